From an optimization exercise on the open Yosys and OpenROAD flow, aimed at small area, a short achievable clock period and few clock cycles per item; shortcuts taken in it are not production practice. RTL that was checked went through simulation tests only; none was proved equivalent to the original. The runs stand in the order in which they began. Some may have run side by side, so a run need not build on the results above it, and the first need not be the original design. Some runs may be left out. An edit can pass the tests and still lose a function that they never use. For runs 5, 6, 9 and 21, only the layout was checked, not whether the RTL still works.

**flow/design.v**
```verilog
module ai_density_engine #(
    parameter int                     GRID       = 10,
    parameter int                     NUM_SHIPS  = 5,
    parameter logic [4*NUM_SHIPS-1:0] SHIP_LENS  = {4'd2, 4'd3, 4'd3, 4'd4, 4'd5},
    parameter int                     CW         = 8,
    parameter int                     HIT_WEIGHT = 4
) (
    input  logic                  clock,
    input  logic                  reset,
    input  logic [1:0]            addr,
    input  logic                  write_en,
    input  logic [GRID*GRID-1:0]  data_in,
    output logic                  wait_request,
    output logic [GRID*GRID+3:0]  data_out
);
    localparam int N  = GRID * GRID;
    localparam int IW = $clog2(N);
    localparam int RW = $clog2(GRID + 1);
    localparam int SW = (NUM_SHIPS > 1) ? $clog2(NUM_SHIPS) : 1;
    localparam int WW = CW + 16;
    localparam int BOOST_ON = 1;
    localparam int             BOOST = HIT_WEIGHT * BOOST_ON;
    localparam logic [CW-1:0]  CMAX  = '1;
    typedef enum logic [2:0] {S_CLEAR, S_IDLE, S_PLACE, S_SCAN, S_DONE} state_t;
    state_t               state;
    logic [N-1:0]         fired;
    logic [N-1:0]         hit;
    logic [NUM_SHIPS-1:0] ships;
    logic [CW-1:0]        cnt      [N];
    logic [CW-1:0]        cnt_next [N];
    logic [SW-1:0]        ship_idx;
    logic                 orient;
    logic [RW-1:0]        org_row;
    logic [RW-1:0]        org_col;
    logic [IW-1:0]        scan_idx;
    logic [IW-1:0]        best_idx;
    logic [CW-1:0]        best_val;
    logic                 found;
    logic                 res_valid;
    logic [IW-1:0]        res_idx;
    logic [CW-1:0]        res_max;
    logic                 wait_r;
    logic                 to_idle;
    logic [3:0]           cur_len;
    logic [N-1:0]         span;
    logic                 fits;
    logic                 cand_ok;
    int                   hit_cnt;
    logic [WW-1:0]        weight;
    logic                 scan_better;
    assign cur_len = SHIP_LENS[4*ship_idx +: 4];
    always_comb begin
        span = '0;
        for (int r = 0; r < GRID; r++) begin
            for (int c = 0; c < GRID; c++) begin
                if (orient)
                    span[r*GRID+c] = (c == int'(org_col)) && (r >= int'(org_row)) &&
                                     (r < int'(org_row) + int'(cur_len));
                else
                    span[r*GRID+c] = (r == int'(org_row)) && (c >= int'(org_col)) &&
                                     (c < int'(org_col) + int'(cur_len));
            end
        end
    end
    always_comb begin
        hit_cnt = 0;
        for (int i = 0; i < N; i++)
            if (span[i] && hit[i]) hit_cnt = hit_cnt + 1;
    end
    assign fits    = orient ? (int'(org_row) + int'(cur_len) <= GRID)
                            : (int'(org_col) + int'(cur_len) <= GRID);
    assign cand_ok = ships[ship_idx] && fits && ((span & fired & ~hit) == '0);
    assign weight  = WW'(1 + BOOST * hit_cnt);
    logic [WW-1:0] cnt_sum [N];
    always_comb begin
        for (int i = 0; i < N; i++) begin
            cnt_sum[i]  = WW'(cnt[i]) + weight;
            cnt_next[i] = cnt[i];
            if (cand_ok && span[i] && !fired[i])
                cnt_next[i] = (cnt_sum[i] > WW'(CMAX)) ? CMAX : cnt_sum[i][CW-1:0];
        end
    end
    assign scan_better = !fired[scan_idx] && (!found || (cnt[scan_idx] > best_val));
    always_comb begin
        data_out = '0;
        case (addr)
            2'd0:    data_out[CW+IW:0]        = {res_valid, res_idx, res_max};
            2'd1:    data_out[N-1:0]          = fired;
            2'd2:    data_out[N-1:0]          = hit;
            default: data_out[NUM_SHIPS-1:0]  = ships;
        endcase
    end
    assign wait_request = wait_r;
    always_ff @(posedge clock) begin
        if (reset) begin
            state     <= S_CLEAR;
            fired     <= '0;
            hit       <= '0;
            ships     <= '0;
            for (int i = 0; i < N; i++) cnt[i] <= '0;
            ship_idx  <= '0;
            orient    <= 1'b0;
            org_row   <= '0;
            org_col   <= '0;
            scan_idx  <= '0;
            best_idx  <= '0;
            best_val  <= '0;
            found     <= 1'b0;
            res_valid <= 1'b0;
            res_idx   <= '0;
            res_max   <= '0;
            wait_r    <= 1'b1;
            to_idle   <= 1'b1;
        end else begin
            case (state)
                S_CLEAR: begin
                    for (int i = 0; i < N; i++) cnt[i] <= '0;
                    ship_idx <= '0;
                    orient   <= 1'b0;
                    org_row  <= '0;
                    org_col  <= '0;
                    scan_idx <= '0;
                    best_idx <= '0;
                    best_val <= '0;
                    found    <= 1'b0;
                    if (to_idle) begin
                        state  <= S_IDLE;
                        wait_r <= 1'b0;
                    end else begin
                        state  <= S_PLACE;
                    end
                end
                S_IDLE: begin
                    if (write_en) begin
                        case (addr)
                            2'd0: begin
                                res_valid <= 1'b0;
                                res_idx   <= '0;
                                res_max   <= '0;
                                to_idle   <= 1'b0;
                                wait_r    <= 1'b1;
                                state     <= S_CLEAR;
                            end
                            2'd1:    fired <= data_in;
                            2'd2:    hit   <= data_in;
                            default: ships <= data_in[NUM_SHIPS-1:0];
                        endcase
                    end
                end
                S_PLACE: begin
                    for (int i = 0; i < N; i++) cnt[i] <= cnt_next[i];
                    if (org_col == RW'(GRID - 1)) begin
                        org_col <= '0;
                        if (org_row == RW'(GRID - 1)) begin
                            org_row <= '0;
                            if (orient) begin
                                orient <= 1'b0;
                                if (ship_idx == SW'(NUM_SHIPS - 1)) state <= S_SCAN;
                                else ship_idx <= ship_idx + 1'b1;
                            end else begin
                                orient <= 1'b1;
                            end
                        end else begin
                            org_row <= org_row + 1'b1;
                        end
                    end else begin
                        org_col <= org_col + 1'b1;
                    end
                end
                S_SCAN: begin
                    if (scan_better) begin
                        found    <= 1'b1;
                        best_idx <= scan_idx;
                        best_val <= cnt[scan_idx];
                    end
                    if (scan_idx == IW'(N - 1)) state <= S_DONE;
                    else scan_idx <= scan_idx + 1'b1;
                end
                S_DONE: begin
                    res_valid <= found;
                    res_idx   <= found ? best_idx : '1;
                    res_max   <= found ? best_val : '0;
                    wait_r    <= 1'b0;
                    state     <= S_IDLE;
                end
                default: state <= S_CLEAR;
            endcase
        end
    end
endmodule
```
**flow/run.sh**
```bash
#!/bin/bash
# synth_recipe.tcl (not shown) runs the flow's synth.tcl, then flattens the netlist and writes it again
# the make line also repeats each setting of config.mk as NAME=value (left out here)
make -C /OpenROAD-flow-scripts/flow DESIGN_CONFIG=/design/flow/config.mk WORK_HOME=/design/flow/orfs CLKGATE_MAP_FILE= SYNTH_SCRIPT=/design/flow/synth_recipe.tcl finish
```
**flow/config.mk**
```make
export PLATFORM = sky130hd
export DESIGN_NAME = ai_density_engine
export DESIGN_NICKNAME = ai_density_engine
export VERILOG_FILES = /design/flow/design.v
export SDC_FILE = /design/flow/constraint.sdc
export NUM_CORES = 4
export LEC_CHECK = 0
export CAP_MARGIN = 20
export CORE_MARGIN = 2
export CORE_UTILIZATION = 40
export SLEW_MARGIN = 20
```
**flow/constraint.sdc**
```tcl
create_clock -name core_clock -period 70.0 [get_ports {clock}]
set_input_delay 14.0000 -clock core_clock [delete_from_list [all_inputs] [get_ports {clock}]]
set_output_delay 14.0000 -clock core_clock [all_outputs]
set_load 0.01 [all_outputs]
```
==> results_dict.tcl, run 1 <==
set metrics [dict create \
    grt.overflow.total 0 \
    numCtsBuffers 139 \
    grt_util_met1_pct 49.1 \
    avgSynthCellArea_sq_um 7.81 \
    use_met3_pct 11.2 \
    ant_nets 0 \
    crit_type "reg -> reg" \
    worst_path_most_repeated_cell "ha_1" \
    crit_path_top_delay_cell "or4b_4" \
    synth_top_area_share_pct 21.0 \
    grt_max_degree 171 \
    synth-main-ff-cell "dfxtp_1" \
    die_w_um 507 \
    cts.clk_slew.worst_paths_ns 0.06 \
    r2r_cells 347 \
    cts-root-buf "clkbuf_16" \
    multiInputGateArea_sq_um 76900 \
    coreArea_sq_um 252000 \
    synth_edf_count 0 \
    busiest_layer "met2" \
    num-fill-cells 25310 \
    grt_pass1_vias 97417 \
    vias 107588 \
    required_ns 70.70 \
    initial_core_util_pct 40.2 \
    max_freq_mhz 15.3 \
    regArea_sq_um 21200 \
    final_hold_viol_count 0 \
    hold_path.class "reg -> reg" \
    ys_warn_count 4 \
    skew_ns 0.0550 \
    synth-seq-area-share_pct 21.0 \
    finalMaxSlewViolations 0 \
    clock-sinks 1061 \
    cts_tree "done" \
    wire_per_inst_um 32.9 \
    yosys-top-cells-area "dfxtp_1, ha_1, xnor2_1" \
    max_stage_delay_ns 0.58 \
    antenna_found_initial 63 \
    top_level_ports 210 \
    end_kind "flip-flop" \
    syn_area_sq_um 101000 \
    post-route-period-util_pct 93.7 \
    use_met2_pct 59.0 \
    clk_path_buf_depth 3 \
    reg2reg_slack_ns 4.43 \
    port_buffers 205 \
    viasPerCell 6.53 \
    clk_latency_ns 0.85 \
    relSlewSlack_pct 6.71 \
    drc 0 \
    crit_fanout 51 \
    status "complete, no violations" \
    cts_hold_buffers 0 \
    fp.dieH_um 507 \
    synth_cells 12964 \
    tns_ns 0 \
    num-nets-final 14027 \
    post-dp-hpwl_um 410000 \
    synth_seq_cells 1061 \
    wirelength_um 541000 \
    drv_cap 0 \
    grt_pass1_wl_um 743000 \
    synthArstFlopShare_pct 0 \
    rows 184 \
    startpoint_type "flip-flop" \
    die-area_sq_um 257000 \
    first_pass_iters 9 \
    fin_crit_ns 65.57 \
    cp_data_arrival_time_ns 66.27 \
    place_congestion 1.09 \
    track_usage_pct 39.9 \
    yosysTopAreaCell "dfxtp_1" \
    synth.distinct_cells 130 \
    hold_depth 2 \
    h-tree-depth 4 \
    setup_viol 0 \
    worstMarginPinSlew_ns 1.39 \
    drt_iter0_markers 13522 \
    area_growth_pct 12.0 \
    drive_above_1_share_pct 7.53 \
]
[layout by cell type (no fill, tap or decap), drive strengths merged, types with 96 or more instances in the layout]
master            n
a21o            159
a21oi          1012
a221oi          591
a22o            137
a22oi           255
a31oi           186
buf             318
clkbuf          214
clkdlybuf4s50   204
dfxtp          1061
ha              931
inv             433
nand2          1725
nand2b          241
nand3           221
nand4           136
nor2            824
nor2b           321
nor3            258
nor4            367
o21a            168
o21ai           454
o21bai          130
or3             153
xnor2           774
xnor3            96
xor2            327
[cells in the mapped netlist (81+ instances only)]
cell type / instances
a21o_1: 159
a21oi_1: 1011
a221oi_1: 588
a22o_1: 137
a22oi_1: 254
a31oi_1: 184
and2_1: 91
and3_1: 94
clkbuf_1: 489
dfxtp_1: 1061
ha_1: 931
inv_1: 421
nand2_1: 1724
nand2b_1: 241
nand3_1: 220
nand4_1: 136
nor2_1: 816
nor2b_1: 321
nor3_1: 240
nor3b_1: 81
nor4_1: 364
o21a_1: 167
o21ai_0: 315
o21ai_1: 136
o21bai_1: 130
o22ai_1: 82
or3_1: 153
or4_1: 83
xnor2_1: 739
xor2_1: 317
[registers in the layout, indices dropped and copies added, names as in the netlist, 3 cells and up]
register  count
best_val      8
hit         100
ship_idx      3
fired       100
res_idx       7
state         3
scan_idx      7
org_row       4
best_idx      7
org_col       4
ships         5
cnt         800
res_max       8
[cell type report]
class,count,share of cell area (%)
Clock inverter,40,0.450
Tap cell,3348,3.69
Timing Repair Buffer,527,4.26
Sequential cell,1061,18.7
Clock buffer,209,3.62
Inverter,426,1.41
Multi-Input combinational cell,10834,67.8
Antenna cell,27,0.0595
[through the flow]
stage	std cells	hold WS (ns)	cell area [sq um]	util (%)	worst slack (ns)
final	16472	0.471	113000	45.1	4.43
after global routing	16452	0.492	113000	45.1	-0.258
after CTS	16405	0.476	112000	44.6	1.60
after detailed placement	16156	0.468	108000	42.8	1.82
after global placement	16154	0.460	108000	42.8	2.94
after floorplan	12967	0.443	101000	-	5.11
[worst max-delay path: cells and delay by family, from the launching register on]
family | cells | cell delay [ns]
flip-flops | 1 | 0.40
AND/OR/NAND/NOR | 101 | 12.89
AO/OA/AOI/OAI | 97 | 15.08
adder cells (fa/ha/maj) | 101 | 29.74
buffers and inverters | 30 | 2.76
XOR/XNOR | 3 | 0.60
multiplexers | 15 | 3.67
[kinds of logic after synthesis]
family          after synthesis  synth area share, %
simple gates               4778                 23.3
compound gates             3777                 25.9
xor+xnor                   1208                 12.4
buf+inv                    1074                 4.11
flops                      1061                 21.0
fa+ha+maj                   937                 11.6
mux                         128                 1.70
other cells                   1              0.00370
[routing by layer]
metal / vias to the layer above / share of wire (%)
met5: - / 0.047
met4: 44 / 9.4
met3: 1584 / 11
met2: 5919 / 41
met1: 51752 / 38
li1: 48289 / -
[timing repair]
action | CTS | global route
endpoints found under the setup margin | 0 | 800
setup buffers | 0 | 31
hold endpoints to repair | 0 | 0
resized for setup | 0 | 182
[worst paths after layout]
check,start,end
setup / recovery,ship_idx[1],cnt[5][5]
hold / removal,best_idx[6],res_idx[6]
setup reg to reg,ship_idx[1],cnt[5][5]
hold reg to reg,best_idx[6],res_idx[6]
Testbench counts, summed over its fixed seeds: cycles 212,544, queries 192.
Power of run 1 is not shown: the default activity estimate is doubtful for this run.
==> run 2, diff against run 1 <==
==> flow/design.v (replaced) <==
module ai_density_line_pos (
    input  logic [3:0] mb,
    input  logic [3:0] hb,
    input  logic [3:0] ma,
    input  logic [3:0] ha,
    input  logic       hs,
    input  logic       s5,
    input  logic       s4,
    input  logic [1:0] s3,
    input  logic       s2,
    output logic [8:0] d
);
    logic [5:0] n;
    logic [6:0] k;
    always_comb begin
        n = '0;
        k = '0;
        for (int l = 2; l <= 5; l++) begin
            for (int o = 0; o < l; o++) begin
                logic ok;
                logic [1:0] w;
                ok = 1'b1;
                for (int j = 1; j <= o; j++)     ok = ok & ~mb[j-1];
                for (int j = 1; j <= l-1-o; j++) ok = ok & ~ma[j-1];
                case (l)
                    5:       w = {1'b0, s5 & ok};
                    4:       w = {1'b0, s4 & ok};
                    3:       w = ok ? s3 : 2'd0;
                    default: w = {1'b0, s2 & ok};
                endcase
                n = n + 6'(w);
                for (int j = 1; j <= o; j++)     k = k + (hb[j-1] ? 7'(w) : 7'd0);
                for (int j = 1; j <= l-1-o; j++) k = k + (ha[j-1] ? 7'(w) : 7'd0);
            end
        end
        if (hs) k = k + 7'(n);
        d = 9'(n) + {k, 2'b00};
    end
endmodule
module ai_density_engine #(
    parameter int                     GRID       = 10,
    parameter int                     NUM_SHIPS  = 5,
    parameter logic [4*NUM_SHIPS-1:0] SHIP_LENS  = {4'd2, 4'd3, 4'd3, 4'd4, 4'd5},
    parameter int                     CW         = 8,
    parameter int                     HIT_WEIGHT = 4
) (
    input  logic                  clock,
    input  logic                  reset,
    input  logic [1:0]            addr,
    input  logic                  write_en,
    input  logic [GRID*GRID-1:0]  data_in,
    output logic                  wait_request,
    output logic [GRID*GRID+3:0]  data_out
);
    localparam int N = 100;
    logic [N-1:0] fired;       
    logic [N-1:0] hit;
    logic [4:0]   ships;
    logic         busy;
    logic [3:0]   rcnt;
    logic         res_valid;
    logic [6:0]   res_idx;
    logic [7:0]   res_max;
    logic         start;
    logic [3:0]   row;
    logic [N-1:0] miss;
    assign start = !busy && write_en && (addr == 2'd0);
    assign row   = busy ? rcnt : 4'd0;
    assign miss  = fired & ~hit;
    logic [3:0] hmb [10], hhb [10], hma [10], hha [10];
    logic [3:0] vmb [10], vhb [10], vma [10], vha [10];
    logic [8:0] dh [10], dv [10];
    always_comb begin
        for (int c = 0; c < 10; c++) begin
            for (int d = 1; d <= 4; d++) begin
                if (c - d >= 0) begin hmb[c][d-1] = miss[c-d]; hhb[c][d-1] = hit[c-d]; end
                else            begin hmb[c][d-1] = 1'b1;      hhb[c][d-1] = 1'b0;     end
                if (c + d <= 9) begin hma[c][d-1] = miss[c+d]; hha[c][d-1] = hit[c+d]; end
                else            begin hma[c][d-1] = 1'b1;      hha[c][d-1] = 1'b0;     end
                if (int'(row) >= d) begin
                    vmb[c][d-1] = miss[(10-d)*10+c]; vhb[c][d-1] = hit[(10-d)*10+c];
                end else begin
                    vmb[c][d-1] = 1'b1;              vhb[c][d-1] = 1'b0;
                end
                if (int'(row) + d <= 9) begin
                    vma[c][d-1] = miss[d*10+c];      vha[c][d-1] = hit[d*10+c];
                end else begin
                    vma[c][d-1] = 1'b1;              vha[c][d-1] = 1'b0;
                end
            end
        end
    end
    for (genvar c = 0; c < 10; c++) begin : g_cell
        ai_density_line_pos u_h (.mb(hmb[c]), .hb(hhb[c]), .ma(hma[c]), .ha(hha[c]), .hs(hit[c]),
            .s5(ships[0]), .s4(ships[1]), .s3({ships[2] & ships[3], ships[2] ^ ships[3]}),
            .s2(ships[4]), .d(dh[c]));
        ai_density_line_pos u_v (.mb(vmb[c]), .hb(vhb[c]), .ma(vma[c]), .ha(vha[c]), .hs(hit[c]),
            .s5(ships[0]), .s4(ships[1]), .s3({ships[2] & ships[3], ships[2] ^ ships[3]}),
            .s2(ships[4]), .d(dv[c]));
    end
    logic       bfound;
    logic [6:0] bidx;
    logic [7:0] bval;
    always_comb begin
        logic [9:0] s;
        logic [7:0] v;
        bfound = busy & res_valid;
        bidx   = busy ? res_idx : 7'd127;
        bval   = busy ? res_max : 8'd0;
        for (int c = 0; c < 10; c++) begin
            s = {1'b0, dh[c]} + {1'b0, dv[c]};
            v = (s[9:8] != 2'b00) ? 8'hff : s[7:0];
            if (!fired[c] && (!bfound || v > bval)) begin
                bfound = 1'b1;
                bidx   = 7'(row * 10 + c);
                bval   = v;
            end
        end
    end
    always_comb begin
        data_out = '0;
        case (addr)
            2'd0:    data_out[15:0] = {res_valid, res_idx, res_max};
            2'd1:    data_out[N-1:0] = fired;
            2'd2:    data_out[N-1:0] = hit;
            default: data_out[4:0] = ships;
        endcase
    end
    assign wait_request = busy;
    always_ff @(posedge clock) begin
        if (reset) begin
            fired     <= '0;
            hit       <= '0;
            ships     <= '0;
            busy      <= 1'b0;
            rcnt      <= '0;
            res_valid <= 1'b0;
            res_idx   <= '0;
            res_max   <= '0;
        end else if (busy || start) begin
            fired     <= {fired[9:0], fired[N-1:10]};
            hit       <= {hit[9:0], hit[N-1:10]};
            res_valid <= bfound;
            res_idx   <= bidx;
            res_max   <= bval;
            rcnt      <= row + 4'd1;
            busy      <= (row != 4'd9);
        end else if (write_en) begin
            case (addr)
                2'd1:    fired <= data_in;
                2'd2:    hit   <= data_in;
                2'd3:    ships <= data_in[4:0];
                default: ;
            endcase
        end
    end
endmodule
--- a/flow/config.mk
+++ b/flow/config.mk
@@ -5,6 +5,7 @@
 export SDC_FILE = /design/flow/constraint.sdc
 export NUM_CORES = 4
 export LEC_CHECK = 0
+export ABC_AREA = 1
 export CAP_MARGIN = 20
 export CORE_MARGIN = 2
 export CORE_UTILIZATION = 40
==> run 2 against run 1 <==
Net effect:
- first-iteration DRC count down 60%
- maximum frequency grew 110%
- via count down 49%
- design area shrank 43%
- clock-buffer cell count decreased by 175
==> results_dict.tcl, run 2 <==
set metrics [dict create \
    ant_nets 0 \
    h-tree-depth 1 \
    startpoint_type "input pin" \
    rows 141 \
    cts-root-buf "clkbuf_16" \
    drc 0 \
    drv_cap 0 \
    post-route-period-util_pct 45.6 \
    synth_seq_cells 226 \
    cts_tree "done" \
    synth-seq-area-share_pct 7.61 \
    setup_viol 0 \
    grt.overflow.total 0 \
    die_w_um 390 \
    skew_ns 0.0221 \
    clk_path_buf_depth 3 \
    numCtsBuffers 25 \
    startpoint "addr[0]" \
    synth-main-ff-cell "dfxtp_1" \
    finalMaxSlewViolations 0 \
    synthTopCellsByCount "nand2_1, inv_1, fa_1, nor2_1, ha_1" \
    setup_slack_ns 38.09 \
    required_ns 56.00 \
    crit_type "in -> out" \
    place_ws_ns 38.23 \
    cts.clk_slew.worst_paths_ns 0.07 \
    synth_cells 8277 \
    initial_core_util_pct 40.3 \
    rsz0062_at_grt "false" \
    wirelength_um 222000 \
    clk_latency_ns 0.58 \
    clock-sinks 226 \
    track_usage_pct 28.8 \
    synth.distinct_cells 69 \
    yosys-top-cells-area "fa_1, ha_1, nand2_1" \
    vias 55079 \
    die-area_sq_um 152000 \
    grt_pass1_vias 53871 \
    crit_fanout 85 \
    place_congestion 1.00 \
    num-nets-final 9939 \
    port_buffers 205 \
    cts_resized 0 \
    timing.rr.start "busy" \
    post-dp-hpwl_um 187000 \
    final_hold_viol_count 0 \
    wire_per_inst_um 21.5 \
    grt_pass1_wl_um 332000 \
    most-common-layout-cells "nand2_1, inv_1, fa_1" \
    cts_setup_buffers 0 \
    first_pass_iters 8 \
    cp_data_arrival_time_ns 17.91 \
    yosysTopAreaCell "fa_1" \
    relSlewSlack_pct 4.70 \
    drt_iter0_markers 5441 \
    drive_above_1_share_pct 4.54 \
    top_regs "fired: 100 flops, hit: 100 flops, res_max: 8 flops" \
    crit_chain "clkdlybuf4s50_1 > inv_1 > ha_4 > inv_1 > o22ai_1 > a21oi_1 > o21ai_0 > clkdlybuf4s50_1" \
    worstMarginPinSlew_ns 1.43 \
    final_common_cell "nand2_1" \
    synth_most_common_cell "nand2_1" \
    place_area_sq_um 63600 \
    synth_edf_count 0 \
    crit_path_top_delay_cell "inv_1" \
    design_area_sq_um 64400 \
    ys_warn_count 20 \
    cts_hold_buffers 0 \
    end_kind "primary output" \
    viasPerCell 5.35 \
    synthArstFlopShare_pct 0 \
    fin_crit_ns 31.91 \
    grt_max_degree 201 \
    syn_area_sq_um 59500 \
    num-fill-cells 15211 \
    fp.dieH_um 390 \
    antenna_found_initial 18 \
    area_growth_pct 8.32 \
    hp-start "fired[58]" \
    tns_ns 0 \
    status "complete, no violations" \
    avgSynthCellArea_sq_um 7.19 \
    max_stage_delay_ns 0.77 \
    max_freq_mhz 31.3 \
    synth_top_area_share_pct 28.0 \
    top_level_ports 210 \
    coreArea_sq_um 148000 \
    fin_util_pct 43.6 \
    hold_path.class "reg -> reg" \
]
-- run 2: changes by cell type after synthesis, sizes merged, moves of 255 or more --
cell,change
dfxtp,-835
a221oi,-583
inv,+1363
fa,+829
nor4,-361
nor2b,-321
xnor2,-664
ha,-263
a22oi,-255
clkbuf,-276
a21oi,-607
-- run 2: metal layers --
layer,share of wire (%),global-route usage (%)
met3,9.2,5.22
met1,42,39.7
met2,44,44.9
met5,0.020,0
met4,4.6,10.6
-- run 2: worst paths after layout --
check	end	slack (ns)	depth (start not counted)
setup / recovery	data_out[3]	38.09	8
hold / removal	fired[48]	0.51	2
setup reg to reg	res_idx[1]	40.86	145
hold reg to reg	fired[48]	0.51	2
-- run 2: metrics by stage --
stage	std cells	hold WS [ns]
2_1_floorplan	8282	0.454
3_3_place_gp	10238	0.494
3_5_place_dp	10238	0.495
4_1_cts	10283	0.507
5_1_grt	10290	0.543
6_report	10292	0.509
-- run 2: cells by family (layout without fill, tap and decap cells) --
| logic type | after synthesis | in the layout | share of synthesized area (%) |
|---|---|---|---|
| fa+ha+maj | 1499 | 1499 | 42.0 |
| simple gates | 2996 | 2996 | 21.4 |
| flops | 226 | 226 | 7.61 |
| other cells | 1 | 15 | 0.00630 |
| xor+xnor | 304 | 304 | 4.48 |
| compound gates | 1193 | 1193 | 11.3 |
| buf+inv | 2058 | 2129 | 13.2 |
-- run 2: area by class of cell --
type	instances	area (sq um)	share of cell area [%]
Inverter	1799	6760	10.5
Clock buffer	34	719	1.12
Clock inverter	11	104	0.161
Sequential cell	226	4530	7.02
Antenna cell	9	22.5	0.0350
Tap cell	1930	2410	3.75
Timing Repair Buffer	285	2670	4.14
Multi-Input combinational cell	5998	47200	73.3
-- run 2: critical path: cells and delay by family --
family                   cells  cell delay [ns]
buffers and inverters        4             2.15
adder cells (fa/ha/maj)      1             0.72
AO/OA/AOI/OAI                3             1.00
Testbench counts for the RTL of run 2, summed over its fixed seeds: cycles 2,688, queries 192.
Power of run 2 is not shown: the default activity estimate is doubtful for this run.
==> run 3, diff against run 2 <==
==> flow/design.v (replaced) <==
module ai_density_row (
    input  logic [9:0]      m,
    input  logic [9:0]      h,
    input  logic            s5,
    input  logic            s4,
    input  logic [1:0]      s3,
    input  logic            s2,
    output logic [9:0][8:0] d
);
    always_comb begin
        for (int i = 0; i < 10; i++) d[i] = '0;
        for (int l = 2; l <= 5; l++) begin
            for (int c = 0; c + l <= 10; c++) begin
                logic       ok;
                logic [2:0] k;
                logic [1:0] mult;
                logic [5:0] w;
                ok = 1'b1;
                k  = '0;
                for (int j = 0; j < l; j++) begin
                    ok = ok & ~m[c+j];
                    k  = k + 3'(h[c+j]);
                end
                mult = (l == 5) ? {1'b0, s5} : (l == 4) ? {1'b0, s4} : (l == 3) ? s3 : {1'b0, s2};
                w = ok ? (6'd1 + {1'b0, k, 2'b00}) * 6'(mult) : 6'd0;
                for (int j = 0; j < l; j++) d[c+j] = d[c+j] + 9'(w);
            end
        end
    end
endmodule
module ai_density_col (
    input  logic [3:0] mb,
    input  logic [3:0] hb,
    input  logic [3:0] ma,
    input  logic [3:0] ha,
    input  logic       hs,
    input  logic       s5,
    input  logic       s4,
    input  logic [1:0] s3,
    input  logic       s2,
    output logic [8:0] d
);
    logic [4:0] fl, fr;
    logic [1:0] m [6];
    logic [2:0] gl [5], gr [5];
    logic [4:0] tl [5], tr [5];
    logic [4:0] n;
    logic [6:0] k;
    always_comb begin
        m[0] = '0; m[1] = '0; m[2] = {1'b0, s2}; m[3] = s3; m[4] = {1'b0, s4}; m[5] = {1'b0, s5};
        fl[0] = 1'b1;
        fr[0] = 1'b1;
        for (int j = 1; j <= 4; j++) begin
            fl[j] = fl[j-1] & ~mb[j-1];
            fr[j] = fr[j-1] & ~ma[j-1];
        end
        for (int o = 0; o <= 4; o++) begin
            gl[o] = '0;
            gr[o] = '0;
            for (int r = 0; r <= 4 - o; r++) begin
                gl[o] = gl[o] + ((fl[o] & fr[r]) ? 3'(m[o+r+1]) : 3'd0);
                gr[o] = gr[o] + ((fr[o] & fl[r]) ? 3'(m[o+r+1]) : 3'd0);
            end
        end
        tl[4] = 5'(gl[4]);
        tr[4] = 5'(gr[4]);
        for (int o = 3; o >= 1; o--) begin
            tl[o] = tl[o+1] + 5'(gl[o]);
            tr[o] = tr[o+1] + 5'(gr[o]);
        end
        tl[0] = '0;
        tr[0] = '0;
        n = tl[1] + 5'(gl[0]);
        k = hs ? 7'(n) : 7'd0;
        for (int j = 1; j <= 4; j++)
            k = k + (hb[j-1] ? 7'(tl[j]) : 7'd0) + (ha[j-1] ? 7'(tr[j]) : 7'd0);
        d = 9'(n) + {k, 2'b00};
    end
endmodule
module ai_density_engine #(
    parameter int                     GRID       = 10,
    parameter int                     NUM_SHIPS  = 5,
    parameter logic [4*NUM_SHIPS-1:0] SHIP_LENS  = {4'd2, 4'd3, 4'd3, 4'd4, 4'd5},
    parameter int                     CW         = 8,
    parameter int                     HIT_WEIGHT = 4
) (
    input  logic                  clock,
    input  logic                  reset,
    input  logic [1:0]            addr,
    input  logic                  write_en,
    input  logic [GRID*GRID-1:0]  data_in,
    output logic                  wait_request,
    output logic [GRID*GRID+3:0]  data_out
);
    localparam int N = 100;
    logic [N-1:0] fired;       
    logic [N-1:0] hit;
    logic [4:0]   ships;
    logic         busy;
    logic [3:0]   rcnt;
    logic         res_valid;
    logic [6:0]   res_idx;
    logic [7:0]   res_max;
    logic         start;
    logic [3:0]   row;
    logic [N-1:0] miss;
    logic [1:0]   s3;
    assign start = !busy && write_en && (addr == 2'd0);
    assign row   = busy ? rcnt : 4'd0;
    assign miss  = fired & ~hit;
    assign s3    = {ships[2] & ships[3], ships[2] ^ ships[3]};
    logic [3:0] vmb [10], vhb [10], vma [10], vha [10];
    always_comb begin
        for (int c = 0; c < 10; c++) begin
            for (int d = 1; d <= 4; d++) begin
                if (int'(row) >= d) begin
                    vmb[c][d-1] = miss[(10-d)*10+c]; vhb[c][d-1] = hit[(10-d)*10+c];
                end else begin
                    vmb[c][d-1] = 1'b1;              vhb[c][d-1] = 1'b0;
                end
                if (int'(row) + d <= 9) begin
                    vma[c][d-1] = miss[d*10+c];      vha[c][d-1] = hit[d*10+c];
                end else begin
                    vma[c][d-1] = 1'b1;              vha[c][d-1] = 1'b0;
                end
            end
        end
    end
    logic [9:0][8:0] dh;
    logic [8:0]      dv [10];
    ai_density_row u_h (.m(miss[9:0]), .h(hit[9:0]), .s5(ships[0]), .s4(ships[1]), .s3(s3),
        .s2(ships[4]), .d(dh));
    for (genvar c = 0; c < 10; c++) begin : g_cell
        ai_density_col u_v (.mb(vmb[c]), .hb(vhb[c]), .ma(vma[c]), .ha(vha[c]), .hs(hit[c]),
            .s5(ships[0]), .s4(ships[1]), .s3(s3), .s2(ships[4]), .d(dv[c]));
    end
    logic [10:0] cand;
    logic [7:0]  val [11];
    logic [10:0] alive;
    logic [7:0]  bmax;
    logic        bfound;
    logic [6:0]  bidx;
    always_comb begin
        logic [9:0] s;
        cand[0] = busy & res_valid;
        val[0]  = res_max;
        for (int c = 0; c < 10; c++) begin
            s = {1'b0, dh[c]} + {1'b0, dv[c]};
            cand[c+1] = !fired[c];
            val[c+1]  = (s[9:8] != 2'b00) ? 8'hff : s[7:0];
        end
        alive = cand;
        for (int b = 7; b >= 0; b--) begin
            logic [10:0] one;
            for (int j = 0; j < 11; j++) one[j] = alive[j] & val[j][b];
            bmax[b] = |one;
            if (|one) alive = one;
        end
        bfound = |cand;
        bidx   = 7'd127;
        for (int j = 10; j >= 1; j--)
            if (alive[j]) bidx = 7'(row * 10 + j - 1);
        if (alive[0]) bidx = res_idx;
        if (!bfound) bmax = '0;
    end
    always_comb begin
        data_out = '0;
        case (addr)
            2'd0:    data_out[15:0] = {res_valid, res_idx, res_max};
            2'd1:    data_out[N-1:0] = fired;
            2'd2:    data_out[N-1:0] = hit;
            default: data_out[4:0] = ships;
        endcase
    end
    assign wait_request = busy;
    always_ff @(posedge clock) begin
        if (reset) begin
            fired     <= '0;
            hit       <= '0;
            ships     <= '0;
            busy      <= 1'b0;
            rcnt      <= '0;
            res_valid <= 1'b0;
            res_idx   <= '0;
            res_max   <= '0;
        end else if (busy || start) begin
            fired     <= {fired[9:0], fired[N-1:10]};
            hit       <= {hit[9:0], hit[N-1:10]};
            res_valid <= bfound;
            res_idx   <= bidx;
            res_max   <= bmax;
            rcnt      <= row + 4'd1;
            busy      <= (row != 4'd9);
        end else if (write_en) begin
            case (addr)
                2'd1:    fired <= data_in;
                2'd2:    hit   <= data_in;
                2'd3:    ships <= data_in[4:0];
                default: ;
            endcase
        end
    end
endmodule
==> run 3 against run 2 <==
Net effect:
- still clean on timing, DRC and antenna
- clock skew rose by 0.0020 ns
- die area fell by 11%
- flip-flop and latch count did not move
- critical path depth did not move
- register-to-register slack improved by 9.1 ns
- area after synthesis fell by 11%
- sequential share of layout area rose by 0.77 points
- final cell count fell by 11%
- critical path type unchanged
- highest routed layer unchanged
==> results_dict.tcl, run 3 <==
set metrics [dict create \
    startpoint "addr[1]" \
    area_growth_pct 9.26 \
    hp-start "res_idx[5]" \
    crit_fanout 90 \
    ant_nets 0 \
    tns_ns 0 \
    grt_pass1_wl_um 296000 \
    whs_ns 0.484 \
    avgSynthCellArea_sq_um 7.33 \
    final_hold_viol_count 0 \
    max_freq_mhz 31.0 \
    post-dp-hpwl_um 168000 \
    antenna_found_initial 20 \
    yosys-top-cells-area "fa_1, ha_1, inv_1" \
    synth_top_area_share_pct 25.8 \
    most-common-layout-cells "inv_1, nand2_1, ha_1" \
    synthTopCellsByCount "inv_1, nand2_1, ha_1, fa_1, nor2_1" \
    place_congestion 1.00 \
    wire_per_inst_um 21.7 \
    cp_data_arrival_time_ns 18.24 \
    die-area_sq_um 136000 \
    timing.rr.start "busy" \
    initial_core_util_pct 40.4 \
    port_buffers 205 \
    synth-main-ff-cell "dfxtp_1" \
    rsz0062_at_grt "false" \
    first_pass_iters 6 \
    r2r_cells 93 \
    grt_max_degree 216 \
    cts_tree "done" \
    rows 133 \
    grt_pass1_vias 47451 \
    crit_type "in -> out" \
    top_regs "fired: 100 flops, hit: 100 flops, res_max: 8 flops" \
    hold_depth 2 \
    startpoint_type "input pin" \
    h-tree-depth 1 \
    drc 0 \
    synthArstFlopShare_pct 0 \
    numCtsBuffers 25 \
    clk_latency_ns 0.59 \
    grt.overflow.total 0 \
    wirelength_um 198000 \
    top_level_ports 210 \
    coreArea_sq_um 132000 \
    clock-sinks 226 \
    synth.distinct_cells 62 \
    cts_hold_buffers 0 \
    finalMaxSlewViolations 0 \
    synth_edf_count 0 \
    worstMarginPinSlew_ns 1.16 \
    clk_path_buf_depth 3 \
    track_usage_pct 28.8 \
    required_ns 56.00 \
    cts.clk_slew.worst_paths_ns 0.08 \
    final_common_cell "inv_1" \
    synth_most_common_cell "inv_1" \
    die_w_um 369 \
    relSlewSlack_pct 22.8 \
    skew_ns 0.0241 \
    ys_warn_count 19 \
    drt_iter0_markers 4366 \
    cts_resized 0 \
    synth_seq_cells 226 \
    vias 48104 \
    drv_cap 0 \
    post-route-period-util_pct 46.1 \
    yosysTopAreaCell "fa_1" \
    num-nets-final 8888 \
    setup_viol 0 \
    viasPerCell 5.26 \
    syn_area_sq_um 53200 \
    cts-root-buf "clkbuf_16" \
    cts_setup_buffers 0 \
    synth-seq-area-share_pct 8.51 \
    fp.dieH_um 369 \
    synth_cells 7258 \
    drive_above_1_share_pct 4.15 \
    end_kind "primary output" \
    hold_path.class "reg -> reg" \
    status "complete, no violations" \
    fin_crit_ns 32.24 \
]
-- run 3: cell count changes after synthesis, moves of 46 or more --
cell	delta
nand4_1	+53
inv_1	-145
xor2_1	-85
nand2_1	-249
o21ai_0	-113
ha_1	+64
nor2_1	-181
clkbuf_1	-46
a21oi_1	-77
fa_1	-145
-- run 3: per-layer routing --
metal | wire (um) | vias up | track usage (%) | part of all wire (%)
met3 | 17500 | 449 | 4.81 | 8.8
li1 | - | 22788 | - | -
met4 | 11900 | 16 | 13.8 | 6.0
met2 | 85700 | 2004 | 45.3 | 43
met1 | 83000 | 22847 | 38.5 | 42
met5 | 111 | - | 0 | 0.056
-- run 3: per-stage QoR --
step                      instances  utilization [%]  setup slack, ns  instance area [sq um]
after detailed placement       9093             43.5            37.96                  57200
final                          9142             44.1            37.76                  58100
after CTS                      9137             44.1            37.95                  58100
after global placement         9093             43.5            38.10                  57200
after floorplan                7261                -            40.70                  53200
after global routing           9137             44.1            37.73                  58100
-- run 3: area by class of cell --
class	instances	area [sq um]
Inverter	1624	6110
Timing Repair Buffer	258	2470
Antenna cell	5	12.5
Clock buffer	35	743
Fill cell	13438	73500
Tap cell	1755	2200
Sequential cell	226	4530
Clock inverter	9	139
Multi-Input combinational cell	5230	41900
-- run 3: worst max-delay path: stages --
cell and delay (ns):
clkdlybuf4s50_1 0.55, inv_1 0.18, ha_4 0.88, inv_1 0.70, o22ai_1 0.35, a21oi_1 0.06, o21ai_0 0.81, clkdlybuf4s50_1 0.70
-- run 3: path summary, 6_finish.rpt --
check / endpoint / slack [ns]
worst max-delay path: data_out[2] / 37.76
worst min-delay path: res_idx[5] / 0.48
worst max register to register: res_idx[1] / 50.01
worst min register to register: res_idx[5] / 0.48
-- run 3: cells by family (layout without fill, tap and decap cells) --
group	after synthesis	after routing	share of synthesized area [%]
and+or+nand+nor	2565	2565	20.9
buffers and inverters	1805	1926	12.8
adders and majority gates	1418	1418	43.1
AOI/OAI and AO/OA	994	994	10.7
xor gates and xnor gates	249	249	4.10
DFF	226	226	8.51
other	1	9	0.00705
Testbench counts for the RTL of run 3, summed over its fixed seeds: cycles 2,688, queries 192.
Power of run 3 is not shown: the default activity estimate is doubtful for this run.
==> run 4, diff against run 3 <==
--- a/flow/design.v
+++ b/flow/design.v
@@ -7,14 +7,15 @@
     input  logic            s2,
     output logic [9:0][8:0] d
 );
-    always_comb begin
-        for (int i = 0; i < 10; i++) d[i] = '0;
+    logic [5:0] w [2:5][10];
+    always_comb begin
+        for (int l = 2; l <= 5; l++)
+            for (int c = 0; c < 10; c++) w[l][c] = '0;
         for (int l = 2; l <= 5; l++) begin
             for (int c = 0; c + l <= 10; c++) begin
                 logic       ok;
                 logic [2:0] k;
                 logic [1:0] mult;
-                logic [5:0] w;
                 ok = 1'b1;
                 k  = '0;
                 for (int j = 0; j < l; j++) begin
@@ -22,8 +23,23 @@
                     k  = k + 3'(h[c+j]);
                 end
                 mult = (l == 5) ? {1'b0, s5} : (l == 4) ? {1'b0, s4} : (l == 3) ? s3 : {1'b0, s2};
-                w = ok ? (6'd1 + {1'b0, k, 2'b00}) * 6'(mult) : 6'd0;
-                for (int j = 0; j < l; j++) d[c+j] = d[c+j] + 9'(w);
+                w[l][c] = ok ? (6'd1 + {1'b0, k, 2'b00}) * 6'(mult) : 6'd0;
+            end
+        end
+        d[0] = 9'(w[2][0]) + 9'(w[3][0]) + 9'(w[4][0]) + 9'(w[5][0]);
+        for (int i = 1; i <= 4; i++) begin
+            d[i] = d[i-1];
+            for (int l = 2; l <= 5; l++) begin
+                if (i + l <= 10) d[i] = d[i] + 9'(w[l][i]);
+                if (i - l >= 0)  d[i] = d[i] - 9'(w[l][i-l]);
+            end
+        end
+        d[9] = 9'(w[2][8]) + 9'(w[3][7]) + 9'(w[4][6]) + 9'(w[5][5]);
+        for (int i = 8; i >= 5; i--) begin
+            d[i] = d[i+1];
+            for (int l = 2; l <= 5; l++) begin
+                if (i - l + 1 >= 0)  d[i] = d[i] + 9'(w[l][i-l+1]);
+                if (i + 1 + l <= 10) d[i] = d[i] - 9'(w[l][i+1]);
             end
         end
     end
@@ -163,41 +179,50 @@
         if (alive[0]) bidx = res_idx;
         if (!bfound) bmax = '0;
     end
-    always_comb begin
-        data_out = '0;
-        case (addr)
-            2'd0:    data_out[15:0] = {res_valid, res_idx, res_max};
-            2'd1:    data_out[N-1:0] = fired;
-            2'd2:    data_out[N-1:0] = hit;
-            default: data_out[4:0] = ships;
-        endcase
+    logic sel0, sel1, sel2, sel3;
+    assign sel0 = (addr == 2'd0);
+    assign sel1 = (addr == 2'd1);
+    assign sel2 = (addr == 2'd2);
+    assign sel3 = (addr == 2'd3);
+    always_comb begin
+        logic [15:0] res_word;
+        res_word = {res_valid, res_idx, res_max};
+        for (int i = 0; i < N; i++) begin
+            data_out[i] = (sel1 & fired[i]) | (sel2 & hit[i]);
+            if (i < 16) data_out[i] = data_out[i] | (sel0 & res_word[i]);
+            if (i < 5)  data_out[i] = data_out[i] | (sel3 & ships[i]);
+        end
+        data_out[N+3:N] = '0;
     end
     assign wait_request = busy;
+    logic         rot;
+    logic         ld_fired, ld_hit, ld_ships;
+    logic [N-1:0] din;
+    assign rot      = busy | start;
+    assign ld_fired = reset | (!busy && write_en && addr == 2'd1);
+    assign ld_hit   = reset | (!busy && write_en && addr == 2'd2);
+    assign ld_ships = reset | (!busy && write_en && addr == 2'd3);
+    assign din      = reset ? '0 : data_in;
+    always_ff @(posedge clock) begin
+        if (ld_fired)     fired <= din;
+        else if (rot)     fired <= {fired[9:0], fired[N-1:10]};
+        if (ld_hit)       hit <= din;
+        else if (rot)     hit <= {hit[9:0], hit[N-1:10]};
+        if (ld_ships)     ships <= din[4:0];
+    end
     always_ff @(posedge clock) begin
         if (reset) begin
-            fired     <= '0;
-            hit       <= '0;
-            ships     <= '0;
             busy      <= 1'b0;
             rcnt      <= '0;
             res_valid <= 1'b0;
             res_idx   <= '0;
             res_max   <= '0;
-        end else if (busy || start) begin
-            fired     <= {fired[9:0], fired[N-1:10]};
-            hit       <= {hit[9:0], hit[N-1:10]};
+        end else if (rot) begin
             res_valid <= bfound;
             res_idx   <= bidx;
             res_max   <= bmax;
             rcnt      <= row + 4'd1;
             busy      <= (row != 4'd9);
-        end else if (write_en) begin
-            case (addr)
-                2'd1:    fired <= data_in;
-                2'd2:    hit   <= data_in;
-                2'd3:    ships <= data_in[4:0];
-                default: ;
-            endcase
         end
     end
 endmodule
==> run 4 against run 3 <==
Net effect:
- critical path depth is 2 lower
- non-clock buffer count is 5 higher
- core utilization grew 0.19 points
- global-route usage is 0.79 points lower
- final cell count is 9.7% lower
- critical path type unchanged
==> results_dict.tcl, run 4 <==
set metrics [dict create \
    max_freq_mhz 32.3 \
    synth_edf_count 205 \
    drc 0 \
    final_common_cell "inv_1" \
    vias 43122 \
    die-area_sq_um 125000 \
    final_hold_viol_count 0 \
    wirelength_um 178000 \
    synth.distinct_cells 56 \
    setup_slack_ns 39.07 \
    cts_hold_buffers 0 \
    track_usage_pct 28.0 \
    drive_above_1_share_pct 3.80 \
    synth_cells 6444 \
    crit_type "in -> out" \
    ys_warn_count 20 \
    tns_ns 0 \
    yosys-top-cells-area "fa_1, ha_1, edfxtp_1" \
    grt_max_degree 98 \
    use_met2_pct 44.1 \
    yosysTopAreaCell "fa_1" \
    first_pass_iters 6 \
    num-nets-final 7962 \
    crit_chain "clkdlybuf4s50_1 > inv_1 > nor2_1 > inv_4 > o211ai_1 > clkdlybuf4s50_1" \
    fp.dieH_um 354 \
    synth_most_common_cell "inv_1" \
    antenna_found_initial 5 \
    synthTopCellsByCount "inv_1, nand2_1, ha_1, fa_1, nor2_1" \
    worstMarginPinSlew_ns 1.10 \
    finalMaxSlewViolations 0 \
    cp_data_arrival_time_ns 16.93 \
    synth_seq_cells 226 \
    post-dp-hpwl_um 151000 \
    synth-seq-area-share_pct 13.4 \
    num-fill-cells 12514 \
    required_ns 56.00 \
    use_met3_pct 3.91 \
    coreArea_sq_um 122000 \
    max_stage_delay_ns 0.64 \
    fin_crit_ns 30.93 \
    viasPerCell 5.22 \
    worst_path_most_repeated_cell "clkdlybuf4s50_1" \
    startpoint_type "input pin" \
    synth_top_area_share_pct 22.3 \
    wire_per_inst_um 21.5 \
    drt_iter0_markers 3634 \
    port_buffers 205 \
    crit_fanout 96 \
    synth-main-ff-cell "edfxtp_1" \
    top_level_ports 210 \
    top_regs "fired: 100 flops, hit: 100 flops, res_max: 8 flops" \
    most-common-layout-cells "inv_1, nand2_1, ha_1" \
    cts.clk_slew.worst_paths_ns 0.08 \
    place_congestion 0.998 \
    cts_tree "done" \
    rsz0062_at_grt "false" \
    whs_ns 0.512 \
    relSlewSlack_pct 26.8 \
    grt_util_met1_pct 38.6 \
    die_w_um 354 \
    drv_cap 0 \
    avgSynthCellArea_sq_um 7.61 \
    design_area_sq_um 54000 \
    area_growth_pct 9.96 \
    grt.overflow.total 0 \
    busiest_layer "met2" \
    grt_pass1_vias 42749 \
    rows 128 \
    end_kind "primary output" \
    status "complete, no violations" \
    cts-root-buf "clkbuf_16" \
    skew_ns 0.0209 \
    clock-sinks 226 \
    h-tree-depth 1 \
    cts_resized 0 \
    synthArstFlopShare_pct 0 \
    clk_path_buf_depth 3 \
    grt_pass1_wl_um 265000 \
    clk_latency_ns 0.60 \
    initial_core_util_pct 40.3 \
    post-route-period-util_pct 44.2 \
    place_area_sq_um 53100 \
    place_ws_ns 39.06 \
    crit_path_top_delay_cell "clkdlybuf4s50_1" \
    setup_viol 0 \
    cts_setup_buffers 0 \
    hold_path.class "reg -> reg" \
    syn_area_sq_um 49100 \
    ant_nets 0 \
    numCtsBuffers 25 \
]
==> run 4: path summary, 6_finish.rpt <==
path	from	endpoint	slack (ns)	cells past startpoint
setup / recovery	addr[0]	data_out[8]	39.07	6
hold / removal	rcnt[3]	rcnt[3]	0.51	2
setup reg to reg	hit[2]	res_idx[4]	46.53	105
hold reg to reg	rcnt[3]	rcnt[3]	0.51	2
==> run 4: cells by family (layout without fill, tap and decap cells) <==
family / count (synthesis) / in the layout / synth area share (%)
compound gates: 807 / 807 / 9.30
xor+xnor: 262 / 262 / 4.69
fa+ha+maj: 1248 / 1248 / 40.2
buf+inv: 1622 / 1802 / 12.5
flops: 226 / 226 / 13.4
other cells: 1 / 7 / 0.00764
simple gates: 2278 / 2278 / 20.0
==> run 4: layer usage <==
layer	part of all wire, %	vias to the layer above
met3	8.2	372
met5	0.013	-
met4	5.1	4
met2	43	1779
li1	-	20515
met1	43	20452
==> run 4: final cells by class <==
class                      instances  area [sq um]  area share (%)
multi-input combinational       4599         36400            67.5
clock inverter                    20           181           0.336
clock buffer                      25           626            1.16
tap                             1625          2030            3.77
antenna                            3          7.51          0.0139
timing repair buffer             263          2480            4.61
sequential                       226          6580            12.2
inverter                        1494          5620            10.4
==> run 4: metrics by stage <==
| stage | instances | util (%) |
|---|---|---|
| 6_report | 8255 | 44.3 |
| 5_1_grt | 8253 | 44.3 |
| 4_1_cts | 8252 | 44.3 |
| 3_5_place_dp | 8207 | 43.7 |
| 3_3_place_gp | 8207 | 43.7 |
| 2_1_floorplan | 6447 | - |
==> run 4: critical path: cells and delay by family <==
family	cells	cell delay [ns]
compound gates	1	0.62
buf+inv	4	1.78
simple gates	1	0.51
Testbench counts for the RTL of run 4, summed over its fixed seeds: cycles 2,688, queries 192.
Power of run 4 is left out: the tool's default activity adds up to more than one toggle a clock period on the data nets, which glitch-free logic cannot reach.
==> run 5, diff against run 4 <==
--- a/flow/design.v
+++ b/flow/design.v
@@ -196,33 +196,40 @@
     end
     assign wait_request = busy;
     logic         rot;
-    logic         ld_fired, ld_hit, ld_ships;
-    logic [N-1:0] din;
+    logic         clr;
+    logic         ld_fired, ld_hit;
+    logic [9:0]   keep;
     assign rot      = busy | start;
-    assign ld_fired = reset | (!busy && write_en && addr == 2'd1);
-    assign ld_hit   = reset | (!busy && write_en && addr == 2'd2);
-    assign ld_ships = reset | (!busy && write_en && addr == 2'd3);
-    assign din      = reset ? '0 : data_in;
+    assign ld_fired = !busy && write_en && addr == 2'd1;
+    assign ld_hit   = !busy && write_en && addr == 2'd2;
+    assign keep     = {10{~clr}};
     always_ff @(posedge clock) begin
-        if (ld_fired)     fired <= din;
-        else if (rot)     fired <= {fired[9:0], fired[N-1:10]};
-        if (ld_hit)       hit <= din;
-        else if (rot)     hit <= {hit[9:0], hit[N-1:10]};
-        if (ld_ships)     ships <= din[4:0];
+        if (ld_fired)     fired <= data_in;
+        else if (rot)     fired <= {fired[9:0] & keep, fired[N-1:10]};
+        if (ld_hit)       hit <= data_in;
+        else if (rot)     hit <= {hit[9:0] & keep, hit[N-1:10]};
     end
     always_ff @(posedge clock) begin
         if (reset) begin
-            busy      <= 1'b0;
+            busy      <= 1'b1;
+            clr       <= 1'b1;
             rcnt      <= '0;
+            ships     <= '0;
             res_valid <= 1'b0;
             res_idx   <= '0;
             res_max   <= '0;
-        end else if (rot) begin
-            res_valid <= bfound;
-            res_idx   <= bidx;
-            res_max   <= bmax;
-            rcnt      <= row + 4'd1;
-            busy      <= (row != 4'd9);
+        end else begin
+            if (!busy && write_en && addr == 2'd3) ships <= data_in[4:0];
+            if (rot) begin
+                rcnt <= row + 4'd1;
+                busy <= (row != 4'd9);
+                if (row == 4'd9) clr <= 1'b0;
+                if (!clr) begin
+                    res_valid <= bfound;
+                    res_idx   <= bidx;
+                    res_max   <= bmax;
+                end
+            end
         end
     end
 endmodule
--- a/flow/config.mk
+++ b/flow/config.mk
@@ -6,7 +6,7 @@
 export NUM_CORES = 4
 export LEC_CHECK = 0
 export ABC_AREA = 1
-export CAP_MARGIN = 20
+export CAP_MARGIN = 60
 export CORE_MARGIN = 2
-export CORE_UTILIZATION = 40
-export SLEW_MARGIN = 20
+export CORE_UTILIZATION = 60
+export SLEW_MARGIN = 60
==> run 5 against run 4 <==
Net effect:
- critical path type unchanged
- first-iteration DRC count up 12%
- sequential share of layout area up 0.081 points
- still clean on timing, DRC and antenna
- clock skew up 0.00067 ns
- core utilization up 22 points
- maximum frequency up 0.28%
- flip-flop and latch count up 1
- non-clock buffer count up 2
- synthesized cell count down 0.74%
- clock-buffer cell count up 4
==> results_dict.tcl, run 5 <==
set metrics [dict create \
    synth.distinct_cells 56 \
    grt.overflow.total 0 \
    syn_area_sq_um 48800 \
    initial_core_util_pct 60.6 \
    drc 0 \
    avgSynthCellArea_sq_um 7.63 \
    synth_most_common_cell "inv_1" \
    cp_data_arrival_time_ns 16.84 \
    crit_fanout 48 \
    cts_tree "done" \
    fin_crit_ns 30.84 \
    fp.dieH_um 289 \
    post-dp-hpwl_um 143000 \
    port_buffers 205 \
    grt_pass1_vias 42403 \
    setup_slack_ns 39.16 \
    rows 104 \
    cts.clk_slew.worst_paths_ns 0.07 \
    diodes 0 \
    fin_util_pct 66.2 \
    numCtsBuffers 25 \
    synth_top_area_share_pct 22.4 \
    synth_seq_cells 227 \
    die_w_um 289 \
    num-nets-final 7923 \
    top_level_ports 210 \
    vias 43597 \
    wire_per_inst_um 22.1 \
    place_ws_ns 39.26 \
    h-tree-depth 1 \
    startpoint_type "input pin" \
    synthTopCellsByCount "inv_1, nand2_1, ha_1, fa_1, nor2_1" \
    place_area_sq_um 52400 \
    clock-sinks 227 \
    worstMarginPinSlew_ns 0.606 \
    skew_ns 0.0216 \
    synth-seq-area-share_pct 13.4 \
    coreArea_sq_um 80500 \
    cts-root-buf "clkbuf_16" \
    area_growth_pct 9.39 \
    top_regs "fired: 100 flops, hit: 100 flops, res_max: 8 flops" \
    clk_latency_ns 0.56 \
    viasPerCell 5.70 \
    most-common-layout-cells "inv_1, nand2_1, ha_1" \
    synth_cells 6396 \
    crit_type "in -> out" \
    cts_resized 0 \
    final_hold_viol_count 0 \
    synth_edf_count 200 \
    drt_iter0_markers 4061 \
    hold_path.class "reg -> reg" \
    drive_above_1_share_pct 4.22 \
    finalMaxSlewViolations 0 \
    first_pass_iters 6 \
    ant_nets 0 \
    post-route-period-util_pct 44.1 \
    design_area_sq_um 53400 \
    grt_max_degree 105 \
    tns_ns 0 \
    cts_hold_buffers 0 \
    yosys-top-cells-area "fa_1, ha_1, edfxtp_1" \
    synthArstFlopShare_pct 0 \
    antenna_found_initial 2 \
    ys_warn_count 20 \
    relSlewSlack_pct 59.6 \
    synth-main-ff-cell "edfxtp_1" \
    status "complete, no violations" \
    wirelength_um 169000 \
    track_usage_pct 40.4 \
    end_kind "primary output" \
    place_congestion 1.04 \
    grt_pass1_wl_um 253000 \
    drv_cap 0 \
    required_ns 56.00 \
    final_common_cell "inv_1" \
    clk_path_buf_depth 3 \
    die-area_sq_um 83600 \
    yosysTopAreaCell "fa_1" \
    cts_setup_buffers 0 \
    setup_viol 0 \
    rsz0062_at_grt "false" \
    max_freq_mhz 32.4 \
]
[run 5: changes by cell type in the layout (fill, tap and decap cells not counted), sizes merged, moves of 6 or more]
cell    delta
o21ai     +59
dfxtp      +6
nand4      +9
a211oi     -6
nor2      -74
o21bai     +6
inv       -47
nand3      +6
nand2     +50
o22ai     -59
a22o       +9
[run 5: cell families after synthesis]
group	synth area share (%)
AOI/OAI and AO/OA	9.41
other	0.00769
and+or+nand+nor	19.9
DFF	13.4
xor gates and xnor gates	4.67
adders and majority gates	40.4
buffers and inverters	12.2
[run 5: worst max-delay path: stages]
cell	delay (ns)
clkdlybuf4s50_1	0.56
inv_1	0.10
nor2_4	0.15
buf_6	0.19
clkinv_2	0.39
buf_4	0.44
o22ai_1	0.25
a21oi_1	0.06
o21ai_0	0.10
clkdlybuf4s50_1	0.58
[run 5: stage by stage]
stage,hold WS [ns],std cells
final,0.489,7646
after global routing,0.508,7646
after global placement,0.453,7596
after CTS,0.490,7645
after detailed placement,0.479,7601
after floorplan,0.446,6399
[run 5: final timing paths]
path | startpoint | endpoint | slack (ns) | cells past startpoint
worst min-delay path | rcnt[3] | rcnt[3] | 0.49 | 2
worst min register to register | rcnt[3] | rcnt[3] | 0.49 | 2
worst max-delay path | addr[1] | data_out[0] | 39.16 | 10
worst max register to register | hit[1] | res_idx[2] | 46.45 | 107
[run 5: area by class of cell]
class / count / area [sq um]
multi-input cells: 4603 / 36700
fillers: 7167 / 27200
flip-flops and latches: 227 / 6550
inverters: 1447 / 5440
repair buffers: 265 / 2570
well taps: 1060 / 1330
clock buffers: 29 / 641
clock inverters: 15 / 181
[run 5: layer usage]
| layer | up-vias | GRT usage (%) | share of wire (%) |
|---|---|---|---|
| li1 | 20414 | - | - |
| met1 | 20777 | 55.5 | 41 |
| met2 | 2040 | 63.0 | 43 |
| met3 | 364 | 8.32 | 11 |
| met4 | 2 | 15.3 | 4.7 |
| met5 | - | 0 | 0.0077 |
Power of run 5 is not shown: the default activity estimate is doubtful for this run.
==> run 6, diff against run 5 <==
--- a/flow/config.mk
+++ b/flow/config.mk
@@ -6,7 +6,7 @@
 export NUM_CORES = 4
 export LEC_CHECK = 0
 export ABC_AREA = 1
-export CAP_MARGIN = 60
+export CAP_MARGIN = 20
 export CORE_MARGIN = 2
 export CORE_UTILIZATION = 60
-export SLEW_MARGIN = 60
+export SLEW_MARGIN = 20
==> run 6 against run 5 <==
Net effect:
- non-clock buffer count shrank 6
- clock skew grew 0.0033 ns
- hold slack lost 0.015 ns
- core utilization shrank 0.52 points
==> results_dict.tcl, run 6 <==
set metrics [dict create \
    area_growth_pct 8.52 \
    busiest_layer "met2" \
    use_met3_pct 8.18 \
    max_freq_mhz 31.7 \
    worst_path_most_repeated_cell "clkdlybuf4s50_1" \
    track_usage_pct 40.6 \
    syn_area_sq_um 48800 \
    worstMarginPinSlew_ns 1.17 \
    hold_path.class "reg -> reg" \
    grt_util_met1_pct 55.9 \
    place_congestion 1.04 \
    antenna_found_initial 6 \
    cts_resized 0 \
    required_ns 56.00 \
    synth_top_area_share_pct 22.4 \
    end_kind "primary output" \
    top_regs "fired: 100 flops, hit: 100 flops, res_max: 8 flops" \
    port_buffers 205 \
    setup_slack_ns 38.43 \
    startpoint_type "input pin" \
    tns_ns 0 \
    synthTopCellsByCount "inv_1, nand2_1, ha_1, fa_1, nor2_1" \
    wirelength_um 169000 \
    drt_iter0_markers 4341 \
    reg2reg_slack_ns 46.17 \
    coreArea_sq_um 80500 \
    die_w_um 289 \
    num-nets-final 7916 \
    drv_cap 0 \
    skew_ns 0.0249 \
    synth-xor-area-share_pct 4.67 \
    die-area_sq_um 83600 \
    finalMaxSlewViolations 0 \
    top_level_ports 210 \
    initial_core_util_pct 60.6 \
    avgSynthCellArea_sq_um 7.63 \
    synth_cells 6396 \
    post-dp-hpwl_um 143000 \
    rows 104 \
    setup_viol 0 \
    dp.cells 7596 \
    grt_max_degree 105 \
    relSlewSlack_pct 21.7 \
    synth_compound_area_share_pct 9.41 \
    viasPerCell 5.70 \
    wire_per_inst_um 22.2 \
    synth_fa_ha_area_share_pct 40.4 \
    synth_seq_cells 227 \
    final_common_cell "inv_1" \
    cts_setup_buffers 0 \
    most-common-layout-cells "inv_1, nand2_1, ha_1" \
    cts_hold_buffers 0 \
    cts.clk_slew.worst_paths_ns 0.07 \
    cts-root-buf "clkbuf_16" \
    clock-sinks 227 \
    crit_chain "clkdlybuf4s50_1 > inv_1 > nor2_4 > inv_2 > buf_4 > o22ai_1 > a21oi_1 > o21ai_0 > clkdlybuf4s50_1" \
    max_stage_delay_ns 0.88 \
    ant_nets 0 \
    yosysTopAreaCell "fa_1" \
    r2r_cells 106 \
    grt_pass1_vias 42450 \
    grt.overflow.total 0 \
    crit_fanout 48 \
    stdcell_count 7643 \
    yosys-top-cells-area "fa_1, ha_1, edfxtp_1" \
    post-route-period-util_pct 45.1 \
    ys_warn_count 20 \
    cts_tree "done" \
    hold_depth 2 \
    fin_crit_ns 31.57 \
    numCtsBuffers 24 \
    synth_most_common_cell "inv_1" \
    regArea_sq_um 6550 \
    synth-seq-area-share_pct 13.4 \
    num-fill-cells 7233 \
    rsz0062_at_grt "false" \
    synth_edf_count 200 \
    synth_comb_area_leader "adder cells" \
    synth.area.mux_share_pct 0 \
    synth-main-ff-cell "edfxtp_1" \
    first_pass_iters 6 \
    vias 43565 \
    place_ws_ns 38.57 \
    use_met2_pct 63.8 \
    synth.distinct_cells 56 \
    cp_data_arrival_time_ns 17.57 \
    synthArstFlopShare_pct 0 \
    multiInputGateArea_sq_um 36400 \
    status "complete, no violations" \
    clk_path_buf_depth 3 \
    drive_above_1_share_pct 3.48 \
    fp.dieH_um 289 \
    crit_type "in -> out" \
    grt_pass1_wl_um 254000 \
    drc 0 \
    crit_path_top_delay_cell "nor2_4" \
    final_hold_viol_count 0 \
    h-tree-depth 1 \
    synthSimpleGateAreaFrac_pct 19.9 \
    clk_latency_ns 0.56 \
]
-- run 6: cells by family (layout without fill, tap and decap cells) --
logic type               after synthesis  in the layout
flip-flops                           227            227
other                                  1              7
XOR/XNOR                             260            260
AND/OR/NAND/NOR                     2268           2268
AO/OA/AOI/OAI                        822            822
adder cells (fa/ha/maj)             1249           1249
buffers and inverters               1569           1750
-- run 6: worst max-delay path, delay by kind of cell --
kind / cells / cell delay [ns]
buffers and inverters: 5 / 2.25
AND/OR/NAND/NOR: 1 / 0.88
AO/OA/AOI/OAI: 3 / 0.41
-- run 6: per-stage QoR --
step           hold WS, ns  utilization, %  instance area (sq um)
2_1_floorplan        0.446               -                  48800
3_3_place_gp         0.453            64.7                  52200
3_5_place_dp         0.464            64.7                  52200
4_1_cts              0.474            65.7                  52900
5_1_grt              0.497            65.7                  52900
6_report             0.473            65.7                  52900
-- run 6: final timing paths --
path / start / endpoint
worst max register to register: hit[1] / res_idx[5]
worst min-delay path: clr / clr
worst min register to register: clr / clr
worst max-delay path: addr[1] / data_out[0]
-- run 6: routing by layer --
metal / part of all wire [%] / wire length [um]
met5: 0.021 / 35
met1: 41 / 69600
met3: 11 / 18400
met2: 44 / 74100
met4: 4.2 / 7170
-- run 6: layout make-up --
type	count	area share (%)
multi-input combinational	4603	68.7
sequential	227	12.4
inverter	1447	10.3
timing repair buffer	259	4.64
tap	1060	2.51
clock buffer	30	1.22
clock inverter	14	0.241
antenna	3	0.0142
Power of run 6 is not shown: the default activity estimate is doubtful for this run.
==> run 7, diff against run 6 <==
--- a/flow/design.v
+++ b/flow/design.v
@@ -44,54 +44,349 @@
         end
     end
 endmodule
+module ai_fa (
+    input  logic a,
+    input  logic b,
+    input  logic c,
+    output logic s,
+    output logic co
+);
+    assign s  = a ^ b ^ c;
+    assign co = (a & b) | (c & (a ^ b));
+endmodule
+module ai_ha (
+    input  logic a,
+    input  logic b,
+    output logic s,
+    output logic co
+);
+    assign s  = a ^ b;
+    assign co = a & b;
+endmodule
 module ai_density_col (
     input  logic [3:0] mb,
     input  logic [3:0] hb,
     input  logic [3:0] ma,
     input  logic [3:0] ha,
+    input  logic [3:0] ob,
+    input  logic [3:0] oa,
     input  logic       hs,
     input  logic       s5,
     input  logic       s4,
-    input  logic [1:0] s3,
+    input  logic       s3a,
+    input  logic       s3b,
     input  logic       s2,
-    output logic [8:0] d
+    input  logic [8:0] hin,
+    output logic [9:0] d
 );
     logic [4:0] fl, fr;
-    logic [1:0] m [6];
-    logic [2:0] gl [5], gr [5];
-    logic [4:0] tl [5], tr [5];
-    logic [4:0] n;
-    logic [6:0] k;
     always_comb begin
-        m[0] = '0; m[1] = '0; m[2] = {1'b0, s2}; m[3] = s3; m[4] = {1'b0, s4}; m[5] = {1'b0, s5};
         fl[0] = 1'b1;
         fr[0] = 1'b1;
         for (int j = 1; j <= 4; j++) begin
-            fl[j] = fl[j-1] & ~mb[j-1];
-            fr[j] = fr[j-1] & ~ma[j-1];
+            fl[j] = fl[j-1] & ~mb[j-1] & ~ob[j-1];
+            fr[j] = fr[j-1] & ~ma[j-1] & ~oa[j-1];
         end
-        for (int o = 0; o <= 4; o++) begin
-            gl[o] = '0;
-            gr[o] = '0;
-            for (int r = 0; r <= 4 - o; r++) begin
-                gl[o] = gl[o] + ((fl[o] & fr[r]) ? 3'(m[o+r+1]) : 3'd0);
-                gr[o] = gr[o] + ((fr[o] & fl[r]) ? 3'(m[o+r+1]) : 3'd0);
-            end
-        end
-        tl[4] = 5'(gl[4]);
-        tr[4] = 5'(gr[4]);
-        for (int o = 3; o >= 1; o--) begin
-            tl[o] = tl[o+1] + 5'(gl[o]);
-            tr[o] = tr[o+1] + 5'(gr[o]);
-        end
-        tl[0] = '0;
-        tr[0] = '0;
-        n = tl[1] + 5'(gl[0]);
-        k = hs ? 7'(n) : 7'd0;
-        for (int j = 1; j <= 4; j++)
-            k = k + (hb[j-1] ? 7'(tl[j]) : 7'd0) + (ha[j-1] ? 7'(tr[j]) : 7'd0);
-        d = 9'(n) + {k, 2'b00};
     end
+    logic gl_0_1_s2;
+    logic gl_0_2_s3a;
+    logic gl_0_2_s3b;
+    logic gl_0_3_s4;
+    logic gl_0_4_s5;
+    logic gl_1_0_s2;
+    logic gl_1_1_s3a;
+    logic gl_1_1_s3b;
+    logic gl_1_2_s4;
+    logic gl_1_3_s5;
+    logic gl_2_0_s3a;
+    logic gl_2_0_s3b;
+    logic gl_2_1_s4;
+    logic gl_2_2_s5;
+    logic gl_3_0_s4;
+    logic gl_3_1_s5;
+    logic gl_4_0_s5;
+    logic gr_0_1_s2;
+    logic gr_0_2_s3a;
+    logic gr_0_2_s3b;
+    logic gr_0_3_s4;
+    logic gr_0_4_s5;
+    logic gr_1_0_s2;
+    logic gr_1_1_s3a;
+    logic gr_1_1_s3b;
+    logic gr_1_2_s4;
+    logic gr_1_3_s5;
+    logic gr_2_0_s3a;
+    logic gr_2_0_s3b;
+    logic gr_2_1_s4;
+    logic gr_2_2_s5;
+    logic gr_3_0_s4;
+    logic gr_3_1_s5;
+    logic gr_4_0_s5;
+    logic hsn_0;
+    logic hsn_1;
+    logic hsn_2;
+    logic hsn_3;
+    logic hsn_4;
+    logic kl_1_0;
+    logic kl_1_1;
+    logic kl_1_2;
+    logic kl_1_3;
+    logic kr_1_0;
+    logic kr_1_1;
+    logic kr_1_2;
+    logic kr_1_3;
+    logic kl_2_0;
+    logic kl_2_1;
+    logic kl_2_2;
+    logic kr_2_0;
+    logic kr_2_1;
+    logic kr_2_2;
+    logic kl_3_0;
+    logic kl_3_1;
+    logic kr_3_0;
+    logic kr_3_1;
+    logic kl_4_0;
+    logic kr_4_0;
+    logic t1;
+    logic t2;
+    logic t3;
+    logic t4;
+    logic t5;
+    logic t6;
+    logic t7;
+    logic t8;
+    logic t9;
+    logic t10;
+    logic t11;
+    logic t12;
+    logic t13;
+    logic t14;
+    logic t15;
+    logic t16;
+    logic t17;
+    logic t18;
+    logic t19;
+    logic t20;
+    logic t21;
+    logic t22;
+    logic t23;
+    logic t24;
+    logic t25;
+    logic t26;
+    logic t27;
+    logic t28;
+    logic t29;
+    logic t30;
+    logic t31;
+    logic t32;
+    logic t33;
+    logic t34;
+    logic t35;
+    logic t36;
+    logic t37;
+    logic t38;
+    logic t39;
+    logic t40;
+    logic t41;
+    logic t42;
+    logic t43;
+    logic t44;
+    logic t45;
+    logic t46;
+    logic t47;
+    logic t48;
+    logic t49;
+    logic t50;
+    logic t51;
+    logic t52;
+    logic t53;
+    logic t54;
+    logic t55;
+    logic t56;
+    logic t57;
+    logic t58;
+    logic t59;
+    logic t60;
+    logic t61;
+    logic t62;
+    logic t63;
+    logic t64;
+    logic t65;
+    logic t66;
+    logic t67;
+    logic t68;
+    logic t69;
+    logic t70;
+    logic t71;
+    logic t72;
+    logic t73;
+    logic t74;
+    logic t75;
+    logic t76;
+    logic t77;
+    logic t78;
+    logic t79;
+    logic t80;
+    logic t81;
+    logic t82;
+    logic t83;
+    logic t84;
+    logic t85;
+    logic t86;
+    logic t87;
+    logic t88;
+    logic t89;
+    logic t90;
+    logic t91;
+    logic t92;
+    logic t93;
+    logic t94;
+    logic t95;
+    logic t96;
+    logic t97;
+    logic t98;
+    logic t99;
+    logic t100;
+    logic t101;
+    logic t102;
+    logic t103;
+    logic t104;
+    logic t105;
+    logic t106;
+    logic t107;
+    logic t108;
+    logic t109;
+    logic t110;
+    logic t111;
+    logic t112;
+    logic t113;
+    logic t114;
+    logic t115;
+    logic t116;
+    logic t117;
+    logic t118;
+    logic t119;
+    logic t120;
+    assign gl_0_1_s2 = fl[0] & fr[1] & s2;
+    assign gl_0_2_s3a = fl[0] & fr[2] & s3a;
+    assign gl_0_2_s3b = fl[0] & fr[2] & s3b;
+    assign gl_0_3_s4 = fl[0] & fr[3] & s4;
+    assign gl_0_4_s5 = fl[0] & fr[4] & s5;
+    assign gl_1_0_s2 = fl[1] & fr[0] & s2;
+    assign gl_1_1_s3a = fl[1] & fr[1] & s3a;
+    assign gl_1_1_s3b = fl[1] & fr[1] & s3b;
+    assign gl_1_2_s4 = fl[1] & fr[2] & s4;
+    assign gl_1_3_s5 = fl[1] & fr[3] & s5;
+    assign gl_2_0_s3a = fl[2] & fr[0] & s3a;
+    assign gl_2_0_s3b = fl[2] & fr[0] & s3b;
+    assign gl_2_1_s4 = fl[2] & fr[1] & s4;
+    assign gl_2_2_s5 = fl[2] & fr[2] & s5;
+    assign gl_3_0_s4 = fl[3] & fr[0] & s4;
+    assign gl_3_1_s5 = fl[3] & fr[1] & s5;
+    assign gl_4_0_s5 = fl[4] & fr[0] & s5;
+    assign gr_0_1_s2 = fr[0] & fl[1] & s2;
+    assign gr_0_2_s3a = fr[0] & fl[2] & s3a;
+    assign gr_0_2_s3b = fr[0] & fl[2] & s3b;
+    assign gr_0_3_s4 = fr[0] & fl[3] & s4;
+    assign gr_0_4_s5 = fr[0] & fl[4] & s5;
+    assign gr_1_0_s2 = fr[1] & fl[0] & s2;
+    assign gr_1_1_s3a = fr[1] & fl[1] & s3a;
+    assign gr_1_1_s3b = fr[1] & fl[1] & s3b;
+    assign gr_1_2_s4 = fr[1] & fl[2] & s4;
+    assign gr_1_3_s5 = fr[1] & fl[3] & s5;
+    assign gr_2_0_s3a = fr[2] & fl[0] & s3a;
+    assign gr_2_0_s3b = fr[2] & fl[0] & s3b;
+    assign gr_2_1_s4 = fr[2] & fl[1] & s4;
+    assign gr_2_2_s5 = fr[2] & fl[2] & s5;
+    assign gr_3_0_s4 = fr[3] & fl[0] & s4;
+    assign gr_3_1_s5 = fr[3] & fl[1] & s5;
+    assign gr_4_0_s5 = fr[4] & fl[0] & s5;
+    assign hsn_0 = hs & t25;
+    assign hsn_1 = hs & t29;
+    assign hsn_2 = hs & t31;
+    assign hsn_3 = hs & t33;
+    assign hsn_4 = hs & t34;
+    assign kl_1_0 = hb[0] & t13;
+    assign kl_1_1 = hb[0] & t17;
+    assign kl_1_2 = hb[0] & t19;
+    assign kl_1_3 = hb[0] & t20;
+    assign kr_1_0 = ha[0] & t47;
+    assign kr_1_1 = ha[0] & t51;
+    assign kr_1_2 = ha[0] & t53;
+    assign kr_1_3 = ha[0] & t54;
+    assign kl_2_0 = hb[1] & t5;
+    assign kl_2_1 = hb[1] & t7;
+    assign kl_2_2 = hb[1] & t8;
+    assign kr_2_0 = ha[1] & t39;
+    assign kr_2_1 = ha[1] & t41;
+    assign kr_2_2 = ha[1] & t42;
+    assign kl_3_0 = hb[2] & t1;
+    assign kl_3_1 = hb[2] & t2;
+    assign kr_3_0 = ha[2] & t35;
+    assign kr_3_1 = ha[2] & t36;
+    assign kl_4_0 = hb[3] & gl_4_0_s5;
+    assign kr_4_0 = ha[3] & gr_4_0_s5;
+    ai_fa u_t1 (.a(gl_4_0_s5), .b(gl_3_0_s4), .c(gl_3_1_s5), .s(t1), .co(t2));
+    ai_fa u_t3 (.a(t1), .b(gl_2_0_s3a), .c(gl_2_0_s3b), .s(t3), .co(t4));
+    ai_fa u_t5 (.a(gl_2_1_s4), .b(gl_2_2_s5), .c(t3), .s(t5), .co(t6));
+    ai_fa u_t7 (.a(t2), .b(t4), .c(t6), .s(t7), .co(t8));
+    ai_fa u_t9 (.a(t5), .b(gl_1_0_s2), .c(gl_1_1_s3a), .s(t9), .co(t10));
+    ai_fa u_t11 (.a(gl_1_1_s3b), .b(gl_1_2_s4), .c(gl_1_3_s5), .s(t11), .co(t12));
+    ai_ha u_t13 (.a(t9), .b(t11), .s(t13), .co(t14));
+    ai_fa u_t15 (.a(t7), .b(t10), .c(t12), .s(t15), .co(t16));
+    ai_ha u_t17 (.a(t14), .b(t15), .s(t17), .co(t18));
+    ai_fa u_t19 (.a(t8), .b(t16), .c(t18), .s(t19), .co(t20));
+    ai_fa u_t21 (.a(t13), .b(gl_0_1_s2), .c(gl_0_2_s3a), .s(t21), .co(t22));
+    ai_fa u_t23 (.a(gl_0_2_s3b), .b(gl_0_3_s4), .c(gl_0_4_s5), .s(t23), .co(t24));
+    ai_ha u_t25 (.a(t21), .b(t23), .s(t25), .co(t26));
+    ai_fa u_t27 (.a(t17), .b(t22), .c(t24), .s(t27), .co(t28));
+    ai_ha u_t29 (.a(t26), .b(t27), .s(t29), .co(t30));
+    ai_fa u_t31 (.a(t19), .b(t28), .c(t30), .s(t31), .co(t32));
+    ai_ha u_t33 (.a(t20), .b(t32), .s(t33), .co(t34));
+    ai_fa u_t35 (.a(gr_4_0_s5), .b(gr_3_0_s4), .c(gr_3_1_s5), .s(t35), .co(t36));
+    ai_fa u_t37 (.a(t35), .b(gr_2_0_s3a), .c(gr_2_0_s3b), .s(t37), .co(t38));
+    ai_fa u_t39 (.a(gr_2_1_s4), .b(gr_2_2_s5), .c(t37), .s(t39), .co(t40));
+    ai_fa u_t41 (.a(t36), .b(t38), .c(t40), .s(t41), .co(t42));
+    ai_fa u_t43 (.a(t39), .b(gr_1_0_s2), .c(gr_1_1_s3a), .s(t43), .co(t44));
+    ai_fa u_t45 (.a(gr_1_1_s3b), .b(gr_1_2_s4), .c(gr_1_3_s5), .s(t45), .co(t46));
+    ai_ha u_t47 (.a(t43), .b(t45), .s(t47), .co(t48));
+    ai_fa u_t49 (.a(t41), .b(t44), .c(t46), .s(t49), .co(t50));
+    ai_ha u_t51 (.a(t48), .b(t49), .s(t51), .co(t52));
+    ai_fa u_t53 (.a(t42), .b(t50), .c(t52), .s(t53), .co(t54));
+    ai_ha u_t55 (.a(hin[0]), .b(t25), .s(t55), .co(t56));
+    ai_fa u_t57 (.a(hin[1]), .b(t29), .c(t56), .s(t57), .co(t58));
+    ai_fa u_t59 (.a(hin[2]), .b(hsn_0), .c(t31), .s(t59), .co(t60));
+    ai_fa u_t61 (.a(kl_1_0), .b(kr_1_0), .c(kl_2_0), .s(t61), .co(t62));
+    ai_fa u_t63 (.a(kr_2_0), .b(kl_3_0), .c(kr_3_0), .s(t63), .co(t64));
+    ai_fa u_t65 (.a(kl_4_0), .b(kr_4_0), .c(t58), .s(t65), .co(t66));
+    ai_fa u_t67 (.a(t59), .b(t61), .c(t63), .s(t67), .co(t68));
+    ai_ha u_t69 (.a(t65), .b(t67), .s(t69), .co(t70));
+    ai_fa u_t71 (.a(hin[3]), .b(hsn_1), .c(t33), .s(t71), .co(t72));
+    ai_fa u_t73 (.a(kl_1_1), .b(kr_1_1), .c(kl_2_1), .s(t73), .co(t74));
+    ai_fa u_t75 (.a(kr_2_1), .b(kl_3_1), .c(kr_3_1), .s(t75), .co(t76));
+    ai_fa u_t77 (.a(t60), .b(t62), .c(t64), .s(t77), .co(t78));
+    ai_fa u_t79 (.a(t66), .b(t68), .c(t70), .s(t79), .co(t80));
+    ai_fa u_t81 (.a(t71), .b(t73), .c(t75), .s(t81), .co(t82));
+    ai_fa u_t83 (.a(t77), .b(t79), .c(t81), .s(t83), .co(t84));
+    ai_fa u_t85 (.a(hin[4]), .b(hsn_2), .c(t34), .s(t85), .co(t86));
+    ai_fa u_t87 (.a(kl_1_2), .b(kr_1_2), .c(kl_2_2), .s(t87), .co(t88));
+    ai_fa u_t89 (.a(kr_2_2), .b(t72), .c(t74), .s(t89), .co(t90));
+    ai_fa u_t91 (.a(t76), .b(t78), .c(t80), .s(t91), .co(t92));
+    ai_fa u_t93 (.a(t82), .b(t84), .c(t85), .s(t93), .co(t94));
+    ai_fa u_t95 (.a(t87), .b(t89), .c(t91), .s(t95), .co(t96));
+    ai_ha u_t97 (.a(t93), .b(t95), .s(t97), .co(t98));
+    ai_fa u_t99 (.a(hin[5]), .b(hsn_3), .c(kl_1_3), .s(t99), .co(t100));
+    ai_fa u_t101 (.a(kr_1_3), .b(t86), .c(t88), .s(t101), .co(t102));
+    ai_fa u_t103 (.a(t90), .b(t92), .c(t94), .s(t103), .co(t104));
+    ai_fa u_t105 (.a(t96), .b(t98), .c(t99), .s(t105), .co(t106));
+    ai_fa u_t107 (.a(t101), .b(t103), .c(t105), .s(t107), .co(t108));
+    ai_fa u_t109 (.a(hin[6]), .b(hsn_4), .c(t100), .s(t109), .co(t110));
+    ai_fa u_t111 (.a(t102), .b(t104), .c(t106), .s(t111), .co(t112));
+    ai_fa u_t113 (.a(t108), .b(t109), .c(t111), .s(t113), .co(t114));
+    ai_fa u_t115 (.a(hin[7]), .b(t110), .c(t112), .s(t115), .co(t116));
+    ai_ha u_t117 (.a(t114), .b(t115), .s(t117), .co(t118));
+    ai_fa u_t119 (.a(hin[8]), .b(t116), .c(t118), .s(t119), .co(t120));
+    assign d = {t120, t119, t117, t113, t107, t97, t83, t69, t57, t55};
 endmodule
 module ai_density_engine #(
     parameter int                     GRID       = 10,
@@ -126,29 +421,27 @@
     assign miss  = fired & ~hit;
     assign s3    = {ships[2] & ships[3], ships[2] ^ ships[3]};
     logic [3:0] vmb [10], vhb [10], vma [10], vha [10];
+    logic [3:0] vob, voa;
     always_comb begin
+        for (int d = 1; d <= 4; d++) begin
+            vob[d-1] = !(int'(row) >= d);
+            voa[d-1] = !(int'(row) + d <= 9);
+        end
         for (int c = 0; c < 10; c++) begin
             for (int d = 1; d <= 4; d++) begin
-                if (int'(row) >= d) begin
-                    vmb[c][d-1] = miss[(10-d)*10+c]; vhb[c][d-1] = hit[(10-d)*10+c];
-                end else begin
-                    vmb[c][d-1] = 1'b1;              vhb[c][d-1] = 1'b0;
-                end
-                if (int'(row) + d <= 9) begin
-                    vma[c][d-1] = miss[d*10+c];      vha[c][d-1] = hit[d*10+c];
-                end else begin
-                    vma[c][d-1] = 1'b1;              vha[c][d-1] = 1'b0;
-                end
+                vmb[c][d-1] = miss[(10-d)*10+c]; vhb[c][d-1] = hit[(10-d)*10+c];
+                vma[c][d-1] = miss[d*10+c];      vha[c][d-1] = hit[d*10+c];
             end
         end
     end
     logic [9:0][8:0] dh;
-    logic [8:0]      dv [10];
+    logic [9:0]      dsum [10];
     ai_density_row u_h (.m(miss[9:0]), .h(hit[9:0]), .s5(ships[0]), .s4(ships[1]), .s3(s3),
         .s2(ships[4]), .d(dh));
     for (genvar c = 0; c < 10; c++) begin : g_cell
-        ai_density_col u_v (.mb(vmb[c]), .hb(vhb[c]), .ma(vma[c]), .ha(vha[c]), .hs(hit[c]),
-            .s5(ships[0]), .s4(ships[1]), .s3(s3), .s2(ships[4]), .d(dv[c]));
+        ai_density_col u_v (.mb(vmb[c]), .hb(vhb[c]), .ma(vma[c]), .ha(vha[c]), .ob(vob), .oa(voa),
+            .hs(hit[c]), .s5(ships[0]), .s4(ships[1]), .s3a(ships[2]), .s3b(ships[3]),
+            .s2(ships[4]), .hin(dh[c]), .d(dsum[c]));
     end
     logic [10:0] cand;
     logic [7:0]  val [11];
@@ -157,13 +450,11 @@
     logic        bfound;
     logic [6:0]  bidx;
     always_comb begin
-        logic [9:0] s;
         cand[0] = busy & res_valid;
         val[0]  = res_max;
         for (int c = 0; c < 10; c++) begin
-            s = {1'b0, dh[c]} + {1'b0, dv[c]};
             cand[c+1] = !fired[c];
-            val[c+1]  = (s[9:8] != 2'b00) ? 8'hff : s[7:0];
+            val[c+1]  = (dsum[c][9:8] != 2'b00) ? 8'hff : dsum[c][7:0];
         end
         alive = cand;
         for (int b = 7; b >= 0; b--) begin
--- a/flow/config.mk
+++ b/flow/config.mk
@@ -8,5 +8,6 @@
 export ABC_AREA = 1
 export CAP_MARGIN = 20
 export CORE_MARGIN = 2
-export CORE_UTILIZATION = 60
+export CORE_UTILIZATION = 40
 export SLEW_MARGIN = 20
+export SYNTH_HIERARCHICAL = 1
==> run 7 against run 6 <==
Net effect:
- routed wire length fell by 18%
- final cell count down 17%
- flip-flop and latch count stayed put
- critical endpoint unchanged
==> results_dict.tcl, run 7 <==
set metrics [dict create \
    synthArstFlopShare_pct 0 \
    viasPerCell 5.16 \
    post-route-period-util_pct 43.9 \
    die_w_um 324 \
    crit_type "in -> out" \
    wirelength_um 139000 \
    synth_seq_cells 227 \
    clock-sinks 227 \
    startpoint_type "input pin" \
    ant_nets 0 \
    grt_pass1_wl_um 208000 \
    syn_area_sq_um 41100 \
    crit_fanout 101 \
    relSlewSlack_pct 23.4 \
    grt.overflow.total 0 \
    avgSynthCellArea_sq_um 8.45 \
    num-fill-cells 10305 \
    synth_most_common_cell "nand2_1" \
    cts.clk_slew.worst_paths_ns 0.06 \
    num-nets-final 6050 \
    numCtsBuffers 24 \
    design_area_sq_um 44900 \
    synth_cells 4863 \
    cts_setup_buffers 0 \
    tns_ns 0 \
    yosys-top-cells-area "fa_1, edfxtp_1, ha_1" \
    clk_latency_ns 0.57 \
    yosysTopAreaCell "fa_1" \
    hp-start "clr" \
    top_level_ports 210 \
    end_kind "primary output" \
    port_buffers 205 \
    synthTopCellsByCount "nand2_1, inv_1, fa_1, nor2_1, ha_1" \
    hold_path.class "reg -> reg" \
    coreArea_sq_um 102000 \
    area_growth_pct 9.24 \
    cts_tree "done" \
    place_congestion 0.943 \
    cts-root-buf "clkbuf_16" \
    dp.cells 6286 \
    drc 0 \
    skew_ns 0.0191 \
    place_area_sq_um 44100 \
    grt_max_degree 109 \
    required_ns 56.00 \
    setup_viol 0 \
    track_usage_pct 26.2 \
    final_hold_viol_count 0 \
    r2r_cells 100 \
    antenna_found_initial 5 \
    fin_crit_ns 30.72 \
    max_freq_mhz 32.5 \
    rsz0062_at_grt "false" \
    cp_data_arrival_time_ns 16.72 \
    wire_per_inst_um 22.0 \
    status "complete, no violations" \
    synth.distinct_cells 57 \
    first_pass_iters 5 \
    drv_cap 0 \
    top_regs "fired: 100 flops, hit: 100 flops, res_max: 8 flops" \
    post-dp-hpwl_um 119000 \
    die-area_sq_um 105000 \
    cts_hold_buffers 0 \
    startpoint "addr[1]" \
    finalMaxSlewViolations 0 \
    most-common-layout-cells "nand2_1, inv_1, fa_1" \
    hold_depth 2 \
    synth_top_area_share_pct 32.7 \
    worstMarginPinSlew_ns 1.15 \
    synth_edf_count 200 \
    initial_core_util_pct 40.3 \
    cts_resized 0 \
    rows 117 \
    stdcell_count 6336 \
    clk_path_buf_depth 3 \
    final_common_cell "nand2_1" \
    drt_iter0_markers 2656 \
    h-tree-depth 1 \
    ys_warn_count 21 \
    drive_above_1_share_pct 8.14 \
    vias 32683 \
    synth-main-ff-cell "edfxtp_1" \
    fp.dieH_um 324 \
    grt_pass1_vias 33011 \
    timing.rr.start "fired[7]" \
    synth-seq-area-share_pct 15.9 \
]
[run 7: stage by stage]
stage / hold WS, ns / util, % / worst slack (ns)
floorplan: 0.450 / - / 41.03
global placement: 0.459 / 43.2 / 39.37
detailed placement: 0.472 / 43.2 / 39.33
CTS: 0.481 / 44.0 / 39.32
global route: 0.511 / 44.0 / 39.16
finish: 0.480 / 44.0 / 39.28
[run 7: worst paths after layout]
kind	to	slack (ns)
setup / recovery	data_out[0]	39.28
hold / removal	clr	0.48
setup reg to reg	res_idx[5]	43.52
hold reg to reg	clr	0.48
[run 7: cell families (layout without fill, tap and decap cells)]
group	after synthesis	after routing	share of synthesized area, %
XOR/XNOR	70	70	1.55
adder cells (fa/ha/maj)	1001	1001	42.7
flip-flops	227	227	15.9
AO/OA/AOI/OAI	470	470	6.37
AND/OR/NAND/NOR	1879	1879	21.3
other	2	12	0.0183
buffers and inverters	1214	1309	12.1
[run 7: per-module statistics from Yosys (local to each module, per instance)]
module / copies in the design / flops+latches / area (sq um) / cells inside
ai_density_row: 1 / 0 / 10300 / 1290
ai_density_engine: 1 / 227 / 14700 / 1963
ai_density_col: 10 / 0 / 494 / 101
ai_ha: 110 / 0 / 12.5 / 1
ai_fa: 490 / 0 / 20.0 / 1
[run 7: worst max-delay path: stages]
cell	delay, ns
clkdlybuf4s50_1	0.53
inv_1	0.09
nor2_4	0.07
buf_4	0.86
nand2_1	0.12
o2111ai_1	0.31
clkdlybuf4s50_1	0.72
[run 7: routing by layer]
layer / up-vias / share of wire (%) / global-route usage (%) / wire (um)
li1: 15027 / - / - / -
met4: 0 / 3.2 / 7.27 / 4460
met2: 1135 / 47 / 43.0 / 65500
met5: - / 0 / 0 / 0
met3: 199 / 6.9 / 3.72 / 9570
met1: 16322 / 43 / 36.3 / 59600
[run 7: layout make-up]
class	instances	area, sq um	share of cell area [%]
Clock buffer	36	717	1.60
Inverter	1027	3860	8.60
Timing Repair Buffer	238	2300	5.12
Sequential cell	227	6550	14.6
Clock inverter	8	75.1	0.167
Tap cell	1368	1710	3.81
Multi-Input combinational cell	3426	29700	66.1
Antenna cell	6	15.0	0.0335
Testbench counts for the RTL of run 7, summed over its fixed seeds: cycles 2,688, queries 192.
Power of run 7 is not shown: the default activity estimate is doubtful for this run.
==> run 8, diff against run 7 <==
--- a/flow/design.v
+++ b/flow/design.v
@@ -3,46 +3,1652 @@
     input  logic [9:0]      h,
     input  logic            s5,
     input  logic            s4,
-    input  logic [1:0]      s3,
+    input  logic            s3a,
+    input  logic            s3b,
     input  logic            s2,
     output logic [9:0][8:0] d
 );
-    logic [5:0] w [2:5][10];
-    always_comb begin
-        for (int l = 2; l <= 5; l++)
-            for (int c = 0; c < 10; c++) w[l][c] = '0;
-        for (int l = 2; l <= 5; l++) begin
-            for (int c = 0; c + l <= 10; c++) begin
-                logic       ok;
-                logic [2:0] k;
-                logic [1:0] mult;
-                ok = 1'b1;
-                k  = '0;
-                for (int j = 0; j < l; j++) begin
-                    ok = ok & ~m[c+j];
-                    k  = k + 3'(h[c+j]);
-                end
-                mult = (l == 5) ? {1'b0, s5} : (l == 4) ? {1'b0, s4} : (l == 3) ? s3 : {1'b0, s2};
-                w[l][c] = ok ? (6'd1 + {1'b0, k, 2'b00}) * 6'(mult) : 6'd0;
-            end
-        end
-        d[0] = 9'(w[2][0]) + 9'(w[3][0]) + 9'(w[4][0]) + 9'(w[5][0]);
-        for (int i = 1; i <= 4; i++) begin
-            d[i] = d[i-1];
-            for (int l = 2; l <= 5; l++) begin
-                if (i + l <= 10) d[i] = d[i] + 9'(w[l][i]);
-                if (i - l >= 0)  d[i] = d[i] - 9'(w[l][i-l]);
-            end
-        end
-        d[9] = 9'(w[2][8]) + 9'(w[3][7]) + 9'(w[4][6]) + 9'(w[5][5]);
-        for (int i = 8; i >= 5; i--) begin
-            d[i] = d[i+1];
-            for (int l = 2; l <= 5; l++) begin
-                if (i - l + 1 >= 0)  d[i] = d[i] + 9'(w[l][i-l+1]);
-                if (i + 1 + l <= 10) d[i] = d[i] - 9'(w[l][i+1]);
-            end
-        end
-    end
+    logic v2_0;
+    logic v2_1;
+    logic v2_2;
+    logic v2_3;
+    logic v2_4;
+    logic v2_5;
+    logic v2_6;
+    logic v2_7;
+    logic v2_8;
+    logic v3_0;
+    logic v3_1;
+    logic v3_2;
+    logic v3_3;
+    logic v3_4;
+    logic v3_5;
+    logic v3_6;
+    logic v3_7;
+    logic v4_0;
+    logic v4_1;
+    logic v4_2;
+    logic v4_3;
+    logic v4_4;
+    logic v4_5;
+    logic v4_6;
+    logic v5_0;
+    logic v5_1;
+    logic v5_2;
+    logic v5_3;
+    logic v5_4;
+    logic v5_5;
+    logic t2_0_s2;
+    logic u2_0_s2_0;
+    logic u2_0_s2_1;
+    logic t2_1_s2;
+    logic u2_1_s2_0;
+    logic u2_1_s2_1;
+    logic t2_2_s2;
+    logic u2_2_s2_0;
+    logic u2_2_s2_1;
+    logic t2_3_s2;
+    logic u2_3_s2_0;
+    logic u2_3_s2_1;
+    logic t2_4_s2;
+    logic u2_4_s2_0;
+    logic u2_4_s2_1;
+    logic t2_5_s2;
+    logic u2_5_s2_0;
+    logic u2_5_s2_1;
+    logic t2_6_s2;
+    logic u2_6_s2_0;
+    logic u2_6_s2_1;
+    logic t2_7_s2;
+    logic u2_7_s2_0;
+    logic u2_7_s2_1;
+    logic t2_8_s2;
+    logic u2_8_s2_0;
+    logic u2_8_s2_1;
+    logic t3_0_s3a;
+    logic u3_0_s3a_0;
+    logic u3_0_s3a_1;
+    logic t3_0_s3b;
+    logic u3_0_s3b_0;
+    logic u3_0_s3b_1;
+    logic t3_1_s3a;
+    logic u3_1_s3a_0;
+    logic u3_1_s3a_1;
+    logic t3_1_s3b;
+    logic u3_1_s3b_0;
+    logic u3_1_s3b_1;
+    logic t3_2_s3a;
+    logic u3_2_s3a_0;
+    logic u3_2_s3a_1;
+    logic t3_2_s3b;
+    logic u3_2_s3b_0;
+    logic u3_2_s3b_1;
+    logic t3_3_s3a;
+    logic u3_3_s3a_0;
+    logic u3_3_s3a_1;
+    logic t3_3_s3b;
+    logic u3_3_s3b_0;
+    logic u3_3_s3b_1;
+    logic t3_4_s3a;
+    logic u3_4_s3a_0;
+    logic u3_4_s3a_1;
+    logic t3_4_s3b;
+    logic u3_4_s3b_0;
+    logic u3_4_s3b_1;
+    logic t3_5_s3a;
+    logic u3_5_s3a_0;
+    logic u3_5_s3a_1;
+    logic t3_5_s3b;
+    logic u3_5_s3b_0;
+    logic u3_5_s3b_1;
+    logic t3_6_s3a;
+    logic u3_6_s3a_0;
+    logic u3_6_s3a_1;
+    logic t3_6_s3b;
+    logic u3_6_s3b_0;
+    logic u3_6_s3b_1;
+    logic t3_7_s3a;
+    logic u3_7_s3a_0;
+    logic u3_7_s3a_1;
+    logic t3_7_s3b;
+    logic u3_7_s3b_0;
+    logic u3_7_s3b_1;
+    logic t4_0_s4;
+    logic u4_0_s4_0;
+    logic u4_0_s4_1;
+    logic u4_0_s4_2;
+    logic t4_1_s4;
+    logic u4_1_s4_0;
+    logic u4_1_s4_1;
+    logic u4_1_s4_2;
+    logic t4_2_s4;
+    logic u4_2_s4_0;
+    logic u4_2_s4_1;
+    logic u4_2_s4_2;
+    logic t4_3_s4;
+    logic u4_3_s4_0;
+    logic u4_3_s4_1;
+    logic u4_3_s4_2;
+    logic t4_4_s4;
+    logic u4_4_s4_0;
+    logic u4_4_s4_1;
+    logic u4_4_s4_2;
+    logic t4_5_s4;
+    logic u4_5_s4_0;
+    logic u4_5_s4_1;
+    logic u4_5_s4_2;
+    logic t4_6_s4;
+    logic u4_6_s4_0;
+    logic u4_6_s4_1;
+    logic u4_6_s4_2;
+    logic t5_0_s5;
+    logic u5_0_s5_0;
+    logic u5_0_s5_1;
+    logic u5_0_s5_2;
+    logic t5_1_s5;
+    logic u5_1_s5_0;
+    logic u5_1_s5_1;
+    logic u5_1_s5_2;
+    logic t5_2_s5;
+    logic u5_2_s5_0;
+    logic u5_2_s5_1;
+    logic u5_2_s5_2;
+    logic t5_3_s5;
+    logic u5_3_s5_0;
+    logic u5_3_s5_1;
+    logic u5_3_s5_2;
+    logic t5_4_s5;
+    logic u5_4_s5_0;
+    logic u5_4_s5_1;
+    logic u5_4_s5_2;
+    logic t5_5_s5;
+    logic u5_5_s5_0;
+    logic u5_5_s5_1;
+    logic u5_5_s5_2;
+    logic t189i;
+    logic t190i;
+    logic t191i;
+    logic t192x;
+    logic t193o;
+    logic t200x;
+    logic t201o;
+    logic t228x;
+    logic t229o;
+    logic t238x;
+    logic t239o;
+    logic t244x;
+    logic t245o;
+    logic t248x;
+    logic t249o;
+    logic t252x;
+    logic t253o;
+    logic t256i;
+    logic t257i;
+    logic t258i;
+    logic t259i;
+    logic t260i;
+    logic t261i;
+    logic t262i;
+    logic t263i;
+    logic t264i;
+    logic t265x;
+    logic t266o;
+    logic t293x;
+    logic t294o;
+    logic t309x;
+    logic t310o;
+    logic t327x;
+    logic t328o;
+    logic t331x;
+    logic t332o;
+    logic t335x;
+    logic t336o;
+    logic t339i;
+    logic t340i;
+    logic t341i;
+    logic t342i;
+    logic t343i;
+    logic t344i;
+    logic t345i;
+    logic t346i;
+    logic t347i;
+    logic t348i;
+    logic t349i;
+    logic t350i;
+    logic t351i;
+    logic t368x;
+    logic t369o;
+    logic t382x;
+    logic t383o;
+    logic t400x;
+    logic t401o;
+    logic t414x;
+    logic t415o;
+    logic t426x;
+    logic t427o;
+    logic t430x;
+    logic t431o;
+    logic t508i;
+    logic t509i;
+    logic t510i;
+    logic t511x;
+    logic t512o;
+    logic t519x;
+    logic t520o;
+    logic t547x;
+    logic t548o;
+    logic t557x;
+    logic t558o;
+    logic t563x;
+    logic t564o;
+    logic t567x;
+    logic t568o;
+    logic t571x;
+    logic t572o;
+    logic t575i;
+    logic t576i;
+    logic t577i;
+    logic t578i;
+    logic t579i;
+    logic t580i;
+    logic t581i;
+    logic t582i;
+    logic t583i;
+    logic t584x;
+    logic t585o;
+    logic t612x;
+    logic t613o;
+    logic t628x;
+    logic t629o;
+    logic t646x;
+    logic t647o;
+    logic t650x;
+    logic t651o;
+    logic t654x;
+    logic t655o;
+    logic t658i;
+    logic t659i;
+    logic t660i;
+    logic t661i;
+    logic t662i;
+    logic t663i;
+    logic t664i;
+    logic t665i;
+    logic t666i;
+    logic t667i;
+    logic t668i;
+    logic t669i;
+    logic t670i;
+    logic t687x;
+    logic t688o;
+    logic t701x;
+    logic t702o;
+    logic t719x;
+    logic t720o;
+    logic t733x;
+    logic t734o;
+    logic t745x;
+    logic t746o;
+    logic t749x;
+    logic t750o;
+    logic t1;
+    logic t2;
+    logic t3;
+    logic t4;
+    logic t5;
+    logic t6;
+    logic t7;
+    logic t8;
+    logic t9;
+    logic t10;
+    logic t11;
+    logic t12;
+    logic t13;
+    logic t14;
+    logic t15;
+    logic t16;
+    logic t17;
+    logic t18;
+    logic t19;
+    logic t20;
+    logic t21;
+    logic t22;
+    logic t23;
+    logic t24;
+    logic t25;
+    logic t26;
+    logic t27;
+    logic t28;
+    logic t29;
+    logic t30;
+    logic t31;
+    logic t32;
+    logic t33;
+    logic t34;
+    logic t35;
+    logic t36;
+    logic t37;
+    logic t38;
+    logic t39;
+    logic t40;
+    logic t41;
+    logic t42;
+    logic t43;
+    logic t44;
+    logic t45;
+    logic t46;
+    logic t47;
+    logic t48;
+    logic t49;
+    logic t50;
+    logic t51;
+    logic t52;
+    logic t53;
+    logic t54;
+    logic t55;
+    logic t56;
+    logic t57;
+    logic t58;
+    logic t59;
+    logic t60;
+    logic t61;
+    logic t62;
+    logic t63;
+    logic t64;
+    logic t65;
+    logic t66;
+    logic t67;
+    logic t68;
+    logic t69;
+    logic t70;
+    logic t71;
+    logic t72;
+    logic t73;
+    logic t74;
+    logic t75;
+    logic t76;
+    logic t77;
+    logic t78;
+    logic t79;
+    logic t80;
+    logic t81;
+    logic t82;
+    logic t83;
+    logic t84;
+    logic t85;
+    logic t86;
+    logic t87;
+    logic t88;
+    logic t89;
+    logic t90;
+    logic t91;
+    logic t92;
+    logic t93;
+    logic t94;
+    logic t95;
+    logic t96;
+    logic t97;
+    logic t98;
+    logic t99;
+    logic t100;
+    logic t101;
+    logic t102;
+    logic t103;
+    logic t104;
+    logic t105;
+    logic t106;
+    logic t107;
+    logic t108;
+    logic t109;
+    logic t110;
+    logic t111;
+    logic t112;
+    logic t113;
+    logic t114;
+    logic t115;
+    logic t116;
+    logic t117;
+    logic t118;
+    logic t119;
+    logic t120;
+    logic t121;
+    logic t122;
+    logic t123;
+    logic t124;
+    logic t125;
+    logic t126;
+    logic t127;
+    logic t128;
+    logic t129;
+    logic t130;
+    logic t131;
+    logic t132;
+    logic t133;
+    logic t134;
+    logic t135;
+    logic t136;
+    logic t137;
+    logic t138;
+    logic t139;
+    logic t140;
+    logic t141;
+    logic t142;
+    logic t143;
+    logic t144;
+    logic t145;
+    logic t146;
+    logic t147;
+    logic t148;
+    logic t149;
+    logic t150;
+    logic t151;
+    logic t152;
+    logic t153;
+    logic t154;
+    logic t155;
+    logic t156;
+    logic t157;
+    logic t158;
+    logic t159;
+    logic t160;
+    logic t161;
+    logic t162;
+    logic t163;
+    logic t164;
+    logic t165;
+    logic t166;
+    logic t167;
+    logic t168;
+    logic t169;
+    logic t170;
+    logic t171;
+    logic t172;
+    logic t173;
+    logic t174;
+    logic t175;
+    logic t176;
+    logic t177;
+    logic t178;
+    logic t179;
+    logic t180;
+    logic t181;
+    logic t182;
+    logic t183;
+    logic t184;
+    logic t185;
+    logic t186;
+    logic t187;
+    logic t188;
+    logic t189;
+    logic t190;
+    logic t191;
+    logic t192;
+    logic t193;
+    logic t194;
+    logic t195;
+    logic t196;
+    logic t197;
+    logic t198;
+    logic t199;
+    logic t200;
+    logic t201;
+    logic t202;
+    logic t203;
+    logic t204;
+    logic t205;
+    logic t206;
+    logic t207;
+    logic t208;
+    logic t209;
+    logic t210;
+    logic t211;
+    logic t212;
+    logic t213;
+    logic t214;
+    logic t215;
+    logic t216;
+    logic t217;
+    logic t218;
+    logic t219;
+    logic t220;
+    logic t221;
+    logic t222;
+    logic t223;
+    logic t224;
+    logic t225;
+    logic t226;
+    logic t227;
+    logic t228;
+    logic t229;
+    logic t230;
+    logic t231;
+    logic t232;
+    logic t233;
+    logic t234;
+    logic t235;
+    logic t236;
+    logic t237;
+    logic t238;
+    logic t239;
+    logic t240;
+    logic t241;
+    logic t242;
+    logic t243;
+    logic t244;
+    logic t245;
+    logic t246;
+    logic t247;
+    logic t248;
+    logic t249;
+    logic t250;
+    logic t251;
+    logic t252;
+    logic t253;
+    logic t254;
+    logic t255;
+    logic t256;
+    logic t257;
+    logic t258;
+    logic t259;
+    logic t260;
+    logic t261;
+    logic t262;
+    logic t263;
+    logic t264;
+    logic t265;
+    logic t266;
+    logic t267;
+    logic t268;
+    logic t269;
+    logic t270;
+    logic t271;
+    logic t272;
+    logic t273;
+    logic t274;
+    logic t275;
+    logic t276;
+    logic t277;
+    logic t278;
+    logic t279;
+    logic t280;
+    logic t281;
+    logic t282;
+    logic t283;
+    logic t284;
+    logic t285;
+    logic t286;
+    logic t287;
+    logic t288;
+    logic t289;
+    logic t290;
+    logic t291;
+    logic t292;
+    logic t293;
+    logic t294;
+    logic t295;
+    logic t296;
+    logic t297;
+    logic t298;
+    logic t299;
+    logic t300;
+    logic t301;
+    logic t302;
+    logic t303;
+    logic t304;
+    logic t305;
+    logic t306;
+    logic t307;
+    logic t308;
+    logic t309;
+    logic t310;
+    logic t311;
+    logic t312;
+    logic t313;
+    logic t314;
+    logic t315;
+    logic t316;
+    logic t317;
+    logic t318;
+    logic t319;
+    logic t320;
+    logic t321;
+    logic t322;
+    logic t323;
+    logic t324;
+    logic t325;
+    logic t326;
+    logic t327;
+    logic t328;
+    logic t329;
+    logic t330;
+    logic t331;
+    logic t332;
+    logic t333;
+    logic t334;
+    logic t335;
+    logic t336;
+    logic t337;
+    logic t338;
+    logic t339;
+    logic t340;
+    logic t341;
+    logic t342;
+    logic t343;
+    logic t344;
+    logic t345;
+    logic t346;
+    logic t347;
+    logic t348;
+    logic t349;
+    logic t350;
+    logic t351;
+    logic t352;
+    logic t353;
+    logic t354;
+    logic t355;
+    logic t356;
+    logic t357;
+    logic t358;
+    logic t359;
+    logic t360;
+    logic t361;
+    logic t362;
+    logic t363;
+    logic t364;
+    logic t365;
+    logic t366;
+    logic t367;
+    logic t368;
+    logic t369;
+    logic t370;
+    logic t371;
+    logic t372;
+    logic t373;
+    logic t374;
+    logic t375;
+    logic t376;
+    logic t377;
+    logic t378;
+    logic t379;
+    logic t380;
+    logic t381;
+    logic t382;
+    logic t383;
+    logic t384;
+    logic t385;
+    logic t386;
+    logic t387;
+    logic t388;
+    logic t389;
+    logic t390;
+    logic t391;
+    logic t392;
+    logic t393;
+    logic t394;
+    logic t395;
+    logic t396;
+    logic t397;
+    logic t398;
+    logic t399;
+    logic t400;
+    logic t401;
+    logic t402;
+    logic t403;
+    logic t404;
+    logic t405;
+    logic t406;
+    logic t407;
+    logic t408;
+    logic t409;
+    logic t410;
+    logic t411;
+    logic t412;
+    logic t413;
+    logic t414;
+    logic t415;
+    logic t416;
+    logic t417;
+    logic t418;
+    logic t419;
+    logic t420;
+    logic t421;
+    logic t422;
+    logic t423;
+    logic t424;
+    logic t425;
+    logic t426;
+    logic t427;
+    logic t428;
+    logic t429;
+    logic t430;
+    logic t431;
+    logic t432;
+    logic t433;
+    logic t434;
+    logic t435;
+    logic t436;
+    logic t437;
+    logic t438;
+    logic t439;
+    logic t440;
+    logic t441;
+    logic t442;
+    logic t443;
+    logic t444;
+    logic t445;
+    logic t446;
+    logic t447;
+    logic t448;
+    logic t449;
+    logic t450;
+    logic t451;
+    logic t452;
+    logic t453;
+    logic t454;
+    logic t455;
+    logic t456;
+    logic t457;
+    logic t458;
+    logic t459;
+    logic t460;
+    logic t461;
+    logic t462;
+    logic t463;
+    logic t464;
+    logic t465;
+    logic t466;
+    logic t467;
+    logic t468;
+    logic t469;
+    logic t470;
+    logic t471;
+    logic t472;
+    logic t473;
+    logic t474;
+    logic t475;
+    logic t476;
+    logic t477;
+    logic t478;
+    logic t479;
+    logic t480;
+    logic t481;
+    logic t482;
+    logic t483;
+    logic t484;
+    logic t485;
+    logic t486;
+    logic t487;
+    logic t488;
+    logic t489;
+    logic t490;
+    logic t491;
+    logic t492;
+    logic t493;
+    logic t494;
+    logic t495;
+    logic t496;
+    logic t497;
+    logic t498;
+    logic t499;
+    logic t500;
+    logic t501;
+    logic t502;
+    logic t503;
+    logic t504;
+    logic t505;
+    logic t506;
+    logic t507;
+    logic t508;
+    logic t509;
+    logic t510;
+    logic t511;
+    logic t512;
+    logic t513;
+    logic t514;
+    logic t515;
+    logic t516;
+    logic t517;
+    logic t518;
+    logic t519;
+    logic t520;
+    logic t521;
+    logic t522;
+    logic t523;
+    logic t524;
+    logic t525;
+    logic t526;
+    logic t527;
+    logic t528;
+    logic t529;
+    logic t530;
+    logic t531;
+    logic t532;
+    logic t533;
+    logic t534;
+    logic t535;
+    logic t536;
+    logic t537;
+    logic t538;
+    logic t539;
+    logic t540;
+    logic t541;
+    logic t542;
+    logic t543;
+    logic t544;
+    logic t545;
+    logic t546;
+    logic t547;
+    logic t548;
+    logic t549;
+    logic t550;
+    logic t551;
+    logic t552;
+    logic t553;
+    logic t554;
+    logic t555;
+    logic t556;
+    logic t557;
+    logic t558;
+    logic t559;
+    logic t560;
+    logic t561;
+    logic t562;
+    logic t563;
+    logic t564;
+    logic t565;
+    logic t566;
+    logic t567;
+    logic t568;
+    logic t569;
+    logic t570;
+    logic t571;
+    logic t572;
+    logic t573;
+    logic t574;
+    logic t575;
+    logic t576;
+    logic t577;
+    logic t578;
+    logic t579;
+    logic t580;
+    logic t581;
+    logic t582;
+    logic t583;
+    logic t584;
+    logic t585;
+    logic t586;
+    logic t587;
+    logic t588;
+    logic t589;
+    logic t590;
+    logic t591;
+    logic t592;
+    logic t593;
+    logic t594;
+    logic t595;
+    logic t596;
+    logic t597;
+    logic t598;
+    logic t599;
+    logic t600;
+    logic t601;
+    logic t602;
+    logic t603;
+    logic t604;
+    logic t605;
+    logic t606;
+    logic t607;
+    logic t608;
+    logic t609;
+    logic t610;
+    logic t611;
+    logic t612;
+    logic t613;
+    logic t614;
+    logic t615;
+    logic t616;
+    logic t617;
+    logic t618;
+    logic t619;
+    logic t620;
+    logic t621;
+    logic t622;
+    logic t623;
+    logic t624;
+    logic t625;
+    logic t626;
+    logic t627;
+    logic t628;
+    logic t629;
+    logic t630;
+    logic t631;
+    logic t632;
+    logic t633;
+    logic t634;
+    logic t635;
+    logic t636;
+    logic t637;
+    logic t638;
+    logic t639;
+    logic t640;
+    logic t641;
+    logic t642;
+    logic t643;
+    logic t644;
+    logic t645;
+    logic t646;
+    logic t647;
+    logic t648;
+    logic t649;
+    logic t650;
+    logic t651;
+    logic t652;
+    logic t653;
+    logic t654;
+    logic t655;
+    logic t656;
+    logic t657;
+    logic t658;
+    logic t659;
+    logic t660;
+    logic t661;
+    logic t662;
+    logic t663;
+    logic t664;
+    logic t665;
+    logic t666;
+    logic t667;
+    logic t668;
+    logic t669;
+    logic t670;
+    logic t671;
+    logic t672;
+    logic t673;
+    logic t674;
+    logic t675;
+    logic t676;
+    logic t677;
+    logic t678;
+    logic t679;
+    logic t680;
+    logic t681;
+    logic t682;
+    logic t683;
+    logic t684;
+    logic t685;
+    logic t686;
+    logic t687;
+    logic t688;
+    logic t689;
+    logic t690;
+    logic t691;
+    logic t692;
+    logic t693;
+    logic t694;
+    logic t695;
+    logic t696;
+    logic t697;
+    logic t698;
+    logic t699;
+    logic t700;
+    logic t701;
+    logic t702;
+    logic t703;
+    logic t704;
+    logic t705;
+    logic t706;
+    logic t707;
+    logic t708;
+    logic t709;
+    logic t710;
+    logic t711;
+    logic t712;
+    logic t713;
+    logic t714;
+    logic t715;
+    logic t716;
+    logic t717;
+    logic t718;
+    logic t719;
+    logic t720;
+    logic t721;
+    logic t722;
+    logic t723;
+    logic t724;
+    logic t725;
+    logic t726;
+    logic t727;
+    logic t728;
+    logic t729;
+    logic t730;
+    logic t731;
+    logic t732;
+    logic t733;
+    logic t734;
+    logic t735;
+    logic t736;
+    logic t737;
+    logic t738;
+    logic t739;
+    logic t740;
+    logic t741;
+    logic t742;
+    logic t743;
+    logic t744;
+    logic t745;
+    logic t746;
+    logic t747;
+    logic t748;
+    logic t749;
+    logic t750;
+    logic t751;
+    logic t752;
+    assign v2_0 = ~m[0] & ~m[1];
+    assign v2_1 = ~m[1] & ~m[2];
+    assign v2_2 = ~m[2] & ~m[3];
+    assign v2_3 = ~m[3] & ~m[4];
+    assign v2_4 = ~m[4] & ~m[5];
+    assign v2_5 = ~m[5] & ~m[6];
+    assign v2_6 = ~m[6] & ~m[7];
+    assign v2_7 = ~m[7] & ~m[8];
+    assign v2_8 = ~m[8] & ~m[9];
+    assign v3_0 = ~m[0] & ~m[1] & ~m[2];
+    assign v3_1 = ~m[1] & ~m[2] & ~m[3];
+    assign v3_2 = ~m[2] & ~m[3] & ~m[4];
+    assign v3_3 = ~m[3] & ~m[4] & ~m[5];
+    assign v3_4 = ~m[4] & ~m[5] & ~m[6];
+    assign v3_5 = ~m[5] & ~m[6] & ~m[7];
+    assign v3_6 = ~m[6] & ~m[7] & ~m[8];
+    assign v3_7 = ~m[7] & ~m[8] & ~m[9];
+    assign v4_0 = ~m[0] & ~m[1] & ~m[2] & ~m[3];
+    assign v4_1 = ~m[1] & ~m[2] & ~m[3] & ~m[4];
+    assign v4_2 = ~m[2] & ~m[3] & ~m[4] & ~m[5];
+    assign v4_3 = ~m[3] & ~m[4] & ~m[5] & ~m[6];
+    assign v4_4 = ~m[4] & ~m[5] & ~m[6] & ~m[7];
+    assign v4_5 = ~m[5] & ~m[6] & ~m[7] & ~m[8];
+    assign v4_6 = ~m[6] & ~m[7] & ~m[8] & ~m[9];
+    assign v5_0 = ~m[0] & ~m[1] & ~m[2] & ~m[3] & ~m[4];
+    assign v5_1 = ~m[1] & ~m[2] & ~m[3] & ~m[4] & ~m[5];
+    assign v5_2 = ~m[2] & ~m[3] & ~m[4] & ~m[5] & ~m[6];
+    assign v5_3 = ~m[3] & ~m[4] & ~m[5] & ~m[6] & ~m[7];
+    assign v5_4 = ~m[4] & ~m[5] & ~m[6] & ~m[7] & ~m[8];
+    assign v5_5 = ~m[5] & ~m[6] & ~m[7] & ~m[8] & ~m[9];
+    assign t2_0_s2 = v2_0 & s2;
+    assign u2_0_s2_0 = t2_0_s2 & t1;
+    assign u2_0_s2_1 = t2_0_s2 & t2;
+    assign t2_1_s2 = v2_1 & s2;
+    assign u2_1_s2_0 = t2_1_s2 & t3;
+    assign u2_1_s2_1 = t2_1_s2 & t4;
+    assign t2_2_s2 = v2_2 & s2;
+    assign u2_2_s2_0 = t2_2_s2 & t5;
+    assign u2_2_s2_1 = t2_2_s2 & t6;
+    assign t2_3_s2 = v2_3 & s2;
+    assign u2_3_s2_0 = t2_3_s2 & t7;
+    assign u2_3_s2_1 = t2_3_s2 & t8;
+    assign t2_4_s2 = v2_4 & s2;
+    assign u2_4_s2_0 = t2_4_s2 & t9;
+    assign u2_4_s2_1 = t2_4_s2 & t10;
+    assign t2_5_s2 = v2_5 & s2;
+    assign u2_5_s2_0 = t2_5_s2 & t11;
+    assign u2_5_s2_1 = t2_5_s2 & t12;
+    assign t2_6_s2 = v2_6 & s2;
+    assign u2_6_s2_0 = t2_6_s2 & t13;
+    assign u2_6_s2_1 = t2_6_s2 & t14;
+    assign t2_7_s2 = v2_7 & s2;
+    assign u2_7_s2_0 = t2_7_s2 & t15;
+    assign u2_7_s2_1 = t2_7_s2 & t16;
+    assign t2_8_s2 = v2_8 & s2;
+    assign u2_8_s2_0 = t2_8_s2 & t17;
+    assign u2_8_s2_1 = t2_8_s2 & t18;
+    assign t3_0_s3a = v3_0 & s3a;
+    assign u3_0_s3a_0 = t3_0_s3a & t19;
+    assign u3_0_s3a_1 = t3_0_s3a & t21;
+    assign t3_0_s3b = v3_0 & s3b;
+    assign u3_0_s3b_0 = t3_0_s3b & t19;
+    assign u3_0_s3b_1 = t3_0_s3b & t21;
+    assign t3_1_s3a = v3_1 & s3a;
+    assign u3_1_s3a_0 = t3_1_s3a & t23;
+    assign u3_1_s3a_1 = t3_1_s3a & t25;
+    assign t3_1_s3b = v3_1 & s3b;
+    assign u3_1_s3b_0 = t3_1_s3b & t23;
+    assign u3_1_s3b_1 = t3_1_s3b & t25;
+    assign t3_2_s3a = v3_2 & s3a;
+    assign u3_2_s3a_0 = t3_2_s3a & t27;
+    assign u3_2_s3a_1 = t3_2_s3a & t29;
+    assign t3_2_s3b = v3_2 & s3b;
+    assign u3_2_s3b_0 = t3_2_s3b & t27;
+    assign u3_2_s3b_1 = t3_2_s3b & t29;
+    assign t3_3_s3a = v3_3 & s3a;
+    assign u3_3_s3a_0 = t3_3_s3a & t31;
+    assign u3_3_s3a_1 = t3_3_s3a & t33;
+    assign t3_3_s3b = v3_3 & s3b;
+    assign u3_3_s3b_0 = t3_3_s3b & t31;
+    assign u3_3_s3b_1 = t3_3_s3b & t33;
+    assign t3_4_s3a = v3_4 & s3a;
+    assign u3_4_s3a_0 = t3_4_s3a & t35;
+    assign u3_4_s3a_1 = t3_4_s3a & t37;
+    assign t3_4_s3b = v3_4 & s3b;
+    assign u3_4_s3b_0 = t3_4_s3b & t35;
+    assign u3_4_s3b_1 = t3_4_s3b & t37;
+    assign t3_5_s3a = v3_5 & s3a;
+    assign u3_5_s3a_0 = t3_5_s3a & t39;
+    assign u3_5_s3a_1 = t3_5_s3a & t41;
+    assign t3_5_s3b = v3_5 & s3b;
+    assign u3_5_s3b_0 = t3_5_s3b & t39;
+    assign u3_5_s3b_1 = t3_5_s3b & t41;
+    assign t3_6_s3a = v3_6 & s3a;
+    assign u3_6_s3a_0 = t3_6_s3a & t43;
+    assign u3_6_s3a_1 = t3_6_s3a & t45;
+    assign t3_6_s3b = v3_6 & s3b;
+    assign u3_6_s3b_0 = t3_6_s3b & t43;
+    assign u3_6_s3b_1 = t3_6_s3b & t45;
+    assign t3_7_s3a = v3_7 & s3a;
+    assign u3_7_s3a_0 = t3_7_s3a & t47;
+    assign u3_7_s3a_1 = t3_7_s3a & t49;
+    assign t3_7_s3b = v3_7 & s3b;
+    assign u3_7_s3b_0 = t3_7_s3b & t47;
+    assign u3_7_s3b_1 = t3_7_s3b & t49;
+    assign t4_0_s4 = v4_0 & s4;
+    assign u4_0_s4_0 = t4_0_s4 & t51;
+    assign u4_0_s4_1 = t4_0_s4 & t53;
+    assign u4_0_s4_2 = t4_0_s4 & t54;
+    assign t4_1_s4 = v4_1 & s4;
+    assign u4_1_s4_0 = t4_1_s4 & t55;
+    assign u4_1_s4_1 = t4_1_s4 & t57;
+    assign u4_1_s4_2 = t4_1_s4 & t58;
+    assign t4_2_s4 = v4_2 & s4;
+    assign u4_2_s4_0 = t4_2_s4 & t59;
+    assign u4_2_s4_1 = t4_2_s4 & t61;
+    assign u4_2_s4_2 = t4_2_s4 & t62;
+    assign t4_3_s4 = v4_3 & s4;
+    assign u4_3_s4_0 = t4_3_s4 & t63;
+    assign u4_3_s4_1 = t4_3_s4 & t65;
+    assign u4_3_s4_2 = t4_3_s4 & t66;
+    assign t4_4_s4 = v4_4 & s4;
+    assign u4_4_s4_0 = t4_4_s4 & t67;
+    assign u4_4_s4_1 = t4_4_s4 & t69;
+    assign u4_4_s4_2 = t4_4_s4 & t70;
+    assign t4_5_s4 = v4_5 & s4;
+    assign u4_5_s4_0 = t4_5_s4 & t71;
+    assign u4_5_s4_1 = t4_5_s4 & t73;
+    assign u4_5_s4_2 = t4_5_s4 & t74;
+    assign t4_6_s4 = v4_6 & s4;
+    assign u4_6_s4_0 = t4_6_s4 & t75;
+    assign u4_6_s4_1 = t4_6_s4 & t77;
+    assign u4_6_s4_2 = t4_6_s4 & t78;
+    assign t5_0_s5 = v5_0 & s5;
+    assign u5_0_s5_0 = t5_0_s5 & t79;
+    assign u5_0_s5_1 = t5_0_s5 & t81;
+    assign u5_0_s5_2 = t5_0_s5 & t83;
+    assign t5_1_s5 = v5_1 & s5;
+    assign u5_1_s5_0 = t5_1_s5 & t85;
+    assign u5_1_s5_1 = t5_1_s5 & t87;
+    assign u5_1_s5_2 = t5_1_s5 & t89;
+    assign t5_2_s5 = v5_2 & s5;
+    assign u5_2_s5_0 = t5_2_s5 & t91;
+    assign u5_2_s5_1 = t5_2_s5 & t93;
+    assign u5_2_s5_2 = t5_2_s5 & t95;
+    assign t5_3_s5 = v5_3 & s5;
+    assign u5_3_s5_0 = t5_3_s5 & t97;
+    assign u5_3_s5_1 = t5_3_s5 & t99;
+    assign u5_3_s5_2 = t5_3_s5 & t101;
+    assign t5_4_s5 = v5_4 & s5;
+    assign u5_4_s5_0 = t5_4_s5 & t103;
+    assign u5_4_s5_1 = t5_4_s5 & t105;
+    assign u5_4_s5_2 = t5_4_s5 & t107;
+    assign t5_5_s5 = v5_5 & s5;
+    assign u5_5_s5_0 = t5_5_s5 & t109;
+    assign u5_5_s5_1 = t5_5_s5 & t111;
+    assign u5_5_s5_2 = t5_5_s5 & t113;
+    assign t189i = ~t2_0_s2;
+    assign t190i = ~u2_0_s2_0;
+    assign t191i = ~u2_0_s2_1;
+    assign t192x = ~(t147 ^ t2_2_s2);
+    assign t193o = t147 | t2_2_s2;
+    assign t200x = ~(t151 ^ t193o);
+    assign t201o = t151 | t193o;
+    assign t228x = ~(t177 ^ u4_2_s4_2);
+    assign t229o = t177 | u4_2_s4_2;
+    assign t238x = ~(t181 ^ t229o);
+    assign t239o = t181 | t229o;
+    assign t244x = ~(t183 ^ t239o);
+    assign t245o = t183 | t239o;
+    assign t248x = ~(t185 ^ t245o);
+    assign t249o = t185 | t245o;
+    assign t252x = ~(t187 ^ t249o);
+    assign t253o = t187 | t249o;
+    assign t256i = ~t2_1_s2;
+    assign t257i = ~u2_1_s2_0;
+    assign t258i = ~u2_1_s2_1;
+    assign t259i = ~t3_0_s3a;
+    assign t260i = ~u3_0_s3a_0;
+    assign t261i = ~u3_0_s3a_1;
+    assign t262i = ~t3_0_s3b;
+    assign t263i = ~u3_0_s3b_0;
+    assign t264i = ~u3_0_s3b_1;
+    assign t265x = ~(t198 ^ t2_3_s2);
+    assign t266o = t198 | t2_3_s2;
+    assign t293x = ~(t226 ^ u2_3_s2_1);
+    assign t294o = t226 | u2_3_s2_1;
+    assign t309x = ~(t236 ^ u4_3_s4_2);
+    assign t310o = t236 | u4_3_s4_2;
+    assign t327x = ~(t246 ^ t322);
+    assign t328o = t246 | t322;
+    assign t331x = ~(t250 ^ t328o);
+    assign t332o = t250 | t328o;
+    assign t335x = ~(t254 ^ t332o);
+    assign t336o = t254 | t332o;
+    assign t339i = ~t2_2_s2;
+    assign t340i = ~u2_2_s2_0;
+    assign t341i = ~u2_2_s2_1;
+    assign t342i = ~t3_1_s3a;
+    assign t343i = ~u3_1_s3a_0;
+    assign t344i = ~u3_1_s3a_1;
+    assign t345i = ~t3_1_s3b;
+    assign t346i = ~u3_1_s3b_0;
+    assign t347i = ~u3_1_s3b_1;
+    assign t348i = ~t4_0_s4;
+    assign t349i = ~u4_0_s4_0;
+    assign t350i = ~u4_0_s4_1;
+    assign t351i = ~u4_0_s4_2;
+    assign t368x = ~(t291 ^ u2_4_s2_0);
+    assign t369o = t291 | u2_4_s2_0;
+    assign t382x = ~(t307 ^ u2_4_s2_1);
+    assign t383o = t307 | u2_4_s2_1;
+    assign t400x = ~(t319 ^ u4_4_s4_2);
+    assign t401o = t319 | u4_4_s4_2;
+    assign t414x = ~(t325 ^ t401o);
+    assign t415o = t325 | t401o;
+    assign t426x = ~(t333 ^ t423);
+    assign t427o = t333 | t423;
+    assign t430x = ~(t337 ^ t427o);
+    assign t431o = t337 | t427o;
+    assign t508i = ~t2_8_s2;
+    assign t509i = ~u2_8_s2_0;
+    assign t510i = ~u2_8_s2_1;
+    assign t511x = ~(t466 ^ t2_6_s2);
+    assign t512o = t466 | t2_6_s2;
+    assign t519x = ~(t470 ^ t512o);
+    assign t520o = t470 | t512o;
+    assign t547x = ~(t496 ^ u4_4_s4_2);
+    assign t548o = t496 | u4_4_s4_2;
+    assign t557x = ~(t500 ^ t548o);
+    assign t558o = t500 | t548o;
+    assign t563x = ~(t502 ^ t558o);
+    assign t564o = t502 | t558o;
+    assign t567x = ~(t504 ^ t564o);
+    assign t568o = t504 | t564o;
+    assign t571x = ~(t506 ^ t568o);
+    assign t572o = t506 | t568o;
+    assign t575i = ~t2_7_s2;
+    assign t576i = ~u2_7_s2_0;
+    assign t577i = ~u2_7_s2_1;
+    assign t578i = ~t3_7_s3a;
+    assign t579i = ~u3_7_s3a_0;
+    assign t580i = ~u3_7_s3a_1;
+    assign t581i = ~t3_7_s3b;
+    assign t582i = ~u3_7_s3b_0;
+    assign t583i = ~u3_7_s3b_1;
+    assign t584x = ~(t517 ^ t2_5_s2);
+    assign t585o = t517 | t2_5_s2;
+    assign t612x = ~(t545 ^ u2_5_s2_1);
+    assign t613o = t545 | u2_5_s2_1;
+    assign t628x = ~(t555 ^ u4_3_s4_2);
+    assign t629o = t555 | u4_3_s4_2;
+    assign t646x = ~(t565 ^ t641);
+    assign t647o = t565 | t641;
+    assign t650x = ~(t569 ^ t647o);
+    assign t651o = t569 | t647o;
+    assign t654x = ~(t573 ^ t651o);
+    assign t655o = t573 | t651o;
+    assign t658i = ~t2_6_s2;
+    assign t659i = ~u2_6_s2_0;
+    assign t660i = ~u2_6_s2_1;
+    assign t661i = ~t3_6_s3a;
+    assign t662i = ~u3_6_s3a_0;
+    assign t663i = ~u3_6_s3a_1;
+    assign t664i = ~t3_6_s3b;
+    assign t665i = ~u3_6_s3b_0;
+    assign t666i = ~u3_6_s3b_1;
+    assign t667i = ~t4_6_s4;
+    assign t668i = ~u4_6_s4_0;
+    assign t669i = ~u4_6_s4_1;
+    assign t670i = ~u4_6_s4_2;
+    assign t687x = ~(t610 ^ u2_4_s2_0);
+    assign t688o = t610 | u2_4_s2_0;
+    assign t701x = ~(t626 ^ u2_4_s2_1);
+    assign t702o = t626 | u2_4_s2_1;
+    assign t719x = ~(t638 ^ u4_2_s4_2);
+    assign t720o = t638 | u4_2_s4_2;
+    assign t733x = ~(t644 ^ t720o);
+    assign t734o = t644 | t720o;
+    assign t745x = ~(t652 ^ t742);
+    assign t746o = t652 | t742;
+    assign t749x = ~(t656 ^ t746o);
+    assign t750o = t656 | t746o;
+    ai_ha u_t1 (.a(h[0]), .b(h[1]), .s(t1), .co(t2));
+    ai_ha u_t3 (.a(h[1]), .b(h[2]), .s(t3), .co(t4));
+    ai_ha u_t5 (.a(h[2]), .b(h[3]), .s(t5), .co(t6));
+    ai_ha u_t7 (.a(h[3]), .b(h[4]), .s(t7), .co(t8));
+    ai_ha u_t9 (.a(h[4]), .b(h[5]), .s(t9), .co(t10));
+    ai_ha u_t11 (.a(h[5]), .b(h[6]), .s(t11), .co(t12));
+    ai_ha u_t13 (.a(h[6]), .b(h[7]), .s(t13), .co(t14));
+    ai_ha u_t15 (.a(h[7]), .b(h[8]), .s(t15), .co(t16));
+    ai_ha u_t17 (.a(h[8]), .b(h[9]), .s(t17), .co(t18));
+    ai_ha u_t19 (.a(t1), .b(h[2]), .s(t19), .co(t20));
+    ai_ha u_t21 (.a(t2), .b(t20), .s(t21), .co(t22));
+    ai_ha u_t23 (.a(t3), .b(h[3]), .s(t23), .co(t24));
+    ai_ha u_t25 (.a(t4), .b(t24), .s(t25), .co(t26));
+    ai_ha u_t27 (.a(t5), .b(h[4]), .s(t27), .co(t28));
+    ai_ha u_t29 (.a(t6), .b(t28), .s(t29), .co(t30));
+    ai_ha u_t31 (.a(t7), .b(h[5]), .s(t31), .co(t32));
+    ai_ha u_t33 (.a(t8), .b(t32), .s(t33), .co(t34));
+    ai_ha u_t35 (.a(t9), .b(h[6]), .s(t35), .co(t36));
+    ai_ha u_t37 (.a(t10), .b(t36), .s(t37), .co(t38));
+    ai_ha u_t39 (.a(t11), .b(h[7]), .s(t39), .co(t40));
+    ai_ha u_t41 (.a(t12), .b(t40), .s(t41), .co(t42));
+    ai_ha u_t43 (.a(t13), .b(h[8]), .s(t43), .co(t44));
+    ai_ha u_t45 (.a(t14), .b(t44), .s(t45), .co(t46));
+    ai_ha u_t47 (.a(t15), .b(h[9]), .s(t47), .co(t48));
+    ai_ha u_t49 (.a(t16), .b(t48), .s(t49), .co(t50));
+    ai_ha u_t51 (.a(t1), .b(t5), .s(t51), .co(t52));
+    ai_fa u_t53 (.a(t2), .b(t6), .c(t52), .s(t53), .co(t54));
+    ai_ha u_t55 (.a(t3), .b(t7), .s(t55), .co(t56));
+    ai_fa u_t57 (.a(t4), .b(t8), .c(t56), .s(t57), .co(t58));
+    ai_ha u_t59 (.a(t5), .b(t9), .s(t59), .co(t60));
+    ai_fa u_t61 (.a(t6), .b(t10), .c(t60), .s(t61), .co(t62));
+    ai_ha u_t63 (.a(t7), .b(t11), .s(t63), .co(t64));
+    ai_fa u_t65 (.a(t8), .b(t12), .c(t64), .s(t65), .co(t66));
+    ai_ha u_t67 (.a(t9), .b(t13), .s(t67), .co(t68));
+    ai_fa u_t69 (.a(t10), .b(t14), .c(t68), .s(t69), .co(t70));
+    ai_ha u_t71 (.a(t11), .b(t15), .s(t71), .co(t72));
+    ai_fa u_t73 (.a(t12), .b(t16), .c(t72), .s(t73), .co(t74));
+    ai_ha u_t75 (.a(t13), .b(t17), .s(t75), .co(t76));
+    ai_fa u_t77 (.a(t14), .b(t18), .c(t76), .s(t77), .co(t78));
+    ai_ha u_t79 (.a(t51), .b(h[4]), .s(t79), .co(t80));
+    ai_ha u_t81 (.a(t53), .b(t80), .s(t81), .co(t82));
+    ai_ha u_t83 (.a(t54), .b(t82), .s(t83), .co(t84));
+    ai_ha u_t85 (.a(t55), .b(h[5]), .s(t85), .co(t86));
+    ai_ha u_t87 (.a(t57), .b(t86), .s(t87), .co(t88));
+    ai_ha u_t89 (.a(t58), .b(t88), .s(t89), .co(t90));
+    ai_ha u_t91 (.a(t59), .b(h[6]), .s(t91), .co(t92));
+    ai_ha u_t93 (.a(t61), .b(t92), .s(t93), .co(t94));
+    ai_ha u_t95 (.a(t62), .b(t94), .s(t95), .co(t96));
+    ai_ha u_t97 (.a(t63), .b(h[7]), .s(t97), .co(t98));
+    ai_ha u_t99 (.a(t65), .b(t98), .s(t99), .co(t100));
+    ai_ha u_t101 (.a(t66), .b(t100), .s(t101), .co(t102));
+    ai_ha u_t103 (.a(t67), .b(h[8]), .s(t103), .co(t104));
+    ai_ha u_t105 (.a(t69), .b(t104), .s(t105), .co(t106));
+    ai_ha u_t107 (.a(t70), .b(t106), .s(t107), .co(t108));
+    ai_ha u_t109 (.a(t71), .b(h[9]), .s(t109), .co(t110));
+    ai_ha u_t111 (.a(t73), .b(t110), .s(t111), .co(t112));
+    ai_ha u_t113 (.a(t74), .b(t112), .s(t113), .co(t114));
+    ai_fa u_t115 (.a(t2_0_s2), .b(t3_0_s3a), .c(t3_0_s3b), .s(t115), .co(t116));
+    ai_fa u_t117 (.a(t4_0_s4), .b(t5_0_s5), .c(t115), .s(t117), .co(t118));
+    ai_ha u_t119 (.a(t116), .b(t118), .s(t119), .co(t120));
+    ai_fa u_t121 (.a(u2_0_s2_0), .b(u3_0_s3a_0), .c(u3_0_s3b_0), .s(t121), .co(t122));
+    ai_fa u_t123 (.a(u4_0_s4_0), .b(u5_0_s5_0), .c(t120), .s(t123), .co(t124));
+    ai_ha u_t125 (.a(t121), .b(t123), .s(t125), .co(t126));
+    ai_fa u_t127 (.a(u2_0_s2_1), .b(u3_0_s3a_1), .c(u3_0_s3b_1), .s(t127), .co(t128));
+    ai_fa u_t129 (.a(u4_0_s4_1), .b(u5_0_s5_1), .c(t122), .s(t129), .co(t130));
+    ai_fa u_t131 (.a(t124), .b(t126), .c(t127), .s(t131), .co(t132));
+    ai_ha u_t133 (.a(t129), .b(t131), .s(t133), .co(t134));
+    ai_fa u_t135 (.a(u4_0_s4_2), .b(u5_0_s5_2), .c(t128), .s(t135), .co(t136));
+    ai_fa u_t137 (.a(t130), .b(t132), .c(t134), .s(t137), .co(t138));
+    ai_ha u_t139 (.a(t135), .b(t137), .s(t139), .co(t140));
+    ai_fa u_t141 (.a(t136), .b(t138), .c(t140), .s(t141), .co(t142));
+    ai_fa u_t143 (.a(t117), .b(t2_1_s2), .c(t3_1_s3a), .s(t143), .co(t144));
+    ai_fa u_t145 (.a(t3_1_s3b), .b(t4_1_s4), .c(t5_1_s5), .s(t145), .co(t146));
+    ai_ha u_t147 (.a(t143), .b(t145), .s(t147), .co(t148));
+    ai_fa u_t149 (.a(t119), .b(t144), .c(t146), .s(t149), .co(t150));
+    ai_ha u_t151 (.a(t148), .b(t149), .s(t151), .co(t152));
+    ai_fa u_t153 (.a(t125), .b(u2_1_s2_0), .c(u3_1_s3a_0), .s(t153), .co(t154));
+    ai_fa u_t155 (.a(u3_1_s3b_0), .b(u4_1_s4_0), .c(u5_1_s5_0), .s(t155), .co(t156));
+    ai_fa u_t157 (.a(t150), .b(t152), .c(t153), .s(t157), .co(t158));
+    ai_ha u_t159 (.a(t155), .b(t157), .s(t159), .co(t160));
+    ai_fa u_t161 (.a(t133), .b(u2_1_s2_1), .c(u3_1_s3a_1), .s(t161), .co(t162));
+    ai_fa u_t163 (.a(u3_1_s3b_1), .b(u4_1_s4_1), .c(u5_1_s5_1), .s(t163), .co(t164));
+    ai_fa u_t165 (.a(t154), .b(t156), .c(t158), .s(t165), .co(t166));
+    ai_fa u_t167 (.a(t160), .b(t161), .c(t163), .s(t167), .co(t168));
+    ai_ha u_t169 (.a(t165), .b(t167), .s(t169), .co(t170));
+    ai_fa u_t171 (.a(t139), .b(u4_1_s4_2), .c(u5_1_s5_2), .s(t171), .co(t172));
+    ai_fa u_t173 (.a(t162), .b(t164), .c(t166), .s(t173), .co(t174));
+    ai_fa u_t175 (.a(t168), .b(t170), .c(t171), .s(t175), .co(t176));
+    ai_ha u_t177 (.a(t173), .b(t175), .s(t177), .co(t178));
+    ai_fa u_t179 (.a(t141), .b(t172), .c(t174), .s(t179), .co(t180));
+    ai_fa u_t181 (.a(t176), .b(t178), .c(t179), .s(t181), .co(t182));
+    ai_fa u_t183 (.a(t142), .b(t180), .c(t182), .s(t183), .co(t184));
+    ai_ha u_t185 (.a(1'b0), .b(t184), .s(t185), .co(t186));
+    ai_ha u_t187 (.a(1'b0), .b(t186), .s(t187), .co(t188));
+    ai_fa u_t194 (.a(t3_2_s3a), .b(t3_2_s3b), .c(t4_2_s4), .s(t194), .co(t195));
+    ai_fa u_t196 (.a(t5_2_s5), .b(t189i), .c(t192x), .s(t196), .co(t197));
+    ai_ha u_t198 (.a(t194), .b(t196), .s(t198), .co(t199));
+    ai_fa u_t202 (.a(t195), .b(t197), .c(t199), .s(t202), .co(t203));
+    ai_ha u_t204 (.a(t200x), .b(t202), .s(t204), .co(t205));
+    ai_fa u_t206 (.a(t159), .b(u2_2_s2_0), .c(u3_2_s3a_0), .s(t206), .co(t207));
+    ai_fa u_t208 (.a(u3_2_s3b_0), .b(u4_2_s4_0), .c(u5_2_s5_0), .s(t208), .co(t209));
+    ai_fa u_t210 (.a(t190i), .b(t201o), .c(t203), .s(t210), .co(t211));
+    ai_fa u_t212 (.a(t205), .b(t206), .c(t208), .s(t212), .co(t213));
+    ai_ha u_t214 (.a(t210), .b(t212), .s(t214), .co(t215));
+    ai_fa u_t216 (.a(t169), .b(u2_2_s2_1), .c(u3_2_s3a_1), .s(t216), .co(t217));
+    ai_fa u_t218 (.a(u3_2_s3b_1), .b(u4_2_s4_1), .c(u5_2_s5_1), .s(t218), .co(t219));
+    ai_fa u_t220 (.a(t191i), .b(t207), .c(t209), .s(t220), .co(t221));
+    ai_fa u_t222 (.a(t211), .b(t213), .c(t215), .s(t222), .co(t223));
+    ai_fa u_t224 (.a(t216), .b(t218), .c(t220), .s(t224), .co(t225));
+    ai_ha u_t226 (.a(t222), .b(t224), .s(t226), .co(t227));
+    ai_fa u_t230 (.a(u5_2_s5_2), .b(t217), .c(t219), .s(t230), .co(t231));
+    ai_fa u_t232 (.a(t221), .b(t223), .c(t225), .s(t232), .co(t233));
+    ai_fa u_t234 (.a(t227), .b(t228x), .c(t230), .s(t234), .co(t235));
+    ai_ha u_t236 (.a(t232), .b(t234), .s(t236), .co(t237));
+    ai_fa u_t240 (.a(t231), .b(t233), .c(t235), .s(t240), .co(t241));
+    ai_fa u_t242 (.a(t237), .b(t238x), .c(t240), .s(t242), .co(t243));
+    ai_fa u_t246 (.a(t241), .b(t243), .c(t244x), .s(t246), .co(t247));
+    ai_ha u_t250 (.a(t247), .b(t248x), .s(t250), .co(t251));
+    ai_ha u_t254 (.a(t251), .b(t252x), .s(t254), .co(t255));
+    ai_fa u_t267 (.a(t3_3_s3a), .b(t3_3_s3b), .c(t4_3_s4), .s(t267), .co(t268));
+    ai_fa u_t269 (.a(t5_3_s5), .b(t256i), .c(t259i), .s(t269), .co(t270));
+    ai_fa u_t271 (.a(t262i), .b(t265x), .c(t267), .s(t271), .co(t272));
+    ai_ha u_t273 (.a(t269), .b(t271), .s(t273), .co(t274));
+    ai_fa u_t275 (.a(t204), .b(t266o), .c(t268), .s(t275), .co(t276));
+    ai_fa u_t277 (.a(t270), .b(t272), .c(t274), .s(t277), .co(t278));
+    ai_ha u_t279 (.a(t275), .b(t277), .s(t279), .co(t280));
+    ai_fa u_t281 (.a(t214), .b(u2_3_s2_0), .c(u3_3_s3a_0), .s(t281), .co(t282));
+    ai_fa u_t283 (.a(u3_3_s3b_0), .b(u4_3_s4_0), .c(u5_3_s5_0), .s(t283), .co(t284));
+    ai_fa u_t285 (.a(t257i), .b(t260i), .c(t263i), .s(t285), .co(t286));
+    ai_fa u_t287 (.a(t276), .b(t278), .c(t280), .s(t287), .co(t288));
+    ai_fa u_t289 (.a(t281), .b(t283), .c(t285), .s(t289), .co(t290));
+    ai_ha u_t291 (.a(t287), .b(t289), .s(t291), .co(t292));
+    ai_fa u_t295 (.a(u3_3_s3a_1), .b(u3_3_s3b_1), .c(u4_3_s4_1), .s(t295), .co(t296));
+    ai_fa u_t297 (.a(u5_3_s5_1), .b(t258i), .c(t261i), .s(t297), .co(t298));
+    ai_fa u_t299 (.a(t264i), .b(t282), .c(t284), .s(t299), .co(t300));
+    ai_fa u_t301 (.a(t286), .b(t288), .c(t290), .s(t301), .co(t302));
+    ai_fa u_t303 (.a(t292), .b(t293x), .c(t295), .s(t303), .co(t304));
+    ai_fa u_t305 (.a(t297), .b(t299), .c(t301), .s(t305), .co(t306));
+    ai_ha u_t307 (.a(t303), .b(t305), .s(t307), .co(t308));
+    ai_fa u_t311 (.a(u5_3_s5_2), .b(t294o), .c(t296), .s(t311), .co(t312));
+    ai_fa u_t313 (.a(t298), .b(t300), .c(t302), .s(t313), .co(t314));
+    ai_fa u_t315 (.a(t304), .b(t306), .c(t308), .s(t315), .co(t316));
+    ai_fa u_t317 (.a(t309x), .b(t311), .c(t313), .s(t317), .co(t318));
+    ai_ha u_t319 (.a(t315), .b(t317), .s(t319), .co(t320));
+    ai_fa u_t321 (.a(t242), .b(t310o), .c(t312), .s(t321), .co(t322));
+    ai_fa u_t323 (.a(t314), .b(t316), .c(t318), .s(t323), .co(t324));
+    ai_fa u_t325 (.a(t320), .b(t321), .c(t323), .s(t325), .co(t326));
+    ai_fa u_t329 (.a(t324), .b(t326), .c(t327x), .s(t329), .co(t330));
+    ai_ha u_t333 (.a(t330), .b(t331x), .s(t333), .co(t334));
+    ai_ha u_t337 (.a(t334), .b(t335x), .s(t337), .co(t338));
+    ai_fa u_t352 (.a(t273), .b(t2_4_s2), .c(t3_4_s3a), .s(t352), .co(t353));
+    ai_fa u_t354 (.a(t3_4_s3b), .b(t4_4_s4), .c(t5_4_s5), .s(t354), .co(t355));
+    ai_fa u_t356 (.a(t339i), .b(t342i), .c(t345i), .s(t356), .co(t357));
+    ai_fa u_t358 (.a(t348i), .b(t352), .c(t354), .s(t358), .co(t359));
+    ai_ha u_t360 (.a(t356), .b(t358), .s(t360), .co(t361));
+    ai_fa u_t362 (.a(t279), .b(t353), .c(t355), .s(t362), .co(t363));
+    ai_fa u_t364 (.a(t357), .b(t359), .c(t361), .s(t364), .co(t365));
+    ai_ha u_t366 (.a(t362), .b(t364), .s(t366), .co(t367));
+    ai_fa u_t370 (.a(u3_4_s3a_0), .b(u3_4_s3b_0), .c(u4_4_s4_0), .s(t370), .co(t371));
+    ai_fa u_t372 (.a(u5_4_s5_0), .b(t340i), .c(t343i), .s(t372), .co(t373));
+    ai_fa u_t374 (.a(t346i), .b(t349i), .c(t363), .s(t374), .co(t375));
+    ai_fa u_t376 (.a(t365), .b(t367), .c(t368x), .s(t376), .co(t377));
+    ai_fa u_t378 (.a(t370), .b(t372), .c(t374), .s(t378), .co(t379));
+    ai_ha u_t380 (.a(t376), .b(t378), .s(t380), .co(t381));
+    ai_fa u_t384 (.a(u3_4_s3a_1), .b(u3_4_s3b_1), .c(u4_4_s4_1), .s(t384), .co(t385));
+    ai_fa u_t386 (.a(u5_4_s5_1), .b(t341i), .c(t344i), .s(t386), .co(t387));
+    ai_fa u_t388 (.a(t347i), .b(t350i), .c(t369o), .s(t388), .co(t389));
+    ai_fa u_t390 (.a(t371), .b(t373), .c(t375), .s(t390), .co(t391));
+    ai_fa u_t392 (.a(t377), .b(t379), .c(t381), .s(t392), .co(t393));
+    ai_fa u_t394 (.a(t382x), .b(t384), .c(t386), .s(t394), .co(t395));
+    ai_fa u_t396 (.a(t388), .b(t390), .c(t392), .s(t396), .co(t397));
+    ai_ha u_t398 (.a(t394), .b(t396), .s(t398), .co(t399));
+    ai_fa u_t402 (.a(u5_4_s5_2), .b(t351i), .c(t383o), .s(t402), .co(t403));
+    ai_fa u_t404 (.a(t385), .b(t387), .c(t389), .s(t404), .co(t405));
+    ai_fa u_t406 (.a(t391), .b(t393), .c(t395), .s(t406), .co(t407));
+    ai_fa u_t408 (.a(t397), .b(t399), .c(t400x), .s(t408), .co(t409));
+    ai_fa u_t410 (.a(t402), .b(t404), .c(t406), .s(t410), .co(t411));
+    ai_ha u_t412 (.a(t408), .b(t410), .s(t412), .co(t413));
+    ai_fa u_t416 (.a(t403), .b(t405), .c(t407), .s(t416), .co(t417));
+    ai_fa u_t418 (.a(t409), .b(t411), .c(t413), .s(t418), .co(t419));
+    ai_fa u_t420 (.a(t414x), .b(t416), .c(t418), .s(t420), .co(t421));
+    ai_fa u_t422 (.a(t329), .b(t415o), .c(t417), .s(t422), .co(t423));
+    ai_fa u_t424 (.a(t419), .b(t421), .c(t422), .s(t424), .co(t425));
+    ai_ha u_t428 (.a(t425), .b(t426x), .s(t428), .co(t429));
+    ai_ha u_t432 (.a(t429), .b(t430x), .s(t432), .co(t433));
+    ai_fa u_t434 (.a(t2_8_s2), .b(t3_7_s3a), .c(t3_7_s3b), .s(t434), .co(t435));
+    ai_fa u_t436 (.a(t4_6_s4), .b(t5_5_s5), .c(t434), .s(t436), .co(t437));
+    ai_ha u_t438 (.a(t435), .b(t437), .s(t438), .co(t439));
+    ai_fa u_t440 (.a(u2_8_s2_0), .b(u3_7_s3a_0), .c(u3_7_s3b_0), .s(t440), .co(t441));
+    ai_fa u_t442 (.a(u4_6_s4_0), .b(u5_5_s5_0), .c(t439), .s(t442), .co(t443));
+    ai_ha u_t444 (.a(t440), .b(t442), .s(t444), .co(t445));
+    ai_fa u_t446 (.a(u2_8_s2_1), .b(u3_7_s3a_1), .c(u3_7_s3b_1), .s(t446), .co(t447));
+    ai_fa u_t448 (.a(u4_6_s4_1), .b(u5_5_s5_1), .c(t441), .s(t448), .co(t449));
+    ai_fa u_t450 (.a(t443), .b(t445), .c(t446), .s(t450), .co(t451));
+    ai_ha u_t452 (.a(t448), .b(t450), .s(t452), .co(t453));
+    ai_fa u_t454 (.a(u4_6_s4_2), .b(u5_5_s5_2), .c(t447), .s(t454), .co(t455));
+    ai_fa u_t456 (.a(t449), .b(t451), .c(t453), .s(t456), .co(t457));
+    ai_ha u_t458 (.a(t454), .b(t456), .s(t458), .co(t459));
+    ai_fa u_t460 (.a(t455), .b(t457), .c(t459), .s(t460), .co(t461));
+    ai_fa u_t462 (.a(t436), .b(t2_7_s2), .c(t3_6_s3a), .s(t462), .co(t463));
+    ai_fa u_t464 (.a(t3_6_s3b), .b(t4_5_s4), .c(t5_4_s5), .s(t464), .co(t465));
+    ai_ha u_t466 (.a(t462), .b(t464), .s(t466), .co(t467));
+    ai_fa u_t468 (.a(t438), .b(t463), .c(t465), .s(t468), .co(t469));
+    ai_ha u_t470 (.a(t467), .b(t468), .s(t470), .co(t471));
+    ai_fa u_t472 (.a(t444), .b(u2_7_s2_0), .c(u3_6_s3a_0), .s(t472), .co(t473));
+    ai_fa u_t474 (.a(u3_6_s3b_0), .b(u4_5_s4_0), .c(u5_4_s5_0), .s(t474), .co(t475));
+    ai_fa u_t476 (.a(t469), .b(t471), .c(t472), .s(t476), .co(t477));
+    ai_ha u_t478 (.a(t474), .b(t476), .s(t478), .co(t479));
+    ai_fa u_t480 (.a(t452), .b(u2_7_s2_1), .c(u3_6_s3a_1), .s(t480), .co(t481));
+    ai_fa u_t482 (.a(u3_6_s3b_1), .b(u4_5_s4_1), .c(u5_4_s5_1), .s(t482), .co(t483));
+    ai_fa u_t484 (.a(t473), .b(t475), .c(t477), .s(t484), .co(t485));
+    ai_fa u_t486 (.a(t479), .b(t480), .c(t482), .s(t486), .co(t487));
+    ai_ha u_t488 (.a(t484), .b(t486), .s(t488), .co(t489));
+    ai_fa u_t490 (.a(t458), .b(u4_5_s4_2), .c(u5_4_s5_2), .s(t490), .co(t491));
+    ai_fa u_t492 (.a(t481), .b(t483), .c(t485), .s(t492), .co(t493));
+    ai_fa u_t494 (.a(t487), .b(t489), .c(t490), .s(t494), .co(t495));
+    ai_ha u_t496 (.a(t492), .b(t494), .s(t496), .co(t497));
+    ai_fa u_t498 (.a(t460), .b(t491), .c(t493), .s(t498), .co(t499));
+    ai_fa u_t500 (.a(t495), .b(t497), .c(t498), .s(t500), .co(t501));
+    ai_fa u_t502 (.a(t461), .b(t499), .c(t501), .s(t502), .co(t503));
+    ai_ha u_t504 (.a(1'b0), .b(t503), .s(t504), .co(t505));
+    ai_ha u_t506 (.a(1'b0), .b(t505), .s(t506), .co(t507));
+    ai_fa u_t513 (.a(t3_5_s3a), .b(t3_5_s3b), .c(t4_4_s4), .s(t513), .co(t514));
+    ai_fa u_t515 (.a(t5_3_s5), .b(t508i), .c(t511x), .s(t515), .co(t516));
+    ai_ha u_t517 (.a(t513), .b(t515), .s(t517), .co(t518));
+    ai_fa u_t521 (.a(t514), .b(t516), .c(t518), .s(t521), .co(t522));
+    ai_ha u_t523 (.a(t519x), .b(t521), .s(t523), .co(t524));
+    ai_fa u_t525 (.a(t478), .b(u2_6_s2_0), .c(u3_5_s3a_0), .s(t525), .co(t526));
+    ai_fa u_t527 (.a(u3_5_s3b_0), .b(u4_4_s4_0), .c(u5_3_s5_0), .s(t527), .co(t528));
+    ai_fa u_t529 (.a(t509i), .b(t520o), .c(t522), .s(t529), .co(t530));
+    ai_fa u_t531 (.a(t524), .b(t525), .c(t527), .s(t531), .co(t532));
+    ai_ha u_t533 (.a(t529), .b(t531), .s(t533), .co(t534));
+    ai_fa u_t535 (.a(t488), .b(u2_6_s2_1), .c(u3_5_s3a_1), .s(t535), .co(t536));
+    ai_fa u_t537 (.a(u3_5_s3b_1), .b(u4_4_s4_1), .c(u5_3_s5_1), .s(t537), .co(t538));
+    ai_fa u_t539 (.a(t510i), .b(t526), .c(t528), .s(t539), .co(t540));
+    ai_fa u_t541 (.a(t530), .b(t532), .c(t534), .s(t541), .co(t542));
+    ai_fa u_t543 (.a(t535), .b(t537), .c(t539), .s(t543), .co(t544));
+    ai_ha u_t545 (.a(t541), .b(t543), .s(t545), .co(t546));
+    ai_fa u_t549 (.a(u5_3_s5_2), .b(t536), .c(t538), .s(t549), .co(t550));
+    ai_fa u_t551 (.a(t540), .b(t542), .c(t544), .s(t551), .co(t552));
+    ai_fa u_t553 (.a(t546), .b(t547x), .c(t549), .s(t553), .co(t554));
+    ai_ha u_t555 (.a(t551), .b(t553), .s(t555), .co(t556));
+    ai_fa u_t559 (.a(t550), .b(t552), .c(t554), .s(t559), .co(t560));
+    ai_fa u_t561 (.a(t556), .b(t557x), .c(t559), .s(t561), .co(t562));
+    ai_fa u_t565 (.a(t560), .b(t562), .c(t563x), .s(t565), .co(t566));
+    ai_ha u_t569 (.a(t566), .b(t567x), .s(t569), .co(t570));
+    ai_ha u_t573 (.a(t570), .b(t571x), .s(t573), .co(t574));
+    ai_fa u_t586 (.a(t3_4_s3a), .b(t3_4_s3b), .c(t4_3_s4), .s(t586), .co(t587));
+    ai_fa u_t588 (.a(t5_2_s5), .b(t575i), .c(t578i), .s(t588), .co(t589));
+    ai_fa u_t590 (.a(t581i), .b(t584x), .c(t586), .s(t590), .co(t591));
+    ai_ha u_t592 (.a(t588), .b(t590), .s(t592), .co(t593));
+    ai_fa u_t594 (.a(t523), .b(t585o), .c(t587), .s(t594), .co(t595));
+    ai_fa u_t596 (.a(t589), .b(t591), .c(t593), .s(t596), .co(t597));
+    ai_ha u_t598 (.a(t594), .b(t596), .s(t598), .co(t599));
+    ai_fa u_t600 (.a(t533), .b(u2_5_s2_0), .c(u3_4_s3a_0), .s(t600), .co(t601));
+    ai_fa u_t602 (.a(u3_4_s3b_0), .b(u4_3_s4_0), .c(u5_2_s5_0), .s(t602), .co(t603));
+    ai_fa u_t604 (.a(t576i), .b(t579i), .c(t582i), .s(t604), .co(t605));
+    ai_fa u_t606 (.a(t595), .b(t597), .c(t599), .s(t606), .co(t607));
+    ai_fa u_t608 (.a(t600), .b(t602), .c(t604), .s(t608), .co(t609));
+    ai_ha u_t610 (.a(t606), .b(t608), .s(t610), .co(t611));
+    ai_fa u_t614 (.a(u3_4_s3a_1), .b(u3_4_s3b_1), .c(u4_3_s4_1), .s(t614), .co(t615));
+    ai_fa u_t616 (.a(u5_2_s5_1), .b(t577i), .c(t580i), .s(t616), .co(t617));
+    ai_fa u_t618 (.a(t583i), .b(t601), .c(t603), .s(t618), .co(t619));
+    ai_fa u_t620 (.a(t605), .b(t607), .c(t609), .s(t620), .co(t621));
+    ai_fa u_t622 (.a(t611), .b(t612x), .c(t614), .s(t622), .co(t623));
+    ai_fa u_t624 (.a(t616), .b(t618), .c(t620), .s(t624), .co(t625));
+    ai_ha u_t626 (.a(t622), .b(t624), .s(t626), .co(t627));
+    ai_fa u_t630 (.a(u5_2_s5_2), .b(t613o), .c(t615), .s(t630), .co(t631));
+    ai_fa u_t632 (.a(t617), .b(t619), .c(t621), .s(t632), .co(t633));
+    ai_fa u_t634 (.a(t623), .b(t625), .c(t627), .s(t634), .co(t635));
+    ai_fa u_t636 (.a(t628x), .b(t630), .c(t632), .s(t636), .co(t637));
+    ai_ha u_t638 (.a(t634), .b(t636), .s(t638), .co(t639));
+    ai_fa u_t640 (.a(t561), .b(t629o), .c(t631), .s(t640), .co(t641));
+    ai_fa u_t642 (.a(t633), .b(t635), .c(t637), .s(t642), .co(t643));
+    ai_fa u_t644 (.a(t639), .b(t640), .c(t642), .s(t644), .co(t645));
+    ai_fa u_t648 (.a(t643), .b(t645), .c(t646x), .s(t648), .co(t649));
+    ai_ha u_t652 (.a(t649), .b(t650x), .s(t652), .co(t653));
+    ai_ha u_t656 (.a(t653), .b(t654x), .s(t656), .co(t657));
+    ai_fa u_t671 (.a(t592), .b(t2_4_s2), .c(t3_3_s3a), .s(t671), .co(t672));
+    ai_fa u_t673 (.a(t3_3_s3b), .b(t4_2_s4), .c(t5_1_s5), .s(t673), .co(t674));
+    ai_fa u_t675 (.a(t658i), .b(t661i), .c(t664i), .s(t675), .co(t676));
+    ai_fa u_t677 (.a(t667i), .b(t671), .c(t673), .s(t677), .co(t678));
+    ai_ha u_t679 (.a(t675), .b(t677), .s(t679), .co(t680));
+    ai_fa u_t681 (.a(t598), .b(t672), .c(t674), .s(t681), .co(t682));
+    ai_fa u_t683 (.a(t676), .b(t678), .c(t680), .s(t683), .co(t684));
+    ai_ha u_t685 (.a(t681), .b(t683), .s(t685), .co(t686));
+    ai_fa u_t689 (.a(u3_3_s3a_0), .b(u3_3_s3b_0), .c(u4_2_s4_0), .s(t689), .co(t690));
+    ai_fa u_t691 (.a(u5_1_s5_0), .b(t659i), .c(t662i), .s(t691), .co(t692));
+    ai_fa u_t693 (.a(t665i), .b(t668i), .c(t682), .s(t693), .co(t694));
+    ai_fa u_t695 (.a(t684), .b(t686), .c(t687x), .s(t695), .co(t696));
+    ai_fa u_t697 (.a(t689), .b(t691), .c(t693), .s(t697), .co(t698));
+    ai_ha u_t699 (.a(t695), .b(t697), .s(t699), .co(t700));
+    ai_fa u_t703 (.a(u3_3_s3a_1), .b(u3_3_s3b_1), .c(u4_2_s4_1), .s(t703), .co(t704));
+    ai_fa u_t705 (.a(u5_1_s5_1), .b(t660i), .c(t663i), .s(t705), .co(t706));
+    ai_fa u_t707 (.a(t666i), .b(t669i), .c(t688o), .s(t707), .co(t708));
+    ai_fa u_t709 (.a(t690), .b(t692), .c(t694), .s(t709), .co(t710));
+    ai_fa u_t711 (.a(t696), .b(t698), .c(t700), .s(t711), .co(t712));
+    ai_fa u_t713 (.a(t701x), .b(t703), .c(t705), .s(t713), .co(t714));
+    ai_fa u_t715 (.a(t707), .b(t709), .c(t711), .s(t715), .co(t716));
+    ai_ha u_t717 (.a(t713), .b(t715), .s(t717), .co(t718));
+    ai_fa u_t721 (.a(u5_1_s5_2), .b(t670i), .c(t702o), .s(t721), .co(t722));
+    ai_fa u_t723 (.a(t704), .b(t706), .c(t708), .s(t723), .co(t724));
+    ai_fa u_t725 (.a(t710), .b(t712), .c(t714), .s(t725), .co(t726));
+    ai_fa u_t727 (.a(t716), .b(t718), .c(t719x), .s(t727), .co(t728));
+    ai_fa u_t729 (.a(t721), .b(t723), .c(t725), .s(t729), .co(t730));
+    ai_ha u_t731 (.a(t727), .b(t729), .s(t731), .co(t732));
+    ai_fa u_t735 (.a(t722), .b(t724), .c(t726), .s(t735), .co(t736));
+    ai_fa u_t737 (.a(t728), .b(t730), .c(t732), .s(t737), .co(t738));
+    ai_fa u_t739 (.a(t733x), .b(t735), .c(t737), .s(t739), .co(t740));
+    ai_fa u_t741 (.a(t648), .b(t734o), .c(t736), .s(t741), .co(t742));
+    ai_fa u_t743 (.a(t738), .b(t740), .c(t741), .s(t743), .co(t744));
+    ai_ha u_t747 (.a(t744), .b(t745x), .s(t747), .co(t748));
+    ai_ha u_t751 (.a(t748), .b(t749x), .s(t751), .co(t752));
+    assign d[0] = {1'b0, 1'b0, t142, t141, t139, t133, t125, t119, t117};
+    assign d[1] = {t187, t185, t183, t181, t177, t169, t159, t151, t147};
+    assign d[2] = {t254, t250, t246, t242, t236, t226, t214, t204, t198};
+    assign d[3] = {t337, t333, t329, t325, t319, t307, t291, t279, t273};
+    assign d[4] = {t432, t428, t424, t420, t412, t398, t380, t366, t360};
+    assign d[5] = {t751, t747, t743, t739, t731, t717, t699, t685, t679};
+    assign d[6] = {t656, t652, t648, t644, t638, t626, t610, t598, t592};
+    assign d[7] = {t573, t569, t565, t561, t555, t545, t533, t523, t517};
+    assign d[8] = {t506, t504, t502, t500, t496, t488, t478, t470, t466};
+    assign d[9] = {1'b0, 1'b0, t461, t460, t458, t452, t444, t438, t436};
 endmodule
 module ai_fa (
     input  logic a,
@@ -415,11 +2021,9 @@
     logic         start;
     logic [3:0]   row;
     logic [N-1:0] miss;
-    logic [1:0]   s3;
     assign start = !busy && write_en && (addr == 2'd0);
     assign row   = busy ? rcnt : 4'd0;
     assign miss  = fired & ~hit;
-    assign s3    = {ships[2] & ships[3], ships[2] ^ ships[3]};
     logic [3:0] vmb [10], vhb [10], vma [10], vha [10];
     logic [3:0] vob, voa;
     always_comb begin
@@ -436,8 +2040,8 @@
     end
     logic [9:0][8:0] dh;
     logic [9:0]      dsum [10];
-    ai_density_row u_h (.m(miss[9:0]), .h(hit[9:0]), .s5(ships[0]), .s4(ships[1]), .s3(s3),
-        .s2(ships[4]), .d(dh));
+    ai_density_row u_h (.m(miss[9:0]), .h(hit[9:0]), .s5(ships[0]), .s4(ships[1]), .s3a(ships[2]),
+        .s3b(ships[3]), .s2(ships[4]), .d(dh));
     for (genvar c = 0; c < 10; c++) begin : g_cell
         ai_density_col u_v (.mb(vmb[c]), .hb(vhb[c]), .ma(vma[c]), .ha(vha[c]), .ob(vob), .oa(voa),
             .hs(hit[c]), .s5(ships[0]), .s4(ships[1]), .s3a(ships[2]), .s3b(ships[3]),
--- a/flow/config.mk
+++ b/flow/config.mk
@@ -6,8 +6,8 @@
 export NUM_CORES = 4
 export LEC_CHECK = 0
 export ABC_AREA = 1
-export CAP_MARGIN = 20
+export CAP_MARGIN = 60
 export CORE_MARGIN = 2
-export CORE_UTILIZATION = 40
-export SLEW_MARGIN = 20
+export CORE_UTILIZATION = 60
+export SLEW_MARGIN = 60
 export SYNTH_HIERARCHICAL = 1
==> run 8 against run 7 <==
Net effect:
- maximum frequency increased by 1.0%
- flip-flop and latch count stayed put
- core utilization is 21 points higher
- die area shrank 37%
- clock skew shrank 0.0047 ns
- largest cell class unchanged
==> results_dict.tcl, run 8 <==
set metrics [dict create \
    required_ns 56.00 \
    crit_type "in -> out" \
    numCtsBuffers 25 \
    drt_iter0_markers 2921 \
    area_growth_pct 7.17 \
    relSlewSlack_pct 61.7 \
    cp.depth 7 \
    track_usage_pct 39.5 \
    drv_cap 0 \
    r2r_cells 85 \
    ys_warn_count 19 \
    die_w_um 258 \
    tns_ns 0 \
    synth_edf_count 200 \
    cts_tree "done" \
    synthArstFlopShare_pct 0 \
    final_common_cell "nand2_1" \
    synth-seq-area-share_pct 16.9 \
    crit_chain "clkdlybuf4s50_1 > inv_1 > nor2_4 > inv_2 > clkbuf_8 > o2111ai_1 > clkdlybuf4s50_1" \
    setup_viol 0 \
    synth.distinct_cells 50 \
    worst_path_most_repeated_cell "clkdlybuf4s50_1" \
    critPathTopFamily "buffers and inverters" \
    final_hold_viol_count 0 \
    crit_path_top_delay_cell "clkdlybuf4s50_1" \
    wirelength_um 129000 \
    hold_depth 2 \
    multiInputGateArea_sq_um 27500 \
    reg2reg_slack_ns 48.84 \
    ant_nets 0 \
    rows 93 \
    status "complete, no violations" \
    vias 29654 \
    syn_area_sq_um 38800 \
    skew_ns 0.0144 \
    place_congestion 1.01 \
    startpoint_type "input pin" \
    first_pass_iters 6 \
    grt_pass1_wl_um 192000 \
    cp_data_arrival_time_ns 16.40 \
    clock-sinks 227 \
    num-nets-final 5441 \
    coreArea_sq_um 64200 \
    viasPerCell 5.64 \
    post-route-period-util_pct 43.4 \
    cts_setup_buffers 0 \
    cts_resized 0 \
    max_stage_delay_ns 0.58 \
    drive_above_1_share_pct 9.58 \
    top_level_ports 210 \
    port_buffers 205 \
    clk_path_buf_depth 3 \
    worstMarginPinSlew_ns 0.573 \
    synth_top_area_share_pct 35.6 \
    synth_seq_cells 227 \
    grt_max_degree 109 \
    yosysTopAreaCell "fa_1" \
    finalMaxSlewViolations 0 \
    wire_per_inst_um 24.5 \
    fin_crit_ns 30.40 \
    avgSynthCellArea_sq_um 8.89 \
    yosys-top-cells-area "fa_1, edfxtp_1, ha_1" \
    grt_pass1_vias 30684 \
    path_buf_inv 5 \
    h-tree-depth 1 \
    fp.dieH_um 258 \
    synth-main-ff-cell "edfxtp_1" \
    synth_most_common_cell "nand2_1" \
    post-dp-hpwl_um 111000 \
    cts_hold_buffers 0 \
    hp-start "rcnt[2]" \
    end_kind "primary output" \
    hold_path.class "reg -> reg" \
    most-common-layout-cells "nand2_1, inv_1, fa_1" \
    cts.clk_slew.worst_paths_ns 0.06 \
    drc 0 \
    crit_fanout 90 \
    num-fill-cells 5583 \
    regArea_sq_um 6550 \
    antenna_found_initial 12 \
    max_freq_mhz 32.9 \
    top_regs "fired: 100 flops, hit: 100 flops, res_max: 8 flops" \
    rsz0062_at_grt "false" \
    synth_cells 4365 \
    die-area_sq_um 66700 \
    cts-root-buf "clkbuf_16" \
    timing.rr.start "hit[2]" \
    initial_core_util_pct 60.4 \
    clk_latency_ns 0.56 \
    grt.overflow.total 0 \
    synthTopCellsByCount "nand2_1, inv_1, fa_1, nor2_1, o21ai_0" \
    startpoint "addr[0]" \
]
[run 8: cell types whose count changed in the layout (fill, tap and decap cells not counted), sizes merged, moves of 20 or more]
cell   before  now
inv      1027  837
nand2    1074  906
ha        331  272
a21oi      88   44
xor2       47   16
nand3     127   97
nor2      495  474
fa        670  690
xnor2      23    3
[run 8: area by class of cell]
cell class / instances / share of cell area [%]
Antenna cell: 11 / 0.0662
Clock buffer: 31 / 1.61
Clock inverter: 15 / 0.430
Inverter: 837 / 7.56
Multi-Input combinational cell: 3041 / 66.2
Sequential cell: 227 / 15.7
Tap cell: 855 / 2.57
Timing Repair Buffer: 242 / 5.85
[run 8: worst paths after layout]
path	end
setup / recovery	data_out[1]
hold / removal	rcnt[2]
setup reg to reg	res_idx[2]
hold reg to reg	rcnt[2]
[run 8: tightest hold or removal path, cell delays in order, from the launching register on]
cell and delay (ns):
dfxtp_1 0.32, nand2_1 0.06, a21oi_1 0.06
[run 8: stage by stage]
| step | cell area, sq um | utilization [%] | hold slack [ns] | setup WS [ns] | cells |
|---|---|---|---|---|---|
| after floorplan | 38900 | - | 0.446 | 41.06 | 4375 |
| after global placement | 40500 | 63.0 | 0.456 | 39.09 | 5195 |
| after detailed placement | 40700 | 63.3 | 0.476 | 39.71 | 5200 |
| after CTS | 41500 | 64.6 | 0.485 | 39.71 | 5246 |
| after global routing | 41600 | 64.8 | 0.500 | 39.48 | 5258 |
| final | 41600 | 64.8 | 0.491 | 39.60 | 5259 |
[run 8: cell families after synthesis]
family,after synthesis,share of synthesized area [%]
AOI/OAI and AO/OA,397,5.62
other,2,0.0193
adders and majority gates,962,44.4
and+or+nand+nor,1651,20.1
buffers and inverters,1107,12.6
DFF,227,16.9
xor gates and xnor gates,19,0.429
[run 8: per-layer routing]
| layer | GRT usage, % | wire length [um] | share of wire, % | up-vias |
|---|---|---|---|---|
| li1 | - | - | - | 13288 |
| met5 | 0 | 17 | 0.013 | - |
| met2 | 64.2 | 60600 | 47 | 1370 |
| met3 | 7.10 | 11300 | 8.8 | 278 |
| met4 | 18.3 | 7290 | 5.7 | 2 |
| met1 | 52.0 | 49600 | 38 | 14716 |
[run 8: per-module statistics from Yosys, one instance, submodules excluded]
| module | times used | cells inside |
|---|---|---|
| ai_ha | 224 | 1 |
| ai_density_col | 10 | 101 |
| ai_density_engine | 1 | 1951 |
| ai_density_row | 1 | 491 |
| ai_fa | 689 | 1 |
Testbench counts for the RTL of run 8, summed over its fixed seeds: cycles 2,688, queries 192.
Power of run 8 is not shown: the default activity estimate is doubtful for this run.
==> run 9, diff against run 8 <==
--- a/flow/design.v
+++ b/flow/design.v
@@ -1,5 +1,5 @@
 module ai_density_row (
-    input  logic [9:0]      m,
+    input  logic [9:0]      f,
     input  logic [9:0]      h,
     input  logic            s5,
     input  logic            s4,
@@ -1043,36 +1043,36 @@
     logic t750;
     logic t751;
     logic t752;
-    assign v2_0 = ~m[0] & ~m[1];
-    assign v2_1 = ~m[1] & ~m[2];
-    assign v2_2 = ~m[2] & ~m[3];
-    assign v2_3 = ~m[3] & ~m[4];
-    assign v2_4 = ~m[4] & ~m[5];
-    assign v2_5 = ~m[5] & ~m[6];
-    assign v2_6 = ~m[6] & ~m[7];
-    assign v2_7 = ~m[7] & ~m[8];
-    assign v2_8 = ~m[8] & ~m[9];
-    assign v3_0 = ~m[0] & ~m[1] & ~m[2];
-    assign v3_1 = ~m[1] & ~m[2] & ~m[3];
-    assign v3_2 = ~m[2] & ~m[3] & ~m[4];
-    assign v3_3 = ~m[3] & ~m[4] & ~m[5];
-    assign v3_4 = ~m[4] & ~m[5] & ~m[6];
-    assign v3_5 = ~m[5] & ~m[6] & ~m[7];
-    assign v3_6 = ~m[6] & ~m[7] & ~m[8];
-    assign v3_7 = ~m[7] & ~m[8] & ~m[9];
-    assign v4_0 = ~m[0] & ~m[1] & ~m[2] & ~m[3];
-    assign v4_1 = ~m[1] & ~m[2] & ~m[3] & ~m[4];
-    assign v4_2 = ~m[2] & ~m[3] & ~m[4] & ~m[5];
-    assign v4_3 = ~m[3] & ~m[4] & ~m[5] & ~m[6];
-    assign v4_4 = ~m[4] & ~m[5] & ~m[6] & ~m[7];
-    assign v4_5 = ~m[5] & ~m[6] & ~m[7] & ~m[8];
-    assign v4_6 = ~m[6] & ~m[7] & ~m[8] & ~m[9];
-    assign v5_0 = ~m[0] & ~m[1] & ~m[2] & ~m[3] & ~m[4];
-    assign v5_1 = ~m[1] & ~m[2] & ~m[3] & ~m[4] & ~m[5];
-    assign v5_2 = ~m[2] & ~m[3] & ~m[4] & ~m[5] & ~m[6];
-    assign v5_3 = ~m[3] & ~m[4] & ~m[5] & ~m[6] & ~m[7];
-    assign v5_4 = ~m[4] & ~m[5] & ~m[6] & ~m[7] & ~m[8];
-    assign v5_5 = ~m[5] & ~m[6] & ~m[7] & ~m[8] & ~m[9];
+    assign v2_0 = (~f[0] | h[0]) & (~f[1] | h[1]);
+    assign v2_1 = (~f[1] | h[1]) & (~f[2] | h[2]);
+    assign v2_2 = (~f[2] | h[2]) & (~f[3] | h[3]);
+    assign v2_3 = (~f[3] | h[3]) & (~f[4] | h[4]);
+    assign v2_4 = (~f[4] | h[4]) & (~f[5] | h[5]);
+    assign v2_5 = (~f[5] | h[5]) & (~f[6] | h[6]);
+    assign v2_6 = (~f[6] | h[6]) & (~f[7] | h[7]);
+    assign v2_7 = (~f[7] | h[7]) & (~f[8] | h[8]);
+    assign v2_8 = (~f[8] | h[8]) & (~f[9] | h[9]);
+    assign v3_0 = (~f[0] | h[0]) & (~f[1] | h[1]) & (~f[2] | h[2]);
+    assign v3_1 = (~f[1] | h[1]) & (~f[2] | h[2]) & (~f[3] | h[3]);
+    assign v3_2 = (~f[2] | h[2]) & (~f[3] | h[3]) & (~f[4] | h[4]);
+    assign v3_3 = (~f[3] | h[3]) & (~f[4] | h[4]) & (~f[5] | h[5]);
+    assign v3_4 = (~f[4] | h[4]) & (~f[5] | h[5]) & (~f[6] | h[6]);
+    assign v3_5 = (~f[5] | h[5]) & (~f[6] | h[6]) & (~f[7] | h[7]);
+    assign v3_6 = (~f[6] | h[6]) & (~f[7] | h[7]) & (~f[8] | h[8]);
+    assign v3_7 = (~f[7] | h[7]) & (~f[8] | h[8]) & (~f[9] | h[9]);
+    assign v4_0 = (~f[0] | h[0]) & (~f[1] | h[1]) & (~f[2] | h[2]) & (~f[3] | h[3]);
+    assign v4_1 = (~f[1] | h[1]) & (~f[2] | h[2]) & (~f[3] | h[3]) & (~f[4] | h[4]);
+    assign v4_2 = (~f[2] | h[2]) & (~f[3] | h[3]) & (~f[4] | h[4]) & (~f[5] | h[5]);
+    assign v4_3 = (~f[3] | h[3]) & (~f[4] | h[4]) & (~f[5] | h[5]) & (~f[6] | h[6]);
+    assign v4_4 = (~f[4] | h[4]) & (~f[5] | h[5]) & (~f[6] | h[6]) & (~f[7] | h[7]);
+    assign v4_5 = (~f[5] | h[5]) & (~f[6] | h[6]) & (~f[7] | h[7]) & (~f[8] | h[8]);
+    assign v4_6 = (~f[6] | h[6]) & (~f[7] | h[7]) & (~f[8] | h[8]) & (~f[9] | h[9]);
+    assign v5_0 = (~f[0] | h[0]) & (~f[1] | h[1]) & (~f[2] | h[2]) & (~f[3] | h[3]) & (~f[4] | h[4]);
+    assign v5_1 = (~f[1] | h[1]) & (~f[2] | h[2]) & (~f[3] | h[3]) & (~f[4] | h[4]) & (~f[5] | h[5]);
+    assign v5_2 = (~f[2] | h[2]) & (~f[3] | h[3]) & (~f[4] | h[4]) & (~f[5] | h[5]) & (~f[6] | h[6]);
+    assign v5_3 = (~f[3] | h[3]) & (~f[4] | h[4]) & (~f[5] | h[5]) & (~f[6] | h[6]) & (~f[7] | h[7]);
+    assign v5_4 = (~f[4] | h[4]) & (~f[5] | h[5]) & (~f[6] | h[6]) & (~f[7] | h[7]) & (~f[8] | h[8]);
+    assign v5_5 = (~f[5] | h[5]) & (~f[6] | h[6]) & (~f[7] | h[7]) & (~f[8] | h[8]) & (~f[9] | h[9]);
     assign t2_0_s2 = v2_0 & s2;
     assign u2_0_s2_0 = t2_0_s2 & t1;
     assign u2_0_s2_1 = t2_0_s2 & t2;
@@ -1670,9 +1670,9 @@
     assign co = a & b;
 endmodule
 module ai_density_col (
-    input  logic [3:0] mb,
+    input  logic [3:0] fb,
     input  logic [3:0] hb,
-    input  logic [3:0] ma,
+    input  logic [3:0] fa,
     input  logic [3:0] ha,
     input  logic [3:0] ob,
     input  logic [3:0] oa,
@@ -1690,8 +1690,8 @@
         fl[0] = 1'b1;
         fr[0] = 1'b1;
         for (int j = 1; j <= 4; j++) begin
-            fl[j] = fl[j-1] & ~mb[j-1] & ~ob[j-1];
-            fr[j] = fr[j-1] & ~ma[j-1] & ~oa[j-1];
+            fl[j] = fl[j-1] & (~fb[j-1] | hb[j-1]) & ~ob[j-1];
+            fr[j] = fr[j-1] & (~fa[j-1] | ha[j-1]) & ~oa[j-1];
         end
     end
     logic gl_0_1_s2;
@@ -2020,11 +2020,9 @@
     logic [7:0]   res_max;
     logic         start;
     logic [3:0]   row;
-    logic [N-1:0] miss;
     assign start = !busy && write_en && (addr == 2'd0);
     assign row   = busy ? rcnt : 4'd0;
-    assign miss  = fired & ~hit;
-    logic [3:0] vmb [10], vhb [10], vma [10], vha [10];
+    logic [3:0] vfb [10], vhb [10], vfa [10], vha [10];
     logic [3:0] vob, voa;
     always_comb begin
         for (int d = 1; d <= 4; d++) begin
@@ -2033,17 +2031,17 @@
         end
         for (int c = 0; c < 10; c++) begin
             for (int d = 1; d <= 4; d++) begin
-                vmb[c][d-1] = miss[(10-d)*10+c]; vhb[c][d-1] = hit[(10-d)*10+c];
-                vma[c][d-1] = miss[d*10+c];      vha[c][d-1] = hit[d*10+c];
+                vfb[c][d-1] = fired[(10-d)*10+c]; vhb[c][d-1] = hit[(10-d)*10+c];
+                vfa[c][d-1] = fired[d*10+c];      vha[c][d-1] = hit[d*10+c];
             end
         end
     end
     logic [9:0][8:0] dh;
     logic [9:0]      dsum [10];
-    ai_density_row u_h (.m(miss[9:0]), .h(hit[9:0]), .s5(ships[0]), .s4(ships[1]), .s3a(ships[2]),
+    ai_density_row u_h (.f(fired[9:0]), .h(hit[9:0]), .s5(ships[0]), .s4(ships[1]), .s3a(ships[2]),
         .s3b(ships[3]), .s2(ships[4]), .d(dh));
     for (genvar c = 0; c < 10; c++) begin : g_cell
-        ai_density_col u_v (.mb(vmb[c]), .hb(vhb[c]), .ma(vma[c]), .ha(vha[c]), .ob(vob), .oa(voa),
+        ai_density_col u_v (.fb(vfb[c]), .hb(vhb[c]), .fa(vfa[c]), .ha(vha[c]), .ob(vob), .oa(voa),
             .hs(hit[c]), .s5(ships[0]), .s4(ships[1]), .s3a(ships[2]), .s3b(ships[3]),
             .s2(ships[4]), .hin(dh[c]), .d(dsum[c]));
     end
==> run 9 against run 8 <==
Net effect:
- still clean
- critical path depth is the same
- register-to-register slack gained 0.37 ns
- hold slack lost 0.018 ns
- die area grew 0.30%
- synthesized cell count grew 1.0%
- sequential share of layout area is essentially flat
- via count grew 0.76%
- clock skew grew 0.0056 ns
- area after synthesis grew 0.31%
- routed wire length grew 4.1%
- clock-buffer cell count grew 3
- global-route usage grew 1.5 points
- critical endpoint is now data_out[94]
==> results_dict.tcl, run 9 <==
set metrics [dict create \
    status "complete, no violations" \
    final_hold_viol_count 0 \
    drive_above_1_share_pct 8.29 \
    synth_cells 4409 \
    grt_util_met1_pct 55.0 \
    cts.clk_slew.worst_paths_ns 0.06 \
    use_met2_pct 64.1 \
    synth_top_area_share_pct 35.5 \
    most-common-layout-cells "nand2_1, inv_1, fa_1" \
    synth_seq_cells 227 \
    startpoint "addr[1]" \
    yosysTopAreaCell "fa_1" \
    syn_area_sq_um 38900 \
    first_pass_iters 7 \
    yosys-top-cells-area "fa_1, edfxtp_1, nand2_1" \
    crit_type "in -> out" \
    drv_cap 0 \
    crit_fanout 68 \
    coreArea_sq_um 64300 \
    top_level_ports 210 \
    cts_setup_buffers 0 \
    post-route-period-util_pct 43.6 \
    cp_data_arrival_time_ns 16.53 \
    max_freq_mhz 32.8 \
    top_regs "fired: 100 flops, hit: 100 flops, res_max: 8 flops" \
    clk_path_buf_depth 3 \
    synth-seq-area-share_pct 16.8 \
    hold_path.class "reg -> reg" \
    finalMaxSlewViolations 0 \
    end_kind "primary output" \
    rsz0062_at_grt "false" \
    clock-sinks 227 \
    die-area_sq_um 66900 \
    synth.distinct_cells 46 \
    skew_ns 0.0200 \
    synthTopCellsByCount "nand2_1, inv_1, fa_1, nor2_1, ha_1" \
    rows 93 \
    initial_core_util_pct 60.5 \
    tns_ns 0 \
    worstMarginPinSlew_ns 0.618 \
    place_congestion 1.02 \
    drt_iter0_markers 3212 \
    hp-start "rcnt[2]" \
    timing.rr.start "fired[7]" \
    setup_viol 0 \
    synth_edf_count 200 \
    fp.dieH_um 259 \
    area_growth_pct 7.02 \
    ys_warn_count 19 \
    clk_latency_ns 0.57 \
    relSlewSlack_pct 58.8 \
    viasPerCell 5.64 \
    num-fill-cells 5524 \
    h-tree-depth 1 \
    post-dp-hpwl_um 117000 \
    num-nets-final 5491 \
    cts-root-buf "clkbuf_16" \
    synth_most_common_cell "nand2_1" \
    grt_max_degree 107 \
    grt.overflow.total 0 \
    grt_pass1_vias 30465 \
    track_usage_pct 41.0 \
    synthArstFlopShare_pct 0 \
    vias 29879 \
    synth-main-ff-cell "edfxtp_1" \
    use_met3_pct 9.16 \
    busiest_layer "met2" \
    final_common_cell "nand2_1" \
    antenna_found_initial 8 \
    required_ns 56.00 \
    numCtsBuffers 25 \
    startpoint_type "input pin" \
    cts_resized 0 \
    wirelength_um 134000 \
    drc 0 \
    wire_per_inst_um 25.3 \
    die_w_um 259 \
    fin_crit_ns 30.53 \
    grt_pass1_wl_um 198000 \
    port_buffers 205 \
    cts_hold_buffers 0 \
    avgSynthCellArea_sq_um 8.83 \
    ant_nets 0 \
    cts_tree "done" \
]
==> run 9: changes by cell type in the layout (fill, tap and decap cells not counted), moves of 40 or more <==
cell / change
inv_1: +55
nor2_1: -68
o21ai_0: -77
nand2_1: +55
a22o_1: +74
nor3_2: -40
==> run 9: layer usage <==
| metal | part of all wire, % | up-vias |
|---|---|---|
| met5 | 0.044 | - |
| met4 | 5.6 | 10 |
| met3 | 10 | 315 |
| met2 | 45 | 1525 |
| met1 | 39 | 14621 |
| li1 | - | 13408 |
==> run 9: stage by stage <==
step                cell area [sq um]  instances  hold slack, ns  util (%)  worst slack, ns
detailed placement              40800       5248           0.463      63.4            39.54
finish                          41700       5299           0.474      64.8            39.47
global route                    41700       5296           0.490      64.7            39.42
CTS                             41600       5292           0.472      64.6            39.51
floorplan                       39000       4419           0.446         -            41.03
global placement                40700       5243           0.459      63.2            39.41
==> run 9: worst paths after layout <==
kind / slack, ns / to / cells past startpoint
worst max-delay path: 39.47 / data_out[94] / 7
worst min-delay path: 0.47 / rcnt[2] / 2
worst max register to register: 49.21 / res_idx[0] / 80
worst min register to register: 0.47 / rcnt[2] / 2
==> run 9: area by class of cell <==
type	instances	area, sq um	share of cell area, %
clock inverters	10	92.6	0.222
diodes	3	7.51	0.0180
clock buffers	34	683	1.64
flip-flops and latches	227	6550	15.7
inverters	915	3440	8.25
multi-input cells	3007	27300	65.6
repair buffers	248	2490	5.97
well taps	855	1070	2.57
==> run 9: worst max-delay path: stages <==
cell	delay, ns
clkdlybuf4s50_1	0.58
inv_1	0.10
nor2_4	0.41
clkbuf_8	0.34
buf_16	0.27
a22o_1	0.20
clkdlybuf4s50_1	0.55
==> run 9: modules after synthesis (local to each module, per instance) <==
module | cells inside | flip-flops and latches | cell area [sq um]
ai_fa | 1 | 0 | 20.0
ai_density_row | 515 | 0 | 2740
ai_ha | 1 | 0 | 12.5
ai_density_col | 126 | 0 | 557
ai_density_engine | 1721 | 227 | 14000
==> run 9: cell families after synthesis <==
logic type      count (synthesis)  synth area share (%)
compound gates                409                  6.33
other cells                     2                0.0193
xor+xnor                       18                 0.405
fa+ha+maj                     962                  44.2
simple gates                 1606                  18.9
buf+inv                      1185                  13.3
flops                         227                  16.8
Power of run 9 is not shown: the default activity estimate is doubtful for this run.
==> run 10, diff against run 9 <==
--- a/flow/design.v
+++ b/flow/design.v
@@ -1994,6 +1994,17 @@
     ai_fa u_t119 (.a(hin[8]), .b(t116), .c(t118), .s(t119), .co(t120));
     assign d = {t120, t119, t117, t113, t107, t97, t83, t69, t57, t55};
 endmodule
+module ai_keep (
+    input  logic alive,
+    input  logic v,
+    input  logic s,
+    input  logic nany,
+    output logic one,
+    output logic next
+);
+    assign one  = alive & (v | s);
+    assign next = alive & (v | s | nany);
+endmodule
 module ai_density_engine #(
     parameter int                     GRID       = 10,
     parameter int                     NUM_SHIPS  = 5,
@@ -2046,31 +2057,47 @@
             .s2(ships[4]), .hin(dh[c]), .d(dsum[c]));
     end
     logic [10:0] cand;
+    logic [10:0] sat;
     logic [7:0]  val [11];
-    logic [10:0] alive;
+    logic [10:0] alive [9];
+    logic [10:0] one [8];
+    logic [7:0]  nany;
     logic [7:0]  bmax;
     logic        bfound;
     logic [6:0]  bidx;
     always_comb begin
         cand[0] = busy & res_valid;
         val[0]  = res_max;
+        sat[0]  = 1'b0;
         for (int c = 0; c < 10; c++) begin
             cand[c+1] = !fired[c];
-            val[c+1]  = (dsum[c][9:8] != 2'b00) ? 8'hff : dsum[c][7:0];
+            val[c+1]  = dsum[c][7:0];
+            sat[c+1]  = dsum[c][9] | dsum[c][8];
         end
-        alive = cand;
-        for (int b = 7; b >= 0; b--) begin
-            logic [10:0] one;
-            for (int j = 0; j < 11; j++) one[j] = alive[j] & val[j][b];
-            bmax[b] = |one;
-            if (|one) alive = one;
+    end
+    assign alive[8] = cand;
+    for (genvar b = 7; b >= 0; b--) begin : g_lvl
+        for (genvar j = 0; j < 11; j++) begin : g_cand
+            ai_keep u_keep (.alive(alive[b+1][j]), .v(val[j][b]), .s(sat[j]), .nany(nany[b]),
+                .one(one[b][j]), .next(alive[b][j]));
         end
+        assign bmax[b] = |one[b];
+        assign nany[b] = ~bmax[b];
+    end
+    always_comb begin
+        logic [3:0] col;
+        logic       inrow;
         bfound = |cand;
-        bidx   = 7'd127;
+        col    = '0;
+        inrow  = 1'b0;
         for (int j = 10; j >= 1; j--)
-            if (alive[j]) bidx = 7'(row * 10 + j - 1);
-        if (alive[0]) bidx = res_idx;
-        if (!bfound) bmax = '0;
+            if (alive[0][j]) begin
+                col   = 4'(j - 1);
+                inrow = 1'b1;
+            end
+        if (alive[0][0]) bidx = res_idx;
+        else if (inrow)  bidx = 7'(row * 10 + col);
+        else             bidx = 7'd127;
     end
     logic sel0, sel1, sel2, sel3;
     assign sel0 = (addr == 2'd0);
@@ -2097,10 +2124,10 @@
     assign ld_hit   = !busy && write_en && addr == 2'd2;
     assign keep     = {10{~clr}};
     always_ff @(posedge clock) begin
-        if (ld_fired)     fired <= data_in;
-        else if (rot)     fired <= {fired[9:0] & keep, fired[N-1:10]};
-        if (ld_hit)       hit <= data_in;
-        else if (rot)     hit <= {hit[9:0] & keep, hit[N-1:10]};
+        if (ld_fired | rot)
+            fired <= (data_in & {N{ld_fired}}) | ({fired[9:0] & keep, fired[N-1:10]} & {N{rot}});
+        if (ld_hit | rot)
+            hit <= (data_in & {N{ld_hit}}) | ({hit[9:0] & keep, hit[N-1:10]} & {N{rot}});
     end
     always_ff @(posedge clock) begin
         if (reset) begin
==> run 10 against run 9 <==
Net effect:
- non-clock buffer count is 5 lower
- critical endpoint is now data_out[15]
- hold slack improved by 0.0013 ns
- highest routed layer unchanged
- register-to-register slack worse by 4.1 ns
- design area shrank 2.1%
- flip-flop and latch count stayed put
- first-iteration DRC count shrank 1.4%
- clock skew grew 0.0018 ns
- maximum frequency is 0.23% higher
==> results_dict.tcl, run 10 <==
set metrics [dict create \
    drt_iter0_markers 3168 \
    crit_path_top_delay_cell "clkdlybuf4s50_1" \
    crit_fanout 96 \
    dp.cells 5042 \
    rows 92 \
    worst_path_most_repeated_cell "clkdlybuf4s50_1" \
    worstMarginPinSlew_ns 0.650 \
    antenna_found_initial 9 \
    crit_type "in -> out" \
    drc 0 \
    num-fill-cells 5428 \
    post-dp-hpwl_um 107000 \
    first_pass_iters 7 \
    synth_seq_cells 227 \
    stdcell_count 5096 \
    drv_cap 0 \
    startpoint_type "input pin" \
    viasPerCell 5.59 \
    max_stage_delay_ns 0.66 \
    area_growth_pct 7.21 \
    final_common_cell "inv_1" \
    cp_data_arrival_time_ns 16.46 \
    synth-seq-area-share_pct 17.2 \
    status "complete, no violations" \
    cts-root-buf "clkbuf_16" \
    numCtsBuffers 24 \
    h-tree-depth 1 \
    vias 28507 \
    post-route-period-util_pct 43.5 \
    ys_warn_count 22 \
    yosysTopAreaCell "fa_1" \
    drive_above_1_share_pct 8.37 \
    coreArea_sq_um 62900 \
    synth.distinct_cells 41 \
    cts_tree "done" \
    clk_latency_ns 0.55 \
    die_w_um 256 \
    fp.dieH_um 256 \
    top_level_ports 210 \
    end_kind "primary output" \
    avgSynthCellArea_sq_um 9.06 \
    skew_ns 0.0218 \
    relSlewSlack_pct 56.5 \
    grt_pass1_vias 29595 \
    crit_chain "clkdlybuf4s50_1 > nor2_4 > clkinv_8 > o221ai_1 > clkdlybuf4s50_1" \
    syn_area_sq_um 38100 \
    top_regs "fired: 100 flops, hit: 100 flops, res_max: 8 flops" \
    grt.overflow.total 0 \
    clk_path_buf_depth 3 \
    cts_hold_buffers 0 \
    tns_ns 0 \
    wire_per_inst_um 24.5 \
    setup_slack_ns 39.54 \
    synth_most_common_cell "inv_1" \
    fin_crit_ns 30.46 \
    clock-sinks 227 \
    cts_setup_buffers 0 \
    rsz0062_at_grt "false" \
    synth_cells 4203 \
    cts_resized 0 \
    wirelength_um 125000 \
    initial_core_util_pct 60.6 \
    final_hold_viol_count 0 \
    yosys-top-cells-area "fa_1, edfxtp_1, inv_1" \
    place_congestion 1.01 \
    port_buffers 205 \
    max_freq_mhz 32.8 \
    die-area_sq_um 65500 \
    synth-main-ff-cell "edfxtp_1" \
    setup_viol 0 \
    synthArstFlopShare_pct 0 \
    grt_pass1_wl_um 187000 \
    synth_edf_count 200 \
    track_usage_pct 38.7 \
    ant_nets 0 \
    place_ws_ns 39.60 \
    finalMaxSlewViolations 0 \
    cts.clk_slew.worst_paths_ns 0.07 \
    num-nets-final 5292 \
    most-common-layout-cells "inv_1, fa_1, nand2_1" \
    required_ns 56.00 \
    hold_path.class "reg -> reg" \
    synthTopCellsByCount "inv_1, fa_1, nand2_1, o22ai_1, ha_1" \
    synth_top_area_share_pct 36.3 \
    grt_max_degree 101 \
]
-- run 10: cell types whose count changed after synthesis, moves of 51 or more --
cell     delta
nand4_1    -51
o22ai_1   +282
nor2_1     -53
nand2_1   -268
a22o_1     -84
inv_1     +230
o21ai_0   -198
o21ai_2    +80
-- run 10: worst paths after layout --
| kind | startpoint | endpoint | slack [ns] | cells after the start |
|---|---|---|---|---|
| max | addr[0] | data_out[15] | 39.54 | 5 |
| min | rcnt[3] | rcnt[3] | 0.48 | 2 |
| max reg2reg | ships[2] | res_idx[5] | 45.16 | 101 |
| min reg2reg | rcnt[3] | rcnt[3] | 0.48 | 2 |
-- run 10: stage by stage --
step           hold slack (ns)  util (%)  cell area (sq um)
5_1_grt                  0.480      64.9              40800
2_1_floorplan            0.438         -              38100
6_report                 0.475      64.9              40800
3_3_place_gp             0.452      63.1              39700
3_5_place_dp             0.458      63.5              39900
4_1_cts                  0.468      64.8              40700
-- run 10: cell type report --
type / instances / area [sq um] / share of cell area (%)
multi-input cells: 2599 / 25700 / 62.9
flip-flops and latches: 227 / 6550 / 16.0
inverters: 1130 / 4260 / 10.4
repair buffers: 243 / 2440 / 5.98
well taps: 846 / 1060 / 2.59
clock buffers: 30 / 686 / 1.68
clock inverters: 13 / 110 / 0.270
diodes: 8 / 20.0 / 0.0491
-- run 10: modules after synthesis (local to each module, per instance) --
| module | times used | flip-flops and latches | cells | cell area [sq um] |
|---|---|---|---|---|
| ai_fa | 689 | 0 | 1 | 20.0 |
| ai_ha | 224 | 0 | 1 | 12.5 |
| ai_density_row | 1 | 0 | 515 | 2740 |
| ai_density_col | 10 | 0 | 126 | 557 |
| ai_density_engine | 1 | 227 | 1163 | 11400 |
| ai_keep | 88 | 0 | 4 | 20.0 |
-- run 10: per-layer routing --
layer / track usage, % / part of all wire, % / vias up
met5: 0 / 0.024 / -
met4: 12.0 / 3.5 / 4
met3: 10.2 / 12 / 200
met2: 56.0 / 42 / 1559
met1: 57.3 / 42 / 13995
li1: - / - / 12749
-- run 10: worst max-delay path, delay by kind of cell --
| family | cells | cell delay (ns) |
|---|---|---|
| and+or+nand+nor | 1 | 0.43 |
| buffers and inverters | 3 | 1.64 |
| AOI/OAI and AO/OA | 1 | 0.36 |
-- run 10: cell families (layout without fill, tap and decap cells) --
logic type | count (synthesis) | in the layout | synth area share [%]
other | 2 | 28 | 0.0197
xor gates and xnor gates | 13 | 13 | 0.299
DFF | 227 | 227 | 17.2
adders and majority gates | 962 | 962 | 45.2
buffers and inverters | 1395 | 1416 | 15.9
and+or+nand+nor | 1137 | 1137 | 13.2
AOI/OAI and AO/OA | 467 | 467 | 8.16
Testbench counts for the RTL of run 10, summed over its fixed seeds: cycles 2,688, queries 192.
Power of run 10 is not shown: the default activity estimate is doubtful for this run.
==> run 11, diff against run 10 <==
--- a/flow/config.mk
+++ b/flow/config.mk
@@ -8,6 +8,6 @@
 export ABC_AREA = 1
 export CAP_MARGIN = 60
 export CORE_MARGIN = 2
-export CORE_UTILIZATION = 60
+export CORE_UTILIZATION = 75
 export SLEW_MARGIN = 60
 export SYNTH_HIERARCHICAL = 1
==> run 11 against run 10 <==
Net effect:
- via count up 6.6%
- design area is 0.82% lower
- setup slack worse by 0.27 ns
- clock-buffer cell count is 2 lower
- first-iteration DRC count is 53% higher
- register-to-register slack lost 0.44 ns
- highest routed layer unchanged
==> results_dict.tcl, run 11 <==
set metrics [dict create \
    status "complete, no violations" \
    cts_tree "done" \
    ant_nets 0 \
    startpoint_type "input pin" \
    finalMaxSlewViolations 0 \
    initial_core_util_pct 75.9 \
    coreArea_sq_um 50200 \
    ys_warn_count 22 \
    reg2reg_slack_ns 44.72 \
    avgSynthCellArea_sq_um 9.06 \
    fin_crit_ns 30.73 \
    die-area_sq_um 52600 \
    clock-sinks 227 \
    setup_viol 0 \
    post-dp-hpwl_um 104000 \
    reg2reg_to "res_idx[5]" \
    syn_area_sq_um 38100 \
    yosysTopAreaCell "fa_1" \
    drc 0 \
    synth.distinct_cells 41 \
    most-common-layout-cells "inv_1, fa_1, nand2_1" \
    rows 82 \
    num-nets-final 5287 \
    cts_resized 0 \
    port_buffers 205 \
    grt.overflow.total 0 \
    endpoint "data_out[2]" \
    synthArstFlopShare_pct 0 \
    tns_ns 0 \
    grt_pass1_wl_um 186000 \
    startpoint "addr[0]" \
    synth_most_common_cell "inv_1" \
    grt_max_degree 96 \
    area_growth_pct 6.33 \
    timing.rr.start "ships[4]" \
    synthTopCellsByCount "inv_1, fa_1, nand2_1, o22ai_1, ha_1" \
    grt_pass1_vias 31113 \
    relSlewSlack_pct 57.8 \
    wire_per_inst_um 25.4 \
    wirelength_um 125000 \
    cts.clk_slew.worst_paths_ns 0.07 \
    synth_top_area_share_pct 36.3 \
    rsz0062_at_grt "false" \
    synth_cells 4203 \
    cts-root-buf "clkbuf_16" \
    multiInputGateArea_sq_um 25700 \
    drive_above_1_share_pct 8.19 \
    crit_fanout 58 \
    end_kind "primary output" \
    viasPerCell 6.19 \
    crit_type "in -> out" \
    top_regs "fired: 100 flops, hit: 100 flops, res_max: 8 flops" \
    clk_path_buf_depth 3 \
    num-fill-cells 3179 \
    max_freq_mhz 32.5 \
    r2r_cells 102 \
    vias 30384 \
    final_common_cell "inv_1" \
    post-route-period-util_pct 43.9 \
    yosys-top-cells-area "fa_1, edfxtp_1, inv_1" \
    worstMarginPinSlew_ns 0.628 \
    track_usage_pct 48.2 \
    place_congestion 1.03 \
    numCtsBuffers 22 \
    clk_latency_ns 0.55 \
    drt_iter0_markers 4833 \
    cp_data_arrival_time_ns 16.73 \
    antenna_found_initial 7 \
    fp.dieH_um 229 \
    first_pass_iters 7 \
    final_hold_viol_count 0 \
    synth-seq-area-share_pct 17.2 \
    required_ns 56.00 \
    h-tree-depth 1 \
    top_level_ports 210 \
    die_w_um 229 \
    skew_ns 0.0163 \
    cts_setup_buffers 0 \
    cts_hold_buffers 0 \
    hold_path.class "reg -> reg" \
    drv_cap 0 \
    synth_edf_count 200 \
    regArea_sq_um 6550 \
    synth-main-ff-cell "edfxtp_1" \
    synth_seq_cells 227 \
]
==> run 11: cell types whose count changed in the layout (fill, tap and decap cells not counted), moves of 3 or more <==
cell     delta
a21oi_1     -3
a21oi_2     +3
buf_4       -4
diode_2     -6
nor2_1      +3
nor2_2      -3
nor3_1      +5
nor3_2      -5
==> run 11: cell type report <==
type | count | share of cell area, %
multi-input combinational | 2599 | 63.4
inverter | 1130 | 10.5
tap | 672 | 2.08
antenna | 2 | 0.0124
timing repair buffer | 240 | 5.88
sequential | 227 | 16.2
clock inverter | 12 | 0.343
clock buffer | 28 | 1.57
==> run 11: how the worst min path moves through the flow <==
stage / start / endpoint / slack [ns] / depth (start not counted)
global route: rcnt[3] / rcnt[3] / 0.53 / 2
finish: rcnt[3] / rcnt[3] / 0.48 / 2
global placement: rcnt[3] / rcnt[3] / 0.45 / 2
floorplan: rcnt[3] / rcnt[3] / 0.44 / 2
detailed placement: rcnt[3] / rcnt[3] / 0.46 / 2
CTS: rcnt[3] / rcnt[3] / 0.47 / 2
==> run 11: cell families after synthesis <==
group,after synthesis,share of synthesized area (%)
fa+ha+maj,962,45.2
compound gates,467,8.16
simple gates,1137,13.2
other cells,2,0.0197
xor+xnor,13,0.299
flops,227,17.2
buf+inv,1395,15.9
==> run 11: modules after synthesis (local to each module, per instance) <==
| module | copies in the design | cells inside | flops+latches |
|---|---|---|---|
| ai_fa | 689 | 1 | 0 |
| ai_keep | 88 | 4 | 0 |
| ai_density_engine | 1 | 1163 | 227 |
| ai_density_col | 10 | 126 | 0 |
| ai_density_row | 1 | 515 | 0 |
| ai_ha | 224 | 1 | 0 |
==> run 11: per-stage QoR <==
stage / cells / area (sq um) / hold WS, ns / setup WS (ns) / utilization (%)
after floorplan: 4221 / 38100 / 0.438 / 41.18 / -
final: 4910 / 40500 / 0.478 / 39.27 / 80.7
after detailed placement: 4867 / 39600 / 0.463 / 39.13 / 79.0
after global placement: 4859 / 39500 / 0.454 / 39.25 / 78.7
after global routing: 4910 / 40500 / 0.525 / 39.17 / 80.7
after CTS: 4907 / 40400 / 0.474 / 39.11 / 80.5
==> run 11: critical path, cell delays in order <==
cell             delay, ns
clkdlybuf4s50_1       0.78
nor2_4                0.16
inv_4                 0.36
buf_6                 0.44
o22ai_1               0.15
a221o_1               0.31
clkdlybuf4s50_1       0.51
==> run 11: metal layers <==
layer | global-route usage [%] | share of wire [%]
met2 | 68.7 | 41
met3 | 17.8 | 16
met1 | 65.3 | 36
met5 | 1.01 | 0.13
met4 | 23.7 | 6.3
Power of run 11 is not shown: the default activity estimate is doubtful for this run.
==> run 12, diff against run 11 <==
==> flow/design.v (replaced) <==
module ai_fa (
    input  logic a,
    input  logic b,
    input  logic c,
    output logic s,
    output logic co
);
    assign s  = a ^ b ^ c;
    assign co = (a & b) | (c & (a ^ b));
endmodule
module ai_ha (
    input  logic a,
    input  logic b,
    output logic s,
    output logic co
);
    assign s  = a ^ b;
    assign co = a & b;
endmodule
module ai_keep (
    input  logic alive,
    input  logic v,
    input  logic s,
    input  logic nany,
    output logic one,
    output logic next
);
    assign one  = alive & (v | s);
    assign next = alive & (v | s | nany);
endmodule
module ai_density_engine #(
    parameter int                     GRID       = 10,
    parameter int                     NUM_SHIPS  = 5,
    parameter logic [4*NUM_SHIPS-1:0] SHIP_LENS  = {4'd2, 4'd3, 4'd3, 4'd4, 4'd5},
    parameter int                     CW         = 8,
    parameter int                     HIT_WEIGHT = 4
) (
    input  logic                  clock,
    input  logic                  reset,
    input  logic [1:0]            addr,
    input  logic                  write_en,
    input  logic [GRID*GRID-1:0]  data_in,
    output logic                  wait_request,
    output logic [GRID*GRID+3:0]  data_out
);
    localparam int N = 100;
    logic [N-1:0] fired;       
    logic [N-1:0] hit;
    logic [4:0]   ships;
    logic         busy;
    logic [3:0]   rcnt;
    logic         res_valid;
    logic [6:0]   res_idx;
    logic [7:0]   res_max;
    logic         start;
    logic [3:0]   row;
    assign start = !busy && write_en && (addr == 2'd0);
    assign row   = busy ? rcnt : 4'd0;
    logic [3:0] vfb [10], vhb [10], vfa [10], vha [10];
    logic [3:0] vob, voa;
    always_comb begin
        for (int d = 1; d <= 4; d++) begin
            vob[d-1] = !(int'(row) >= d);
            voa[d-1] = !(int'(row) + d <= 9);
        end
        for (int c = 0; c < 10; c++) begin
            for (int d = 1; d <= 4; d++) begin
                vfb[c][d-1] = fired[(10-d)*10+c]; vhb[c][d-1] = hit[(10-d)*10+c];
                vfa[c][d-1] = fired[d*10+c];      vha[c][d-1] = hit[d*10+c];
            end
        end
    end
    logic [9:0][8:0] dh;
    logic [9:0]      dsum [10];
    if (1) begin : g_row
        logic [9:0] f, h;
        logic       s5, s4, s3a, s3b, s2;
        assign f   = fired[9:0];
        assign h   = hit[9:0];
        assign s5  = ships[0];
        assign s4  = ships[1];
        assign s3a = ships[2];
        assign s3b = ships[3];
        assign s2  = ships[4];
        logic v2_0;
        logic v2_1;
        logic v2_2;
        logic v2_3;
        logic v2_4;
        logic v2_5;
        logic v2_6;
        logic v2_7;
        logic v2_8;
        logic v3_0;
        logic v3_1;
        logic v3_2;
        logic v3_3;
        logic v3_4;
        logic v3_5;
        logic v3_6;
        logic v3_7;
        logic v4_0;
        logic v4_1;
        logic v4_2;
        logic v4_3;
        logic v4_4;
        logic v4_5;
        logic v4_6;
        logic v5_0;
        logic v5_1;
        logic v5_2;
        logic v5_3;
        logic v5_4;
        logic v5_5;
        logic t2_0_s2;
        logic u2_0_s2_0;
        logic u2_0_s2_1;
        logic t2_1_s2;
        logic u2_1_s2_0;
        logic u2_1_s2_1;
        logic t2_2_s2;
        logic u2_2_s2_0;
        logic u2_2_s2_1;
        logic t2_3_s2;
        logic u2_3_s2_0;
        logic u2_3_s2_1;
        logic t2_4_s2;
        logic u2_4_s2_0;
        logic u2_4_s2_1;
        logic t2_5_s2;
        logic u2_5_s2_0;
        logic u2_5_s2_1;
        logic t2_6_s2;
        logic u2_6_s2_0;
        logic u2_6_s2_1;
        logic t2_7_s2;
        logic u2_7_s2_0;
        logic u2_7_s2_1;
        logic t2_8_s2;
        logic u2_8_s2_0;
        logic u2_8_s2_1;
        logic t3_0_s3a;
        logic u3_0_s3a_0;
        logic u3_0_s3a_1;
        logic t3_0_s3b;
        logic u3_0_s3b_0;
        logic u3_0_s3b_1;
        logic t3_1_s3a;
        logic u3_1_s3a_0;
        logic u3_1_s3a_1;
        logic t3_1_s3b;
        logic u3_1_s3b_0;
        logic u3_1_s3b_1;
        logic t3_2_s3a;
        logic u3_2_s3a_0;
        logic u3_2_s3a_1;
        logic t3_2_s3b;
        logic u3_2_s3b_0;
        logic u3_2_s3b_1;
        logic t3_3_s3a;
        logic u3_3_s3a_0;
        logic u3_3_s3a_1;
        logic t3_3_s3b;
        logic u3_3_s3b_0;
        logic u3_3_s3b_1;
        logic t3_4_s3a;
        logic u3_4_s3a_0;
        logic u3_4_s3a_1;
        logic t3_4_s3b;
        logic u3_4_s3b_0;
        logic u3_4_s3b_1;
        logic t3_5_s3a;
        logic u3_5_s3a_0;
        logic u3_5_s3a_1;
        logic t3_5_s3b;
        logic u3_5_s3b_0;
        logic u3_5_s3b_1;
        logic t3_6_s3a;
        logic u3_6_s3a_0;
        logic u3_6_s3a_1;
        logic t3_6_s3b;
        logic u3_6_s3b_0;
        logic u3_6_s3b_1;
        logic t3_7_s3a;
        logic u3_7_s3a_0;
        logic u3_7_s3a_1;
        logic t3_7_s3b;
        logic u3_7_s3b_0;
        logic u3_7_s3b_1;
        logic t4_0_s4;
        logic u4_0_s4_0;
        logic u4_0_s4_1;
        logic u4_0_s4_2;
        logic t4_1_s4;
        logic u4_1_s4_0;
        logic u4_1_s4_1;
        logic u4_1_s4_2;
        logic t4_2_s4;
        logic u4_2_s4_0;
        logic u4_2_s4_1;
        logic u4_2_s4_2;
        logic t4_3_s4;
        logic u4_3_s4_0;
        logic u4_3_s4_1;
        logic u4_3_s4_2;
        logic t4_4_s4;
        logic u4_4_s4_0;
        logic u4_4_s4_1;
        logic u4_4_s4_2;
        logic t4_5_s4;
        logic u4_5_s4_0;
        logic u4_5_s4_1;
        logic u4_5_s4_2;
        logic t4_6_s4;
        logic u4_6_s4_0;
        logic u4_6_s4_1;
        logic u4_6_s4_2;
        logic t5_0_s5;
        logic u5_0_s5_0;
        logic u5_0_s5_1;
        logic u5_0_s5_2;
        logic t5_1_s5;
        logic u5_1_s5_0;
        logic u5_1_s5_1;
        logic u5_1_s5_2;
        logic t5_2_s5;
        logic u5_2_s5_0;
        logic u5_2_s5_1;
        logic u5_2_s5_2;
        logic t5_3_s5;
        logic u5_3_s5_0;
        logic u5_3_s5_1;
        logic u5_3_s5_2;
        logic t5_4_s5;
        logic u5_4_s5_0;
        logic u5_4_s5_1;
        logic u5_4_s5_2;
        logic t5_5_s5;
        logic u5_5_s5_0;
        logic u5_5_s5_1;
        logic u5_5_s5_2;
        logic t189i;
        logic t190i;
        logic t191i;
        logic t192x;
        logic t193o;
        logic t200x;
        logic t201o;
        logic t228x;
        logic t229o;
        logic t238x;
        logic t239o;
        logic t244x;
        logic t245o;
        logic t248x;
        logic t249o;
        logic t252x;
        logic t253o;
        logic t256i;
        logic t257i;
        logic t258i;
        logic t259i;
        logic t260i;
        logic t261i;
        logic t262i;
        logic t263i;
        logic t264i;
        logic t265x;
        logic t266o;
        logic t293x;
        logic t294o;
        logic t309x;
        logic t310o;
        logic t327x;
        logic t328o;
        logic t331x;
        logic t332o;
        logic t335x;
        logic t336o;
        logic t339i;
        logic t340i;
        logic t341i;
        logic t342i;
        logic t343i;
        logic t344i;
        logic t345i;
        logic t346i;
        logic t347i;
        logic t348i;
        logic t349i;
        logic t350i;
        logic t351i;
        logic t368x;
        logic t369o;
        logic t382x;
        logic t383o;
        logic t400x;
        logic t401o;
        logic t414x;
        logic t415o;
        logic t426x;
        logic t427o;
        logic t430x;
        logic t431o;
        logic t508i;
        logic t509i;
        logic t510i;
        logic t511x;
        logic t512o;
        logic t519x;
        logic t520o;
        logic t547x;
        logic t548o;
        logic t557x;
        logic t558o;
        logic t563x;
        logic t564o;
        logic t567x;
        logic t568o;
        logic t571x;
        logic t572o;
        logic t575i;
        logic t576i;
        logic t577i;
        logic t578i;
        logic t579i;
        logic t580i;
        logic t581i;
        logic t582i;
        logic t583i;
        logic t584x;
        logic t585o;
        logic t612x;
        logic t613o;
        logic t628x;
        logic t629o;
        logic t646x;
        logic t647o;
        logic t650x;
        logic t651o;
        logic t654x;
        logic t655o;
        logic t658i;
        logic t659i;
        logic t660i;
        logic t661i;
        logic t662i;
        logic t663i;
        logic t664i;
        logic t665i;
        logic t666i;
        logic t667i;
        logic t668i;
        logic t669i;
        logic t670i;
        logic t687x;
        logic t688o;
        logic t701x;
        logic t702o;
        logic t719x;
        logic t720o;
        logic t733x;
        logic t734o;
        logic t745x;
        logic t746o;
        logic t749x;
        logic t750o;
        logic t1;
        logic t2;
        logic t3;
        logic t4;
        logic t5;
        logic t6;
        logic t7;
        logic t8;
        logic t9;
        logic t10;
        logic t11;
        logic t12;
        logic t13;
        logic t14;
        logic t15;
        logic t16;
        logic t17;
        logic t18;
        logic t19;
        logic t20;
        logic t21;
        logic t22;
        logic t23;
        logic t24;
        logic t25;
        logic t26;
        logic t27;
        logic t28;
        logic t29;
        logic t30;
        logic t31;
        logic t32;
        logic t33;
        logic t34;
        logic t35;
        logic t36;
        logic t37;
        logic t38;
        logic t39;
        logic t40;
        logic t41;
        logic t42;
        logic t43;
        logic t44;
        logic t45;
        logic t46;
        logic t47;
        logic t48;
        logic t49;
        logic t50;
        logic t51;
        logic t52;
        logic t53;
        logic t54;
        logic t55;
        logic t56;
        logic t57;
        logic t58;
        logic t59;
        logic t60;
        logic t61;
        logic t62;
        logic t63;
        logic t64;
        logic t65;
        logic t66;
        logic t67;
        logic t68;
        logic t69;
        logic t70;
        logic t71;
        logic t72;
        logic t73;
        logic t74;
        logic t75;
        logic t76;
        logic t77;
        logic t78;
        logic t79;
        logic t80;
        logic t81;
        logic t82;
        logic t83;
        logic t84;
        logic t85;
        logic t86;
        logic t87;
        logic t88;
        logic t89;
        logic t90;
        logic t91;
        logic t92;
        logic t93;
        logic t94;
        logic t95;
        logic t96;
        logic t97;
        logic t98;
        logic t99;
        logic t100;
        logic t101;
        logic t102;
        logic t103;
        logic t104;
        logic t105;
        logic t106;
        logic t107;
        logic t108;
        logic t109;
        logic t110;
        logic t111;
        logic t112;
        logic t113;
        logic t114;
        logic t115;
        logic t116;
        logic t117;
        logic t118;
        logic t119;
        logic t120;
        logic t121;
        logic t122;
        logic t123;
        logic t124;
        logic t125;
        logic t126;
        logic t127;
        logic t128;
        logic t129;
        logic t130;
        logic t131;
        logic t132;
        logic t133;
        logic t134;
        logic t135;
        logic t136;
        logic t137;
        logic t138;
        logic t139;
        logic t140;
        logic t141;
        logic t142;
        logic t143;
        logic t144;
        logic t145;
        logic t146;
        logic t147;
        logic t148;
        logic t149;
        logic t150;
        logic t151;
        logic t152;
        logic t153;
        logic t154;
        logic t155;
        logic t156;
        logic t157;
        logic t158;
        logic t159;
        logic t160;
        logic t161;
        logic t162;
        logic t163;
        logic t164;
        logic t165;
        logic t166;
        logic t167;
        logic t168;
        logic t169;
        logic t170;
        logic t171;
        logic t172;
        logic t173;
        logic t174;
        logic t175;
        logic t176;
        logic t177;
        logic t178;
        logic t179;
        logic t180;
        logic t181;
        logic t182;
        logic t183;
        logic t184;
        logic t185;
        logic t186;
        logic t187;
        logic t188;
        logic t189;
        logic t190;
        logic t191;
        logic t192;
        logic t193;
        logic t194;
        logic t195;
        logic t196;
        logic t197;
        logic t198;
        logic t199;
        logic t200;
        logic t201;
        logic t202;
        logic t203;
        logic t204;
        logic t205;
        logic t206;
        logic t207;
        logic t208;
        logic t209;
        logic t210;
        logic t211;
        logic t212;
        logic t213;
        logic t214;
        logic t215;
        logic t216;
        logic t217;
        logic t218;
        logic t219;
        logic t220;
        logic t221;
        logic t222;
        logic t223;
        logic t224;
        logic t225;
        logic t226;
        logic t227;
        logic t228;
        logic t229;
        logic t230;
        logic t231;
        logic t232;
        logic t233;
        logic t234;
        logic t235;
        logic t236;
        logic t237;
        logic t238;
        logic t239;
        logic t240;
        logic t241;
        logic t242;
        logic t243;
        logic t244;
        logic t245;
        logic t246;
        logic t247;
        logic t248;
        logic t249;
        logic t250;
        logic t251;
        logic t252;
        logic t253;
        logic t254;
        logic t255;
        logic t256;
        logic t257;
        logic t258;
        logic t259;
        logic t260;
        logic t261;
        logic t262;
        logic t263;
        logic t264;
        logic t265;
        logic t266;
        logic t267;
        logic t268;
        logic t269;
        logic t270;
        logic t271;
        logic t272;
        logic t273;
        logic t274;
        logic t275;
        logic t276;
        logic t277;
        logic t278;
        logic t279;
        logic t280;
        logic t281;
        logic t282;
        logic t283;
        logic t284;
        logic t285;
        logic t286;
        logic t287;
        logic t288;
        logic t289;
        logic t290;
        logic t291;
        logic t292;
        logic t293;
        logic t294;
        logic t295;
        logic t296;
        logic t297;
        logic t298;
        logic t299;
        logic t300;
        logic t301;
        logic t302;
        logic t303;
        logic t304;
        logic t305;
        logic t306;
        logic t307;
        logic t308;
        logic t309;
        logic t310;
        logic t311;
        logic t312;
        logic t313;
        logic t314;
        logic t315;
        logic t316;
        logic t317;
        logic t318;
        logic t319;
        logic t320;
        logic t321;
        logic t322;
        logic t323;
        logic t324;
        logic t325;
        logic t326;
        logic t327;
        logic t328;
        logic t329;
        logic t330;
        logic t331;
        logic t332;
        logic t333;
        logic t334;
        logic t335;
        logic t336;
        logic t337;
        logic t338;
        logic t339;
        logic t340;
        logic t341;
        logic t342;
        logic t343;
        logic t344;
        logic t345;
        logic t346;
        logic t347;
        logic t348;
        logic t349;
        logic t350;
        logic t351;
        logic t352;
        logic t353;
        logic t354;
        logic t355;
        logic t356;
        logic t357;
        logic t358;
        logic t359;
        logic t360;
        logic t361;
        logic t362;
        logic t363;
        logic t364;
        logic t365;
        logic t366;
        logic t367;
        logic t368;
        logic t369;
        logic t370;
        logic t371;
        logic t372;
        logic t373;
        logic t374;
        logic t375;
        logic t376;
        logic t377;
        logic t378;
        logic t379;
        logic t380;
        logic t381;
        logic t382;
        logic t383;
        logic t384;
        logic t385;
        logic t386;
        logic t387;
        logic t388;
        logic t389;
        logic t390;
        logic t391;
        logic t392;
        logic t393;
        logic t394;
        logic t395;
        logic t396;
        logic t397;
        logic t398;
        logic t399;
        logic t400;
        logic t401;
        logic t402;
        logic t403;
        logic t404;
        logic t405;
        logic t406;
        logic t407;
        logic t408;
        logic t409;
        logic t410;
        logic t411;
        logic t412;
        logic t413;
        logic t414;
        logic t415;
        logic t416;
        logic t417;
        logic t418;
        logic t419;
        logic t420;
        logic t421;
        logic t422;
        logic t423;
        logic t424;
        logic t425;
        logic t426;
        logic t427;
        logic t428;
        logic t429;
        logic t430;
        logic t431;
        logic t432;
        logic t433;
        logic t434;
        logic t435;
        logic t436;
        logic t437;
        logic t438;
        logic t439;
        logic t440;
        logic t441;
        logic t442;
        logic t443;
        logic t444;
        logic t445;
        logic t446;
        logic t447;
        logic t448;
        logic t449;
        logic t450;
        logic t451;
        logic t452;
        logic t453;
        logic t454;
        logic t455;
        logic t456;
        logic t457;
        logic t458;
        logic t459;
        logic t460;
        logic t461;
        logic t462;
        logic t463;
        logic t464;
        logic t465;
        logic t466;
        logic t467;
        logic t468;
        logic t469;
        logic t470;
        logic t471;
        logic t472;
        logic t473;
        logic t474;
        logic t475;
        logic t476;
        logic t477;
        logic t478;
        logic t479;
        logic t480;
        logic t481;
        logic t482;
        logic t483;
        logic t484;
        logic t485;
        logic t486;
        logic t487;
        logic t488;
        logic t489;
        logic t490;
        logic t491;
        logic t492;
        logic t493;
        logic t494;
        logic t495;
        logic t496;
        logic t497;
        logic t498;
        logic t499;
        logic t500;
        logic t501;
        logic t502;
        logic t503;
        logic t504;
        logic t505;
        logic t506;
        logic t507;
        logic t508;
        logic t509;
        logic t510;
        logic t511;
        logic t512;
        logic t513;
        logic t514;
        logic t515;
        logic t516;
        logic t517;
        logic t518;
        logic t519;
        logic t520;
        logic t521;
        logic t522;
        logic t523;
        logic t524;
        logic t525;
        logic t526;
        logic t527;
        logic t528;
        logic t529;
        logic t530;
        logic t531;
        logic t532;
        logic t533;
        logic t534;
        logic t535;
        logic t536;
        logic t537;
        logic t538;
        logic t539;
        logic t540;
        logic t541;
        logic t542;
        logic t543;
        logic t544;
        logic t545;
        logic t546;
        logic t547;
        logic t548;
        logic t549;
        logic t550;
        logic t551;
        logic t552;
        logic t553;
        logic t554;
        logic t555;
        logic t556;
        logic t557;
        logic t558;
        logic t559;
        logic t560;
        logic t561;
        logic t562;
        logic t563;
        logic t564;
        logic t565;
        logic t566;
        logic t567;
        logic t568;
        logic t569;
        logic t570;
        logic t571;
        logic t572;
        logic t573;
        logic t574;
        logic t575;
        logic t576;
        logic t577;
        logic t578;
        logic t579;
        logic t580;
        logic t581;
        logic t582;
        logic t583;
        logic t584;
        logic t585;
        logic t586;
        logic t587;
        logic t588;
        logic t589;
        logic t590;
        logic t591;
        logic t592;
        logic t593;
        logic t594;
        logic t595;
        logic t596;
        logic t597;
        logic t598;
        logic t599;
        logic t600;
        logic t601;
        logic t602;
        logic t603;
        logic t604;
        logic t605;
        logic t606;
        logic t607;
        logic t608;
        logic t609;
        logic t610;
        logic t611;
        logic t612;
        logic t613;
        logic t614;
        logic t615;
        logic t616;
        logic t617;
        logic t618;
        logic t619;
        logic t620;
        logic t621;
        logic t622;
        logic t623;
        logic t624;
        logic t625;
        logic t626;
        logic t627;
        logic t628;
        logic t629;
        logic t630;
        logic t631;
        logic t632;
        logic t633;
        logic t634;
        logic t635;
        logic t636;
        logic t637;
        logic t638;
        logic t639;
        logic t640;
        logic t641;
        logic t642;
        logic t643;
        logic t644;
        logic t645;
        logic t646;
        logic t647;
        logic t648;
        logic t649;
        logic t650;
        logic t651;
        logic t652;
        logic t653;
        logic t654;
        logic t655;
        logic t656;
        logic t657;
        logic t658;
        logic t659;
        logic t660;
        logic t661;
        logic t662;
        logic t663;
        logic t664;
        logic t665;
        logic t666;
        logic t667;
        logic t668;
        logic t669;
        logic t670;
        logic t671;
        logic t672;
        logic t673;
        logic t674;
        logic t675;
        logic t676;
        logic t677;
        logic t678;
        logic t679;
        logic t680;
        logic t681;
        logic t682;
        logic t683;
        logic t684;
        logic t685;
        logic t686;
        logic t687;
        logic t688;
        logic t689;
        logic t690;
        logic t691;
        logic t692;
        logic t693;
        logic t694;
        logic t695;
        logic t696;
        logic t697;
        logic t698;
        logic t699;
        logic t700;
        logic t701;
        logic t702;
        logic t703;
        logic t704;
        logic t705;
        logic t706;
        logic t707;
        logic t708;
        logic t709;
        logic t710;
        logic t711;
        logic t712;
        logic t713;
        logic t714;
        logic t715;
        logic t716;
        logic t717;
        logic t718;
        logic t719;
        logic t720;
        logic t721;
        logic t722;
        logic t723;
        logic t724;
        logic t725;
        logic t726;
        logic t727;
        logic t728;
        logic t729;
        logic t730;
        logic t731;
        logic t732;
        logic t733;
        logic t734;
        logic t735;
        logic t736;
        logic t737;
        logic t738;
        logic t739;
        logic t740;
        logic t741;
        logic t742;
        logic t743;
        logic t744;
        logic t745;
        logic t746;
        logic t747;
        logic t748;
        logic t749;
        logic t750;
        logic t751;
        logic t752;
        assign v2_0 = (~f[0] | h[0]) & (~f[1] | h[1]);
        assign v2_1 = (~f[1] | h[1]) & (~f[2] | h[2]);
        assign v2_2 = (~f[2] | h[2]) & (~f[3] | h[3]);
        assign v2_3 = (~f[3] | h[3]) & (~f[4] | h[4]);
        assign v2_4 = (~f[4] | h[4]) & (~f[5] | h[5]);
        assign v2_5 = (~f[5] | h[5]) & (~f[6] | h[6]);
        assign v2_6 = (~f[6] | h[6]) & (~f[7] | h[7]);
        assign v2_7 = (~f[7] | h[7]) & (~f[8] | h[8]);
        assign v2_8 = (~f[8] | h[8]) & (~f[9] | h[9]);
        assign v3_0 = (~f[0] | h[0]) & (~f[1] | h[1]) & (~f[2] | h[2]);
        assign v3_1 = (~f[1] | h[1]) & (~f[2] | h[2]) & (~f[3] | h[3]);
        assign v3_2 = (~f[2] | h[2]) & (~f[3] | h[3]) & (~f[4] | h[4]);
        assign v3_3 = (~f[3] | h[3]) & (~f[4] | h[4]) & (~f[5] | h[5]);
        assign v3_4 = (~f[4] | h[4]) & (~f[5] | h[5]) & (~f[6] | h[6]);
        assign v3_5 = (~f[5] | h[5]) & (~f[6] | h[6]) & (~f[7] | h[7]);
        assign v3_6 = (~f[6] | h[6]) & (~f[7] | h[7]) & (~f[8] | h[8]);
        assign v3_7 = (~f[7] | h[7]) & (~f[8] | h[8]) & (~f[9] | h[9]);
        assign v4_0 = (~f[0] | h[0]) & (~f[1] | h[1]) & (~f[2] | h[2]) & (~f[3] | h[3]);
        assign v4_1 = (~f[1] | h[1]) & (~f[2] | h[2]) & (~f[3] | h[3]) & (~f[4] | h[4]);
        assign v4_2 = (~f[2] | h[2]) & (~f[3] | h[3]) & (~f[4] | h[4]) & (~f[5] | h[5]);
        assign v4_3 = (~f[3] | h[3]) & (~f[4] | h[4]) & (~f[5] | h[5]) & (~f[6] | h[6]);
        assign v4_4 = (~f[4] | h[4]) & (~f[5] | h[5]) & (~f[6] | h[6]) & (~f[7] | h[7]);
        assign v4_5 = (~f[5] | h[5]) & (~f[6] | h[6]) & (~f[7] | h[7]) & (~f[8] | h[8]);
        assign v4_6 = (~f[6] | h[6]) & (~f[7] | h[7]) & (~f[8] | h[8]) & (~f[9] | h[9]);
        assign v5_0 = (~f[0] | h[0]) & (~f[1] | h[1]) & (~f[2] | h[2]) & (~f[3] | h[3]) & (~f[4] | h[4]);
        assign v5_1 = (~f[1] | h[1]) & (~f[2] | h[2]) & (~f[3] | h[3]) & (~f[4] | h[4]) & (~f[5] | h[5]);
        assign v5_2 = (~f[2] | h[2]) & (~f[3] | h[3]) & (~f[4] | h[4]) & (~f[5] | h[5]) & (~f[6] | h[6]);
        assign v5_3 = (~f[3] | h[3]) & (~f[4] | h[4]) & (~f[5] | h[5]) & (~f[6] | h[6]) & (~f[7] | h[7]);
        assign v5_4 = (~f[4] | h[4]) & (~f[5] | h[5]) & (~f[6] | h[6]) & (~f[7] | h[7]) & (~f[8] | h[8]);
        assign v5_5 = (~f[5] | h[5]) & (~f[6] | h[6]) & (~f[7] | h[7]) & (~f[8] | h[8]) & (~f[9] | h[9]);
        assign t2_0_s2 = v2_0 & s2;
        assign u2_0_s2_0 = t2_0_s2 & t1;
        assign u2_0_s2_1 = t2_0_s2 & t2;
        assign t2_1_s2 = v2_1 & s2;
        assign u2_1_s2_0 = t2_1_s2 & t3;
        assign u2_1_s2_1 = t2_1_s2 & t4;
        assign t2_2_s2 = v2_2 & s2;
        assign u2_2_s2_0 = t2_2_s2 & t5;
        assign u2_2_s2_1 = t2_2_s2 & t6;
        assign t2_3_s2 = v2_3 & s2;
        assign u2_3_s2_0 = t2_3_s2 & t7;
        assign u2_3_s2_1 = t2_3_s2 & t8;
        assign t2_4_s2 = v2_4 & s2;
        assign u2_4_s2_0 = t2_4_s2 & t9;
        assign u2_4_s2_1 = t2_4_s2 & t10;
        assign t2_5_s2 = v2_5 & s2;
        assign u2_5_s2_0 = t2_5_s2 & t11;
        assign u2_5_s2_1 = t2_5_s2 & t12;
        assign t2_6_s2 = v2_6 & s2;
        assign u2_6_s2_0 = t2_6_s2 & t13;
        assign u2_6_s2_1 = t2_6_s2 & t14;
        assign t2_7_s2 = v2_7 & s2;
        assign u2_7_s2_0 = t2_7_s2 & t15;
        assign u2_7_s2_1 = t2_7_s2 & t16;
        assign t2_8_s2 = v2_8 & s2;
        assign u2_8_s2_0 = t2_8_s2 & t17;
        assign u2_8_s2_1 = t2_8_s2 & t18;
        assign t3_0_s3a = v3_0 & s3a;
        assign u3_0_s3a_0 = t3_0_s3a & t19;
        assign u3_0_s3a_1 = t3_0_s3a & t21;
        assign t3_0_s3b = v3_0 & s3b;
        assign u3_0_s3b_0 = t3_0_s3b & t19;
        assign u3_0_s3b_1 = t3_0_s3b & t21;
        assign t3_1_s3a = v3_1 & s3a;
        assign u3_1_s3a_0 = t3_1_s3a & t23;
        assign u3_1_s3a_1 = t3_1_s3a & t25;
        assign t3_1_s3b = v3_1 & s3b;
        assign u3_1_s3b_0 = t3_1_s3b & t23;
        assign u3_1_s3b_1 = t3_1_s3b & t25;
        assign t3_2_s3a = v3_2 & s3a;
        assign u3_2_s3a_0 = t3_2_s3a & t27;
        assign u3_2_s3a_1 = t3_2_s3a & t29;
        assign t3_2_s3b = v3_2 & s3b;
        assign u3_2_s3b_0 = t3_2_s3b & t27;
        assign u3_2_s3b_1 = t3_2_s3b & t29;
        assign t3_3_s3a = v3_3 & s3a;
        assign u3_3_s3a_0 = t3_3_s3a & t31;
        assign u3_3_s3a_1 = t3_3_s3a & t33;
        assign t3_3_s3b = v3_3 & s3b;
        assign u3_3_s3b_0 = t3_3_s3b & t31;
        assign u3_3_s3b_1 = t3_3_s3b & t33;
        assign t3_4_s3a = v3_4 & s3a;
        assign u3_4_s3a_0 = t3_4_s3a & t35;
        assign u3_4_s3a_1 = t3_4_s3a & t37;
        assign t3_4_s3b = v3_4 & s3b;
        assign u3_4_s3b_0 = t3_4_s3b & t35;
        assign u3_4_s3b_1 = t3_4_s3b & t37;
        assign t3_5_s3a = v3_5 & s3a;
        assign u3_5_s3a_0 = t3_5_s3a & t39;
        assign u3_5_s3a_1 = t3_5_s3a & t41;
        assign t3_5_s3b = v3_5 & s3b;
        assign u3_5_s3b_0 = t3_5_s3b & t39;
        assign u3_5_s3b_1 = t3_5_s3b & t41;
        assign t3_6_s3a = v3_6 & s3a;
        assign u3_6_s3a_0 = t3_6_s3a & t43;
        assign u3_6_s3a_1 = t3_6_s3a & t45;
        assign t3_6_s3b = v3_6 & s3b;
        assign u3_6_s3b_0 = t3_6_s3b & t43;
        assign u3_6_s3b_1 = t3_6_s3b & t45;
        assign t3_7_s3a = v3_7 & s3a;
        assign u3_7_s3a_0 = t3_7_s3a & t47;
        assign u3_7_s3a_1 = t3_7_s3a & t49;
        assign t3_7_s3b = v3_7 & s3b;
        assign u3_7_s3b_0 = t3_7_s3b & t47;
        assign u3_7_s3b_1 = t3_7_s3b & t49;
        assign t4_0_s4 = v4_0 & s4;
        assign u4_0_s4_0 = t4_0_s4 & t51;
        assign u4_0_s4_1 = t4_0_s4 & t53;
        assign u4_0_s4_2 = t4_0_s4 & t54;
        assign t4_1_s4 = v4_1 & s4;
        assign u4_1_s4_0 = t4_1_s4 & t55;
        assign u4_1_s4_1 = t4_1_s4 & t57;
        assign u4_1_s4_2 = t4_1_s4 & t58;
        assign t4_2_s4 = v4_2 & s4;
        assign u4_2_s4_0 = t4_2_s4 & t59;
        assign u4_2_s4_1 = t4_2_s4 & t61;
        assign u4_2_s4_2 = t4_2_s4 & t62;
        assign t4_3_s4 = v4_3 & s4;
        assign u4_3_s4_0 = t4_3_s4 & t63;
        assign u4_3_s4_1 = t4_3_s4 & t65;
        assign u4_3_s4_2 = t4_3_s4 & t66;
        assign t4_4_s4 = v4_4 & s4;
        assign u4_4_s4_0 = t4_4_s4 & t67;
        assign u4_4_s4_1 = t4_4_s4 & t69;
        assign u4_4_s4_2 = t4_4_s4 & t70;
        assign t4_5_s4 = v4_5 & s4;
        assign u4_5_s4_0 = t4_5_s4 & t71;
        assign u4_5_s4_1 = t4_5_s4 & t73;
        assign u4_5_s4_2 = t4_5_s4 & t74;
        assign t4_6_s4 = v4_6 & s4;
        assign u4_6_s4_0 = t4_6_s4 & t75;
        assign u4_6_s4_1 = t4_6_s4 & t77;
        assign u4_6_s4_2 = t4_6_s4 & t78;
        assign t5_0_s5 = v5_0 & s5;
        assign u5_0_s5_0 = t5_0_s5 & t79;
        assign u5_0_s5_1 = t5_0_s5 & t81;
        assign u5_0_s5_2 = t5_0_s5 & t83;
        assign t5_1_s5 = v5_1 & s5;
        assign u5_1_s5_0 = t5_1_s5 & t85;
        assign u5_1_s5_1 = t5_1_s5 & t87;
        assign u5_1_s5_2 = t5_1_s5 & t89;
        assign t5_2_s5 = v5_2 & s5;
        assign u5_2_s5_0 = t5_2_s5 & t91;
        assign u5_2_s5_1 = t5_2_s5 & t93;
        assign u5_2_s5_2 = t5_2_s5 & t95;
        assign t5_3_s5 = v5_3 & s5;
        assign u5_3_s5_0 = t5_3_s5 & t97;
        assign u5_3_s5_1 = t5_3_s5 & t99;
        assign u5_3_s5_2 = t5_3_s5 & t101;
        assign t5_4_s5 = v5_4 & s5;
        assign u5_4_s5_0 = t5_4_s5 & t103;
        assign u5_4_s5_1 = t5_4_s5 & t105;
        assign u5_4_s5_2 = t5_4_s5 & t107;
        assign t5_5_s5 = v5_5 & s5;
        assign u5_5_s5_0 = t5_5_s5 & t109;
        assign u5_5_s5_1 = t5_5_s5 & t111;
        assign u5_5_s5_2 = t5_5_s5 & t113;
        assign t189i = ~t2_0_s2;
        assign t190i = ~u2_0_s2_0;
        assign t191i = ~u2_0_s2_1;
        assign t192x = ~(t147 ^ t2_2_s2);
        assign t193o = t147 | t2_2_s2;
        assign t200x = ~(t151 ^ t193o);
        assign t201o = t151 | t193o;
        assign t228x = ~(t177 ^ u4_2_s4_2);
        assign t229o = t177 | u4_2_s4_2;
        assign t238x = ~(t181 ^ t229o);
        assign t239o = t181 | t229o;
        assign t244x = ~(t183 ^ t239o);
        assign t245o = t183 | t239o;
        assign t248x = ~(t185 ^ t245o);
        assign t249o = t185 | t245o;
        assign t252x = ~(t187 ^ t249o);
        assign t253o = t187 | t249o;
        assign t256i = ~t2_1_s2;
        assign t257i = ~u2_1_s2_0;
        assign t258i = ~u2_1_s2_1;
        assign t259i = ~t3_0_s3a;
        assign t260i = ~u3_0_s3a_0;
        assign t261i = ~u3_0_s3a_1;
        assign t262i = ~t3_0_s3b;
        assign t263i = ~u3_0_s3b_0;
        assign t264i = ~u3_0_s3b_1;
        assign t265x = ~(t198 ^ t2_3_s2);
        assign t266o = t198 | t2_3_s2;
        assign t293x = ~(t226 ^ u2_3_s2_1);
        assign t294o = t226 | u2_3_s2_1;
        assign t309x = ~(t236 ^ u4_3_s4_2);
        assign t310o = t236 | u4_3_s4_2;
        assign t327x = ~(t246 ^ t322);
        assign t328o = t246 | t322;
        assign t331x = ~(t250 ^ t328o);
        assign t332o = t250 | t328o;
        assign t335x = ~(t254 ^ t332o);
        assign t336o = t254 | t332o;
        assign t339i = ~t2_2_s2;
        assign t340i = ~u2_2_s2_0;
        assign t341i = ~u2_2_s2_1;
        assign t342i = ~t3_1_s3a;
        assign t343i = ~u3_1_s3a_0;
        assign t344i = ~u3_1_s3a_1;
        assign t345i = ~t3_1_s3b;
        assign t346i = ~u3_1_s3b_0;
        assign t347i = ~u3_1_s3b_1;
        assign t348i = ~t4_0_s4;
        assign t349i = ~u4_0_s4_0;
        assign t350i = ~u4_0_s4_1;
        assign t351i = ~u4_0_s4_2;
        assign t368x = ~(t291 ^ u2_4_s2_0);
        assign t369o = t291 | u2_4_s2_0;
        assign t382x = ~(t307 ^ u2_4_s2_1);
        assign t383o = t307 | u2_4_s2_1;
        assign t400x = ~(t319 ^ u4_4_s4_2);
        assign t401o = t319 | u4_4_s4_2;
        assign t414x = ~(t325 ^ t401o);
        assign t415o = t325 | t401o;
        assign t426x = ~(t333 ^ t423);
        assign t427o = t333 | t423;
        assign t430x = ~(t337 ^ t427o);
        assign t431o = t337 | t427o;
        assign t508i = ~t2_8_s2;
        assign t509i = ~u2_8_s2_0;
        assign t510i = ~u2_8_s2_1;
        assign t511x = ~(t466 ^ t2_6_s2);
        assign t512o = t466 | t2_6_s2;
        assign t519x = ~(t470 ^ t512o);
        assign t520o = t470 | t512o;
        assign t547x = ~(t496 ^ u4_4_s4_2);
        assign t548o = t496 | u4_4_s4_2;
        assign t557x = ~(t500 ^ t548o);
        assign t558o = t500 | t548o;
        assign t563x = ~(t502 ^ t558o);
        assign t564o = t502 | t558o;
        assign t567x = ~(t504 ^ t564o);
        assign t568o = t504 | t564o;
        assign t571x = ~(t506 ^ t568o);
        assign t572o = t506 | t568o;
        assign t575i = ~t2_7_s2;
        assign t576i = ~u2_7_s2_0;
        assign t577i = ~u2_7_s2_1;
        assign t578i = ~t3_7_s3a;
        assign t579i = ~u3_7_s3a_0;
        assign t580i = ~u3_7_s3a_1;
        assign t581i = ~t3_7_s3b;
        assign t582i = ~u3_7_s3b_0;
        assign t583i = ~u3_7_s3b_1;
        assign t584x = ~(t517 ^ t2_5_s2);
        assign t585o = t517 | t2_5_s2;
        assign t612x = ~(t545 ^ u2_5_s2_1);
        assign t613o = t545 | u2_5_s2_1;
        assign t628x = ~(t555 ^ u4_3_s4_2);
        assign t629o = t555 | u4_3_s4_2;
        assign t646x = ~(t565 ^ t641);
        assign t647o = t565 | t641;
        assign t650x = ~(t569 ^ t647o);
        assign t651o = t569 | t647o;
        assign t654x = ~(t573 ^ t651o);
        assign t655o = t573 | t651o;
        assign t658i = ~t2_6_s2;
        assign t659i = ~u2_6_s2_0;
        assign t660i = ~u2_6_s2_1;
        assign t661i = ~t3_6_s3a;
        assign t662i = ~u3_6_s3a_0;
        assign t663i = ~u3_6_s3a_1;
        assign t664i = ~t3_6_s3b;
        assign t665i = ~u3_6_s3b_0;
        assign t666i = ~u3_6_s3b_1;
        assign t667i = ~t4_6_s4;
        assign t668i = ~u4_6_s4_0;
        assign t669i = ~u4_6_s4_1;
        assign t670i = ~u4_6_s4_2;
        assign t687x = ~(t610 ^ u2_4_s2_0);
        assign t688o = t610 | u2_4_s2_0;
        assign t701x = ~(t626 ^ u2_4_s2_1);
        assign t702o = t626 | u2_4_s2_1;
        assign t719x = ~(t638 ^ u4_2_s4_2);
        assign t720o = t638 | u4_2_s4_2;
        assign t733x = ~(t644 ^ t720o);
        assign t734o = t644 | t720o;
        assign t745x = ~(t652 ^ t742);
        assign t746o = t652 | t742;
        assign t749x = ~(t656 ^ t746o);
        assign t750o = t656 | t746o;
        ai_ha u_t1 (.a(h[0]), .b(h[1]), .s(t1), .co(t2));
        ai_ha u_t3 (.a(h[1]), .b(h[2]), .s(t3), .co(t4));
        ai_ha u_t5 (.a(h[2]), .b(h[3]), .s(t5), .co(t6));
        ai_ha u_t7 (.a(h[3]), .b(h[4]), .s(t7), .co(t8));
        ai_ha u_t9 (.a(h[4]), .b(h[5]), .s(t9), .co(t10));
        ai_ha u_t11 (.a(h[5]), .b(h[6]), .s(t11), .co(t12));
        ai_ha u_t13 (.a(h[6]), .b(h[7]), .s(t13), .co(t14));
        ai_ha u_t15 (.a(h[7]), .b(h[8]), .s(t15), .co(t16));
        ai_ha u_t17 (.a(h[8]), .b(h[9]), .s(t17), .co(t18));
        ai_ha u_t19 (.a(t1), .b(h[2]), .s(t19), .co(t20));
        ai_ha u_t21 (.a(t2), .b(t20), .s(t21), .co(t22));
        ai_ha u_t23 (.a(t3), .b(h[3]), .s(t23), .co(t24));
        ai_ha u_t25 (.a(t4), .b(t24), .s(t25), .co(t26));
        ai_ha u_t27 (.a(t5), .b(h[4]), .s(t27), .co(t28));
        ai_ha u_t29 (.a(t6), .b(t28), .s(t29), .co(t30));
        ai_ha u_t31 (.a(t7), .b(h[5]), .s(t31), .co(t32));
        ai_ha u_t33 (.a(t8), .b(t32), .s(t33), .co(t34));
        ai_ha u_t35 (.a(t9), .b(h[6]), .s(t35), .co(t36));
        ai_ha u_t37 (.a(t10), .b(t36), .s(t37), .co(t38));
        ai_ha u_t39 (.a(t11), .b(h[7]), .s(t39), .co(t40));
        ai_ha u_t41 (.a(t12), .b(t40), .s(t41), .co(t42));
        ai_ha u_t43 (.a(t13), .b(h[8]), .s(t43), .co(t44));
        ai_ha u_t45 (.a(t14), .b(t44), .s(t45), .co(t46));
        ai_ha u_t47 (.a(t15), .b(h[9]), .s(t47), .co(t48));
        ai_ha u_t49 (.a(t16), .b(t48), .s(t49), .co(t50));
        ai_ha u_t51 (.a(t1), .b(t5), .s(t51), .co(t52));
        ai_fa u_t53 (.a(t2), .b(t6), .c(t52), .s(t53), .co(t54));
        ai_ha u_t55 (.a(t3), .b(t7), .s(t55), .co(t56));
        ai_fa u_t57 (.a(t4), .b(t8), .c(t56), .s(t57), .co(t58));
        ai_ha u_t59 (.a(t5), .b(t9), .s(t59), .co(t60));
        ai_fa u_t61 (.a(t6), .b(t10), .c(t60), .s(t61), .co(t62));
        ai_ha u_t63 (.a(t7), .b(t11), .s(t63), .co(t64));
        ai_fa u_t65 (.a(t8), .b(t12), .c(t64), .s(t65), .co(t66));
        ai_ha u_t67 (.a(t9), .b(t13), .s(t67), .co(t68));
        ai_fa u_t69 (.a(t10), .b(t14), .c(t68), .s(t69), .co(t70));
        ai_ha u_t71 (.a(t11), .b(t15), .s(t71), .co(t72));
        ai_fa u_t73 (.a(t12), .b(t16), .c(t72), .s(t73), .co(t74));
        ai_ha u_t75 (.a(t13), .b(t17), .s(t75), .co(t76));
        ai_fa u_t77 (.a(t14), .b(t18), .c(t76), .s(t77), .co(t78));
        ai_ha u_t79 (.a(t51), .b(h[4]), .s(t79), .co(t80));
        ai_ha u_t81 (.a(t53), .b(t80), .s(t81), .co(t82));
        ai_ha u_t83 (.a(t54), .b(t82), .s(t83), .co(t84));
        ai_ha u_t85 (.a(t55), .b(h[5]), .s(t85), .co(t86));
        ai_ha u_t87 (.a(t57), .b(t86), .s(t87), .co(t88));
        ai_ha u_t89 (.a(t58), .b(t88), .s(t89), .co(t90));
        ai_ha u_t91 (.a(t59), .b(h[6]), .s(t91), .co(t92));
        ai_ha u_t93 (.a(t61), .b(t92), .s(t93), .co(t94));
        ai_ha u_t95 (.a(t62), .b(t94), .s(t95), .co(t96));
        ai_ha u_t97 (.a(t63), .b(h[7]), .s(t97), .co(t98));
        ai_ha u_t99 (.a(t65), .b(t98), .s(t99), .co(t100));
        ai_ha u_t101 (.a(t66), .b(t100), .s(t101), .co(t102));
        ai_ha u_t103 (.a(t67), .b(h[8]), .s(t103), .co(t104));
        ai_ha u_t105 (.a(t69), .b(t104), .s(t105), .co(t106));
        ai_ha u_t107 (.a(t70), .b(t106), .s(t107), .co(t108));
        ai_ha u_t109 (.a(t71), .b(h[9]), .s(t109), .co(t110));
        ai_ha u_t111 (.a(t73), .b(t110), .s(t111), .co(t112));
        ai_ha u_t113 (.a(t74), .b(t112), .s(t113), .co(t114));
        ai_fa u_t115 (.a(t2_0_s2), .b(t3_0_s3a), .c(t3_0_s3b), .s(t115), .co(t116));
        ai_fa u_t117 (.a(t4_0_s4), .b(t5_0_s5), .c(t115), .s(t117), .co(t118));
        ai_ha u_t119 (.a(t116), .b(t118), .s(t119), .co(t120));
        ai_fa u_t121 (.a(u2_0_s2_0), .b(u3_0_s3a_0), .c(u3_0_s3b_0), .s(t121), .co(t122));
        ai_fa u_t123 (.a(u4_0_s4_0), .b(u5_0_s5_0), .c(t120), .s(t123), .co(t124));
        ai_ha u_t125 (.a(t121), .b(t123), .s(t125), .co(t126));
        ai_fa u_t127 (.a(u2_0_s2_1), .b(u3_0_s3a_1), .c(u3_0_s3b_1), .s(t127), .co(t128));
        ai_fa u_t129 (.a(u4_0_s4_1), .b(u5_0_s5_1), .c(t122), .s(t129), .co(t130));
        ai_fa u_t131 (.a(t124), .b(t126), .c(t127), .s(t131), .co(t132));
        ai_ha u_t133 (.a(t129), .b(t131), .s(t133), .co(t134));
        ai_fa u_t135 (.a(u4_0_s4_2), .b(u5_0_s5_2), .c(t128), .s(t135), .co(t136));
        ai_fa u_t137 (.a(t130), .b(t132), .c(t134), .s(t137), .co(t138));
        ai_ha u_t139 (.a(t135), .b(t137), .s(t139), .co(t140));
        ai_fa u_t141 (.a(t136), .b(t138), .c(t140), .s(t141), .co(t142));
        ai_fa u_t143 (.a(t117), .b(t2_1_s2), .c(t3_1_s3a), .s(t143), .co(t144));
        ai_fa u_t145 (.a(t3_1_s3b), .b(t4_1_s4), .c(t5_1_s5), .s(t145), .co(t146));
        ai_ha u_t147 (.a(t143), .b(t145), .s(t147), .co(t148));
        ai_fa u_t149 (.a(t119), .b(t144), .c(t146), .s(t149), .co(t150));
        ai_ha u_t151 (.a(t148), .b(t149), .s(t151), .co(t152));
        ai_fa u_t153 (.a(t125), .b(u2_1_s2_0), .c(u3_1_s3a_0), .s(t153), .co(t154));
        ai_fa u_t155 (.a(u3_1_s3b_0), .b(u4_1_s4_0), .c(u5_1_s5_0), .s(t155), .co(t156));
        ai_fa u_t157 (.a(t150), .b(t152), .c(t153), .s(t157), .co(t158));
        ai_ha u_t159 (.a(t155), .b(t157), .s(t159), .co(t160));
        ai_fa u_t161 (.a(t133), .b(u2_1_s2_1), .c(u3_1_s3a_1), .s(t161), .co(t162));
        ai_fa u_t163 (.a(u3_1_s3b_1), .b(u4_1_s4_1), .c(u5_1_s5_1), .s(t163), .co(t164));
        ai_fa u_t165 (.a(t154), .b(t156), .c(t158), .s(t165), .co(t166));
        ai_fa u_t167 (.a(t160), .b(t161), .c(t163), .s(t167), .co(t168));
        ai_ha u_t169 (.a(t165), .b(t167), .s(t169), .co(t170));
        ai_fa u_t171 (.a(t139), .b(u4_1_s4_2), .c(u5_1_s5_2), .s(t171), .co(t172));
        ai_fa u_t173 (.a(t162), .b(t164), .c(t166), .s(t173), .co(t174));
        ai_fa u_t175 (.a(t168), .b(t170), .c(t171), .s(t175), .co(t176));
        ai_ha u_t177 (.a(t173), .b(t175), .s(t177), .co(t178));
        ai_fa u_t179 (.a(t141), .b(t172), .c(t174), .s(t179), .co(t180));
        ai_fa u_t181 (.a(t176), .b(t178), .c(t179), .s(t181), .co(t182));
        ai_fa u_t183 (.a(t142), .b(t180), .c(t182), .s(t183), .co(t184));
        ai_ha u_t185 (.a(1'b0), .b(t184), .s(t185), .co(t186));
        ai_ha u_t187 (.a(1'b0), .b(t186), .s(t187), .co(t188));
        ai_fa u_t194 (.a(t3_2_s3a), .b(t3_2_s3b), .c(t4_2_s4), .s(t194), .co(t195));
        ai_fa u_t196 (.a(t5_2_s5), .b(t189i), .c(t192x), .s(t196), .co(t197));
        ai_ha u_t198 (.a(t194), .b(t196), .s(t198), .co(t199));
        ai_fa u_t202 (.a(t195), .b(t197), .c(t199), .s(t202), .co(t203));
        ai_ha u_t204 (.a(t200x), .b(t202), .s(t204), .co(t205));
        ai_fa u_t206 (.a(t159), .b(u2_2_s2_0), .c(u3_2_s3a_0), .s(t206), .co(t207));
        ai_fa u_t208 (.a(u3_2_s3b_0), .b(u4_2_s4_0), .c(u5_2_s5_0), .s(t208), .co(t209));
        ai_fa u_t210 (.a(t190i), .b(t201o), .c(t203), .s(t210), .co(t211));
        ai_fa u_t212 (.a(t205), .b(t206), .c(t208), .s(t212), .co(t213));
        ai_ha u_t214 (.a(t210), .b(t212), .s(t214), .co(t215));
        ai_fa u_t216 (.a(t169), .b(u2_2_s2_1), .c(u3_2_s3a_1), .s(t216), .co(t217));
        ai_fa u_t218 (.a(u3_2_s3b_1), .b(u4_2_s4_1), .c(u5_2_s5_1), .s(t218), .co(t219));
        ai_fa u_t220 (.a(t191i), .b(t207), .c(t209), .s(t220), .co(t221));
        ai_fa u_t222 (.a(t211), .b(t213), .c(t215), .s(t222), .co(t223));
        ai_fa u_t224 (.a(t216), .b(t218), .c(t220), .s(t224), .co(t225));
        ai_ha u_t226 (.a(t222), .b(t224), .s(t226), .co(t227));
        ai_fa u_t230 (.a(u5_2_s5_2), .b(t217), .c(t219), .s(t230), .co(t231));
        ai_fa u_t232 (.a(t221), .b(t223), .c(t225), .s(t232), .co(t233));
        ai_fa u_t234 (.a(t227), .b(t228x), .c(t230), .s(t234), .co(t235));
        ai_ha u_t236 (.a(t232), .b(t234), .s(t236), .co(t237));
        ai_fa u_t240 (.a(t231), .b(t233), .c(t235), .s(t240), .co(t241));
        ai_fa u_t242 (.a(t237), .b(t238x), .c(t240), .s(t242), .co(t243));
        ai_fa u_t246 (.a(t241), .b(t243), .c(t244x), .s(t246), .co(t247));
        ai_ha u_t250 (.a(t247), .b(t248x), .s(t250), .co(t251));
        ai_ha u_t254 (.a(t251), .b(t252x), .s(t254), .co(t255));
        ai_fa u_t267 (.a(t3_3_s3a), .b(t3_3_s3b), .c(t4_3_s4), .s(t267), .co(t268));
        ai_fa u_t269 (.a(t5_3_s5), .b(t256i), .c(t259i), .s(t269), .co(t270));
        ai_fa u_t271 (.a(t262i), .b(t265x), .c(t267), .s(t271), .co(t272));
        ai_ha u_t273 (.a(t269), .b(t271), .s(t273), .co(t274));
        ai_fa u_t275 (.a(t204), .b(t266o), .c(t268), .s(t275), .co(t276));
        ai_fa u_t277 (.a(t270), .b(t272), .c(t274), .s(t277), .co(t278));
        ai_ha u_t279 (.a(t275), .b(t277), .s(t279), .co(t280));
        ai_fa u_t281 (.a(t214), .b(u2_3_s2_0), .c(u3_3_s3a_0), .s(t281), .co(t282));
        ai_fa u_t283 (.a(u3_3_s3b_0), .b(u4_3_s4_0), .c(u5_3_s5_0), .s(t283), .co(t284));
        ai_fa u_t285 (.a(t257i), .b(t260i), .c(t263i), .s(t285), .co(t286));
        ai_fa u_t287 (.a(t276), .b(t278), .c(t280), .s(t287), .co(t288));
        ai_fa u_t289 (.a(t281), .b(t283), .c(t285), .s(t289), .co(t290));
        ai_ha u_t291 (.a(t287), .b(t289), .s(t291), .co(t292));
        ai_fa u_t295 (.a(u3_3_s3a_1), .b(u3_3_s3b_1), .c(u4_3_s4_1), .s(t295), .co(t296));
        ai_fa u_t297 (.a(u5_3_s5_1), .b(t258i), .c(t261i), .s(t297), .co(t298));
        ai_fa u_t299 (.a(t264i), .b(t282), .c(t284), .s(t299), .co(t300));
        ai_fa u_t301 (.a(t286), .b(t288), .c(t290), .s(t301), .co(t302));
        ai_fa u_t303 (.a(t292), .b(t293x), .c(t295), .s(t303), .co(t304));
        ai_fa u_t305 (.a(t297), .b(t299), .c(t301), .s(t305), .co(t306));
        ai_ha u_t307 (.a(t303), .b(t305), .s(t307), .co(t308));
        ai_fa u_t311 (.a(u5_3_s5_2), .b(t294o), .c(t296), .s(t311), .co(t312));
        ai_fa u_t313 (.a(t298), .b(t300), .c(t302), .s(t313), .co(t314));
        ai_fa u_t315 (.a(t304), .b(t306), .c(t308), .s(t315), .co(t316));
        ai_fa u_t317 (.a(t309x), .b(t311), .c(t313), .s(t317), .co(t318));
        ai_ha u_t319 (.a(t315), .b(t317), .s(t319), .co(t320));
        ai_fa u_t321 (.a(t242), .b(t310o), .c(t312), .s(t321), .co(t322));
        ai_fa u_t323 (.a(t314), .b(t316), .c(t318), .s(t323), .co(t324));
        ai_fa u_t325 (.a(t320), .b(t321), .c(t323), .s(t325), .co(t326));
        ai_fa u_t329 (.a(t324), .b(t326), .c(t327x), .s(t329), .co(t330));
        ai_ha u_t333 (.a(t330), .b(t331x), .s(t333), .co(t334));
        ai_ha u_t337 (.a(t334), .b(t335x), .s(t337), .co(t338));
        ai_fa u_t352 (.a(t273), .b(t2_4_s2), .c(t3_4_s3a), .s(t352), .co(t353));
        ai_fa u_t354 (.a(t3_4_s3b), .b(t4_4_s4), .c(t5_4_s5), .s(t354), .co(t355));
        ai_fa u_t356 (.a(t339i), .b(t342i), .c(t345i), .s(t356), .co(t357));
        ai_fa u_t358 (.a(t348i), .b(t352), .c(t354), .s(t358), .co(t359));
        ai_ha u_t360 (.a(t356), .b(t358), .s(t360), .co(t361));
        ai_fa u_t362 (.a(t279), .b(t353), .c(t355), .s(t362), .co(t363));
        ai_fa u_t364 (.a(t357), .b(t359), .c(t361), .s(t364), .co(t365));
        ai_ha u_t366 (.a(t362), .b(t364), .s(t366), .co(t367));
        ai_fa u_t370 (.a(u3_4_s3a_0), .b(u3_4_s3b_0), .c(u4_4_s4_0), .s(t370), .co(t371));
        ai_fa u_t372 (.a(u5_4_s5_0), .b(t340i), .c(t343i), .s(t372), .co(t373));
        ai_fa u_t374 (.a(t346i), .b(t349i), .c(t363), .s(t374), .co(t375));
        ai_fa u_t376 (.a(t365), .b(t367), .c(t368x), .s(t376), .co(t377));
        ai_fa u_t378 (.a(t370), .b(t372), .c(t374), .s(t378), .co(t379));
        ai_ha u_t380 (.a(t376), .b(t378), .s(t380), .co(t381));
        ai_fa u_t384 (.a(u3_4_s3a_1), .b(u3_4_s3b_1), .c(u4_4_s4_1), .s(t384), .co(t385));
        ai_fa u_t386 (.a(u5_4_s5_1), .b(t341i), .c(t344i), .s(t386), .co(t387));
        ai_fa u_t388 (.a(t347i), .b(t350i), .c(t369o), .s(t388), .co(t389));
        ai_fa u_t390 (.a(t371), .b(t373), .c(t375), .s(t390), .co(t391));
        ai_fa u_t392 (.a(t377), .b(t379), .c(t381), .s(t392), .co(t393));
        ai_fa u_t394 (.a(t382x), .b(t384), .c(t386), .s(t394), .co(t395));
        ai_fa u_t396 (.a(t388), .b(t390), .c(t392), .s(t396), .co(t397));
        ai_ha u_t398 (.a(t394), .b(t396), .s(t398), .co(t399));
        ai_fa u_t402 (.a(u5_4_s5_2), .b(t351i), .c(t383o), .s(t402), .co(t403));
        ai_fa u_t404 (.a(t385), .b(t387), .c(t389), .s(t404), .co(t405));
        ai_fa u_t406 (.a(t391), .b(t393), .c(t395), .s(t406), .co(t407));
        ai_fa u_t408 (.a(t397), .b(t399), .c(t400x), .s(t408), .co(t409));
        ai_fa u_t410 (.a(t402), .b(t404), .c(t406), .s(t410), .co(t411));
        ai_ha u_t412 (.a(t408), .b(t410), .s(t412), .co(t413));
        ai_fa u_t416 (.a(t403), .b(t405), .c(t407), .s(t416), .co(t417));
        ai_fa u_t418 (.a(t409), .b(t411), .c(t413), .s(t418), .co(t419));
        ai_fa u_t420 (.a(t414x), .b(t416), .c(t418), .s(t420), .co(t421));
        ai_fa u_t422 (.a(t329), .b(t415o), .c(t417), .s(t422), .co(t423));
        ai_fa u_t424 (.a(t419), .b(t421), .c(t422), .s(t424), .co(t425));
        ai_ha u_t428 (.a(t425), .b(t426x), .s(t428), .co(t429));
        ai_ha u_t432 (.a(t429), .b(t430x), .s(t432), .co(t433));
        ai_fa u_t434 (.a(t2_8_s2), .b(t3_7_s3a), .c(t3_7_s3b), .s(t434), .co(t435));
        ai_fa u_t436 (.a(t4_6_s4), .b(t5_5_s5), .c(t434), .s(t436), .co(t437));
        ai_ha u_t438 (.a(t435), .b(t437), .s(t438), .co(t439));
        ai_fa u_t440 (.a(u2_8_s2_0), .b(u3_7_s3a_0), .c(u3_7_s3b_0), .s(t440), .co(t441));
        ai_fa u_t442 (.a(u4_6_s4_0), .b(u5_5_s5_0), .c(t439), .s(t442), .co(t443));
        ai_ha u_t444 (.a(t440), .b(t442), .s(t444), .co(t445));
        ai_fa u_t446 (.a(u2_8_s2_1), .b(u3_7_s3a_1), .c(u3_7_s3b_1), .s(t446), .co(t447));
        ai_fa u_t448 (.a(u4_6_s4_1), .b(u5_5_s5_1), .c(t441), .s(t448), .co(t449));
        ai_fa u_t450 (.a(t443), .b(t445), .c(t446), .s(t450), .co(t451));
        ai_ha u_t452 (.a(t448), .b(t450), .s(t452), .co(t453));
        ai_fa u_t454 (.a(u4_6_s4_2), .b(u5_5_s5_2), .c(t447), .s(t454), .co(t455));
        ai_fa u_t456 (.a(t449), .b(t451), .c(t453), .s(t456), .co(t457));
        ai_ha u_t458 (.a(t454), .b(t456), .s(t458), .co(t459));
        ai_fa u_t460 (.a(t455), .b(t457), .c(t459), .s(t460), .co(t461));
        ai_fa u_t462 (.a(t436), .b(t2_7_s2), .c(t3_6_s3a), .s(t462), .co(t463));
        ai_fa u_t464 (.a(t3_6_s3b), .b(t4_5_s4), .c(t5_4_s5), .s(t464), .co(t465));
        ai_ha u_t466 (.a(t462), .b(t464), .s(t466), .co(t467));
        ai_fa u_t468 (.a(t438), .b(t463), .c(t465), .s(t468), .co(t469));
        ai_ha u_t470 (.a(t467), .b(t468), .s(t470), .co(t471));
        ai_fa u_t472 (.a(t444), .b(u2_7_s2_0), .c(u3_6_s3a_0), .s(t472), .co(t473));
        ai_fa u_t474 (.a(u3_6_s3b_0), .b(u4_5_s4_0), .c(u5_4_s5_0), .s(t474), .co(t475));
        ai_fa u_t476 (.a(t469), .b(t471), .c(t472), .s(t476), .co(t477));
        ai_ha u_t478 (.a(t474), .b(t476), .s(t478), .co(t479));
        ai_fa u_t480 (.a(t452), .b(u2_7_s2_1), .c(u3_6_s3a_1), .s(t480), .co(t481));
        ai_fa u_t482 (.a(u3_6_s3b_1), .b(u4_5_s4_1), .c(u5_4_s5_1), .s(t482), .co(t483));
        ai_fa u_t484 (.a(t473), .b(t475), .c(t477), .s(t484), .co(t485));
        ai_fa u_t486 (.a(t479), .b(t480), .c(t482), .s(t486), .co(t487));
        ai_ha u_t488 (.a(t484), .b(t486), .s(t488), .co(t489));
        ai_fa u_t490 (.a(t458), .b(u4_5_s4_2), .c(u5_4_s5_2), .s(t490), .co(t491));
        ai_fa u_t492 (.a(t481), .b(t483), .c(t485), .s(t492), .co(t493));
        ai_fa u_t494 (.a(t487), .b(t489), .c(t490), .s(t494), .co(t495));
        ai_ha u_t496 (.a(t492), .b(t494), .s(t496), .co(t497));
        ai_fa u_t498 (.a(t460), .b(t491), .c(t493), .s(t498), .co(t499));
        ai_fa u_t500 (.a(t495), .b(t497), .c(t498), .s(t500), .co(t501));
        ai_fa u_t502 (.a(t461), .b(t499), .c(t501), .s(t502), .co(t503));
        ai_ha u_t504 (.a(1'b0), .b(t503), .s(t504), .co(t505));
        ai_ha u_t506 (.a(1'b0), .b(t505), .s(t506), .co(t507));
        ai_fa u_t513 (.a(t3_5_s3a), .b(t3_5_s3b), .c(t4_4_s4), .s(t513), .co(t514));
        ai_fa u_t515 (.a(t5_3_s5), .b(t508i), .c(t511x), .s(t515), .co(t516));
        ai_ha u_t517 (.a(t513), .b(t515), .s(t517), .co(t518));
        ai_fa u_t521 (.a(t514), .b(t516), .c(t518), .s(t521), .co(t522));
        ai_ha u_t523 (.a(t519x), .b(t521), .s(t523), .co(t524));
        ai_fa u_t525 (.a(t478), .b(u2_6_s2_0), .c(u3_5_s3a_0), .s(t525), .co(t526));
        ai_fa u_t527 (.a(u3_5_s3b_0), .b(u4_4_s4_0), .c(u5_3_s5_0), .s(t527), .co(t528));
        ai_fa u_t529 (.a(t509i), .b(t520o), .c(t522), .s(t529), .co(t530));
        ai_fa u_t531 (.a(t524), .b(t525), .c(t527), .s(t531), .co(t532));
        ai_ha u_t533 (.a(t529), .b(t531), .s(t533), .co(t534));
        ai_fa u_t535 (.a(t488), .b(u2_6_s2_1), .c(u3_5_s3a_1), .s(t535), .co(t536));
        ai_fa u_t537 (.a(u3_5_s3b_1), .b(u4_4_s4_1), .c(u5_3_s5_1), .s(t537), .co(t538));
        ai_fa u_t539 (.a(t510i), .b(t526), .c(t528), .s(t539), .co(t540));
        ai_fa u_t541 (.a(t530), .b(t532), .c(t534), .s(t541), .co(t542));
        ai_fa u_t543 (.a(t535), .b(t537), .c(t539), .s(t543), .co(t544));
        ai_ha u_t545 (.a(t541), .b(t543), .s(t545), .co(t546));
        ai_fa u_t549 (.a(u5_3_s5_2), .b(t536), .c(t538), .s(t549), .co(t550));
        ai_fa u_t551 (.a(t540), .b(t542), .c(t544), .s(t551), .co(t552));
        ai_fa u_t553 (.a(t546), .b(t547x), .c(t549), .s(t553), .co(t554));
        ai_ha u_t555 (.a(t551), .b(t553), .s(t555), .co(t556));
        ai_fa u_t559 (.a(t550), .b(t552), .c(t554), .s(t559), .co(t560));
        ai_fa u_t561 (.a(t556), .b(t557x), .c(t559), .s(t561), .co(t562));
        ai_fa u_t565 (.a(t560), .b(t562), .c(t563x), .s(t565), .co(t566));
        ai_ha u_t569 (.a(t566), .b(t567x), .s(t569), .co(t570));
        ai_ha u_t573 (.a(t570), .b(t571x), .s(t573), .co(t574));
        ai_fa u_t586 (.a(t3_4_s3a), .b(t3_4_s3b), .c(t4_3_s4), .s(t586), .co(t587));
        ai_fa u_t588 (.a(t5_2_s5), .b(t575i), .c(t578i), .s(t588), .co(t589));
        ai_fa u_t590 (.a(t581i), .b(t584x), .c(t586), .s(t590), .co(t591));
        ai_ha u_t592 (.a(t588), .b(t590), .s(t592), .co(t593));
        ai_fa u_t594 (.a(t523), .b(t585o), .c(t587), .s(t594), .co(t595));
        ai_fa u_t596 (.a(t589), .b(t591), .c(t593), .s(t596), .co(t597));
        ai_ha u_t598 (.a(t594), .b(t596), .s(t598), .co(t599));
        ai_fa u_t600 (.a(t533), .b(u2_5_s2_0), .c(u3_4_s3a_0), .s(t600), .co(t601));
        ai_fa u_t602 (.a(u3_4_s3b_0), .b(u4_3_s4_0), .c(u5_2_s5_0), .s(t602), .co(t603));
        ai_fa u_t604 (.a(t576i), .b(t579i), .c(t582i), .s(t604), .co(t605));
        ai_fa u_t606 (.a(t595), .b(t597), .c(t599), .s(t606), .co(t607));
        ai_fa u_t608 (.a(t600), .b(t602), .c(t604), .s(t608), .co(t609));
        ai_ha u_t610 (.a(t606), .b(t608), .s(t610), .co(t611));
        ai_fa u_t614 (.a(u3_4_s3a_1), .b(u3_4_s3b_1), .c(u4_3_s4_1), .s(t614), .co(t615));
        ai_fa u_t616 (.a(u5_2_s5_1), .b(t577i), .c(t580i), .s(t616), .co(t617));
        ai_fa u_t618 (.a(t583i), .b(t601), .c(t603), .s(t618), .co(t619));
        ai_fa u_t620 (.a(t605), .b(t607), .c(t609), .s(t620), .co(t621));
        ai_fa u_t622 (.a(t611), .b(t612x), .c(t614), .s(t622), .co(t623));
        ai_fa u_t624 (.a(t616), .b(t618), .c(t620), .s(t624), .co(t625));
        ai_ha u_t626 (.a(t622), .b(t624), .s(t626), .co(t627));
        ai_fa u_t630 (.a(u5_2_s5_2), .b(t613o), .c(t615), .s(t630), .co(t631));
        ai_fa u_t632 (.a(t617), .b(t619), .c(t621), .s(t632), .co(t633));
        ai_fa u_t634 (.a(t623), .b(t625), .c(t627), .s(t634), .co(t635));
        ai_fa u_t636 (.a(t628x), .b(t630), .c(t632), .s(t636), .co(t637));
        ai_ha u_t638 (.a(t634), .b(t636), .s(t638), .co(t639));
        ai_fa u_t640 (.a(t561), .b(t629o), .c(t631), .s(t640), .co(t641));
        ai_fa u_t642 (.a(t633), .b(t635), .c(t637), .s(t642), .co(t643));
        ai_fa u_t644 (.a(t639), .b(t640), .c(t642), .s(t644), .co(t645));
        ai_fa u_t648 (.a(t643), .b(t645), .c(t646x), .s(t648), .co(t649));
        ai_ha u_t652 (.a(t649), .b(t650x), .s(t652), .co(t653));
        ai_ha u_t656 (.a(t653), .b(t654x), .s(t656), .co(t657));
        ai_fa u_t671 (.a(t592), .b(t2_4_s2), .c(t3_3_s3a), .s(t671), .co(t672));
        ai_fa u_t673 (.a(t3_3_s3b), .b(t4_2_s4), .c(t5_1_s5), .s(t673), .co(t674));
        ai_fa u_t675 (.a(t658i), .b(t661i), .c(t664i), .s(t675), .co(t676));
        ai_fa u_t677 (.a(t667i), .b(t671), .c(t673), .s(t677), .co(t678));
        ai_ha u_t679 (.a(t675), .b(t677), .s(t679), .co(t680));
        ai_fa u_t681 (.a(t598), .b(t672), .c(t674), .s(t681), .co(t682));
        ai_fa u_t683 (.a(t676), .b(t678), .c(t680), .s(t683), .co(t684));
        ai_ha u_t685 (.a(t681), .b(t683), .s(t685), .co(t686));
        ai_fa u_t689 (.a(u3_3_s3a_0), .b(u3_3_s3b_0), .c(u4_2_s4_0), .s(t689), .co(t690));
        ai_fa u_t691 (.a(u5_1_s5_0), .b(t659i), .c(t662i), .s(t691), .co(t692));
        ai_fa u_t693 (.a(t665i), .b(t668i), .c(t682), .s(t693), .co(t694));
        ai_fa u_t695 (.a(t684), .b(t686), .c(t687x), .s(t695), .co(t696));
        ai_fa u_t697 (.a(t689), .b(t691), .c(t693), .s(t697), .co(t698));
        ai_ha u_t699 (.a(t695), .b(t697), .s(t699), .co(t700));
        ai_fa u_t703 (.a(u3_3_s3a_1), .b(u3_3_s3b_1), .c(u4_2_s4_1), .s(t703), .co(t704));
        ai_fa u_t705 (.a(u5_1_s5_1), .b(t660i), .c(t663i), .s(t705), .co(t706));
        ai_fa u_t707 (.a(t666i), .b(t669i), .c(t688o), .s(t707), .co(t708));
        ai_fa u_t709 (.a(t690), .b(t692), .c(t694), .s(t709), .co(t710));
        ai_fa u_t711 (.a(t696), .b(t698), .c(t700), .s(t711), .co(t712));
        ai_fa u_t713 (.a(t701x), .b(t703), .c(t705), .s(t713), .co(t714));
        ai_fa u_t715 (.a(t707), .b(t709), .c(t711), .s(t715), .co(t716));
        ai_ha u_t717 (.a(t713), .b(t715), .s(t717), .co(t718));
        ai_fa u_t721 (.a(u5_1_s5_2), .b(t670i), .c(t702o), .s(t721), .co(t722));
        ai_fa u_t723 (.a(t704), .b(t706), .c(t708), .s(t723), .co(t724));
        ai_fa u_t725 (.a(t710), .b(t712), .c(t714), .s(t725), .co(t726));
        ai_fa u_t727 (.a(t716), .b(t718), .c(t719x), .s(t727), .co(t728));
        ai_fa u_t729 (.a(t721), .b(t723), .c(t725), .s(t729), .co(t730));
        ai_ha u_t731 (.a(t727), .b(t729), .s(t731), .co(t732));
        ai_fa u_t735 (.a(t722), .b(t724), .c(t726), .s(t735), .co(t736));
        ai_fa u_t737 (.a(t728), .b(t730), .c(t732), .s(t737), .co(t738));
        ai_fa u_t739 (.a(t733x), .b(t735), .c(t737), .s(t739), .co(t740));
        ai_fa u_t741 (.a(t648), .b(t734o), .c(t736), .s(t741), .co(t742));
        ai_fa u_t743 (.a(t738), .b(t740), .c(t741), .s(t743), .co(t744));
        ai_ha u_t747 (.a(t744), .b(t745x), .s(t747), .co(t748));
        ai_ha u_t751 (.a(t748), .b(t749x), .s(t751), .co(t752));
        assign dh[0] = {1'b0, 1'b0, t142, t141, t139, t133, t125, t119, t117};
        assign dh[1] = {t187, t185, t183, t181, t177, t169, t159, t151, t147};
        assign dh[2] = {t254, t250, t246, t242, t236, t226, t214, t204, t198};
        assign dh[3] = {t337, t333, t329, t325, t319, t307, t291, t279, t273};
        assign dh[4] = {t432, t428, t424, t420, t412, t398, t380, t366, t360};
        assign dh[5] = {t751, t747, t743, t739, t731, t717, t699, t685, t679};
        assign dh[6] = {t656, t652, t648, t644, t638, t626, t610, t598, t592};
        assign dh[7] = {t573, t569, t565, t561, t555, t545, t533, t523, t517};
        assign dh[8] = {t506, t504, t502, t500, t496, t488, t478, t470, t466};
        assign dh[9] = {1'b0, 1'b0, t461, t460, t458, t452, t444, t438, t436};
    end
    for (genvar c = 0; c < 10; c++) begin : g_cell
        logic [3:0] fb, hb, fa, ha, ob, oa;
        logic       hs, s5, s4, s3a, s3b, s2;
        logic [8:0] hin;
        logic [9:0] d;
        logic [4:0] fl, fr;
        assign fb  = vfb[c];
        assign hb  = vhb[c];
        assign fa  = vfa[c];
        assign ha  = vha[c];
        assign ob  = vob;
        assign oa  = voa;
        assign hs  = hit[c];
        assign s5  = ships[0];
        assign s4  = ships[1];
        assign s3a = ships[2];
        assign s3b = ships[3];
        assign s2  = ships[4];
        assign hin = dh[c];
        always_comb begin
            fl[0] = 1'b1;
            fr[0] = 1'b1;
            for (int j = 1; j <= 4; j++) begin
                fl[j] = fl[j-1] & (~fb[j-1] | hb[j-1]) & ~ob[j-1];
                fr[j] = fr[j-1] & (~fa[j-1] | ha[j-1]) & ~oa[j-1];
            end
        end
        logic gl_0_1_s2;
        logic gl_0_2_s3a;
        logic gl_0_2_s3b;
        logic gl_0_3_s4;
        logic gl_0_4_s5;
        logic gl_1_0_s2;
        logic gl_1_1_s3a;
        logic gl_1_1_s3b;
        logic gl_1_2_s4;
        logic gl_1_3_s5;
        logic gl_2_0_s3a;
        logic gl_2_0_s3b;
        logic gl_2_1_s4;
        logic gl_2_2_s5;
        logic gl_3_0_s4;
        logic gl_3_1_s5;
        logic gl_4_0_s5;
        logic gr_0_1_s2;
        logic gr_0_2_s3a;
        logic gr_0_2_s3b;
        logic gr_0_3_s4;
        logic gr_0_4_s5;
        logic gr_1_0_s2;
        logic gr_1_1_s3a;
        logic gr_1_1_s3b;
        logic gr_1_2_s4;
        logic gr_1_3_s5;
        logic gr_2_0_s3a;
        logic gr_2_0_s3b;
        logic gr_2_1_s4;
        logic gr_2_2_s5;
        logic gr_3_0_s4;
        logic gr_3_1_s5;
        logic gr_4_0_s5;
        logic hsn_0;
        logic hsn_1;
        logic hsn_2;
        logic hsn_3;
        logic hsn_4;
        logic kl_1_0;
        logic kl_1_1;
        logic kl_1_2;
        logic kl_1_3;
        logic kr_1_0;
        logic kr_1_1;
        logic kr_1_2;
        logic kr_1_3;
        logic kl_2_0;
        logic kl_2_1;
        logic kl_2_2;
        logic kr_2_0;
        logic kr_2_1;
        logic kr_2_2;
        logic kl_3_0;
        logic kl_3_1;
        logic kr_3_0;
        logic kr_3_1;
        logic kl_4_0;
        logic kr_4_0;
        logic t1;
        logic t2;
        logic t3;
        logic t4;
        logic t5;
        logic t6;
        logic t7;
        logic t8;
        logic t9;
        logic t10;
        logic t11;
        logic t12;
        logic t13;
        logic t14;
        logic t15;
        logic t16;
        logic t17;
        logic t18;
        logic t19;
        logic t20;
        logic t21;
        logic t22;
        logic t23;
        logic t24;
        logic t25;
        logic t26;
        logic t27;
        logic t28;
        logic t29;
        logic t30;
        logic t31;
        logic t32;
        logic t33;
        logic t34;
        logic t35;
        logic t36;
        logic t37;
        logic t38;
        logic t39;
        logic t40;
        logic t41;
        logic t42;
        logic t43;
        logic t44;
        logic t45;
        logic t46;
        logic t47;
        logic t48;
        logic t49;
        logic t50;
        logic t51;
        logic t52;
        logic t53;
        logic t54;
        logic t55;
        logic t56;
        logic t57;
        logic t58;
        logic t59;
        logic t60;
        logic t61;
        logic t62;
        logic t63;
        logic t64;
        logic t65;
        logic t66;
        logic t67;
        logic t68;
        logic t69;
        logic t70;
        logic t71;
        logic t72;
        logic t73;
        logic t74;
        logic t75;
        logic t76;
        logic t77;
        logic t78;
        logic t79;
        logic t80;
        logic t81;
        logic t82;
        logic t83;
        logic t84;
        logic t85;
        logic t86;
        logic t87;
        logic t88;
        logic t89;
        logic t90;
        logic t91;
        logic t92;
        logic t93;
        logic t94;
        logic t95;
        logic t96;
        logic t97;
        logic t98;
        logic t99;
        logic t100;
        logic t101;
        logic t102;
        logic t103;
        logic t104;
        logic t105;
        logic t106;
        logic t107;
        logic t108;
        logic t109;
        logic t110;
        logic t111;
        logic t112;
        logic t113;
        logic t114;
        logic t115;
        logic t116;
        logic t117;
        logic t118;
        logic t119;
        logic t120;
        assign gl_0_1_s2 = fl[0] & fr[1] & s2;
        assign gl_0_2_s3a = fl[0] & fr[2] & s3a;
        assign gl_0_2_s3b = fl[0] & fr[2] & s3b;
        assign gl_0_3_s4 = fl[0] & fr[3] & s4;
        assign gl_0_4_s5 = fl[0] & fr[4] & s5;
        assign gl_1_0_s2 = fl[1] & fr[0] & s2;
        assign gl_1_1_s3a = fl[1] & fr[1] & s3a;
        assign gl_1_1_s3b = fl[1] & fr[1] & s3b;
        assign gl_1_2_s4 = fl[1] & fr[2] & s4;
        assign gl_1_3_s5 = fl[1] & fr[3] & s5;
        assign gl_2_0_s3a = fl[2] & fr[0] & s3a;
        assign gl_2_0_s3b = fl[2] & fr[0] & s3b;
        assign gl_2_1_s4 = fl[2] & fr[1] & s4;
        assign gl_2_2_s5 = fl[2] & fr[2] & s5;
        assign gl_3_0_s4 = fl[3] & fr[0] & s4;
        assign gl_3_1_s5 = fl[3] & fr[1] & s5;
        assign gl_4_0_s5 = fl[4] & fr[0] & s5;
        assign gr_0_1_s2 = fr[0] & fl[1] & s2;
        assign gr_0_2_s3a = fr[0] & fl[2] & s3a;
        assign gr_0_2_s3b = fr[0] & fl[2] & s3b;
        assign gr_0_3_s4 = fr[0] & fl[3] & s4;
        assign gr_0_4_s5 = fr[0] & fl[4] & s5;
        assign gr_1_0_s2 = fr[1] & fl[0] & s2;
        assign gr_1_1_s3a = fr[1] & fl[1] & s3a;
        assign gr_1_1_s3b = fr[1] & fl[1] & s3b;
        assign gr_1_2_s4 = fr[1] & fl[2] & s4;
        assign gr_1_3_s5 = fr[1] & fl[3] & s5;
        assign gr_2_0_s3a = fr[2] & fl[0] & s3a;
        assign gr_2_0_s3b = fr[2] & fl[0] & s3b;
        assign gr_2_1_s4 = fr[2] & fl[1] & s4;
        assign gr_2_2_s5 = fr[2] & fl[2] & s5;
        assign gr_3_0_s4 = fr[3] & fl[0] & s4;
        assign gr_3_1_s5 = fr[3] & fl[1] & s5;
        assign gr_4_0_s5 = fr[4] & fl[0] & s5;
        assign hsn_0 = hs & t25;
        assign hsn_1 = hs & t29;
        assign hsn_2 = hs & t31;
        assign hsn_3 = hs & t33;
        assign hsn_4 = hs & t34;
        assign kl_1_0 = hb[0] & t13;
        assign kl_1_1 = hb[0] & t17;
        assign kl_1_2 = hb[0] & t19;
        assign kl_1_3 = hb[0] & t20;
        assign kr_1_0 = ha[0] & t47;
        assign kr_1_1 = ha[0] & t51;
        assign kr_1_2 = ha[0] & t53;
        assign kr_1_3 = ha[0] & t54;
        assign kl_2_0 = hb[1] & t5;
        assign kl_2_1 = hb[1] & t7;
        assign kl_2_2 = hb[1] & t8;
        assign kr_2_0 = ha[1] & t39;
        assign kr_2_1 = ha[1] & t41;
        assign kr_2_2 = ha[1] & t42;
        assign kl_3_0 = hb[2] & t1;
        assign kl_3_1 = hb[2] & t2;
        assign kr_3_0 = ha[2] & t35;
        assign kr_3_1 = ha[2] & t36;
        assign kl_4_0 = hb[3] & gl_4_0_s5;
        assign kr_4_0 = ha[3] & gr_4_0_s5;
        ai_fa u_t1 (.a(gl_4_0_s5), .b(gl_3_0_s4), .c(gl_3_1_s5), .s(t1), .co(t2));
        ai_fa u_t3 (.a(t1), .b(gl_2_0_s3a), .c(gl_2_0_s3b), .s(t3), .co(t4));
        ai_fa u_t5 (.a(gl_2_1_s4), .b(gl_2_2_s5), .c(t3), .s(t5), .co(t6));
        ai_fa u_t7 (.a(t2), .b(t4), .c(t6), .s(t7), .co(t8));
        ai_fa u_t9 (.a(t5), .b(gl_1_0_s2), .c(gl_1_1_s3a), .s(t9), .co(t10));
        ai_fa u_t11 (.a(gl_1_1_s3b), .b(gl_1_2_s4), .c(gl_1_3_s5), .s(t11), .co(t12));
        ai_ha u_t13 (.a(t9), .b(t11), .s(t13), .co(t14));
        ai_fa u_t15 (.a(t7), .b(t10), .c(t12), .s(t15), .co(t16));
        ai_ha u_t17 (.a(t14), .b(t15), .s(t17), .co(t18));
        ai_fa u_t19 (.a(t8), .b(t16), .c(t18), .s(t19), .co(t20));
        ai_fa u_t21 (.a(t13), .b(gl_0_1_s2), .c(gl_0_2_s3a), .s(t21), .co(t22));
        ai_fa u_t23 (.a(gl_0_2_s3b), .b(gl_0_3_s4), .c(gl_0_4_s5), .s(t23), .co(t24));
        ai_ha u_t25 (.a(t21), .b(t23), .s(t25), .co(t26));
        ai_fa u_t27 (.a(t17), .b(t22), .c(t24), .s(t27), .co(t28));
        ai_ha u_t29 (.a(t26), .b(t27), .s(t29), .co(t30));
        ai_fa u_t31 (.a(t19), .b(t28), .c(t30), .s(t31), .co(t32));
        ai_ha u_t33 (.a(t20), .b(t32), .s(t33), .co(t34));
        ai_fa u_t35 (.a(gr_4_0_s5), .b(gr_3_0_s4), .c(gr_3_1_s5), .s(t35), .co(t36));
        ai_fa u_t37 (.a(t35), .b(gr_2_0_s3a), .c(gr_2_0_s3b), .s(t37), .co(t38));
        ai_fa u_t39 (.a(gr_2_1_s4), .b(gr_2_2_s5), .c(t37), .s(t39), .co(t40));
        ai_fa u_t41 (.a(t36), .b(t38), .c(t40), .s(t41), .co(t42));
        ai_fa u_t43 (.a(t39), .b(gr_1_0_s2), .c(gr_1_1_s3a), .s(t43), .co(t44));
        ai_fa u_t45 (.a(gr_1_1_s3b), .b(gr_1_2_s4), .c(gr_1_3_s5), .s(t45), .co(t46));
        ai_ha u_t47 (.a(t43), .b(t45), .s(t47), .co(t48));
        ai_fa u_t49 (.a(t41), .b(t44), .c(t46), .s(t49), .co(t50));
        ai_ha u_t51 (.a(t48), .b(t49), .s(t51), .co(t52));
        ai_fa u_t53 (.a(t42), .b(t50), .c(t52), .s(t53), .co(t54));
        ai_ha u_t55 (.a(hin[0]), .b(t25), .s(t55), .co(t56));
        ai_fa u_t57 (.a(hin[1]), .b(t29), .c(t56), .s(t57), .co(t58));
        ai_fa u_t59 (.a(hin[2]), .b(hsn_0), .c(t31), .s(t59), .co(t60));
        ai_fa u_t61 (.a(kl_1_0), .b(kr_1_0), .c(kl_2_0), .s(t61), .co(t62));
        ai_fa u_t63 (.a(kr_2_0), .b(kl_3_0), .c(kr_3_0), .s(t63), .co(t64));
        ai_fa u_t65 (.a(kl_4_0), .b(kr_4_0), .c(t58), .s(t65), .co(t66));
        ai_fa u_t67 (.a(t59), .b(t61), .c(t63), .s(t67), .co(t68));
        ai_ha u_t69 (.a(t65), .b(t67), .s(t69), .co(t70));
        ai_fa u_t71 (.a(hin[3]), .b(hsn_1), .c(t33), .s(t71), .co(t72));
        ai_fa u_t73 (.a(kl_1_1), .b(kr_1_1), .c(kl_2_1), .s(t73), .co(t74));
        ai_fa u_t75 (.a(kr_2_1), .b(kl_3_1), .c(kr_3_1), .s(t75), .co(t76));
        ai_fa u_t77 (.a(t60), .b(t62), .c(t64), .s(t77), .co(t78));
        ai_fa u_t79 (.a(t66), .b(t68), .c(t70), .s(t79), .co(t80));
        ai_fa u_t81 (.a(t71), .b(t73), .c(t75), .s(t81), .co(t82));
        ai_fa u_t83 (.a(t77), .b(t79), .c(t81), .s(t83), .co(t84));
        ai_fa u_t85 (.a(hin[4]), .b(hsn_2), .c(t34), .s(t85), .co(t86));
        ai_fa u_t87 (.a(kl_1_2), .b(kr_1_2), .c(kl_2_2), .s(t87), .co(t88));
        ai_fa u_t89 (.a(kr_2_2), .b(t72), .c(t74), .s(t89), .co(t90));
        ai_fa u_t91 (.a(t76), .b(t78), .c(t80), .s(t91), .co(t92));
        ai_fa u_t93 (.a(t82), .b(t84), .c(t85), .s(t93), .co(t94));
        ai_fa u_t95 (.a(t87), .b(t89), .c(t91), .s(t95), .co(t96));
        ai_ha u_t97 (.a(t93), .b(t95), .s(t97), .co(t98));
        ai_fa u_t99 (.a(hin[5]), .b(hsn_3), .c(kl_1_3), .s(t99), .co(t100));
        ai_fa u_t101 (.a(kr_1_3), .b(t86), .c(t88), .s(t101), .co(t102));
        ai_fa u_t103 (.a(t90), .b(t92), .c(t94), .s(t103), .co(t104));
        ai_fa u_t105 (.a(t96), .b(t98), .c(t99), .s(t105), .co(t106));
        ai_fa u_t107 (.a(t101), .b(t103), .c(t105), .s(t107), .co(t108));
        ai_fa u_t109 (.a(hin[6]), .b(hsn_4), .c(t100), .s(t109), .co(t110));
        ai_fa u_t111 (.a(t102), .b(t104), .c(t106), .s(t111), .co(t112));
        ai_fa u_t113 (.a(t108), .b(t109), .c(t111), .s(t113), .co(t114));
        ai_fa u_t115 (.a(hin[7]), .b(t110), .c(t112), .s(t115), .co(t116));
        ai_ha u_t117 (.a(t114), .b(t115), .s(t117), .co(t118));
        ai_fa u_t119 (.a(hin[8]), .b(t116), .c(t118), .s(t119), .co(t120));
        assign d = {t120, t119, t117, t113, t107, t97, t83, t69, t57, t55};
        assign dsum[c] = d;
    end
    logic [10:0] cand;
    logic [10:0] sat;
    logic [7:0]  val [11];
    logic [10:0] alive [9];
    logic [10:0] one [8];
    logic [7:0]  nany;
    logic [7:0]  bmax;
    logic        bfound;
    logic [6:0]  bidx;
    always_comb begin
        cand[0] = busy & res_valid;
        val[0]  = res_max;
        sat[0]  = 1'b0;
        for (int c = 0; c < 10; c++) begin
            cand[c+1] = !fired[c];
            val[c+1]  = dsum[c][7:0];
            sat[c+1]  = dsum[c][9] | dsum[c][8];
        end
    end
    assign alive[8] = cand;
    for (genvar b = 7; b >= 0; b--) begin : g_lvl
        for (genvar j = 0; j < 11; j++) begin : g_cand
            ai_keep u_keep (.alive(alive[b+1][j]), .v(val[j][b]), .s(sat[j]), .nany(nany[b]),
                .one(one[b][j]), .next(alive[b][j]));
        end
        assign bmax[b] = |one[b];
        assign nany[b] = ~bmax[b];
    end
    always_comb begin
        logic [3:0] col;
        logic       inrow;
        bfound = |cand;
        col    = '0;
        inrow  = 1'b0;
        for (int j = 10; j >= 1; j--)
            if (alive[0][j]) begin
                col   = 4'(j - 1);
                inrow = 1'b1;
            end
        if (alive[0][0]) bidx = res_idx;
        else if (inrow)  bidx = 7'(row * 10 + col);
        else             bidx = 7'd127;
    end
    logic sel0, sel1, sel2, sel3;
    assign sel0 = (addr == 2'd0);
    assign sel1 = (addr == 2'd1);
    assign sel2 = (addr == 2'd2);
    assign sel3 = (addr == 2'd3);
    always_comb begin
        logic [15:0] res_word;
        res_word = {res_valid, res_idx, res_max};
        for (int i = 0; i < N; i++) begin
            data_out[i] = (sel1 & fired[i]) | (sel2 & hit[i]);
            if (i < 16) data_out[i] = data_out[i] | (sel0 & res_word[i]);
            if (i < 5)  data_out[i] = data_out[i] | (sel3 & ships[i]);
        end
        data_out[N+3:N] = '0;
    end
    assign wait_request = busy;
    logic         rot;
    logic         clr;
    logic         ld_fired, ld_hit;
    logic [9:0]   keep;
    assign rot      = busy | start;
    assign ld_fired = !busy && write_en && addr == 2'd1;
    assign ld_hit   = !busy && write_en && addr == 2'd2;
    assign keep     = {10{~clr}};
    always_ff @(posedge clock) begin
        if (ld_fired | rot)
            fired <= (data_in & {N{ld_fired}}) | ({fired[9:0] & keep, fired[N-1:10]} & {N{rot}});
        if (ld_hit | rot)
            hit <= (data_in & {N{ld_hit}}) | ({hit[9:0] & keep, hit[N-1:10]} & {N{rot}});
    end
    always_ff @(posedge clock) begin
        if (reset) begin
            busy      <= 1'b1;
            clr       <= 1'b1;
            rcnt      <= '0;
            ships     <= '0;
            res_valid <= 1'b0;
            res_idx   <= '0;
            res_max   <= '0;
        end else begin
            if (!busy && write_en && addr == 2'd3) ships <= data_in[4:0];
            if (rot) begin
                rcnt <= row + 4'd1;
                busy <= (row != 4'd9);
                if (row == 4'd9) clr <= 1'b0;
                if (!clr) begin
                    res_valid <= bfound;
                    res_idx   <= bidx;
                    res_max   <= bmax;
                end
            end
        end
    end
endmodule
--- a/flow/config.mk
+++ b/flow/config.mk
@@ -8,6 +8,6 @@
 export ABC_AREA = 1
 export CAP_MARGIN = 60
 export CORE_MARGIN = 2
-export CORE_UTILIZATION = 75
+export CORE_UTILIZATION = 60
 export SLEW_MARGIN = 60
 export SYNTH_HIERARCHICAL = 1
==> run 12 against run 11 <==
Net effect:
- clock skew grew 0.0060 ns
- die area grew 15%
- critical path depth is the same
- area after synthesis shrank 7.4%
- first-iteration DRC count shrank 31%
- global-route usage shrank 7.0 points
- still clean on timing, DRC and antenna
- non-clock buffer count grew 9
==> results_dict.tcl, run 12 <==
set metrics [dict create \
    rows 88 \
    cts_resized 0 \
    grt_pass1_wl_um 182000 \
    crit_fanout 93 \
    h-tree-depth 1 \
    holdPathEnd "rcnt[3]" \
    synth-main-ff-cell "edfxtp_1" \
    end_kind "primary output" \
    skew_ns 0.0223 \
    grt_pass1_vias 29974 \
    reg2reg_slack_ns 44.08 \
    synth_seq_cells 227 \
    first_pass_iters 6 \
    timing.rr.start "hit[1]" \
    place_area_sq_um 38300 \
    viasPerCell 6.07 \
    startpoint "addr[1]" \
    die_w_um 246 \
    num-nets-final 4957 \
    status "complete, no violations" \
    synth_top_area_share_pct 39.2 \
    synth-seq-area-share_pct 18.6 \
    reg2reg_to "res_idx[4]" \
    yosysTopAreaCell "fa_1" \
    vias 28405 \
    die-area_sq_um 60700 \
    crit_type "in -> out" \
    wirelength_um 122000 \
    grt_max_degree 102 \
    area_growth_pct 11.6 \
    drive_above_1_share_pct 6.77 \
    grt.overflow.total 0 \
    worstMarginPinSlew_ns 0.690 \
    coreArea_sq_um 57900 \
    startpoint_type "input pin" \
    wire_per_inst_um 26.0 \
    cts_tree "done" \
    stdcell_count 4679 \
    crit_path_top_delay_cell "clkdlybuf4s50_1" \
    design_area_sq_um 39300 \
    most-common-layout-cells "inv_1, fa_1, nand2_1" \
    fin_crit_ns 30.46 \
    synthArstFlopShare_pct 0 \
    max_stage_delay_ns 0.59 \
    finalMaxSlewViolations 0 \
    crit_chain "clkdlybuf4s50_1 > inv_1 > nor2_2 > clkinv_2 > buf_8 > o221ai_1 > clkdlybuf4s50_1" \
    max_freq_mhz 32.8 \
    required_ns 56.00 \
    synth_most_common_cell "inv_1" \
    cp_data_arrival_time_ns 16.46 \
    port_buffers 205 \
    worst_path_most_repeated_cell "clkdlybuf4s50_1" \
    hold_path.class "reg -> reg" \
    drt_iter0_markers 3312 \
    ant_nets 0 \
    post-route-period-util_pct 43.5 \
    cts-root-buf "clkbuf_16" \
    cts.clk_slew.worst_paths_ns 0.07 \
    cts_hold_buffers 0 \
    top_regs "fired: 100 flops, hit: 100 flops, res_max: 8 flops" \
    dp.cells 4629 \
    numCtsBuffers 24 \
    tns_ns 0 \
    final_hold_viol_count 0 \
    cts_setup_buffers 0 \
    synth_cells 3704 \
    final_common_cell "inv_1" \
    top_level_ports 210 \
    avgSynthCellArea_sq_um 9.51 \
    post-dp-hpwl_um 102000 \
    clk_latency_ns 0.55 \
    antenna_found_initial 4 \
    hp-start "rcnt[3]" \
    yosys-top-cells-area "fa_1, edfxtp_1, inv_1" \
    synth.distinct_cells 49 \
    synth_edf_count 200 \
    drc 0 \
    initial_core_util_pct 60.8 \
    relSlewSlack_pct 53.6 \
    rsz0062_at_grt "false" \
    clock-sinks 227 \
    fp.dieH_um 246 \
    track_usage_pct 41.1 \
    syn_area_sq_um 35200 \
    clk_path_buf_depth 3 \
    place_congestion 1.06 \
    drv_cap 0 \
    hold_depth 2 \
    setup_viol 0 \
    ys_warn_count 22 \
    r2r_cells 108 \
    synthTopCellsByCount "inv_1, fa_1, nand2_1, o22ai_1, ha_1" \
]
-- run 12: final cells by class --
class / count / area [sq um]
antenna: 1 / 2.50
inverter: 904 / 3400
sequential: 227 / 6550
fill: 4638 / 18600
timing repair buffer: 249 / 2470
multi-input combinational: 2489 / 25100
clock inverter: 11 / 87.6
clock buffer: 33 / 708
tap: 765 / 957
-- run 12: cell families after synthesis --
group | count (synthesis) | synth area share, %
AND/OR/NAND/NOR | 1000 | 11.9
XOR/XNOR | 9 | 0.224
buffers and inverters | 1007 | 10.9
AO/OA/AOI/OAI | 503 | 9.62
adder cells (fa/ha/maj) | 957 | 48.7
other | 1 | 0.0106
flip-flops | 227 | 18.6
-- run 12: metal layers --
layer  track usage, %  share of wire, %  routed length, um  vias up
met5                0             0.022                 27        -
met4             15.0               4.1               5000        4
met3             13.2                14              17500      280
met2             58.7                42              50800     1966
met1             59.2                40              48300    14063
li1                 -                 -                  -    12092
-- run 12: stage by stage --
step | util [%] | setup slack, ns | hold WS, ns
detailed placement | 66.2 | 39.34 | 0.480
global placement | 65.9 | 39.56 | 0.468
global route | 67.9 | 39.45 | 0.526
floorplan | - | 41.03 | 0.452
CTS | 67.6 | 39.33 | 0.491
finish | 67.9 | 39.54 | 0.493
-- run 12: worst max-delay path, delay by kind of cell --
family,cells,cell delay [ns]
simple gates,1,0.35
buf+inv,5,1.78
compound gates,1,0.29
-- run 12: worst max path at each step --
stage,end,slack [ns],depth (start not counted)
CTS,data_out[7],39.33,7
floorplan,data_out[16],41.03,6
finish,data_out[7],39.54,7
global placement,data_out[7],39.56,7
detailed placement,data_out[7],39.34,7
global route,data_out[7],39.45,7
-- run 12: modules after synthesis (local to each module, per instance) --
module / copies in the design / area, sq um / flip-flops and latches / cells
ai_fa: 689 / 20.0 / 0 / 1
ai_density_engine: 1 / 16900 / 227 / 2439
ai_ha: 224 / 12.5 / 0 / 1
ai_keep: 88 / 20.0 / 0 / 4
Testbench counts for the RTL of run 12, summed over its fixed seeds: cycles 2,688, queries 192.
Power of run 12 is not shown: the default activity estimate is doubtful for this run.
==> run 13, diff against run 12 <==
--- a/flow/design.v
+++ b/flow/design.v
@@ -2119,11 +2119,14 @@
     assign ld_fired = !busy && write_en && addr == 2'd1;
     assign ld_hit   = !busy && write_en && addr == 2'd2;
     assign keep     = {10{~clr}};
+    logic hold_f, hold_h;
+    assign hold_f = ~(ld_fired | rot);
+    assign hold_h = ~(ld_hit | rot);
     always_ff @(posedge clock) begin
-        if (ld_fired | rot)
-            fired <= (data_in & {N{ld_fired}}) | ({fired[9:0] & keep, fired[N-1:10]} & {N{rot}});
-        if (ld_hit | rot)
-            hit <= (data_in & {N{ld_hit}}) | ({hit[9:0] & keep, hit[N-1:10]} & {N{rot}});
+        fired <= (data_in & {N{ld_fired}}) | ({fired[9:0] & keep, fired[N-1:10]} & {N{rot}})
+               | (fired & {N{hold_f}});
+        hit   <= (data_in & {N{ld_hit}}) | ({hit[9:0] & keep, hit[N-1:10]} & {N{rot}})
+               | (hit & {N{hold_h}});
     end
     always_ff @(posedge clock) begin
         if (reset) begin
==> run 13 against run 12 <==
Net effect:
- hold slack worse by 0.025 ns
- flip-flop and latch count is the same
- setup slack improved by 0.022 ns
- register-to-register slack better by 1.6 ns
- critical path depth grew 1
- global-route usage rose by 0.73 points
- design area shrank 1.1%
- clock skew decreased by 0.0064 ns
- maximum frequency is essentially flat
- clock-buffer cell count fell by 6
- sequential share of layout area is 4.9 points lower
- largest cell class unchanged
==> results_dict.tcl, run 13 <==
set metrics [dict create \
    die-area_sq_um 60100 \
    top_level_ports 210 \
    drv_cap 0 \
    use_met2_pct 58.9 \
    cts_setup_buffers 0 \
    h-tree-depth 1 \
    synth_top_area_share_pct 39.6 \
    grt_pass1_vias 29146 \
    use_met3_pct 14.6 \
    clock-sinks 227 \
    ant_nets 0 \
    synthArstFlopShare_pct 0 \
    tns_ns 0 \
    post-dp-hpwl_um 104000 \
    fin_crit_ns 30.44 \
    cp_data_arrival_time_ns 16.44 \
    grt_pass1_wl_um 185000 \
    num-nets-final 5136 \
    clk_latency_ns 0.56 \
    synth_seq_cells 227 \
    port_buffers 205 \
    syn_area_sq_um 34900 \
    drc 0 \
    crit_type "in -> out" \
    crit_chain "clkdlybuf4s50_1 > inv_1 > nor2_1 > clkinv_2 > buf_8 > buf_12 > o221ai_1 > clkdlybuf4s50_1" \
    synth-seq-area-share_pct 13.0 \
    die_w_um 245 \
    required_ns 56.00 \
    cts_hold_buffers 0 \
    finalMaxSlewViolations 0 \
    fp.dieH_um 245 \
    wire_per_inst_um 25.4 \
    vias 28881 \
    grt.overflow.total 0 \
    max_stage_delay_ns 0.59 \
    yosysTopAreaCell "fa_1" \
    wirelength_um 123000 \
    area_growth_pct 11.4 \
    numCtsBuffers 24 \
    top_regs "fired: 100 flops, hit: 100 flops, res_max: 8 flops" \
    antenna_found_initial 7 \
    synth.distinct_cells 45 \
    status "complete, no violations" \
    final_hold_viol_count 0 \
    hold_depth 2 \
    cts-root-buf "clkbuf_16" \
    worstMarginPinSlew_ns 0.620 \
    post-route-period-util_pct 43.5 \
    most-common-layout-cells "inv_1, nand2_1, fa_1" \
    max_freq_mhz 32.8 \
    r2r_cells 109 \
    coreArea_sq_um 57600 \
    crit_path_top_delay_cell "clkdlybuf4s50_1" \
    avgSynthCellArea_sq_um 8.94 \
    skew_ns 0.0160 \
    cts_resized 0 \
    synth_most_common_cell "inv_1" \
    track_usage_pct 41.9 \
    hold_path.class "reg -> reg" \
    final_common_cell "inv_1" \
    worst_path_most_repeated_cell "clkdlybuf4s50_1" \
    grt_util_met1_pct 59.7 \
    viasPerCell 5.94 \
    end_kind "primary output" \
    busiest_layer "met1" \
    cts.clk_slew.worst_paths_ns 0.07 \
    cp.depth 8 \
    place_congestion 1.04 \
    synth_edf_count 0 \
    crit_fanout 51 \
    startpoint_type "input pin" \
    drive_above_1_share_pct 7.80 \
    ys_warn_count 22 \
    first_pass_iters 8 \
    clk_path_buf_depth 3 \
    setup_viol 0 \
    cts_tree "done" \
    synth-main-ff-cell "dfxtp_1" \
    rsz0062_at_grt "false" \
    drt_iter0_markers 3195 \
    yosys-top-cells-area "fa_1, dfxtp_1, ha_1" \
    initial_core_util_pct 60.6 \
    synthTopCellsByCount "inv_1, nand2_1, fa_1, ha_1, nor2_1" \
    relSlewSlack_pct 58.4 \
    path_buf_inv 6 \
    critPathTopFamily "buffers and inverters" \
    grt_max_degree 99 \
    synth_cells 3904 \
    rows 88 \
]
run 13: final cells by class:
| type | instances | area [sq um] |
|---|---|---|
| Multi-Input combinational cell | 2677 | 26600 |
| Fill cell | 4812 | 18700 |
| Sequential cell | 227 | 4550 |
| Inverter | 896 | 3400 |
| Timing Repair Buffer | 246 | 2500 |
| Tap cell | 765 | 957 |
| Clock buffer | 27 | 643 |
| Clock inverter | 17 | 240 |
| Antenna cell | 6 | 15.0 |
run 13: per-layer routing:
layer  up-vias  part of all wire [%]
met3       279                    14
li1      12639                     -
met1     14188                    41
met5         -                 0.022
met4         4                   4.2
met2      1771                    41
run 13: logic make-up (layout without fill, tap and decap cells):
group / after synthesis / after routing / share of synthesized area (%)
buf+inv: 1019 / 1186 / 11.2
other cells: 1 / 26 / 0.0107
flops: 227 / 227 / 13.0
fa+ha+maj: 959 / 959 / 49.3
compound gates: 494 / 494 / 11.0
xor+xnor: 11 / 11 / 0.276
simple gates: 1193 / 1193 / 15.2
run 13: worst paths after layout:
path | startpoint | endpoint | slack [ns]
min | fired[45] | fired[45] | 0.47
max reg2reg | hit[7] | res_idx[6] | 45.69
max | addr[1] | data_out[15] | 39.56
min reg2reg | fired[45] | fired[45] | 0.47
run 13: metrics by stage:
step	hold slack (ns)	cell area [sq um]	setup WS [ns]	util, %	cells
4_1_cts	0.467	38800	39.50	67.3	4852
6_report	0.468	38900	39.56	67.5	4861
3_5_place_dp	0.449	37900	39.52	65.8	4808
5_1_grt	0.490	38900	39.44	67.5	4857
3_3_place_gp	0.446	37700	39.20	65.4	4804
2_1_floorplan	0.436	35000	41.04	-	3923
run 13: worst register-to-register path, delay by kind of cell (launching register included):
kind                       cells  cell delay, ns
adders and majority gates     31           12.97
and+or+nand+nor               45            5.99
buffers and inverters         23            3.86
AOI/OAI and AO/OA             10            1.03
DFF                            1            0.33
run 13: per-module statistics from Yosys, one instance, submodules excluded:
module	copies in the design	cells
ai_fa	689	1
ai_ha	224	1
ai_keep	88	4
ai_density_engine	1	2639
Testbench counts for the RTL of run 13, summed over its fixed seeds: cycles 2,688, queries 192.
Power of run 13 is not shown: the default activity estimate is doubtful for this run.
==> run 14, diff against run 13 <==
==> flow/flow/run.sh (new file) <==
#!/bin/bash
# Standard layout, with the port buffers made from buf_2 cells instead of the
# default choice of buffer_ports.
set -o pipefail
export BUFFER_PORTS_ARGS="-buffer_cell sky130_fd_sc_hd__buf_2"
bash standard.sh 2>&1 | tee standard.log
==> flow/standard.sh (new file) <==
#!/bin/bash
# synth_recipe.tcl (not shown) runs the flow's synth.tcl, then flattens the netlist and writes it again
# the make line also repeats each setting of config.mk as NAME=value (left out here)
make -C /OpenROAD-flow-scripts/flow DESIGN_CONFIG=/design/flow/config.mk WORK_HOME=/design/flow/orfs CLKGATE_MAP_FILE= SYNTH_SCRIPT=/design/flow/synth_recipe.tcl "${@:-finish}"
removed: flow/run.sh
==> run 14 against run 13 <==
Net effect:
- global-route usage up 1.1 points
- sequential share of layout area increased by 0.34 points
- area after synthesis is the same
- routed wire length rose by 2.9%
- design area is 2.9% lower
- critical endpoint is now data_out[5]
==> results_dict.tcl, run 14 <==
set metrics [dict create \
    grt.overflow.total 0 \
    worstMarginPinSlew_ns 0.638 \
    port_buffers 205 \
    crit_type "in -> out" \
    coreArea_sq_um 57600 \
    multiInputGateArea_sq_um 26600 \
    end_kind "primary output" \
    area_growth_pct 8.24 \
    top_regs "fired: 100 flops, hit: 100 flops, res_max: 8 flops" \
    synth_most_common_cell "inv_1" \
    synth.area.mux_share_pct 0 \
    synth_comb_area_leader "adder cells" \
    synthSimpleGateAreaFrac_pct 15.2 \
    first_pass_iters 6 \
    most-common-layout-cells "inv_1, nand2_1, fa_1" \
    avgSynthCellArea_sq_um 8.94 \
    numCtsBuffers 23 \
    post-dp-hpwl_um 107000 \
    synthTopCellsByCount "inv_1, nand2_1, fa_1, ha_1, nor2_1" \
    max_freq_mhz 33.8 \
    worst_path_most_repeated_cell "buf_2" \
    syn_area_sq_um 34900 \
    rsz0062_at_grt "false" \
    cts-root-buf "clkbuf_16" \
    regArea_sq_um 4550 \
    fp.dieH_um 245 \
    grt_pass1_wl_um 191000 \
    synth-seq-area-share_pct 13.0 \
    fin_util_pct 65.6 \
    crit_chain "buf_2 > inv_1 > nor2_1 > clkinv_2 > buf_8 > buf_12 > o221ai_1 > buf_2" \
    ant_nets 0 \
    grt_max_degree 102 \
    yosysTopAreaCell "fa_1" \
    final_hold_viol_count 0 \
    synth_cells 3904 \
    clock-sinks 227 \
    drive_above_1_share_pct 12.9 \
    vias 29892 \
    drt_iter0_markers 3527 \
    startpoint_type "input pin" \
    synth_fa_ha_area_share_pct 49.3 \
    status "complete, no violations" \
    hold_path.class "reg -> reg" \
    crit_fanout 51 \
    fin_crit_ns 29.61 \
    clk_latency_ns 0.56 \
    wire_per_inst_um 26.1 \
    required_ns 56.00 \
    setup_viol 0 \
    num-nets-final 5133 \
    viasPerCell 6.16 \
    top_level_ports 210 \
    track_usage_pct 43.0 \
    cts_setup_buffers 0 \
    die_w_um 245 \
    num-fill-cells 4890 \
    synth-xor-area-share_pct 0.276 \
    yosys-top-cells-area "fa_1, dfxtp_1, ha_1" \
    final_common_cell "inv_1" \
    synth_compound_area_share_pct 11.0 \
    crit_path_top_delay_cell "nor2_1" \
    antenna_found_initial 9 \
    clk_path_buf_depth 3 \
    place_congestion 1.07 \
    drv_cap 0 \
    rows 88 \
    synth_edf_count 0 \
    max_stage_delay_ns 0.36 \
    path_buf_inv 6 \
    ys_warn_count 22 \
    critPathTopFamily "buffers and inverters" \
    tns_ns 0 \
    cts.clk_slew.worst_paths_ns 0.06 \
    drc 0 \
    synth_seq_cells 227 \
    cp_data_arrival_time_ns 15.61 \
    die-area_sq_um 60100 \
    post-route-period-util_pct 42.3 \
    synth.distinct_cells 45 \
    cts_resized 0 \
    initial_core_util_pct 60.6 \
    relSlewSlack_pct 57.2 \
    skew_ns 0.0285 \
    h-tree-depth 1 \
    synth-main-ff-cell "dfxtp_1" \
    synth_top_area_share_pct 39.6 \
    grt_pass1_vias 31236 \
    finalMaxSlewViolations 0 \
    synthArstFlopShare_pct 0 \
    wirelength_um 127000 \
    cts_hold_buffers 0 \
    cts_tree "done" \
]
run 14: per-stage QoR:
stage	area, sq um	setup WS, ns	instances	hold slack [ns]
floorplan	35000	41.04	3923	0.436
global placement	36700	40.10	4803	0.446
CTS	37600	40.34	4846	0.467
detailed placement	36800	40.41	4805	0.449
global route	37800	40.31	4854	0.490
finish	37800	40.39	4856	0.469
run 14: logic make-up (layout without fill, tap and decap cells):
| logic type | Yosys count | in the layout |
|---|---|---|
| simple gates | 1193 | 1193 |
| buf+inv | 1019 | 1181 |
| fa+ha+maj | 959 | 959 |
| compound gates | 494 | 494 |
| flops | 227 | 227 |
| xor+xnor | 11 | 11 |
| other cells | 1 | 26 |
run 14: final timing paths:
| kind | start | to | slack [ns] | cells after the start |
|---|---|---|---|---|
| setup / recovery | addr[1] | data_out[5] | 40.39 | 8 |
| hold reg to reg | fired[45] | fired[45] | 0.47 | 2 |
| hold / removal | fired[45] | fired[45] | 0.47 | 2 |
| setup reg to reg | fired[7] | res_idx[6] | 44.37 | 109 |
run 14: modules after synthesis (local to each module, per instance):
module	flip-flops and latches	times used	area [sq um]	cells inside
ai_density_engine	227	1	16500	2639
ai_fa	0	689	20.0	1
ai_keep	0	88	20.0	4
ai_ha	0	224	12.5	1
run 14: worst register-to-register path, delay by kind of cell (launching register included):
kind / cells / cell delay (ns)
buffers and inverters: 23 / 4.19
AOI/OAI and AO/OA: 10 / 1.10
DFF: 1 / 0.31
and+or+nand+nor: 45 / 6.76
adders and majority gates: 31 / 13.17
run 14: area by class of cell:
| class | count | area share (%) |
|---|---|---|
| antenna | 6 | 0.0398 |
| clock buffer | 28 | 1.68 |
| clock inverter | 13 | 0.464 |
| inverter | 896 | 8.98 |
| multi-input combinational | 2677 | 70.5 |
| sequential | 227 | 12.0 |
| tap | 765 | 2.53 |
| timing repair buffer | 244 | 3.77 |
run 14: metal layers:
| layer | global-route usage [%] | up-vias | routed length, um | part of all wire, % |
|---|---|---|---|---|
| met5 | 0 | - | 49 | 0.039 |
| met4 | 17.6 | 8 | 6270 | 4.9 |
| met3 | 13.7 | 389 | 17600 | 14 |
| met2 | 63.6 | 2085 | 54100 | 43 |
| met1 | 58.7 | 14787 | 48800 | 38 |
| li1 | - | 12623 | - | - |
Power of run 14 is not shown: the default activity estimate is doubtful for this run.
==> run 15, diff against run 14 <==
--- a/flow/config.mk
+++ b/flow/config.mk
@@ -9,5 +9,6 @@
 export CAP_MARGIN = 60
 export CORE_MARGIN = 2
 export CORE_UTILIZATION = 60
+export CTS_BUF_LIST = sky130_fd_sc_hd__clkbuf_4 sky130_fd_sc_hd__clkbuf_8
 export SLEW_MARGIN = 60
 export SYNTH_HIERARCHICAL = 1
==> run 15 against run 14 <==
Net effect:
- routed wire length hardly changed
- critical path depth unchanged
- hold slack barely moved
- highest routed layer unchanged
- core utilization hardly changed
- design area is essentially flat
- die area did not move
- clock-buffer cell count up 29
- final cell count grew 0.54%
- register-to-register slack improved by 0.07 ns
==> results_dict.tcl, run 15 <==
set metrics [dict create \
    syn_area_sq_um 34900 \
    hold_path.class "reg -> reg" \
    synth_edf_count 0 \
    clk_latency_ns 0.60 \
    grt_pass1_wl_um 191000 \
    dr_wl_met3_um 17300 \
    num-nets-final 5147 \
    wirelength_um 127000 \
    viasPerCell 6.15 \
    status "complete, no violations" \
    fin_crit_ns 29.65 \
    cts.clk_slew.worst_paths_ns 0.06 \
    cts_tree "done" \
    synth_top_area_share_pct 39.6 \
    final_hold_viol_count 0 \
    clk_path_buf_depth 3 \
    h-tree-depth 2 \
    top_regs "fired: 100 flops, hit: 100 flops, res_max: 8 flops" \
    yosysTopAreaCell "fa_1" \
    reg2reg_slack_ns 44.44 \
    dr.max_layer_used "met5" \
    cp_data_arrival_time_ns 15.65 \
    die_w_um 245 \
    worstMarginPinSlew_ns 0.614 \
    crit_chain "buf_2 > inv_1 > nor2_1 > clkinv_2 > buf_8 > buf_12 > o221ai_1 > buf_2" \
    reg2reg_to "res_idx[6]" \
    clock-sinks 227 \
    holdPathEnd "fired[45]" \
    wire_per_inst_um 26.0 \
    synthTopCellsByCount "inv_1, nand2_1, fa_1, ha_1, nor2_1" \
    synth-main-ff-cell "dfxtp_1" \
    port_buffers 205 \
    synth_cells 3904 \
    hold_depth 2 \
    ant_nets 0 \
    synth-seq-area-share_pct 13.0 \
    fin_util_pct 65.6 \
    rsz0062_at_grt "false" \
    grt_pass1_vias 31222 \
    worst_path_most_repeated_cell "buf_2" \
    antenna_found_initial 7 \
    synthArstFlopShare_pct 0 \
    num-fill-cells 4897 \
    tns_ns 0 \
    drc 0 \
    avgSynthCellArea_sq_um 8.94 \
    synth.distinct_cells 45 \
    relSlewSlack_pct 58.7 \
    crit_type "in -> out" \
    numCtsBuffers 37 \
    drv_cap 0 \
    max_freq_mhz 33.7 \
    design_area_sq_um 37800 \
    fp.dieH_um 245 \
    drive_above_1_share_pct 13.5 \
    required_ns 56.00 \
    regArea_sq_um 4550 \
    crit_path_top_delay_cell "nor2_1" \
    synth_most_common_cell "inv_1" \
    place_congestion 1.07 \
    post-route-period-util_pct 42.4 \
    synth_seq_cells 227 \
    post-dp-hpwl_um 107000 \
    multiInputGateArea_sq_um 26600 \
    most-common-layout-cells "inv_1, nand2_1, fa_1" \
    max_stage_delay_ns 0.37 \
    hp-start "fired[45]" \
    initial_core_util_pct 60.6 \
    final_common_cell "inv_1" \
    yosys-top-cells-area "fa_1, dfxtp_1, ha_1" \
    r2r_cells 109 \
    ys_warn_count 22 \
    finalMaxSlewViolations 0 \
    place_area_sq_um 36800 \
    drt_iter0_markers 3606 \
    top_level_ports 210 \
    setup_viol 0 \
    cts_hold_buffers 0 \
    cts_resized 0 \
    crit_fanout 50 \
    area_growth_pct 8.29 \
    grt_max_degree 102 \
    first_pass_iters 6 \
    coreArea_sq_um 57600 \
    grt.overflow.total 0 \
    end_kind "primary output" \
    startpoint_type "input pin" \
    rows 88 \
    skew_ns 0.0325 \
    wl_met1_um 48800 \
    dr_wl_met2_um 54500 \
    timing.rr.start "fired[7]" \
    vias 30012 \
    die-area_sq_um 60100 \
    cts_setup_buffers 0 \
    track_usage_pct 43.1 \
    cts-root-buf "clkbuf_8" \
]
## run 15: worst max-delay path by stage
stage,from,endpoint,slack (ns),cells past startpoint
floorplan,addr[1],data_out[16],41.04,6
global placement,addr[1],data_out[4],40.10,7
detailed placement,addr[1],data_out[2],40.41,9
CTS,addr[1],data_out[2],40.41,9
global route,addr[1],data_out[9],40.31,8
finish,addr[1],data_out[9],40.35,8
## run 15: routing by layer
metal	vias up	global-route usage (%)
met1	14918	58.9
met3	376	13.3
met4	2	18.0
met2	2045	63.8
li1	12671	-
met5	-	0
## run 15: modules after synthesis, one instance, submodules excluded
module	cells inside	flip-flops and latches	area, sq um	copies in the design
ai_density_engine	2639	227	16500	1
ai_ha	1	0	12.5	224
ai_keep	4	0	20.0	88
ai_fa	1	0	20.0	689
## run 15: worst max-delay path, delay by kind of cell
kind | cells | cell delay (ns)
and+or+nand+nor | 1 | 0.37
buffers and inverters | 6 | 0.99
AOI/OAI and AO/OA | 1 | 0.21
## run 15: logic make-up after synthesis
logic type	count (synthesis)	synth area share [%]
and+or+nand+nor	1193	15.2
buffers and inverters	1019	11.2
adders and majority gates	959	49.3
AOI/OAI and AO/OA	494	11.0
DFF	227	13.0
xor gates and xnor gates	11	0.276
other	1	0.0107
## run 15: through the flow
step | cells | hold WS (ns) | setup WS (ns)
after CTS | 4870 | 0.468 | 40.41
final | 4882 | 0.469 | 40.35
after global routing | 4879 | 0.493 | 40.31
after floorplan | 3923 | 0.436 | 41.04
after detailed placement | 4805 | 0.449 | 40.41
after global placement | 4803 | 0.446 | 40.10
## run 15: cell type report
type | instances | share of cell area (%)
Multi-Input combinational cell | 2677 | 70.5
Sequential cell | 227 | 12.0
Inverter | 896 | 8.97
Timing Repair Buffer | 244 | 3.77
Tap cell | 765 | 2.53
Clock buffer | 57 | 1.96
Clock inverter | 8 | 0.215
Antenna cell | 8 | 0.0530
Power of run 15 is not shown: the default activity estimate is doubtful for this run.
==> run 16, diff against run 15 <==
--- a/flow/design.v
+++ b/flow/design.v
@@ -28,6 +28,17 @@
     assign one  = alive & (v | s);
     assign next = alive & (v | s | nany);
 endmodule
+module ai_sel3 (
+    input  logic a,
+    input  logic sa,
+    input  logic b,
+    input  logic sb,
+    input  logic c,
+    input  logic sc,
+    output logic y
+);
+    assign y = (a & sa) | (b & sb) | (c & sc);
+endmodule
 module ai_density_engine #(
     parameter int                     GRID       = 10,
     parameter int                     NUM_SHIPS  = 5,
@@ -2120,13 +2131,21 @@
     assign ld_hit   = !busy && write_en && addr == 2'd2;
     assign keep     = {10{~clr}};
     logic hold_f, hold_h;
+    logic [N-1:0] fired_rot, hit_rot;
+    assign fired_rot = {fired[9:0] & keep, fired[N-1:10]};
+    assign hit_rot   = {hit[9:0] & keep, hit[N-1:10]};
     assign hold_f = ~(ld_fired | rot);
     assign hold_h = ~(ld_hit | rot);
+    logic [N-1:0] fired_d, hit_d;
+    for (genvar i = 0; i < N; i++) begin : g_mask
+        ai_sel3 u_f (.a(data_in[i]), .sa(ld_fired), .b(fired_rot[i]), .sb(rot), .c(fired[i]), .sc(hold_f),
+            .y(fired_d[i]));
+        ai_sel3 u_h (.a(data_in[i]), .sa(ld_hit), .b(hit_rot[i]), .sb(rot), .c(hit[i]), .sc(hold_h),
+            .y(hit_d[i]));
+    end
     always_ff @(posedge clock) begin
-        fired <= (data_in & {N{ld_fired}}) | ({fired[9:0] & keep, fired[N-1:10]} & {N{rot}})
-               | (fired & {N{hold_f}});
-        hit   <= (data_in & {N{ld_hit}}) | ({hit[9:0] & keep, hit[N-1:10]} & {N{rot}})
-               | (hit & {N{hold_h}});
+        fired <= fired_d;
+        hit   <= hit_d;
     end
     always_ff @(posedge clock) begin
         if (reset) begin
--- a/flow/config.mk
+++ b/flow/config.mk
@@ -9,6 +9,5 @@
 export CAP_MARGIN = 60
 export CORE_MARGIN = 2
 export CORE_UTILIZATION = 60
-export CTS_BUF_LIST = sky130_fd_sc_hd__clkbuf_4 sky130_fd_sc_hd__clkbuf_8
 export SLEW_MARGIN = 60
 export SYNTH_HIERARCHICAL = 1
==> run 16 against run 15 <==
Net effect:
- clock skew fell by 0.011 ns
- setup slack better by 0.043 ns
- die area is 1.2% lower
- core utilization up 1.1 points
- hold slack lost 0.012 ns
- synthesized cell count increased by 6.5%
- area after synthesis is 1.2% lower
- sequential share of layout area about the same
- critical path depth grew 1
- global-route usage down 2.6 points
- critical endpoint is now data_out[1]
- largest cell class unchanged
- highest routed layer unchanged
==> results_dict.tcl, run 16 <==
set metrics [dict create \
    clk_path_buf_depth 3 \
    place_ws_ns 40.20 \
    viasPerCell 5.72 \
    cp.depth 9 \
    die_w_um 244 \
    startpoint_type "input pin" \
    synth-main-ff-cell "dfxtp_1" \
    crit_chain "buf_2 > inv_1 > nor2_4 > buf_6 > inv_6 > o22ai_1 > a21oi_1 > o21ai_0 > buf_2" \
    cts_hold_buffers 0 \
    wirelength_um 117000 \
    cts_resized 0 \
    num-nets-final 5461 \
    cp_data_arrival_time_ns 15.60 \
    rows 87 \
    fp.dieH_um 244 \
    wire_per_inst_um 22.7 \
    h-tree-depth 1 \
    ant_nets 0 \
    tns_ns 0 \
    required_ns 56.00 \
    grt.overflow.total 0 \
    finalMaxSlewViolations 0 \
    port_buffers 205 \
    whs_ns 0.457 \
    crit_type "in -> out" \
    grt_pass1_wl_um 181000 \
    path_buf_inv 5 \
    relSlewSlack_pct 57.2 \
    drive_above_1_share_pct 10.8 \
    ys_warn_count 22 \
    synth_seq_cells 227 \
    crit_path_top_delay_cell "buf_6" \
    end_kind "primary output" \
    reg2reg_slack_ns 45.20 \
    crit_fanout 61 \
    hold_path.class "reg -> reg" \
    synth_top_area_share_pct 40.1 \
    drv_cap 0 \
    yosysTopAreaCell "fa_1" \
    antenna_found_initial 6 \
    die-area_sq_um 59400 \
    drt_iter0_markers 3066 \
    worstMarginPinSlew_ns 0.641 \
    grt_max_degree 128 \
    final_hold_viol_count 0 \
    worst_path_most_repeated_cell "buf_2" \
    cts.clk_slew.worst_paths_ns 0.06 \
    clock-sinks 227 \
    synth_most_common_cell "nand2_1" \
    synthArstFlopShare_pct 0 \
    first_pass_iters 6 \
    drc 0 \
    skew_ns 0.0218 \
    place_congestion 1.02 \
    max_stage_delay_ns 0.37 \
    max_freq_mhz 33.8 \
    synth.distinct_cells 38 \
    vias 29592 \
    setup_slack_ns 40.40 \
    coreArea_sq_um 56600 \
    track_usage_pct 40.5 \
    top_level_ports 210 \
    synth-seq-area-share_pct 13.2 \
    cts_tree "done" \
    grt_pass1_vias 29695 \
    setup_viol 0 \
    syn_area_sq_um 34500 \
    synth_edf_count 0 \
    most-common-layout-cells "nand2_1, fa_1, inv_1" \
    num-fill-cells 5007 \
    avgSynthCellArea_sq_um 8.29 \
    post-route-period-util_pct 42.3 \
    fin_crit_ns 29.60 \
    cts_setup_buffers 0 \
    yosys-top-cells-area "fa_1, dfxtp_1, nand2_1" \
    top_regs "fired: 100 flops, hit: 100 flops, res_max: 8 flops" \
    cts-root-buf "clkbuf_16" \
    r2r_cells 104 \
    status "complete, no violations" \
    clk_latency_ns 0.56 \
    final_common_cell "nand2_1" \
    synthTopCellsByCount "nand2_1, inv_1, fa_1, nor2_1, ha_1" \
    hold_depth 2 \
    post-dp-hpwl_um 96200 \
    critPathTopFamily "buffers and inverters" \
    numCtsBuffers 24 \
    area_growth_pct 9.58 \
    rsz0062_at_grt "false" \
    synth_cells 4158 \
    initial_core_util_pct 60.9 \
]
[run 16: path summary, 6_finish.rpt]
path,endpoint,start
worst max-delay path,data_out[1],addr[0]
worst min-delay path,fired[7],fired[7]
worst max register to register,res_idx[5],hit[1]
worst min register to register,fired[7],fired[7]
[run 16: logic make-up after synthesis]
kind of cell               share of synthesized area (%)
buffers and inverters                               8.49
and+or+nand+nor                                     22.8
AOI/OAI and AO/OA                                   5.38
xor gates and xnor gates                           0.280
DFF                                                 13.2
other                                             0.0109
adders and majority gates                           49.9
[run 16: through the flow]
step	util, %	area [sq um]	std cells
6_report	66.7	37800	5170
5_1_grt	66.7	37800	5170
4_1_cts	66.5	37700	5160
3_5_place_dp	65.1	36800	5119
3_3_place_gp	64.6	36600	5111
2_1_floorplan	-	34500	4177
[run 16: cell type report]
cell class,count,area [sq um],share of cell area [%]
Sequential cell,227,4550,12.0
Inverter,713,2700,7.15
Clock inverter,10,155,0.411
Antenna cell,2,5.00,0.0132
Multi-Input combinational cell,3177,27300,72.2
Tap cell,756,946,2.50
Timing Repair Buffer,254,1460,3.86
Clock buffer,31,668,1.77
[run 16: modules after synthesis (local to each module, per instance)]
module             cell area [sq um]  flip-flops and latches  cells inside  times used
ai_sel3                         16.3                       0             4         200
ai_fa                           20.0                       0             1         689
ai_density_engine              12900                     227          2093           1
ai_ha                           12.5                       0             1         224
ai_keep                         20.0                       0             4          88
[run 16: metal layers]
metal  wire, um  vias to the layer above  GRT usage (%)
li1           -                    13289              -
met1      48800                    14431           59.3
met2      50000                     1627           59.8
met3      14100                      235           9.50
met4       4200                       10           12.4
met5         52                        -              0
[run 16: worst register-to-register path: cells and delay by family (launching register included)]
kind            cells  cell delay [ns]
compound gates     10             0.97
fa+ha+maj          32            13.25
buf+inv            21             3.90
flops               1             0.63
simple gates       41             5.94
Testbench counts for the RTL of run 16, summed over its fixed seeds: cycles 2,688, queries 192.
Power of run 16 is not shown: the default activity estimate is doubtful for this run.
==> run 17, diff against run 16 <==
--- a/flow/design.v
+++ b/flow/design.v
@@ -22,10 +22,10 @@
     input  logic v,
     input  logic s,
     input  logic nany,
-    output logic one,
+    output logic onen,
     output logic next
 );
-    assign one  = alive & (v | s);
+    assign onen = ~(alive & (v | s));
     assign next = alive & (v | s | nany);
 endmodule
 module ai_sel3 (
@@ -2067,7 +2067,7 @@
     logic [10:0] sat;
     logic [7:0]  val [11];
     logic [10:0] alive [9];
-    logic [10:0] one [8];
+    logic [10:0] onen [8];
     logic [7:0]  nany;
     logic [7:0]  bmax;
     logic        bfound;
@@ -2086,10 +2086,10 @@
     for (genvar b = 7; b >= 0; b--) begin : g_lvl
         for (genvar j = 0; j < 11; j++) begin : g_cand
             ai_keep u_keep (.alive(alive[b+1][j]), .v(val[j][b]), .s(sat[j]), .nany(nany[b]),
-                .one(one[b][j]), .next(alive[b][j]));
+                .onen(onen[b][j]), .next(alive[b][j]));
         end
-        assign bmax[b] = |one[b];
-        assign nany[b] = ~bmax[b];
+        assign nany[b] = &onen[b];
+        assign bmax[b] = ~nany[b];
     end
     always_comb begin
         logic [3:0] col;
==> run 17 against run 16 <==
Net effect:
- synthesized cell count down 2.3%
- first-iteration DRC count down 5.3%
- critical path type unchanged
- hold slack better by 0.0070 ns
- area after synthesis down 1.0%
- still clean on timing, DRC and antenna
- maximum frequency about the same
- non-clock buffer count up 23
==> results_dict.tcl, run 17 <==
set metrics [dict create \
    clk_path_buf_depth 3 \
    synth_compound_area_share_pct 5.42 \
    drt_iter0_markers 2905 \
    synth_seq_cells 227 \
    grt.overflow.total 0 \
    finalMaxSlewViolations 0 \
    end_kind "primary output" \
    relSlewSlack_pct 56.9 \
    die-area_sq_um 58800 \
    drive_above_1_share_pct 11.5 \
    grt_util_met1_pct 58.7 \
    avgSynthCellArea_sq_um 8.40 \
    synth-main-ff-cell "dfxtp_1" \
    drv_cap 0 \
    num-nets-final 5388 \
    antenna_found_initial 2 \
    crit_type "in -> out" \
    initial_core_util_pct 60.6 \
    rows 87 \
    post-route-period-util_pct 42.3 \
    first_pass_iters 6 \
    fin_crit_ns 29.59 \
    grt_pass1_vias 29194 \
    port_buffers 205 \
    top_regs "fired: 100 flops, hit: 100 flops, res_max: 8 flops" \
    fin_util_pct 66.9 \
    max_freq_mhz 33.8 \
    rsz0062_at_grt "false" \
    ys_warn_count 22 \
    cts_hold_buffers 0 \
    hp-start "fired[4]" \
    synthSimpleGateAreaFrac_pct 23.1 \
    worstMarginPinSlew_ns 0.644 \
    wire_per_inst_um 22.2 \
    r2r_cells 96 \
    yosysTopAreaCell "fa_1" \
    fp.dieH_um 242 \
    wirelength_um 113000 \
    place_congestion 1.01 \
    synth.distinct_cells 39 \
    synth_most_common_cell "nand2_1" \
    syn_area_sq_um 34100 \
    cts_resized 0 \
    cts_setup_buffers 0 \
    track_usage_pct 39.5 \
    clock-sinks 227 \
    grt_max_degree 108 \
    holdPathEnd "fired[4]" \
    synth-xor-area-share_pct 0.282 \
    synth_cells 4061 \
    most-common-layout-cells "nand2_1, fa_1, inv_1" \
    busiest_layer "met1" \
    place_area_sq_um 36700 \
    hold_path.class "reg -> reg" \
    skew_ns 0.0193 \
    status "complete, no violations" \
    die_w_um 242 \
    timing.rr.start "hit[1]" \
    design_area_sq_um 37700 \
    synth_comb_area_leader "adder cells" \
    use_met3_pct 11.0 \
    coreArea_sq_um 56300 \
    yosys-top-cells-area "fa_1, dfxtp_1, nand2_1" \
    ant_nets 0 \
    cts.clk_slew.worst_paths_ns 0.06 \
    numCtsBuffers 25 \
    synth_fa_ha_area_share_pct 50.4 \
    tns_ns 0 \
    hold_depth 2 \
    top_level_ports 210 \
    final_common_cell "nand2_1" \
    synth_top_area_share_pct 40.6 \
    synth.area.mux_share_pct 0 \
    synthArstFlopShare_pct 0 \
    clk_latency_ns 0.56 \
    synth_edf_count 0 \
    reg2reg_slack_ns 46.30 \
    synth-seq-area-share_pct 13.3 \
    grt_pass1_wl_um 175000 \
    area_growth_pct 10.4 \
    cts-root-buf "clkbuf_16" \
    required_ns 56.00 \
    final_hold_viol_count 0 \
    viasPerCell 5.67 \
    post-dp-hpwl_um 94300 \
    synthTopCellsByCount "nand2_1, fa_1, inv_1, nor2_1, ha_1" \
    drc 0 \
    startpoint_type "input pin" \
    cts_tree "done" \
    reg2reg_to "res_idx[6]" \
    setup_viol 0 \
    vias 28913 \
    cp_data_arrival_time_ns 15.59 \
    h-tree-depth 1 \
    crit_fanout 54 \
    use_met2_pct 56.0 \
]
run 17: layout make-up:
type	count	area, sq um
Timing Repair Buffer	277	1680
Inverter	618	2340
Fill cell	4993	18600
Multi-Input combinational cell	3175	27300
Sequential cell	227	4550
Antenna cell	3	7.51
Clock inverter	11	165
Tap cell	756	946
Clock buffer	32	682
run 17: worst max-delay path, cell delays in order:
cell	delay [ns]
buf_2	0.16
inv_1	0.09
nor2_4	0.08
buf_6	0.38
inv_6	0.27
o221ai_2	0.39
buf_2	0.20
run 17: modules after synthesis (local to each module, per instance):
module	area [sq um]	flops+latches
ai_density_engine	12800	227
ai_fa	20.0	0
ai_ha	12.5	0
ai_keep	16.3	0
ai_sel3	16.3	0
run 17: layer usage:
metal / share of wire, % / up-vias
li1: - / 13149
met1: 42 / 14035
met2: 42 / 1520
met3: 13 / 209
met4: 3.6 / 0
met5: 0 / -
run 17: how the worst max path moves through the flow:
stage | start | to | slack, ns | depth (start not counted)
detailed placement | addr[1] | data_out[7] | 40.20 | 7
floorplan | addr[1] | data_out[16] | 40.88 | 6
global route | addr[1] | data_out[0] | 40.27 | 9
finish | addr[1] | data_out[7] | 40.41 | 7
CTS | addr[1] | data_out[7] | 40.19 | 7
global placement | addr[0] | data_out[7] | 39.28 | 6
run 17: cell families after synthesis:
kind of cell / after synthesis
adder cells (fa/ha/maj): 959
AO/OA/AOI/OAI: 274
XOR/XNOR: 11
other: 1
buffers and inverters: 678
flip-flops: 227
AND/OR/NAND/NOR: 1911
run 17: stage by stage:
stage	hold slack [ns]	worst slack, ns	cells
floorplan	0.429	40.88	4080
global placement	0.438	39.28	5029
global route	0.483	40.27	5098
finish	0.464	40.41	5099
CTS	0.459	40.19	5088
detailed placement	0.442	40.20	5045
Testbench counts for the RTL of run 17, summed over its fixed seeds: cycles 2,688, queries 192.
Power of run 17 is not shown: the default activity estimate is doubtful for this run.
==> run 18, diff against run 17 <==
--- a/flow/config.mk
+++ b/flow/config.mk
@@ -6,8 +6,8 @@
 export NUM_CORES = 4
 export LEC_CHECK = 0
 export ABC_AREA = 1
-export CAP_MARGIN = 60
+export CAP_MARGIN = 20
 export CORE_MARGIN = 2
 export CORE_UTILIZATION = 60
-export SLEW_MARGIN = 60
+export SLEW_MARGIN = 20
 export SYNTH_HIERARCHICAL = 1
==> run 18 against run 17 <==
Net effect:
- area after synthesis stayed put
- first-iteration DRC count rose by 2.2%
- flip-flop and latch count did not move
- still clean on timing, DRC and antenna
- die area is the same
- register-to-register slack lost 0.83 ns
- setup slack worse by 0.95 ns
- maximum frequency shrank 3.1%
- largest cell class unchanged
- critical path type unchanged
- critical path depth is 1 lower
- clock-buffer cell count rose by 2
- global-route usage is 0.082 points lower
==> results_dict.tcl, run 18 <==
set metrics [dict create \
    status "complete, no violations" \
    startpoint_type "input pin" \
    use_met2_pct 55.3 \
    crit_fanout 61 \
    die-area_sq_um 58800 \
    synthArstFlopShare_pct 0 \
    busiest_layer "met1" \
    yosys-top-cells-area "fa_1, dfxtp_1, nand2_1" \
    final_hold_viol_count 0 \
    cts-root-buf "clkbuf_16" \
    grt_util_met1_pct 58.3 \
    port_buffers 205 \
    grt.overflow.total 0 \
    numCtsBuffers 25 \
    worstMarginPinSlew_ns 1.18 \
    cts.clk_slew.worst_paths_ns 0.07 \
    crit_chain "buf_2 > inv_1 > nor2_4 > clkinv_2 > o221ai_1 > buf_2" \
    antenna_found_initial 6 \
    grt_pass1_wl_um 175000 \
    max_freq_mhz 32.7 \
    num-fill-cells 5017 \
    final_common_cell "nand2_1" \
    synth.distinct_cells 39 \
    ant_nets 0 \
    vias 28952 \
    top_level_ports 210 \
    synth-main-ff-cell "dfxtp_1" \
    clk_latency_ns 0.56 \
    viasPerCell 5.70 \
    post-route-period-util_pct 43.6 \
    initial_core_util_pct 60.6 \
    wire_per_inst_um 22.3 \
    path_buf_inv 4 \
    avgSynthCellArea_sq_um 8.40 \
    clock-sinks 227 \
    place_congestion 1.01 \
    rows 87 \
    clk_path_buf_depth 3 \
    cts_tree "done" \
    skew_ns 0.0235 \
    synth_most_common_cell "nand2_1" \
    rsz0062_at_grt "false" \
    first_pass_iters 5 \
    grt_max_degree 108 \
    grt_pass1_vias 29161 \
    syn_area_sq_um 34100 \
    synth_top_area_share_pct 40.6 \
    coreArea_sq_um 56300 \
    whs_ns 0.455 \
    crit_type "in -> out" \
    finalMaxSlewViolations 0 \
    fin_crit_ns 30.54 \
    worst_path_most_repeated_cell "buf_2" \
    max_stage_delay_ns 0.84 \
    synth-seq-area-share_pct 13.3 \
    use_met3_pct 11.0 \
    setup_viol 0 \
    top_regs "fired: 100 flops, hit: 100 flops, res_max: 8 flops" \
    drive_above_1_share_pct 10.2 \
    required_ns 56.00 \
    cts_hold_buffers 0 \
    cts_setup_buffers 0 \
    synth_cells 4061 \
    drv_cap 0 \
    num-nets-final 5365 \
    synthTopCellsByCount "nand2_1, fa_1, inv_1, nor2_1, ha_1" \
    h-tree-depth 1 \
    synth_seq_cells 227 \
    most-common-layout-cells "nand2_1, fa_1, inv_1" \
    tns_ns 0 \
    drt_iter0_markers 2969 \
    track_usage_pct 39.4 \
    yosysTopAreaCell "fa_1" \
    critPathTopFamily "buffers and inverters" \
    cp_data_arrival_time_ns 16.54 \
    synth_edf_count 0 \
    crit_path_top_delay_cell "o221ai_1" \
    cts_resized 0 \
    post-dp-hpwl_um 93700 \
    ys_warn_count 22 \
    hold_path.class "reg -> reg" \
    end_kind "primary output" \
    die_w_um 242 \
    relSlewSlack_pct 21.0 \
    area_growth_pct 8.98 \
    drc 0 \
    fp.dieH_um 242 \
    wirelength_um 113000 \
]
-- run 18: layer usage --
layer,up-vias,wire length [um]
li1,13114,-
met3,231,13600
met5,-,0
met2,1457,46800
met1,14150,48400
met4,0,4480
-- run 18: worst reg2reg max path: cells and delay by family (launching register included) --
kind | cells | cell delay [ns]
compound gates | 9 | 0.90
xor+xnor | 1 | 0.14
fa+ha+maj | 30 | 12.31
buf+inv | 14 | 3.91
flops | 1 | 0.31
simple gates | 41 | 6.92
-- run 18: cell type report --
| type | count | area [sq um] | area share [%] |
|---|---|---|---|
| flip-flops and latches | 227 | 4540 | 12.2 |
| multi-input cells | 3175 | 27100 | 72.9 |
| diodes | 7 | 17.5 | 0.0471 |
| repair buffers | 254 | 1410 | 3.78 |
| well taps | 756 | 946 | 2.54 |
| clock buffers | 34 | 699 | 1.88 |
| inverters | 618 | 2330 | 6.26 |
| clock inverters | 7 | 118 | 0.316 |
-- run 18: final timing paths --
| path | endpoint | cells past startpoint | from | slack [ns] |
|---|---|---|---|---|
| setup / recovery | data_out[7] | 6 | addr[0] | 39.46 |
| hold / removal | fired[3] | 2 | fired[3] | 0.46 |
| setup reg to reg | res_idx[6] | 95 | ships[0] | 45.47 |
| hold reg to reg | fired[3] | 2 | fired[3] | 0.46 |
-- run 18: kinds of logic (layout without fill, tap and decap cells) --
group | count (synthesis) | count (layout) | share of synthesized area (%)
flip-flops | 227 | 227 | 13.3
AND/OR/NAND/NOR | 1911 | 1911 | 23.1
other | 1 | 27 | 0.0110
AO/OA/AOI/OAI | 274 | 274 | 5.42
XOR/XNOR | 11 | 11 | 0.282
buffers and inverters | 678 | 913 | 7.53
adder cells (fa/ha/maj) | 959 | 959 | 50.4
-- run 18: per-module statistics from Yosys, one instance, submodules excluded --
module             cells inside  flip-flops and latches  times used
ai_density_engine          2084                     227           1
ai_fa                         1                       0         689
ai_keep                       3                       0          88
ai_ha                         1                       0         224
ai_sel3                       4                       0         200
-- run 18: stage by stage --
step / instance area [sq um] / setup WS [ns] / utilization [%] / cells
final: 37200 / 39.46 / 66.1 / 5078
after global placement: 36300 / 39.28 / 64.5 / 5029
after detailed placement: 36300 / 39.20 / 64.5 / 5029
after global routing: 37200 / 39.39 / 66.1 / 5077
after CTS: 37100 / 39.19 / 66.0 / 5070
after floorplan: 34200 / 40.88 / - / 4080
Power of run 18 is not shown: the default activity estimate is doubtful for this run.
==> run 19, diff against run 18 <==
--- a/flow/config.mk
+++ b/flow/config.mk
@@ -6,8 +6,8 @@
 export NUM_CORES = 4
 export LEC_CHECK = 0
 export ABC_AREA = 1
-export CAP_MARGIN = 20
+export CAP_MARGIN = 60
 export CORE_MARGIN = 2
-export CORE_UTILIZATION = 60
-export SLEW_MARGIN = 20
+export CORE_UTILIZATION = 70
+export SLEW_MARGIN = 60
 export SYNTH_HIERARCHICAL = 1
==> run 19 against run 18 <==
Net effect:
- now fails the layout checks on antenna violations
- clock skew increased by 0.0054 ns
- sequential share of layout area is essentially flat
- first-iteration DRC count increased by 17%
- critical endpoint unchanged
- largest cell class unchanged
==> results_dict.tcl, run 19 <==
set metrics [dict create \
    relSlewSlack_pct 57.0 \
    drive_above_1_share_pct 11.2 \
    reg2reg_slack_ns 46.58 \
    antenna_found_initial 5 \
    synth.distinct_cells 39 \
    synth_most_common_cell "nand2_1" \
    cts.clk_slew.worst_paths_ns 0.07 \
    fin_crit_ns 29.85 \
    path_buf_inv 5 \
    numCtsBuffers 24 \
    synth_cells 4061 \
    first_pass_iters 6 \
    worstMarginPinSlew_ns 0.641 \
    startpoint_type "input pin" \
    post-dp-hpwl_um 92300 \
    synth-main-ff-cell "dfxtp_1" \
    tns_ns 0 \
    place_area_sq_um 36400 \
    crit_fanout 54 \
    cts_resized 0 \
    place_congestion 1.05 \
    r2r_cells 96 \
    synth_compound_area_share_pct 5.42 \
    coreArea_sq_um 47900 \
    die_w_um 225 \
    area_growth_pct 9.42 \
    end_kind "primary output" \
    ant_nets 1 \
    post-route-period-util_pct 42.6 \
    setup_viol 0 \
    crit_type "in -> out" \
    drv_cap 0 \
    final_common_cell "nand2_1" \
    synthTopCellsByCount "nand2_1, fa_1, inv_1, nor2_1, ha_1" \
    cts_hold_buffers 0 \
    yosysTopAreaCell "fa_1" \
    violatedChecks "antenna violations" \
    cts_setup_buffers 0 \
    synth.area.mux_share_pct 0 \
    avgSynthCellArea_sq_um 8.40 \
    grt.overflow.total 0 \
    rows 80 \
    synth_seq_cells 227 \
    synthSimpleGateAreaFrac_pct 23.1 \
    die-area_sq_um 50500 \
    top_level_ports 210 \
    critPathTopFamily "buffers and inverters" \
    cts-root-buf "clkbuf_16" \
    hold_depth 2 \
    wirelength_um 112000 \
    rsz0062_at_grt "false" \
    ys_warn_count 22 \
    synth-seq-area-share_pct 13.3 \
    max_stage_delay_ns 0.56 \
    synth_comb_area_leader "adder cells" \
    synth_top_area_share_pct 40.6 \
    syn_area_sq_um 34100 \
    track_usage_pct 46.0 \
    skew_ns 0.0289 \
    grt_pass1_wl_um 174000 \
    crit_chain "buf_2 > inv_1 > nor2_4 > buf_6 > inv_6 > o221ai_1 > buf_2" \
    reg2reg_to "res_idx[6]" \
    final_hold_viol_count 0 \
    hp-start "fired[5]" \
    synth-xor-area-share_pct 0.282 \
    holdPathEnd "fired[5]" \
    worst_path_most_repeated_cell "buf_2" \
    synth_edf_count 0 \
    hold_path.class "reg -> reg" \
    fp.dieH_um 225 \
    clk_latency_ns 0.57 \
    num-nets-final 5371 \
    drt_iter0_markers 3475 \
    vias 29829 \
    grt_pass1_vias 30363 \
    h-tree-depth 1 \
    max_freq_mhz 33.5 \
    clk_path_buf_depth 3 \
    design_area_sq_um 37300 \
    cp_data_arrival_time_ns 15.85 \
    clock-sinks 227 \
    yosys-top-cells-area "fa_1, dfxtp_1, nand2_1" \
    status "complete, but fails checks" \
    viasPerCell 6.03 \
    synthArstFlopShare_pct 0 \
    drc 0 \
    synth_fa_ha_area_share_pct 50.4 \
    cts_tree "done" \
    initial_core_util_pct 71.2 \
    grt_max_degree 117 \
    timing.rr.start "hit[2]" \
    required_ns 56.00 \
    wire_per_inst_um 22.7 \
    crit_path_top_delay_cell "o221ai_1" \
    port_buffers 205 \
    top_regs "fired: 100 flops, hit: 100 flops, res_max: 8 flops" \
    most-common-layout-cells "nand2_1, fa_1, inv_1" \
    finalMaxSlewViolations 0 \
]
run 19: cell counts after synthesis:
No cell type changed its count.
run 19: Yosys stat by module, one instance, submodules excluded:
module	flip-flops and latches	cell area [sq um]	copies in the design	cells
ai_keep	0	16.3	88	3
ai_sel3	0	16.3	200	4
ai_ha	0	12.5	224	1
ai_density_engine	227	12800	1	2084
ai_fa	0	20.0	689	1
run 19: final cells by class:
class | count | area (sq um)
clock buffer | 34 | 698
fill | 3459 | 10600
clock inverter | 10 | 100
antenna | 8 | 20.0
inverter | 618 | 2340
tap | 615 | 769
multi-input combinational | 3175 | 27300
timing repair buffer | 261 | 1550
sequential | 227 | 4550
run 19: stage by stage:
step                      util, %  worst slack [ns]  hold slack (ns)  cells
after floorplan                 -             40.88            0.429   4080
after global placement       75.1             39.35            0.438   4871
after detailed placement     75.9             40.27            0.442   4888
after CTS                    77.6             40.27            0.458   4932
after global routing         77.8             40.11            0.491   4943
final                        77.9             40.15            0.459   4948
run 19: tightest hold or removal path, stage by stage, from the launching register on:
cell	delay [ns]
dfxtp_1	0.33
nand2_1	0.05
nand3_1	0.05
run 19: how the worst max path moves through the flow:
stage / start / end / slack [ns] / cells after the start
after global placement: addr[0] / data_out[7] / 39.35 / 6
after detailed placement: addr[1] / data_out[7] / 40.27 / 7
after global routing: addr[1] / data_out[7] / 40.11 / 7
after CTS: addr[1] / data_out[7] / 40.27 / 7
after floorplan: addr[1] / data_out[16] / 40.88 / 6
final: addr[1] / data_out[7] / 40.15 / 7
run 19: logic make-up after synthesis:
| group | Yosys count |
|---|---|
| AND/OR/NAND/NOR | 1911 |
| buffers and inverters | 678 |
| flip-flops | 227 |
| adder cells (fa/ha/maj) | 959 |
| AO/OA/AOI/OAI | 274 |
| other | 1 |
| XOR/XNOR | 11 |
run 19: per-layer routing:
layer	track usage, %	wire length [um]	up-vias
met3	16.9	16300	374
li1	-	-	13118
met1	62.8	42600	14313
met2	66.5	47600	2022
met5	0	49	-
met4	19.5	5840	2
Power of run 19 is not shown: the default activity estimate is doubtful for this run.
==> run 20, diff against run 19 <==
--- a/flow/config.mk
+++ b/flow/config.mk
@@ -6,8 +6,8 @@
 export NUM_CORES = 4
 export LEC_CHECK = 0
 export ABC_AREA = 1
-export CAP_MARGIN = 60
+export CAP_MARGIN = 80
 export CORE_MARGIN = 2
-export CORE_UTILIZATION = 70
-export SLEW_MARGIN = 60
+export CORE_UTILIZATION = 60
+export SLEW_MARGIN = 80
 export SYNTH_HIERARCHICAL = 1
==> run 20 against run 19 <==
Net effect:
- the run now finishes clean
- routed wire length increased by 2.8%
- design area increased by 6.4%
- global-route usage decreased by 5.7 points
- final cell count increased by 5.8%
==> results_dict.tcl, run 20 <==
set metrics [dict create \
    status "complete, no violations" \
    drt_iter0_markers 3040 \
    area_growth_pct 16.4 \
    required_ns 56.00 \
    yosys-top-cells-area "fa_1, dfxtp_1, nand2_1" \
    reg2reg_to "res_idx[6]" \
    cts_setup_buffers 0 \
    setup_viol 0 \
    rsz0062_at_grt "false" \
    r2r_cells 98 \
    hp-start "fired[7]" \
    finalMaxSlewViolations 0 \
    design_area_sq_um 39700 \
    track_usage_pct 40.3 \
    ant_nets 0 \
    place_congestion 1.01 \
    ys_warn_count 22 \
    synthArstFlopShare_pct 0 \
    most-common-layout-cells "nand2_1, fa_1, inv_1" \
    critPathTopFamily "buffers and inverters" \
    cts.clk_slew.worst_paths_ns 0.06 \
    die_w_um 242 \
    clock-sinks 227 \
    synth-main-ff-cell "dfxtp_1" \
    max_freq_mhz 33.3 \
    grt_max_degree 45 \
    drv_cap 0 \
    grt.overflow.total 0 \
    place_area_sq_um 38600 \
    yosysTopAreaCell "fa_1" \
    vias 29616 \
    crit_path_top_delay_cell "buf_2" \
    synth_edf_count 0 \
    top_level_ports 210 \
    avgSynthCellArea_sq_um 8.40 \
    drive_above_1_share_pct 16.7 \
    worst_path_most_repeated_cell "buf_2" \
    reg2reg_slack_ns 47.40 \
    cts_resized 0 \
    startpoint_type "input pin" \
    synth_cells 4061 \
    grt_pass1_vias 30577 \
    path_buf_inv 9 \
    end_kind "primary output" \
    synth_top_area_share_pct 40.6 \
    initial_core_util_pct 60.6 \
    viasPerCell 5.66 \
    first_pass_iters 6 \
    crit_type "in -> out" \
    cts_hold_buffers 0 \
    coreArea_sq_um 56300 \
    synthTopCellsByCount "nand2_1, fa_1, inv_1, nor2_1, ha_1" \
    drc 0 \
    port_buffers 205 \
    num-nets-final 5518 \
    synth.distinct_cells 39 \
    synth-seq-area-share_pct 13.3 \
    crit_fanout 10 \
    syn_area_sq_um 34100 \
    cts-root-buf "clkbuf_16" \
    num-fill-cells 4692 \
    clk_latency_ns 0.57 \
    tns_ns 0 \
    top_regs "fired: 100 flops, hit: 100 flops, res_max: 8 flops" \
    holdPathEnd "fired[7]" \
    fin_crit_ns 30.06 \
    hold_depth 2 \
    synth_most_common_cell "nand2_1" \
    hold_path.class "reg -> reg" \
    max_stage_delay_ns 0.25 \
    timing.rr.start "hit[2]" \
    grt_pass1_wl_um 179000 \
    die-area_sq_um 58800 \
    post-dp-hpwl_um 98500 \
    wire_per_inst_um 22.1 \
    final_common_cell "nand2_1" \
    numCtsBuffers 25 \
    h-tree-depth 1 \
    final_hold_viol_count 0 \
    rows 87 \
    cp_data_arrival_time_ns 16.06 \
    clk_path_buf_depth 3 \
    antenna_found_initial 6 \
    wirelength_um 116000 \
    cts_tree "done" \
    crit_chain "buf_2 > inv_1 > nor2_4 > buf_4 > buf_2 > buf_2 > buf_2 > buf_4 > buf_2 > nand2_1 > o21ai_0 > buf_2" \
    post-route-period-util_pct 42.9 \
    skew_ns 0.0416 \
    synth_seq_cells 227 \
    fp.dieH_um 242 \
]
run 20: how the worst max path moves through the flow:
stage / from / end / depth (start not counted)
3_3_place_gp: addr[0] / data_out[7] / 6
2_1_floorplan: addr[1] / data_out[16] / 6
5_1_grt: addr[0] / data_out[18] / 12
4_1_cts: addr[0] / data_out[16] / 12
3_5_place_dp: addr[0] / data_out[16] / 12
6_report: addr[0] / data_out[16] / 12
run 20: cell type report:
| class | count | area [sq um] | share of cell area, % |
|---|---|---|---|
| Tap cell | 756 | 946 | 2.38 |
| Inverter | 618 | 2370 | 5.98 |
| Sequential cell | 227 | 4610 | 11.6 |
| Antenna cell | 6 | 15.0 | 0.0378 |
| Multi-Input combinational cell | 3175 | 28100 | 70.9 |
| Clock inverter | 9 | 80.1 | 0.202 |
| Clock buffer | 36 | 727 | 1.83 |
| Timing Repair Buffer | 407 | 2810 | 7.07 |
run 20: worst register-to-register path, delay by kind of cell, from the launching register on:
family / cells / cell delay (ns)
adder cells (fa/ha/maj): 31 / 12.92
AND/OR/NAND/NOR: 43 / 5.79
buffers and inverters: 14 / 2.47
AO/OA/AOI/OAI: 9 / 0.86
flip-flops: 1 / 0.31
XOR/XNOR: 1 / 0.14
run 20: logic make-up (layout without fill, tap and decap cells):
group | after synthesis | after routing | share of synthesized area (%)
simple gates | 1911 | 1911 | 23.1
buf+inv | 678 | 1070 | 7.53
xor+xnor | 11 | 11 | 0.282
fa+ha+maj | 959 | 959 | 50.4
compound gates | 274 | 274 | 5.42
flops | 227 | 227 | 13.3
other cells | 1 | 26 | 0.0110
run 20: through the flow:
step	utilization [%]	setup WS [ns]	instances	hold slack [ns]
detailed placement	68.6	40.02	5182	0.454
global route	70.6	39.87	5233	0.499
finish	70.6	39.94	5234	0.466
CTS	70.0	40.02	5227	0.469
global placement	64.5	39.28	5029	0.438
floorplan	-	40.88	4080	0.429
run 20: modules after synthesis (local to each module, per instance):
module	cell area, sq um	flops+latches
ai_sel3	16.3	0
ai_keep	16.3	0
ai_density_engine	12800	227
ai_fa	20.0	0
ai_ha	12.5	0
run 20: per-layer routing:
metal  global-route usage, %  wire (um)
met3                    11.0      14200
met2                    58.8      48700
met4                    12.6       4220
met1                    58.6      48400
met5                       0          0
Power of run 20 is not shown: the default activity estimate is doubtful for this run.
==> run 21, diff against run 20 <==
--- a/flow/design.v
+++ b/flow/design.v
@@ -39,6 +39,23 @@
 );
     assign y = (a & sa) | (b & sb) | (c & sc);
 endmodule
+module ai_read_lo (
+    input  logic [1:0]  addr,
+    input  logic [15:0] res,
+    input  logic [15:0] fired,
+    input  logic [15:0] hit,
+    input  logic [4:0]  ships,
+    output logic [15:0] d
+);
+    always_comb begin
+        case (addr)
+            2'd0:    d = res;
+            2'd1:    d = fired;
+            2'd2:    d = hit;
+            default: d = {11'd0, ships};
+        endcase
+    end
+endmodule
 module ai_density_engine #(
     parameter int                     GRID       = 10,
     parameter int                     NUM_SHIPS  = 5,
@@ -2106,19 +2123,18 @@
         else if (inrow)  bidx = 7'(row * 10 + col);
         else             bidx = 7'd127;
     end
-    logic sel0, sel1, sel2, sel3;
-    assign sel0 = (addr == 2'd0);
+    logic sel1, sel2;
     assign sel1 = (addr == 2'd1);
     assign sel2 = (addr == 2'd2);
-    assign sel3 = (addr == 2'd3);
+    logic [15:0] res_word;
+    logic [15:0] rd_lo;
+    assign res_word = {res_valid, res_idx, res_max};
+    ai_read_lo u_rd_lo (.addr(addr), .res(res_word), .fired(fired[15:0]), .hit(hit[15:0]),
+        .ships(ships), .d(rd_lo));
     always_comb begin
-        logic [15:0] res_word;
-        res_word = {res_valid, res_idx, res_max};
-        for (int i = 0; i < N; i++) begin
+        for (int i = 0; i < N; i++)
             data_out[i] = (sel1 & fired[i]) | (sel2 & hit[i]);
-            if (i < 16) data_out[i] = data_out[i] | (sel0 & res_word[i]);
-            if (i < 5)  data_out[i] = data_out[i] | (sel3 & ships[i]);
-        end
+        data_out[15:0]  = rd_lo;
         data_out[N+3:N] = '0;
     end
     assign wait_request = busy;
--- a/flow/config.mk
+++ b/flow/config.mk
@@ -6,8 +6,8 @@
 export NUM_CORES = 4
 export LEC_CHECK = 0
 export ABC_AREA = 1
-export CAP_MARGIN = 80
+export CAP_MARGIN = 60
 export CORE_MARGIN = 2
 export CORE_UTILIZATION = 60
-export SLEW_MARGIN = 80
+export SLEW_MARGIN = 60
 export SYNTH_HIERARCHICAL = 1
==> run 21 against run 20 <==
Net effect:
- clock-buffer cell count is 1 higher
- sequential share of layout area is 0.48 points higher
- setup slack worse by 0.24 ns
- routed wire length is 1.6% higher
- area after synthesis is 0.81% higher
- non-clock buffer count is 164 lower
- critical path depth is 5 lower
- clock skew is 0.014 ns lower
- critical endpoint is now data_out[25]
- hold slack better by 0.015 ns
- synthesized cell count is 1.9% higher
- via count is 0.19% lower
- design area is 5.2% lower
==> results_dict.tcl, run 21 <==
set metrics [dict create \
    status "complete, no violations" \
    place_area_sq_um 36600 \
    clk_latency_ns 0.57 \
    final_hold_viol_count 0 \
    hold_path.class "reg -> reg" \
    end_kind "primary output" \
    post-dp-hpwl_um 97400 \
    drive_above_1_share_pct 10.5 \
    die-area_sq_um 59200 \
    fp.dieH_um 243 \
    cp_data_arrival_time_ns 16.30 \
    avgSynthCellArea_sq_um 8.31 \
    cts_setup_buffers 0 \
    required_ns 56.00 \
    vias 29561 \
    grt_pass1_wl_um 177000 \
    relSlewSlack_pct 58.1 \
    synth_most_common_cell "nand2_1" \
    grt_max_degree 95 \
    grt_pass1_vias 29319 \
    crit_chain "buf_2 > buf_6 > inv_4 > nand2_1 > buf_4 > o21ai_0 > buf_2" \
    startpoint_type "input pin" \
    antenna_found_initial 6 \
    synthArstFlopShare_pct 0 \
    ys_warn_count 23 \
    setup_viol 0 \
    synth_top_area_share_pct 40.2 \
    top_regs "fired: 100 flops, hit: 100 flops, res_max: 8 flops" \
    top_level_ports 210 \
    stdcell_count 5145 \
    rows 87 \
    drv_cap 0 \
    cts_resized 0 \
    drc 0 \
    max_freq_mhz 33.0 \
    num-fill-cells 4920 \
    wire_per_inst_um 22.8 \
    final_common_cell "nand2_1" \
    place_congestion 1.00 \
    post-route-period-util_pct 43.3 \
    cts_hold_buffers 0 \
    numCtsBuffers 26 \
    dp.cells 5086 \
    num-nets-final 5426 \
    area_growth_pct 9.43 \
    tns_ns 0 \
    yosysTopAreaCell "fa_1" \
    viasPerCell 5.75 \
    ant_nets 0 \
    die_w_um 243 \
    port_buffers 205 \
    cts.clk_slew.worst_paths_ns 0.06 \
    design_area_sq_um 37600 \
    skew_ns 0.0275 \
    fin_crit_ns 30.30 \
    yosys-top-cells-area "fa_1, dfxtp_1, nand2_1" \
    syn_area_sq_um 34400 \
    synth-main-ff-cell "dfxtp_1" \
    coreArea_sq_um 56500 \
    whs_ns 0.481 \
    clock-sinks 227 \
    crit_type "in -> out" \
    wirelength_um 117000 \
    worstMarginPinSlew_ns 0.629 \
    h-tree-depth 1 \
    cts-root-buf "clkbuf_16" \
    finalMaxSlewViolations 0 \
    synth_edf_count 0 \
    synth_seq_cells 227 \
    initial_core_util_pct 60.9 \
    synth.distinct_cells 36 \
    crit_fanout 55 \
    max_stage_delay_ns 0.50 \
    cts_tree "done" \
    track_usage_pct 40.2 \
    most-common-layout-cells "nand2_1, fa_1, inv_1" \
    grt.overflow.total 0 \
    crit_path_top_delay_cell "buf_4" \
    first_pass_iters 6 \
    rsz0062_at_grt "false" \
    synth_cells 4140 \
    drt_iter0_markers 3073 \
    synth-seq-area-share_pct 13.2 \
    worst_path_most_repeated_cell "buf_2" \
    clk_path_buf_depth 3 \
    synthTopCellsByCount "nand2_1, fa_1, inv_1, nand3_1, nor2_1" \
]
run 21: cell count changes in the layout (fill, tap and decap cells not counted), sizes merged, moves of 8 or more:
cell,change
nand2,-8
and3,+8
a22o,-10
clkdlybuf4s50,-14
buf,-143
nand3,+102
inv,+10
nor4,-12
run 21: worst max-delay path, delay by kind of cell:
family	cells	cell delay, ns
simple gates	1	0.49
compound gates	1	0.15
buf+inv	5	1.56
run 21: cell type report:
type / instances / area (sq um) / share of cell area [%]
Clock buffer: 37 / 752 / 2.00
Inverter: 625 / 2360 / 6.26
Antenna cell: 7 / 17.5 / 0.0465
Sequential cell: 227 / 4550 / 12.1
Timing Repair Buffer: 243 / 1400 / 3.72
Clock inverter: 11 / 154 / 0.409
Tap cell: 756 / 946 / 2.51
Multi-Input combinational cell: 3239 / 27500 / 73.0
run 21: kinds of logic after synthesis:
group | count (synthesis) | synth area share [%]
buf+inv | 693 | 7.65
compound gates | 251 | 4.82
xor+xnor | 10 | 0.255
other cells | 1 | 0.0109
flops | 227 | 13.2
simple gates | 1999 | 24.1
fa+ha+maj | 959 | 50.0
run 21: worst paths after layout:
kind	end	slack, ns	depth (start not counted)	start
worst min-delay path	fired[42]	0.48	2	fired[42]
worst max register to register	res_idx[5]	44.88	101	ships[4]
worst max-delay path	data_out[25]	39.70	7	addr[1]
worst min register to register	fired[42]	0.48	2	fired[42]
run 21: stage by stage:
| step | util [%] | setup WS [ns] |
|---|---|---|
| finish | 66.6 | 39.70 |
| CTS | 66.4 | 39.88 |
| global route | 66.6 | 39.60 |
| detailed placement | 64.8 | 39.89 |
| global placement | 64.5 | 39.43 |
| floorplan | - | 40.93 |
run 21: Yosys stat by module (local to each module, per instance):
module / flip-flops and latches / cells inside
ai_fa: 0 / 1
ai_read_lo: 0 / 79
ai_keep: 0 / 3
ai_ha: 0 / 1
ai_density_engine: 227 / 2084
ai_sel3: 0 / 4
run 21: layer usage:
metal  up-vias  track usage (%)  share of wire, %
met5         -                0                 0
met4         0             11.1               3.0
met3       180             13.8                14
met1     14348             58.3                41
met2      1680             57.4                42
li1      13353                -                 -
Power of run 21 is not shown: the default activity estimate is doubtful for this run.
==> run 22, diff against run 21 <==
--- a/flow/design.v
+++ b/flow/design.v
@@ -39,23 +39,6 @@
 );
     assign y = (a & sa) | (b & sb) | (c & sc);
 endmodule
-module ai_read_lo (
-    input  logic [1:0]  addr,
-    input  logic [15:0] res,
-    input  logic [15:0] fired,
-    input  logic [15:0] hit,
-    input  logic [4:0]  ships,
-    output logic [15:0] d
-);
-    always_comb begin
-        case (addr)
-            2'd0:    d = res;
-            2'd1:    d = fired;
-            2'd2:    d = hit;
-            default: d = {11'd0, ships};
-        endcase
-    end
-endmodule
 module ai_density_engine #(
     parameter int                     GRID       = 10,
     parameter int                     NUM_SHIPS  = 5,
@@ -2123,18 +2106,19 @@
         else if (inrow)  bidx = 7'(row * 10 + col);
         else             bidx = 7'd127;
     end
-    logic sel1, sel2;
+    logic sel0, sel1, sel2, sel3;
+    assign sel0 = (addr == 2'd0);
     assign sel1 = (addr == 2'd1);
     assign sel2 = (addr == 2'd2);
-    logic [15:0] res_word;
-    logic [15:0] rd_lo;
-    assign res_word = {res_valid, res_idx, res_max};
-    ai_read_lo u_rd_lo (.addr(addr), .res(res_word), .fired(fired[15:0]), .hit(hit[15:0]),
-        .ships(ships), .d(rd_lo));
+    assign sel3 = (addr == 2'd3);
     always_comb begin
-        for (int i = 0; i < N; i++)
+        logic [15:0] res_word;
+        res_word = {res_valid, res_idx, res_max};
+        for (int i = 0; i < N; i++) begin
             data_out[i] = (sel1 & fired[i]) | (sel2 & hit[i]);
-        data_out[15:0]  = rd_lo;
+            if (i < 16) data_out[i] = data_out[i] | (sel0 & res_word[i]);
+            if (i < 5)  data_out[i] = data_out[i] | (sel3 & ships[i]);
+        end
         data_out[N+3:N] = '0;
     end
     assign wait_request = busy;
--- a/flow/config.mk
+++ b/flow/config.mk
@@ -9,5 +9,5 @@
 export CAP_MARGIN = 60
 export CORE_MARGIN = 2
 export CORE_UTILIZATION = 60
-export SLEW_MARGIN = 60
+export SLEW_MARGIN = 70
 export SYNTH_HIERARCHICAL = 1
==> run 22 against run 21 <==
Net effect:
- maximum frequency grew 2.0%
- core utilization grew 1.2 points
- clock skew grew 0.00063 ns
- hold slack lost 0.025 ns
- sequential share of layout area shrank 0.16 points
- non-clock buffer count grew 58
- area after synthesis shrank 0.80%
- critical path type unchanged
- largest cell class unchanged
- highest routed layer is now met5
==> results_dict.tcl, run 22 <==
set metrics [dict create \
    grt.overflow.total 0 \
    cts-root-buf "clkbuf_16" \
    critPathTopFamily "buffers and inverters" \
    grt_max_degree 108 \
    fin_util_pct 67.8 \
    top_level_ports 210 \
    die_w_um 242 \
    drt_iter0_markers 2870 \
    rows 87 \
    hold_path.class "reg -> reg" \
    numCtsBuffers 25 \
    wire_per_inst_um 22.2 \
    crit_type "in -> out" \
    reg2reg_to "res_idx[5]" \
    status "complete, no violations" \
    grt_pass1_wl_um 176000 \
    rsz0062_at_grt "false" \
    drv_cap 0 \
    post-route-period-util_pct 42.4 \
    top_regs "fired: 100 flops, hit: 100 flops, res_max: 8 flops" \
    cts_resized 0 \
    hold_depth 2 \
    fin_crit_ns 29.71 \
    setup_viol 0 \
    vias 29119 \
    cts_setup_buffers 0 \
    grt_pass1_vias 29550 \
    synth-seq-area-share_pct 13.3 \
    synth_seq_cells 227 \
    end_kind "primary output" \
    num-fill-cells 4916 \
    ys_warn_count 22 \
    clock-sinks 227 \
    finalMaxSlewViolations 0 \
    endpoint "data_out[68]" \
    synth_most_common_cell "nand2_1" \
    required_ns 56.00 \
    drive_above_1_share_pct 12.9 \
    synth_edf_count 0 \
    coreArea_sq_um 56300 \
    crit_chain "buf_2 > inv_1 > nor2_4 > buf_4 > buf_4 > buf_4 > buf_4 > nand2_1 > o21ai_0 > buf_2" \
    path_buf_inv 7 \
    clk_path_buf_depth 3 \
    first_pass_iters 5 \
    cts_tree "done" \
    synth_cells 4061 \
    drc 0 \
    port_buffers 205 \
    cts_hold_buffers 0 \
    track_usage_pct 39.7 \
    skew_ns 0.0281 \
    syn_area_sq_um 34100 \
    synth-main-ff-cell "dfxtp_1" \
    whs_ns 0.456 \
    tns_ns 0 \
    synthArstFlopShare_pct 0 \
    stdcell_count 5124 \
    worst_path_most_repeated_cell "buf_4" \
    clk_latency_ns 0.56 \
    post-dp-hpwl_um 95300 \
    reg2reg_slack_ns 46.56 \
    crit_path_top_delay_cell "nor2_4" \
    final_common_cell "nand2_1" \
    cp_data_arrival_time_ns 15.71 \
    viasPerCell 5.68 \
    yosys-top-cells-area "fa_1, dfxtp_1, nand2_1" \
    crit_fanout 12 \
    dp.cells 5072 \
    startpoint "addr[0]" \
    final_hold_viol_count 0 \
    wirelength_um 114000 \
    num-nets-final 5412 \
    synth.distinct_cells 39 \
    die-area_sq_um 58800 \
    yosysTopAreaCell "fa_1" \
    r2r_cells 97 \
    cts.clk_slew.worst_paths_ns 0.06 \
    synthTopCellsByCount "nand2_1, fa_1, inv_1, nor2_1, ha_1" \
    initial_core_util_pct 60.6 \
    ant_nets 0 \
    synth_top_area_share_pct 40.6 \
    timing.rr.start "hit[0]" \
    max_freq_mhz 33.7 \
    antenna_found_initial 6 \
    cp.depth 10 \
    fp.dieH_um 242 \
    place_congestion 1.01 \
    area_growth_pct 11.9 \
    max_stage_delay_ns 0.26 \
    startpoint_type "input pin" \
    most-common-layout-cells "nand2_1, fa_1, inv_1" \
    avgSynthCellArea_sq_um 8.40 \
    h-tree-depth 1 \
]
run 22: cell type report:
| type | instances | area, sq um | share of cell area (%) |
|---|---|---|---|
| tap | 756 | 946 | 2.48 |
| clock buffer | 36 | 707 | 1.85 |
| multi-input combinational | 3175 | 27700 | 72.5 |
| antenna | 5 | 12.5 | 0.0328 |
| timing repair buffer | 301 | 1850 | 4.85 |
| sequential | 227 | 4560 | 11.9 |
| inverter | 618 | 2360 | 6.17 |
| clock inverter | 6 | 66.3 | 0.174 |
run 22: Yosys stat by module, one instance, submodules excluded:
module	cells	flops+latches	cell area, sq um	times used
ai_sel3	4	0	16.3	200
ai_density_engine	2084	227	12800	1
ai_ha	1	0	12.5	224
ai_keep	3	0	16.3	88
ai_fa	1	0	20.0	689
run 22: worst register-to-register path: cells and delay by family, from the launching register on:
family | cells | cell delay, ns
AOI/OAI and AO/OA | 11 | 1.06
DFF | 1 | 0.52
buffers and inverters | 12 | 2.27
and+or+nand+nor | 42 | 6.10
adders and majority gates | 32 | 13.34
run 22: metal layers:
metal	GRT usage (%)	share of wire (%)	routed length [um]
met1	59.1	43	48500
met2	56.2	42	47300
met3	10.3	12	13600
met4	13.7	3.9	4470
met5	0	0.011	13
run 22: kinds of logic after synthesis:
family | Yosys count | synth area share, %
other | 1 | 0.0110
XOR/XNOR | 11 | 0.282
adder cells (fa/ha/maj) | 959 | 50.4
AO/OA/AOI/OAI | 274 | 5.42
AND/OR/NAND/NOR | 1911 | 23.1
buffers and inverters | 678 | 7.53
flip-flops | 227 | 13.3
run 22: worst min-delay path by stage:
stage                to      from
2_1_floorplan  fired[3]  fired[3]
3_3_place_gp   fired[3]  fired[3]
3_5_place_dp   fired[4]  fired[4]
4_1_cts        fired[7]  fired[7]
5_1_grt        fired[1]  fired[1]
6_report       fired[7]  fired[7]
run 22: stage by stage:
| step | area, sq um | setup slack, ns |
|---|---|---|
| after floorplan | 34200 | 40.88 |
| after global placement | 36300 | 39.28 |
| after detailed placement | 37200 | 40.38 |
| after CTS | 37900 | 40.37 |
| after global routing | 38200 | 40.27 |
| final | 38200 | 40.29 |
Testbench counts for the RTL of run 22, summed over its fixed seeds: cycles 2,688, queries 192.
Power of run 22 is not shown: the default activity estimate is doubtful for this run.
==> run 23, diff against run 22 <==
--- a/flow/config.mk
+++ b/flow/config.mk
@@ -6,8 +6,8 @@
 export NUM_CORES = 4
 export LEC_CHECK = 0
 export ABC_AREA = 1
-export CAP_MARGIN = 60
+export CAP_MARGIN = 45
 export CORE_MARGIN = 2
 export CORE_UTILIZATION = 60
-export SLEW_MARGIN = 70
+export SLEW_MARGIN = 45
 export SYNTH_HIERARCHICAL = 1
==> run 23 against run 22 <==
Net effect:
- maximum frequency fell by 1.3%
- die area did not move
- first-iteration DRC count fell by 1.7%
- global-route usage fell by 0.34 points
- clock-buffer cell count fell by 3
- area after synthesis did not move
- register-to-register slack got worse by 1.1 ns
- still clean
- routed wire length fell by 0.43%
- final cell count fell by 0.78%
==> results_dict.tcl, run 23 <==
set metrics [dict create \
    clk_latency_ns 0.56 \
    grt.overflow.total 0 \
    worst_path_most_repeated_cell "buf_2" \
    rows 87 \
    startpoint_type "input pin" \
    drt_iter0_markers 2822 \
    clk_path_buf_depth 3 \
    required_ns 56.00 \
    drc 0 \
    worstMarginPinSlew_ns 0.837 \
    h-tree-depth 1 \
    top_level_ports 210 \
    synth_cells 4061 \
    drv_cap 0 \
    grt_pass1_wl_um 174000 \
    end_kind "primary output" \
    grt_pass1_vias 28872 \
    synth-main-ff-cell "dfxtp_1" \
    relSlewSlack_pct 44.2 \
    num-nets-final 5368 \
    status "complete, no violations" \
    final_hold_viol_count 0 \
    synth_most_common_cell "nand2_1" \
    crit_type "in -> out" \
    syn_area_sq_um 34100 \
    place_congestion 1.01 \
    synthArstFlopShare_pct 0 \
    skew_ns 0.0201 \
    avgSynthCellArea_sq_um 8.40 \
    cts_setup_buffers 0 \
    num-fill-cells 5015 \
    rsz0062_at_grt "false" \
    wirelength_um 113000 \
    wire_per_inst_um 22.3 \
    coreArea_sq_um 56300 \
    cp_data_arrival_time_ns 16.10 \
    post-route-period-util_pct 43.0 \
    grt_max_degree 108 \
    die_w_um 242 \
    yosysTopAreaCell "fa_1" \
    synth_edf_count 0 \
    synth-seq-area-share_pct 13.3 \
    area_growth_pct 9.31 \
    cts.clk_slew.worst_paths_ns 0.06 \
    post-dp-hpwl_um 93900 \
    max_freq_mhz 33.2 \
    ys_warn_count 22 \
    track_usage_pct 39.4 \
    most-common-layout-cells "nand2_1, fa_1, inv_1" \
    antenna_found_initial 5 \
    tns_ns 0 \
    yosys-top-cells-area "fa_1, dfxtp_1, nand2_1" \
    synthTopCellsByCount "nand2_1, fa_1, inv_1, nor2_1, ha_1" \
    fp.dieH_um 242 \
    clock-sinks 227 \
    ant_nets 0 \
    die-area_sq_um 58800 \
    synth.distinct_cells 39 \
    first_pass_iters 6 \
    max_stage_delay_ns 0.58 \
    finalMaxSlewViolations 0 \
    viasPerCell 5.69 \
    fin_crit_ns 30.10 \
    drive_above_1_share_pct 10.4 \
    final_common_cell "nand2_1" \
    cts-root-buf "clkbuf_16" \
    crit_chain "buf_2 > inv_1 > nor2_4 > buf_4 > inv_4 > o221ai_1 > buf_2" \
    vias 28913 \
    setup_viol 0 \
    crit_fanout 54 \
    cts_hold_buffers 0 \
    port_buffers 205 \
    cts_tree "done" \
    hold_path.class "reg -> reg" \
    crit_path_top_delay_cell "o221ai_1" \
    initial_core_util_pct 60.6 \
    numCtsBuffers 25 \
    top_regs "fired: 100 flops, hit: 100 flops, res_max: 8 flops" \
    cts_resized 0 \
    synth_seq_cells 227 \
    synth_top_area_share_pct 40.6 \
]
[run 23: cell counts after synthesis]
No cell type changed its count.
[run 23: worst paths after layout]
| path | slack (ns) | from | to | cells past startpoint |
|---|---|---|---|---|
| setup / recovery | 39.90 | addr[1] | data_out[7] | 7 |
| hold / removal | 0.46 | fired[3] | fired[3] | 2 |
| setup reg to reg | 45.45 | ships[0] | res_idx[6] | 94 |
| hold reg to reg | 0.46 | fired[3] | fired[3] | 2 |
[run 23: modules after synthesis, one instance, submodules excluded]
module / flip-flops and latches / cells / times used
ai_density_engine: 227 / 2084 / 1
ai_fa: 0 / 1 / 689
ai_keep: 0 / 3 / 88
ai_sel3: 0 / 4 / 200
ai_ha: 0 / 1 / 224
[run 23: per-stage QoR]
step                      cells  instance area (sq um)  util [%]  hold WS [ns]  setup WS, ns
after floorplan            4080                  34200         -         0.429         40.88
after global placement     5029                  36300      64.5         0.438         39.28
after detailed placement   5033                  36400      64.7         0.442         39.99
after CTS                  5077                  37200      66.2         0.458         39.98
after global routing       5082                  37300      66.3         0.487         39.86
final                      5084                  37300      66.3         0.457         39.90
[run 23: layout make-up]
cell class	count	area (sq um)	area share (%)
Antenna cell	7	17.5	0.0470
Clock buffer	33	696	1.87
Clock inverter	11	151	0.406
Inverter	618	2330	6.25
Multi-Input combinational cell	3175	27100	72.8
Sequential cell	227	4540	12.2
Tap cell	756	946	2.54
Timing Repair Buffer	257	1460	3.91
[run 23: cells by family (layout without fill, tap and decap cells)]
| family | after synthesis | in the layout | share of synthesized area, % |
|---|---|---|---|
| compound gates | 274 | 274 | 5.42 |
| xor+xnor | 11 | 11 | 0.282 |
| fa+ha+maj | 959 | 959 | 50.4 |
| buf+inv | 678 | 919 | 7.53 |
| flops | 227 | 227 | 13.3 |
| other cells | 1 | 27 | 0.0110 |
| simple gates | 1911 | 1911 | 23.1 |
[run 23: critical path: cells and delay by family]
| kind | cells | cell delay (ns) |
|---|---|---|
| compound gates | 1 | 0.58 |
| buf+inv | 5 | 1.40 |
| simple gates | 1 | 0.07 |
[run 23: layer usage]
layer	vias to the layer above	share of wire, %	track usage [%]
met5	-	0	0
met4	0	3.6	11.3
met3	207	12	10.0
met2	1539	42	56.3
met1	14052	43	59.2
li1	13115	-	-
Power of run 23 is not shown: the default activity estimate is doubtful for this run.

-- static timing again, ports no longer ideal --
The results above use ideal ports. As a check the final layouts listed here were re-extracted and re-timed, cells and wires unchanged.
Step 1, drivers: a clkbuf_16 drives clock and a buf_2 each remaining input, both assumed.
Step 2 adds t to the input delays and takes it off the output delays; t is the mean of the earliest and latest rising clock arrival at the registers after step 1. Input paths then give back, and output paths get back, about the clock's delay inside the block.
Three values: no drivers, after step 1, after step 2; two values: the first two.
| run | shift t [ns] | setup WS [ns] | slew at the worst register clock pin (ns) |
|---|---|---|---|
| run 1 | 0.920 | 4.430 / 4.430 / 4.430 | 0.07 / 0.07 |
| run 2 | 0.617 | 38.093 / 38.071 / 38.071 | 0.08 / 0.08 |
| run 3 | 0.635 | 37.759 / 37.706 / 37.706 | 0.08 / 0.08 |
| run 4 | 0.645 | 39.073 / 39.007 / 39.007 | 0.08 / 0.08 |
| run 5 | 0.607 | 39.159 / 39.136 / 39.136 | 0.07 / 0.07 |
| run 6 | 0.613 | 38.433 / 38.409 / 38.409 | 0.07 / 0.07 |
| run 7 | 0.613 | 39.277 / 39.247 / 39.247 | 0.08 / 0.08 |
| run 8 | 0.615 | 39.596 / 39.559 / 39.559 | 0.07 / 0.07 |
| run 9 | 0.628 | 39.471 / 39.445 / 39.445 | 0.07 / 0.07 |
| run 10 | 0.599 | 39.540 / 39.509 / 39.509 | 0.08 / 0.08 |
| run 11 | 0.603 | 39.271 / 39.209 / 39.209 | 0.08 / 0.08 |
| run 12 | 0.598 | 39.535 / 39.509 / 39.509 | 0.07 / 0.07 |
| run 13 | 0.612 | 39.557 / 39.532 / 39.532 | 0.07 / 0.07 |
| run 14 | 0.609 | 40.390 / 40.369 / 40.369 | 0.07 / 0.07 |
| run 15 | 0.635 | 40.354 / 40.333 / 40.333 | 0.08 / 0.08 |
| run 16 | 0.607 | 40.397 / 40.361 / 40.361 | 0.07 / 0.07 |
| run 17 | 0.607 | 40.412 / 40.390 / 40.390 | 0.07 / 0.07 |
| run 18 | 0.605 | 39.459 / 39.433 / 39.433 | 0.07 / 0.07 |
| run 19 | 0.611 | 40.152 / 40.124 / 40.124 | 0.07 / 0.07 |
| run 20 | 0.613 | 39.940 / 39.916 / 39.916 | 0.07 / 0.07 |
| run 21 | 0.623 | 39.703 / 39.683 / 39.683 | 0.07 / 0.07 |
| run 22 | 0.603 | 40.287 / 40.264 / 40.264 | 0.07 / 0.07 |
| run 23 | 0.611 | 39.898 / 39.878 / 39.878 | 0.07 / 0.07 |
The setup slack of run 4, which loses most, moves by -0.066 ns with the drivers and by -0.066 ns with both steps.
